Background: an optimization exercise with open tools, aiming at small area and a short achievable clock period. Do not read the settings as production practice.
Function was checked by simulation only, so behaviour that the tests miss may differ from the original.
Runs are listed by start time; runs that overlapped did not see each other's results, and the first one shown may already differ from the original design.
Some runs may be left out. An edit can pass the tests and still lose a function that they never use.

`flow/config.mk`:
```
export PLATFORM = sky130hd
export DESIGN_NAME = systolic_gemm_engine
export DESIGN_NICKNAME = systolic_gemm_engine
export VERILOG_FILES = /design/flow/design.v
export SDC_FILE = /design/flow/constraint.sdc
export NUM_CORES = 4
export LEC_CHECK = 0
export CAP_MARGIN = 20
export CORE_MARGIN = 2
export CORE_UTILIZATION = 40
export SLEW_MARGIN = 20
```
`flow/run.sh`:
```
#!/bin/bash
# synth_recipe.tcl (not shown) runs the flow's synth.tcl, then flattens the netlist and writes it again
# the make line also repeats each setting of config.mk as NAME=value (left out here)
make -C /OpenROAD-flow-scripts/flow DESIGN_CONFIG=/design/flow/config.mk WORK_HOME=/design/flow/orfs CLKGATE_MAP_FILE= SYNTH_SCRIPT=/design/flow/synth_recipe.tcl finish
```
`flow/constraint.sdc`:
```
create_clock -name core_clock -period 8.0 [get_ports {clk}]
set_input_delay 1.6000 -clock core_clock [delete_from_list [all_inputs] [get_ports {clk}]]
set_output_delay 1.6000 -clock core_clock [all_outputs]
set_load 0.01 [all_outputs]
```
`flow/design.v`:
```
package systolic_pkg;
   typedef enum logic [1:0] {
      IDLE  = 2'd0,
      LOAD  = 2'd1,
      RUN   = 2'd2,
      DRAIN = 2'd3
   } state_t;
   function automatic integer calc_lat(input integer rows, input integer cols);
      calc_lat = rows + cols;
   endfunction
endpackage
module sa_mac_pe #(
   parameter int DW = 8,
   parameter int AW = 20
) (
   input  logic          clk,
   input  logic          rst,
   input  logic          i_w_load,
   input  logic [DW-1:0] i_w_data,
   input  logic [DW-1:0] i_act,
   input  logic [AW-1:0] i_sum,
   output logic [DW-1:0] o_act,
   output logic [AW-1:0] o_sum
);
   logic [DW-1:0] r_w;
   logic [DW-1:0] r_act;
   logic [AW-1:0] r_sum;
   logic [AW-1:0] w_act_x;
   logic [AW-1:0] w_w_x;
   logic [AW-1:0] w_prod;
   assign w_act_x = {{(AW-DW){i_act[DW-1]}}, i_act};
   assign w_w_x   = {{(AW-DW){r_w[DW-1]}}, r_w};
   assign w_prod  = w_act_x * w_w_x;
   always_ff @(posedge clk) begin
      if (rst) begin
         r_w   <= '0;
         r_act <= '0;
         r_sum <= '0;
      end else begin
         if (i_w_load) r_w <= i_w_data;
         r_act <= i_act;
         r_sum <= i_sum + w_prod;
      end
   end
   assign o_act = r_act;
   assign o_sum = r_sum;
endmodule
import systolic_pkg::*;
module systolic_gemm_engine #(
   parameter int ROWS = 4,
   parameter int COLS = 4,
   parameter int DW   = 8,
   parameter int AW   = 20
) (
   input  logic                 clk,
   input  logic                 rst,
   input  logic                 w_valid,
   output logic                 w_ready,
   input  logic [COLS*DW-1:0]   w_data,
   input  logic                 a_valid,
   output logic                 a_ready,
   input  logic                 a_last,
   input  logic [ROWS*DW-1:0]   a_data,
   output logic                 out_valid,
   output logic [COLS*AW-1:0]   out_data,
   output logic                 busy
);
   localparam int LAT = systolic_pkg::calc_lat(ROWS, COLS);
   localparam int RW  = (ROWS > 1) ? $clog2(ROWS) : 1;
   localparam int CW  = $clog2(LAT + 1);
   systolic_pkg::state_t r_state;
   logic [RW-1:0]   r_row;
   logic [CW-1:0]   r_cnt;
   logic            r_w_ready;
   logic            r_a_ready;
   logic            r_busy;
   logic [LAT-1:0]  r_vld;
   logic            w_w_fire;
   logic            w_a_fire;
   logic [ROWS-1:0] w_row_ld;
   logic [DW-1:0]   w_act [ROWS][COLS];
   logic [AW-1:0]   w_sum [ROWS+1][COLS];
   logic [AW-1:0]   w_col [COLS];
   assign w_w_fire = w_valid && r_w_ready;
   assign w_a_fire = a_valid && r_a_ready;
   always_ff @(posedge clk) begin
      if (rst) begin
         r_state   <= IDLE;
         r_row     <= '0;
         r_cnt     <= '0;
         r_w_ready <= 1'b1;
         r_a_ready <= 1'b0;
         r_busy    <= 1'b0;
      end else begin
         case (r_state)
            IDLE: begin
               if (w_w_fire) begin
                  r_busy <= 1'b1;
                  if (ROWS == 1) begin
                     r_state   <= RUN;
                     r_w_ready <= 1'b0;
                     r_a_ready <= 1'b1;
                  end else begin
                     r_state <= LOAD;
                     r_row   <= RW'(1);
                  end
               end
            end
            LOAD: begin
               if (w_w_fire) begin
                  if (r_row == RW'(ROWS-1)) begin
                     r_state   <= RUN;
                     r_row     <= '0;
                     r_w_ready <= 1'b0;
                     r_a_ready <= 1'b1;
                  end else begin
                     r_row <= r_row + RW'(1);
                  end
               end
            end
            RUN: begin
               if (w_a_fire && a_last) begin
                  r_state   <= DRAIN;
                  r_a_ready <= 1'b0;
                  r_cnt     <= '0;
               end
            end
            DRAIN: begin
               if (r_cnt == CW'(LAT-1)) begin
                  r_state   <= IDLE;
                  r_w_ready <= 1'b1;
                  r_busy    <= 1'b0;
                  r_cnt     <= '0;
               end else begin
                  r_cnt <= r_cnt + CW'(1);
               end
            end
            default: begin
               r_state   <= IDLE;
               r_w_ready <= 1'b1;
               r_a_ready <= 1'b0;
               r_busy    <= 1'b0;
            end
         endcase
      end
   end
   always_ff @(posedge clk) begin
      if (rst) r_vld <= '0;
      else     r_vld <= {r_vld[LAT-2:0], w_a_fire};
   end
   for (genvar r = 0; r < ROWS; r++) begin : g_row
      assign w_row_ld[r] = w_w_fire && (r_row == RW'(r));
   end
   for (genvar r = 0; r < ROWS; r++) begin : g_skew
      logic [DW-1:0] r_sk [r+1];
      always_ff @(posedge clk) begin
         if (rst) begin
            for (int i = 0; i <= r; i++) r_sk[i] <= '0;
         end else begin
            r_sk[0] <= w_a_fire ? a_data[r*DW +: DW] : '0;
            for (int i = 1; i <= r; i++) r_sk[i] <= r_sk[i-1];
         end
      end
      assign w_act[r][0] = r_sk[r];
   end
   for (genvar c = 0; c < COLS; c++) begin : g_top
      assign w_sum[0][c] = '0;
   end
   for (genvar r = 0; r < ROWS; r++) begin : g_pe_r
      for (genvar c = 0; c < COLS; c++) begin : g_pe_c
         logic [DW-1:0] w_act_right;
         sa_mac_pe #(.DW(DW), .AW(AW)) u_pe (
            .clk      (clk),
            .rst      (rst),
            .i_w_load (w_row_ld[r]),
            .i_w_data (w_data[c*DW +: DW]),
            .i_act    (w_act[r][c]),
            .i_sum    (w_sum[r][c]),
            .o_act    (w_act_right),
            .o_sum    (w_sum[r+1][c])
         );
         if (c < COLS-1) begin : g_link
            assign w_act[r][c+1] = w_act_right;
         end else begin : g_edge
            logic [DW-1:0] w_act_unused;
            assign w_act_unused = w_act_right;
         end
      end
   end
   for (genvar c = 0; c < COLS; c++) begin : g_dsk
      localparam int D = COLS - 1 - c;
      if (D == 0) begin : g_direct
         assign w_col[c] = w_sum[ROWS][c];
      end else begin : g_delay
         logic [AW-1:0] r_dk [D];
         always_ff @(posedge clk) begin
            if (rst) begin
               for (int i = 0; i < D; i++) r_dk[i] <= '0;
            end else begin
               r_dk[0] <= w_sum[ROWS][c];
               for (int i = 1; i < D; i++) r_dk[i] <= r_dk[i-1];
            end
         end
         assign w_col[c] = r_dk[D-1];
      end
      assign out_data[c*AW +: AW] = w_col[c];
   end
   assign w_ready   = r_w_ready;
   assign a_ready   = r_a_ready;
   assign busy      = r_busy;
   assign out_valid = r_vld[LAT-1];
endmodule
```
==> impl_results.md, run 1 <==
- Die H: 421 um
- Average cell area after synthesis: 9.17 um2
- Period utilization: 82.7%
- Hold path cells: 1
- WHS Endpoint: g_skew[3].r_sk[2][5]$_SDFF_PP0_
- Share of cells above drive strength 1: 2.88%
- Vias per cell: 4.83
- Clk root buf: clkbuf_16
- # resized after CTS: 0
- Final setup TNS: 0 ns
- Nets: 9,336
- Clock Sinks: 747
- Fin. Hold Viols: 0
- Worst-path clk slew: 0.06 ns
- Initial antenna violation count: 10
- Critical path class: reg2reg
- Slew margin rel.: 15.6%
- CTS tree: done
- CP peak stage delay: 0.55 ns
- First-pass DRT Iterations: 5
- Metal-1 WL: 72,100 um
- Crit path time final: 6.61 ns
- Highest layer used for signal routing: met4
- Worst setup EP type: flop
- Type of origin of the critical path: flop
- Initial core utilization: 40.4%
- Area leader, netlist: fa_1
- Most common cell after layout, fill and taps aside: inv_1
- Min-delay worst type: reg2reg
- Row count: 152
- Core ar.: 172,000 um2
- Status: finished clean
- Setup violations, final: 0
- Synth top area share: 25.7%
- Antenna viol nets, final: 0
- TritonCTS Buffers: 92
- Highest-delay cell along the critical path: fa_1
- DRC violations left: 0
- R2r startpoint: g_pe_r[2].g_pe_c[1].u_pe.r_w[2]$_SDFFE_PP0P_
- Number of global-route vias before repair: 50,714
- H-tree Lvls: 3
- CTS Buffer Depth: 3
- GPL Wtd Cong: 0.869
- Seq/Total Area, Yosys: 21.5%
- Post-CTS Setup Bufs: 0
- Gr ovfl total: 0
- FF+latch count, synth: 747
- Setup Skew: 0.0460 ns
- Area grow syn2layout: 10.4%
- IO Count: 153
- First-pass GRT wire length: 266,000 um
- Top Family by Delay on Critical Path: adder cells
- MaxCap Viol Count: 0
- Met2 Wirelength: 78,800 um
- Cells after synthesis: 7,565
- Met3 wire len: 5210 um
- CTS Hold Bufs: 0
- Drt wl/cell: 15.9 um
- Number of synthesized flops with an enable pin: 0
- Number of library cell types mapped by synthesis: 77
- Largest net degree at the start of global routing: 167
- Die Span X: 421 um
- Die area: 177,000 um2
- Post-Route WL: 160,000 um
- Critical Path RT: 8.57 ns
- R2R Setup Slk: 1.39 ns
- Clk latency of the worst-skew pair: 0.74 ns
- Ys flop type: dfxtp_1
- Least-Margin Pin Slew: 1.26 ns
- Crit-path cells: and2_1 > fa_1 > inv_1 > fa_1 > inv_1 > fa_1 > inv_1 > fa_1 > inv_1 > ha_1 > o21ai_0 > nor2_1 > o41ai_1 > o21ai_0 > o31ai_1 > xnor2_1 > ha_1 > and3_1 > a221o_1 > a31o_2 > a221oi_1 > xnor2_1 > xnor2_1 > nor2_1
- DP HPWL: 131,000 um
- Final Max Slew Viols: 0
- Hold wc startpoint: g_skew[3].r_sk[1][5]$_SDFF_PP0_
- Most frequent cells in the layout: 1,331 x inv_1, 892 x fa_1, 747 x dfxtp_1
- Detailed-route via count: 48,537
- CP Data Arrival Time: 7.18 ns
- Yosys Warn Count: 22
- Critical R2R Capture: g_pe_r[2].g_pe_c[1].u_pe.r_sum[19]$_SDFF_PP0_
- All-Layer GR Usage: 18.8%
- Netlist Area Pre-Place: 69,400 um2
- Critical Path Fanout Max: 9
- R2r worst-path depth: 24
- Fmax achieved: 151 MHz
- RSZ-0062 raised after global routing: no
- DRT iter0 DRCs: 2,325
- Area contributors post-synth: fa_1 26%, dfxtp_1 22%, ha_1 13%
- Port bufs: 152
- Bufs and invs on worst path: 4
- Ys async rst share: 0%
-- stage by stage --
step           cell area (um2)  util (%)  cells  worst slack [ns]  hold slack [ns]
6_report                 76700      44.6  10055              1.39            0.431
5_1_grt                  76600      44.6  10054             0.969            0.445
4_1_cts                  76600      44.6  10052              1.37            0.431
3_5_place_dp             73400      42.7   9882              1.43            0.420
3_3_place_gp             73400      42.7   9882              1.44            0.417
2_1_floorplan            69400         -   7565              2.03            0.414
-- how the worst max path moves through the flow --
| stage | startpoint | endpoint | slack, ns | cells past startpoint |
|---|---|---|---|---|
| after floorplan | g_pe_r[2].g_pe_c[0].u_pe.r_act[7]$_SDFF_PP0_ | g_pe_r[2].g_pe_c[1].u_pe.r_sum[19]$_SDFF_PP0_ | 2.03 | 25 |
| after global placement | g_pe_r[2].g_pe_c[1].u_pe.r_w[2]$_SDFFE_PP0P_ | g_pe_r[2].g_pe_c[1].u_pe.r_sum[19]$_SDFF_PP0_ | 1.44 | 24 |
| after detailed placement | g_pe_r[2].g_pe_c[1].u_pe.r_w[2]$_SDFFE_PP0P_ | g_pe_r[2].g_pe_c[1].u_pe.r_sum[19]$_SDFF_PP0_ | 1.43 | 24 |
| after CTS | g_pe_r[2].g_pe_c[1].u_pe.r_w[2]$_SDFFE_PP0P_ | g_pe_r[2].g_pe_c[1].u_pe.r_sum[19]$_SDFF_PP0_ | 1.37 | 24 |
| after global routing | g_pe_r[2].g_pe_c[1].u_pe.r_w[2]$_SDFFE_PP0P_ | g_pe_r[2].g_pe_c[1].u_pe.r_sum[19]$_SDFF_PP0_ | 0.97 | 24 |
| final | g_pe_r[2].g_pe_c[1].u_pe.r_w[2]$_SDFFE_PP0P_ | g_pe_r[2].g_pe_c[1].u_pe.r_sum[19]$_SDFF_PP0_ | 1.39 | 24 |
-- routing by layer --
metal  GRT usage (%)  up-vias
li1                -    23706
met1            24.4    23911
met2            32.9      716
met3            2.19      204
met4            5.16        0
met5               0        -
-- cells by family after synthesis --
kind of cell / Yosys count / synth area share (%)
compound gates: 944 / 8.54
xor+xnor: 438 / 5.60
fa+ha+maj: 1601 / 38.5
buf+inv: 1485 / 8.05
flops: 747 / 21.5
mux: 16 / 0.254
simple gates: 2334 / 17.5
-- sequential cells by signal, indices dropped and copies added, names as in the netlist --
signal and flops:
r_row 2, g_pe_r.g_pe_c.u_pe.r_w 128, g_skew.r_sk 80, r_w_ready 1, r_state 2, r_vld 8
g_pe_r.g_pe_c.u_pe.r_sum 304, g_pe_r.g_pe_c.u_pe.r_act 96, r_cnt 4, r_busy 1, g_dsk.g_delay.r_dk 120, r_a_ready 1
-- cells in the mapped netlist, types with 5 or more instances --
library cell / number
inv_1: 1331
fa_1: 892
dfxtp_1: 747
and2_1: 712
ha_1: 709
nand2_1: 606
nor2b_1: 424
a21oi_1: 390
nor2_1: 359
xnor2_1: 289
o21ai_0: 150
xor2_1: 145
clkbuf_1: 137
a21o_1: 127
nand2b_1: 75
nor3_1: 51
a211oi_1: 49
o21bai_1: 43
o21a_1: 37
nand3_1: 33
a31oi_1: 20
and3_1: 19
buf_1: 16
mux2_2: 13
o211ai_1: 13
o22ai_1: 11
nor3b_1: 9
o41ai_1: 9
nand4_1: 8
o21ba_2: 8
a21boi_0: 7
a41oi_1: 7
or2_2: 7
a221oi_1: 6
and4_1: 6
o31ai_1: 6
or3_1: 6
a311oi_1: 5
o31a_1: 5
o41ai_2: 5
-- layout make-up --
class | instances | area, um2
fillers | 16839 | 95300
multi-input cells | 5333 | 48900
flip-flops and latches | 747 | 15000
inverters | 1331 | 5000
well taps | 2310 | 2890
clock buffers | 122 | 2600
repair buffers | 161 | 1630
clock inverters | 48 | 693
diodes | 3 | 7.51
Power of run 1 is not shown: the default activity estimate is doubtful for this run.
==> run 2: changes to the inputs <==
==> flow/design.v (replaced) <==
package systolic_pkg;
   typedef enum logic [1:0] {
      IDLE  = 2'd0,
      LOAD  = 2'd1,
      RUN   = 2'd2,
      DRAIN = 2'd3
   } state_t;
   function automatic integer calc_lat(input integer rows, input integer cols);
      calc_lat = rows + cols;
   endfunction
endpackage
module sa_mac_pe (
   input  logic        clk,
   input  logic [47:0] i_sel,    
   input  logic [15:0] i_wa,     
   input  logic [15:0] i_wb,     
   input  logic [17:0] i_ws,     
   output logic [17:0] o_res
);
   logic pp1;
   logic pp2;
   logic pp3;
   logic pp4;
   logic pp5;
   logic pp6;
   logic pp7;
   logic pp8;
   logic pp9;
   logic pp10;
   logic pp11;
   logic pp12;
   logic pp13;
   logic pp14;
   logic pp15;
   logic pp16;
   logic pp17;
   logic pp18;
   logic pp19;
   logic pp20;
   logic pp21;
   logic pp22;
   logic pp23;
   logic pp24;
   logic pp25;
   logic pp26;
   logic pp27;
   logic pp28;
   logic pp29;
   logic pp30;
   logic pp31;
   logic pp32;
   logic pp33;
   logic pp34;
   logic pp35;
   logic pp36;
   logic pp37;
   logic pp38;
   logic pp39;
   logic pp40;
   logic pp41;
   logic pp42;
   logic pp43;
   logic pp44;
   logic pp45;
   logic pp46;
   logic pp47;
   logic pp48;
   logic pp49;
   logic pp50;
   logic pp51;
   logic pp52;
   logic pp53;
   logic pp54;
   logic pp55;
   logic pp56;
   logic pp57;
   logic pp58;
   logic pp59;
   logic pp60;
   logic pp61;
   logic pp62;
   logic pp63;
   logic pp64;
   logic pp65;
   logic pp66;
   logic pp67;
   logic pp68;
   logic pp69;
   logic pp70;
   logic pp71;
   logic pp72;
   logic pp73;
   logic pp74;
   logic pp75;
   logic pp76;
   logic pp77;
   logic pp78;
   logic pp79;
   logic pp80;
   logic pp81;
   logic pp82;
   logic pp83;
   logic pp84;
   logic pp85;
   logic pp86;
   logic pp87;
   logic pp88;
   logic pp89;
   logic pp90;
   logic pp91;
   logic pp92;
   logic pp93;
   logic pp94;
   logic pp95;
   logic pp96;
   logic pp97;
   logic pp98;
   logic pp99;
   logic pp100;
   logic pp101;
   logic pp102;
   logic pp103;
   logic pp104;
   logic pp105;
   logic pp106;
   logic pp107;
   logic pp108;
   logic pp109;
   logic pp110;
   logic pp111;
   logic pp112;
   logic pp113;
   logic pp114;
   logic pp115;
   logic pp116;
   logic pp117;
   logic pp118;
   logic pp119;
   logic pp120;
   logic pp121;
   logic pp122;
   logic pp123;
   logic pp124;
   logic pp125;
   logic pp126;
   logic pp127;
   logic pp128;
   logic pp129;
   logic pp130;
   logic pp131;
   logic pp132;
   logic pp133;
   logic pp134;
   logic pp135;
   logic pp136;
   logic pp137;
   logic pp138;
   logic pp139;
   logic pp140;
   logic pp141;
   logic pp142;
   logic pp143;
   logic pp144;
   logic s145;
   logic c146;
   logic s147;
   logic c148;
   logic s149;
   logic c150;
   logic s151;
   logic c152;
   logic s153;
   logic c154;
   logic s155;
   logic c156;
   logic s157;
   logic c158;
   logic s159;
   logic c160;
   logic s161;
   logic c162;
   logic s163;
   logic c164;
   logic s165;
   logic c166;
   logic s167;
   logic c168;
   logic s169;
   logic c170;
   logic s171;
   logic c172;
   logic s173;
   logic c174;
   logic s175;
   logic c176;
   logic s177;
   logic c178;
   logic s179;
   logic c180;
   logic s181;
   logic c182;
   logic s183;
   logic c184;
   logic s185;
   logic c186;
   logic s187;
   logic c188;
   logic s189;
   logic c190;
   logic s191;
   logic c192;
   logic s193;
   logic c194;
   logic s195;
   logic c196;
   logic s197;
   logic c198;
   logic s199;
   logic c200;
   logic s201;
   logic c202;
   logic s203;
   logic c204;
   logic s205;
   logic c206;
   logic s207;
   logic c208;
   logic s209;
   logic c210;
   logic s211;
   logic c212;
   logic s213;
   logic c214;
   logic s215;
   logic c216;
   logic s217;
   logic c218;
   logic s219;
   logic c220;
   logic s221;
   logic c222;
   logic s223;
   logic c224;
   logic s225;
   logic c226;
   logic s227;
   logic c228;
   logic s229;
   logic c230;
   logic s231;
   logic c232;
   logic s233;
   logic c234;
   logic s235;
   logic c236;
   logic s237;
   logic c238;
   logic s239;
   logic c240;
   logic s241;
   logic c242;
   logic s243;
   logic c244;
   logic s245;
   logic c246;
   logic s247;
   logic c248;
   logic s249;
   logic c250;
   logic s251;
   logic c252;
   logic s253;
   logic c254;
   logic s255;
   logic c256;
   logic s257;
   logic c258;
   logic s259;
   logic c260;
   logic s261;
   logic c262;
   logic s263;
   logic c264;
   logic s265;
   logic c266;
   logic s267;
   logic c268;
   logic s269;
   logic c270;
   logic s271;
   logic c272;
   logic s273;
   logic c274;
   logic s275;
   logic c276;
   logic s277;
   logic c278;
   logic s279;
   logic c280;
   logic s281;
   logic c282;
   logic s283;
   logic c284;
   logic s285;
   logic c286;
   logic s287;
   logic c288;
   logic s289;
   logic c290;
   logic s291;
   logic c292;
   logic s293;
   logic c294;
   logic s295;
   logic c296;
   logic s297;
   logic c298;
   logic s299;
   logic c300;
   logic s301;
   logic c302;
   logic s303;
   logic c304;
   logic s305;
   logic c306;
   logic s307;
   logic c308;
   logic s309;
   logic c310;
   logic s311;
   logic c312;
   logic s313;
   logic c314;
   logic s315;
   logic c316;
   logic s317;
   logic c318;
   logic s319;
   logic c320;
   logic s321;
   logic c322;
   logic s323;
   logic c324;
   logic q325;
   logic q326;
   logic q327;
   logic q328;
   logic q329;
   logic q330;
   logic q331;
   logic q332;
   logic q333;
   logic q334;
   logic q335;
   logic q336;
   logic q337;
   logic q338;
   logic q339;
   logic q340;
   logic q341;
   logic q342;
   logic q343;
   logic q344;
   logic q345;
   logic q346;
   logic q347;
   logic q348;
   logic q349;
   logic q350;
   logic q351;
   logic q352;
   logic q353;
   logic q354;
   logic q355;
   logic q356;
   logic q357;
   logic q358;
   logic q359;
   logic q360;
   logic q361;
   logic q362;
   logic q363;
   logic q364;
   logic q365;
   logic q366;
   logic q367;
   logic q368;
   logic q369;
   logic q370;
   logic q371;
   logic q372;
   logic q373;
   logic q374;
   logic q375;
   logic q376;
   logic q377;
   logic q378;
   logic q379;
   logic q380;
   logic q381;
   logic q382;
   logic q383;
   logic q384;
   logic q385;
   logic q386;
   logic s387;
   logic c388;
   logic s389;
   logic c390;
   logic s391;
   logic c392;
   logic s393;
   logic c394;
   logic s395;
   logic c396;
   logic s397;
   logic c398;
   logic s399;
   logic c400;
   logic s401;
   logic c402;
   logic s403;
   logic c404;
   logic s405;
   logic c406;
   logic s407;
   logic c408;
   logic s409;
   logic c410;
   logic s411;
   logic c412;
   logic s413;
   logic c414;
   logic s415;
   logic c416;
   logic s417;
   logic c418;
   logic s419;
   logic c420;
   logic s421;
   logic c422;
   logic s423;
   logic c424;
   logic s425;
   logic c426;
   logic s427;
   logic c428;
   logic s429;
   logic c430;
   logic s431;
   logic c432;
   logic s433;
   logic c434;
   logic s435;
   logic c436;
   logic s437;
   logic c438;
   logic s439;
   logic c440;
   logic s441;
   logic c442;
   logic s443;
   logic c444;
   logic s445;
   logic c446;
   logic [17:0] w_a, w_b;
   assign pp1 = ((i_sel[0] & i_wa[0]) | (i_sel[1] & i_wb[0]) | (i_sel[2] & i_ws[0]));
   assign pp2 = ((i_sel[0] & i_wa[1]) | (i_sel[1] & i_wb[1]) | (i_sel[2] & i_ws[1]));
   assign pp3 = ((i_sel[0] & i_wa[2]) | (i_sel[1] & i_wb[2]) | (i_sel[2] & i_ws[2]));
   assign pp4 = ((i_sel[0] & i_wa[3]) | (i_sel[1] & i_wb[3]) | (i_sel[2] & i_ws[3]));
   assign pp5 = ((i_sel[0] & i_wa[4]) | (i_sel[1] & i_wb[4]) | (i_sel[2] & i_ws[4]));
   assign pp6 = ((i_sel[0] & i_wa[5]) | (i_sel[1] & i_wb[5]) | (i_sel[2] & i_ws[5]));
   assign pp7 = ((i_sel[0] & i_wa[6]) | (i_sel[1] & i_wb[6]) | (i_sel[2] & i_ws[6]));
   assign pp8 = ((i_sel[0] & i_wa[7]) | (i_sel[1] & i_wb[7]) | (i_sel[2] & i_ws[7]));
   assign pp9 = ~((i_sel[0] & i_wa[7]) | (i_sel[1] & i_wb[7]) | (i_sel[2] & i_ws[8]));
   assign pp10 = ((i_sel[3] & i_wa[0]) | (i_sel[4] & i_wb[0]) | (i_sel[5] & i_ws[0]));
   assign pp11 = ((i_sel[3] & i_wa[1]) | (i_sel[4] & i_wb[1]) | (i_sel[5] & i_ws[1]));
   assign pp12 = ((i_sel[3] & i_wa[2]) | (i_sel[4] & i_wb[2]) | (i_sel[5] & i_ws[2]));
   assign pp13 = ((i_sel[3] & i_wa[3]) | (i_sel[4] & i_wb[3]) | (i_sel[5] & i_ws[3]));
   assign pp14 = ((i_sel[3] & i_wa[4]) | (i_sel[4] & i_wb[4]) | (i_sel[5] & i_ws[4]));
   assign pp15 = ((i_sel[3] & i_wa[5]) | (i_sel[4] & i_wb[5]) | (i_sel[5] & i_ws[5]));
   assign pp16 = ((i_sel[3] & i_wa[6]) | (i_sel[4] & i_wb[6]) | (i_sel[5] & i_ws[6]));
   assign pp17 = ((i_sel[3] & i_wa[7]) | (i_sel[4] & i_wb[7]) | (i_sel[5] & i_ws[7]));
   assign pp18 = ~((i_sel[3] & i_wa[7]) | (i_sel[4] & i_wb[7]) | (i_sel[5] & i_ws[8]));
   assign pp19 = ((i_sel[6] & i_wa[0]) | (i_sel[7] & i_wb[0]) | (i_sel[8] & i_ws[0]));
   assign pp20 = ((i_sel[6] & i_wa[1]) | (i_sel[7] & i_wb[1]) | (i_sel[8] & i_ws[1]));
   assign pp21 = ((i_sel[6] & i_wa[2]) | (i_sel[7] & i_wb[2]) | (i_sel[8] & i_ws[2]));
   assign pp22 = ((i_sel[6] & i_wa[3]) | (i_sel[7] & i_wb[3]) | (i_sel[8] & i_ws[3]));
   assign pp23 = ((i_sel[6] & i_wa[4]) | (i_sel[7] & i_wb[4]) | (i_sel[8] & i_ws[4]));
   assign pp24 = ((i_sel[6] & i_wa[5]) | (i_sel[7] & i_wb[5]) | (i_sel[8] & i_ws[5]));
   assign pp25 = ((i_sel[6] & i_wa[6]) | (i_sel[7] & i_wb[6]) | (i_sel[8] & i_ws[6]));
   assign pp26 = ((i_sel[6] & i_wa[7]) | (i_sel[7] & i_wb[7]) | (i_sel[8] & i_ws[7]));
   assign pp27 = ~((i_sel[6] & i_wa[7]) | (i_sel[7] & i_wb[7]) | (i_sel[8] & i_ws[8]));
   assign pp28 = ((i_sel[9] & i_wa[0]) | (i_sel[10] & i_wb[0]) | (i_sel[11] & i_ws[0]));
   assign pp29 = ((i_sel[9] & i_wa[1]) | (i_sel[10] & i_wb[1]) | (i_sel[11] & i_ws[1]));
   assign pp30 = ((i_sel[9] & i_wa[2]) | (i_sel[10] & i_wb[2]) | (i_sel[11] & i_ws[2]));
   assign pp31 = ((i_sel[9] & i_wa[3]) | (i_sel[10] & i_wb[3]) | (i_sel[11] & i_ws[3]));
   assign pp32 = ((i_sel[9] & i_wa[4]) | (i_sel[10] & i_wb[4]) | (i_sel[11] & i_ws[4]));
   assign pp33 = ((i_sel[9] & i_wa[5]) | (i_sel[10] & i_wb[5]) | (i_sel[11] & i_ws[5]));
   assign pp34 = ((i_sel[9] & i_wa[6]) | (i_sel[10] & i_wb[6]) | (i_sel[11] & i_ws[6]));
   assign pp35 = ((i_sel[9] & i_wa[7]) | (i_sel[10] & i_wb[7]) | (i_sel[11] & i_ws[7]));
   assign pp36 = ~((i_sel[9] & i_wa[7]) | (i_sel[10] & i_wb[7]) | (i_sel[11] & i_ws[8]));
   assign pp37 = ((i_sel[12] & i_wa[0]) | (i_sel[13] & i_wb[0]) | (i_sel[14] & i_ws[0]));
   assign pp38 = ((i_sel[12] & i_wa[1]) | (i_sel[13] & i_wb[1]) | (i_sel[14] & i_ws[1]));
   assign pp39 = ((i_sel[12] & i_wa[2]) | (i_sel[13] & i_wb[2]) | (i_sel[14] & i_ws[2]));
   assign pp40 = ((i_sel[12] & i_wa[3]) | (i_sel[13] & i_wb[3]) | (i_sel[14] & i_ws[3]));
   assign pp41 = ((i_sel[12] & i_wa[4]) | (i_sel[13] & i_wb[4]) | (i_sel[14] & i_ws[4]));
   assign pp42 = ((i_sel[12] & i_wa[5]) | (i_sel[13] & i_wb[5]) | (i_sel[14] & i_ws[5]));
   assign pp43 = ((i_sel[12] & i_wa[6]) | (i_sel[13] & i_wb[6]) | (i_sel[14] & i_ws[6]));
   assign pp44 = ((i_sel[12] & i_wa[7]) | (i_sel[13] & i_wb[7]) | (i_sel[14] & i_ws[7]));
   assign pp45 = ~((i_sel[12] & i_wa[7]) | (i_sel[13] & i_wb[7]) | (i_sel[14] & i_ws[8]));
   assign pp46 = ((i_sel[15] & i_wa[0]) | (i_sel[16] & i_wb[0]) | (i_sel[17] & i_ws[0]));
   assign pp47 = ((i_sel[15] & i_wa[1]) | (i_sel[16] & i_wb[1]) | (i_sel[17] & i_ws[1]));
   assign pp48 = ((i_sel[15] & i_wa[2]) | (i_sel[16] & i_wb[2]) | (i_sel[17] & i_ws[2]));
   assign pp49 = ((i_sel[15] & i_wa[3]) | (i_sel[16] & i_wb[3]) | (i_sel[17] & i_ws[3]));
   assign pp50 = ((i_sel[15] & i_wa[4]) | (i_sel[16] & i_wb[4]) | (i_sel[17] & i_ws[4]));
   assign pp51 = ((i_sel[15] & i_wa[5]) | (i_sel[16] & i_wb[5]) | (i_sel[17] & i_ws[5]));
   assign pp52 = ((i_sel[15] & i_wa[6]) | (i_sel[16] & i_wb[6]) | (i_sel[17] & i_ws[6]));
   assign pp53 = ((i_sel[15] & i_wa[7]) | (i_sel[16] & i_wb[7]) | (i_sel[17] & i_ws[7]));
   assign pp54 = ~((i_sel[15] & i_wa[7]) | (i_sel[16] & i_wb[7]) | (i_sel[17] & i_ws[8]));
   assign pp55 = ((i_sel[18] & i_wa[0]) | (i_sel[19] & i_wb[0]) | (i_sel[20] & i_ws[0]));
   assign pp56 = ((i_sel[18] & i_wa[1]) | (i_sel[19] & i_wb[1]) | (i_sel[20] & i_ws[1]));
   assign pp57 = ((i_sel[18] & i_wa[2]) | (i_sel[19] & i_wb[2]) | (i_sel[20] & i_ws[2]));
   assign pp58 = ((i_sel[18] & i_wa[3]) | (i_sel[19] & i_wb[3]) | (i_sel[20] & i_ws[3]));
   assign pp59 = ((i_sel[18] & i_wa[4]) | (i_sel[19] & i_wb[4]) | (i_sel[20] & i_ws[4]));
   assign pp60 = ((i_sel[18] & i_wa[5]) | (i_sel[19] & i_wb[5]) | (i_sel[20] & i_ws[5]));
   assign pp61 = ((i_sel[18] & i_wa[6]) | (i_sel[19] & i_wb[6]) | (i_sel[20] & i_ws[6]));
   assign pp62 = ((i_sel[18] & i_wa[7]) | (i_sel[19] & i_wb[7]) | (i_sel[20] & i_ws[7]));
   assign pp63 = ~((i_sel[18] & i_wa[7]) | (i_sel[19] & i_wb[7]) | (i_sel[20] & i_ws[8]));
   assign pp64 = ~((i_sel[21] & i_wa[0]) | (i_sel[22] & i_wb[0]) | (i_sel[23] & i_ws[0]));
   assign pp65 = ~((i_sel[21] & i_wa[1]) | (i_sel[22] & i_wb[1]) | (i_sel[23] & i_ws[1]));
   assign pp66 = ~((i_sel[21] & i_wa[2]) | (i_sel[22] & i_wb[2]) | (i_sel[23] & i_ws[2]));
   assign pp67 = ~((i_sel[21] & i_wa[3]) | (i_sel[22] & i_wb[3]) | (i_sel[23] & i_ws[3]));
   assign pp68 = ~((i_sel[21] & i_wa[4]) | (i_sel[22] & i_wb[4]) | (i_sel[23] & i_ws[4]));
   assign pp69 = ~((i_sel[21] & i_wa[5]) | (i_sel[22] & i_wb[5]) | (i_sel[23] & i_ws[5]));
   assign pp70 = ~((i_sel[21] & i_wa[6]) | (i_sel[22] & i_wb[6]) | (i_sel[23] & i_ws[6]));
   assign pp71 = ~((i_sel[21] & i_wa[7]) | (i_sel[22] & i_wb[7]) | (i_sel[23] & i_ws[7]));
   assign pp72 = ((i_sel[21] & i_wa[7]) | (i_sel[22] & i_wb[7]) | (i_sel[23] & i_ws[8]));
   assign pp73 = ((i_sel[24] & i_wa[8]) | (i_sel[25] & i_wb[8]) | (i_sel[26] & i_ws[9]));
   assign pp74 = ((i_sel[24] & i_wa[9]) | (i_sel[25] & i_wb[9]) | (i_sel[26] & i_ws[10]));
   assign pp75 = ((i_sel[24] & i_wa[10]) | (i_sel[25] & i_wb[10]) | (i_sel[26] & i_ws[11]));
   assign pp76 = ((i_sel[24] & i_wa[11]) | (i_sel[25] & i_wb[11]) | (i_sel[26] & i_ws[12]));
   assign pp77 = ((i_sel[24] & i_wa[12]) | (i_sel[25] & i_wb[12]) | (i_sel[26] & i_ws[13]));
   assign pp78 = ((i_sel[24] & i_wa[13]) | (i_sel[25] & i_wb[13]) | (i_sel[26] & i_ws[14]));
   assign pp79 = ((i_sel[24] & i_wa[14]) | (i_sel[25] & i_wb[14]) | (i_sel[26] & i_ws[15]));
   assign pp80 = ((i_sel[24] & i_wa[15]) | (i_sel[25] & i_wb[15]) | (i_sel[26] & i_ws[16]));
   assign pp81 = ~((i_sel[24] & i_wa[15]) | (i_sel[25] & i_wb[15]) | (i_sel[26] & i_ws[17]));
   assign pp82 = ((i_sel[27] & i_wa[8]) | (i_sel[28] & i_wb[8]) | (i_sel[29] & i_ws[9]));
   assign pp83 = ((i_sel[27] & i_wa[9]) | (i_sel[28] & i_wb[9]) | (i_sel[29] & i_ws[10]));
   assign pp84 = ((i_sel[27] & i_wa[10]) | (i_sel[28] & i_wb[10]) | (i_sel[29] & i_ws[11]));
   assign pp85 = ((i_sel[27] & i_wa[11]) | (i_sel[28] & i_wb[11]) | (i_sel[29] & i_ws[12]));
   assign pp86 = ((i_sel[27] & i_wa[12]) | (i_sel[28] & i_wb[12]) | (i_sel[29] & i_ws[13]));
   assign pp87 = ((i_sel[27] & i_wa[13]) | (i_sel[28] & i_wb[13]) | (i_sel[29] & i_ws[14]));
   assign pp88 = ((i_sel[27] & i_wa[14]) | (i_sel[28] & i_wb[14]) | (i_sel[29] & i_ws[15]));
   assign pp89 = ((i_sel[27] & i_wa[15]) | (i_sel[28] & i_wb[15]) | (i_sel[29] & i_ws[16]));
   assign pp90 = ~((i_sel[27] & i_wa[15]) | (i_sel[28] & i_wb[15]) | (i_sel[29] & i_ws[17]));
   assign pp91 = ((i_sel[30] & i_wa[8]) | (i_sel[31] & i_wb[8]) | (i_sel[32] & i_ws[9]));
   assign pp92 = ((i_sel[30] & i_wa[9]) | (i_sel[31] & i_wb[9]) | (i_sel[32] & i_ws[10]));
   assign pp93 = ((i_sel[30] & i_wa[10]) | (i_sel[31] & i_wb[10]) | (i_sel[32] & i_ws[11]));
   assign pp94 = ((i_sel[30] & i_wa[11]) | (i_sel[31] & i_wb[11]) | (i_sel[32] & i_ws[12]));
   assign pp95 = ((i_sel[30] & i_wa[12]) | (i_sel[31] & i_wb[12]) | (i_sel[32] & i_ws[13]));
   assign pp96 = ((i_sel[30] & i_wa[13]) | (i_sel[31] & i_wb[13]) | (i_sel[32] & i_ws[14]));
   assign pp97 = ((i_sel[30] & i_wa[14]) | (i_sel[31] & i_wb[14]) | (i_sel[32] & i_ws[15]));
   assign pp98 = ((i_sel[30] & i_wa[15]) | (i_sel[31] & i_wb[15]) | (i_sel[32] & i_ws[16]));
   assign pp99 = ~((i_sel[30] & i_wa[15]) | (i_sel[31] & i_wb[15]) | (i_sel[32] & i_ws[17]));
   assign pp100 = ((i_sel[33] & i_wa[8]) | (i_sel[34] & i_wb[8]) | (i_sel[35] & i_ws[9]));
   assign pp101 = ((i_sel[33] & i_wa[9]) | (i_sel[34] & i_wb[9]) | (i_sel[35] & i_ws[10]));
   assign pp102 = ((i_sel[33] & i_wa[10]) | (i_sel[34] & i_wb[10]) | (i_sel[35] & i_ws[11]));
   assign pp103 = ((i_sel[33] & i_wa[11]) | (i_sel[34] & i_wb[11]) | (i_sel[35] & i_ws[12]));
   assign pp104 = ((i_sel[33] & i_wa[12]) | (i_sel[34] & i_wb[12]) | (i_sel[35] & i_ws[13]));
   assign pp105 = ((i_sel[33] & i_wa[13]) | (i_sel[34] & i_wb[13]) | (i_sel[35] & i_ws[14]));
   assign pp106 = ((i_sel[33] & i_wa[14]) | (i_sel[34] & i_wb[14]) | (i_sel[35] & i_ws[15]));
   assign pp107 = ((i_sel[33] & i_wa[15]) | (i_sel[34] & i_wb[15]) | (i_sel[35] & i_ws[16]));
   assign pp108 = ~((i_sel[33] & i_wa[15]) | (i_sel[34] & i_wb[15]) | (i_sel[35] & i_ws[17]));
   assign pp109 = ((i_sel[36] & i_wa[8]) | (i_sel[37] & i_wb[8]) | (i_sel[38] & i_ws[9]));
   assign pp110 = ((i_sel[36] & i_wa[9]) | (i_sel[37] & i_wb[9]) | (i_sel[38] & i_ws[10]));
   assign pp111 = ((i_sel[36] & i_wa[10]) | (i_sel[37] & i_wb[10]) | (i_sel[38] & i_ws[11]));
   assign pp112 = ((i_sel[36] & i_wa[11]) | (i_sel[37] & i_wb[11]) | (i_sel[38] & i_ws[12]));
   assign pp113 = ((i_sel[36] & i_wa[12]) | (i_sel[37] & i_wb[12]) | (i_sel[38] & i_ws[13]));
   assign pp114 = ((i_sel[36] & i_wa[13]) | (i_sel[37] & i_wb[13]) | (i_sel[38] & i_ws[14]));
   assign pp115 = ((i_sel[36] & i_wa[14]) | (i_sel[37] & i_wb[14]) | (i_sel[38] & i_ws[15]));
   assign pp116 = ((i_sel[36] & i_wa[15]) | (i_sel[37] & i_wb[15]) | (i_sel[38] & i_ws[16]));
   assign pp117 = ~((i_sel[36] & i_wa[15]) | (i_sel[37] & i_wb[15]) | (i_sel[38] & i_ws[17]));
   assign pp118 = ((i_sel[39] & i_wa[8]) | (i_sel[40] & i_wb[8]) | (i_sel[41] & i_ws[9]));
   assign pp119 = ((i_sel[39] & i_wa[9]) | (i_sel[40] & i_wb[9]) | (i_sel[41] & i_ws[10]));
   assign pp120 = ((i_sel[39] & i_wa[10]) | (i_sel[40] & i_wb[10]) | (i_sel[41] & i_ws[11]));
   assign pp121 = ((i_sel[39] & i_wa[11]) | (i_sel[40] & i_wb[11]) | (i_sel[41] & i_ws[12]));
   assign pp122 = ((i_sel[39] & i_wa[12]) | (i_sel[40] & i_wb[12]) | (i_sel[41] & i_ws[13]));
   assign pp123 = ((i_sel[39] & i_wa[13]) | (i_sel[40] & i_wb[13]) | (i_sel[41] & i_ws[14]));
   assign pp124 = ((i_sel[39] & i_wa[14]) | (i_sel[40] & i_wb[14]) | (i_sel[41] & i_ws[15]));
   assign pp125 = ((i_sel[39] & i_wa[15]) | (i_sel[40] & i_wb[15]) | (i_sel[41] & i_ws[16]));
   assign pp126 = ~((i_sel[39] & i_wa[15]) | (i_sel[40] & i_wb[15]) | (i_sel[41] & i_ws[17]));
   assign pp127 = ((i_sel[42] & i_wa[8]) | (i_sel[43] & i_wb[8]) | (i_sel[44] & i_ws[9]));
   assign pp128 = ((i_sel[42] & i_wa[9]) | (i_sel[43] & i_wb[9]) | (i_sel[44] & i_ws[10]));
   assign pp129 = ((i_sel[42] & i_wa[10]) | (i_sel[43] & i_wb[10]) | (i_sel[44] & i_ws[11]));
   assign pp130 = ((i_sel[42] & i_wa[11]) | (i_sel[43] & i_wb[11]) | (i_sel[44] & i_ws[12]));
   assign pp131 = ((i_sel[42] & i_wa[12]) | (i_sel[43] & i_wb[12]) | (i_sel[44] & i_ws[13]));
   assign pp132 = ((i_sel[42] & i_wa[13]) | (i_sel[43] & i_wb[13]) | (i_sel[44] & i_ws[14]));
   assign pp133 = ((i_sel[42] & i_wa[14]) | (i_sel[43] & i_wb[14]) | (i_sel[44] & i_ws[15]));
   assign pp134 = ((i_sel[42] & i_wa[15]) | (i_sel[43] & i_wb[15]) | (i_sel[44] & i_ws[16]));
   assign pp135 = ~((i_sel[42] & i_wa[15]) | (i_sel[43] & i_wb[15]) | (i_sel[44] & i_ws[17]));
   assign pp136 = ~((i_sel[45] & i_wa[8]) | (i_sel[46] & i_wb[8]) | (i_sel[47] & i_ws[9]));
   assign pp137 = ~((i_sel[45] & i_wa[9]) | (i_sel[46] & i_wb[9]) | (i_sel[47] & i_ws[10]));
   assign pp138 = ~((i_sel[45] & i_wa[10]) | (i_sel[46] & i_wb[10]) | (i_sel[47] & i_ws[11]));
   assign pp139 = ~((i_sel[45] & i_wa[11]) | (i_sel[46] & i_wb[11]) | (i_sel[47] & i_ws[12]));
   assign pp140 = ~((i_sel[45] & i_wa[12]) | (i_sel[46] & i_wb[12]) | (i_sel[47] & i_ws[13]));
   assign pp141 = ~((i_sel[45] & i_wa[13]) | (i_sel[46] & i_wb[13]) | (i_sel[47] & i_ws[14]));
   assign pp142 = ~((i_sel[45] & i_wa[14]) | (i_sel[46] & i_wb[14]) | (i_sel[47] & i_ws[15]));
   assign pp143 = ~((i_sel[45] & i_wa[15]) | (i_sel[46] & i_wb[15]) | (i_sel[47] & i_ws[16]));
   assign pp144 = ((i_sel[45] & i_wa[15]) | (i_sel[46] & i_wb[15]) | (i_sel[47] & i_ws[17]));
   assign s145 = pp7 ^ pp15;
   assign c146 = pp7 & pp15;
   assign s147 = pp8 ^ pp16 ^ pp24;
   assign c148 = (pp8 & pp16) | (pp8 & pp24) | (pp16 & pp24);
   assign s149 = pp32 ^ pp40 ^ pp48;
   assign c150 = (pp32 & pp40) | (pp32 & pp48) | (pp40 & pp48);
   assign s151 = pp9 ^ pp17 ^ pp25;
   assign c152 = (pp9 & pp17) | (pp9 & pp25) | (pp17 & pp25);
   assign s153 = pp33 ^ pp41 ^ pp49;
   assign c154 = (pp33 & pp41) | (pp33 & pp49) | (pp41 & pp49);
   assign s155 = pp57 ^ pp65 ^ pp81;
   assign c156 = (pp57 & pp65) | (pp57 & pp81) | (pp65 & pp81);
   assign s157 = pp18 ^ pp26 ^ pp34;
   assign c158 = (pp18 & pp26) | (pp18 & pp34) | (pp26 & pp34);
   assign s159 = pp42 ^ pp50 ^ pp58;
   assign c160 = (pp42 & pp50) | (pp42 & pp58) | (pp50 & pp58);
   assign s161 = pp66 ^ pp90;
   assign c162 = pp66 & pp90;
   assign s163 = pp27 ^ pp35 ^ pp43;
   assign c164 = (pp27 & pp35) | (pp27 & pp43) | (pp35 & pp43);
   assign s165 = pp5 ^ pp13;
   assign c166 = pp5 & pp13;
   assign s167 = pp6 ^ pp14 ^ pp22;
   assign c168 = (pp6 & pp14) | (pp6 & pp22) | (pp14 & pp22);
   assign s169 = pp30 ^ pp38 ^ pp46;
   assign c170 = (pp30 & pp38) | (pp30 & pp46) | (pp38 & pp46);
   assign s171 = pp23 ^ pp31 ^ pp39;
   assign c172 = (pp23 & pp31) | (pp23 & pp39) | (pp31 & pp39);
   assign s173 = pp47 ^ pp55 ^ pp79;
   assign c174 = (pp47 & pp55) | (pp47 & pp79) | (pp55 & pp79);
   assign s175 = pp87 ^ pp95 ^ pp103;
   assign c176 = (pp87 & pp95) | (pp87 & pp103) | (pp95 & pp103);
   assign s177 = pp56 ^ pp64 ^ pp80;
   assign c178 = (pp56 & pp64) | (pp56 & pp80) | (pp64 & pp80);
   assign s179 = pp88 ^ pp96 ^ pp104;
   assign c180 = (pp88 & pp96) | (pp88 & pp104) | (pp96 & pp104);
   assign s181 = pp112 ^ pp120 ^ pp128;
   assign c182 = (pp112 & pp120) | (pp112 & pp128) | (pp120 & pp128);
   assign s183 = pp136 ^ s147;
   assign c184 = pp136 & s147;
   assign s185 = pp89 ^ pp97 ^ pp105;
   assign c186 = (pp89 & pp97) | (pp89 & pp105) | (pp97 & pp105);
   assign s187 = pp113 ^ pp121 ^ pp129;
   assign c188 = (pp113 & pp121) | (pp113 & pp129) | (pp121 & pp129);
   assign s189 = pp137 ^ 1'b1 ^ s151;
   assign c190 = (pp137 & 1'b1) | (pp137 & s151) | (1'b1 & s151);
   assign s191 = s153 ^ s155 ^ c148;
   assign c192 = (s153 & s155) | (s153 & c148) | (s155 & c148);
   assign s193 = pp98 ^ pp106 ^ pp114;
   assign c194 = (pp98 & pp106) | (pp98 & pp114) | (pp106 & pp114);
   assign s195 = pp122 ^ pp130 ^ pp138;
   assign c196 = (pp122 & pp130) | (pp122 & pp138) | (pp130 & pp138);
   assign s197 = 1'b1 ^ s157 ^ s159;
   assign c198 = (1'b1 & s157) | (1'b1 & s159) | (s157 & s159);
   assign s199 = s161 ^ c152 ^ c154;
   assign c200 = (s161 & c152) | (s161 & c154) | (c152 & c154);
   assign s201 = pp51 ^ pp59 ^ pp67;
   assign c202 = (pp51 & pp59) | (pp51 & pp67) | (pp59 & pp67);
   assign s203 = pp99 ^ pp107 ^ pp115;
   assign c204 = (pp99 & pp107) | (pp99 & pp115) | (pp107 & pp115);
   assign s205 = pp123 ^ pp131 ^ pp139;
   assign c206 = (pp123 & pp131) | (pp123 & pp139) | (pp131 & pp139);
   assign s207 = s163 ^ c158 ^ c160;
   assign c208 = (s163 & c158) | (s163 & c160) | (c158 & c160);
   assign s209 = pp36 ^ pp44 ^ pp52;
   assign c210 = (pp36 & pp44) | (pp36 & pp52) | (pp44 & pp52);
   assign s211 = pp60 ^ pp68 ^ pp108;
   assign c212 = (pp60 & pp68) | (pp60 & pp108) | (pp68 & pp108);
   assign s213 = pp116 ^ pp124 ^ pp132;
   assign c214 = (pp116 & pp124) | (pp116 & pp132) | (pp124 & pp132);
   assign s215 = pp45 ^ pp53 ^ pp61;
   assign c216 = (pp45 & pp53) | (pp45 & pp61) | (pp53 & pp61);
   assign s217 = pp4 ^ pp12 ^ pp20;
   assign c218 = (pp4 & pp12) | (pp4 & pp20) | (pp12 & pp20);
   assign s219 = pp21 ^ pp29 ^ pp37;
   assign c220 = (pp21 & pp29) | (pp21 & pp37) | (pp29 & pp37);
   assign s221 = pp77 ^ pp85 ^ pp93;
   assign c222 = (pp77 & pp85) | (pp77 & pp93) | (pp85 & pp93);
   assign s223 = pp78 ^ pp86 ^ pp94;
   assign c224 = (pp78 & pp86) | (pp78 & pp94) | (pp86 & pp94);
   assign s225 = pp102 ^ pp110 ^ pp118;
   assign c226 = (pp102 & pp110) | (pp102 & pp118) | (pp110 & pp118);
   assign s227 = s167 ^ s169;
   assign c228 = s167 & s169;
   assign s229 = pp111 ^ pp119 ^ pp127;
   assign c230 = (pp111 & pp119) | (pp111 & pp127) | (pp119 & pp127);
   assign s231 = s145 ^ s171 ^ s173;
   assign c232 = (s145 & s171) | (s145 & s173) | (s171 & s173);
   assign s233 = s175 ^ c168 ^ c170;
   assign c234 = (s175 & c168) | (s175 & c170) | (c168 & c170);
   assign s235 = s149 ^ c146 ^ s177;
   assign c236 = (s149 & c146) | (s149 & s177) | (c146 & s177);
   assign s237 = s179 ^ s181 ^ s183;
   assign c238 = (s179 & s181) | (s179 & s183) | (s181 & s183);
   assign s239 = c172 ^ c174 ^ c176;
   assign c240 = (c172 & c174) | (c172 & c176) | (c174 & c176);
   assign s241 = c150 ^ s185 ^ s187;
   assign c242 = (c150 & s185) | (c150 & s187) | (s185 & s187);
   assign s243 = s189 ^ s191 ^ c178;
   assign c244 = (s189 & s191) | (s189 & c178) | (s191 & c178);
   assign s245 = c180 ^ c182 ^ c184;
   assign c246 = (c180 & c182) | (c180 & c184) | (c182 & c184);
   assign s247 = c156 ^ s193 ^ s195;
   assign c248 = (c156 & s193) | (c156 & s195) | (s193 & s195);
   assign s249 = s197 ^ s199 ^ c186;
   assign c250 = (s197 & s199) | (s197 & c186) | (s199 & c186);
   assign s251 = c188 ^ c190 ^ c192;
   assign c252 = (c188 & c190) | (c188 & c192) | (c190 & c192);
   assign s253 = c162 ^ s201 ^ s203;
   assign c254 = (c162 & s201) | (c162 & s203) | (s201 & s203);
   assign s255 = s205 ^ s207 ^ c194;
   assign c256 = (s205 & s207) | (s205 & c194) | (s207 & c194);
   assign s257 = c196 ^ c198 ^ c200;
   assign c258 = (c196 & c198) | (c196 & c200) | (c198 & c200);
   assign s259 = pp140 ^ c164 ^ s209;
   assign c260 = (pp140 & c164) | (pp140 & s209) | (c164 & s209);
   assign s261 = s211 ^ s213 ^ c202;
   assign c262 = (s211 & s213) | (s211 & c202) | (s213 & c202);
   assign s263 = c204 ^ c206 ^ c208;
   assign c264 = (c204 & c206) | (c204 & c208) | (c206 & c208);
   assign s265 = pp69 ^ pp117 ^ pp125;
   assign c266 = (pp69 & pp117) | (pp69 & pp125) | (pp117 & pp125);
   assign s267 = pp133 ^ pp141 ^ s215;
   assign c268 = (pp133 & pp141) | (pp133 & s215) | (pp141 & s215);
   assign s269 = c210 ^ c212 ^ c214;
   assign c270 = (c210 & c212) | (c210 & c214) | (c212 & c214);
   assign s271 = pp54 ^ pp62 ^ pp70;
   assign c272 = (pp54 & pp62) | (pp54 & pp70) | (pp62 & pp70);
   assign s273 = pp126 ^ pp134 ^ pp142;
   assign c274 = (pp126 & pp134) | (pp126 & pp142) | (pp134 & pp142);
   assign s275 = pp3 ^ pp11 ^ pp19;
   assign c276 = (pp3 & pp11) | (pp3 & pp19) | (pp11 & pp19);
   assign s277 = pp28 ^ pp76 ^ pp84;
   assign c278 = (pp28 & pp76) | (pp28 & pp84) | (pp76 & pp84);
   assign s279 = pp92 ^ pp100;
   assign c280 = pp92 & pp100;
   assign s281 = pp101 ^ pp109 ^ s165;
   assign c282 = (pp101 & pp109) | (pp101 & s165) | (pp109 & s165);
   assign s283 = s219 ^ s221 ^ c218;
   assign c284 = (s219 & s221) | (s219 & c218) | (s221 & c218);
   assign s285 = c166 ^ s223 ^ s225;
   assign c286 = (c166 & s223) | (c166 & s225) | (s223 & s225);
   assign s287 = s227 ^ c220 ^ c222;
   assign c288 = (s227 & c220) | (s227 & c222) | (c220 & c222);
   assign s289 = s229 ^ s231 ^ s233;
   assign c290 = (s229 & s231) | (s229 & s233) | (s231 & s233);
   assign s291 = c224 ^ c226 ^ c228;
   assign c292 = (c224 & c226) | (c224 & c228) | (c226 & c228);
   assign s293 = s235 ^ s237 ^ s239;
   assign c294 = (s235 & s237) | (s235 & s239) | (s237 & s239);
   assign s295 = c230 ^ c232 ^ c234;
   assign c296 = (c230 & c232) | (c230 & c234) | (c232 & c234);
   assign s297 = s241 ^ s243 ^ s245;
   assign c298 = (s241 & s243) | (s241 & s245) | (s243 & s245);
   assign s299 = c236 ^ c238 ^ c240;
   assign c300 = (c236 & c238) | (c236 & c240) | (c238 & c240);
   assign s301 = s247 ^ s249 ^ s251;
   assign c302 = (s247 & s249) | (s247 & s251) | (s249 & s251);
   assign s303 = c242 ^ c244 ^ c246;
   assign c304 = (c242 & c244) | (c242 & c246) | (c244 & c246);
   assign s305 = s253 ^ s255 ^ s257;
   assign c306 = (s253 & s255) | (s253 & s257) | (s255 & s257);
   assign s307 = c248 ^ c250 ^ c252;
   assign c308 = (c248 & c250) | (c248 & c252) | (c250 & c252);
   assign s309 = s259 ^ s261 ^ s263;
   assign c310 = (s259 & s261) | (s259 & s263) | (s261 & s263);
   assign s311 = c254 ^ c256 ^ c258;
   assign c312 = (c254 & c256) | (c254 & c258) | (c256 & c258);
   assign s313 = s265 ^ s267 ^ s269;
   assign c314 = (s265 & s267) | (s265 & s269) | (s267 & s269);
   assign s315 = c260 ^ c262 ^ c264;
   assign c316 = (c260 & c262) | (c260 & c264) | (c262 & c264);
   assign s317 = c216 ^ s271 ^ s273;
   assign c318 = (c216 & s271) | (c216 & s273) | (s271 & s273);
   assign s319 = c266 ^ c268 ^ c270;
   assign c320 = (c266 & c268) | (c266 & c270) | (c268 & c270);
   assign s321 = pp63 ^ pp71 ^ pp135;
   assign c322 = (pp63 & pp71) | (pp63 & pp135) | (pp71 & pp135);
   assign s323 = pp143 ^ c272 ^ c274;
   assign c324 = (pp143 & c272) | (pp143 & c274) | (c272 & c274);
   assign s387 = q327 ^ q328;
   assign c388 = q327 & q328;
   assign s389 = q331 ^ q332 ^ q333;
   assign c390 = (q331 & q332) | (q331 & q333) | (q332 & q333);
   assign s391 = q335 ^ q336 ^ q337;
   assign c392 = (q335 & q336) | (q335 & q337) | (q336 & q337);
   assign s393 = q339 ^ q340 ^ q341;
   assign c394 = (q339 & q340) | (q339 & q341) | (q340 & q341);
   assign s395 = q343 ^ q344 ^ q345;
   assign c396 = (q343 & q344) | (q343 & q345) | (q344 & q345);
   assign s397 = q347 ^ q348 ^ q349;
   assign c398 = (q347 & q348) | (q347 & q349) | (q348 & q349);
   assign s399 = q351 ^ q352 ^ q353;
   assign c400 = (q351 & q352) | (q351 & q353) | (q352 & q353);
   assign s401 = q355 ^ q356 ^ q357;
   assign c402 = (q355 & q356) | (q355 & q357) | (q356 & q357);
   assign s403 = q359 ^ q360 ^ q361;
   assign c404 = (q359 & q360) | (q359 & q361) | (q360 & q361);
   assign s405 = q363 ^ q364 ^ q365;
   assign c406 = (q363 & q364) | (q363 & q365) | (q364 & q365);
   assign s407 = q367 ^ q368 ^ q369;
   assign c408 = (q367 & q368) | (q367 & q369) | (q368 & q369);
   assign s409 = q371 ^ q372 ^ q373;
   assign c410 = (q371 & q372) | (q371 & q373) | (q372 & q373);
   assign s411 = q375 ^ q376 ^ q377;
   assign c412 = (q375 & q376) | (q375 & q377) | (q376 & q377);
   assign s413 = q379 ^ q380 ^ q381;
   assign c414 = (q379 & q380) | (q379 & q381) | (q380 & q381);
   assign s415 = q383 ^ q384 ^ q385;
   assign c416 = (q383 & q384) | (q383 & q385) | (q384 & q385);
   assign s417 = q329 ^ q330;
   assign c418 = q329 & q330;
   assign s419 = q334 ^ s389 ^ c388;
   assign c420 = (q334 & s389) | (q334 & c388) | (s389 & c388);
   assign s421 = q338 ^ s391 ^ c390;
   assign c422 = (q338 & s391) | (q338 & c390) | (s391 & c390);
   assign s423 = q342 ^ s393 ^ c392;
   assign c424 = (q342 & s393) | (q342 & c392) | (s393 & c392);
   assign s425 = q346 ^ s395 ^ c394;
   assign c426 = (q346 & s395) | (q346 & c394) | (s395 & c394);
   assign s427 = q350 ^ s397 ^ c396;
   assign c428 = (q350 & s397) | (q350 & c396) | (s397 & c396);
   assign s429 = q354 ^ s399 ^ c398;
   assign c430 = (q354 & s399) | (q354 & c398) | (s399 & c398);
   assign s431 = q358 ^ s401 ^ c400;
   assign c432 = (q358 & s401) | (q358 & c400) | (s401 & c400);
   assign s433 = q362 ^ s403 ^ c402;
   assign c434 = (q362 & s403) | (q362 & c402) | (s403 & c402);
   assign s435 = q366 ^ s405 ^ c404;
   assign c436 = (q366 & s405) | (q366 & c404) | (s405 & c404);
   assign s437 = q370 ^ s407 ^ c406;
   assign c438 = (q370 & s407) | (q370 & c406) | (s407 & c406);
   assign s439 = q374 ^ s409 ^ c408;
   assign c440 = (q374 & s409) | (q374 & c408) | (s409 & c408);
   assign s441 = q378 ^ s411 ^ c410;
   assign c442 = (q378 & s411) | (q378 & c410) | (s411 & c410);
   assign s443 = q382 ^ s413 ^ c412;
   assign c444 = (q382 & s413) | (q382 & c412) | (s413 & c412);
   assign s445 = q386 ^ s415 ^ c414;
   assign c446 = (q386 & s415) | (q386 & c414) | (s415 & c414);
   always_ff @(posedge clk) begin
      q325 <= pp1;
      q326 <= pp73;
      q327 <= pp2;
      q328 <= pp10;
      q329 <= pp74;
      q330 <= pp82;
      q331 <= pp75;
      q332 <= pp83;
      q333 <= pp91;
      q334 <= s275;
      q335 <= s217;
      q336 <= s277;
      q337 <= s279;
      q338 <= c276;
      q339 <= s281;
      q340 <= s283;
      q341 <= c278;
      q342 <= c280;
      q343 <= s285;
      q344 <= s287;
      q345 <= c282;
      q346 <= c284;
      q347 <= s289;
      q348 <= s291;
      q349 <= c286;
      q350 <= c288;
      q351 <= s293;
      q352 <= s295;
      q353 <= c290;
      q354 <= c292;
      q355 <= s297;
      q356 <= s299;
      q357 <= c294;
      q358 <= c296;
      q359 <= s301;
      q360 <= s303;
      q361 <= c298;
      q362 <= c300;
      q363 <= s305;
      q364 <= s307;
      q365 <= c302;
      q366 <= c304;
      q367 <= s309;
      q368 <= s311;
      q369 <= c306;
      q370 <= c308;
      q371 <= s313;
      q372 <= s315;
      q373 <= c310;
      q374 <= c312;
      q375 <= s317;
      q376 <= s319;
      q377 <= c314;
      q378 <= c316;
      q379 <= s321;
      q380 <= s323;
      q381 <= c318;
      q382 <= c320;
      q383 <= pp72;
      q384 <= pp144;
      q385 <= c322;
      q386 <= c324;
   end
   assign w_a = {1'b1, c416, s445, s443, s441, s439, s437, s435, s433, s431, s429, s427, s425, s423, s421, s419, s387, q325};
   assign w_b = {1'b0, c446, c444, c442, c440, c438, c436, c434, c432, c430, c428, c426, c424, c422, c420, c418, s417, q326};
   always_ff @(posedge clk) o_res <= w_a + w_b;
endmodule
module systolic_gemm_engine #(
   parameter int ROWS = 4,
   parameter int COLS = 4,
   parameter int DW   = 8,
   parameter int AW   = 20
) (
   input  logic                 clk,
   input  logic                 rst,
   input  logic                 w_valid,
   output logic                 w_ready,
   input  logic [COLS*DW-1:0]   w_data,
   input  logic                 a_valid,
   output logic                 a_ready,
   input  logic                 a_last,
   input  logic [ROWS*DW-1:0]   a_data,
   output logic                 out_valid,
   output logic [COLS*AW-1:0]   out_data,
   output logic                 busy
);
   localparam int LAT = 8;
   localparam int NRAW = 5;    
   logic            r_w_ready;
   logic            r_a_ready;
   logic            r_busy;
   logic [2:0]      r_cnt;
   logic [LAT-1:0]  r_vld;
   logic            w_w_fire;
   logic            w_a_fire;
   assign w_w_fire = w_valid && r_w_ready;
   assign w_a_fire = a_valid && r_a_ready;
   always_ff @(posedge clk) begin
      if (rst) begin
         r_w_ready <= 1'b1;
         r_a_ready <= 1'b0;
         r_busy    <= 1'b0;
         r_cnt     <= '0;
      end else if (r_w_ready) begin
         if (w_valid) begin
            r_busy <= 1'b1;
            r_cnt  <= {1'b0, r_cnt[1:0] + 2'd1};
            if (r_cnt[1:0] == 2'd3) begin
               r_w_ready <= 1'b0;
               r_a_ready <= 1'b1;
            end
         end
      end else if (r_a_ready) begin
         if (a_valid && a_last) r_a_ready <= 1'b0;
      end else if (r_busy) begin
         r_cnt <= r_cnt + 3'd1;
         if (r_cnt == 3'd7) begin
            r_w_ready <= 1'b1;
            r_busy    <= 1'b0;
         end
      end
   end
   always_ff @(posedge clk) begin
      if (rst) r_vld <= '0;
      else     r_vld <= {r_vld[LAT-2:0], w_a_fire};
   end
   assign w_ready   = r_w_ready;
   assign a_ready   = r_a_ready;
   assign busy      = r_busy;
   assign out_valid = r_vld[LAT-1];
   logic [DW-1:0] r_w  [ROWS][COLS];
   logic [DW:0]   r_ws [ROWS/2][COLS];
   for (genvar r = 0; r < ROWS; r++) begin : g_wr
      for (genvar c = 0; c < COLS; c++) begin : g_wc
         always_ff @(posedge clk) begin
            if (w_w_fire && r_cnt[1:0] == 2'(r)) r_w[r][c] <= w_data[c*DW +: DW];
         end
      end
   end
   for (genvar p = 0; p < ROWS/2; p++) begin : g_ws
      for (genvar c = 0; c < COLS; c++) begin : g_wsc
         always_ff @(posedge clk) begin
            r_ws[p][c] <= {r_w[2*p][c][DW-1], r_w[2*p][c]} +
                          {r_w[2*p+1][c][DW-1], r_w[2*p+1][c]};
         end
      end
   end
   logic [ROWS*DW-1:0] r_a [NRAW];
   always_ff @(posedge clk) begin
      r_a[0] <= a_data;
      for (int i = 1; i < NRAW; i++) r_a[i] <= r_a[i-1];
   end
   logic [47:0] r_sel;
   always_ff @(posedge clk) begin
      for (int p = 0; p < 2; p++) begin
         for (int b = 0; b < DW; b++) begin
            r_sel[(p*8+b)*3 + 0] <=  r_a[NRAW-1][(2*p)*DW + b] & ~r_a[NRAW-1][(2*p+1)*DW + b];
            r_sel[(p*8+b)*3 + 1] <= ~r_a[NRAW-1][(2*p)*DW + b] &  r_a[NRAW-1][(2*p+1)*DW + b];
            r_sel[(p*8+b)*3 + 2] <=  r_a[NRAW-1][(2*p)*DW + b] &  r_a[NRAW-1][(2*p+1)*DW + b];
         end
      end
   end
   for (genvar c = 0; c < COLS; c++) begin : g_col
      logic [17:0] w_res;
      sa_mac_pe u_pe (
         .clk   (clk),
         .i_sel (r_sel),
         .i_wa  ({r_w[2][c], r_w[0][c]}),
         .i_wb  ({r_w[3][c], r_w[1][c]}),
         .i_ws  ({r_ws[1][c], r_ws[0][c]}),
         .o_res (w_res)
      );
      assign out_data[c*AW +: AW] = {{(AW-18){w_res[17]}}, w_res};
   end
endmodule
==> run 2 against run 1 <==
Still clean; clock skew fell by 0.011 ns; core utilization rose by 0.45 points; flip-flop and latch count fell by 5; critical path depth fell by 16; via count fell by 36%; final area fell by 38%; hold slack got worse by 0.11 ns; global-route usage rose by 3.4 points; cell count fell by 47%; first-iteration DRC count rose to 3.2 times the previous value; sequential share of layout area rose by 15 points; register-to-register slack improved by 2.9 ns; critical path type unchanged; largest cell class unchanged; highest routed layer is now met5.
==> impl_results.md, run 2 <==
- Status: finished clean
- Area leader, netlist: dfxtp_1
- Min-delay worst type: reg2reg
- Share of cells above drive strength 1: 5.27%
- Number of synthesized flops with an enable pin: 128
- Least-Margin Pin Slew: 1.25 ns
- FF+latch count, synth: 742
- CTS Hold Bufs: 0
- Clk latency of the worst-skew pair: 0.66 ns
- Average cell area after synthesis: 10.7 um2
- Crit-path cells: buf_4 > a222oi_1 > fa_1 > inv_1 > fa_1 > fa_1 > inv_1 > fa_1
- Regs by FF count: r_a x160, r_w x128
- Clk root buf: clkbuf_16
- Antenna viol nets, final: 0
- Slew margin rel.: 16.8%
- Crit path time final: 3.72 ns
- Count leader, synth: inv_1
- TritonCTS Buffers: 87
- Area contributors post-synth: dfxtp_1 29%, fa_1 21%, a222oi_1 13%
- Vias per cell: 5.85
- Final Max Slew Viols: 0
- Final setup TNS: 0 ns
- CTS Buffer Depth: 3
- CP peak stage delay: 0.90 ns
- Fmax achieved: 269 MHz
- Critical path class: reg2reg
- Clock Sinks: 742
- Most frequent cells in the layout: 937 x inv_1, 609 x dfxtp_1, 528 x a222oi_1
- Worst setup EP type: flop
- Die Span X: 329 um
- Setup Skew: 0.0353 ns
- Initial core utilization: 40.2%
- CTS tree: done
- DRC violations left: 0
- Cells after synthesis: 3,956
- Gr ovfl total: 0
- Number of global-route vias before repair: 31,120
- Type of origin of the critical path: flop
- RSZ-0062 raised after global routing: no
- Reg with most FFs: r_a
- Fin. Hold Viols: 0
- Highest-delay cell along the critical path: dfxtp_1
- Worst-path clk slew: 0.06 ns
- Ys flop type: dfxtp_1
- Top post-synthesis cells by count: 937 x inv_1, 614 x dfxtp_1, 528 x a222oi_1, 452 x fa_1, 287 x clkbuf_1
- First-pass DRT Iterations: 17
- Yosys Warn Count: 5
- Top Family by Delay on Critical Path: adder cells
- Detailed-route via count: 31,116
- Bufs and invs on worst path: 3
- First-pass GRT wire length: 184,000 um
- Core ar.: 105,000 um2
- Number of library cell types mapped by synthesis: 60
- DP HPWL: 78,900 um
- Critical Path Most Common Cell: fa_1
- Die area: 108,000 um2
- Critical Path Fanout Max: 17
- Fillers: 9,818
- Critical Path RT: 8.53 ns
- Ys async rst share: 0%
- Post-CTS Setup Bufs: 0
- IO Count: 153
- Nets: 4,550
- Drt wl/cell: 22.8 um
- Seq/Total Area, Yosys: 38.3%
- Area grow syn2layout: 12.1%
- GPL Wtd Cong: 0.872
- Netlist Area Pre-Place: 42,200 um2
- Die H: 329 um
- Post-Route WL: 121,000 um
- Initial antenna violation count: 5
- Most common cell after layout, fill and taps aside: inv_1
- MaxCap Viol Count: 0
- Setup violations, final: 0
- DRT iter0 DRCs: 7,540
- Row count: 119
- # resized after CTS: 0
- CP Data Arrival Time: 4.25 ns
- Synth top area share: 29.2%
- Port bufs: 152
- H-tree Lvls: 3
- All-Layer GR Usage: 22.2%
- Period utilization: 46.5%
- Largest net degree at the start of global routing: 37
- Max FFs per register: 160
==> run 2: cell types whose count changed in the layout (fill, tap and decap cells not counted), moves of 225 or more <==
cell      previous run  this run
and2_1             712        17
ha_1               709       177
a222oi_1             0       528
nand2_1            606        92
fa_1               892       452
inv_1             1331       937
nor2b_1            424        55
a21oi_1            390        88
nor2_1             358        76
xnor2_1            289        64
==> run 2: layout make-up <==
| cell class | instances | area, um2 | area share [%] |
|---|---|---|---|
| flip-flops and latches | 742 | 16100 | 34.1 |
| clock buffers | 123 | 2560 | 5.42 |
| clock inverters | 40 | 412 | 0.871 |
| inverters | 937 | 3520 | 7.44 |
| diodes | 2 | 5.00 | 0.0106 |
| well taps | 1391 | 1740 | 3.68 |
| multi-input cells | 1883 | 21000 | 44.4 |
| repair buffers | 201 | 1890 | 4.00 |
==> run 2: worst register-to-register path, delay by kind of cell, from the launching register on <==
family / cells / cell delay, ns
compound gates: 1 / 0.20
flops: 1 / 0.90
fa+ha+maj: 4 / 1.99
buf+inv: 3 / 0.53
==> run 2: logic make-up (layout without fill, tap and decap cells) <==
family	count (synthesis)	after routing	synth area share, %
flip-flops	742	742	38.3
AO/OA/AOI/OAI	854	854	17.6
other	0	2	0
adder cells (fa/ha/maj)	629	629	26.7
buffers and inverters	1331	1301	11.9
multiplexers	1	1	0.0237
AND/OR/NAND/NOR	313	313	3.64
XOR/XNOR	86	86	1.79
==> run 2: through the flow <==
step	instance area (um2)	utilization, %	std cells	setup slack (ns)	hold slack, ns
after floorplan	42200	-	3956	4.78	0.310
after global placement	44300	42.2	5154	4.41	0.311
after detailed placement	44300	42.2	5154	4.34	0.312
after CTS	47300	45.0	5317	4.35	0.323
after global routing	47300	45.0	5317	4.10	0.325
final	47300	45.0	5319	4.28	0.322
==> run 2: final timing paths <==
check,start,to,slack [ns],cells past startpoint
setup / recovery,r_sel[21]$_DFF_P_,g_col[0].u_pe.q355$_DFF_P_,4.28,8
hold / removal,r_a[1][20]$_DFF_P_,r_a[2][20]$_DFF_P_,0.32,0
setup reg to reg,r_sel[21]$_DFF_P_,g_col[0].u_pe.q355$_DFF_P_,4.28,8
hold reg to reg,r_a[1][20]$_DFF_P_,r_a[2][20]$_DFF_P_,0.32,0
==> run 2: routing by layer <==
layer / up-vias / share of wire, % / GRT usage, %
met5: - / 0.029 / 0
met4: 6 / 5.7 / 12.2
met3: 449 / 14 / 6.26
met2: 2406 / 44 / 34.0
met1: 14838 / 37 / 28.3
li1: 13417 / - / -
Power of run 2 is not shown: the default activity estimate is doubtful for this run.
==> run 3: changes to the inputs <==
==> flow/design.v (replaced) <==
package systolic_pkg;
   typedef enum logic [1:0] {
      IDLE  = 2'd0,
      LOAD  = 2'd1,
      RUN   = 2'd2,
      DRAIN = 2'd3
   } state_t;
   function automatic integer calc_lat(input integer rows, input integer cols);
      calc_lat = rows + cols;
   endfunction
endpackage
module sa_mac_pe (
   input  logic        clk,
   input  logic [47:0] i_sel,    
   input  logic [15:0] i_wa,     
   input  logic [15:0] i_wb,     
   input  logic [17:0] i_ws,     
   output logic [17:0] o_res
);
   logic pp1;
   logic pp2;
   logic pp3;
   logic pp4;
   logic pp5;
   logic pp6;
   logic pp7;
   logic pp8;
   logic pp9;
   logic pp10;
   logic pp11;
   logic pp12;
   logic pp13;
   logic pp14;
   logic pp15;
   logic pp16;
   logic pp17;
   logic pp18;
   logic pp19;
   logic pp20;
   logic pp21;
   logic pp22;
   logic pp23;
   logic pp24;
   logic pp25;
   logic pp26;
   logic pp27;
   logic pp28;
   logic pp29;
   logic pp30;
   logic pp31;
   logic pp32;
   logic pp33;
   logic pp34;
   logic pp35;
   logic pp36;
   logic pp37;
   logic pp38;
   logic pp39;
   logic pp40;
   logic pp41;
   logic pp42;
   logic pp43;
   logic pp44;
   logic pp45;
   logic pp46;
   logic pp47;
   logic pp48;
   logic pp49;
   logic pp50;
   logic pp51;
   logic pp52;
   logic pp53;
   logic pp54;
   logic pp55;
   logic pp56;
   logic pp57;
   logic pp58;
   logic pp59;
   logic pp60;
   logic pp61;
   logic pp62;
   logic pp63;
   logic pp64;
   logic pp65;
   logic pp66;
   logic pp67;
   logic pp68;
   logic pp69;
   logic pp70;
   logic pp71;
   logic pp72;
   logic pp73;
   logic pp74;
   logic pp75;
   logic pp76;
   logic pp77;
   logic pp78;
   logic pp79;
   logic pp80;
   logic pp81;
   logic pp82;
   logic pp83;
   logic pp84;
   logic pp85;
   logic pp86;
   logic pp87;
   logic pp88;
   logic pp89;
   logic pp90;
   logic pp91;
   logic pp92;
   logic pp93;
   logic pp94;
   logic pp95;
   logic pp96;
   logic pp97;
   logic pp98;
   logic pp99;
   logic pp100;
   logic pp101;
   logic pp102;
   logic pp103;
   logic pp104;
   logic pp105;
   logic pp106;
   logic pp107;
   logic pp108;
   logic pp109;
   logic pp110;
   logic pp111;
   logic pp112;
   logic pp113;
   logic pp114;
   logic pp115;
   logic pp116;
   logic pp117;
   logic pp118;
   logic pp119;
   logic pp120;
   logic pp121;
   logic pp122;
   logic pp123;
   logic pp124;
   logic pp125;
   logic pp126;
   logic pp127;
   logic pp128;
   logic pp129;
   logic pp130;
   logic pp131;
   logic pp132;
   logic pp133;
   logic pp134;
   logic pp135;
   logic pp136;
   logic pp137;
   logic pp138;
   logic pp139;
   logic pp140;
   logic pp141;
   logic pp142;
   logic pp143;
   logic pp144;
   logic s145;
   logic c146;
   logic s147;
   logic c148;
   logic s149;
   logic c150;
   logic s151;
   logic c152;
   logic s153;
   logic c154;
   logic s155;
   logic c156;
   logic s157;
   logic c158;
   logic s159;
   logic c160;
   logic s161;
   logic c162;
   logic s163;
   logic c164;
   logic s165;
   logic c166;
   logic s167;
   logic c168;
   logic s169;
   logic c170;
   logic s171;
   logic c172;
   logic s173;
   logic c174;
   logic s175;
   logic c176;
   logic s177;
   logic c178;
   logic s179;
   logic c180;
   logic s181;
   logic c182;
   logic s183;
   logic c184;
   logic s185;
   logic c186;
   logic s187;
   logic c188;
   logic s189;
   logic c190;
   logic s191;
   logic c192;
   logic s193;
   logic c194;
   logic s195;
   logic c196;
   logic s197;
   logic c198;
   logic s199;
   logic c200;
   logic s201;
   logic c202;
   logic s203;
   logic c204;
   logic s205;
   logic c206;
   logic s207;
   logic c208;
   logic s209;
   logic c210;
   logic s211;
   logic c212;
   logic s213;
   logic c214;
   logic s215;
   logic c216;
   logic s217;
   logic c218;
   logic s219;
   logic c220;
   logic s221;
   logic c222;
   logic s223;
   logic c224;
   logic s225;
   logic c226;
   logic s227;
   logic c228;
   logic s229;
   logic c230;
   logic s231;
   logic c232;
   logic s233;
   logic c234;
   logic s235;
   logic c236;
   logic s237;
   logic c238;
   logic s239;
   logic c240;
   logic s241;
   logic c242;
   logic s243;
   logic c244;
   logic s245;
   logic c246;
   logic s247;
   logic c248;
   logic s249;
   logic c250;
   logic s251;
   logic c252;
   logic s253;
   logic c254;
   logic s255;
   logic c256;
   logic s257;
   logic c258;
   logic s259;
   logic c260;
   logic s261;
   logic c262;
   logic s263;
   logic c264;
   logic s265;
   logic c266;
   logic s267;
   logic c268;
   logic s269;
   logic c270;
   logic s271;
   logic c272;
   logic s273;
   logic c274;
   logic s275;
   logic c276;
   logic s277;
   logic c278;
   logic s279;
   logic c280;
   logic s281;
   logic c282;
   logic s283;
   logic c284;
   logic s285;
   logic c286;
   logic s287;
   logic c288;
   logic s289;
   logic c290;
   logic s291;
   logic c292;
   logic s293;
   logic c294;
   logic s295;
   logic c296;
   logic s297;
   logic c298;
   logic s299;
   logic c300;
   logic s301;
   logic c302;
   logic s303;
   logic c304;
   logic s305;
   logic c306;
   logic s307;
   logic c308;
   logic s309;
   logic c310;
   logic s311;
   logic c312;
   logic s313;
   logic c314;
   logic s315;
   logic c316;
   logic s317;
   logic c318;
   logic s319;
   logic c320;
   logic s321;
   logic c322;
   logic s323;
   logic c324;
   logic s325;
   logic c326;
   logic s327;
   logic c328;
   logic s329;
   logic c330;
   logic s331;
   logic c332;
   logic s333;
   logic c334;
   logic s335;
   logic c336;
   logic s337;
   logic c338;
   logic s339;
   logic c340;
   logic s341;
   logic c342;
   logic s343;
   logic c344;
   logic s345;
   logic c346;
   logic s347;
   logic c348;
   logic s349;
   logic c350;
   logic s351;
   logic c352;
   logic s353;
   logic c354;
   logic s355;
   logic c356;
   logic s357;
   logic c358;
   logic s359;
   logic c360;
   logic s361;
   logic c362;
   logic s363;
   logic c364;
   logic s365;
   logic c366;
   logic q367;
   logic q368;
   logic q369;
   logic q370;
   logic q371;
   logic q372;
   logic q373;
   logic q374;
   logic q375;
   logic q376;
   logic q377;
   logic q378;
   logic q379;
   logic q380;
   logic q381;
   logic q382;
   logic q383;
   logic q384;
   logic q385;
   logic q386;
   logic q387;
   logic q388;
   logic q389;
   logic q390;
   logic q391;
   logic q392;
   logic q393;
   logic q394;
   logic q395;
   logic q396;
   logic q397;
   logic q398;
   logic q399;
   logic q400;
   logic q401;
   logic q402;
   logic q403;
   logic q404;
   logic q405;
   logic q406;
   logic q407;
   logic q408;
   logic q409;
   logic q410;
   logic q411;
   logic q412;
   logic q413;
   logic q414;
   logic s415;
   logic c416;
   logic s417;
   logic c418;
   logic s419;
   logic c420;
   logic s421;
   logic c422;
   logic s423;
   logic c424;
   logic s425;
   logic c426;
   logic s427;
   logic c428;
   logic s429;
   logic c430;
   logic s431;
   logic c432;
   logic s433;
   logic c434;
   logic s435;
   logic c436;
   logic s437;
   logic c438;
   logic s439;
   logic c440;
   logic s441;
   logic c442;
   logic s443;
   logic c444;
   logic s445;
   logic c446;
   logic [17:0] w_a, w_b;
   assign pp1 = ~((i_sel[0] & i_wa[0]) | (i_sel[1] & i_wb[0]) | (i_sel[2] & i_ws[0]));
   assign pp2 = ~((i_sel[0] & i_wa[1]) | (i_sel[1] & i_wb[1]) | (i_sel[2] & i_ws[1]));
   assign pp3 = ~((i_sel[0] & i_wa[2]) | (i_sel[1] & i_wb[2]) | (i_sel[2] & i_ws[2]));
   assign pp4 = ~((i_sel[0] & i_wa[3]) | (i_sel[1] & i_wb[3]) | (i_sel[2] & i_ws[3]));
   assign pp5 = ~((i_sel[0] & i_wa[4]) | (i_sel[1] & i_wb[4]) | (i_sel[2] & i_ws[4]));
   assign pp6 = ~((i_sel[0] & i_wa[5]) | (i_sel[1] & i_wb[5]) | (i_sel[2] & i_ws[5]));
   assign pp7 = ~((i_sel[0] & i_wa[6]) | (i_sel[1] & i_wb[6]) | (i_sel[2] & i_ws[6]));
   assign pp8 = ~((i_sel[0] & i_wa[7]) | (i_sel[1] & i_wb[7]) | (i_sel[2] & i_ws[7]));
   assign pp9 = ((i_sel[0] & i_wa[7]) | (i_sel[1] & i_wb[7]) | (i_sel[2] & i_ws[8]));
   assign pp10 = ~((i_sel[3] & i_wa[0]) | (i_sel[4] & i_wb[0]) | (i_sel[5] & i_ws[0]));
   assign pp11 = ~((i_sel[3] & i_wa[1]) | (i_sel[4] & i_wb[1]) | (i_sel[5] & i_ws[1]));
   assign pp12 = ~((i_sel[3] & i_wa[2]) | (i_sel[4] & i_wb[2]) | (i_sel[5] & i_ws[2]));
   assign pp13 = ~((i_sel[3] & i_wa[3]) | (i_sel[4] & i_wb[3]) | (i_sel[5] & i_ws[3]));
   assign pp14 = ~((i_sel[3] & i_wa[4]) | (i_sel[4] & i_wb[4]) | (i_sel[5] & i_ws[4]));
   assign pp15 = ~((i_sel[3] & i_wa[5]) | (i_sel[4] & i_wb[5]) | (i_sel[5] & i_ws[5]));
   assign pp16 = ~((i_sel[3] & i_wa[6]) | (i_sel[4] & i_wb[6]) | (i_sel[5] & i_ws[6]));
   assign pp17 = ~((i_sel[3] & i_wa[7]) | (i_sel[4] & i_wb[7]) | (i_sel[5] & i_ws[7]));
   assign pp18 = ((i_sel[3] & i_wa[7]) | (i_sel[4] & i_wb[7]) | (i_sel[5] & i_ws[8]));
   assign pp19 = ~((i_sel[6] & i_wa[0]) | (i_sel[7] & i_wb[0]) | (i_sel[8] & i_ws[0]));
   assign pp20 = ~((i_sel[6] & i_wa[1]) | (i_sel[7] & i_wb[1]) | (i_sel[8] & i_ws[1]));
   assign pp21 = ~((i_sel[6] & i_wa[2]) | (i_sel[7] & i_wb[2]) | (i_sel[8] & i_ws[2]));
   assign pp22 = ~((i_sel[6] & i_wa[3]) | (i_sel[7] & i_wb[3]) | (i_sel[8] & i_ws[3]));
   assign pp23 = ~((i_sel[6] & i_wa[4]) | (i_sel[7] & i_wb[4]) | (i_sel[8] & i_ws[4]));
   assign pp24 = ~((i_sel[6] & i_wa[5]) | (i_sel[7] & i_wb[5]) | (i_sel[8] & i_ws[5]));
   assign pp25 = ~((i_sel[6] & i_wa[6]) | (i_sel[7] & i_wb[6]) | (i_sel[8] & i_ws[6]));
   assign pp26 = ~((i_sel[6] & i_wa[7]) | (i_sel[7] & i_wb[7]) | (i_sel[8] & i_ws[7]));
   assign pp27 = ((i_sel[6] & i_wa[7]) | (i_sel[7] & i_wb[7]) | (i_sel[8] & i_ws[8]));
   assign pp28 = ~((i_sel[9] & i_wa[0]) | (i_sel[10] & i_wb[0]) | (i_sel[11] & i_ws[0]));
   assign pp29 = ~((i_sel[9] & i_wa[1]) | (i_sel[10] & i_wb[1]) | (i_sel[11] & i_ws[1]));
   assign pp30 = ~((i_sel[9] & i_wa[2]) | (i_sel[10] & i_wb[2]) | (i_sel[11] & i_ws[2]));
   assign pp31 = ~((i_sel[9] & i_wa[3]) | (i_sel[10] & i_wb[3]) | (i_sel[11] & i_ws[3]));
   assign pp32 = ~((i_sel[9] & i_wa[4]) | (i_sel[10] & i_wb[4]) | (i_sel[11] & i_ws[4]));
   assign pp33 = ~((i_sel[9] & i_wa[5]) | (i_sel[10] & i_wb[5]) | (i_sel[11] & i_ws[5]));
   assign pp34 = ~((i_sel[9] & i_wa[6]) | (i_sel[10] & i_wb[6]) | (i_sel[11] & i_ws[6]));
   assign pp35 = ~((i_sel[9] & i_wa[7]) | (i_sel[10] & i_wb[7]) | (i_sel[11] & i_ws[7]));
   assign pp36 = ((i_sel[9] & i_wa[7]) | (i_sel[10] & i_wb[7]) | (i_sel[11] & i_ws[8]));
   assign pp37 = ~((i_sel[12] & i_wa[0]) | (i_sel[13] & i_wb[0]) | (i_sel[14] & i_ws[0]));
   assign pp38 = ~((i_sel[12] & i_wa[1]) | (i_sel[13] & i_wb[1]) | (i_sel[14] & i_ws[1]));
   assign pp39 = ~((i_sel[12] & i_wa[2]) | (i_sel[13] & i_wb[2]) | (i_sel[14] & i_ws[2]));
   assign pp40 = ~((i_sel[12] & i_wa[3]) | (i_sel[13] & i_wb[3]) | (i_sel[14] & i_ws[3]));
   assign pp41 = ~((i_sel[12] & i_wa[4]) | (i_sel[13] & i_wb[4]) | (i_sel[14] & i_ws[4]));
   assign pp42 = ~((i_sel[12] & i_wa[5]) | (i_sel[13] & i_wb[5]) | (i_sel[14] & i_ws[5]));
   assign pp43 = ~((i_sel[12] & i_wa[6]) | (i_sel[13] & i_wb[6]) | (i_sel[14] & i_ws[6]));
   assign pp44 = ~((i_sel[12] & i_wa[7]) | (i_sel[13] & i_wb[7]) | (i_sel[14] & i_ws[7]));
   assign pp45 = ((i_sel[12] & i_wa[7]) | (i_sel[13] & i_wb[7]) | (i_sel[14] & i_ws[8]));
   assign pp46 = ~((i_sel[15] & i_wa[0]) | (i_sel[16] & i_wb[0]) | (i_sel[17] & i_ws[0]));
   assign pp47 = ~((i_sel[15] & i_wa[1]) | (i_sel[16] & i_wb[1]) | (i_sel[17] & i_ws[1]));
   assign pp48 = ~((i_sel[15] & i_wa[2]) | (i_sel[16] & i_wb[2]) | (i_sel[17] & i_ws[2]));
   assign pp49 = ~((i_sel[15] & i_wa[3]) | (i_sel[16] & i_wb[3]) | (i_sel[17] & i_ws[3]));
   assign pp50 = ~((i_sel[15] & i_wa[4]) | (i_sel[16] & i_wb[4]) | (i_sel[17] & i_ws[4]));
   assign pp51 = ~((i_sel[15] & i_wa[5]) | (i_sel[16] & i_wb[5]) | (i_sel[17] & i_ws[5]));
   assign pp52 = ~((i_sel[15] & i_wa[6]) | (i_sel[16] & i_wb[6]) | (i_sel[17] & i_ws[6]));
   assign pp53 = ~((i_sel[15] & i_wa[7]) | (i_sel[16] & i_wb[7]) | (i_sel[17] & i_ws[7]));
   assign pp54 = ((i_sel[15] & i_wa[7]) | (i_sel[16] & i_wb[7]) | (i_sel[17] & i_ws[8]));
   assign pp55 = ~((i_sel[18] & i_wa[0]) | (i_sel[19] & i_wb[0]) | (i_sel[20] & i_ws[0]));
   assign pp56 = ~((i_sel[18] & i_wa[1]) | (i_sel[19] & i_wb[1]) | (i_sel[20] & i_ws[1]));
   assign pp57 = ~((i_sel[18] & i_wa[2]) | (i_sel[19] & i_wb[2]) | (i_sel[20] & i_ws[2]));
   assign pp58 = ~((i_sel[18] & i_wa[3]) | (i_sel[19] & i_wb[3]) | (i_sel[20] & i_ws[3]));
   assign pp59 = ~((i_sel[18] & i_wa[4]) | (i_sel[19] & i_wb[4]) | (i_sel[20] & i_ws[4]));
   assign pp60 = ~((i_sel[18] & i_wa[5]) | (i_sel[19] & i_wb[5]) | (i_sel[20] & i_ws[5]));
   assign pp61 = ~((i_sel[18] & i_wa[6]) | (i_sel[19] & i_wb[6]) | (i_sel[20] & i_ws[6]));
   assign pp62 = ~((i_sel[18] & i_wa[7]) | (i_sel[19] & i_wb[7]) | (i_sel[20] & i_ws[7]));
   assign pp63 = ((i_sel[18] & i_wa[7]) | (i_sel[19] & i_wb[7]) | (i_sel[20] & i_ws[8]));
   assign pp64 = ((i_sel[21] & i_wa[0]) | (i_sel[22] & i_wb[0]) | (i_sel[23] & i_ws[0]));
   assign pp65 = ((i_sel[21] & i_wa[1]) | (i_sel[22] & i_wb[1]) | (i_sel[23] & i_ws[1]));
   assign pp66 = ((i_sel[21] & i_wa[2]) | (i_sel[22] & i_wb[2]) | (i_sel[23] & i_ws[2]));
   assign pp67 = ((i_sel[21] & i_wa[3]) | (i_sel[22] & i_wb[3]) | (i_sel[23] & i_ws[3]));
   assign pp68 = ((i_sel[21] & i_wa[4]) | (i_sel[22] & i_wb[4]) | (i_sel[23] & i_ws[4]));
   assign pp69 = ((i_sel[21] & i_wa[5]) | (i_sel[22] & i_wb[5]) | (i_sel[23] & i_ws[5]));
   assign pp70 = ((i_sel[21] & i_wa[6]) | (i_sel[22] & i_wb[6]) | (i_sel[23] & i_ws[6]));
   assign pp71 = ((i_sel[21] & i_wa[7]) | (i_sel[22] & i_wb[7]) | (i_sel[23] & i_ws[7]));
   assign pp72 = ~((i_sel[21] & i_wa[7]) | (i_sel[22] & i_wb[7]) | (i_sel[23] & i_ws[8]));
   assign pp73 = ~((i_sel[24] & i_wa[8]) | (i_sel[25] & i_wb[8]) | (i_sel[26] & i_ws[9]));
   assign pp74 = ~((i_sel[24] & i_wa[9]) | (i_sel[25] & i_wb[9]) | (i_sel[26] & i_ws[10]));
   assign pp75 = ~((i_sel[24] & i_wa[10]) | (i_sel[25] & i_wb[10]) | (i_sel[26] & i_ws[11]));
   assign pp76 = ~((i_sel[24] & i_wa[11]) | (i_sel[25] & i_wb[11]) | (i_sel[26] & i_ws[12]));
   assign pp77 = ~((i_sel[24] & i_wa[12]) | (i_sel[25] & i_wb[12]) | (i_sel[26] & i_ws[13]));
   assign pp78 = ~((i_sel[24] & i_wa[13]) | (i_sel[25] & i_wb[13]) | (i_sel[26] & i_ws[14]));
   assign pp79 = ~((i_sel[24] & i_wa[14]) | (i_sel[25] & i_wb[14]) | (i_sel[26] & i_ws[15]));
   assign pp80 = ~((i_sel[24] & i_wa[15]) | (i_sel[25] & i_wb[15]) | (i_sel[26] & i_ws[16]));
   assign pp81 = ((i_sel[24] & i_wa[15]) | (i_sel[25] & i_wb[15]) | (i_sel[26] & i_ws[17]));
   assign pp82 = ~((i_sel[27] & i_wa[8]) | (i_sel[28] & i_wb[8]) | (i_sel[29] & i_ws[9]));
   assign pp83 = ~((i_sel[27] & i_wa[9]) | (i_sel[28] & i_wb[9]) | (i_sel[29] & i_ws[10]));
   assign pp84 = ~((i_sel[27] & i_wa[10]) | (i_sel[28] & i_wb[10]) | (i_sel[29] & i_ws[11]));
   assign pp85 = ~((i_sel[27] & i_wa[11]) | (i_sel[28] & i_wb[11]) | (i_sel[29] & i_ws[12]));
   assign pp86 = ~((i_sel[27] & i_wa[12]) | (i_sel[28] & i_wb[12]) | (i_sel[29] & i_ws[13]));
   assign pp87 = ~((i_sel[27] & i_wa[13]) | (i_sel[28] & i_wb[13]) | (i_sel[29] & i_ws[14]));
   assign pp88 = ~((i_sel[27] & i_wa[14]) | (i_sel[28] & i_wb[14]) | (i_sel[29] & i_ws[15]));
   assign pp89 = ~((i_sel[27] & i_wa[15]) | (i_sel[28] & i_wb[15]) | (i_sel[29] & i_ws[16]));
   assign pp90 = ((i_sel[27] & i_wa[15]) | (i_sel[28] & i_wb[15]) | (i_sel[29] & i_ws[17]));
   assign pp91 = ~((i_sel[30] & i_wa[8]) | (i_sel[31] & i_wb[8]) | (i_sel[32] & i_ws[9]));
   assign pp92 = ~((i_sel[30] & i_wa[9]) | (i_sel[31] & i_wb[9]) | (i_sel[32] & i_ws[10]));
   assign pp93 = ~((i_sel[30] & i_wa[10]) | (i_sel[31] & i_wb[10]) | (i_sel[32] & i_ws[11]));
   assign pp94 = ~((i_sel[30] & i_wa[11]) | (i_sel[31] & i_wb[11]) | (i_sel[32] & i_ws[12]));
   assign pp95 = ~((i_sel[30] & i_wa[12]) | (i_sel[31] & i_wb[12]) | (i_sel[32] & i_ws[13]));
   assign pp96 = ~((i_sel[30] & i_wa[13]) | (i_sel[31] & i_wb[13]) | (i_sel[32] & i_ws[14]));
   assign pp97 = ~((i_sel[30] & i_wa[14]) | (i_sel[31] & i_wb[14]) | (i_sel[32] & i_ws[15]));
   assign pp98 = ~((i_sel[30] & i_wa[15]) | (i_sel[31] & i_wb[15]) | (i_sel[32] & i_ws[16]));
   assign pp99 = ((i_sel[30] & i_wa[15]) | (i_sel[31] & i_wb[15]) | (i_sel[32] & i_ws[17]));
   assign pp100 = ~((i_sel[33] & i_wa[8]) | (i_sel[34] & i_wb[8]) | (i_sel[35] & i_ws[9]));
   assign pp101 = ~((i_sel[33] & i_wa[9]) | (i_sel[34] & i_wb[9]) | (i_sel[35] & i_ws[10]));
   assign pp102 = ~((i_sel[33] & i_wa[10]) | (i_sel[34] & i_wb[10]) | (i_sel[35] & i_ws[11]));
   assign pp103 = ~((i_sel[33] & i_wa[11]) | (i_sel[34] & i_wb[11]) | (i_sel[35] & i_ws[12]));
   assign pp104 = ~((i_sel[33] & i_wa[12]) | (i_sel[34] & i_wb[12]) | (i_sel[35] & i_ws[13]));
   assign pp105 = ~((i_sel[33] & i_wa[13]) | (i_sel[34] & i_wb[13]) | (i_sel[35] & i_ws[14]));
   assign pp106 = ~((i_sel[33] & i_wa[14]) | (i_sel[34] & i_wb[14]) | (i_sel[35] & i_ws[15]));
   assign pp107 = ~((i_sel[33] & i_wa[15]) | (i_sel[34] & i_wb[15]) | (i_sel[35] & i_ws[16]));
   assign pp108 = ((i_sel[33] & i_wa[15]) | (i_sel[34] & i_wb[15]) | (i_sel[35] & i_ws[17]));
   assign pp109 = ~((i_sel[36] & i_wa[8]) | (i_sel[37] & i_wb[8]) | (i_sel[38] & i_ws[9]));
   assign pp110 = ~((i_sel[36] & i_wa[9]) | (i_sel[37] & i_wb[9]) | (i_sel[38] & i_ws[10]));
   assign pp111 = ~((i_sel[36] & i_wa[10]) | (i_sel[37] & i_wb[10]) | (i_sel[38] & i_ws[11]));
   assign pp112 = ~((i_sel[36] & i_wa[11]) | (i_sel[37] & i_wb[11]) | (i_sel[38] & i_ws[12]));
   assign pp113 = ~((i_sel[36] & i_wa[12]) | (i_sel[37] & i_wb[12]) | (i_sel[38] & i_ws[13]));
   assign pp114 = ~((i_sel[36] & i_wa[13]) | (i_sel[37] & i_wb[13]) | (i_sel[38] & i_ws[14]));
   assign pp115 = ~((i_sel[36] & i_wa[14]) | (i_sel[37] & i_wb[14]) | (i_sel[38] & i_ws[15]));
   assign pp116 = ~((i_sel[36] & i_wa[15]) | (i_sel[37] & i_wb[15]) | (i_sel[38] & i_ws[16]));
   assign pp117 = ((i_sel[36] & i_wa[15]) | (i_sel[37] & i_wb[15]) | (i_sel[38] & i_ws[17]));
   assign pp118 = ~((i_sel[39] & i_wa[8]) | (i_sel[40] & i_wb[8]) | (i_sel[41] & i_ws[9]));
   assign pp119 = ~((i_sel[39] & i_wa[9]) | (i_sel[40] & i_wb[9]) | (i_sel[41] & i_ws[10]));
   assign pp120 = ~((i_sel[39] & i_wa[10]) | (i_sel[40] & i_wb[10]) | (i_sel[41] & i_ws[11]));
   assign pp121 = ~((i_sel[39] & i_wa[11]) | (i_sel[40] & i_wb[11]) | (i_sel[41] & i_ws[12]));
   assign pp122 = ~((i_sel[39] & i_wa[12]) | (i_sel[40] & i_wb[12]) | (i_sel[41] & i_ws[13]));
   assign pp123 = ~((i_sel[39] & i_wa[13]) | (i_sel[40] & i_wb[13]) | (i_sel[41] & i_ws[14]));
   assign pp124 = ~((i_sel[39] & i_wa[14]) | (i_sel[40] & i_wb[14]) | (i_sel[41] & i_ws[15]));
   assign pp125 = ~((i_sel[39] & i_wa[15]) | (i_sel[40] & i_wb[15]) | (i_sel[41] & i_ws[16]));
   assign pp126 = ((i_sel[39] & i_wa[15]) | (i_sel[40] & i_wb[15]) | (i_sel[41] & i_ws[17]));
   assign pp127 = ~((i_sel[42] & i_wa[8]) | (i_sel[43] & i_wb[8]) | (i_sel[44] & i_ws[9]));
   assign pp128 = ~((i_sel[42] & i_wa[9]) | (i_sel[43] & i_wb[9]) | (i_sel[44] & i_ws[10]));
   assign pp129 = ~((i_sel[42] & i_wa[10]) | (i_sel[43] & i_wb[10]) | (i_sel[44] & i_ws[11]));
   assign pp130 = ~((i_sel[42] & i_wa[11]) | (i_sel[43] & i_wb[11]) | (i_sel[44] & i_ws[12]));
   assign pp131 = ~((i_sel[42] & i_wa[12]) | (i_sel[43] & i_wb[12]) | (i_sel[44] & i_ws[13]));
   assign pp132 = ~((i_sel[42] & i_wa[13]) | (i_sel[43] & i_wb[13]) | (i_sel[44] & i_ws[14]));
   assign pp133 = ~((i_sel[42] & i_wa[14]) | (i_sel[43] & i_wb[14]) | (i_sel[44] & i_ws[15]));
   assign pp134 = ~((i_sel[42] & i_wa[15]) | (i_sel[43] & i_wb[15]) | (i_sel[44] & i_ws[16]));
   assign pp135 = ((i_sel[42] & i_wa[15]) | (i_sel[43] & i_wb[15]) | (i_sel[44] & i_ws[17]));
   assign pp136 = ((i_sel[45] & i_wa[8]) | (i_sel[46] & i_wb[8]) | (i_sel[47] & i_ws[9]));
   assign pp137 = ((i_sel[45] & i_wa[9]) | (i_sel[46] & i_wb[9]) | (i_sel[47] & i_ws[10]));
   assign pp138 = ((i_sel[45] & i_wa[10]) | (i_sel[46] & i_wb[10]) | (i_sel[47] & i_ws[11]));
   assign pp139 = ((i_sel[45] & i_wa[11]) | (i_sel[46] & i_wb[11]) | (i_sel[47] & i_ws[12]));
   assign pp140 = ((i_sel[45] & i_wa[12]) | (i_sel[46] & i_wb[12]) | (i_sel[47] & i_ws[13]));
   assign pp141 = ((i_sel[45] & i_wa[13]) | (i_sel[46] & i_wb[13]) | (i_sel[47] & i_ws[14]));
   assign pp142 = ((i_sel[45] & i_wa[14]) | (i_sel[46] & i_wb[14]) | (i_sel[47] & i_ws[15]));
   assign pp143 = ((i_sel[45] & i_wa[15]) | (i_sel[46] & i_wb[15]) | (i_sel[47] & i_ws[16]));
   assign pp144 = ~((i_sel[45] & i_wa[15]) | (i_sel[46] & i_wb[15]) | (i_sel[47] & i_ws[17]));
   sa_fa u_s145 (.a(pp7), .b(pp15), .c(pp23), .s(s145), .co(c146));
   sa_fa u_s147 (.a(pp8), .b(pp16), .c(pp24), .s(s147), .co(c148));
   sa_fa u_s149 (.a(pp32), .b(pp40), .c(pp48), .s(s149), .co(c150));
   sa_ha u_s151 (.a(pp56), .b(pp64), .s(s151), .co(c152));
   sa_fa u_s153 (.a(pp9), .b(pp17), .c(pp25), .s(s153), .co(c154));
   sa_fa u_s155 (.a(pp33), .b(pp41), .c(pp49), .s(s155), .co(c156));
   sa_fa u_s157 (.a(pp57), .b(pp65), .c(pp81), .s(s157), .co(c158));
   sa_fa u_s159 (.a(pp18), .b(pp26), .c(pp34), .s(s159), .co(c160));
   sa_fa u_s161 (.a(pp42), .b(pp50), .c(pp58), .s(s161), .co(c162));
   sa_ha u_s163 (.a(pp66), .b(pp90), .s(s163), .co(c164));
   sa_fa u_s165 (.a(pp27), .b(pp35), .c(pp43), .s(s165), .co(c166));
   sa_fa u_s167 (.a(pp5), .b(pp13), .c(pp21), .s(s167), .co(c168));
   sa_fa u_s169 (.a(pp6), .b(pp14), .c(pp22), .s(s169), .co(c170));
   sa_fa u_s171 (.a(pp30), .b(pp38), .c(pp46), .s(s171), .co(c172));
   sa_ha u_s173 (.a(pp78), .b(pp86), .s(s173), .co(c174));
   sa_fa u_s175 (.a(pp31), .b(pp39), .c(pp47), .s(s175), .co(c176));
   sa_fa u_s177 (.a(pp55), .b(pp79), .c(pp87), .s(s177), .co(c178));
   sa_fa u_s179 (.a(pp95), .b(pp103), .c(pp111), .s(s179), .co(c180));
   sa_ha u_s181 (.a(pp119), .b(pp127), .s(s181), .co(c182));
   sa_fa u_s183 (.a(pp80), .b(pp88), .c(pp96), .s(s183), .co(c184));
   sa_fa u_s185 (.a(pp104), .b(pp112), .c(pp120), .s(s185), .co(c186));
   sa_fa u_s187 (.a(pp128), .b(pp136), .c(1'b1), .s(s187), .co(c188));
   sa_fa u_s189 (.a(s147), .b(s149), .c(s151), .s(s189), .co(c190));
   sa_fa u_s191 (.a(pp89), .b(pp97), .c(pp105), .s(s191), .co(c192));
   sa_fa u_s193 (.a(pp113), .b(pp121), .c(pp129), .s(s193), .co(c194));
   sa_fa u_s195 (.a(pp137), .b(s153), .c(s155), .s(s195), .co(c196));
   sa_fa u_s197 (.a(s157), .b(c148), .c(c150), .s(s197), .co(c198));
   sa_fa u_s199 (.a(pp98), .b(pp106), .c(pp114), .s(s199), .co(c200));
   sa_fa u_s201 (.a(pp122), .b(pp130), .c(pp138), .s(s201), .co(c202));
   sa_fa u_s203 (.a(1'b1), .b(s159), .c(s161), .s(s203), .co(c204));
   sa_fa u_s205 (.a(s163), .b(c154), .c(c156), .s(s205), .co(c206));
   sa_fa u_s207 (.a(pp51), .b(pp59), .c(pp67), .s(s207), .co(c208));
   sa_fa u_s209 (.a(pp99), .b(pp107), .c(pp115), .s(s209), .co(c210));
   sa_fa u_s211 (.a(pp123), .b(pp131), .c(pp139), .s(s211), .co(c212));
   sa_fa u_s213 (.a(s165), .b(c160), .c(c162), .s(s213), .co(c214));
   sa_fa u_s215 (.a(pp36), .b(pp44), .c(pp52), .s(s215), .co(c216));
   sa_fa u_s217 (.a(pp60), .b(pp68), .c(pp108), .s(s217), .co(c218));
   sa_fa u_s219 (.a(pp116), .b(pp124), .c(pp132), .s(s219), .co(c220));
   sa_fa u_s221 (.a(pp45), .b(pp53), .c(pp61), .s(s221), .co(c222));
   sa_ha u_s223 (.a(pp3), .b(pp11), .s(s223), .co(c224));
   sa_fa u_s225 (.a(pp4), .b(pp12), .c(pp20), .s(s225), .co(c226));
   sa_fa u_s227 (.a(pp28), .b(pp76), .c(pp84), .s(s227), .co(c228));
   sa_fa u_s229 (.a(pp29), .b(pp37), .c(pp77), .s(s229), .co(c230));
   sa_fa u_s231 (.a(pp85), .b(pp93), .c(pp101), .s(s231), .co(c232));
   sa_ha u_s233 (.a(pp109), .b(1'b1), .s(s233), .co(c234));
   sa_fa u_s235 (.a(pp94), .b(pp102), .c(pp110), .s(s235), .co(c236));
   sa_fa u_s237 (.a(pp118), .b(1'b1), .c(s169), .s(s237), .co(c238));
   sa_fa u_s239 (.a(s171), .b(s173), .c(c168), .s(s239), .co(c240));
   sa_fa u_s241 (.a(1'b1), .b(s145), .c(s175), .s(s241), .co(c242));
   sa_fa u_s243 (.a(s177), .b(s179), .c(s181), .s(s243), .co(c244));
   sa_fa u_s245 (.a(c170), .b(c172), .c(c174), .s(s245), .co(c246));
   sa_fa u_s247 (.a(c146), .b(s183), .c(s185), .s(s247), .co(c248));
   sa_fa u_s249 (.a(s187), .b(s189), .c(c176), .s(s249), .co(c250));
   sa_fa u_s251 (.a(c178), .b(c180), .c(c182), .s(s251), .co(c252));
   sa_fa u_s253 (.a(c152), .b(s191), .c(s193), .s(s253), .co(c254));
   sa_fa u_s255 (.a(s195), .b(s197), .c(c184), .s(s255), .co(c256));
   sa_fa u_s257 (.a(c186), .b(c188), .c(c190), .s(s257), .co(c258));
   sa_fa u_s259 (.a(c158), .b(s199), .c(s201), .s(s259), .co(c260));
   sa_fa u_s261 (.a(s203), .b(s205), .c(c192), .s(s261), .co(c262));
   sa_fa u_s263 (.a(c194), .b(c196), .c(c198), .s(s263), .co(c264));
   sa_fa u_s265 (.a(c164), .b(s207), .c(s209), .s(s265), .co(c266));
   sa_fa u_s267 (.a(s211), .b(s213), .c(c200), .s(s267), .co(c268));
   sa_fa u_s269 (.a(c202), .b(c204), .c(c206), .s(s269), .co(c270));
   sa_fa u_s271 (.a(pp140), .b(c166), .c(s215), .s(s271), .co(c272));
   sa_fa u_s273 (.a(s217), .b(s219), .c(c208), .s(s273), .co(c274));
   sa_fa u_s275 (.a(c210), .b(c212), .c(c214), .s(s275), .co(c276));
   sa_fa u_s277 (.a(pp69), .b(pp117), .c(pp125), .s(s277), .co(c278));
   sa_fa u_s279 (.a(pp133), .b(pp141), .c(s221), .s(s279), .co(c280));
   sa_fa u_s281 (.a(c216), .b(c218), .c(c220), .s(s281), .co(c282));
   sa_fa u_s283 (.a(pp54), .b(pp62), .c(pp70), .s(s283), .co(c284));
   sa_fa u_s285 (.a(pp126), .b(pp134), .c(pp142), .s(s285), .co(c286));
   sa_fa u_s287 (.a(pp19), .b(pp75), .c(pp83), .s(s287), .co(c288));
   sa_fa u_s289 (.a(pp92), .b(pp100), .c(1'b1), .s(s289), .co(c290));
   sa_ha u_s291 (.a(s225), .b(s227), .s(s291), .co(c292));
   sa_fa u_s293 (.a(s167), .b(s229), .c(s231), .s(s293), .co(c294));
   sa_fa u_s295 (.a(s233), .b(c226), .c(c228), .s(s295), .co(c296));
   sa_fa u_s297 (.a(s235), .b(s237), .c(s239), .s(s297), .co(c298));
   sa_fa u_s299 (.a(c230), .b(c232), .c(c234), .s(s299), .co(c300));
   sa_fa u_s301 (.a(s241), .b(s243), .c(s245), .s(s301), .co(c302));
   sa_fa u_s303 (.a(c236), .b(c238), .c(c240), .s(s303), .co(c304));
   sa_fa u_s305 (.a(s247), .b(s249), .c(s251), .s(s305), .co(c306));
   sa_fa u_s307 (.a(c242), .b(c244), .c(c246), .s(s307), .co(c308));
   sa_fa u_s309 (.a(s253), .b(s255), .c(s257), .s(s309), .co(c310));
   sa_fa u_s311 (.a(c248), .b(c250), .c(c252), .s(s311), .co(c312));
   sa_fa u_s313 (.a(s259), .b(s261), .c(s263), .s(s313), .co(c314));
   sa_fa u_s315 (.a(c254), .b(c256), .c(c258), .s(s315), .co(c316));
   sa_fa u_s317 (.a(s265), .b(s267), .c(s269), .s(s317), .co(c318));
   sa_fa u_s319 (.a(c260), .b(c262), .c(c264), .s(s319), .co(c320));
   sa_fa u_s321 (.a(s271), .b(s273), .c(s275), .s(s321), .co(c322));
   sa_fa u_s323 (.a(c266), .b(c268), .c(c270), .s(s323), .co(c324));
   sa_fa u_s325 (.a(s277), .b(s279), .c(s281), .s(s325), .co(c326));
   sa_fa u_s327 (.a(c272), .b(c274), .c(c276), .s(s327), .co(c328));
   sa_fa u_s329 (.a(c222), .b(s283), .c(s285), .s(s329), .co(c330));
   sa_fa u_s331 (.a(c278), .b(c280), .c(c282), .s(s331), .co(c332));
   sa_fa u_s333 (.a(pp63), .b(pp71), .c(pp135), .s(s333), .co(c334));
   sa_fa u_s335 (.a(pp143), .b(c284), .c(c286), .s(s335), .co(c336));
   sa_ha u_s337 (.a(pp2), .b(pp10), .s(s337), .co(c338));
   sa_fa u_s339 (.a(pp91), .b(1'b1), .c(s223), .s(s339), .co(c340));
   sa_fa u_s341 (.a(c224), .b(s289), .c(s291), .s(s341), .co(c342));
   sa_fa u_s343 (.a(s293), .b(s295), .c(c290), .s(s343), .co(c344));
   sa_fa u_s345 (.a(s297), .b(s299), .c(c294), .s(s345), .co(c346));
   sa_fa u_s347 (.a(s301), .b(s303), .c(c298), .s(s347), .co(c348));
   sa_fa u_s349 (.a(s305), .b(s307), .c(c302), .s(s349), .co(c350));
   sa_fa u_s351 (.a(s309), .b(s311), .c(c306), .s(s351), .co(c352));
   sa_fa u_s353 (.a(s313), .b(s315), .c(c310), .s(s353), .co(c354));
   sa_fa u_s355 (.a(s317), .b(s319), .c(c314), .s(s355), .co(c356));
   sa_fa u_s357 (.a(s321), .b(s323), .c(c318), .s(s357), .co(c358));
   sa_fa u_s359 (.a(s325), .b(s327), .c(c322), .s(s359), .co(c360));
   sa_fa u_s361 (.a(s329), .b(s331), .c(c326), .s(s361), .co(c362));
   sa_fa u_s363 (.a(s333), .b(s335), .c(c330), .s(s363), .co(c364));
   sa_fa u_s365 (.a(pp72), .b(pp144), .c(c334), .s(s365), .co(c366));
   sa_ha u_s415 (.a(q367), .b(q368), .s(s415), .co(c416));
   sa_fa u_s417 (.a(q369), .b(q370), .c(q371), .s(s417), .co(c418));
   sa_fa u_s419 (.a(q372), .b(q373), .c(q374), .s(s419), .co(c420));
   sa_fa u_s421 (.a(q375), .b(q376), .c(q377), .s(s421), .co(c422));
   sa_fa u_s423 (.a(q378), .b(q379), .c(q380), .s(s423), .co(c424));
   sa_fa u_s425 (.a(q381), .b(q382), .c(q383), .s(s425), .co(c426));
   sa_fa u_s427 (.a(q384), .b(q385), .c(q386), .s(s427), .co(c428));
   sa_fa u_s429 (.a(q387), .b(q388), .c(q389), .s(s429), .co(c430));
   sa_fa u_s431 (.a(q390), .b(q391), .c(q392), .s(s431), .co(c432));
   sa_fa u_s433 (.a(q393), .b(q394), .c(q395), .s(s433), .co(c434));
   sa_fa u_s435 (.a(q396), .b(q397), .c(q398), .s(s435), .co(c436));
   sa_fa u_s437 (.a(q399), .b(q400), .c(q401), .s(s437), .co(c438));
   sa_fa u_s439 (.a(q402), .b(q403), .c(q404), .s(s439), .co(c440));
   sa_fa u_s441 (.a(q405), .b(q406), .c(q407), .s(s441), .co(c442));
   sa_fa u_s443 (.a(q408), .b(q409), .c(q410), .s(s443), .co(c444));
   sa_fa u_s445 (.a(q411), .b(q412), .c(q413), .s(s445), .co(c446));
   always_ff @(posedge clk) begin
      q367 <= pp1;
      q368 <= pp73;
      q369 <= pp74;
      q370 <= pp82;
      q371 <= s337;
      q372 <= s287;
      q373 <= s339;
      q374 <= c338;
      q375 <= c288;
      q376 <= s341;
      q377 <= c340;
      q378 <= c292;
      q379 <= s343;
      q380 <= c342;
      q381 <= c296;
      q382 <= s345;
      q383 <= c344;
      q384 <= c300;
      q385 <= s347;
      q386 <= c346;
      q387 <= c304;
      q388 <= s349;
      q389 <= c348;
      q390 <= c308;
      q391 <= s351;
      q392 <= c350;
      q393 <= c312;
      q394 <= s353;
      q395 <= c352;
      q396 <= c316;
      q397 <= s355;
      q398 <= c354;
      q399 <= c320;
      q400 <= s357;
      q401 <= c356;
      q402 <= c324;
      q403 <= s359;
      q404 <= c358;
      q405 <= c328;
      q406 <= s361;
      q407 <= c360;
      q408 <= c332;
      q409 <= s363;
      q410 <= c362;
      q411 <= c336;
      q412 <= s365;
      q413 <= c364;
      q414 <= c366;
   end
   assign w_a = {1'b1, q414, s445, s443, s441, s439, s437, s435, s433, s431, s429, s427, s425, s423, s421, s419, s417, 1'b1};
   assign w_b = {1'b0, c446, c444, c442, c440, c438, c436, c434, c432, c430, c428, c426, c424, c422, c420, c418, c416, s415};
   always_ff @(posedge clk) o_res <= ~(w_a + w_b);
endmodule
module sa_fa (input logic a, b, c, output logic s, co);
   assign s  = a ^ b ^ c;
   assign co = (a & b) | (a & c) | (b & c);
endmodule
module sa_ha (input logic a, b, output logic s, co);
   assign s  = a ^ b;
   assign co = a & b;
endmodule
module systolic_gemm_engine #(
   parameter int ROWS = 4,
   parameter int COLS = 4,
   parameter int DW   = 8,
   parameter int AW   = 20
) (
   input  logic                 clk,
   input  logic                 rst,
   input  logic                 w_valid,
   output logic                 w_ready,
   input  logic [COLS*DW-1:0]   w_data,
   input  logic                 a_valid,
   output logic                 a_ready,
   input  logic                 a_last,
   input  logic [ROWS*DW-1:0]   a_data,
   output logic                 out_valid,
   output logic [COLS*AW-1:0]   out_data,
   output logic                 busy
);
   localparam int LAT = 8;
   localparam int NRAW = 5;    
   logic            r_w_ready;
   logic            r_a_ready;
   logic            r_busy;
   logic [2:0]      r_cnt;
   logic [LAT-1:0]  r_vld;
   logic            w_w_fire;
   logic            w_a_fire;
   assign w_w_fire = w_valid && r_w_ready;
   assign w_a_fire = a_valid && r_a_ready;
   always_ff @(posedge clk) begin
      if (rst) begin
         r_w_ready <= 1'b1;
         r_a_ready <= 1'b0;
         r_busy    <= 1'b0;
         r_cnt     <= '0;
      end else if (r_w_ready) begin
         if (w_valid) begin
            r_busy <= 1'b1;
            r_cnt  <= {1'b0, r_cnt[1:0] + 2'd1};
            if (r_cnt[1:0] == 2'd3) begin
               r_w_ready <= 1'b0;
               r_a_ready <= 1'b1;
            end
         end
      end else if (r_a_ready) begin
         if (a_valid && a_last) r_a_ready <= 1'b0;
      end else if (r_busy) begin
         r_cnt <= r_cnt + 3'd1;
         if (r_cnt == 3'd7) begin
            r_w_ready <= 1'b1;
            r_busy    <= 1'b0;
         end
      end
   end
   always_ff @(posedge clk) begin
      if (rst) r_vld <= '0;
      else     r_vld <= {r_vld[LAT-2:0], w_a_fire};
   end
   assign w_ready   = r_w_ready;
   assign a_ready   = r_a_ready;
   assign busy      = r_busy;
   assign out_valid = r_vld[LAT-1];
   logic [DW-1:0] r_w  [ROWS][COLS];
   logic [DW:0]   r_ws [ROWS/2][COLS];
   for (genvar r = 0; r < ROWS; r++) begin : g_wr
      for (genvar c = 0; c < COLS; c++) begin : g_wc
         always_ff @(posedge clk) begin
            if (w_w_fire && r_cnt[1:0] == 2'(r)) r_w[r][c] <= w_data[c*DW +: DW];
         end
      end
   end
   for (genvar p = 0; p < ROWS/2; p++) begin : g_ws
      for (genvar c = 0; c < COLS; c++) begin : g_wsc
         always_ff @(posedge clk) begin
            r_ws[p][c] <= {r_w[2*p][c][DW-1], r_w[2*p][c]} +
                          {r_w[2*p+1][c][DW-1], r_w[2*p+1][c]};
         end
      end
   end
   logic [ROWS*DW-1:0] r_a [NRAW];
   always_ff @(posedge clk) begin
      r_a[0] <= a_data;
      for (int i = 1; i < NRAW; i++) r_a[i] <= r_a[i-1];
   end
   logic [47:0] r_sel;
   always_ff @(posedge clk) begin
      for (int p = 0; p < 2; p++) begin
         for (int b = 0; b < DW; b++) begin
            r_sel[(p*8+b)*3 + 0] <=  r_a[NRAW-1][(2*p)*DW + b] & ~r_a[NRAW-1][(2*p+1)*DW + b];
            r_sel[(p*8+b)*3 + 1] <= ~r_a[NRAW-1][(2*p)*DW + b] &  r_a[NRAW-1][(2*p+1)*DW + b];
            r_sel[(p*8+b)*3 + 2] <=  r_a[NRAW-1][(2*p)*DW + b] &  r_a[NRAW-1][(2*p+1)*DW + b];
         end
      end
   end
   for (genvar c = 0; c < COLS; c++) begin : g_col
      logic [17:0] w_res;
      sa_mac_pe u_pe (
         .clk   (clk),
         .i_sel (r_sel),
         .i_wa  ({r_w[2][c], r_w[0][c]}),
         .i_wb  ({r_w[3][c], r_w[1][c]}),
         .i_ws  ({r_ws[1][c], r_ws[0][c]}),
         .o_res (w_res)
      );
      assign out_data[c*AW +: AW] = {{(AW-18){w_res[17]}}, w_res};
   end
endmodule
--- a/flow/config.mk
+++ b/flow/config.mk
@@ -10,2 +10,5 @@
 export CORE_UTILIZATION = 40
+export SETUP_SLACK_MARGIN = 5
 export SLEW_MARGIN = 20
+export SYNTH_HIERARCHICAL = 1
+export SYNTH_MINIMUM_KEEP_SIZE = 0
==> run 3 against run 2 <==
Still clean on timing, DRC and antenna; area after synthesis decreased by 7.1%; clock-buffer cell count decreased by 21; first-iteration DRC count increased by 36%; via count decreased by 3.3%; critical endpoint is now g_col[2].u_pe.q391$_DFF_P_.
==> impl_results.md, run 3 <==
- Final setup TNS: 0 ns
- Status: finished clean
- Mux contribution to synthesized area: 0.220%
- Vias per cell: 6.61
- GPL Wtd Cong: 0.902
- Initial antenna violation count: 3
- Largest net degree at the start of global routing: 37
- Critical Path RT: 8.53 ns
- Largest family of logic cells by synthesized area: adder cells
- Top post-synthesis cells by count: 576 x a222oi_1, 558 x dfxtp_1, 484 x fa_1, 241 x clkbuf_1, 169 x ha_1
- DP HPWL: 77,600 um
- Core ar.: 96,900 um2
- Critical Path Fanout Max: 7
- Critical path class: reg2reg
- CTS tree: done
- TritonCTS Buffers: 78
- Worst-path clk slew: 0.06 ns
- First-pass DRT Iterations: 22
- Die area: 100,000 um2
- WHS Endpoint: r_a[4][11]$_DFF_P_
- Count leader, synth: a222oi_1
- Setup Skew: 0.0211 ns
- Netlist Area Pre-Place: 39,200 um2
- CTS Buffer Depth: 3
- Setup violations, final: 0
- CP peak stage delay: 0.55 ns
- Worst setup EP type: flop
- Slew margin rel.: 26.2%
- Area leader, netlist: dfxtp_1
- R2R Setup Slk: 4.18 ns
- CP Data Arrival Time: 4.35 ns
- Number of library cell types mapped by synthesis: 66
- R2r worst-path depth: 7
- DRC violations left: 0
- Top Family by Delay on Critical Path: adder cells
- Type of origin of the critical path: flop
- MaxCap Viol Count: 0
- Share of cells above drive strength 1: 16.7%
- Adder-Cell Fraction of Synth Area: 30.1%
- Nets: 3,931
- Clk latency of the worst-skew pair: 0.66 ns
- Number of global-route vias before repair: 30,439
- RSZ-0062 raised after global routing: yes
- Post-synthesis compound-gate area fraction: 20.7%
- Antenna viol nets, final: 0
- Fmax achieved: 262 MHz
- Ant diodes: 0
- Post-Route WL: 125,000 um
- Drt wl/cell: 27.5 um
- Final Max Slew Viols: 0
- Die Span X: 317 um
- H-tree Lvls: 3
- Fillers: 8,640
- Gr ovfl total: 0
- FF+latch count, synth: 686
- Simple-gate share of the synthesized area: 3.55%
- R2r startpoint: r_w[2][7]$_DFFE_PP_
- Seq/Total Area, Yosys: 38.3%
- Initial core utilization: 40.5%
- Bufs and invs on worst path: 1
- Period utilization: 47.8%
- All-Layer GR Usage: 24.4%
- Fin. Hold Viols: 0
- Row count: 114
- Hold wc startpoint: r_a[3][11]$_DFF_P_
- Min-delay worst type: reg2reg
- Hold path cells: 0
- Area contributors post-synth: dfxtp_1 29%, fa_1 25%, a222oi_1 15%
- Reg with most FFs: r_a
- Die H: 317 um
- DRT iter0 DRCs: 10,289
- Most common cell after layout, fill and taps aside: a222oi_1
- XOR/XNOR Fraction of Synth Area: 2.03%
- Synth top area share: 28.5%
- IO Count: 153
- Max FFs per register: 160
- Ys async rst share: 0%
- Highest-delay cell along the critical path: fa_2
- Clock Sinks: 686
- Yosys Warn Count: 11
- Crit path depth: 7
- Clk root buf: clkbuf_16
- Least-Margin Pin Slew: 1.11 ns
- Critical R2R Capture: g_col[2].u_pe.q391$_DFF_P_
- Area grow syn2layout: 17.8%
- Most frequent cells in the layout: 576 x a222oi_1, 549 x dfxtp_1, 361 x fa_1
- Regs by FF count: r_a x160, r_w x128
- Crit-path cells: buf_6 > a222oi_1 > fa_2 > fa_2 > fa_2 > fa_2 > fa_1
- CTS Hold Bufs: 0
- Number of synthesized flops with an enable pin: 128
- Cells after synthesis: 3,090
- Ys flop type: dfxtp_1
- First-pass GRT wire length: 186,000 um
- Crit path time final: 3.82 ns
- Critical Path Most Common Cell: fa_2
- Port bufs: 152
- Average cell area after synthesis: 12.7 um2
- Detailed-route via count: 30,077
-- run 3: changes by cell type in the layout (fill, tap and decap cells not counted), moves of 81 or more --
cell             before  now
buf_4                49  130
clkdlybuf4s50_1     152   68
dlygate4sd2_1         0   84
fa_1                452  361
fa_2                  0  123
inv_1               937  152
-- run 3: worst register-to-register path, cell delays in order (launching register included) --
cell and delay (ns):
edfxtp_1 0.53, buf_6 0.19, a222oi_1 0.49, fa_2 0.55, fa_2 0.54, fa_2 0.44
fa_2 0.54, fa_1 0.42
-- run 3: area by class of cell --
cell class              instances  area (um2)  area share, %
inverters                     152         571           1.24
clock inverters                42         457          0.989
flip-flops and latches        686       15000           32.6
multi-input cells            1922       22600           49.0
clock buffers                 102        2280           4.94
repair buffers                369        3610           7.82
well taps                    1276        1600           3.46
-- run 3: modules after synthesis (local to each module, per instance) --
module	cell area [um2]	copies in the design	flops+latches
systolic_gemm_engine	12900	1	422
sa_mac_pe	4110	4	66
sa_ha	12.5	36	0
sa_fa	20.0	472	0
-- run 3: cell families after synthesis --
kind of cell / after synthesis
AND/OR/NAND/NOR: 244
buffers and inverters: 506
flip-flops: 686
other: 4
AO/OA/AOI/OAI: 898
multiplexers: 8
XOR/XNOR: 91
adder cells (fa/ha/maj): 653
-- run 3: how the worst max path moves through the flow --
| stage | start | endpoint | slack, ns |
|---|---|---|---|
| after floorplan | r_w[0][7]$_DFFE_PP_ | g_col[0].u_pe.q397$_DFF_P_ | 4.53 |
| after global placement | r_sel[18]$_DFF_P_ | g_col[1].u_pe.q391$_DFF_P_ | 4.02 |
| after detailed placement | r_sel[10]$_DFF_P_ | g_col[1].u_pe.q394$_DFF_P_ | 3.96 |
| after CTS | r_w[2][7]$_DFFE_PP_ | g_col[2].u_pe.q394$_DFF_P_ | 4.31 |
| after global routing | r_w[2][7]$_DFFE_PP_ | g_col[2].u_pe.q391$_DFF_P_ | 4.20 |
| final | r_w[2][7]$_DFFE_PP_ | g_col[2].u_pe.q391$_DFF_P_ | 4.18 |
-- run 3: stage by stage --
step	hold slack, ns	instances	utilization, %	worst slack (ns)	instance area, um2
detailed placement	0.312	4238	42.7	3.96	41400
global placement	0.310	4238	42.7	4.02	41400
floorplan	0.310	3114	-	4.53	39300
CTS	0.322	4508	47.1	4.31	45600
finish	0.323	4549	47.7	4.18	46200
global route	0.326	4549	47.7	4.20	46200
-- run 3: layer usage --
metal | global-route usage (%) | wire [um]
met4 | 13.0 | 8110
met2 | 35.8 | 53100
met3 | 8.29 | 18800
met5 | 0.758 | 27
met1 | 31.8 | 45200
-- run 3: repair_timing --
item / 4_1_cts / 5_1_grt
gates resized for setup: 260 / 64
cloned: 5 / 1
pin swaps: 175 / 127
endpoints found under the setup margin: 184 / 98
setup buffers: 121 / 40
Power of run 3 is not shown: the default activity estimate is doubtful for this run.
--- run 4: outline of the changes from run 3 ---
flow/design.v: 907 -> 1240 lines; modules unchanged: 2
  sa_mac_pe: edited, 780 -> 1094 lines, shown in part
  sa_sel: new, 3 lines
  systolic_gemm_engine: edited, 108 -> 124 lines
==> module sa_mac_pe, changes in run 4, first 115 of 1567 lines <==
@@ -9,289 +9,289 @@
    logic pp1;
-   logic pp2;
+   logic x2;
    logic pp3;
-   logic pp4;
+   logic x4;
    logic pp5;
-   logic pp6;
+   logic x6;
    logic pp7;
-   logic pp8;
+   logic x8;
    logic pp9;
-   logic pp10;
+   logic x10;
    logic pp11;
-   logic pp12;
+   logic x12;
    logic pp13;
-   logic pp14;
+   logic x14;
    logic pp15;
-   logic pp16;
+   logic x16;
    logic pp17;
-   logic pp18;
+   logic x18;
    logic pp19;
-   logic pp20;
+   logic x20;
    logic pp21;
-   logic pp22;
+   logic x22;
    logic pp23;
-   logic pp24;
+   logic x24;
    logic pp25;
-   logic pp26;
+   logic x26;
    logic pp27;
-   logic pp28;
+   logic x28;
    logic pp29;
-   logic pp30;
+   logic x30;
    logic pp31;
-   logic pp32;
+   logic x32;
    logic pp33;
-   logic pp34;
+   logic x34;
    logic pp35;
-   logic pp36;
+   logic x36;
    logic pp37;
-   logic pp38;
+   logic x38;
    logic pp39;
-   logic pp40;
+   logic x40;
    logic pp41;
-   logic pp42;
+   logic x42;
    logic pp43;
-   logic pp44;
+   logic x44;
    logic pp45;
-   logic pp46;
+   logic x46;
    logic pp47;
-   logic pp48;
+   logic x48;
    logic pp49;
-   logic pp50;
+   logic x50;
    logic pp51;
-   logic pp52;
+   logic x52;
    logic pp53;
-   logic pp54;
+   logic x54;
    logic pp55;
-   logic pp56;
+   logic x56;
    logic pp57;
-   logic pp58;
+   logic x58;
    logic pp59;
-   logic pp60;
+   logic x60;
    logic pp61;
-   logic pp62;
+   logic x62;
    logic pp63;
-   logic pp64;
+   logic x64;
    logic pp65;
-   logic pp66;
+   logic x66;
    logic pp67;
-   logic pp68;
+   logic x68;
    logic pp69;
-   logic pp70;
+   logic x70;
    logic pp71;
-   logic pp72;
+   logic x72;
    logic pp73;
-   logic pp74;
+   logic x74;
    logic pp75;
-   logic pp76;
+   logic x76;
==> module sa_sel as of run 4 <==
module sa_sel (input logic s1, w1, s2, w2, output logic x);
   assign x = (s1 & w1) | (s2 & w2);
endmodule
==> module systolic_gemm_engine, changes in run 4 <==
@@ -30,15 +30,18 @@
    assign w_a_fire = a_valid && r_a_ready;
-   always_ff @(posedge clk) begin
-      if (rst) begin
-         r_w_ready <= 1'b1;
-         r_a_ready <= 1'b0;
-         r_busy    <= 1'b0;
-         r_cnt     <= '0;
-      end else if (r_w_ready) begin
+   logic            w_w_ready_nx;
+   logic            w_a_ready_nx;
+   logic            w_busy_nx;
+   logic [2:0]      w_cnt_nx;
+   always_comb begin
+      w_w_ready_nx = r_w_ready;
+      w_a_ready_nx = r_a_ready;
+      w_busy_nx    = r_busy;
+      w_cnt_nx     = r_cnt;
+      if (r_w_ready) begin
          if (w_valid) begin
-            r_busy <= 1'b1;
-            r_cnt  <= {1'b0, r_cnt[1:0] + 2'd1};
+            w_busy_nx = 1'b1;
+            w_cnt_nx  = {1'b0, r_cnt[1:0] + 2'd1};
             if (r_cnt[1:0] == 2'd3) begin
-               r_w_ready <= 1'b0;
-               r_a_ready <= 1'b1;
+               w_w_ready_nx = 1'b0;
+               w_a_ready_nx = 1'b1;
             end
@@ -46,9 +49,22 @@
       end else if (r_a_ready) begin
-         if (a_valid && a_last) r_a_ready <= 1'b0;
+         if (a_valid && a_last) w_a_ready_nx = 1'b0;
       end else if (r_busy) begin
-         r_cnt <= r_cnt + 3'd1;
+         w_cnt_nx = r_cnt + 3'd1;
          if (r_cnt == 3'd7) begin
-            r_w_ready <= 1'b1;
-            r_busy    <= 1'b0;
+            w_w_ready_nx = 1'b1;
+            w_busy_nx    = 1'b0;
          end
+      end
+   end
+   always_ff @(posedge clk) begin
+      if (rst) begin
+         r_w_ready   <= 1'b1;
+         r_a_ready   <= 1'b0;
+         r_busy      <= 1'b0;
+         r_cnt       <= '0;
+      end else begin
+         r_w_ready   <= w_w_ready_nx;
+         r_a_ready   <= w_a_ready_nx;
+         r_busy      <= w_busy_nx;
+         r_cnt       <= w_cnt_nx;
       end
--- a/flow/config.mk
+++ b/flow/config.mk
@@ -10,3 +10,3 @@
 export CORE_UTILIZATION = 40
-export SETUP_SLACK_MARGIN = 5
+export SETUP_SLACK_MARGIN = 4.9
 export SLEW_MARGIN = 20
@@ -14 +14,2 @@
 export SYNTH_MINIMUM_KEEP_SIZE = 0
+export TNS_END_PERCENT = 0
==> run 4 against run 3 <==
Register-to-register slack gained 0.58 ns; core utilization shrank 1.2 points; clock-buffer cell count grew 11; global-route usage shrank 1.5 points; first-iteration DRC count shrank 69%; critical path type unchanged; critical endpoint is now g_col[3].u_pe.q518$_DFF_P_.
==> impl_results.md, run 4 <==
- Area contributors post-synth: dfxtp_1 29%, fa_1 23%, a22o_1 12%
- Cells after synthesis: 3,398
- Die H: 326 um
- FF+latch count, synth: 738
- Average cell area after synthesis: 12.2 um2
- CP peak stage delay: 0.83 ns
- Status: finished clean
- Crit-path cells: buf_4 > a21oi_1 > fa_1 > fa_1 > fa_1
- R2r worst-path depth: 5
- CTS Hold Bufs: 0
- Antenna viol nets, final: 0
- Die area: 106,000 um2
- Most frequent cells in the layout: 588 x dfxtp_1, 576 x a22o_1, 532 x a21oi_1
- Highest-delay cell along the critical path: dfxtp_1
- Initial antenna violation count: 2
- CP Data Arrival Time: 3.78 ns
- Hold path cells: 0
- Vias per cell: 6.01
- Drt wl/cell: 24.7 um
- IO Count: 153
- Bufs and invs on worst path: 1
- Period utilization: 40.6%
- Setup Skew: 0.0222 ns
- Ys flop type: dfxtp_1
- Critical Path Most Common Cell: fa_1
- Reg with most FFs: r_a
- Fin. Hold Viols: 0
- Netlist Area Pre-Place: 41,500 um2
- Die Span X: 326 um
- Clock Sinks: 738
- Nets: 4,324
- H-tree Lvls: 3
- Count leader, synth: dfxtp_1
- GPL Wtd Cong: 0.886
- Detailed-route via count: 30,326
- R2r startpoint: r_sel[41]$_DFF_P_
- Max FFs per register: 160
- Crit path time final: 3.24 ns
- Clk root buf: clkbuf_16
- Least-Margin Pin Slew: 0.917 ns
- First-pass DRT Iterations: 5
- Number of library cell types mapped by synthesis: 65
- Critical path class: reg2reg
- Fmax achieved: 308 MHz
- Clk latency of the worst-skew pair: 0.66 ns
- Setup violations, final: 0
- First-pass GRT wire length: 187,000 um
- DP HPWL: 83,300 um
- Area leader, netlist: dfxtp_1
- Largest net degree at the start of global routing: 37
- Slew margin rel.: 38.9%
- Regs by FF count: r_a x160, r_w x128
- Area grow syn2layout: 15.6%
- Fin util: 46.5%
- Type of origin of the critical path: flop
- Synth top area share: 29.4%
- RSZ-0062 raised after global routing: yes
- Ys async rst share: 0%
- Critical Path RT: 8.53 ns
- CTS tree: done
- Seq/Total Area, Yosys: 38.7%
- Number of global-route vias before repair: 30,518
- TritonCTS Buffers: 83
- Row count: 118
- DRC violations left: 0
- Final setup TNS: 0 ns
- Ant diodes: 0
- R2R Setup Slk: 4.76 ns
- Hold wc startpoint: r_a[0][19]$_DFF_P_
- Share of cells above drive strength 1: 9.02%
- Top Family by Delay on Critical Path: adder cells
- Post-Route WL: 125,000 um
- Top post-synthesis cells by count: 610 x dfxtp_1, 576 x a22o_1, 539 x a21oi_1, 484 x fa_1, 179 x a21o_1
- Core ar.: 103,000 um2
- Yosys Warn Count: 11
- Port bufs: 152
- Min-delay worst type: reg2reg
- WHS Endpoint: r_a[1][19]$_DFF_P_
- Gr ovfl total: 0
- Final Max Slew Viols: 0
- Critical R2R Capture: g_col[3].u_pe.q518$_DFF_P_
- Number of synthesized flops with an enable pin: 128
- All-Layer GR Usage: 23.0%
- DRT iter0 DRCs: 3,160
- Worst setup EP type: flop
- MaxCap Viol Count: 0
- CTS Buffer Depth: 3
- Critical Path Fanout Max: 24
- Most common cell after layout, fill and taps aside: dfxtp_1
- Initial core utilization: 40.2%
- Worst-path clk slew: 0.06 ns
==> run 4: changes by cell type after synthesis, sizes merged <==
cell	before	now
clkbuf	241	137
a22o	0	576
dfxtp	558	610
a21oi	91	547
a222oi	576	0
buf	113	17
a21o	64	184
inv	152	32
==> run 4: worst max path at each step <==
stage | start | slack [ns] | depth (start not counted) | endpoint
global route | r_w[1][1]$_DFFE_PP_ | 4.75 | 6 | g_col[1].u_pe.q510$_DFF_P_
CTS | r_w[3][7]$_DFFE_PP_ | 4.71 | 6 | g_col[3].u_pe.q514$_DFF_P_
detailed placement | w_valid | 4.38 | 2 | r_w[14][2]$_DFFE_PP_
finish | r_sel[41]$_DFF_P_ | 4.76 | 5 | g_col[3].u_pe.q518$_DFF_P_
global placement | w_valid | 4.42 | 2 | r_w[14][2]$_DFFE_PP_
floorplan | r_sel[25]$_DFF_P_ | 4.83 | 6 | g_col[0].u_pe.q510$_DFF_P_
==> run 4: what timing repair did <==
| action | CTS | global route |
|---|---|---|
| pin swaps | 0 | 2 |
| setup endpoints to repair | 164 | 165 |
| resized for setup | 8 | 32 |
| setup buffers | 2 | 48 |
==> run 4: final cells by class <==
type / instances / area, um2
fill: 9399 / 55200
multi-input combinational: 2498 / 24800
sequential: 738 / 16100
clock buffer: 113 / 2420
timing repair buffer: 249 / 2360
tap: 1380 / 1730
clock inverter: 40 / 462
inverter: 32 / 120
==> run 4: modules after synthesis (local to each module, per instance) <==
module / copies in the design / cell area, um2
sa_mac_pe: 4 / 3420
sa_sel: 576 / 8.76
sa_fa: 472 / 20.0
sa_ha: 36 / 12.5
systolic_gemm_engine: 1 / 12900
==> run 4: kinds of logic after synthesis <==
group,Yosys count,share of synthesized area (%)
muxes,8,0.208
and+or+nand+nor,244,3.36
other,4,0.0362
buffers and inverters,186,1.87
xor gates and xnor gates,91,1.92
adders and majority gates,653,28.4
DFF,738,38.7
AOI/OAI and AO/OA,1474,25.5
==> run 4: worst reg2reg max path, stage by stage, from the launching register on <==
cell and delay [ns]:
dfxtp_1 0.83, buf_4 0.56, a21oi_1 0.19, fa_1 0.56, fa_1 0.58, fa_1 0.43
==> run 4: metrics by stage <==
stage,area [um2],worst slack [ns],instances,hold WS (ns)
finish,48000,4.76,5050,0.323
global route,48000,4.75,5050,0.328
CTS,47500,4.71,5002,0.324
detailed placement,44600,4.38,4847,0.312
global placement,44600,4.42,4847,0.311
floorplan,41600,4.83,3422,0.310
==> run 4: routing by layer <==
metal  share of wire (%)  vias to the layer above  wire (um)  track usage [%]
li1                    -                    13134          -                -
met1                  40                    15016      49900             30.2
met2                  45                     1781      56600             36.0
met3                 9.5                      395      11800             5.12
met4                 5.2                        0       6550             10.9
met5                   0                        -          0                0
Power of run 4 is not shown: the default activity estimate is doubtful for this run.
==> run 5: changes to the inputs <==
--- a/flow/design.v
+++ b/flow/design.v
@@ -932,3 +932,3 @@
    sa_fa u_s329 (.a(pp207), .b(pp223), .c(pp239), .s(s329), .co(c330));
-   sa_fa u_s331 (.a(pp255), .b(pp271), .c(1'b1), .s(s331), .co(c332));
+   sa_fa1 u_s331 (.a(pp255), .b(pp271), .s(s331), .co(c332));
    sa_fa u_s333 (.a(s291), .b(s293), .c(s295), .s(s333), .co(c334));
@@ -940,3 +940,3 @@
    sa_fa u_s345 (.a(pp243), .b(pp259), .c(pp275), .s(s345), .co(c346));
-   sa_fa u_s347 (.a(1'b1), .b(s303), .c(s305), .s(s347), .co(c348));
+   sa_fa1 u_s347 (.a(s303), .b(s305), .s(s347), .co(c348));
    sa_fa u_s349 (.a(s307), .b(c298), .c(c300), .s(s349), .co(c350));
@@ -955,7 +955,8 @@
    sa_fa u_s375 (.a(pp169), .b(pp185), .c(pp201), .s(s375), .co(c376));
-   sa_ha u_s377 (.a(pp217), .b(1'b1), .s(s377), .co(c378));
+   assign s377 = ~pp217;
+   assign c378 = pp217;
    sa_fa u_s379 (.a(pp187), .b(pp203), .c(pp219), .s(s379), .co(c380));
-   sa_fa u_s381 (.a(pp235), .b(1'b1), .c(s313), .s(s381), .co(c382));
+   sa_fa1 u_s381 (.a(pp235), .b(s313), .s(s381), .co(c382));
    sa_fa u_s383 (.a(s315), .b(s317), .c(c312), .s(s383), .co(c384));
-   sa_fa u_s385 (.a(1'b1), .b(s289), .c(s319), .s(s385), .co(c386));
+   sa_fa1 u_s385 (.a(s289), .b(s319), .s(s385), .co(c386));
    sa_fa u_s387 (.a(s321), .b(s323), .c(s325), .s(s387), .co(c388));
@@ -983,3 +984,3 @@
    sa_fa u_s431 (.a(pp37), .b(pp149), .c(pp165), .s(s431), .co(c432));
-   sa_fa u_s433 (.a(pp183), .b(pp199), .c(1'b1), .s(s433), .co(c434));
+   sa_fa1 u_s433 (.a(pp183), .b(pp199), .s(s433), .co(c434));
    sa_ha u_s435 (.a(s369), .b(s371), .s(s435), .co(c436));
@@ -1008,3 +1009,3 @@
    sa_ha u_s542 (.a(q483), .b(q484), .s(s542), .co(c543));
-   sa_fa u_s544 (.a(q487), .b(1'b1), .c(q488), .s(s544), .co(c545));
+   sa_fa1 u_s544 (.a(q487), .b(q488), .s(s544), .co(c545));
    sa_fa u_s546 (.a(q490), .b(q491), .c(q492), .s(s546), .co(c547));
@@ -1112,2 +1113,6 @@
 endmodule
+module sa_fa1 (input logic a, b, output logic s, co);   
+   assign s  = ~(a ^ b);
+   assign co = a | b;
+endmodule
 module sa_ha (input logic a, b, output logic s, co);
--- a/flow/config.mk
+++ b/flow/config.mk
@@ -10,2 +10,4 @@
 export CORE_UTILIZATION = 40
+export CTS_CLUSTER_DIAMETER = 100
+export CTS_CLUSTER_SIZE = 24
 export SETUP_SLACK_MARGIN = 4.9
==> run 5 against run 4 <==
Synthesized cell count is 2.7% higher; first-iteration DRC count is 0.19% higher; clock skew is 0.018 ns higher; flip-flop and latch count stayed put; register-to-register slack better by 0.06 ns; die area is 0.33% higher; global-route usage is 0.28 points lower; final area is 3.2% lower; routed wire length is 2.2% lower; setup slack better by 0.060 ns; clock-buffer cell count is 57 lower; non-clock buffer count is 17 lower.
==> impl_results.md, run 5 <==
- Drt wl/cell: 24.3 um
- CTS tree: done
- DP Area: 44,600 um2
- Crit-path cells: clkdlybuf4s50_1
- Initial antenna violation count: 1
- Design area: 46,400 um2
- Least-Margin Pin Slew: 1.06 ns
- Bufs and invs on worst path: 1
- GPL Wtd Cong: 0.872
- Regs by FF count: r_a x160, r_w x128
- Nets: 4,332
- Clk root buf: clkbuf_16
- Die Span X: 327 um
- Fmax achieved: 314 MHz
- Area contributors post-synth: dfxtp_1 29%, fa_1 22%, a22o_1 12%
- Number of synthesized flops with an enable pin: 128
- R2r worst-path depth: 6
- WHS Endpoint: r_a[4][7]$_DFF_P_
- DRC violations left: 0
- Cells after synthesis: 3,490
- Fillers: 9,597
- Core ar.: 103,000 um2
- Status: finished clean
- Vias per cell: 5.95
- Port bufs: 152
- Number of global-route vias before repair: 30,011
- WHS: 0.327 ns
- Reg with most FFs: r_a
- Average cell area after synthesis: 11.9 um2
- MaxCap Viol Count: 0
- Final setup TNS: 0 ns
- Detailed-route via count: 29,898
- Highest-delay cell along the critical path: clkdlybuf4s50_1
- Die H: 327 um
- Seq/Total Area, Yosys: 38.6%
- Fin. Hold Viols: 0
- Most common cell after layout, fill and taps aside: dfxtp_1
- Setup violations, final: 0
- Initial core utilization: 40.3%
- Gr ovfl total: 0
- First-pass DRT Iterations: 6
- Worst-path clk slew: 0.09 ns
- CTS Hold Bufs: 0
- Critical path class: reg2out
- Period utilization: 39.8%
- Clk latency of the worst-skew pair: 0.68 ns
- TritonCTS Buffers: 44
- Max FFs per register: 160
- Row count: 118
- CP peak stage delay: 0.54 ns
- IO Count: 153
- Crit path time final: 3.18 ns
- Antenna viol nets, final: 0
- Slew margin rel.: 29.6%
- Worst setup EP type: output port
- FF+latch count, synth: 738
- Most frequent cells in the layout: 589 x dfxtp_1, 576 x a22o_1, 534 x a21oi_1
- Min-delay worst type: reg2reg
- CTS Buffer Depth: 3
- Share of cells above drive strength 1: 6.40%
- Die area: 107,000 um2
- Largest net degree at the start of global routing: 37
- Critical R2R Capture: g_col[3].u_pe.q506$_DFF_P_
- Ys async rst share: 0%
- Clock Sinks: 738
- First-pass GRT wire length: 186,000 um
- Area grow syn2layout: 11.5%
- Synth top area share: 29.3%
- Type of origin of the critical path: flop
- Hold path cells: 0
- Count leader, synth: dfxtp_1
- R2R Setup Slk: 4.82 ns
- Netlist Area Pre-Place: 41,600 um2
- Pre-CTS setup slack: 4.34 ns
- Yosys Warn Count: 11
- DRT iter0 DRCs: 3,166
- Area leader, netlist: dfxtp_1
- Top post-synthesis cells by count: 610 x dfxtp_1, 576 x a22o_1, 535 x a21oi_1, 460 x fa_1, 189 x ha_1
- Fin worst setup slack: 4.82 ns
- Top Family by Delay on Critical Path: buffers and inverters
- Setup Skew: 0.0402 ns
- All-Layer GR Usage: 22.7%
- Number of library cell types mapped by synthesis: 64
- Post-Route WL: 122,000 um
- Hold wc startpoint: r_a[3][7]$_DFF_P_
- RSZ-0062 raised after global routing: yes
- CP Data Arrival Time: 1.58 ns
- Critical Path Fanout Max: 5
- Final Max Slew Viols: 0
- Critical Path RT: 6.40 ns
- DP HPWL: 82,100 um
- Ys flop type: dfxtp_1
- R2r startpoint: r_w[3][5]$_DFFE_PP_
- H-tree Lvls: 2
- Ant diodes: 0
[run 5: cell types whose count changed after synthesis, sizes merged]
cell,before,now
inv,32,132
conb,4,0
a21o,184,188
fa,484,460
a21oi,547,543
ha,169,189
[run 5: per-layer routing]
| layer | GRT usage, % | vias up | part of all wire [%] |
|---|---|---|---|
| met4 | 10.1 | 2 | 4.9 |
| met3 | 4.71 | 321 | 8.9 |
| li1 | - | 13140 | - |
| met1 | 30.3 | 14829 | 41 |
| met5 | 0 | - | 0.016 |
| met2 | 35.6 | 1606 | 46 |
[run 5: worst max-delay path by stage]
stage	endpoint	slack, ns	cells after the start	start
floorplan	g_col[0].u_pe.q510$_DFF_P_	4.94	6	r_w[0][7]$_DFFE_PP_
detailed placement	r_w[15][0]$_DFFE_PP_	4.34	2	w_valid
finish	a_ready	4.82	1	r_a_ready$_SDFFE_PP0P_
global placement	r_w[15][3]$_DFFE_PP_	4.39	2	w_valid
CTS	g_col[2].u_pe.q510$_DFF_P_	4.75	7	r_sel[0]$_DFF_P_
global route	g_col[2].u_pe.q510$_DFF_P_	4.74	7	r_sel[7]$_DFF_P_
[run 5: layout make-up]
class	instances	area, um2	share of cell area [%]
clock buffer	56	1200	2.58
timing repair buffer	232	2230	4.81
clock inverter	19	249	0.536
multi-input combinational	2466	24400	52.6
sequential	738	16100	34.7
tap	1380	1730	3.72
inverter	132	495	1.07
[run 5: Yosys stat by module (local to each module, per instance)]
| module | copies in the design | cell area [um2] | flops+latches |
|---|---|---|---|
| sa_fa1 | 24 | 27.5 | 0 |
| sa_ha | 32 | 12.5 | 0 |
| sa_fa | 448 | 20.0 | 0 |
| systolic_gemm_engine | 1 | 12900 | 422 |
| sa_mac_pe | 4 | 3420 | 79 |
| sa_sel | 576 | 8.76 | 0 |
[run 5: cells by family (layout without fill, tap and decap cells)]
kind of cell             Yosys count  after routing  share of synthesized area [%]
flip-flops                       738            738                           38.6
multiplexers                       8              8                          0.207
buffers and inverters            286            439                           2.76
adder cells (fa/ha/maj)          649            649                           27.8
AND/OR/NAND/NOR                  244            244                           3.35
AO/OA/AOI/OAI                   1474           1474                           25.4
XOR/XNOR                          91             91                           1.91
[run 5: what timing repair did]
| action | 4_1_cts | 5_1_grt |
|---|---|---|
| gates resized for setup | 13 | 18 |
| endpoints found under the setup margin | 159 | 153 |
| pin swaps | 0 | 1 |
| setup buffers | 10 | 22 |
[run 5: stage by stage]
step | util (%) | instances
finish | 44.9 | 5023
global route | 44.9 | 5023
CTS | 44.7 | 5001
detailed placement | 43.2 | 4916
global placement | 43.2 | 4916
floorplan | - | 3490
Power of run 5 is not shown: the default activity estimate is doubtful for this run.
==> run 6: changes to the inputs <==
--- a/flow/design.v
+++ b/flow/design.v
@@ -499,28 +499,28 @@
    logic c480;
-   logic q481;
-   logic q482;
-   logic q483;
-   logic q484;
-   logic q485;
-   logic q486;
-   logic q487;
-   logic q488;
-   logic q489;
-   logic q490;
-   logic q491;
-   logic q492;
-   logic q493;
-   logic q494;
-   logic q495;
-   logic q496;
-   logic q497;
-   logic q498;
-   logic q499;
-   logic q500;
-   logic q501;
-   logic q502;
-   logic q503;
-   logic q504;
-   logic q505;
-   logic q506;
+   logic s481;
+   logic c482;
+   logic s483;
+   logic c484;
+   logic s485;
+   logic c486;
+   logic s487;
+   logic c488;
+   logic s489;
+   logic c490;
+   logic s491;
+   logic c492;
+   logic s493;
+   logic c494;
+   logic s495;
+   logic c496;
+   logic s497;
+   logic c498;
+   logic s499;
+   logic c500;
+   logic s501;
+   logic c502;
+   logic s503;
+   logic c504;
+   logic s505;
+   logic c506;
    logic q507;
@@ -560,10 +560,10 @@
    logic q541;
-   logic s542;
-   logic c543;
-   logic s544;
-   logic c545;
-   logic s546;
-   logic c547;
-   logic s548;
-   logic c549;
+   logic q542;
+   logic q543;
+   logic q544;
+   logic q545;
+   logic q546;
+   logic q547;
+   logic q548;
+   logic q549;
    logic s550;
@@ -604,20 +604,2 @@
    logic c585;
-   logic s586;
-   logic c587;
-   logic s588;
-   logic c589;
-   logic s590;
-   logic c591;
-   logic s592;
-   logic c593;
-   logic s594;
-   logic c595;
-   logic s596;
-   logic c597;
-   logic s598;
-   logic c599;
-   logic s600;
-   logic c601;
-   logic s602;
-   logic c603;
    logic [17:0] w_a, w_b;
@@ -911,17 +893,17 @@
    assign pp287 = ~(x288 | (i_sel[47] & i_ws[17]));
-   sa_fa u_s289 (.a(pp13), .b(pp29), .c(pp45), .s(s289), .co(c290));
-   sa_fa u_s291 (.a(pp15), .b(pp31), .c(pp47), .s(s291), .co(c292));
-   sa_fa u_s293 (.a(pp63), .b(pp79), .c(pp95), .s(s293), .co(c294));
-   sa_ha u_s295 (.a(pp111), .b(pp127), .s(s295), .co(c296));
-   sa_fa u_s297 (.a(pp17), .b(pp33), .c(pp49), .s(s297), .co(c298));
-   sa_fa u_s299 (.a(pp65), .b(pp81), .c(pp97), .s(s299), .co(c300));
-   sa_fa u_s301 (.a(pp113), .b(pp129), .c(pp161), .s(s301), .co(c302));
-   sa_fa u_s303 (.a(pp35), .b(pp51), .c(pp67), .s(s303), .co(c304));
-   sa_fa u_s305 (.a(pp83), .b(pp99), .c(pp115), .s(s305), .co(c306));
-   sa_ha u_s307 (.a(pp131), .b(pp179), .s(s307), .co(c308));
-   sa_fa u_s309 (.a(pp53), .b(pp69), .c(pp85), .s(s309), .co(c310));
-   sa_fa u_s311 (.a(pp9), .b(pp25), .c(pp41), .s(s311), .co(c312));
-   sa_fa u_s313 (.a(pp11), .b(pp27), .c(pp43), .s(s313), .co(c314));
-   sa_fa u_s315 (.a(pp59), .b(pp75), .c(pp91), .s(s315), .co(c316));
-   sa_ha u_s317 (.a(pp155), .b(pp171), .s(s317), .co(c318));
+   sa_fa1 u_s289 (.a(pp1), .b(pp145), .s(s289), .co(c290));
+   sa_fa u_s291 (.a(pp3), .b(pp19), .c(pp147), .s(s291), .co(c292));
+   sa_fa u_s293 (.a(pp5), .b(pp21), .c(pp37), .s(s293), .co(c294));
+   sa_fa u_s295 (.a(pp149), .b(pp165), .c(pp181), .s(s295), .co(c296));
+   sa_fa u_s297 (.a(pp7), .b(pp23), .c(pp39), .s(s297), .co(c298));
+   sa_fa u_s299 (.a(pp55), .b(pp151), .c(pp167), .s(s299), .co(c300));
+   sa_fa1 u_s301 (.a(pp183), .b(pp199), .s(s301), .co(c302));
+   sa_fa u_s303 (.a(pp9), .b(pp25), .c(pp41), .s(s303), .co(c304));
+   sa_fa u_s305 (.a(pp57), .b(pp73), .c(pp153), .s(s305), .co(c306));
+   sa_fa u_s307 (.a(pp169), .b(pp185), .c(pp201), .s(s307), .co(c308));
+   sa_fa u_s309 (.a(pp11), .b(pp27), .c(pp43), .s(s309), .co(c310));
+   sa_fa u_s311 (.a(pp59), .b(pp75), .c(pp91), .s(s311), .co(c312));
+   sa_fa u_s313 (.a(pp155), .b(pp171), .c(pp187), .s(s313), .co(c314));
+   sa_fa u_s315 (.a(pp203), .b(pp219), .c(pp235), .s(s315), .co(c316));
+   sa_fa u_s317 (.a(pp13), .b(pp29), .c(pp45), .s(s317), .co(c318));
    sa_fa u_s319 (.a(pp61), .b(pp77), .c(pp93), .s(s319), .co(c320));
@@ -929,177 +911,158 @@
    sa_fa u_s323 (.a(pp189), .b(pp205), .c(pp221), .s(s323), .co(c324));
-   sa_ha u_s325 (.a(pp237), .b(pp253), .s(s325), .co(c326));
-   sa_fa u_s327 (.a(pp159), .b(pp175), .c(pp191), .s(s327), .co(c328));
-   sa_fa u_s329 (.a(pp207), .b(pp223), .c(pp239), .s(s329), .co(c330));
-   sa_fa1 u_s331 (.a(pp255), .b(pp271), .s(s331), .co(c332));
-   sa_fa u_s333 (.a(s291), .b(s293), .c(s295), .s(s333), .co(c334));
-   sa_fa u_s335 (.a(pp177), .b(pp193), .c(pp209), .s(s335), .co(c336));
-   sa_fa u_s337 (.a(pp225), .b(pp241), .c(pp257), .s(s337), .co(c338));
-   sa_fa u_s339 (.a(pp273), .b(s297), .c(s299), .s(s339), .co(c340));
-   sa_fa u_s341 (.a(s301), .b(c292), .c(c294), .s(s341), .co(c342));
-   sa_fa u_s343 (.a(pp195), .b(pp211), .c(pp227), .s(s343), .co(c344));
-   sa_fa u_s345 (.a(pp243), .b(pp259), .c(pp275), .s(s345), .co(c346));
-   sa_fa1 u_s347 (.a(s303), .b(s305), .s(s347), .co(c348));
-   sa_fa u_s349 (.a(s307), .b(c298), .c(c300), .s(s349), .co(c350));
-   sa_fa u_s351 (.a(pp101), .b(pp117), .c(pp133), .s(s351), .co(c352));
-   sa_fa u_s353 (.a(pp197), .b(pp213), .c(pp229), .s(s353), .co(c354));
-   sa_fa u_s355 (.a(pp245), .b(pp261), .c(pp277), .s(s355), .co(c356));
-   sa_fa u_s357 (.a(s309), .b(c304), .c(c306), .s(s357), .co(c358));
-   sa_fa u_s359 (.a(pp71), .b(pp87), .c(pp103), .s(s359), .co(c360));
-   sa_fa u_s361 (.a(pp119), .b(pp135), .c(pp215), .s(s361), .co(c362));
-   sa_fa u_s363 (.a(pp231), .b(pp247), .c(pp263), .s(s363), .co(c364));
-   sa_fa u_s365 (.a(pp89), .b(pp105), .c(pp121), .s(s365), .co(c366));
-   sa_ha u_s367 (.a(pp5), .b(pp21), .s(s367), .co(c368));
-   sa_fa u_s369 (.a(pp7), .b(pp23), .c(pp39), .s(s369), .co(c370));
-   sa_fa u_s371 (.a(pp55), .b(pp151), .c(pp167), .s(s371), .co(c372));
-   sa_fa u_s373 (.a(pp57), .b(pp73), .c(pp153), .s(s373), .co(c374));
-   sa_fa u_s375 (.a(pp169), .b(pp185), .c(pp201), .s(s375), .co(c376));
-   assign s377 = ~pp217;
-   assign c378 = pp217;
-   sa_fa u_s379 (.a(pp187), .b(pp203), .c(pp219), .s(s379), .co(c380));
-   sa_fa1 u_s381 (.a(pp235), .b(s313), .s(s381), .co(c382));
-   sa_fa u_s383 (.a(s315), .b(s317), .c(c312), .s(s383), .co(c384));
-   sa_fa1 u_s385 (.a(s289), .b(s319), .s(s385), .co(c386));
-   sa_fa u_s387 (.a(s321), .b(s323), .c(s325), .s(s387), .co(c388));
-   sa_fa u_s389 (.a(c314), .b(c316), .c(c318), .s(s389), .co(c390));
-   sa_fa u_s391 (.a(c290), .b(s327), .c(s329), .s(s391), .co(c392));
-   sa_fa u_s393 (.a(s331), .b(s333), .c(c320), .s(s393), .co(c394));
-   sa_fa u_s395 (.a(c322), .b(c324), .c(c326), .s(s395), .co(c396));
-   sa_fa u_s397 (.a(c296), .b(s335), .c(s337), .s(s397), .co(c398));
-   sa_fa u_s399 (.a(s339), .b(s341), .c(c328), .s(s399), .co(c400));
-   sa_fa u_s401 (.a(c330), .b(c332), .c(c334), .s(s401), .co(c402));
-   sa_fa u_s403 (.a(c302), .b(s343), .c(s345), .s(s403), .co(c404));
-   sa_fa u_s405 (.a(s347), .b(s349), .c(c336), .s(s405), .co(c406));
-   sa_fa u_s407 (.a(c338), .b(c340), .c(c342), .s(s407), .co(c408));
-   sa_fa u_s409 (.a(c308), .b(s351), .c(s353), .s(s409), .co(c410));
-   sa_fa u_s411 (.a(s355), .b(s357), .c(c344), .s(s411), .co(c412));
-   sa_fa u_s413 (.a(c346), .b(c348), .c(c350), .s(s413), .co(c414));
-   sa_fa u_s415 (.a(pp279), .b(c310), .c(s359), .s(s415), .co(c416));
-   sa_fa u_s417 (.a(s361), .b(s363), .c(c352), .s(s417), .co(c418));
-   sa_fa u_s419 (.a(c354), .b(c356), .c(c358), .s(s419), .co(c420));
-   sa_fa u_s421 (.a(pp137), .b(pp233), .c(pp249), .s(s421), .co(c422));
-   sa_fa u_s423 (.a(pp265), .b(pp281), .c(s365), .s(s423), .co(c424));
-   sa_fa u_s425 (.a(c360), .b(c362), .c(c364), .s(s425), .co(c426));
-   sa_fa u_s427 (.a(pp107), .b(pp123), .c(pp139), .s(s427), .co(c428));
-   sa_fa u_s429 (.a(pp251), .b(pp267), .c(pp283), .s(s429), .co(c430));
-   sa_fa u_s431 (.a(pp37), .b(pp149), .c(pp165), .s(s431), .co(c432));
-   sa_fa1 u_s433 (.a(pp183), .b(pp199), .s(s433), .co(c434));
-   sa_ha u_s435 (.a(s369), .b(s371), .s(s435), .co(c436));
-   sa_fa u_s437 (.a(s311), .b(s373), .c(s375), .s(s437), .co(c438));
-   sa_fa u_s439 (.a(s377), .b(c370), .c(c372), .s(s439), .co(c440));
-   sa_fa u_s441 (.a(s379), .b(s381), .c(s383), .s(s441), .co(c442));
-   sa_fa u_s443 (.a(c374), .b(c376), .c(c378), .s(s443), .co(c444));
-   sa_fa u_s445 (.a(s385), .b(s387), .c(s389), .s(s445), .co(c446));
-   sa_fa u_s447 (.a(c380), .b(c382), .c(c384), .s(s447), .co(c448));
-   sa_fa u_s449 (.a(s391), .b(s393), .c(s395), .s(s449), .co(c450));
-   sa_fa u_s451 (.a(c386), .b(c388), .c(c390), .s(s451), .co(c452));
-   sa_fa u_s453 (.a(s397), .b(s399), .c(s401), .s(s453), .co(c454));
-   sa_fa u_s455 (.a(c392), .b(c394), .c(c396), .s(s455), .co(c456));
-   sa_fa u_s457 (.a(s403), .b(s405), .c(s407), .s(s457), .co(c458));
-   sa_fa u_s459 (.a(c398), .b(c400), .c(c402), .s(s459), .co(c460));
+   sa_fa1 u_s325 (.a(pp237), .b(pp253), .s(s325), .co(c326));
+   sa_fa u_s327 (.a(pp15), .b(pp31), .c(pp47), .s(s327), .co(c328));
+   sa_fa u_s329 (.a(pp63), .b(pp79), .c(pp95), .s(s329), .co(c330));
+   sa_fa u_s331 (.a(pp111), .b(pp127), .c(pp159), .s(s331), .co(c332));
+   sa_fa u_s333 (.a(pp175), .b(pp191), .c(pp207), .s(s333), .co(c334));
+   sa_fa u_s335 (.a(pp223), .b(pp239), .c(pp255), .s(s335), .co(c336));
+   sa_fa u_s337 (.a(pp17), .b(pp33), .c(pp49), .s(s337), .co(c338));
+   sa_fa u_s339 (.a(pp65), .b(pp81), .c(pp97), .s(s339), .co(c340));
+   sa_fa u_s341 (.a(pp113), .b(pp129), .c(pp161), .s(s341), .co(c342));
+   sa_fa u_s343 (.a(pp177), .b(pp193), .c(pp209), .s(s343), .co(c344));
+   sa_fa u_s345 (.a(pp225), .b(pp241), .c(pp257), .s(s345), .co(c346));
+   sa_fa u_s347 (.a(pp35), .b(pp51), .c(pp67), .s(s347), .co(c348));
+   sa_fa u_s349 (.a(pp83), .b(pp99), .c(pp115), .s(s349), .co(c350));
+   sa_fa u_s351 (.a(pp131), .b(pp179), .c(pp195), .s(s351), .co(c352));
+   sa_fa u_s353 (.a(pp211), .b(pp227), .c(pp243), .s(s353), .co(c354));
+   sa_fa1 u_s355 (.a(pp259), .b(pp275), .s(s355), .co(c356));
+   sa_fa u_s357 (.a(pp53), .b(pp69), .c(pp85), .s(s357), .co(c358));
+   sa_fa u_s359 (.a(pp101), .b(pp117), .c(pp133), .s(s359), .co(c360));
+   sa_fa u_s361 (.a(pp197), .b(pp213), .c(pp229), .s(s361), .co(c362));
+   sa_fa u_s363 (.a(pp245), .b(pp261), .c(pp277), .s(s363), .co(c364));
+   sa_fa u_s365 (.a(pp71), .b(pp87), .c(pp103), .s(s365), .co(c366));
+   sa_fa u_s367 (.a(pp119), .b(pp135), .c(pp215), .s(s367), .co(c368));
+   sa_fa u_s369 (.a(pp231), .b(pp247), .c(pp263), .s(s369), .co(c370));
+   sa_fa u_s371 (.a(pp89), .b(pp105), .c(pp121), .s(s371), .co(c372));
+   sa_fa u_s373 (.a(pp137), .b(pp233), .c(pp249), .s(s373), .co(c374));
+   sa_fa u_s375 (.a(pp107), .b(pp123), .c(pp139), .s(s375), .co(c376));
+   sa_fa u_s377 (.a(pp251), .b(pp267), .c(pp283), .s(s377), .co(c378));
+   sa_fa u_s379 (.a(pp125), .b(pp141), .c(pp269), .s(s379), .co(c380));
+   sa_fa u_s381 (.a(pp163), .b(c290), .c(s291), .s(s381), .co(c382));
+   sa_fa1 u_s383 (.a(c292), .b(s293), .s(s383), .co(c384));
+   sa_fa u_s385 (.a(c294), .b(c296), .c(s297), .s(s385), .co(c386));
+   sa_fa1 u_s387 (.a(pp217), .b(c298), .s(s387), .co(c388));
+   sa_fa u_s389 (.a(c300), .b(c302), .c(s303), .s(s389), .co(c390));
+   sa_fa1 u_s391 (.a(c304), .b(c306), .s(s391), .co(c392));
+   sa_fa u_s393 (.a(c308), .b(s309), .c(s311), .s(s393), .co(c394));
+   sa_fa u_s395 (.a(c310), .b(c312), .c(c314), .s(s395), .co(c396));
+   sa_fa u_s397 (.a(c316), .b(s317), .c(s319), .s(s397), .co(c398));
+   sa_fa u_s399 (.a(s321), .b(s323), .c(s325), .s(s399), .co(c400));
+   sa_fa1 u_s401 (.a(pp271), .b(c318), .s(s401), .co(c402));
+   sa_fa u_s403 (.a(c320), .b(c322), .c(c324), .s(s403), .co(c404));
+   sa_fa u_s405 (.a(c326), .b(s327), .c(s329), .s(s405), .co(c406));
+   sa_fa u_s407 (.a(s331), .b(s333), .c(s335), .s(s407), .co(c408));
+   sa_fa u_s409 (.a(pp273), .b(c328), .c(c330), .s(s409), .co(c410));
+   sa_fa u_s411 (.a(c332), .b(c334), .c(c336), .s(s411), .co(c412));
+   sa_fa u_s413 (.a(s337), .b(s339), .c(s341), .s(s413), .co(c414));
+   sa_fa u_s415 (.a(c338), .b(c340), .c(c342), .s(s415), .co(c416));
+   sa_fa u_s417 (.a(c344), .b(c346), .c(s347), .s(s417), .co(c418));
+   sa_fa u_s419 (.a(s349), .b(s351), .c(s353), .s(s419), .co(c420));
+   sa_fa u_s421 (.a(c348), .b(c350), .c(c352), .s(s421), .co(c422));
+   sa_fa u_s423 (.a(c354), .b(c356), .c(s357), .s(s423), .co(c424));
+   sa_fa u_s425 (.a(s359), .b(s361), .c(s363), .s(s425), .co(c426));
+   sa_fa u_s427 (.a(pp279), .b(c358), .c(c360), .s(s427), .co(c428));
+   sa_fa u_s429 (.a(c362), .b(c364), .c(s365), .s(s429), .co(c430));
+   sa_fa u_s431 (.a(pp265), .b(pp281), .c(c366), .s(s431), .co(c432));
+   sa_fa u_s433 (.a(c368), .b(c370), .c(s371), .s(s433), .co(c434));
+   sa_fa u_s435 (.a(c372), .b(c374), .c(s375), .s(s435), .co(c436));
+   sa_fa u_s437 (.a(pp285), .b(c376), .c(c378), .s(s437), .co(c438));
+   sa_fa u_s439 (.a(pp143), .b(pp287), .c(c380), .s(s439), .co(c440));
+   sa_fa u_s441 (.a(s295), .b(c382), .c(s383), .s(s441), .co(c442));
+   sa_fa u_s443 (.a(s299), .b(s301), .c(c384), .s(s443), .co(c444));
+   sa_fa u_s445 (.a(s305), .b(s307), .c(c386), .s(s445), .co(c446));
+   sa_fa u_s447 (.a(s313), .b(s315), .c(c388), .s(s447), .co(c448));
+   sa_fa u_s449 (.a(c390), .b(s391), .c(s393), .s(s449), .co(c450));
+   sa_fa u_s451 (.a(c392), .b(c394), .c(s395), .s(s451), .co(c452));
+   sa_fa u_s453 (.a(c396), .b(c398), .c(c400), .s(s453), .co(c454));
+   sa_fa u_s455 (.a(s401), .b(s403), .c(s405), .s(s455), .co(c456));
+   sa_fa u_s457 (.a(s343), .b(s345), .c(c402), .s(s457), .co(c458));
+   sa_fa u_s459 (.a(c404), .b(c406), .c(c408), .s(s459), .co(c460));
    sa_fa u_s461 (.a(s409), .b(s411), .c(s413), .s(s461), .co(c462));
-   sa_fa u_s463 (.a(c404), .b(c406), .c(c408), .s(s463), .co(c464));
-   sa_fa u_s465 (.a(s415), .b(s417), .c(s419), .s(s465), .co(c466));
-   sa_fa u_s467 (.a(c410), .b(c412), .c(c414), .s(s467), .co(c468));
+   sa_fa u_s463 (.a(s355), .b(c410), .c(c412), .s(s463), .co(c464));
+   sa_fa u_s465 (.a(c414), .b(s415), .c(s417), .s(s465), .co(c466));
+   sa_fa u_s467 (.a(c416), .b(c418), .c(c420), .s(s467), .co(c468));
    sa_fa u_s469 (.a(s421), .b(s423), .c(s425), .s(s469), .co(c470));
-   sa_fa u_s471 (.a(c416), .b(c418), .c(c420), .s(s471), .co(c472));
-   sa_fa u_s473 (.a(c366), .b(s427), .c(s429), .s(s473), .co(c474));
-   sa_fa u_s475 (.a(c422), .b(c424), .c(c426), .s(s475), .co(c476));
-   sa_fa u_s477 (.a(pp125), .b(pp141), .c(pp269), .s(s477), .co(c478));
-   sa_fa u_s479 (.a(pp285), .b(c428), .c(c430), .s(s479), .co(c480));
-   sa_ha u_s542 (.a(q483), .b(q484), .s(s542), .co(c543));
-   sa_fa1 u_s544 (.a(q487), .b(q488), .s(s544), .co(c545));
-   sa_fa u_s546 (.a(q490), .b(q491), .c(q492), .s(s546), .co(c547));
-   sa_fa u_s548 (.a(q494), .b(q495), .c(q496), .s(s548), .co(c549));
-   sa_fa u_s550 (.a(q498), .b(q499), .c(q500), .s(s550), .co(c551));
-   sa_fa u_s552 (.a(q502), .b(q503), .c(q504), .s(s552), .co(c553));
-   sa_fa u_s554 (.a(q506), .b(q507), .c(q508), .s(s554), .co(c555));
-   sa_fa u_s556 (.a(q510), .b(q511), .c(q512), .s(s556), .co(c557));
-   sa_fa u_s558 (.a(q514), .b(q515), .c(q516), .s(s558), .co(c559));
-   sa_fa u_s560 (.a(q518), .b(q519), .c(q520), .s(s560), .co(c561));
-   sa_fa u_s562 (.a(q522), .b(q523), .c(q524), .s(s562), .co(c563));
-   sa_fa u_s564 (.a(q526), .b(q527), .c(q528), .s(s564), .co(c565));
-   sa_fa u_s566 (.a(q530), .b(q531), .c(q532), .s(s566), .co(c567));
-   sa_fa u_s568 (.a(q534), .b(q535), .c(q536), .s(s568), .co(c569));
-   sa_fa u_s570 (.a(q538), .b(q539), .c(q540), .s(s570), .co(c571));
-   sa_ha u_s572 (.a(q481), .b(q482), .s(s572), .co(c573));
-   sa_fa u_s574 (.a(q485), .b(q486), .c(s542), .s(s574), .co(c575));
-   sa_fa u_s576 (.a(q489), .b(s544), .c(c543), .s(s576), .co(c577));
-   sa_fa u_s578 (.a(q493), .b(s546), .c(c545), .s(s578), .co(c579));
-   sa_fa u_s580 (.a(q497), .b(s548), .c(c547), .s(s580), .co(c581));
-   sa_fa u_s582 (.a(q501), .b(s550), .c(c549), .s(s582), .co(c583));
-   sa_fa u_s584 (.a(q505), .b(s552), .c(c551), .s(s584), .co(c585));
-   sa_fa u_s586 (.a(q509), .b(s554), .c(c553), .s(s586), .co(c587));
-   sa_fa u_s588 (.a(q513), .b(s556), .c(c555), .s(s588), .co(c589));
-   sa_fa u_s590 (.a(q517), .b(s558), .c(c557), .s(s590), .co(c591));
-   sa_fa u_s592 (.a(q521), .b(s560), .c(c559), .s(s592), .co(c593));
-   sa_fa u_s594 (.a(q525), .b(s562), .c(c561), .s(s594), .co(c595));
-   sa_fa u_s596 (.a(q529), .b(s564), .c(c563), .s(s596), .co(c597));
-   sa_fa u_s598 (.a(q533), .b(s566), .c(c565), .s(s598), .co(c599));
-   sa_fa u_s600 (.a(q537), .b(s568), .c(c567), .s(s600), .co(c601));
-   sa_fa u_s602 (.a(q541), .b(s570), .c(c569), .s(s602), .co(c603));
+   sa_fa u_s471 (.a(s367), .b(s369), .c(c422), .s(s471), .co(c472));
+   sa_fa u_s473 (.a(c424), .b(c426), .c(s427), .s(s473), .co(c474));
+   sa_fa u_s475 (.a(s373), .b(c428), .c(c430), .s(s475), .co(c476));
+   sa_fa u_s477 (.a(s377), .b(c432), .c(c434), .s(s477), .co(c478));
+   sa_fa u_s479 (.a(s379), .b(c436), .c(s437), .s(s479), .co(c480));
+   sa_fa u_s481 (.a(s385), .b(c442), .c(s443), .s(s481), .co(c482));
+   sa_fa u_s483 (.a(s387), .b(s389), .c(c444), .s(s483), .co(c484));
+   sa_fa u_s485 (.a(c446), .b(s447), .c(s449), .s(s485), .co(c486));
+   sa_fa u_s487 (.a(s397), .b(s399), .c(c448), .s(s487), .co(c488));
+   sa_fa u_s489 (.a(s407), .b(c452), .c(s453), .s(s489), .co(c490));
+   sa_fa u_s491 (.a(c454), .b(c456), .c(s457), .s(s491), .co(c492));
+   sa_fa u_s493 (.a(s419), .b(c458), .c(c460), .s(s493), .co(c494));
+   sa_fa u_s495 (.a(c462), .b(s463), .c(s465), .s(s495), .co(c496));
+   sa_fa u_s497 (.a(c464), .b(c466), .c(s467), .s(s497), .co(c498));
+   sa_fa u_s499 (.a(s429), .b(c468), .c(c470), .s(s499), .co(c500));
+   sa_fa u_s501 (.a(s431), .b(s433), .c(c472), .s(s501), .co(c502));
+   sa_fa u_s503 (.a(s435), .b(c476), .c(s477), .s(s503), .co(c504));
+   sa_fa u_s505 (.a(c438), .b(s439), .c(c480), .s(s505), .co(c506));
+   sa_ha u_s550 (.a(q516), .b(q517), .s(s550), .co(c551));
+   sa_ha u_s552 (.a(q520), .b(q521), .s(s552), .co(c553));
+   sa_fa u_s554 (.a(q523), .b(q524), .c(q525), .s(s554), .co(c555));
+   sa_ha u_s556 (.a(q527), .b(q528), .s(s556), .co(c557));
+   sa_fa u_s558 (.a(q530), .b(q531), .c(q532), .s(s558), .co(c559));
+   sa_fa u_s560 (.a(q534), .b(q535), .c(q536), .s(s560), .co(c561));
+   sa_fa u_s562 (.a(q538), .b(q539), .c(q540), .s(s562), .co(c563));
+   sa_ha u_s564 (.a(q511), .b(q512), .s(s564), .co(c565));
+   sa_ha u_s566 (.a(q514), .b(q515), .s(s566), .co(c567));
+   sa_fa u_s568 (.a(q518), .b(q519), .c(s550), .s(s568), .co(c569));
+   sa_fa u_s570 (.a(q522), .b(s552), .c(c551), .s(s570), .co(c571));
+   sa_fa u_s572 (.a(q526), .b(s554), .c(c553), .s(s572), .co(c573));
+   sa_fa u_s574 (.a(q529), .b(s556), .c(c555), .s(s574), .co(c575));
+   sa_fa u_s576 (.a(q533), .b(s558), .c(c557), .s(s576), .co(c577));
+   sa_fa u_s578 (.a(q537), .b(s560), .c(c559), .s(s578), .co(c579));
+   sa_fa u_s580 (.a(q541), .b(s562), .c(c561), .s(s580), .co(c581));
+   sa_fa u_s582 (.a(q542), .b(q543), .c(c563), .s(s582), .co(c583));
+   sa_fa u_s584 (.a(q544), .b(q545), .c(q546), .s(s584), .co(c585));
    always_ff @(posedge clk) begin
-      q481 <= pp1;
-      q482 <= pp145;
-      q483 <= pp3;
-      q484 <= pp19;
-      q485 <= pp147;
-      q486 <= pp163;
-      q487 <= pp181;
-      q488 <= s367;
-      q489 <= s431;
-      q490 <= c368;
-      q491 <= s433;
-      q492 <= s435;
-      q493 <= c432;
-      q494 <= s437;
-      q495 <= s439;
-      q496 <= c434;
-      q497 <= c436;
-      q498 <= s441;
-      q499 <= s443;
-      q500 <= c438;
-      q501 <= c440;
-      q502 <= s445;
-      q503 <= s447;
-      q504 <= c442;
-      q505 <= c444;
-      q506 <= s449;
-      q507 <= s451;
-      q508 <= c446;
-      q509 <= c448;
-      q510 <= s453;
-      q511 <= s455;
-      q512 <= c450;
-      q513 <= c452;
-      q514 <= s457;
-      q515 <= s459;
-      q516 <= c454;
-      q517 <= c456;
-      q518 <= s461;
-      q519 <= s463;
-      q520 <= c458;
-      q521 <= c460;
-      q522 <= s465;
-      q523 <= s467;
-      q524 <= c462;
-      q525 <= c464;
-      q526 <= s469;
-      q527 <= s471;
-      q528 <= c466;
-      q529 <= c468;
-      q530 <= s473;
-      q531 <= s475;
-      q532 <= c470;
-      q533 <= c472;
-      q534 <= s477;
-      q535 <= s479;
-      q536 <= c474;
-      q537 <= c476;
-      q538 <= pp143;
-      q539 <= pp287;
-      q540 <= c478;
-      q541 <= c480;
+      q507 <= s289;
+      q508 <= s381;
+      q509 <= s441;
+      q510 <= s481;
+      q511 <= s445;
+      q512 <= c482;
+      q513 <= s483;
+      q514 <= c484;
+      q515 <= s485;
+      q516 <= c450;
+      q517 <= s451;
+      q518 <= c486;
+      q519 <= s487;
+      q520 <= s455;
+      q521 <= c488;
+      q522 <= s489;
+      q523 <= s459;
+      q524 <= s461;
+      q525 <= c490;
+      q526 <= s491;
+      q527 <= c492;
+      q528 <= s493;
+      q529 <= s495;
+      q530 <= s469;
+      q531 <= c494;
+      q532 <= c496;
+      q533 <= s497;
+      q534 <= s471;
+      q535 <= s473;
+      q536 <= c498;
+      q537 <= s499;
+      q538 <= c474;
+      q539 <= s475;
+      q540 <= c500;
+      q541 <= s501;
+      q542 <= c502;
+      q543 <= s503;
+      q544 <= c478;
+      q545 <= s479;
+      q546 <= c504;
+      q547 <= s505;
+      q548 <= c440;
+      q549 <= c506;
    end
-   assign w_a = {1'b1, c571, s602, s600, s598, s596, s594, s592, s590, s588, s586, s584, s582, s580, s578, s576, s574, 1'b1};
-   assign w_b = {1'b0, c603, c601, c599, c597, c595, c593, c591, c589, c587, c585, c583, c581, c579, c577, c575, c573, s572};
+   assign w_a = {1'b1, q548, q547, s584, s582, s580, s578, s576, s574, s572, s570, s568, s566, q513, q510, q509, q508, q507};
+   assign w_b = {1'b0, q549, c585, c583, c581, c579, c577, c575, c573, c571, c569, c567, c565, s564, 1'b0, 1'b0, 1'b0, 1'b0};
    always_ff @(posedge clk) o_res <= ~(w_a + w_b);
==> run 6 against run 5 <==
Still clean; synthesized cell count decreased by 5.3%; routed wire length increased by 1.4%; cell count decreased by 5.8%; global-route usage increased by 1.3 points; register-to-register slack got worse by 0.02 ns; final area decreased by 5.1%; clock skew decreased by 0.013 ns; sequential share of layout area decreased by 1.3 points; non-clock buffer count unchanged; flip-flop and latch count decreased by 72; critical path depth increased by 6; area after synthesis decreased by 5.7%.
==> impl_results.md, run 6 <==
- Ant diodes: 0
- RSZ-0062 raised after global routing: yes
- CTS Hold Bufs: 0
- Most common cell after layout, fill and taps aside: a22o_1
- Detailed-route via count: 28,796
- MaxCap Viol Count: 0
- Clock Sinks: 666
- CP Data Arrival Time: 3.70 ns
- Die H: 317 um
- Most frequent cells in the layout: 576 x a22o_1, 539 x a21oi_1, 515 x dfxtp_1
- Clk root buf: clkbuf_16
- Fillers: 9,045
- DRC violations left: 0
- Reg with most FFs: r_a
- Die Span X: 317 um
- Netlist Area Pre-Place: 39,200 um2
- Least-Margin Pin Slew: 1.02 ns
- Port bufs: 152
- Met1 Track Usage GR: 32.4%
- GPL Wtd Cong: 0.852
- Max FFs per register: 160
- Worst-path clk slew: 0.10 ns
- Core ar.: 97,000 um2
- Seq/Total Area, Yosys: 37.2%
- Setup violations, final: 0
- Critical Path RT: 8.50 ns
- WHS Endpoint: r_a[1][8]$_DFF_P_
- Row count: 114
- Min-delay worst type: reg2reg
- Ys flop type: dfxtp_1
- Area leader, netlist: dfxtp_1
- Fmax achieved: 312 MHz
- Post-Route WL: 124,000 um
- CTS Buffer Depth: 3
- Hold wc startpoint: r_a[0][8]$_DFF_P_
- Gr ovfl total: 0
- Critical Path Fanout Max: 19
- R2R Setup Slk: 4.80 ns
- DRT iter0 DRCs: 2,723
- Clk latency of the worst-skew pair: 0.64 ns
- Period utilization: 40.0%
- Synth top area share: 27.4%
- Number of global-route vias before repair: 28,921
- First-pass DRT Iterations: 6
- Initial core utilization: 40.5%
- Nets: 4,139
- Grt met3 use: 5.03%
- Count leader, synth: a22o_1
- Vias per cell: 6.09
- Fin. Hold Viols: 0
- Hold path cells: 0
- IO Count: 153
- Initial antenna violation count: 3
- Share of cells above drive strength 1: 5.82%
- Regs by FF count: r_a x160, r_w x128
- Number of synthesized flops with an enable pin: 128
- Largest net degree at the start of global routing: 37
- Cells after synthesis: 3,306
- R2r worst-path depth: 7
- First-pass GRT wire length: 183,000 um
- DP HPWL: 79,000 um
- Top post-synthesis cells by count: 576 x a22o_1, 539 x a21oi_1, 538 x dfxtp_1, 468 x fa_1, 173 x ha_1
- R2r startpoint: r_sel[9]$_DFF_P_
- FF+latch count, synth: 666
- H-tree Lvls: 2
- Met2 Use GR: 37.4%
- Die area: 101,000 um2
- Worst setup EP type: flop
- CTS tree: done
- Slew margin rel.: 31.7%
- Final setup TNS: 0 ns
- GRT Max-Usage Layer: met2
- Crit path time final: 3.20 ns
- Area contributors post-synth: dfxtp_1 27%, fa_1 24%, a22o_1 13%
- All-Layer GR Usage: 24.0%
- Critical R2R Capture: g_col[3].u_pe.q526$_DFF_P_
- Average cell area after synthesis: 11.9 um2
- Area grow syn2layout: 12.3%
- Type of origin of the critical path: flop
- Final Max Slew Viols: 0
- Number of library cell types mapped by synthesis: 59
- Status: finished clean
- Ys async rst share: 0%
- Drt wl/cell: 26.2 um
- TritonCTS Buffers: 39
- Yosys Warn Count: 11
- Critical path class: reg2reg
- Setup Skew: 0.0273 ns
- Antenna viol nets, final: 0
run 6: worst max path at each step:
stage / from / to / depth (start not counted)
after floorplan: r_sel[21]$_DFF_P_ / g_col[0].u_pe.q529$_DFF_P_ / 6
after global placement: r_sel[25]$_DFF_P_ / g_col[2].u_pe.q515$_DFF_P_ / 7
after detailed placement: r_sel[25]$_DFF_P_ / g_col[2].u_pe.q529$_DFF_P_ / 7
after CTS: r_w[3][7]$_DFFE_PP_ / g_col[3].u_pe.q529$_DFF_P_ / 6
after global routing: r_sel[9]$_DFF_P_ / g_col[0].u_pe.q515$_DFF_P_ / 7
final: r_sel[9]$_DFF_P_ / g_col[3].u_pe.q526$_DFF_P_ / 7
run 6: worst max-delay path, stage by stage, from the launching register on:
cell and delay (ns):
dfxtp_4 0.61, buf_12 0.28, a22o_1 0.17, a21oi_1 0.07, fa_1 0.59, fa_1 0.46, fa_1 0.42, fa_1 0.47
run 6: repair_timing:
item                       in CTS  in global routing
setup buffers                   8                 39
gates resized for setup        32                 20
setup endpoints to repair     175                153
run 6: cell type report:
class	count	area [um2]	area share, %
sequential	666	14700	33.4
clock inverter	17	204	0.463
clock buffer	51	1100	2.51
inverter	168	631	1.43
tap	1276	1600	3.62
timing repair buffer	232	2430	5.51
multi-input combinational	2322	23400	53.1
run 6: logic make-up after synthesis:
| group | synth area share (%) |
|---|---|
| AO/OA/AOI/OAI | 25.6 |
| flip-flops | 37.2 |
| adder cells (fa/ha/maj) | 29.4 |
| buffers and inverters | 3.12 |
| AND/OR/NAND/NOR | 2.75 |
| XOR/XNOR | 1.67 |
| multiplexers | 0.220 |
run 6: Yosys stat by module, one instance, submodules excluded:
module                cells inside  copies in the design
sa_mac_pe                      319                     4
systolic_gemm_engine           818                     1
sa_ha                            1                    20
sa_fa                            1                   456
sa_fa1                           5                    32
sa_sel                           1                   576
run 6: metrics by stage:
stage | hold slack, ns | instance area [um2] | util (%) | cells | setup WS, ns
after CTS | 0.324 | 43500 | 44.9 | 4693 | 4.78
after detailed placement | 0.312 | 42000 | 43.3 | 4617 | 4.35
after global placement | 0.310 | 42000 | 43.3 | 4617 | 4.41
after global routing | 0.328 | 44100 | 45.4 | 4732 | 4.79
after floorplan | 0.310 | 39300 | - | 3306 | 4.89
final | 0.321 | 44100 | 45.4 | 4732 | 4.80
run 6: layer usage:
metal / part of all wire [%] / vias up
li1: - / 12429
met1: 41 / 14251
met3: 10 / 353
met2: 45 / 1763
met4: 4.7 / 0
met5: 0 / -
Power of run 6 is not shown: the default activity estimate is doubtful for this run.
==> run 7: changes to the inputs <==
==> flow/design.v (replaced) <==
package systolic_pkg;
   typedef enum logic [1:0] {
      IDLE  = 2'd0,
      LOAD  = 2'd1,
      RUN   = 2'd2,
      DRAIN = 2'd3
   } state_t;
   function automatic integer calc_lat(input integer rows, input integer cols);
      calc_lat = rows + cols;
   endfunction
endpackage
module sa_mac_pe (
   input  logic        clk,
   input  logic [47:0] i_sel,    
   input  logic [15:0] i_wa,     
   input  logic [15:0] i_wb,     
   input  logic [17:0] i_ws,     
   output logic [17:0] o_res
);
   logic pp1;
   logic pp2;
   logic x3;
   logic pp4;
   logic pp5;
   logic x6;
   logic pp7;
   logic pp8;
   logic x9;
   logic pp10;
   logic pp11;
   logic x12;
   logic pp13;
   logic x14;
   logic pp15;
   logic x16;
   logic pp17;
   logic pp18;
   logic x19;
   logic pp20;
   logic pp21;
   logic x22;
   logic pp23;
   logic pp24;
   logic x25;
   logic pp26;
   logic pp27;
   logic x28;
   logic pp29;
   logic pp30;
   logic x31;
   logic pp32;
   logic pp33;
   logic x34;
   logic pp35;
   logic pp36;
   logic x37;
   logic pp38;
   logic pp39;
   logic x40;
   logic pp41;
   logic x42;
   logic pp43;
   logic x44;
   logic pp45;
   logic pp46;
   logic x47;
   logic pp48;
   logic pp49;
   logic x50;
   logic pp51;
   logic pp52;
   logic x53;
   logic pp54;
   logic pp55;
   logic x56;
   logic pp57;
   logic pp58;
   logic x59;
   logic pp60;
   logic pp61;
   logic x62;
   logic pp63;
   logic pp64;
   logic x65;
   logic pp66;
   logic pp67;
   logic x68;
   logic pp69;
   logic x70;
   logic pp71;
   logic x72;
   logic pp73;
   logic pp74;
   logic x75;
   logic pp76;
   logic pp77;
   logic x78;
   logic pp79;
   logic pp80;
   logic x81;
   logic pp82;
   logic pp83;
   logic x84;
   logic pp85;
   logic pp86;
   logic x87;
   logic pp88;
   logic pp89;
   logic x90;
   logic pp91;
   logic pp92;
   logic x93;
   logic pp94;
   logic pp95;
   logic x96;
   logic pp97;
   logic x98;
   logic pp99;
   logic x100;
   logic pp101;
   logic x102;
   logic pp103;
   logic x104;
   logic pp105;
   logic x106;
   logic pp107;
   logic x108;
   logic pp109;
   logic x110;
   logic pp111;
   logic x112;
   logic pp113;
   logic x114;
   logic pp115;
   logic x116;
   logic pp117;
   logic pp118;
   logic x119;
   logic pp120;
   logic pp121;
   logic x122;
   logic pp123;
   logic pp124;
   logic x125;
   logic pp126;
   logic pp127;
   logic x128;
   logic pp129;
   logic x130;
   logic pp131;
   logic x132;
   logic pp133;
   logic pp134;
   logic x135;
   logic pp136;
   logic pp137;
   logic x138;
   logic pp139;
   logic pp140;
   logic x141;
   logic pp142;
   logic pp143;
   logic x144;
   logic pp145;
   logic pp146;
   logic x147;
   logic pp148;
   logic pp149;
   logic x150;
   logic pp151;
   logic pp152;
   logic x153;
   logic pp154;
   logic pp155;
   logic x156;
   logic pp157;
   logic x158;
   logic pp159;
   logic x160;
   logic pp161;
   logic pp162;
   logic x163;
   logic pp164;
   logic pp165;
   logic x166;
   logic pp167;
   logic pp168;
   logic x169;
   logic pp170;
   logic pp171;
   logic x172;
   logic pp173;
   logic pp174;
   logic x175;
   logic pp176;
   logic pp177;
   logic x178;
   logic pp179;
   logic pp180;
   logic x181;
   logic pp182;
   logic pp183;
   logic x184;
   logic pp185;
   logic x186;
   logic pp187;
   logic x188;
   logic pp189;
   logic pp190;
   logic x191;
   logic pp192;
   logic pp193;
   logic x194;
   logic pp195;
   logic pp196;
   logic x197;
   logic pp198;
   logic pp199;
   logic x200;
   logic pp201;
   logic pp202;
   logic x203;
   logic pp204;
   logic pp205;
   logic x206;
   logic pp207;
   logic pp208;
   logic x209;
   logic pp210;
   logic pp211;
   logic x212;
   logic pp213;
   logic x214;
   logic pp215;
   logic x216;
   logic pp217;
   logic x218;
   logic pp219;
   logic x220;
   logic pp221;
   logic x222;
   logic pp223;
   logic x224;
   logic pp225;
   logic x226;
   logic pp227;
   logic x228;
   logic pp229;
   logic x230;
   logic pp231;
   logic x232;
   logic s233;
   logic c234;
   logic s235;
   logic c236;
   logic s237;
   logic c238;
   logic s239;
   logic c240;
   logic s241;
   logic c242;
   logic s243;
   logic c244;
   logic s245;
   logic c246;
   logic s247;
   logic c248;
   logic s249;
   logic c250;
   logic s251;
   logic c252;
   logic s253;
   logic c254;
   logic s255;
   logic c256;
   logic s257;
   logic c258;
   logic s259;
   logic c260;
   logic s261;
   logic c262;
   logic s263;
   logic c264;
   logic s265;
   logic c266;
   logic s267;
   logic c268;
   logic s269;
   logic c270;
   logic s271;
   logic c272;
   logic s273;
   logic c274;
   logic s275;
   logic c276;
   logic s277;
   logic c278;
   logic s279;
   logic c280;
   logic s281;
   logic c282;
   logic s283;
   logic c284;
   logic s285;
   logic c286;
   logic s287;
   logic c288;
   logic s289;
   logic c290;
   logic s291;
   logic c292;
   logic s293;
   logic c294;
   logic s295;
   logic c296;
   logic s297;
   logic c298;
   logic s299;
   logic c300;
   logic s301;
   logic c302;
   logic s303;
   logic c304;
   logic s305;
   logic c306;
   logic s307;
   logic c308;
   logic s309;
   logic c310;
   logic s311;
   logic c312;
   logic s313;
   logic c314;
   logic s315;
   logic c316;
   logic s317;
   logic c318;
   logic s319;
   logic c320;
   logic s321;
   logic c322;
   logic s323;
   logic c324;
   logic s325;
   logic c326;
   logic s327;
   logic c328;
   logic s329;
   logic c330;
   logic s331;
   logic c332;
   logic s333;
   logic c334;
   logic s335;
   logic c336;
   logic s337;
   logic c338;
   logic s339;
   logic c340;
   logic s341;
   logic c342;
   logic s343;
   logic c344;
   logic s345;
   logic c346;
   logic s347;
   logic c348;
   logic s349;
   logic c350;
   logic s351;
   logic c352;
   logic s353;
   logic c354;
   logic s355;
   logic c356;
   logic s357;
   logic c358;
   logic s359;
   logic c360;
   logic s361;
   logic c362;
   logic s363;
   logic c364;
   logic s365;
   logic c366;
   logic s367;
   logic c368;
   logic s369;
   logic c370;
   logic s371;
   logic c372;
   logic s373;
   logic c374;
   logic s375;
   logic c376;
   logic s377;
   logic c378;
   logic s379;
   logic c380;
   logic s381;
   logic c382;
   logic s383;
   logic c384;
   logic s385;
   logic c386;
   logic s387;
   logic c388;
   logic s389;
   logic c390;
   logic s391;
   logic c392;
   logic s393;
   logic c394;
   logic s395;
   logic c396;
   logic s397;
   logic c398;
   logic s399;
   logic c400;
   logic s401;
   logic c402;
   logic s403;
   logic c404;
   logic s405;
   logic c406;
   logic s407;
   logic c408;
   logic s409;
   logic c410;
   logic s411;
   logic c412;
   logic s413;
   logic c414;
   logic s415;
   logic c416;
   logic s417;
   logic c418;
   logic s419;
   logic c420;
   logic s421;
   logic c422;
   logic s423;
   logic c424;
   logic s425;
   logic c426;
   logic s427;
   logic c428;
   logic s429;
   logic c430;
   logic s431;
   logic c432;
   logic s433;
   logic c434;
   logic s435;
   logic c436;
   logic s437;
   logic c438;
   logic s439;
   logic c440;
   logic s441;
   logic c442;
   logic s443;
   logic c444;
   logic s445;
   logic c446;
   logic s447;
   logic c448;
   logic s449;
   logic c450;
   logic q451;
   logic q452;
   logic q453;
   logic q454;
   logic q455;
   logic q456;
   logic q457;
   logic q458;
   logic q459;
   logic q460;
   logic q461;
   logic q462;
   logic q463;
   logic q464;
   logic q465;
   logic q466;
   logic q467;
   logic q468;
   logic q469;
   logic q470;
   logic q471;
   logic q472;
   logic q473;
   logic q474;
   logic q475;
   logic q476;
   logic q477;
   logic q478;
   logic q479;
   logic q480;
   logic q481;
   logic q482;
   logic q483;
   logic q484;
   logic q485;
   logic q486;
   logic q487;
   logic q488;
   logic q489;
   logic q490;
   logic q491;
   logic q492;
   logic q493;
   logic s494;
   logic c495;
   logic s496;
   logic c497;
   logic s498;
   logic c499;
   logic s500;
   logic c501;
   logic s502;
   logic c503;
   logic s504;
   logic c505;
   logic s506;
   logic c507;
   logic s508;
   logic c509;
   logic s510;
   logic c511;
   logic s512;
   logic c513;
   logic s514;
   logic c515;
   logic s516;
   logic c517;
   logic s518;
   logic c519;
   logic s520;
   logic c521;
   logic s522;
   logic c523;
   logic s524;
   logic c525;
   logic s526;
   logic c527;
   logic s528;
   logic c529;
   logic [17:0] w_a, w_b;
   assign pp1 = ~((i_sel[0] & i_wa[0]) | (i_sel[1] & i_wb[0]) | (i_sel[2] & i_ws[0]));
   sa_sel u_x3 (.s1(i_sel[0]), .w1(i_wa[1]), .s2(i_sel[1]), .w2(i_wb[1]), .x(x3));
   assign pp2 = ~(x3 | (i_sel[2] & i_ws[1]));
   assign pp4 = ~((i_sel[0] & i_wa[2]) | (i_sel[1] & i_wb[2]) | (i_sel[2] & i_ws[2]));
   sa_sel u_x6 (.s1(i_sel[0]), .w1(i_wa[3]), .s2(i_sel[1]), .w2(i_wb[3]), .x(x6));
   assign pp5 = ~(x6 | (i_sel[2] & i_ws[3]));
   assign pp7 = ~((i_sel[0] & i_wa[4]) | (i_sel[1] & i_wb[4]) | (i_sel[2] & i_ws[4]));
   sa_sel u_x9 (.s1(i_sel[0]), .w1(i_wa[5]), .s2(i_sel[1]), .w2(i_wb[5]), .x(x9));
   assign pp8 = ~(x9 | (i_sel[2] & i_ws[5]));
   assign pp10 = ~((i_sel[0] & i_wa[6]) | (i_sel[1] & i_wb[6]) | (i_sel[2] & i_ws[6]));
   sa_sel u_x12 (.s1(i_sel[0]), .w1(i_wa[7]), .s2(i_sel[1]), .w2(i_wb[7]), .x(x12));
   assign pp11 = ~(x12 | (i_sel[2] & i_ws[7]));
   sa_sel u_x14 (.s1(i_sel[0]), .w1(i_wa[7]), .s2(i_sel[1]), .w2(i_wb[7]), .x(x14));
   assign pp13 = (x14 | (i_sel[2] & i_ws[8]));
   sa_sel u_x16 (.s1(i_sel[3]), .w1(i_wa[0]), .s2(i_sel[4]), .w2(i_wb[0]), .x(x16));
   assign pp15 = ~(x16 | (i_sel[5] & i_ws[0]));
   assign pp17 = ~((i_sel[3] & i_wa[1]) | (i_sel[4] & i_wb[1]) | (i_sel[5] & i_ws[1]));
   sa_sel u_x19 (.s1(i_sel[3]), .w1(i_wa[2]), .s2(i_sel[4]), .w2(i_wb[2]), .x(x19));
   assign pp18 = ~(x19 | (i_sel[5] & i_ws[2]));
   assign pp20 = ~((i_sel[3] & i_wa[3]) | (i_sel[4] & i_wb[3]) | (i_sel[5] & i_ws[3]));
   sa_sel u_x22 (.s1(i_sel[3]), .w1(i_wa[4]), .s2(i_sel[4]), .w2(i_wb[4]), .x(x22));
   assign pp21 = ~(x22 | (i_sel[5] & i_ws[4]));
   assign pp23 = ~((i_sel[3] & i_wa[5]) | (i_sel[4] & i_wb[5]) | (i_sel[5] & i_ws[5]));
   sa_sel u_x25 (.s1(i_sel[3]), .w1(i_wa[6]), .s2(i_sel[4]), .w2(i_wb[6]), .x(x25));
   assign pp24 = ~(x25 | (i_sel[5] & i_ws[6]));
   assign pp26 = ~((i_sel[3] & i_wa[7]) | (i_sel[4] & i_wb[7]) | (i_sel[5] & i_ws[7]));
   sa_sel u_x28 (.s1(i_sel[3]), .w1(i_wa[7]), .s2(i_sel[4]), .w2(i_wb[7]), .x(x28));
   assign pp27 = (x28 | (i_sel[5] & i_ws[8]));
   assign pp29 = ~((i_sel[6] & i_wa[0]) | (i_sel[7] & i_wb[0]) | (i_sel[8] & i_ws[0]));
   sa_sel u_x31 (.s1(i_sel[6]), .w1(i_wa[1]), .s2(i_sel[7]), .w2(i_wb[1]), .x(x31));
   assign pp30 = ~(x31 | (i_sel[8] & i_ws[1]));
   assign pp32 = ~((i_sel[6] & i_wa[2]) | (i_sel[7] & i_wb[2]) | (i_sel[8] & i_ws[2]));
   sa_sel u_x34 (.s1(i_sel[6]), .w1(i_wa[3]), .s2(i_sel[7]), .w2(i_wb[3]), .x(x34));
   assign pp33 = ~(x34 | (i_sel[8] & i_ws[3]));
   assign pp35 = ~((i_sel[6] & i_wa[4]) | (i_sel[7] & i_wb[4]) | (i_sel[8] & i_ws[4]));
   sa_sel u_x37 (.s1(i_sel[6]), .w1(i_wa[5]), .s2(i_sel[7]), .w2(i_wb[5]), .x(x37));
   assign pp36 = ~(x37 | (i_sel[8] & i_ws[5]));
   assign pp38 = ~((i_sel[6] & i_wa[6]) | (i_sel[7] & i_wb[6]) | (i_sel[8] & i_ws[6]));
   sa_sel u_x40 (.s1(i_sel[6]), .w1(i_wa[7]), .s2(i_sel[7]), .w2(i_wb[7]), .x(x40));
   assign pp39 = ~(x40 | (i_sel[8] & i_ws[7]));
   sa_sel u_x42 (.s1(i_sel[6]), .w1(i_wa[7]), .s2(i_sel[7]), .w2(i_wb[7]), .x(x42));
   assign pp41 = (x42 | (i_sel[8] & i_ws[8]));
   sa_sel u_x44 (.s1(i_sel[9]), .w1(i_wa[0]), .s2(i_sel[10]), .w2(i_wb[0]), .x(x44));
   assign pp43 = ~(x44 | (i_sel[11] & i_ws[0]));
   assign pp45 = ~((i_sel[9] & i_wa[1]) | (i_sel[10] & i_wb[1]) | (i_sel[11] & i_ws[1]));
   sa_sel u_x47 (.s1(i_sel[9]), .w1(i_wa[2]), .s2(i_sel[10]), .w2(i_wb[2]), .x(x47));
   assign pp46 = ~(x47 | (i_sel[11] & i_ws[2]));
   assign pp48 = ~((i_sel[9] & i_wa[3]) | (i_sel[10] & i_wb[3]) | (i_sel[11] & i_ws[3]));
   sa_sel u_x50 (.s1(i_sel[9]), .w1(i_wa[4]), .s2(i_sel[10]), .w2(i_wb[4]), .x(x50));
   assign pp49 = ~(x50 | (i_sel[11] & i_ws[4]));
   assign pp51 = ~((i_sel[9] & i_wa[5]) | (i_sel[10] & i_wb[5]) | (i_sel[11] & i_ws[5]));
   sa_sel u_x53 (.s1(i_sel[9]), .w1(i_wa[6]), .s2(i_sel[10]), .w2(i_wb[6]), .x(x53));
   assign pp52 = ~(x53 | (i_sel[11] & i_ws[6]));
   assign pp54 = ~((i_sel[9] & i_wa[7]) | (i_sel[10] & i_wb[7]) | (i_sel[11] & i_ws[7]));
   sa_sel u_x56 (.s1(i_sel[9]), .w1(i_wa[7]), .s2(i_sel[10]), .w2(i_wb[7]), .x(x56));
   assign pp55 = (x56 | (i_sel[11] & i_ws[8]));
   assign pp57 = ~((i_sel[12] & i_wa[0]) | (i_sel[13] & i_wb[0]) | (i_sel[14] & i_ws[0]));
   sa_sel u_x59 (.s1(i_sel[12]), .w1(i_wa[1]), .s2(i_sel[13]), .w2(i_wb[1]), .x(x59));
   assign pp58 = ~(x59 | (i_sel[14] & i_ws[1]));
   assign pp60 = ~((i_sel[12] & i_wa[2]) | (i_sel[13] & i_wb[2]) | (i_sel[14] & i_ws[2]));
   sa_sel u_x62 (.s1(i_sel[12]), .w1(i_wa[3]), .s2(i_sel[13]), .w2(i_wb[3]), .x(x62));
   assign pp61 = ~(x62 | (i_sel[14] & i_ws[3]));
   assign pp63 = ~((i_sel[12] & i_wa[4]) | (i_sel[13] & i_wb[4]) | (i_sel[14] & i_ws[4]));
   sa_sel u_x65 (.s1(i_sel[12]), .w1(i_wa[5]), .s2(i_sel[13]), .w2(i_wb[5]), .x(x65));
   assign pp64 = ~(x65 | (i_sel[14] & i_ws[5]));
   assign pp66 = ~((i_sel[12] & i_wa[6]) | (i_sel[13] & i_wb[6]) | (i_sel[14] & i_ws[6]));
   sa_sel u_x68 (.s1(i_sel[12]), .w1(i_wa[7]), .s2(i_sel[13]), .w2(i_wb[7]), .x(x68));
   assign pp67 = ~(x68 | (i_sel[14] & i_ws[7]));
   sa_sel u_x70 (.s1(i_sel[12]), .w1(i_wa[7]), .s2(i_sel[13]), .w2(i_wb[7]), .x(x70));
   assign pp69 = (x70 | (i_sel[14] & i_ws[8]));
   sa_sel u_x72 (.s1(i_sel[15]), .w1(i_wa[0]), .s2(i_sel[16]), .w2(i_wb[0]), .x(x72));
   assign pp71 = ~(x72 | (i_sel[17] & i_ws[0]));
   assign pp73 = ~((i_sel[15] & i_wa[1]) | (i_sel[16] & i_wb[1]) | (i_sel[17] & i_ws[1]));
   sa_sel u_x75 (.s1(i_sel[15]), .w1(i_wa[2]), .s2(i_sel[16]), .w2(i_wb[2]), .x(x75));
   assign pp74 = ~(x75 | (i_sel[17] & i_ws[2]));
   assign pp76 = ~((i_sel[15] & i_wa[3]) | (i_sel[16] & i_wb[3]) | (i_sel[17] & i_ws[3]));
   sa_sel u_x78 (.s1(i_sel[15]), .w1(i_wa[4]), .s2(i_sel[16]), .w2(i_wb[4]), .x(x78));
   assign pp77 = ~(x78 | (i_sel[17] & i_ws[4]));
   assign pp79 = ~((i_sel[15] & i_wa[5]) | (i_sel[16] & i_wb[5]) | (i_sel[17] & i_ws[5]));
   sa_sel u_x81 (.s1(i_sel[15]), .w1(i_wa[6]), .s2(i_sel[16]), .w2(i_wb[6]), .x(x81));
   assign pp80 = ~(x81 | (i_sel[17] & i_ws[6]));
   assign pp82 = ~((i_sel[15] & i_wa[7]) | (i_sel[16] & i_wb[7]) | (i_sel[17] & i_ws[7]));
   sa_sel u_x84 (.s1(i_sel[15]), .w1(i_wa[7]), .s2(i_sel[16]), .w2(i_wb[7]), .x(x84));
   assign pp83 = (x84 | (i_sel[17] & i_ws[8]));
   assign pp85 = ~((i_sel[18] & i_wa[0]) | (i_sel[19] & i_wb[0]) | (i_sel[20] & i_ws[0]));
   sa_sel u_x87 (.s1(i_sel[18]), .w1(i_wa[1]), .s2(i_sel[19]), .w2(i_wb[1]), .x(x87));
   assign pp86 = ~(x87 | (i_sel[20] & i_ws[1]));
   assign pp88 = ~((i_sel[18] & i_wa[2]) | (i_sel[19] & i_wb[2]) | (i_sel[20] & i_ws[2]));
   sa_sel u_x90 (.s1(i_sel[18]), .w1(i_wa[3]), .s2(i_sel[19]), .w2(i_wb[3]), .x(x90));
   assign pp89 = ~(x90 | (i_sel[20] & i_ws[3]));
   assign pp91 = ~((i_sel[18] & i_wa[4]) | (i_sel[19] & i_wb[4]) | (i_sel[20] & i_ws[4]));
   sa_sel u_x93 (.s1(i_sel[18]), .w1(i_wa[5]), .s2(i_sel[19]), .w2(i_wb[5]), .x(x93));
   assign pp92 = ~(x93 | (i_sel[20] & i_ws[5]));
   assign pp94 = ~((i_sel[18] & i_wa[6]) | (i_sel[19] & i_wb[6]) | (i_sel[20] & i_ws[6]));
   sa_sel u_x96 (.s1(i_sel[18]), .w1(i_wa[7]), .s2(i_sel[19]), .w2(i_wb[7]), .x(x96));
   assign pp95 = ~(x96 | (i_sel[20] & i_ws[7]));
   sa_sel u_x98 (.s1(i_sel[18]), .w1(i_wa[7]), .s2(i_sel[19]), .w2(i_wb[7]), .x(x98));
   assign pp97 = (x98 | (i_sel[20] & i_ws[8]));
   sa_sel u_x100 (.s1(i_sel[21]), .w1(i_wa[0]), .s2(i_sel[22]), .w2(i_wb[0]), .x(x100));
   assign pp99 = (x100 | (i_sel[23] & i_ws[0]));
   sa_sel u_x102 (.s1(i_sel[21]), .w1(i_wa[1]), .s2(i_sel[22]), .w2(i_wb[1]), .x(x102));
   assign pp101 = (x102 | (i_sel[23] & i_ws[1]));
   sa_sel u_x104 (.s1(i_sel[21]), .w1(i_wa[2]), .s2(i_sel[22]), .w2(i_wb[2]), .x(x104));
   assign pp103 = (x104 | (i_sel[23] & i_ws[2]));
   sa_sel u_x106 (.s1(i_sel[21]), .w1(i_wa[3]), .s2(i_sel[22]), .w2(i_wb[3]), .x(x106));
   assign pp105 = (x106 | (i_sel[23] & i_ws[3]));
   sa_sel u_x108 (.s1(i_sel[21]), .w1(i_wa[4]), .s2(i_sel[22]), .w2(i_wb[4]), .x(x108));
   assign pp107 = (x108 | (i_sel[23] & i_ws[4]));
   sa_sel u_x110 (.s1(i_sel[21]), .w1(i_wa[5]), .s2(i_sel[22]), .w2(i_wb[5]), .x(x110));
   assign pp109 = (x110 | (i_sel[23] & i_ws[5]));
   sa_sel u_x112 (.s1(i_sel[21]), .w1(i_wa[6]), .s2(i_sel[22]), .w2(i_wb[6]), .x(x112));
   assign pp111 = (x112 | (i_sel[23] & i_ws[6]));
   sa_sel u_x114 (.s1(i_sel[21]), .w1(i_wa[7]), .s2(i_sel[22]), .w2(i_wb[7]), .x(x114));
   assign pp113 = (x114 | (i_sel[23] & i_ws[7]));
   sa_sel u_x116 (.s1(i_sel[21]), .w1(i_wa[7]), .s2(i_sel[22]), .w2(i_wb[7]), .x(x116));
   assign pp115 = ~(x116 | (i_sel[23] & i_ws[8]));
   assign pp117 = ~((i_sel[24] & i_wa[8]) | (i_sel[25] & i_wb[8]) | (i_sel[26] & i_ws[9]));
   sa_sel u_x119 (.s1(i_sel[24]), .w1(i_wa[9]), .s2(i_sel[25]), .w2(i_wb[9]), .x(x119));
   assign pp118 = ~(x119 | (i_sel[26] & i_ws[10]));
   assign pp120 = ~((i_sel[24] & i_wa[10]) | (i_sel[25] & i_wb[10]) | (i_sel[26] & i_ws[11]));
   sa_sel u_x122 (.s1(i_sel[24]), .w1(i_wa[11]), .s2(i_sel[25]), .w2(i_wb[11]), .x(x122));
   assign pp121 = ~(x122 | (i_sel[26] & i_ws[12]));
   assign pp123 = ~((i_sel[24] & i_wa[12]) | (i_sel[25] & i_wb[12]) | (i_sel[26] & i_ws[13]));
   sa_sel u_x125 (.s1(i_sel[24]), .w1(i_wa[13]), .s2(i_sel[25]), .w2(i_wb[13]), .x(x125));
   assign pp124 = ~(x125 | (i_sel[26] & i_ws[14]));
   assign pp126 = ~((i_sel[24] & i_wa[14]) | (i_sel[25] & i_wb[14]) | (i_sel[26] & i_ws[15]));
   sa_sel u_x128 (.s1(i_sel[24]), .w1(i_wa[15]), .s2(i_sel[25]), .w2(i_wb[15]), .x(x128));
   assign pp127 = ~(x128 | (i_sel[26] & i_ws[16]));
   sa_sel u_x130 (.s1(i_sel[24]), .w1(i_wa[15]), .s2(i_sel[25]), .w2(i_wb[15]), .x(x130));
   assign pp129 = (x130 | (i_sel[26] & i_ws[17]));
   sa_sel u_x132 (.s1(i_sel[27]), .w1(i_wa[8]), .s2(i_sel[28]), .w2(i_wb[8]), .x(x132));
   assign pp131 = ~(x132 | (i_sel[29] & i_ws[9]));
   assign pp133 = ~((i_sel[27] & i_wa[9]) | (i_sel[28] & i_wb[9]) | (i_sel[29] & i_ws[10]));
   sa_sel u_x135 (.s1(i_sel[27]), .w1(i_wa[10]), .s2(i_sel[28]), .w2(i_wb[10]), .x(x135));
   assign pp134 = ~(x135 | (i_sel[29] & i_ws[11]));
   assign pp136 = ~((i_sel[27] & i_wa[11]) | (i_sel[28] & i_wb[11]) | (i_sel[29] & i_ws[12]));
   sa_sel u_x138 (.s1(i_sel[27]), .w1(i_wa[12]), .s2(i_sel[28]), .w2(i_wb[12]), .x(x138));
   assign pp137 = ~(x138 | (i_sel[29] & i_ws[13]));
   assign pp139 = ~((i_sel[27] & i_wa[13]) | (i_sel[28] & i_wb[13]) | (i_sel[29] & i_ws[14]));
   sa_sel u_x141 (.s1(i_sel[27]), .w1(i_wa[14]), .s2(i_sel[28]), .w2(i_wb[14]), .x(x141));
   assign pp140 = ~(x141 | (i_sel[29] & i_ws[15]));
   assign pp142 = ~((i_sel[27] & i_wa[15]) | (i_sel[28] & i_wb[15]) | (i_sel[29] & i_ws[16]));
   sa_sel u_x144 (.s1(i_sel[27]), .w1(i_wa[15]), .s2(i_sel[28]), .w2(i_wb[15]), .x(x144));
   assign pp143 = (x144 | (i_sel[29] & i_ws[17]));
   assign pp145 = ~((i_sel[30] & i_wa[8]) | (i_sel[31] & i_wb[8]) | (i_sel[32] & i_ws[9]));
   sa_sel u_x147 (.s1(i_sel[30]), .w1(i_wa[9]), .s2(i_sel[31]), .w2(i_wb[9]), .x(x147));
   assign pp146 = ~(x147 | (i_sel[32] & i_ws[10]));
   assign pp148 = ~((i_sel[30] & i_wa[10]) | (i_sel[31] & i_wb[10]) | (i_sel[32] & i_ws[11]));
   sa_sel u_x150 (.s1(i_sel[30]), .w1(i_wa[11]), .s2(i_sel[31]), .w2(i_wb[11]), .x(x150));
   assign pp149 = ~(x150 | (i_sel[32] & i_ws[12]));
   assign pp151 = ~((i_sel[30] & i_wa[12]) | (i_sel[31] & i_wb[12]) | (i_sel[32] & i_ws[13]));
   sa_sel u_x153 (.s1(i_sel[30]), .w1(i_wa[13]), .s2(i_sel[31]), .w2(i_wb[13]), .x(x153));
   assign pp152 = ~(x153 | (i_sel[32] & i_ws[14]));
   assign pp154 = ~((i_sel[30] & i_wa[14]) | (i_sel[31] & i_wb[14]) | (i_sel[32] & i_ws[15]));
   sa_sel u_x156 (.s1(i_sel[30]), .w1(i_wa[15]), .s2(i_sel[31]), .w2(i_wb[15]), .x(x156));
   assign pp155 = ~(x156 | (i_sel[32] & i_ws[16]));
   sa_sel u_x158 (.s1(i_sel[30]), .w1(i_wa[15]), .s2(i_sel[31]), .w2(i_wb[15]), .x(x158));
   assign pp157 = (x158 | (i_sel[32] & i_ws[17]));
   sa_sel u_x160 (.s1(i_sel[33]), .w1(i_wa[8]), .s2(i_sel[34]), .w2(i_wb[8]), .x(x160));
   assign pp159 = ~(x160 | (i_sel[35] & i_ws[9]));
   assign pp161 = ~((i_sel[33] & i_wa[9]) | (i_sel[34] & i_wb[9]) | (i_sel[35] & i_ws[10]));
   sa_sel u_x163 (.s1(i_sel[33]), .w1(i_wa[10]), .s2(i_sel[34]), .w2(i_wb[10]), .x(x163));
   assign pp162 = ~(x163 | (i_sel[35] & i_ws[11]));
   assign pp164 = ~((i_sel[33] & i_wa[11]) | (i_sel[34] & i_wb[11]) | (i_sel[35] & i_ws[12]));
   sa_sel u_x166 (.s1(i_sel[33]), .w1(i_wa[12]), .s2(i_sel[34]), .w2(i_wb[12]), .x(x166));
   assign pp165 = ~(x166 | (i_sel[35] & i_ws[13]));
   assign pp167 = ~((i_sel[33] & i_wa[13]) | (i_sel[34] & i_wb[13]) | (i_sel[35] & i_ws[14]));
   sa_sel u_x169 (.s1(i_sel[33]), .w1(i_wa[14]), .s2(i_sel[34]), .w2(i_wb[14]), .x(x169));
   assign pp168 = ~(x169 | (i_sel[35] & i_ws[15]));
   assign pp170 = ~((i_sel[33] & i_wa[15]) | (i_sel[34] & i_wb[15]) | (i_sel[35] & i_ws[16]));
   sa_sel u_x172 (.s1(i_sel[33]), .w1(i_wa[15]), .s2(i_sel[34]), .w2(i_wb[15]), .x(x172));
   assign pp171 = (x172 | (i_sel[35] & i_ws[17]));
   assign pp173 = ~((i_sel[36] & i_wa[8]) | (i_sel[37] & i_wb[8]) | (i_sel[38] & i_ws[9]));
   sa_sel u_x175 (.s1(i_sel[36]), .w1(i_wa[9]), .s2(i_sel[37]), .w2(i_wb[9]), .x(x175));
   assign pp174 = ~(x175 | (i_sel[38] & i_ws[10]));
   assign pp176 = ~((i_sel[36] & i_wa[10]) | (i_sel[37] & i_wb[10]) | (i_sel[38] & i_ws[11]));
   sa_sel u_x178 (.s1(i_sel[36]), .w1(i_wa[11]), .s2(i_sel[37]), .w2(i_wb[11]), .x(x178));
   assign pp177 = ~(x178 | (i_sel[38] & i_ws[12]));
   assign pp179 = ~((i_sel[36] & i_wa[12]) | (i_sel[37] & i_wb[12]) | (i_sel[38] & i_ws[13]));
   sa_sel u_x181 (.s1(i_sel[36]), .w1(i_wa[13]), .s2(i_sel[37]), .w2(i_wb[13]), .x(x181));
   assign pp180 = ~(x181 | (i_sel[38] & i_ws[14]));
   assign pp182 = ~((i_sel[36] & i_wa[14]) | (i_sel[37] & i_wb[14]) | (i_sel[38] & i_ws[15]));
   sa_sel u_x184 (.s1(i_sel[36]), .w1(i_wa[15]), .s2(i_sel[37]), .w2(i_wb[15]), .x(x184));
   assign pp183 = ~(x184 | (i_sel[38] & i_ws[16]));
   sa_sel u_x186 (.s1(i_sel[36]), .w1(i_wa[15]), .s2(i_sel[37]), .w2(i_wb[15]), .x(x186));
   assign pp185 = (x186 | (i_sel[38] & i_ws[17]));
   sa_sel u_x188 (.s1(i_sel[39]), .w1(i_wa[8]), .s2(i_sel[40]), .w2(i_wb[8]), .x(x188));
   assign pp187 = ~(x188 | (i_sel[41] & i_ws[9]));
   assign pp189 = ~((i_sel[39] & i_wa[9]) | (i_sel[40] & i_wb[9]) | (i_sel[41] & i_ws[10]));
   sa_sel u_x191 (.s1(i_sel[39]), .w1(i_wa[10]), .s2(i_sel[40]), .w2(i_wb[10]), .x(x191));
   assign pp190 = ~(x191 | (i_sel[41] & i_ws[11]));
   assign pp192 = ~((i_sel[39] & i_wa[11]) | (i_sel[40] & i_wb[11]) | (i_sel[41] & i_ws[12]));
   sa_sel u_x194 (.s1(i_sel[39]), .w1(i_wa[12]), .s2(i_sel[40]), .w2(i_wb[12]), .x(x194));
   assign pp193 = ~(x194 | (i_sel[41] & i_ws[13]));
   assign pp195 = ~((i_sel[39] & i_wa[13]) | (i_sel[40] & i_wb[13]) | (i_sel[41] & i_ws[14]));
   sa_sel u_x197 (.s1(i_sel[39]), .w1(i_wa[14]), .s2(i_sel[40]), .w2(i_wb[14]), .x(x197));
   assign pp196 = ~(x197 | (i_sel[41] & i_ws[15]));
   assign pp198 = ~((i_sel[39] & i_wa[15]) | (i_sel[40] & i_wb[15]) | (i_sel[41] & i_ws[16]));
   sa_sel u_x200 (.s1(i_sel[39]), .w1(i_wa[15]), .s2(i_sel[40]), .w2(i_wb[15]), .x(x200));
   assign pp199 = (x200 | (i_sel[41] & i_ws[17]));
   assign pp201 = ~((i_sel[42] & i_wa[8]) | (i_sel[43] & i_wb[8]) | (i_sel[44] & i_ws[9]));
   sa_sel u_x203 (.s1(i_sel[42]), .w1(i_wa[9]), .s2(i_sel[43]), .w2(i_wb[9]), .x(x203));
   assign pp202 = ~(x203 | (i_sel[44] & i_ws[10]));
   assign pp204 = ~((i_sel[42] & i_wa[10]) | (i_sel[43] & i_wb[10]) | (i_sel[44] & i_ws[11]));
   sa_sel u_x206 (.s1(i_sel[42]), .w1(i_wa[11]), .s2(i_sel[43]), .w2(i_wb[11]), .x(x206));
   assign pp205 = ~(x206 | (i_sel[44] & i_ws[12]));
   assign pp207 = ~((i_sel[42] & i_wa[12]) | (i_sel[43] & i_wb[12]) | (i_sel[44] & i_ws[13]));
   sa_sel u_x209 (.s1(i_sel[42]), .w1(i_wa[13]), .s2(i_sel[43]), .w2(i_wb[13]), .x(x209));
   assign pp208 = ~(x209 | (i_sel[44] & i_ws[14]));
   assign pp210 = ~((i_sel[42] & i_wa[14]) | (i_sel[43] & i_wb[14]) | (i_sel[44] & i_ws[15]));
   sa_sel u_x212 (.s1(i_sel[42]), .w1(i_wa[15]), .s2(i_sel[43]), .w2(i_wb[15]), .x(x212));
   assign pp211 = ~(x212 | (i_sel[44] & i_ws[16]));
   sa_sel u_x214 (.s1(i_sel[42]), .w1(i_wa[15]), .s2(i_sel[43]), .w2(i_wb[15]), .x(x214));
   assign pp213 = (x214 | (i_sel[44] & i_ws[17]));
   sa_sel u_x216 (.s1(i_sel[45]), .w1(i_wa[8]), .s2(i_sel[46]), .w2(i_wb[8]), .x(x216));
   assign pp215 = (x216 | (i_sel[47] & i_ws[9]));
   sa_sel u_x218 (.s1(i_sel[45]), .w1(i_wa[9]), .s2(i_sel[46]), .w2(i_wb[9]), .x(x218));
   assign pp217 = (x218 | (i_sel[47] & i_ws[10]));
   sa_sel u_x220 (.s1(i_sel[45]), .w1(i_wa[10]), .s2(i_sel[46]), .w2(i_wb[10]), .x(x220));
   assign pp219 = (x220 | (i_sel[47] & i_ws[11]));
   sa_sel u_x222 (.s1(i_sel[45]), .w1(i_wa[11]), .s2(i_sel[46]), .w2(i_wb[11]), .x(x222));
   assign pp221 = (x222 | (i_sel[47] & i_ws[12]));
   sa_sel u_x224 (.s1(i_sel[45]), .w1(i_wa[12]), .s2(i_sel[46]), .w2(i_wb[12]), .x(x224));
   assign pp223 = (x224 | (i_sel[47] & i_ws[13]));
   sa_sel u_x226 (.s1(i_sel[45]), .w1(i_wa[13]), .s2(i_sel[46]), .w2(i_wb[13]), .x(x226));
   assign pp225 = (x226 | (i_sel[47] & i_ws[14]));
   sa_sel u_x228 (.s1(i_sel[45]), .w1(i_wa[14]), .s2(i_sel[46]), .w2(i_wb[14]), .x(x228));
   assign pp227 = (x228 | (i_sel[47] & i_ws[15]));
   sa_sel u_x230 (.s1(i_sel[45]), .w1(i_wa[15]), .s2(i_sel[46]), .w2(i_wb[15]), .x(x230));
   assign pp229 = (x230 | (i_sel[47] & i_ws[16]));
   sa_sel u_x232 (.s1(i_sel[45]), .w1(i_wa[15]), .s2(i_sel[46]), .w2(i_wb[15]), .x(x232));
   assign pp231 = ~(x232 | (i_sel[47] & i_ws[17]));
   sa_fa1 u_s233 (.a(pp1), .b(pp117), .s(s233), .co(c234));
   sa_fa u_s235 (.a(pp2), .b(pp15), .c(pp118), .s(s235), .co(c236));
   sa_fa u_s237 (.a(pp4), .b(pp17), .c(pp29), .s(s237), .co(c238));
   sa_fa u_s239 (.a(pp120), .b(pp133), .c(pp145), .s(s239), .co(c240));
   sa_fa u_s241 (.a(pp5), .b(pp18), .c(pp30), .s(s241), .co(c242));
   sa_fa u_s243 (.a(pp43), .b(pp121), .c(pp134), .s(s243), .co(c244));
   sa_fa1 u_s245 (.a(pp146), .b(pp159), .s(s245), .co(c246));
   sa_fa u_s247 (.a(pp7), .b(pp20), .c(pp32), .s(s247), .co(c248));
   sa_fa u_s249 (.a(pp45), .b(pp57), .c(pp123), .s(s249), .co(c250));
   sa_fa u_s251 (.a(pp136), .b(pp148), .c(pp161), .s(s251), .co(c252));
   sa_fa u_s253 (.a(pp8), .b(pp21), .c(pp33), .s(s253), .co(c254));
   sa_fa u_s255 (.a(pp46), .b(pp58), .c(pp71), .s(s255), .co(c256));
   sa_fa u_s257 (.a(pp124), .b(pp137), .c(pp149), .s(s257), .co(c258));
   sa_fa u_s259 (.a(pp162), .b(pp174), .c(pp187), .s(s259), .co(c260));
   sa_fa u_s261 (.a(pp10), .b(pp23), .c(pp35), .s(s261), .co(c262));
   sa_fa u_s263 (.a(pp48), .b(pp60), .c(pp73), .s(s263), .co(c264));
   sa_fa u_s265 (.a(pp85), .b(pp126), .c(pp139), .s(s265), .co(c266));
   sa_fa u_s267 (.a(pp151), .b(pp164), .c(pp176), .s(s267), .co(c268));
   sa_fa1 u_s269 (.a(pp189), .b(pp201), .s(s269), .co(c270));
   sa_fa u_s271 (.a(pp11), .b(pp24), .c(pp36), .s(s271), .co(c272));
   sa_fa u_s273 (.a(pp49), .b(pp61), .c(pp74), .s(s273), .co(c274));
   sa_fa u_s275 (.a(pp86), .b(pp99), .c(pp127), .s(s275), .co(c276));
   sa_fa u_s277 (.a(pp140), .b(pp152), .c(pp165), .s(s277), .co(c278));
   sa_fa u_s279 (.a(pp177), .b(pp190), .c(pp202), .s(s279), .co(c280));
   sa_fa u_s281 (.a(pp13), .b(pp26), .c(pp38), .s(s281), .co(c282));
   sa_fa u_s283 (.a(pp51), .b(pp63), .c(pp76), .s(s283), .co(c284));
   sa_fa u_s285 (.a(pp88), .b(pp101), .c(pp129), .s(s285), .co(c286));
   sa_fa u_s287 (.a(pp142), .b(pp154), .c(pp167), .s(s287), .co(c288));
   sa_fa u_s289 (.a(pp179), .b(pp192), .c(pp204), .s(s289), .co(c290));
   sa_fa u_s291 (.a(pp27), .b(pp39), .c(pp52), .s(s291), .co(c292));
   sa_fa u_s293 (.a(pp64), .b(pp77), .c(pp89), .s(s293), .co(c294));
   sa_fa u_s295 (.a(pp103), .b(pp143), .c(pp155), .s(s295), .co(c296));
   sa_fa u_s297 (.a(pp168), .b(pp180), .c(pp193), .s(s297), .co(c298));
   sa_fa1 u_s299 (.a(pp205), .b(pp219), .s(s299), .co(c300));
   sa_fa u_s301 (.a(pp41), .b(pp54), .c(pp66), .s(s301), .co(c302));
   sa_fa u_s303 (.a(pp79), .b(pp91), .c(pp105), .s(s303), .co(c304));
   sa_fa u_s305 (.a(pp157), .b(pp170), .c(pp182), .s(s305), .co(c306));
   sa_fa u_s307 (.a(pp195), .b(pp207), .c(pp221), .s(s307), .co(c308));
   sa_fa u_s309 (.a(pp55), .b(pp67), .c(pp80), .s(s309), .co(c310));
   sa_fa u_s311 (.a(pp92), .b(pp107), .c(pp171), .s(s311), .co(c312));
   sa_fa u_s313 (.a(pp183), .b(pp196), .c(pp208), .s(s313), .co(c314));
   sa_fa u_s315 (.a(pp69), .b(pp82), .c(pp94), .s(s315), .co(c316));
   sa_fa u_s317 (.a(pp109), .b(pp185), .c(pp198), .s(s317), .co(c318));
   sa_fa u_s319 (.a(pp83), .b(pp95), .c(pp111), .s(s319), .co(c320));
   sa_fa u_s321 (.a(pp199), .b(pp211), .c(pp227), .s(s321), .co(c322));
   sa_fa u_s323 (.a(pp97), .b(pp113), .c(pp213), .s(s323), .co(c324));
   sa_fa u_s325 (.a(pp131), .b(c234), .c(s235), .s(s325), .co(c326));
   sa_fa1 u_s327 (.a(c236), .b(s237), .s(s327), .co(c328));
   sa_fa u_s329 (.a(c238), .b(c240), .c(s241), .s(s329), .co(c330));
   sa_fa1 u_s331 (.a(pp173), .b(c242), .s(s331), .co(c332));
   sa_fa u_s333 (.a(c244), .b(c246), .c(s247), .s(s333), .co(c334));
   sa_fa1 u_s335 (.a(c248), .b(c250), .s(s335), .co(c336));
   sa_fa u_s337 (.a(c252), .b(s253), .c(s255), .s(s337), .co(c338));
   sa_fa u_s339 (.a(c254), .b(c256), .c(c258), .s(s339), .co(c340));
   sa_fa u_s341 (.a(c260), .b(s261), .c(s263), .s(s341), .co(c342));
   sa_fa u_s343 (.a(s265), .b(s267), .c(s269), .s(s343), .co(c344));
   sa_fa1 u_s345 (.a(pp215), .b(c262), .s(s345), .co(c346));
   sa_fa u_s347 (.a(c264), .b(c266), .c(c268), .s(s347), .co(c348));
   sa_fa u_s349 (.a(c270), .b(s271), .c(s273), .s(s349), .co(c350));
   sa_fa u_s351 (.a(s275), .b(s277), .c(s279), .s(s351), .co(c352));
   sa_fa u_s353 (.a(pp217), .b(c272), .c(c274), .s(s353), .co(c354));
   sa_fa u_s355 (.a(c276), .b(c278), .c(c280), .s(s355), .co(c356));
   sa_fa u_s357 (.a(s281), .b(s283), .c(s285), .s(s357), .co(c358));
   sa_fa u_s359 (.a(c282), .b(c284), .c(c286), .s(s359), .co(c360));
   sa_fa u_s361 (.a(c288), .b(c290), .c(s291), .s(s361), .co(c362));
   sa_fa u_s363 (.a(s293), .b(s295), .c(s297), .s(s363), .co(c364));
   sa_fa u_s365 (.a(c292), .b(c294), .c(c296), .s(s365), .co(c366));
   sa_fa u_s367 (.a(c298), .b(c300), .c(s301), .s(s367), .co(c368));
   sa_fa u_s369 (.a(s303), .b(s305), .c(s307), .s(s369), .co(c370));
   sa_fa u_s371 (.a(pp223), .b(c302), .c(c304), .s(s371), .co(c372));
   sa_fa u_s373 (.a(c306), .b(c308), .c(s309), .s(s373), .co(c374));
   sa_fa u_s375 (.a(pp210), .b(pp225), .c(c310), .s(s375), .co(c376));
   sa_fa u_s377 (.a(c312), .b(c314), .c(s315), .s(s377), .co(c378));
   sa_fa u_s379 (.a(c316), .b(c318), .c(s319), .s(s379), .co(c380));
   sa_fa u_s381 (.a(pp229), .b(c320), .c(c322), .s(s381), .co(c382));
   sa_fa u_s383 (.a(pp115), .b(pp231), .c(c324), .s(s383), .co(c384));
   sa_fa u_s385 (.a(s239), .b(c326), .c(s327), .s(s385), .co(c386));
   sa_fa u_s387 (.a(s243), .b(s245), .c(c328), .s(s387), .co(c388));
   sa_fa u_s389 (.a(s249), .b(s251), .c(c330), .s(s389), .co(c390));
   sa_fa u_s391 (.a(s257), .b(s259), .c(c332), .s(s391), .co(c392));
   sa_fa u_s393 (.a(c334), .b(s335), .c(s337), .s(s393), .co(c394));
   sa_fa u_s395 (.a(c336), .b(c338), .c(s339), .s(s395), .co(c396));
   sa_fa u_s397 (.a(c340), .b(c342), .c(c344), .s(s397), .co(c398));
   sa_fa u_s399 (.a(s345), .b(s347), .c(s349), .s(s399), .co(c400));
   sa_fa u_s401 (.a(s287), .b(s289), .c(c346), .s(s401), .co(c402));
   sa_fa u_s403 (.a(c348), .b(c350), .c(c352), .s(s403), .co(c404));
   sa_fa u_s405 (.a(s353), .b(s355), .c(s357), .s(s405), .co(c406));
   sa_fa u_s407 (.a(s299), .b(c354), .c(c356), .s(s407), .co(c408));
   sa_fa u_s409 (.a(c358), .b(s359), .c(s361), .s(s409), .co(c410));
   sa_fa u_s411 (.a(c360), .b(c362), .c(c364), .s(s411), .co(c412));
   sa_fa u_s413 (.a(s365), .b(s367), .c(s369), .s(s413), .co(c414));
   sa_fa u_s415 (.a(s311), .b(s313), .c(c366), .s(s415), .co(c416));
   sa_fa u_s417 (.a(c368), .b(c370), .c(s371), .s(s417), .co(c418));
   sa_fa u_s419 (.a(s317), .b(c372), .c(c374), .s(s419), .co(c420));
   sa_fa u_s421 (.a(s321), .b(c376), .c(c378), .s(s421), .co(c422));
   sa_fa u_s423 (.a(s323), .b(c380), .c(s381), .s(s423), .co(c424));
   sa_fa u_s425 (.a(s329), .b(c386), .c(s387), .s(s425), .co(c426));
   sa_fa u_s427 (.a(s331), .b(s333), .c(c388), .s(s427), .co(c428));
   sa_fa u_s429 (.a(c390), .b(s391), .c(s393), .s(s429), .co(c430));
   sa_fa u_s431 (.a(s341), .b(s343), .c(c392), .s(s431), .co(c432));
   sa_fa u_s433 (.a(s351), .b(c396), .c(s397), .s(s433), .co(c434));
   sa_fa u_s435 (.a(c398), .b(c400), .c(s401), .s(s435), .co(c436));
   sa_fa u_s437 (.a(s363), .b(c402), .c(c404), .s(s437), .co(c438));
   sa_fa u_s439 (.a(c406), .b(s407), .c(s409), .s(s439), .co(c440));
   sa_fa u_s441 (.a(c408), .b(c410), .c(s411), .s(s441), .co(c442));
   sa_fa u_s443 (.a(s373), .b(c412), .c(c414), .s(s443), .co(c444));
   sa_fa u_s445 (.a(s375), .b(s377), .c(c416), .s(s445), .co(c446));
   sa_fa u_s447 (.a(s379), .b(c420), .c(s421), .s(s447), .co(c448));
   sa_fa u_s449 (.a(c382), .b(s383), .c(c424), .s(s449), .co(c450));
   sa_ha u_s494 (.a(q460), .b(q461), .s(s494), .co(c495));
   sa_ha u_s496 (.a(q464), .b(q465), .s(s496), .co(c497));
   sa_fa u_s498 (.a(q467), .b(q468), .c(q469), .s(s498), .co(c499));
   sa_ha u_s500 (.a(q471), .b(q472), .s(s500), .co(c501));
   sa_fa u_s502 (.a(q474), .b(q475), .c(q476), .s(s502), .co(c503));
   sa_fa u_s504 (.a(q478), .b(q479), .c(q480), .s(s504), .co(c505));
   sa_fa u_s506 (.a(q482), .b(q483), .c(q484), .s(s506), .co(c507));
   sa_ha u_s508 (.a(q455), .b(q456), .s(s508), .co(c509));
   sa_ha u_s510 (.a(q458), .b(q459), .s(s510), .co(c511));
   sa_fa u_s512 (.a(q462), .b(q463), .c(s494), .s(s512), .co(c513));
   sa_fa u_s514 (.a(q466), .b(s496), .c(c495), .s(s514), .co(c515));
   sa_fa u_s516 (.a(q470), .b(s498), .c(c497), .s(s516), .co(c517));
   sa_fa u_s518 (.a(q473), .b(s500), .c(c499), .s(s518), .co(c519));
   sa_fa u_s520 (.a(q477), .b(s502), .c(c501), .s(s520), .co(c521));
   sa_fa u_s522 (.a(q481), .b(s504), .c(c503), .s(s522), .co(c523));
   sa_fa u_s524 (.a(q485), .b(s506), .c(c505), .s(s524), .co(c525));
   sa_fa u_s526 (.a(q486), .b(q487), .c(c507), .s(s526), .co(c527));
   sa_fa u_s528 (.a(q488), .b(q489), .c(q490), .s(s528), .co(c529));
   always_ff @(posedge clk) begin
      q451 <= s233;
      q452 <= s325;
      q453 <= s385;
      q454 <= s425;
      q455 <= s389;
      q456 <= c426;
      q457 <= s427;
      q458 <= c428;
      q459 <= s429;
      q460 <= c394;
      q461 <= s395;
      q462 <= c430;
      q463 <= s431;
      q464 <= s399;
      q465 <= c432;
      q466 <= s433;
      q467 <= s403;
      q468 <= s405;
      q469 <= c434;
      q470 <= s435;
      q471 <= c436;
      q472 <= s437;
      q473 <= s439;
      q474 <= s413;
      q475 <= c438;
      q476 <= c440;
      q477 <= s441;
      q478 <= s415;
      q479 <= s417;
      q480 <= c442;
      q481 <= s443;
      q482 <= c418;
      q483 <= s419;
      q484 <= c444;
      q485 <= s445;
      q486 <= c446;
      q487 <= s447;
      q488 <= c422;
      q489 <= s423;
      q490 <= c448;
      q491 <= s449;
      q492 <= c384;
      q493 <= c450;
   end
   assign w_a = {1'b1, q492, q491, s528, s526, s524, s522, s520, s518, s516, s514, s512, s510, q457, q454, q453, q452, q451};
   assign w_b = {1'b0, q493, c529, c527, c525, c523, c521, c519, c517, c515, c513, c511, c509, s508, 1'b0, 1'b0, 1'b0, 1'b0};
   always_ff @(posedge clk) o_res <= ~(w_a + w_b);
endmodule
module sa_sel (input logic s1, w1, s2, w2, output logic x);
   assign x = (s1 & w1) | (s2 & w2);
endmodule
module sa_fa (input logic a, b, c, output logic s, co);
   assign s  = a ^ b ^ c;
   assign co = (a & b) | (a & c) | (b & c);
endmodule
module sa_fa1 (input logic a, b, output logic s, co);   
   assign s  = ~(a ^ b);
   assign co = a | b;
endmodule
module sa_ha (input logic a, b, output logic s, co);
   assign s  = a ^ b;
   assign co = a & b;
endmodule
module systolic_gemm_engine #(
   parameter int ROWS = 4,
   parameter int COLS = 4,
   parameter int DW   = 8,
   parameter int AW   = 20
) (
   input  logic                 clk,
   input  logic                 rst,
   input  logic                 w_valid,
   output logic                 w_ready,
   input  logic [COLS*DW-1:0]   w_data,
   input  logic                 a_valid,
   output logic                 a_ready,
   input  logic                 a_last,
   input  logic [ROWS*DW-1:0]   a_data,
   output logic                 out_valid,
   output logic [COLS*AW-1:0]   out_data,
   output logic                 busy
);
   localparam int LAT = 8;
   localparam int NRAW = 5;    
   logic            r_w_ready;
   logic            r_a_ready;
   logic            r_busy;
   logic [2:0]      r_cnt;
   logic [LAT-1:0]  r_vld;
   logic            w_w_fire;
   logic            w_a_fire;
   assign w_w_fire = w_valid && r_w_ready;
   assign w_a_fire = a_valid && r_a_ready;
   logic            w_w_ready_nx;
   logic            w_a_ready_nx;
   logic            w_busy_nx;
   logic [2:0]      w_cnt_nx;
   always_comb begin
      w_w_ready_nx = r_w_ready;
      w_a_ready_nx = r_a_ready;
      w_busy_nx    = r_busy;
      w_cnt_nx     = r_cnt;
      if (r_w_ready) begin
         if (w_valid) begin
            w_busy_nx = 1'b1;
            w_cnt_nx  = {1'b0, r_cnt[1:0] + 2'd1};
            if (r_cnt[1:0] == 2'd3) begin
               w_w_ready_nx = 1'b0;
               w_a_ready_nx = 1'b1;
            end
         end
      end else if (r_a_ready) begin
         if (a_valid && a_last) w_a_ready_nx = 1'b0;
      end else if (r_busy) begin
         w_cnt_nx = r_cnt + 3'd1;
         if (r_cnt == 3'd7) begin
            w_w_ready_nx = 1'b1;
            w_busy_nx    = 1'b0;
         end
      end
   end
   always_ff @(posedge clk) begin
      if (rst) begin
         r_w_ready   <= 1'b1;
         r_a_ready   <= 1'b0;
         r_busy      <= 1'b0;
         r_cnt       <= '0;
      end else begin
         r_w_ready   <= w_w_ready_nx;
         r_a_ready   <= w_a_ready_nx;
         r_busy      <= w_busy_nx;
         r_cnt       <= w_cnt_nx;
      end
   end
   always_ff @(posedge clk) begin
      if (rst) r_vld <= '0;
      else     r_vld <= {r_vld[LAT-2:0], w_a_fire};
   end
   assign w_ready   = r_w_ready;
   assign a_ready   = r_a_ready;
   assign busy      = r_busy;
   assign out_valid = r_vld[LAT-1];
   logic [DW-1:0] r_w  [ROWS][COLS];
   logic [DW:0]   r_ws [ROWS/2][COLS];
   for (genvar r = 0; r < ROWS; r++) begin : g_wr
      for (genvar c = 0; c < COLS; c++) begin : g_wc
         always_ff @(posedge clk) begin
            if (w_w_fire && r_cnt[1:0] == 2'(r)) r_w[r][c] <= w_data[c*DW +: DW];
         end
      end
   end
   for (genvar p = 0; p < ROWS/2; p++) begin : g_ws
      for (genvar c = 0; c < COLS; c++) begin : g_wsc
         always_ff @(posedge clk) begin
            r_ws[p][c] <= {r_w[2*p][c][DW-1], r_w[2*p][c]} +
                          {r_w[2*p+1][c][DW-1], r_w[2*p+1][c]};
         end
      end
   end
   logic [ROWS*DW-1:0] r_a [NRAW];
   always_ff @(posedge clk) begin
      r_a[0] <= a_data;
      for (int i = 1; i < NRAW; i++) r_a[i] <= r_a[i-1];
   end
   logic [47:0] r_sel;
   always_ff @(posedge clk) begin
      for (int p = 0; p < 2; p++) begin
         for (int b = 0; b < DW; b++) begin
            r_sel[(p*8+b)*3 + 0] <=  r_a[NRAW-1][(2*p)*DW + b] & ~r_a[NRAW-1][(2*p+1)*DW + b];
            r_sel[(p*8+b)*3 + 1] <= ~r_a[NRAW-1][(2*p)*DW + b] &  r_a[NRAW-1][(2*p+1)*DW + b];
            r_sel[(p*8+b)*3 + 2] <=  r_a[NRAW-1][(2*p)*DW + b] &  r_a[NRAW-1][(2*p+1)*DW + b];
         end
      end
   end
   for (genvar c = 0; c < COLS; c++) begin : g_col
      logic [17:0] w_res;
      sa_mac_pe u_pe (
         .clk   (clk),
         .i_sel (r_sel),
         .i_wa  ({r_w[2][c], r_w[0][c]}),
         .i_wb  ({r_w[3][c], r_w[1][c]}),
         .i_ws  ({r_ws[1][c], r_ws[0][c]}),
         .o_res (w_res)
      );
      assign out_data[c*AW +: AW] = {{(AW-18){w_res[17]}}, w_res};
   end
endmodule
==> run 7 against run 6 <==
Still clean on timing, DRC and antenna; final area decreased by 1.1%; register-to-register slack worse by 0.04 ns; die area is 2.1% lower; clock-buffer cell count shrank 1; critical path depth unchanged; sequential share of layout area is 0.41 points higher; setup slack worse by 0.038 ns; critical endpoint is now g_col[1].u_pe.q470$_DFF_P_.
==> impl_results.md, run 7 <==
- R2r startpoint: r_sel[13]$_DFF_P_
- Die H: 314 um
- Crit path time final: 3.24 ns
- Count leader, synth: dfxtp_1
- Ant diodes: 0
- Largest net degree at the start of global routing: 37
- Row count: 113
- DP Area: 41,200 um2
- Clk latency of the worst-skew pair: 0.63 ns
- Area leader, netlist: dfxtp_1
- Fmax achieved: 309 MHz
- Critical Path RT: 8.51 ns
- Share of cells above drive strength 1: 7.79%
- Top post-synthesis cells by count: 538 x dfxtp_1, 468 x fa_1, 352 x a22o_1, 315 x a21oi_1, 224 x a222oi_1
- Critical Path Fanout Max: 19
- Setup Skew: 0.0417 ns
- Seq/Total Area, Yosys: 38.1%
- Clk root buf: clkbuf_16
- All-Layer GR Usage: 23.5%
- H-tree Lvls: 2
- Fin. Hold Viols: 0
- Area contributors post-synth: dfxtp_1 28%, fa_1 24%, edfxtp_1 10%
- Worst-path clk slew: 0.10 ns
- Fin util: 45.8%
- Average cell area after synthesis: 12.5 um2
- GPL Wtd Cong: 0.869
- Ys async rst share: 0%
- R2r worst-path depth: 7
- Drt wl/cell: 26.9 um
- Final setup TNS: 0 ns
- Reg with most FFs: r_a
- Synth top area share: 28.1%
- Cells after synthesis: 3,082
- Critical path class: reg2reg
- Netlist Area Pre-Place: 38,400 um2
- Most frequent cells in the layout: 513 x dfxtp_1, 458 x fa_1, 352 x a22o_1
- IO Count: 153
- CTS tree: done
- MaxCap Viol Count: 0
- Number of library cell types mapped by synthesis: 60
- Antenna viol nets, final: 0
- Gr ovfl total: 0
- Status: finished clean
- R2R Setup Slk: 4.76 ns
- Number of synthesized flops with an enable pin: 128
- Detailed-route via count: 28,588
- First-pass DRT Iterations: 11
- Pre-CTS setup slack: 4.42 ns
- Post-Route WL: 122,000 um
- Initial core utilization: 40.4%
- CTS Buffer Depth: 3
- Die Span X: 314 um
- DRT iter0 DRCs: 4,733
- CP Data Arrival Time: 3.75 ns
- Fin worst setup slack: 4.76 ns
- Yosys Warn Count: 11
- Worst Setup EP: g_col[1].u_pe.q470$_DFF_P_
- DRC violations left: 0
- RSZ-0062 raised after global routing: yes
- Critical Path Start: r_sel[13]$_DFF_P_
- Die area: 98,500 um2
- TritonCTS Buffers: 38
- Vias per cell: 6.30
- Ys flop type: dfxtp_1
- Critical R2R Capture: g_col[1].u_pe.q470$_DFF_P_
- Slew margin rel.: 28.1%
- Setup violations, final: 0
- Clock Sinks: 666
- Hold path cells: 0
- Number of global-route vias before repair: 28,628
- Area grow syn2layout: 13.4%
- Most common cell after layout, fill and taps aside: dfxtp_1
- Fillers: 8,722
- Design area: 43,600 um2
- Nets: 3,961
- Core ar.: 95,000 um2
- FF+latch count, synth: 666
- Period utilization: 40.5%
- Least-Margin Pin Slew: 1.08 ns
- Regs by FF count: r_a x160, r_w x128
- Port bufs: 152
- DP HPWL: 76,900 um
- Worst setup EP type: flop
- Max FFs per register: 160
- First-pass GRT wire length: 178,000 um
- Final Max Slew Viols: 0
- Initial antenna violation count: 7
- Min-delay worst type: reg2reg
- Type of origin of the critical path: flop
[run 7: changes by cell type in the layout (fill, tap and decap cells not counted), sizes merged]
cell / before / now
a21oi: 539 / 315
a222oi: 0 / 224
a22o: 576 / 352
buf: 79 / 120
clkbuf: 52 / 57
clkinv: 5 / 3
clkinvlp: 3 / 1
[run 7: per-module statistics from Yosys, one instance, submodules excluded]
module,cells,flops+latches,copies in the design,area (um2)
sa_sel,1,0,352,8.76
sa_ha,1,0,20,12.5
sa_fa,1,0,456,20.0
systolic_gemm_engine,818,422,1,12900
sa_mac_pe,319,61,4,3050
sa_fa1,5,0,32,27.5
[run 7: logic make-up (layout without fill, tap and decap cells)]
family | Yosys count | after routing | share of synthesized area, %
buffers and inverters | 318 | 510 | 3.19
AOI/OAI and AO/OA | 1182 | 1182 | 24.0
DFF | 666 | 666 | 38.1
adders and majority gates | 641 | 641 | 30.0
and+or+nand+nor | 192 | 192 | 2.81
xor gates and xnor gates | 75 | 75 | 1.71
muxes | 8 | 8 | 0.225
[run 7: timing repair]
item                                    4_1_cts  5_1_grt
hold buffers                                  0        0
endpoints found under the setup margin      154      140
setup buffers                                23       67
gates cloned                                  0        2
pin swaps                                    11       34
gates resized for setup                      40       46
[run 7: worst min path at each step]
stage | endpoint | start
final | r_a[4][26]$_DFF_P_ | r_a[3][26]$_DFF_P_
after detailed placement | r_a[1][16]$_DFF_P_ | r_a[0][16]$_DFF_P_
after floorplan | r_a[1][0]$_DFF_P_ | r_a[0][0]$_DFF_P_
after global placement | r_a[4][31]$_DFF_P_ | r_a[3][31]$_DFF_P_
after global routing | r_a[4][26]$_DFF_P_ | r_a[3][26]$_DFF_P_
after CTS | r_a[4][26]$_DFF_P_ | r_a[3][26]$_DFF_P_
[run 7: layout make-up]
class / count / area (um2) / area share [%]
clock buffer: 50 / 1070 / 2.46
clock inverter: 13 / 154 / 0.353
timing repair buffer: 279 / 2820 / 6.48
multi-input combinational: 2098 / 22600 / 51.9
inverter: 168 / 631 / 1.45
sequential: 666 / 14700 / 33.8
tap: 1265 / 1580 / 3.63
[run 7: per-stage QoR]
stage	hold WS (ns)	instances
floorplan	0.310	3082
global placement	0.310	4384
detailed placement	0.312	4384
CTS	0.319	4470
global route	0.329	4539
finish	0.326	4539
[run 7: metal layers]
layer | vias up | GRT usage (%) | wire length, um | share of wire [%]
met4 | 8 | 10.6 | 5880 | 4.8
met3 | 393 | 6.16 | 15700 | 13
met2 | 2142 | 36.3 | 54000 | 44
met1 | 13996 | 31.0 | 46500 | 38
li1 | 12049 | - | - | -
met5 | - | 0 | 45 | 0.037
[run 7: critical path, cell delays in order, from the launching register on]
cell and delay [ns]:
dfxtp_4 0.66, buf_12 0.29, a22o_1 0.16, a21oi_1 0.06
fa_1 0.63, fa_1 0.46, fa_1 0.40, fa_1 0.45
Power of run 7 is not shown: the default activity estimate is doubtful for this run.
==> run 8: changes to the inputs <==
==> flow/design.v (replaced) <==
package systolic_pkg;
   typedef enum logic [1:0] {
      IDLE  = 2'd0,
      LOAD  = 2'd1,
      RUN   = 2'd2,
      DRAIN = 2'd3
   } state_t;
   function automatic integer calc_lat(input integer rows, input integer cols);
      calc_lat = rows + cols;
   endfunction
endpackage
module sa_mac_pe (
   input  logic        clk,
   input  logic [47:0] i_sel,    
   input  logic [15:0] i_wa,     
   input  logic [15:0] i_wb,     
   input  logic [17:0] i_ws,     
   output logic [17:0] o_res
);
   logic pp1;
   logic pp2;
   logic pp3;
   logic pp4;
   logic pp5;
   logic pp6;
   logic pp7;
   logic pp8;
   logic pp9;
   logic x10;
   logic pp11;
   logic pp12;
   logic pp13;
   logic pp14;
   logic pp15;
   logic pp16;
   logic pp17;
   logic pp18;
   logic pp19;
   logic x20;
   logic pp21;
   logic pp22;
   logic pp23;
   logic pp24;
   logic pp25;
   logic pp26;
   logic pp27;
   logic pp28;
   logic pp29;
   logic x30;
   logic pp31;
   logic pp32;
   logic pp33;
   logic pp34;
   logic pp35;
   logic pp36;
   logic pp37;
   logic pp38;
   logic pp39;
   logic x40;
   logic pp41;
   logic pp42;
   logic pp43;
   logic pp44;
   logic pp45;
   logic pp46;
   logic pp47;
   logic pp48;
   logic pp49;
   logic x50;
   logic pp51;
   logic pp52;
   logic pp53;
   logic pp54;
   logic pp55;
   logic pp56;
   logic pp57;
   logic pp58;
   logic pp59;
   logic x60;
   logic pp61;
   logic pp62;
   logic pp63;
   logic pp64;
   logic pp65;
   logic pp66;
   logic pp67;
   logic pp68;
   logic pp69;
   logic x70;
   logic pp71;
   logic x72;
   logic pp73;
   logic x74;
   logic pp75;
   logic x76;
   logic pp77;
   logic x78;
   logic pp79;
   logic x80;
   logic pp81;
   logic x82;
   logic pp83;
   logic x84;
   logic pp85;
   logic x86;
   logic pp87;
   logic pp88;
   logic pp89;
   logic pp90;
   logic pp91;
   logic pp92;
   logic pp93;
   logic pp94;
   logic pp95;
   logic pp96;
   logic x97;
   logic pp98;
   logic pp99;
   logic pp100;
   logic pp101;
   logic pp102;
   logic pp103;
   logic pp104;
   logic pp105;
   logic pp106;
   logic x107;
   logic pp108;
   logic pp109;
   logic pp110;
   logic pp111;
   logic pp112;
   logic pp113;
   logic pp114;
   logic pp115;
   logic pp116;
   logic x117;
   logic pp118;
   logic pp119;
   logic pp120;
   logic pp121;
   logic pp122;
   logic pp123;
   logic pp124;
   logic pp125;
   logic pp126;
   logic x127;
   logic pp128;
   logic pp129;
   logic pp130;
   logic pp131;
   logic pp132;
   logic pp133;
   logic pp134;
   logic pp135;
   logic pp136;
   logic x137;
   logic pp138;
   logic pp139;
   logic pp140;
   logic pp141;
   logic pp142;
   logic pp143;
   logic pp144;
   logic pp145;
   logic pp146;
   logic x147;
   logic pp148;
   logic pp149;
   logic pp150;
   logic pp151;
   logic pp152;
   logic pp153;
   logic pp154;
   logic pp155;
   logic pp156;
   logic x157;
   logic pp158;
   logic x159;
   logic pp160;
   logic x161;
   logic pp162;
   logic x163;
   logic pp164;
   logic x165;
   logic pp166;
   logic x167;
   logic pp168;
   logic x169;
   logic pp170;
   logic x171;
   logic pp172;
   logic x173;
   logic pp174;
   logic s175;
   logic c176;
   logic s177;
   logic c178;
   logic s179;
   logic c180;
   logic s181;
   logic c182;
   logic s183;
   logic c184;
   logic s185;
   logic c186;
   logic s187;
   logic c188;
   logic s189;
   logic c190;
   logic s191;
   logic c192;
   logic s193;
   logic c194;
   logic s195;
   logic c196;
   logic s197;
   logic c198;
   logic s199;
   logic c200;
   logic s201;
   logic c202;
   logic s203;
   logic c204;
   logic s205;
   logic c206;
   logic s207;
   logic c208;
   logic s209;
   logic c210;
   logic s211;
   logic c212;
   logic s213;
   logic c214;
   logic s215;
   logic c216;
   logic s217;
   logic c218;
   logic s219;
   logic c220;
   logic s221;
   logic c222;
   logic s223;
   logic c224;
   logic s225;
   logic c226;
   logic s227;
   logic c228;
   logic s229;
   logic c230;
   logic s231;
   logic c232;
   logic s233;
   logic c234;
   logic s235;
   logic c236;
   logic s237;
   logic c238;
   logic s239;
   logic c240;
   logic s241;
   logic c242;
   logic s243;
   logic c244;
   logic s245;
   logic c246;
   logic s247;
   logic c248;
   logic s249;
   logic c250;
   logic s251;
   logic c252;
   logic s253;
   logic c254;
   logic s255;
   logic c256;
   logic s257;
   logic c258;
   logic s259;
   logic c260;
   logic s261;
   logic c262;
   logic s263;
   logic c264;
   logic s265;
   logic c266;
   logic s267;
   logic c268;
   logic s269;
   logic c270;
   logic s271;
   logic c272;
   logic s273;
   logic c274;
   logic s275;
   logic c276;
   logic s277;
   logic c278;
   logic s279;
   logic c280;
   logic s281;
   logic c282;
   logic s283;
   logic c284;
   logic s285;
   logic c286;
   logic s287;
   logic c288;
   logic s289;
   logic c290;
   logic s291;
   logic c292;
   logic s293;
   logic c294;
   logic s295;
   logic c296;
   logic s297;
   logic c298;
   logic s299;
   logic c300;
   logic s301;
   logic c302;
   logic s303;
   logic c304;
   logic s305;
   logic c306;
   logic s307;
   logic c308;
   logic s309;
   logic c310;
   logic s311;
   logic c312;
   logic s313;
   logic c314;
   logic s315;
   logic c316;
   logic s317;
   logic c318;
   logic s319;
   logic c320;
   logic s321;
   logic c322;
   logic s323;
   logic c324;
   logic s325;
   logic c326;
   logic s327;
   logic c328;
   logic s329;
   logic c330;
   logic s331;
   logic c332;
   logic s333;
   logic c334;
   logic s335;
   logic c336;
   logic s337;
   logic c338;
   logic s339;
   logic c340;
   logic s341;
   logic c342;
   logic s343;
   logic c344;
   logic s345;
   logic c346;
   logic s347;
   logic c348;
   logic s349;
   logic c350;
   logic s351;
   logic c352;
   logic s353;
   logic c354;
   logic s355;
   logic c356;
   logic s357;
   logic c358;
   logic s359;
   logic c360;
   logic s361;
   logic c362;
   logic s363;
   logic c364;
   logic s365;
   logic c366;
   logic s367;
   logic c368;
   logic s369;
   logic c370;
   logic s371;
   logic c372;
   logic s373;
   logic c374;
   logic s375;
   logic c376;
   logic s377;
   logic c378;
   logic s379;
   logic c380;
   logic s381;
   logic c382;
   logic s383;
   logic c384;
   logic s385;
   logic c386;
   logic s387;
   logic c388;
   logic s389;
   logic c390;
   logic s391;
   logic c392;
   logic q393;
   logic q394;
   logic q395;
   logic q396;
   logic q397;
   logic q398;
   logic q399;
   logic q400;
   logic q401;
   logic q402;
   logic q403;
   logic q404;
   logic q405;
   logic q406;
   logic q407;
   logic q408;
   logic q409;
   logic q410;
   logic q411;
   logic q412;
   logic q413;
   logic q414;
   logic q415;
   logic q416;
   logic q417;
   logic q418;
   logic q419;
   logic q420;
   logic q421;
   logic q422;
   logic q423;
   logic q424;
   logic q425;
   logic q426;
   logic q427;
   logic q428;
   logic q429;
   logic q430;
   logic q431;
   logic q432;
   logic q433;
   logic q434;
   logic q435;
   logic s436;
   logic c437;
   logic s438;
   logic c439;
   logic s440;
   logic c441;
   logic s442;
   logic c443;
   logic s444;
   logic c445;
   logic s446;
   logic c447;
   logic s448;
   logic c449;
   logic s450;
   logic c451;
   logic s452;
   logic c453;
   logic s454;
   logic c455;
   logic s456;
   logic c457;
   logic s458;
   logic c459;
   logic s460;
   logic c461;
   logic s462;
   logic c463;
   logic s464;
   logic c465;
   logic s466;
   logic c467;
   logic s468;
   logic c469;
   logic s470;
   logic c471;
   logic [17:0] w_a, w_b;
   assign pp1 = ~((i_sel[0] & i_wa[0]) | (i_sel[1] & i_wb[0]) | (i_sel[2] & i_ws[0]));
   assign pp2 = ~((i_sel[0] & i_wa[1]) | (i_sel[1] & i_wb[1]) | (i_sel[2] & i_ws[1]));
   assign pp3 = ~((i_sel[0] & i_wa[2]) | (i_sel[1] & i_wb[2]) | (i_sel[2] & i_ws[2]));
   assign pp4 = ~((i_sel[0] & i_wa[3]) | (i_sel[1] & i_wb[3]) | (i_sel[2] & i_ws[3]));
   assign pp5 = ~((i_sel[0] & i_wa[4]) | (i_sel[1] & i_wb[4]) | (i_sel[2] & i_ws[4]));
   assign pp6 = ~((i_sel[0] & i_wa[5]) | (i_sel[1] & i_wb[5]) | (i_sel[2] & i_ws[5]));
   assign pp7 = ~((i_sel[0] & i_wa[6]) | (i_sel[1] & i_wb[6]) | (i_sel[2] & i_ws[6]));
   assign pp8 = ~((i_sel[0] & i_wa[7]) | (i_sel[1] & i_wb[7]) | (i_sel[2] & i_ws[7]));
   sa_sel u_x10 (.s1(i_sel[0]), .w1(i_wa[7]), .s2(i_sel[1]), .w2(i_wb[7]), .x(x10));
   assign pp9 = (x10 | (i_sel[2] & i_ws[8]));
   assign pp11 = ~((i_sel[3] & i_wa[0]) | (i_sel[4] & i_wb[0]) | (i_sel[5] & i_ws[0]));
   assign pp12 = ~((i_sel[3] & i_wa[1]) | (i_sel[4] & i_wb[1]) | (i_sel[5] & i_ws[1]));
   assign pp13 = ~((i_sel[3] & i_wa[2]) | (i_sel[4] & i_wb[2]) | (i_sel[5] & i_ws[2]));
   assign pp14 = ~((i_sel[3] & i_wa[3]) | (i_sel[4] & i_wb[3]) | (i_sel[5] & i_ws[3]));
   assign pp15 = ~((i_sel[3] & i_wa[4]) | (i_sel[4] & i_wb[4]) | (i_sel[5] & i_ws[4]));
   assign pp16 = ~((i_sel[3] & i_wa[5]) | (i_sel[4] & i_wb[5]) | (i_sel[5] & i_ws[5]));
   assign pp17 = ~((i_sel[3] & i_wa[6]) | (i_sel[4] & i_wb[6]) | (i_sel[5] & i_ws[6]));
   assign pp18 = ~((i_sel[3] & i_wa[7]) | (i_sel[4] & i_wb[7]) | (i_sel[5] & i_ws[7]));
   sa_sel u_x20 (.s1(i_sel[3]), .w1(i_wa[7]), .s2(i_sel[4]), .w2(i_wb[7]), .x(x20));
   assign pp19 = (x20 | (i_sel[5] & i_ws[8]));
   assign pp21 = ~((i_sel[6] & i_wa[0]) | (i_sel[7] & i_wb[0]) | (i_sel[8] & i_ws[0]));
   assign pp22 = ~((i_sel[6] & i_wa[1]) | (i_sel[7] & i_wb[1]) | (i_sel[8] & i_ws[1]));
   assign pp23 = ~((i_sel[6] & i_wa[2]) | (i_sel[7] & i_wb[2]) | (i_sel[8] & i_ws[2]));
   assign pp24 = ~((i_sel[6] & i_wa[3]) | (i_sel[7] & i_wb[3]) | (i_sel[8] & i_ws[3]));
   assign pp25 = ~((i_sel[6] & i_wa[4]) | (i_sel[7] & i_wb[4]) | (i_sel[8] & i_ws[4]));
   assign pp26 = ~((i_sel[6] & i_wa[5]) | (i_sel[7] & i_wb[5]) | (i_sel[8] & i_ws[5]));
   assign pp27 = ~((i_sel[6] & i_wa[6]) | (i_sel[7] & i_wb[6]) | (i_sel[8] & i_ws[6]));
   assign pp28 = ~((i_sel[6] & i_wa[7]) | (i_sel[7] & i_wb[7]) | (i_sel[8] & i_ws[7]));
   sa_sel u_x30 (.s1(i_sel[6]), .w1(i_wa[7]), .s2(i_sel[7]), .w2(i_wb[7]), .x(x30));
   assign pp29 = (x30 | (i_sel[8] & i_ws[8]));
   assign pp31 = ~((i_sel[9] & i_wa[0]) | (i_sel[10] & i_wb[0]) | (i_sel[11] & i_ws[0]));
   assign pp32 = ~((i_sel[9] & i_wa[1]) | (i_sel[10] & i_wb[1]) | (i_sel[11] & i_ws[1]));
   assign pp33 = ~((i_sel[9] & i_wa[2]) | (i_sel[10] & i_wb[2]) | (i_sel[11] & i_ws[2]));
   assign pp34 = ~((i_sel[9] & i_wa[3]) | (i_sel[10] & i_wb[3]) | (i_sel[11] & i_ws[3]));
   assign pp35 = ~((i_sel[9] & i_wa[4]) | (i_sel[10] & i_wb[4]) | (i_sel[11] & i_ws[4]));
   assign pp36 = ~((i_sel[9] & i_wa[5]) | (i_sel[10] & i_wb[5]) | (i_sel[11] & i_ws[5]));
   assign pp37 = ~((i_sel[9] & i_wa[6]) | (i_sel[10] & i_wb[6]) | (i_sel[11] & i_ws[6]));
   assign pp38 = ~((i_sel[9] & i_wa[7]) | (i_sel[10] & i_wb[7]) | (i_sel[11] & i_ws[7]));
   sa_sel u_x40 (.s1(i_sel[9]), .w1(i_wa[7]), .s2(i_sel[10]), .w2(i_wb[7]), .x(x40));
   assign pp39 = (x40 | (i_sel[11] & i_ws[8]));
   assign pp41 = ~((i_sel[12] & i_wa[0]) | (i_sel[13] & i_wb[0]) | (i_sel[14] & i_ws[0]));
   assign pp42 = ~((i_sel[12] & i_wa[1]) | (i_sel[13] & i_wb[1]) | (i_sel[14] & i_ws[1]));
   assign pp43 = ~((i_sel[12] & i_wa[2]) | (i_sel[13] & i_wb[2]) | (i_sel[14] & i_ws[2]));
   assign pp44 = ~((i_sel[12] & i_wa[3]) | (i_sel[13] & i_wb[3]) | (i_sel[14] & i_ws[3]));
   assign pp45 = ~((i_sel[12] & i_wa[4]) | (i_sel[13] & i_wb[4]) | (i_sel[14] & i_ws[4]));
   assign pp46 = ~((i_sel[12] & i_wa[5]) | (i_sel[13] & i_wb[5]) | (i_sel[14] & i_ws[5]));
   assign pp47 = ~((i_sel[12] & i_wa[6]) | (i_sel[13] & i_wb[6]) | (i_sel[14] & i_ws[6]));
   assign pp48 = ~((i_sel[12] & i_wa[7]) | (i_sel[13] & i_wb[7]) | (i_sel[14] & i_ws[7]));
   sa_sel u_x50 (.s1(i_sel[12]), .w1(i_wa[7]), .s2(i_sel[13]), .w2(i_wb[7]), .x(x50));
   assign pp49 = (x50 | (i_sel[14] & i_ws[8]));
   assign pp51 = ~((i_sel[15] & i_wa[0]) | (i_sel[16] & i_wb[0]) | (i_sel[17] & i_ws[0]));
   assign pp52 = ~((i_sel[15] & i_wa[1]) | (i_sel[16] & i_wb[1]) | (i_sel[17] & i_ws[1]));
   assign pp53 = ~((i_sel[15] & i_wa[2]) | (i_sel[16] & i_wb[2]) | (i_sel[17] & i_ws[2]));
   assign pp54 = ~((i_sel[15] & i_wa[3]) | (i_sel[16] & i_wb[3]) | (i_sel[17] & i_ws[3]));
   assign pp55 = ~((i_sel[15] & i_wa[4]) | (i_sel[16] & i_wb[4]) | (i_sel[17] & i_ws[4]));
   assign pp56 = ~((i_sel[15] & i_wa[5]) | (i_sel[16] & i_wb[5]) | (i_sel[17] & i_ws[5]));
   assign pp57 = ~((i_sel[15] & i_wa[6]) | (i_sel[16] & i_wb[6]) | (i_sel[17] & i_ws[6]));
   assign pp58 = ~((i_sel[15] & i_wa[7]) | (i_sel[16] & i_wb[7]) | (i_sel[17] & i_ws[7]));
   sa_sel u_x60 (.s1(i_sel[15]), .w1(i_wa[7]), .s2(i_sel[16]), .w2(i_wb[7]), .x(x60));
   assign pp59 = (x60 | (i_sel[17] & i_ws[8]));
   assign pp61 = ~((i_sel[18] & i_wa[0]) | (i_sel[19] & i_wb[0]) | (i_sel[20] & i_ws[0]));
   assign pp62 = ~((i_sel[18] & i_wa[1]) | (i_sel[19] & i_wb[1]) | (i_sel[20] & i_ws[1]));
   assign pp63 = ~((i_sel[18] & i_wa[2]) | (i_sel[19] & i_wb[2]) | (i_sel[20] & i_ws[2]));
   assign pp64 = ~((i_sel[18] & i_wa[3]) | (i_sel[19] & i_wb[3]) | (i_sel[20] & i_ws[3]));
   assign pp65 = ~((i_sel[18] & i_wa[4]) | (i_sel[19] & i_wb[4]) | (i_sel[20] & i_ws[4]));
   assign pp66 = ~((i_sel[18] & i_wa[5]) | (i_sel[19] & i_wb[5]) | (i_sel[20] & i_ws[5]));
   assign pp67 = ~((i_sel[18] & i_wa[6]) | (i_sel[19] & i_wb[6]) | (i_sel[20] & i_ws[6]));
   assign pp68 = ~((i_sel[18] & i_wa[7]) | (i_sel[19] & i_wb[7]) | (i_sel[20] & i_ws[7]));
   sa_sel u_x70 (.s1(i_sel[18]), .w1(i_wa[7]), .s2(i_sel[19]), .w2(i_wb[7]), .x(x70));
   assign pp69 = (x70 | (i_sel[20] & i_ws[8]));
   sa_sel u_x72 (.s1(i_sel[21]), .w1(i_wa[0]), .s2(i_sel[22]), .w2(i_wb[0]), .x(x72));
   assign pp71 = (x72 | (i_sel[23] & i_ws[0]));
   sa_sel u_x74 (.s1(i_sel[21]), .w1(i_wa[1]), .s2(i_sel[22]), .w2(i_wb[1]), .x(x74));
   assign pp73 = (x74 | (i_sel[23] & i_ws[1]));
   sa_sel u_x76 (.s1(i_sel[21]), .w1(i_wa[2]), .s2(i_sel[22]), .w2(i_wb[2]), .x(x76));
   assign pp75 = (x76 | (i_sel[23] & i_ws[2]));
   sa_sel u_x78 (.s1(i_sel[21]), .w1(i_wa[3]), .s2(i_sel[22]), .w2(i_wb[3]), .x(x78));
   assign pp77 = (x78 | (i_sel[23] & i_ws[3]));
   sa_sel u_x80 (.s1(i_sel[21]), .w1(i_wa[4]), .s2(i_sel[22]), .w2(i_wb[4]), .x(x80));
   assign pp79 = (x80 | (i_sel[23] & i_ws[4]));
   sa_sel u_x82 (.s1(i_sel[21]), .w1(i_wa[5]), .s2(i_sel[22]), .w2(i_wb[5]), .x(x82));
   assign pp81 = (x82 | (i_sel[23] & i_ws[5]));
   sa_sel u_x84 (.s1(i_sel[21]), .w1(i_wa[6]), .s2(i_sel[22]), .w2(i_wb[6]), .x(x84));
   assign pp83 = (x84 | (i_sel[23] & i_ws[6]));
   sa_sel u_x86 (.s1(i_sel[21]), .w1(i_wa[7]), .s2(i_sel[22]), .w2(i_wb[7]), .x(x86));
   assign pp85 = (x86 | (i_sel[23] & i_ws[7]));
   assign pp87 = ~((i_sel[21] & i_wa[7]) | (i_sel[22] & i_wb[7]) | (i_sel[23] & i_ws[8]));
   assign pp88 = ~((i_sel[24] & i_wa[8]) | (i_sel[25] & i_wb[8]) | (i_sel[26] & i_ws[9]));
   assign pp89 = ~((i_sel[24] & i_wa[9]) | (i_sel[25] & i_wb[9]) | (i_sel[26] & i_ws[10]));
   assign pp90 = ~((i_sel[24] & i_wa[10]) | (i_sel[25] & i_wb[10]) | (i_sel[26] & i_ws[11]));
   assign pp91 = ~((i_sel[24] & i_wa[11]) | (i_sel[25] & i_wb[11]) | (i_sel[26] & i_ws[12]));
   assign pp92 = ~((i_sel[24] & i_wa[12]) | (i_sel[25] & i_wb[12]) | (i_sel[26] & i_ws[13]));
   assign pp93 = ~((i_sel[24] & i_wa[13]) | (i_sel[25] & i_wb[13]) | (i_sel[26] & i_ws[14]));
   assign pp94 = ~((i_sel[24] & i_wa[14]) | (i_sel[25] & i_wb[14]) | (i_sel[26] & i_ws[15]));
   assign pp95 = ~((i_sel[24] & i_wa[15]) | (i_sel[25] & i_wb[15]) | (i_sel[26] & i_ws[16]));
   sa_sel u_x97 (.s1(i_sel[24]), .w1(i_wa[15]), .s2(i_sel[25]), .w2(i_wb[15]), .x(x97));
   assign pp96 = (x97 | (i_sel[26] & i_ws[17]));
   assign pp98 = ~((i_sel[27] & i_wa[8]) | (i_sel[28] & i_wb[8]) | (i_sel[29] & i_ws[9]));
   assign pp99 = ~((i_sel[27] & i_wa[9]) | (i_sel[28] & i_wb[9]) | (i_sel[29] & i_ws[10]));
   assign pp100 = ~((i_sel[27] & i_wa[10]) | (i_sel[28] & i_wb[10]) | (i_sel[29] & i_ws[11]));
   assign pp101 = ~((i_sel[27] & i_wa[11]) | (i_sel[28] & i_wb[11]) | (i_sel[29] & i_ws[12]));
   assign pp102 = ~((i_sel[27] & i_wa[12]) | (i_sel[28] & i_wb[12]) | (i_sel[29] & i_ws[13]));
   assign pp103 = ~((i_sel[27] & i_wa[13]) | (i_sel[28] & i_wb[13]) | (i_sel[29] & i_ws[14]));
   assign pp104 = ~((i_sel[27] & i_wa[14]) | (i_sel[28] & i_wb[14]) | (i_sel[29] & i_ws[15]));
   assign pp105 = ~((i_sel[27] & i_wa[15]) | (i_sel[28] & i_wb[15]) | (i_sel[29] & i_ws[16]));
   sa_sel u_x107 (.s1(i_sel[27]), .w1(i_wa[15]), .s2(i_sel[28]), .w2(i_wb[15]), .x(x107));
   assign pp106 = (x107 | (i_sel[29] & i_ws[17]));
   assign pp108 = ~((i_sel[30] & i_wa[8]) | (i_sel[31] & i_wb[8]) | (i_sel[32] & i_ws[9]));
   assign pp109 = ~((i_sel[30] & i_wa[9]) | (i_sel[31] & i_wb[9]) | (i_sel[32] & i_ws[10]));
   assign pp110 = ~((i_sel[30] & i_wa[10]) | (i_sel[31] & i_wb[10]) | (i_sel[32] & i_ws[11]));
   assign pp111 = ~((i_sel[30] & i_wa[11]) | (i_sel[31] & i_wb[11]) | (i_sel[32] & i_ws[12]));
   assign pp112 = ~((i_sel[30] & i_wa[12]) | (i_sel[31] & i_wb[12]) | (i_sel[32] & i_ws[13]));
   assign pp113 = ~((i_sel[30] & i_wa[13]) | (i_sel[31] & i_wb[13]) | (i_sel[32] & i_ws[14]));
   assign pp114 = ~((i_sel[30] & i_wa[14]) | (i_sel[31] & i_wb[14]) | (i_sel[32] & i_ws[15]));
   assign pp115 = ~((i_sel[30] & i_wa[15]) | (i_sel[31] & i_wb[15]) | (i_sel[32] & i_ws[16]));
   sa_sel u_x117 (.s1(i_sel[30]), .w1(i_wa[15]), .s2(i_sel[31]), .w2(i_wb[15]), .x(x117));
   assign pp116 = (x117 | (i_sel[32] & i_ws[17]));
   assign pp118 = ~((i_sel[33] & i_wa[8]) | (i_sel[34] & i_wb[8]) | (i_sel[35] & i_ws[9]));
   assign pp119 = ~((i_sel[33] & i_wa[9]) | (i_sel[34] & i_wb[9]) | (i_sel[35] & i_ws[10]));
   assign pp120 = ~((i_sel[33] & i_wa[10]) | (i_sel[34] & i_wb[10]) | (i_sel[35] & i_ws[11]));
   assign pp121 = ~((i_sel[33] & i_wa[11]) | (i_sel[34] & i_wb[11]) | (i_sel[35] & i_ws[12]));
   assign pp122 = ~((i_sel[33] & i_wa[12]) | (i_sel[34] & i_wb[12]) | (i_sel[35] & i_ws[13]));
   assign pp123 = ~((i_sel[33] & i_wa[13]) | (i_sel[34] & i_wb[13]) | (i_sel[35] & i_ws[14]));
   assign pp124 = ~((i_sel[33] & i_wa[14]) | (i_sel[34] & i_wb[14]) | (i_sel[35] & i_ws[15]));
   assign pp125 = ~((i_sel[33] & i_wa[15]) | (i_sel[34] & i_wb[15]) | (i_sel[35] & i_ws[16]));
   sa_sel u_x127 (.s1(i_sel[33]), .w1(i_wa[15]), .s2(i_sel[34]), .w2(i_wb[15]), .x(x127));
   assign pp126 = (x127 | (i_sel[35] & i_ws[17]));
   assign pp128 = ~((i_sel[36] & i_wa[8]) | (i_sel[37] & i_wb[8]) | (i_sel[38] & i_ws[9]));
   assign pp129 = ~((i_sel[36] & i_wa[9]) | (i_sel[37] & i_wb[9]) | (i_sel[38] & i_ws[10]));
   assign pp130 = ~((i_sel[36] & i_wa[10]) | (i_sel[37] & i_wb[10]) | (i_sel[38] & i_ws[11]));
   assign pp131 = ~((i_sel[36] & i_wa[11]) | (i_sel[37] & i_wb[11]) | (i_sel[38] & i_ws[12]));
   assign pp132 = ~((i_sel[36] & i_wa[12]) | (i_sel[37] & i_wb[12]) | (i_sel[38] & i_ws[13]));
   assign pp133 = ~((i_sel[36] & i_wa[13]) | (i_sel[37] & i_wb[13]) | (i_sel[38] & i_ws[14]));
   assign pp134 = ~((i_sel[36] & i_wa[14]) | (i_sel[37] & i_wb[14]) | (i_sel[38] & i_ws[15]));
   assign pp135 = ~((i_sel[36] & i_wa[15]) | (i_sel[37] & i_wb[15]) | (i_sel[38] & i_ws[16]));
   sa_sel u_x137 (.s1(i_sel[36]), .w1(i_wa[15]), .s2(i_sel[37]), .w2(i_wb[15]), .x(x137));
   assign pp136 = (x137 | (i_sel[38] & i_ws[17]));
   assign pp138 = ~((i_sel[39] & i_wa[8]) | (i_sel[40] & i_wb[8]) | (i_sel[41] & i_ws[9]));
   assign pp139 = ~((i_sel[39] & i_wa[9]) | (i_sel[40] & i_wb[9]) | (i_sel[41] & i_ws[10]));
   assign pp140 = ~((i_sel[39] & i_wa[10]) | (i_sel[40] & i_wb[10]) | (i_sel[41] & i_ws[11]));
   assign pp141 = ~((i_sel[39] & i_wa[11]) | (i_sel[40] & i_wb[11]) | (i_sel[41] & i_ws[12]));
   assign pp142 = ~((i_sel[39] & i_wa[12]) | (i_sel[40] & i_wb[12]) | (i_sel[41] & i_ws[13]));
   assign pp143 = ~((i_sel[39] & i_wa[13]) | (i_sel[40] & i_wb[13]) | (i_sel[41] & i_ws[14]));
   assign pp144 = ~((i_sel[39] & i_wa[14]) | (i_sel[40] & i_wb[14]) | (i_sel[41] & i_ws[15]));
   assign pp145 = ~((i_sel[39] & i_wa[15]) | (i_sel[40] & i_wb[15]) | (i_sel[41] & i_ws[16]));
   sa_sel u_x147 (.s1(i_sel[39]), .w1(i_wa[15]), .s2(i_sel[40]), .w2(i_wb[15]), .x(x147));
   assign pp146 = (x147 | (i_sel[41] & i_ws[17]));
   assign pp148 = ~((i_sel[42] & i_wa[8]) | (i_sel[43] & i_wb[8]) | (i_sel[44] & i_ws[9]));
   assign pp149 = ~((i_sel[42] & i_wa[9]) | (i_sel[43] & i_wb[9]) | (i_sel[44] & i_ws[10]));
   assign pp150 = ~((i_sel[42] & i_wa[10]) | (i_sel[43] & i_wb[10]) | (i_sel[44] & i_ws[11]));
   assign pp151 = ~((i_sel[42] & i_wa[11]) | (i_sel[43] & i_wb[11]) | (i_sel[44] & i_ws[12]));
   assign pp152 = ~((i_sel[42] & i_wa[12]) | (i_sel[43] & i_wb[12]) | (i_sel[44] & i_ws[13]));
   assign pp153 = ~((i_sel[42] & i_wa[13]) | (i_sel[43] & i_wb[13]) | (i_sel[44] & i_ws[14]));
   assign pp154 = ~((i_sel[42] & i_wa[14]) | (i_sel[43] & i_wb[14]) | (i_sel[44] & i_ws[15]));
   assign pp155 = ~((i_sel[42] & i_wa[15]) | (i_sel[43] & i_wb[15]) | (i_sel[44] & i_ws[16]));
   sa_sel u_x157 (.s1(i_sel[42]), .w1(i_wa[15]), .s2(i_sel[43]), .w2(i_wb[15]), .x(x157));
   assign pp156 = (x157 | (i_sel[44] & i_ws[17]));
   sa_sel u_x159 (.s1(i_sel[45]), .w1(i_wa[8]), .s2(i_sel[46]), .w2(i_wb[8]), .x(x159));
   assign pp158 = (x159 | (i_sel[47] & i_ws[9]));
   sa_sel u_x161 (.s1(i_sel[45]), .w1(i_wa[9]), .s2(i_sel[46]), .w2(i_wb[9]), .x(x161));
   assign pp160 = (x161 | (i_sel[47] & i_ws[10]));
   sa_sel u_x163 (.s1(i_sel[45]), .w1(i_wa[10]), .s2(i_sel[46]), .w2(i_wb[10]), .x(x163));
   assign pp162 = (x163 | (i_sel[47] & i_ws[11]));
   sa_sel u_x165 (.s1(i_sel[45]), .w1(i_wa[11]), .s2(i_sel[46]), .w2(i_wb[11]), .x(x165));
   assign pp164 = (x165 | (i_sel[47] & i_ws[12]));
   sa_sel u_x167 (.s1(i_sel[45]), .w1(i_wa[12]), .s2(i_sel[46]), .w2(i_wb[12]), .x(x167));
   assign pp166 = (x167 | (i_sel[47] & i_ws[13]));
   sa_sel u_x169 (.s1(i_sel[45]), .w1(i_wa[13]), .s2(i_sel[46]), .w2(i_wb[13]), .x(x169));
   assign pp168 = (x169 | (i_sel[47] & i_ws[14]));
   sa_sel u_x171 (.s1(i_sel[45]), .w1(i_wa[14]), .s2(i_sel[46]), .w2(i_wb[14]), .x(x171));
   assign pp170 = (x171 | (i_sel[47] & i_ws[15]));
   sa_sel u_x173 (.s1(i_sel[45]), .w1(i_wa[15]), .s2(i_sel[46]), .w2(i_wb[15]), .x(x173));
   assign pp172 = (x173 | (i_sel[47] & i_ws[16]));
   assign pp174 = ~((i_sel[45] & i_wa[15]) | (i_sel[46] & i_wb[15]) | (i_sel[47] & i_ws[17]));
   sa_fa1 u_s175 (.a(pp1), .b(pp88), .s(s175), .co(c176));
   sa_fa u_s177 (.a(pp2), .b(pp11), .c(pp89), .s(s177), .co(c178));
   sa_fa u_s179 (.a(pp3), .b(pp12), .c(pp21), .s(s179), .co(c180));
   sa_fa u_s181 (.a(pp90), .b(pp99), .c(pp108), .s(s181), .co(c182));
   sa_fa u_s183 (.a(pp4), .b(pp13), .c(pp22), .s(s183), .co(c184));
   sa_fa u_s185 (.a(pp31), .b(pp91), .c(pp100), .s(s185), .co(c186));
   sa_fa1 u_s187 (.a(pp109), .b(pp118), .s(s187), .co(c188));
   sa_fa u_s189 (.a(pp5), .b(pp14), .c(pp23), .s(s189), .co(c190));
   sa_fa u_s191 (.a(pp32), .b(pp41), .c(pp92), .s(s191), .co(c192));
   sa_fa u_s193 (.a(pp101), .b(pp110), .c(pp119), .s(s193), .co(c194));
   sa_fa u_s195 (.a(pp6), .b(pp15), .c(pp24), .s(s195), .co(c196));
   sa_fa u_s197 (.a(pp33), .b(pp42), .c(pp51), .s(s197), .co(c198));
   sa_fa u_s199 (.a(pp93), .b(pp102), .c(pp111), .s(s199), .co(c200));
   sa_fa u_s201 (.a(pp120), .b(pp129), .c(pp138), .s(s201), .co(c202));
   sa_fa u_s203 (.a(pp7), .b(pp16), .c(pp25), .s(s203), .co(c204));
   sa_fa u_s205 (.a(pp34), .b(pp43), .c(pp52), .s(s205), .co(c206));
   sa_fa u_s207 (.a(pp61), .b(pp94), .c(pp103), .s(s207), .co(c208));
   sa_fa u_s209 (.a(pp112), .b(pp121), .c(pp130), .s(s209), .co(c210));
   sa_fa1 u_s211 (.a(pp139), .b(pp148), .s(s211), .co(c212));
   sa_fa u_s213 (.a(pp8), .b(pp17), .c(pp26), .s(s213), .co(c214));
   sa_fa u_s215 (.a(pp35), .b(pp44), .c(pp53), .s(s215), .co(c216));
   sa_fa u_s217 (.a(pp62), .b(pp71), .c(pp95), .s(s217), .co(c218));
   sa_fa u_s219 (.a(pp104), .b(pp113), .c(pp122), .s(s219), .co(c220));
   sa_fa u_s221 (.a(pp131), .b(pp140), .c(pp149), .s(s221), .co(c222));
   sa_fa u_s223 (.a(pp9), .b(pp18), .c(pp27), .s(s223), .co(c224));
   sa_fa u_s225 (.a(pp36), .b(pp45), .c(pp54), .s(s225), .co(c226));
   sa_fa u_s227 (.a(pp63), .b(pp73), .c(pp96), .s(s227), .co(c228));
   sa_fa u_s229 (.a(pp105), .b(pp114), .c(pp123), .s(s229), .co(c230));
   sa_fa u_s231 (.a(pp132), .b(pp141), .c(pp150), .s(s231), .co(c232));
   sa_fa u_s233 (.a(pp19), .b(pp28), .c(pp37), .s(s233), .co(c234));
   sa_fa u_s235 (.a(pp46), .b(pp55), .c(pp64), .s(s235), .co(c236));
   sa_fa u_s237 (.a(pp75), .b(pp106), .c(pp115), .s(s237), .co(c238));
   sa_fa u_s239 (.a(pp124), .b(pp133), .c(pp142), .s(s239), .co(c240));
   sa_fa1 u_s241 (.a(pp151), .b(pp162), .s(s241), .co(c242));
   sa_fa u_s243 (.a(pp29), .b(pp38), .c(pp47), .s(s243), .co(c244));
   sa_fa u_s245 (.a(pp56), .b(pp65), .c(pp77), .s(s245), .co(c246));
   sa_fa u_s247 (.a(pp116), .b(pp125), .c(pp134), .s(s247), .co(c248));
   sa_fa u_s249 (.a(pp143), .b(pp152), .c(pp164), .s(s249), .co(c250));
   sa_fa u_s251 (.a(pp39), .b(pp48), .c(pp57), .s(s251), .co(c252));
   sa_fa u_s253 (.a(pp66), .b(pp79), .c(pp126), .s(s253), .co(c254));
   sa_fa u_s255 (.a(pp135), .b(pp144), .c(pp153), .s(s255), .co(c256));
   sa_fa u_s257 (.a(pp49), .b(pp58), .c(pp67), .s(s257), .co(c258));
   sa_fa u_s259 (.a(pp81), .b(pp136), .c(pp145), .s(s259), .co(c260));
   sa_fa u_s261 (.a(pp59), .b(pp68), .c(pp83), .s(s261), .co(c262));
   sa_fa u_s263 (.a(pp146), .b(pp155), .c(pp170), .s(s263), .co(c264));
   sa_fa u_s265 (.a(pp69), .b(pp85), .c(pp156), .s(s265), .co(c266));
   sa_fa u_s267 (.a(pp98), .b(c176), .c(s177), .s(s267), .co(c268));
   sa_fa1 u_s269 (.a(c178), .b(s179), .s(s269), .co(c270));
   sa_fa u_s271 (.a(c180), .b(c182), .c(s183), .s(s271), .co(c272));
   sa_fa1 u_s273 (.a(pp128), .b(c184), .s(s273), .co(c274));
   sa_fa u_s275 (.a(c186), .b(c188), .c(s189), .s(s275), .co(c276));
   sa_fa1 u_s277 (.a(c190), .b(c192), .s(s277), .co(c278));
   sa_fa u_s279 (.a(c194), .b(s195), .c(s197), .s(s279), .co(c280));
   sa_fa u_s281 (.a(c196), .b(c198), .c(c200), .s(s281), .co(c282));
   sa_fa u_s283 (.a(c202), .b(s203), .c(s205), .s(s283), .co(c284));
   sa_fa u_s285 (.a(s207), .b(s209), .c(s211), .s(s285), .co(c286));
   sa_fa1 u_s287 (.a(pp158), .b(c204), .s(s287), .co(c288));
   sa_fa u_s289 (.a(c206), .b(c208), .c(c210), .s(s289), .co(c290));
   sa_fa u_s291 (.a(c212), .b(s213), .c(s215), .s(s291), .co(c292));
   sa_fa u_s293 (.a(s217), .b(s219), .c(s221), .s(s293), .co(c294));
   sa_fa u_s295 (.a(pp160), .b(c214), .c(c216), .s(s295), .co(c296));
   sa_fa u_s297 (.a(c218), .b(c220), .c(c222), .s(s297), .co(c298));
   sa_fa u_s299 (.a(s223), .b(s225), .c(s227), .s(s299), .co(c300));
   sa_fa u_s301 (.a(c224), .b(c226), .c(c228), .s(s301), .co(c302));
   sa_fa u_s303 (.a(c230), .b(c232), .c(s233), .s(s303), .co(c304));
   sa_fa u_s305 (.a(s235), .b(s237), .c(s239), .s(s305), .co(c306));
   sa_fa u_s307 (.a(c234), .b(c236), .c(c238), .s(s307), .co(c308));
   sa_fa u_s309 (.a(c240), .b(c242), .c(s243), .s(s309), .co(c310));
   sa_fa u_s311 (.a(s245), .b(s247), .c(s249), .s(s311), .co(c312));
   sa_fa u_s313 (.a(pp166), .b(c244), .c(c246), .s(s313), .co(c314));
   sa_fa u_s315 (.a(c248), .b(c250), .c(s251), .s(s315), .co(c316));
   sa_fa u_s317 (.a(pp154), .b(pp168), .c(c252), .s(s317), .co(c318));
   sa_fa u_s319 (.a(c254), .b(c256), .c(s257), .s(s319), .co(c320));
   sa_fa u_s321 (.a(c258), .b(c260), .c(s261), .s(s321), .co(c322));
   sa_fa u_s323 (.a(pp172), .b(c262), .c(c264), .s(s323), .co(c324));
   sa_fa u_s325 (.a(pp87), .b(pp174), .c(c266), .s(s325), .co(c326));
   sa_fa u_s327 (.a(s181), .b(c268), .c(s269), .s(s327), .co(c328));
   sa_fa u_s329 (.a(s185), .b(s187), .c(c270), .s(s329), .co(c330));
   sa_fa u_s331 (.a(s191), .b(s193), .c(c272), .s(s331), .co(c332));
   sa_fa u_s333 (.a(s199), .b(s201), .c(c274), .s(s333), .co(c334));
   sa_fa u_s335 (.a(c276), .b(s277), .c(s279), .s(s335), .co(c336));
   sa_fa u_s337 (.a(c278), .b(c280), .c(s281), .s(s337), .co(c338));
   sa_fa u_s339 (.a(c282), .b(c284), .c(c286), .s(s339), .co(c340));
   sa_fa u_s341 (.a(s287), .b(s289), .c(s291), .s(s341), .co(c342));
   sa_fa u_s343 (.a(s229), .b(s231), .c(c288), .s(s343), .co(c344));
   sa_fa u_s345 (.a(c290), .b(c292), .c(c294), .s(s345), .co(c346));
   sa_fa u_s347 (.a(s295), .b(s297), .c(s299), .s(s347), .co(c348));
   sa_fa u_s349 (.a(s241), .b(c296), .c(c298), .s(s349), .co(c350));
   sa_fa u_s351 (.a(c300), .b(s301), .c(s303), .s(s351), .co(c352));
   sa_fa u_s353 (.a(c302), .b(c304), .c(c306), .s(s353), .co(c354));
   sa_fa u_s355 (.a(s307), .b(s309), .c(s311), .s(s355), .co(c356));
   sa_fa u_s357 (.a(s253), .b(s255), .c(c308), .s(s357), .co(c358));
   sa_fa u_s359 (.a(c310), .b(c312), .c(s313), .s(s359), .co(c360));
   sa_fa u_s361 (.a(s259), .b(c314), .c(c316), .s(s361), .co(c362));
   sa_fa u_s363 (.a(s263), .b(c318), .c(c320), .s(s363), .co(c364));
   sa_fa u_s365 (.a(s265), .b(c322), .c(s323), .s(s365), .co(c366));
   sa_fa u_s367 (.a(s271), .b(c328), .c(s329), .s(s367), .co(c368));
   sa_fa u_s369 (.a(s273), .b(s275), .c(c330), .s(s369), .co(c370));
   sa_fa u_s371 (.a(c332), .b(s333), .c(s335), .s(s371), .co(c372));
   sa_fa u_s373 (.a(s283), .b(s285), .c(c334), .s(s373), .co(c374));
   sa_fa u_s375 (.a(s293), .b(c338), .c(s339), .s(s375), .co(c376));
   sa_fa u_s377 (.a(c340), .b(c342), .c(s343), .s(s377), .co(c378));
   sa_fa u_s379 (.a(s305), .b(c344), .c(c346), .s(s379), .co(c380));
   sa_fa u_s381 (.a(c348), .b(s349), .c(s351), .s(s381), .co(c382));
   sa_fa u_s383 (.a(c350), .b(c352), .c(s353), .s(s383), .co(c384));
   sa_fa u_s385 (.a(s315), .b(c354), .c(c356), .s(s385), .co(c386));
   sa_fa u_s387 (.a(s317), .b(s319), .c(c358), .s(s387), .co(c388));
   sa_fa u_s389 (.a(s321), .b(c362), .c(s363), .s(s389), .co(c390));
   sa_fa u_s391 (.a(c324), .b(s325), .c(c366), .s(s391), .co(c392));
   sa_ha u_s436 (.a(q402), .b(q403), .s(s436), .co(c437));
   sa_ha u_s438 (.a(q406), .b(q407), .s(s438), .co(c439));
   sa_fa u_s440 (.a(q409), .b(q410), .c(q411), .s(s440), .co(c441));
   sa_ha u_s442 (.a(q413), .b(q414), .s(s442), .co(c443));
   sa_fa u_s444 (.a(q416), .b(q417), .c(q418), .s(s444), .co(c445));
   sa_fa u_s446 (.a(q420), .b(q421), .c(q422), .s(s446), .co(c447));
   sa_fa u_s448 (.a(q424), .b(q425), .c(q426), .s(s448), .co(c449));
   sa_ha u_s450 (.a(q397), .b(q398), .s(s450), .co(c451));
   sa_ha u_s452 (.a(q400), .b(q401), .s(s452), .co(c453));
   sa_fa u_s454 (.a(q404), .b(q405), .c(s436), .s(s454), .co(c455));
   sa_fa u_s456 (.a(q408), .b(s438), .c(c437), .s(s456), .co(c457));
   sa_fa u_s458 (.a(q412), .b(s440), .c(c439), .s(s458), .co(c459));
   sa_fa u_s460 (.a(q415), .b(s442), .c(c441), .s(s460), .co(c461));
   sa_fa u_s462 (.a(q419), .b(s444), .c(c443), .s(s462), .co(c463));
   sa_fa u_s464 (.a(q423), .b(s446), .c(c445), .s(s464), .co(c465));
   sa_fa u_s466 (.a(q427), .b(s448), .c(c447), .s(s466), .co(c467));
   sa_fa u_s468 (.a(q428), .b(q429), .c(c449), .s(s468), .co(c469));
   sa_fa u_s470 (.a(q430), .b(q431), .c(q432), .s(s470), .co(c471));
   always_ff @(posedge clk) begin
      q393 <= s175;
      q394 <= s267;
      q395 <= s327;
      q396 <= s367;
      q397 <= s331;
      q398 <= c368;
      q399 <= s369;
      q400 <= c370;
      q401 <= s371;
      q402 <= c336;
      q403 <= s337;
      q404 <= c372;
      q405 <= s373;
      q406 <= s341;
      q407 <= c374;
      q408 <= s375;
      q409 <= s345;
      q410 <= s347;
      q411 <= c376;
      q412 <= s377;
      q413 <= c378;
      q414 <= s379;
      q415 <= s381;
      q416 <= s355;
      q417 <= c380;
      q418 <= c382;
      q419 <= s383;
      q420 <= s357;
      q421 <= s359;
      q422 <= c384;
      q423 <= s385;
      q424 <= c360;
      q425 <= s361;
      q426 <= c386;
      q427 <= s387;
      q428 <= c388;
      q429 <= s389;
      q430 <= c364;
      q431 <= s365;
      q432 <= c390;
      q433 <= s391;
      q434 <= c326;
      q435 <= c392;
   end
   assign w_a = {1'b1, q434, q433, s470, s468, s466, s464, s462, s460, s458, s456, s454, s452, q399, q396, q395, q394, q393};
   assign w_b = {1'b0, q435, c471, c469, c467, c465, c463, c461, c459, c457, c455, c453, c451, s450, 1'b0, 1'b0, 1'b0, 1'b0};
   always_ff @(posedge clk) o_res <= ~(w_a + w_b);
endmodule
module sa_sel (input logic s1, w1, s2, w2, output logic x);
   assign x = (s1 & w1) | (s2 & w2);
endmodule
module sa_fa (input logic a, b, c, output logic s, co);
   assign s  = a ^ b ^ c;
   assign co = (a & b) | (a & c) | (b & c);
endmodule
module sa_fa1 (input logic a, b, output logic s, co);   
   assign s  = ~(a ^ b);
   assign co = a | b;
endmodule
module sa_ha (input logic a, b, output logic s, co);
   assign s  = a ^ b;
   assign co = a & b;
endmodule
module systolic_gemm_engine #(
   parameter int ROWS = 4,
   parameter int COLS = 4,
   parameter int DW   = 8,
   parameter int AW   = 20
) (
   input  logic                 clk,
   input  logic                 rst,
   input  logic                 w_valid,
   output logic                 w_ready,
   input  logic [COLS*DW-1:0]   w_data,
   input  logic                 a_valid,
   output logic                 a_ready,
   input  logic                 a_last,
   input  logic [ROWS*DW-1:0]   a_data,
   output logic                 out_valid,
   output logic [COLS*AW-1:0]   out_data,
   output logic                 busy
);
   localparam int LAT = 8;
   localparam int NRAW = 5;    
   logic            r_w_ready;
   logic            r_a_ready;
   logic            r_busy;
   logic [2:0]      r_cnt;
   logic [LAT-1:0]  r_vld;
   logic            w_w_fire;
   logic            w_a_fire;
   assign w_w_fire = w_valid && r_w_ready;
   assign w_a_fire = a_valid && r_a_ready;
   logic            w_w_ready_nx;
   logic            w_a_ready_nx;
   logic            w_busy_nx;
   logic [2:0]      w_cnt_nx;
   always_comb begin
      w_w_ready_nx = r_w_ready;
      w_a_ready_nx = r_a_ready;
      w_busy_nx    = r_busy;
      w_cnt_nx     = r_cnt;
      if (r_w_ready) begin
         if (w_valid) begin
            w_busy_nx = 1'b1;
            w_cnt_nx  = {1'b0, r_cnt[1:0] + 2'd1};
            if (r_cnt[1:0] == 2'd3) begin
               w_w_ready_nx = 1'b0;
               w_a_ready_nx = 1'b1;
            end
         end
      end else if (r_a_ready) begin
         if (a_valid && a_last) w_a_ready_nx = 1'b0;
      end else if (r_busy) begin
         w_cnt_nx = r_cnt + 3'd1;
         if (r_cnt == 3'd7) begin
            w_w_ready_nx = 1'b1;
            w_busy_nx    = 1'b0;
         end
      end
   end
   always_ff @(posedge clk) begin
      if (rst) begin
         r_w_ready   <= 1'b1;
         r_a_ready   <= 1'b0;
         r_busy      <= 1'b0;
         r_cnt       <= '0;
      end else begin
         r_w_ready   <= w_w_ready_nx;
         r_a_ready   <= w_a_ready_nx;
         r_busy      <= w_busy_nx;
         r_cnt       <= w_cnt_nx;
      end
   end
   always_ff @(posedge clk) begin
      if (rst) r_vld <= '0;
      else     r_vld <= {r_vld[LAT-2:0], w_a_fire};
   end
   assign w_ready   = r_w_ready;
   assign a_ready   = r_a_ready;
   assign busy      = r_busy;
   assign out_valid = r_vld[LAT-1];
   logic [DW-1:0] r_w  [ROWS][COLS];
   logic [DW:0]   r_ws [ROWS/2][COLS];
   for (genvar r = 0; r < ROWS; r++) begin : g_wr
      for (genvar c = 0; c < COLS; c++) begin : g_wc
         always_ff @(posedge clk) begin
            if (w_w_fire && r_cnt[1:0] == 2'(r)) r_w[r][c] <= w_data[c*DW +: DW];
         end
      end
   end
   for (genvar p = 0; p < ROWS/2; p++) begin : g_ws
      for (genvar c = 0; c < COLS; c++) begin : g_wsc
         always_ff @(posedge clk) begin
            r_ws[p][c] <= {r_w[2*p][c][DW-1], r_w[2*p][c]} +
                          {r_w[2*p+1][c][DW-1], r_w[2*p+1][c]};
         end
      end
   end
   logic [ROWS*DW-1:0] r_a [NRAW];
   always_ff @(posedge clk) begin
      r_a[0] <= a_data;
      for (int i = 1; i < NRAW; i++) r_a[i] <= r_a[i-1];
   end
   logic [47:0] r_sel;
   always_ff @(posedge clk) begin
      for (int p = 0; p < 2; p++) begin
         for (int b = 0; b < DW; b++) begin
            r_sel[(p*8+b)*3 + 0] <=  r_a[NRAW-1][(2*p)*DW + b] & ~r_a[NRAW-1][(2*p+1)*DW + b];
            r_sel[(p*8+b)*3 + 1] <= ~r_a[NRAW-1][(2*p)*DW + b] &  r_a[NRAW-1][(2*p+1)*DW + b];
            r_sel[(p*8+b)*3 + 2] <=  r_a[NRAW-1][(2*p)*DW + b] &  r_a[NRAW-1][(2*p+1)*DW + b];
         end
      end
   end
   for (genvar c = 0; c < COLS; c++) begin : g_col
      logic [17:0] w_res;
      sa_mac_pe u_pe (
         .clk   (clk),
         .i_sel (r_sel),
         .i_wa  ({r_w[2][c], r_w[0][c]}),
         .i_wb  ({r_w[3][c], r_w[1][c]}),
         .i_ws  ({r_ws[1][c], r_ws[0][c]}),
         .o_res (w_res)
      );
      assign out_data[c*AW +: AW] = {{(AW-18){w_res[17]}}, w_res};
   end
endmodule
==> run 8 against run 7 <==
Clock-buffer cell count up 1; largest cell class unchanged; still clean on timing, DRC and antenna; critical endpoint is now g_col[3].u_pe.q401$_DFF_P_; clock skew down 0.014 ns; setup slack worse by 0.0016 ns; cell count decreased by 5.8%; sequential share of layout area is 1.2 points higher.
==> impl_results.md, run 8 <==
- Status: finished clean
- Netlist Area Pre-Place: 37,900 um2
- FF+latch count, synth: 666
- Crit path depth: 5
- Type of origin of the critical path: flop
- Seq/Total Area, Yosys: 38.6%
- Number of global-route vias before repair: 29,961
- Clock Sinks: 666
- R2R Setup Slk: 4.76 ns
- CP Data Arrival Time: 3.74 ns
- First-pass GRT wire length: 180,000 um
- Synth top area share: 28.4%
- Fin worst setup slack: 4.76 ns
- Fin. Hold Viols: 0
- Worst-path clk slew: 0.10 ns
- Average cell area after synthesis: 12.8 um2
- DP Area: 40,100 um2
- Slew margin rel.: 28.8%
- Fmax achieved: 308 MHz
- Post-Route WL: 121,000 um
- Initial antenna violation count: 1
- Critical path class: reg2reg
- Top post-synthesis cells by count: 538 x dfxtp_1, 468 x fa_1, 456 x a222oi_1, 197 x clkbuf_1, 173 x ha_1
- GPL Wtd Cong: 0.882
- Die area: 97,100 um2
- Top Family by Delay on Critical Path: adder cells
- TritonCTS Buffers: 38
- DRC violations left: 0
- Crit path time final: 3.24 ns
- Critical Path Start: r_sel[2]$_DFF_P_
- Hold path cells: 0
- R2r worst-path depth: 5
- DP HPWL: 75,700 um
- Regs by FF count: r_a x160, r_w x128
- Core ar.: 93,600 um2
- Largest net degree at the start of global routing: 37
- Worst Setup EP: g_col[3].u_pe.q401$_DFF_P_
- Bufs and invs on worst path: 0
- Most common cell after layout, fill and taps aside: dfxtp_1
- CTS Buffer Depth: 3
- Most frequent cells in the layout: 491 x dfxtp_1, 462 x fa_1, 456 x a222oi_1
- Final setup TNS: 0 ns
- Die Span X: 312 um
- Crit-path cells: a222oi_1 > fa_1 > fa_1 > fa_1 > fa_1
- Detailed-route via count: 28,371
- Number of library cell types mapped by synthesis: 56
- Setup Skew: 0.0278 ns
- Max FFs per register: 160
- Number of synthesized flops with an enable pin: 128
- Row count: 112
- Vias per cell: 6.63
- WHS: 0.326 ns
- Die H: 312 um
- Port bufs: 152
- Metal-1 WL: 43,300 um
- Setup violations, final: 0
- Critical Path RT: 8.50 ns
- Area leader, netlist: dfxtp_1
- Critical Path Most Common Cell: fa_1
- Ys async rst share: 0%
- Drt wl/cell: 28.3 um
- Initial core utilization: 40.4%
- Min-delay worst type: reg2reg
- Ys flop type: dfxtp_1
- Critical R2R Capture: g_col[3].u_pe.q401$_DFF_P_
- Yosys Warn Count: 11
- CTS Hold Bufs: 0
- Critical Path Fanout Max: 36
- Final Max Slew Viols: 0
- H-tree Lvls: 2
- Reg with most FFs: r_a
- Period utilization: 40.5%
- Met3 wire len: 17,900 um
- Area contributors post-synth: dfxtp_1 28%, fa_1 25%, a222oi_1 12%
- Pre-CTS setup slack: 4.46 ns
- Count leader, synth: dfxtp_1
- Area grow syn2layout: 11.8%
- IO Count: 153
- Met2 Wirelength: 53,000 um
- Clk latency of the worst-skew pair: 0.61 ns
- RSZ-0062 raised after global routing: yes
- Highest-delay cell along the critical path: fa_1
- Gr ovfl total: 0
- Cells after synthesis: 2,966
- Worst setup EP type: flop
- Highest layer used for signal routing: met4
- Design area: 42,300 um2
- All-Layer GR Usage: 23.8%
- Nets: 3,709
- R2r startpoint: r_sel[2]$_DFF_P_
- Antenna viol nets, final: 0
- Share of cells above drive strength 1: 7.81%
- Clk root buf: clkbuf_16
- DRT iter0 DRCs: 7,256
- MaxCap Viol Count: 0
- CTS tree: done
- First-pass DRT Iterations: 23
- Least-Margin Pin Slew: 1.07 ns
- CP peak stage delay: 0.59 ns
-- run 8: changes by cell type after synthesis, sizes merged, moves of 52 or more --
cell,previous run,this run
a22o,352,120
clkbuf,141,197
a222oi,224,456
buf,9,61
a21oi,315,99
-- run 8: per-module statistics from Yosys, one instance, submodules excluded --
module	cells	times used	flip-flops and latches	cell area, um2
sa_ha	1	20	0	12.5
sa_mac_pe	348	4	61	3420
sa_fa	1	456	0	20.0
sa_fa1	5	32	0	27.5
sa_sel	1	120	0	8.76
systolic_gemm_engine	818	1	422	12900
-- run 8: how the worst min path moves through the flow --
stage                        from                 end  slack [ns]
3_3_place_gp   r_a[1][22]$_DFF_P_  r_a[2][22]$_DFF_P_        0.31
5_1_grt         r_a[3][6]$_DFF_P_   r_a[4][6]$_DFF_P_        0.33
6_report       r_a[3][13]$_DFF_P_  r_a[4][13]$_DFF_P_        0.33
2_1_floorplan   r_a[0][0]$_DFF_P_   r_a[1][0]$_DFF_P_        0.31
3_5_place_dp   r_a[3][19]$_DFF_P_  r_a[4][19]$_DFF_P_        0.31
4_1_cts         r_a[3][6]$_DFF_P_   r_a[4][6]$_DFF_P_        0.33
-- run 8: routing by layer --
metal	vias up	global-route usage, %
li1	11539	-
met3	548	7.75
met4	0	12.2
met1	13774	30.3
met2	2510	36.4
met5	-	0
-- run 8: logic make-up after synthesis --
| group | share of synthesized area (%) |
|---|---|
| compound gates | 21.8 |
| flops | 38.6 |
| fa+ha+maj | 30.5 |
| buf+inv | 4.35 |
| simple gates | 2.65 |
| xor+xnor | 1.83 |
| mux | 0.334 |
-- run 8: area by class of cell --
type | instances | area (um2)
Fill cell | 8509 | 51300
Multi-Input combinational cell | 1870 | 21600
Tap cell | 1254 | 1570
Inverter | 172 | 646
Clock inverter | 12 | 145
Antenna cell | 1 | 2.50
Clock buffer | 51 | 1090
Sequential cell | 666 | 14800
Timing Repair Buffer | 251 | 2460
-- run 8: stage by stage --
stage               util, %  instances
floorplan                 -       2966
global placement       42.8       4123
detailed placement     42.8       4123
CTS                    44.7       4231
global route           45.2       4276
finish                 45.2       4277
-- run 8: what timing repair did --
| item | CTS | global route |
|---|---|---|
| pin swaps | 10 | 33 |
| endpoints found under the setup margin | 134 | 143 |
| endpoints found under the hold margin | 0 | 0 |
| gates resized for setup | 45 | 7 |
| setup buffers | 45 | 45 |
Power of run 8 is not shown: the default activity estimate is doubtful for this run.
==> run 9: changes to the inputs <==
==> flow/design.v: back to that of run 7 <==
==> flow/flow/run.sh (new file) <==
#!/bin/bash
set -o pipefail
export BUFFER_PORTS_ARGS="-buffer_cell sky130_fd_sc_hd__buf_2"
bash standard.sh > standard.log 2>&1
status=$?
ls -la out > out_listing.log 2>&1
exit $status
==> flow/standard.sh (new file) <==
#!/bin/bash
# synth_recipe.tcl (not shown) runs the flow's synth.tcl, then flattens the netlist and writes it again
# the make line also repeats each setting of config.mk as NAME=value (left out here)
make -C /OpenROAD-flow-scripts/flow DESIGN_CONFIG=/design/flow/config.mk WORK_HOME=/design/flow/orfs CLKGATE_MAP_FILE= SYNTH_SCRIPT=/design/flow/synth_recipe.tcl "${@:-finish}"
removed: flow/run.sh
==> run 9 against run 8 <==
Critical endpoint is now g_col[1].u_pe.q466$_DFF_P_; first-iteration DRC count fell by 28%; still clean on timing, DRC and antenna; area after synthesis rose by 1.4%; cell count rose by 7.7%; clock-buffer cell count rose by 1.
==> impl_results.md, run 9 <==
- TritonCTS Buffers: 39
- Simple-gate share of the synthesized area: 2.81%
- Slew margin rel.: 23.8%
- Final setup TNS: 0 ns
- DRT iter0 DRCs: 5,233
- CTS Hold Bufs: 0
- CTS Buffer Depth: 3
- Ys async rst share: 0%
- Critical Path Fanout Max: 17
- Largest family of logic cells by synthesized area: adder cells
- Area grow syn2layout: 13.6%
- Average cell area after synthesis: 12.5 um2
- Area leader, netlist: dfxtp_1
- Core ar.: 95,000 um2
- Top Family by Delay on Critical Path: adder cells
- Type of origin of the critical path: flop
- Max FFs per register: 160
- Fmax achieved: 318 MHz
- Die Span X: 314 um
- Vias per cell: 6.31
- Post-Route WL: 127,000 um
- Ys flop type: dfxtp_1
- CTS tree: done
- Final Max Slew Viols: 0
- GPL Wtd Cong: 0.872
- Detailed-route via count: 29,066
- Number of library cell types mapped by synthesis: 60
- Status: finished clean
- Row count: 113
- Synth top area share: 28.1%
- Least-Margin Pin Slew: 1.14 ns
- Netlist Area Pre-Place: 38,400 um2
- RSZ-0062 raised after global routing: yes
- R2R Setup Slk: 4.86 ns
- Seq/Total Area, Yosys: 38.1%
- WHS Endpoint: r_a[4][0]$_DFF_P_
- Antenna viol nets, final: 0
- R2r worst-path depth: 6
- Hold path cells: 0
- H-tree Lvls: 2
- MaxCap Viol Count: 0
- R2r startpoint: r_sel[24]$_DFF_P_
- Setup violations, final: 0
- Critical Path Most Common Cell: fa_1
- Nets: 4,024
- Adder-Cell Fraction of Synth Area: 30.0%
- Bufs and invs on worst path: 1
- XOR/XNOR Fraction of Synth Area: 1.71%
- Drt wl/cell: 27.5 um
- All-Layer GR Usage: 24.0%
- Highest-delay cell along the critical path: fa_1
- Crit-path cells: buf_12 > a222oi_1 > fa_1 > fa_1 > fa_1 > fa_1
- FF+latch count, synth: 666
- Hold wc startpoint: r_a[3][0]$_DFF_P_
- Critical path class: reg2reg
- Die H: 314 um
- Min-delay worst type: reg2reg
- Worst-path clk slew: 0.11 ns
- Worst setup EP type: flop
- Regs by FF count: r_a x160, r_w x128
- Number of global-route vias before repair: 28,615
- Area contributors post-synth: dfxtp_1 28%, fa_1 24%, edfxtp_1 10%
- Period utilization: 39.3%
- Critical R2R Capture: g_col[1].u_pe.q466$_DFF_P_
- Crit path time final: 3.14 ns
- Die area: 98,500 um2
- Crit path depth: 6
- Post-synthesis compound-gate area fraction: 24.0%
- Share of cells above drive strength 1: 14.0%
- Gr ovfl total: 0
- Reg with most FFs: r_a
- IO Count: 153
- Top post-synthesis cells by count: 538 x dfxtp_1, 468 x fa_1, 352 x a22o_1, 315 x a21oi_1, 224 x a222oi_1
- DRC violations left: 0
- Cells after synthesis: 3,082
- First-pass DRT Iterations: 14
- Most frequent cells in the layout: 517 x dfxtp_1, 457 x fa_1, 352 x a22o_1
- DP HPWL: 76,400 um
- Initial core utilization: 40.4%
- Setup Skew: 0.0292 ns
- Largest net degree at the start of global routing: 37
- Clock Sinks: 666
- Port bufs: 152
- Clk root buf: clkbuf_16
- Number of synthesized flops with an enable pin: 128
- Critical Path RT: 8.50 ns
- Yosys Warn Count: 11
- Fin. Hold Viols: 0
- First-pass GRT wire length: 180,000 um
- Mux contribution to synthesized area: 0.225%
- CP peak stage delay: 0.54 ns
- Initial antenna violation count: 12
- Count leader, synth: dfxtp_1
- CP Data Arrival Time: 3.64 ns
- Clk latency of the worst-skew pair: 0.63 ns
- Most common cell after layout, fill and taps aside: dfxtp_1
[run 9: layout make-up]
cell class / count / area [um2]
antenna: 4 / 10.0
fill: 8770 / 51400
timing repair buffer: 341 / 2850
clock buffer: 52 / 1110
multi-input combinational: 2098 / 22600
tap: 1265 / 1580
sequential: 666 / 14700
inverter: 168 / 631
clock inverter: 14 / 169
[run 9: stage by stage]
step	instances	cell area (um2)	setup WS [ns]	utilization, %	hold WS [ns]
4_1_cts	4486	42200	4.86	44.4	0.320
5_1_grt	4605	43600	4.81	45.9	0.335
2_1_floorplan	3082	38400	4.89	-	0.310
3_3_place_gp	4385	40400	4.59	42.6	0.311
3_5_place_dp	4385	40400	4.56	42.6	0.312
6_report	4608	43600	4.86	45.9	0.325
[run 9: metal layers]
| layer | GRT usage (%) | wire (um) |
|---|---|---|
| met1 | 32.2 | 48100 |
| met4 | 10.8 | 6160 |
| met3 | 6.72 | 17400 |
| met5 | 0.193 | 60 |
| met2 | 36.2 | 55200 |
[run 9: kinds of logic after synthesis]
family                     count (synthesis)
AOI/OAI and AO/OA                       1182
DFF                                      666
adders and majority gates                641
buffers and inverters                    318
and+or+nand+nor                          192
xor gates and xnor gates                  75
muxes                                      8
[run 9: per-module statistics from Yosys (local to each module, per instance)]
module                cells  copies in the design  area, um2
sa_sel                    1                   352       8.76
systolic_gemm_engine    818                     1      12900
sa_fa1                    5                    32       27.5
sa_mac_pe               319                     4       3050
sa_ha                     1                    20       12.5
sa_fa                     1                   456       20.0
[run 9: how the worst max path moves through the flow]
| stage | startpoint | endpoint | slack (ns) |
|---|---|---|---|
| floorplan | r_sel[10]$_DFF_P_ | g_col[0].u_pe.q459$_DFF_P_ | 4.89 |
| global placement | r_sel[31]$_DFF_P_ | g_col[2].u_pe.q459$_DFF_P_ | 4.59 |
| detailed placement | r_sel[39]$_DFF_P_ | g_col[0].u_pe.q473$_DFF_P_ | 4.56 |
| CTS | r_w[6][7]$_DFFE_PP_ | g_col[2].u_pe.q473$_DFF_P_ | 4.86 |
| global route | r_sel[0]$_DFF_P_ | g_col[3].u_pe.q466$_DFF_P_ | 4.81 |
| finish | r_sel[24]$_DFF_P_ | g_col[1].u_pe.q466$_DFF_P_ | 4.86 |
[run 9: repair_timing]
action,in CTS,in global routing
endpoints found under the setup margin,90,68
setup buffers,35,115
endpoints found under the hold margin,0,0
gates cloned,0,3
pin swaps,20,57
resized for setup,38,53
[run 9: worst register-to-register path, stage by stage (launching register included)]
cell and delay [ns]:
dfxtp_4 0.40, buf_12 0.19, a222oi_1 0.53, fa_1 0.54, fa_1 0.45, fa_1 0.50
fa_1 0.40
Power of run 9 is not shown: the default activity estimate is doubtful for this run.
==> run 10: changes to the inputs <==
==> flow/design.v: back to that of run 8 <==
==> flow/flow/run.sh (replaced) <==
#!/bin/bash
set -o pipefail
export BUFFER_PORTS_ARGS="-buffer_cell sky130_fd_sc_hd__buf_1"
export CTS_ARGS="-sink_clustering_enable -repair_clock_nets -sink_clustering_size 24 -sink_clustering_max_diameter 100 -dont_use_dummy_load"
bash standard.sh > standard.log 2>&1
status=$?
ls -la out > out_listing.log 2>&1
exit $status
==> run 10 against run 9 <==
Still clean; area after synthesis decreased by 1.4%; flip-flop and latch count unchanged; via count shrank 4.4%; synthesized cell count shrank 3.8%; clock skew up 0.026 ns; critical path type unchanged; critical endpoint is now g_col[0].u_pe.q415$_DFF_P_; largest cell class unchanged.
==> impl_results.md, run 10 <==
- Share of cells above drive strength 1: 6.93%
- Number of synthesized flops with an enable pin: 128
- Bufs and invs on worst path: 1
- Initial antenna violation count: 9
- Slew margin rel.: 32.1%
- Cells after synthesis: 2,966
- Status: finished clean
- TritonCTS Buffers: 40
- Number of global-route vias before repair: 28,220
- Min-delay worst type: reg2reg
- FF+latch count, synth: 666
- Area contributors post-synth: dfxtp_1 28%, fa_1 25%, a222oi_1 12%
- Initial core utilization: 40.4%
- Core ar.: 93,600 um2
- GPL Wtd Cong: 0.864
- CP Data Arrival Time: 3.67 ns
- Clk latency of the worst-skew pair: 0.62 ns
- Drt wl/cell: 27.3 um
- Least-Margin Pin Slew: 1.02 ns
- Synth top area share: 28.4%
- Top post-synthesis cells by count: 538 x dfxtp_1, 468 x fa_1, 456 x a222oi_1, 197 x clkbuf_1, 173 x ha_1
- Fin. Hold Viols: 0
- Area grow syn2layout: 8.85%
- Highest-delay cell along the critical path: fa_1
- Max FFs per register: 160
- Clock Sinks: 666
- Clk root buf: clkbuf_16
- Post-Route WL: 116,000 um
- Ys async rst share: 0%
- First-pass DRT Iterations: 17
- Largest net degree at the start of global routing: 37
- Gr ovfl total: 0
- Die Span X: 312 um
- CP peak stage delay: 0.56 ns
- Final Max Slew Viols: 0
- Reg with most FFs: r_a
- Seq/Total Area, Yosys: 38.6%
- Metal-1 WL: 44,100 um
- Crit-path cells: buf_4 > a222oi_1 > fa_1 > fa_1 > fa_1 > fa_1
- All-Layer GR Usage: 23.5%
- Top Family by Delay on Critical Path: adder cells
- Die H: 312 um
- DRC violations left: 0
- Worst setup EP type: flop
- IO Count: 153
- DRT iter0 DRCs: 7,286
- DP HPWL: 74,200 um
- Nets: 3,728
- Most frequent cells in the layout: 517 x dfxtp_1, 465 x fa_1, 456 x a222oi_1
- Regs by FF count: r_a x160, r_w x128
- Critical path class: reg2reg
- Die area: 97,100 um2
- Count leader, synth: dfxtp_1
- Met3 wire len: 16,100 um
- Antenna viol nets, final: 0
- Setup Skew: 0.0553 ns
- Final setup TNS: 0 ns
- Yosys Warn Count: 11
- Setup violations, final: 0
- Critical Path Most Common Cell: fa_1
- Netlist Area Pre-Place: 37,900 um2
- Row count: 112
- Most common cell after layout, fill and taps aside: dfxtp_1
- Port bufs: 152
- Average cell area after synthesis: 12.8 um2
- Vias per cell: 6.50
- Ys flop type: dfxtp_1
- Number of library cell types mapped by synthesis: 56
- MaxCap Viol Count: 0
- RSZ-0062 raised after global routing: yes
- Worst-path clk slew: 0.10 ns
- CTS tree: done
- Crit path time final: 3.22 ns
- Fmax achieved: 311 MHz
- CTS Hold Bufs: 0
- Type of origin of the critical path: flop
- Area leader, netlist: dfxtp_1
- Critical Path RT: 8.45 ns
- Period utilization: 40.2%
- First-pass GRT wire length: 175,000 um
- Highest layer used for signal routing: met5
- Detailed-route via count: 27,791
- CTS Buffer Depth: 3
- Met2 Wirelength: 51,300 um
- Critical Path Fanout Max: 36
- H-tree Lvls: 2
[run 10: cell types whose count changed in the layout (fill, tap and decap cells not counted), moves of 26 or more]
cell      before  now
buf_12        35    9
buf_1          0  152
a22o_1       352  120
a21oi_1      314   95
buf_2        154    2
a222oi_1     224  456
[run 10: kinds of logic (layout without fill, tap and decap cells)]
| kind of cell | Yosys count | in the layout | share of synthesized area [%] |
|---|---|---|---|
| compound gates | 958 | 958 | 21.8 |
| xor+xnor | 79 | 79 | 1.83 |
| mux | 12 | 12 | 0.334 |
| fa+ha+maj | 641 | 641 | 30.5 |
| flops | 666 | 666 | 38.6 |
| simple gates | 180 | 180 | 2.65 |
| buf+inv | 430 | 480 | 4.35 |
| other cells | 0 | 3 | 0 |
[run 10: path summary, 6_finish.rpt]
path | startpoint | to | slack, ns | cells past startpoint
worst max register to register | r_sel[27]$_DFF_P_ | g_col[0].u_pe.q415$_DFF_P_ | 4.78 | 6
worst min register to register | r_a[3][17]$_DFF_P_ | r_a[4][17]$_DFF_P_ | 0.30 | 0
worst min-delay path | r_a[3][17]$_DFF_P_ | r_a[4][17]$_DFF_P_ | 0.30 | 0
worst max-delay path | r_sel[27]$_DFF_P_ | g_col[0].u_pe.q415$_DFF_P_ | 4.78 | 6
[run 10: final cells by class]
class,count,area [um2]
Inverter,172,646
Tap cell,1254,1570
Sequential cell,666,14700
Timing Repair Buffer,268,1690
Antenna cell,3,7.51
Fill cell,8705,52400
Clock buffer,40,1000
Multi-Input combinational cell,1870,21600
[run 10: stage by stage]
| stage | worst slack, ns | cell area, um2 | util, % | cells | hold slack [ns] |
|---|---|---|---|---|---|
| 2_1_floorplan | 4.90 | 37900 | - | 2966 | 0.310 |
| 3_3_place_gp | 4.48 | 39300 | 42.0 | 4147 | 0.310 |
| 3_5_place_dp | 4.41 | 39300 | 42.0 | 4147 | 0.312 |
| 4_1_cts | 4.84 | 41000 | 43.8 | 4255 | 0.313 |
| 5_1_grt | 4.74 | 41200 | 44.0 | 4271 | 0.307 |
| 6_report | 4.78 | 41200 | 44.0 | 4273 | 0.304 |
[run 10: per-layer routing]
| metal | global-route usage (%) | up-vias |
|---|---|---|
| met5 | 0.692 | - |
| met1 | 31.4 | 13664 |
| met2 | 35.1 | 2177 |
| met3 | 7.32 | 380 |
| met4 | 9.76 | 10 |
| li1 | - | 11560 |
[run 10: modules after synthesis (local to each module, per instance)]
module | cells | flops+latches | copies in the design
sa_ha | 1 | 0 | 20
sa_fa | 1 | 0 | 456
sa_mac_pe | 348 | 61 | 4
systolic_gemm_engine | 818 | 422 | 1
sa_sel | 1 | 0 | 120
sa_fa1 | 5 | 0 | 32
[run 10: what timing repair did]
action                                  in CTS  in global routing
pin swaps                                   28                 19
endpoints found under the setup margin     107                 79
gates resized for setup                     33                  8
setup buffers                               68                 15
[run 10: worst reg2reg max path, stage by stage (launching register included)]
cell and delay [ns]:
dfxtp_1 0.32, buf_4 0.48, a222oi_1 0.30, fa_1 0.50
fa_1 0.56, fa_1 0.45, fa_1 0.45
Power of run 10 is not shown: the default activity estimate is doubtful for this run.
==> run 11: changes to the inputs <==
==> flow/design.v: back to that of run 7 <==
==> run 11 against run 10 <==
Still clean; final area grew 5.5%; clock skew shrank 0.013 ns; non-clock buffer count grew 103; sequential share of layout area shrank 1.9 points; cell count grew 7.8%; setup slack gained 0.029 ns.
==> impl_results.md, run 11 <==
- Area grow syn2layout: 13.2%
- IO Count: 153
- Row count: 113
- Regs by FF count: r_a x160, r_w x128
- Top post-synthesis cells by count: 538 x dfxtp_1, 468 x fa_1, 352 x a22o_1, 315 x a21oi_1, 224 x a222oi_1
- Setup violations, final: 0
- Netlist Area Pre-Place: 38,400 um2
- Cells after synthesis: 3,082
- Yosys Warn Count: 11
- DRT iter0 DRCs: 5,041
- CTS tree: done
- CP Data Arrival Time: 3.69 ns
- TritonCTS Buffers: 39
- CP peak stage delay: 0.65 ns
- Initial antenna violation count: 9
- Crit-path cells: buf_12 > a222oi_1 > fa_1 > inv_1 > ha_1 > inv_1 > fa_1 > fa_1
- Clock Sinks: 666
- Critical Path RT: 8.50 ns
- Detailed-route via count: 29,047
- Status: finished clean
- Min-delay worst type: reg2reg
- Area contributors post-synth: dfxtp_1 28%, fa_1 24%, edfxtp_1 10%
- Synth top area share: 28.1%
- FF+latch count, synth: 666
- Fmax achieved: 314 MHz
- Port bufs: 152
- Die Span X: 314 um
- Setup Skew: 0.0427 ns
- Average cell area after synthesis: 12.5 um2
- Clk root buf: clkbuf_16
- Largest net degree at the start of global routing: 37
- First-pass DRT Iterations: 14
- Worst-path clk slew: 0.09 ns
- Final setup TNS: 0 ns
- Critical Path Most Common Cell: fa_1
- Number of global-route vias before repair: 28,730
- Slew margin rel.: 52.0%
- DRC violations left: 0
- Least-Margin Pin Slew: 0.721 ns
- Worst setup EP type: flop
- Period utilization: 39.8%
- Most common cell after layout, fill and taps aside: dfxtp_1
- Highest-delay cell along the critical path: fa_1
- First-pass GRT wire length: 183,000 um
- Vias per cell: 6.30
- Count leader, synth: dfxtp_1
- RSZ-0062 raised after global routing: yes
- Reg with most FFs: r_a
- Drt wl/cell: 27.8 um
- H-tree Lvls: 2
- Area leader, netlist: dfxtp_1
- CTS Buffer Depth: 3
- Number of library cell types mapped by synthesis: 60
- Post-Route WL: 128,000 um
- Critical Path Fanout Max: 18
- Fin. Hold Viols: 0
- Most frequent cells in the layout: 519 x dfxtp_1, 445 x fa_1, 352 x a22o_1
- Initial core utilization: 40.4%
- DP HPWL: 77,000 um
- Crit path time final: 3.19 ns
- All-Layer GR Usage: 24.6%
- Share of cells above drive strength 1: 10.5%
- Gr ovfl total: 0
- Clk latency of the worst-skew pair: 0.61 ns
- Ys async rst share: 0%
- Die area: 98,500 um2
- Die H: 314 um
- MaxCap Viol Count: 0
- Ys flop type: dfxtp_1
- Antenna viol nets, final: 0
- Seq/Total Area, Yosys: 38.1%
- Core ar.: 95,000 um2
- Nets: 4,054
- Type of origin of the critical path: flop
- Final Max Slew Viols: 0
- Number of synthesized flops with an enable pin: 128
- CTS Hold Bufs: 0
- GPL Wtd Cong: 0.862
- Max FFs per register: 160
- Critical path class: reg2reg
## run 11: logic make-up after synthesis
| family | count (synthesis) | share of synthesized area (%) |
|---|---|---|
| AOI/OAI and AO/OA | 1182 | 24.0 |
| xor gates and xnor gates | 75 | 1.71 |
| adders and majority gates | 641 | 30.0 |
| buffers and inverters | 318 | 3.19 |
| DFF | 666 | 38.1 |
| muxes | 8 | 0.225 |
| and+or+nand+nor | 192 | 2.81 |
## run 11: cell type report
cell class	instances	area [um2]
Antenna cell	1	2.50
Clock buffer	39	976
Fill cell	8669	51500
Inverter	168	631
Multi-Input combinational cell	2098	22700
Sequential cell	666	14700
Tap cell	1265	1580
Timing Repair Buffer	371	2910
## run 11: what timing repair did
action | CTS | global route
gates cloned | 0 | 4
pin swaps | 34 | 78
endpoints found under the hold margin | 0 | 0
setup endpoints to repair | 114 | 67
resized for setup | 63 | 79
setup buffers | 88 | 88
## run 11: critical path: cells and delay by family (launching register included)
kind | cells | cell delay (ns)
fa+ha+maj | 4 | 1.75
compound gates | 1 | 0.58
flops | 1 | 0.42
buf+inv | 3 | 0.31
## run 11: per-module statistics from Yosys, one instance, submodules excluded
| module | flops+latches | times used |
|---|---|---|
| sa_fa1 | 0 | 32 |
| systolic_gemm_engine | 422 | 1 |
| sa_ha | 0 | 20 |
| sa_mac_pe | 61 | 4 |
| sa_sel | 0 | 352 |
| sa_fa | 0 | 456 |
## run 11: worst paths after layout
kind | startpoint | endpoint | slack [ns] | depth (start not counted)
max | r_sel[0]$_DFF_P_ | g_col[0].u_pe.q454$_DFF_P_ | 4.81 | 8
min | r_a[3][1]$_DFF_P_ | r_a[4][1]$_DFF_P_ | 0.33 | 0
max reg2reg | r_sel[0]$_DFF_P_ | g_col[0].u_pe.q454$_DFF_P_ | 4.81 | 8
min reg2reg | r_a[3][1]$_DFF_P_ | r_a[4][1]$_DFF_P_ | 0.33 | 0
## run 11: metal layers
metal | up-vias | track usage (%) | routed length, um
met5 | - | 0 | 96
met4 | 14 | 11.7 | 6610
met3 | 419 | 6.56 | 18000
met2 | 2232 | 36.9 | 54800
met1 | 14163 | 33.2 | 48500
li1 | 12219 | - | -
## run 11: stage by stage
| stage | std cells | util [%] | area [um2] | setup WS (ns) | hold slack, ns |
|---|---|---|---|---|---|
| floorplan | 3082 | - | 38400 | 4.89 | 0.310 |
| global placement | 4388 | 42.4 | 40300 | 4.45 | 0.310 |
| detailed placement | 4388 | 42.4 | 40300 | 4.39 | 0.312 |
| CTS | 4515 | 44.5 | 42300 | 4.87 | 0.329 |
| global route | 4607 | 45.8 | 43500 | 4.77 | 0.335 |
| finish | 4608 | 45.8 | 43500 | 4.81 | 0.328 |
Power of run 11 is not shown: the default activity estimate is doubtful for this run.
==> run 12: changes to the inputs <==
--- a/flow/config.mk
+++ b/flow/config.mk
@@ -12,3 +12,3 @@
 export CTS_CLUSTER_SIZE = 24
-export SETUP_SLACK_MARGIN = 4.9
+export SETUP_SLACK_MARGIN = 4.8
 export SLEW_MARGIN = 20
==> run 12 against run 11 <==
Critical path depth is 3 lower; cell count is 2.6% lower; flip-flop and latch count stayed put; non-clock buffer count is 118 lower; register-to-register slack worse by 0.09 ns; global-route usage is 0.75 points lower; critical endpoint is now g_col[1].u_pe.q466$_DFF_P_; synthesized cell count stayed put; area after synthesis stayed put; highest routed layer unchanged; hold slack worse by 0.029 ns; via count is 2.3% lower; clock skew is 0.017 ns higher.
==> impl_results.md, run 12 <==
- Area grow syn2layout: 9.56%
- Fillers: 8,883
- Max FFs per register: 160
- Fin. Hold Viols: 0
- Critical Path RT: 8.48 ns
- Port bufs: 152
- All-Layer GR Usage: 23.9%
- Regs by FF count: r_a x160, r_w x128
- Seq/Total Area, Yosys: 38.1%
- Average cell area after synthesis: 12.5 um2
- First-pass DRT Iterations: 14
- Worst setup EP type: flop
- Ys flop type: dfxtp_1
- DRT iter0 DRCs: 4,846
- CTS tree: done
- Detailed-route via count: 28,393
- Most common cell after layout, fill and taps aside: dfxtp_1
- DRC violations left: 0
- Number of library cell types mapped by synthesis: 60
- Count leader, synth: dfxtp_1
- Gr ovfl total: 0
- H-tree Lvls: 2
- Reg with most FFs: r_a
- DP Area: 40,300 um2
- Highest-delay cell along the critical path: a222oi_1
- First-pass GRT wire length: 180,000 um
- Least-Margin Pin Slew: 1.06 ns
- Setup violations, final: 0
- Yosys Warn Count: 11
- Row count: 113
- Nets: 3,935
- IO Count: 153
- Top post-synthesis cells by count: 538 x dfxtp_1, 468 x fa_1, 352 x a22o_1, 315 x a21oi_1, 224 x a222oi_1
- CTS Buffer Depth: 3
- CP peak stage delay: 0.61 ns
- Crit path time final: 3.27 ns
- Cells after synthesis: 3,082
- Period utilization: 40.9%
- Design area: 42,100 um2
- TritonCTS Buffers: 38
- Netlist Area Pre-Place: 38,400 um2
- CP Data Arrival Time: 3.75 ns
- Clock Sinks: 666
- Die area: 98,500 um2
- Post-Route WL: 121,000 um
- Critical path class: reg2reg
- Die Span X: 314 um
- GPL Wtd Cong: 0.863
- Worst-path clk slew: 0.09 ns
- Area leader, netlist: dfxtp_1
- Crit-path cells: a222oi_1 > fa_1 > fa_1 > fa_2 > fa_1
- Clk root buf: clkbuf_16
- Largest net degree at the start of global routing: 37
- Ys async rst share: 0%
- Min-delay worst type: reg2reg
- Status: finished clean
- Die H: 314 um
- Initial antenna violation count: 6
- Bufs and invs on worst path: 0
- Share of cells above drive strength 1: 6.08%
- Area contributors post-synth: dfxtp_1 28%, fa_1 24%, edfxtp_1 10%
- Vias per cell: 6.33
- Critical Path Fanout Max: 8
- Drt wl/cell: 27.0 um
- Fmax achieved: 305 MHz
- Antenna viol nets, final: 0
- Setup Skew: 0.0593 ns
- FF+latch count, synth: 666
- RSZ-0062 raised after global routing: yes
- Top Family by Delay on Critical Path: adder cells
- Type of origin of the critical path: flop
- MaxCap Viol Count: 0
- Number of global-route vias before repair: 28,654
- Synth top area share: 28.1%
- Most frequent cells in the layout: 524 x dfxtp_1, 462 x fa_1, 352 x a22o_1
- Core ar.: 95,000 um2
- Number of synthesized flops with an enable pin: 128
- Clk latency of the worst-skew pair: 0.63 ns
- Critical Path Most Common Cell: fa_1
- Initial core utilization: 40.4%
- Slew margin rel.: 29.2%
- R2R Setup Slk: 4.73 ns
- Final Max Slew Viols: 0
- Final setup TNS: 0 ns
- DP HPWL: 76,700 um
[run 12: what timing repair did]
| item | 4_1_cts | 5_1_grt |
|---|---|---|
| resized for setup | 33 | 31 |
| endpoints found under the hold margin | 0 | 0 |
| setup buffers | 16 | 41 |
| pin swaps | 16 | 28 |
| setup endpoints to repair | 109 | 41 |
| gates cloned | 1 | 1 |
| hold buffers | 0 | 0 |
[run 12: kinds of logic (layout without fill, tap and decap cells)]
logic type | Yosys count | in the layout | synth area share (%)
compound gates | 1182 | 1182 | 24.0
xor+xnor | 75 | 75 | 1.71
simple gates | 192 | 192 | 2.81
mux | 8 | 8 | 0.225
fa+ha+maj | 641 | 641 | 30.0
buf+inv | 318 | 459 | 3.19
other cells | 0 | 1 | 0
flops | 666 | 666 | 38.1
[run 12: per-module statistics from Yosys (local to each module, per instance)]
module                cell area [um2]  times used  cells
sa_sel                           8.76         352      1
sa_ha                            12.5          20      1
sa_fa                            20.0         456      1
sa_mac_pe                        3050           4    319
sa_fa1                           27.5          32      5
systolic_gemm_engine            12900           1    818
[run 12: worst paths after layout]
check                           start                         end  cells past startpoint
setup / recovery  r_w[1][6]$_DFFE_PP_  g_col[1].u_pe.q466$_DFF_P_                      5
hold / removal     r_a[1][12]$_DFF_P_          r_a[2][12]$_DFF_P_                      0
setup reg to reg  r_w[1][6]$_DFFE_PP_  g_col[1].u_pe.q466$_DFF_P_                      5
hold reg to reg    r_a[1][12]$_DFF_P_          r_a[2][12]$_DFF_P_                      0
[run 12: final cells by class]
cell class / count / area (um2) / area share [%]
Tap cell: 1265 / 1580 / 3.76
Sequential cell: 666 / 14700 / 34.9
Multi-Input combinational cell: 2098 / 22600 / 53.7
Antenna cell: 1 / 2.50 / 0.00595
Timing Repair Buffer: 253 / 1660 / 3.94
Inverter: 168 / 631 / 1.50
Clock buffer: 38 / 951 / 2.26
[run 12: per-layer routing]
metal / vias to the layer above / share of wire [%] / track usage, %
met1: 13907 / 38 / 31.7
met2: 2096 / 44 / 36.3
met3: 391 / 13 / 6.70
li1: 11989 / - / -
met4: 10 / 5.0 / 10.7
met5: - / 0.054 / 0.242
[run 12: per-stage QoR]
stage	instances	util [%]	setup slack [ns]	hold WS [ns]
floorplan	3082	-	4.84	0.310
global placement	4391	42.4	4.23	0.310
detailed placement	4391	42.4	4.20	0.312
CTS	4446	43.7	4.79	0.307
global route	4488	44.3	4.73	0.304
finish	4489	44.3	4.73	0.299
Power of run 12 is not shown: the default activity estimate is doubtful for this run.
==> run 13: changes to the inputs <==
==> flow/design.v: back to that of run 8 <==
==> run 13 against run 12 <==
Still clean on timing, DRC and antenna; critical path depth rose by 1; clock skew grew 0.010 ns; fmax is 0.65% higher; first-iteration DRC count increased by 49%; area after synthesis shrank 1.4%; cell count fell by 5.4%; die area down 1.4%; flip-flop and latch count stayed put; via count shrank 2.5%; global-route usage shrank 1.1 points; critical endpoint is now g_col[3].u_pe.q408$_DFF_P_; largest cell class unchanged; highest routed layer unchanged.
==> impl_results.md, run 13 <==
- Fmax achieved: 307 MHz
- Regs by FF count: r_a x160, r_w x128
- Final setup TNS: 0 ns
- Vias per cell: 6.52
- Antenna viol nets, final: 0
- CTS Buffer Depth: 3
- Netlist Area Pre-Place: 37,900 um2
- Fin util: 43.7%
- Most frequent cells in the layout: 520 x dfxtp_1, 465 x fa_1, 456 x a222oi_1
- Die area: 97,100 um2
- Initial antenna violation count: 9
- GPL Wtd Cong: 0.873
- Fin. Hold Viols: 0
- Most common cell after layout, fill and taps aside: dfxtp_1
- DRC violations left: 0
- Area grow syn2layout: 7.96%
- Critical Path Fanout Max: 36
- Die Span X: 312 um
- Drt wl/cell: 26.9 um
- Clk latency of the worst-skew pair: 0.63 ns
- Final Max Slew Viols: 0
- Reg with most FFs: r_a
- Number of global-route vias before repair: 27,948
- Non-filler cells, final: 4,247
- Gr ovfl total: 0
- Average cell area after synthesis: 12.8 um2
- Pre-CTS setup slack: 4.42 ns
- Row count: 112
- Ys flop type: dfxtp_1
- Area contributors post-synth: dfxtp_1 28%, fa_1 25%, a222oi_1 12%
- Min-delay worst type: reg2reg
- FF+latch count, synth: 666
- IO Count: 153
- Setup violations, final: 0
- Number of library cell types mapped by synthesis: 56
- Grt met3 use: 6.28%
- Worst-path clk slew: 0.10 ns
- Synth top area share: 28.4%
- Critical path class: reg2reg
- Fin worst setup slack: 4.75 ns
- First-pass DRT Iterations: 20
- RSZ-0062 raised after global routing: yes
- Yosys Warn Count: 11
- Ys async rst share: 0%
- Max FFs per register: 160
- CTS Hold Bufs: 0
- TritonCTS Buffers: 36
- Post-Route WL: 114,000 um
- Crit path time final: 3.25 ns
- GRT Max-Usage Layer: met2
- Largest net degree at the start of global routing: 37
- Die H: 312 um
- Clk root buf: clkbuf_16
- MaxCap Viol Count: 0
- CTS tree: done
- Share of cells above drive strength 1: 6.05%
- All-Layer GR Usage: 22.8%
- Detailed-route via count: 27,680
- Area leader, netlist: dfxtp_1
- Top post-synthesis cells by count: 538 x dfxtp_1, 468 x fa_1, 456 x a222oi_1, 197 x clkbuf_1, 173 x ha_1
- Nets: 3,703
- Setup Skew: 0.0694 ns
- Status: finished clean
- Core ar.: 93,600 um2
- Period utilization: 40.7%
- Met1 Track Usage GR: 30.6%
- Worst setup EP type: flop
- Count leader, synth: dfxtp_1
- DP HPWL: 73,700 um
- Seq/Total Area, Yosys: 38.6%
- DP Cell Count: 4,149
- DRT iter0 DRCs: 7,213
- Initial core utilization: 40.4%
- Least-Margin Pin Slew: 1.01 ns
- Slew margin rel.: 32.5%
- CP Data Arrival Time: 3.72 ns
- Port bufs: 152
- Clock Sinks: 666
- Cells after synthesis: 2,966
- Met2 Use GR: 34.7%
- Number of synthesized flops with an enable pin: 128
- H-tree Lvls: 2
- Critical Path RT: 8.46 ns
- Type of origin of the critical path: flop
- First-pass GRT wire length: 172,000 um
==> run 13: cell count changes after synthesis, sizes merged, moves of 8 or more <==
cell | before | now
a31o | 8 | 0
nand4 | 15 | 7
a222oi | 224 | 456
clkbuf | 141 | 197
a22o | 352 | 120
buf | 9 | 61
a21oi | 315 | 99
nor2 | 28 | 20
==> run 13: path summary, 6_finish.rpt <==
kind                                         from                         end  slack [ns]  cells past startpoint
worst max register to register   r_sel[1]$_DFF_P_  g_col[3].u_pe.q408$_DFF_P_        4.75                      6
worst min register to register  r_a[3][8]$_DFF_P_           r_a[4][8]$_DFF_P_        0.29                      0
worst min-delay path            r_a[3][8]$_DFF_P_           r_a[4][8]$_DFF_P_        0.29                      0
worst max-delay path             r_sel[1]$_DFF_P_  g_col[3].u_pe.q408$_DFF_P_        4.75                      6
==> run 13: cells by family (layout without fill, tap and decap cells) <==
| logic type | Yosys count | in the layout | synth area share (%) |
|---|---|---|---|
| XOR/XNOR | 79 | 79 | 1.83 |
| buffers and inverters | 430 | 455 | 4.35 |
| other | 0 | 2 | 0 |
| AND/OR/NAND/NOR | 180 | 180 | 2.65 |
| adder cells (fa/ha/maj) | 641 | 641 | 30.5 |
| AO/OA/AOI/OAI | 958 | 958 | 21.8 |
| multiplexers | 12 | 12 | 0.334 |
| flip-flops | 666 | 666 | 38.6 |
==> run 13: per-module statistics from Yosys (local to each module, per instance) <==
module | cell area [um2] | cells
systolic_gemm_engine | 12900 | 818
sa_mac_pe | 3420 | 348
sa_fa1 | 27.5 | 5
sa_fa | 20.0 | 1
sa_ha | 12.5 | 1
sa_sel | 8.76 | 1
==> run 13: repair_timing <==
action | in CTS | in global routing
pin swaps | 8 | 30
setup buffers | 12 | 48
endpoints found under the setup margin | 83 | 62
gates resized for setup | 20 | 20
==> run 13: area by class of cell <==
type                            count  area (um2)
Fill cell                        8686       52700
Multi-Input combinational cell   1870       21600
Sequential cell                   666       14700
Tap cell                         1254        1570
Timing Repair Buffer              247        1460
Clock buffer                       36         901
Inverter                          172         646
Antenna cell                        2        5.00
==> run 13: metal layers <==
| metal | vias to the layer above | share of wire [%] |
|---|---|---|
| met5 | - | 0.12 |
| met3 | 401 | 13 |
| met2 | 2296 | 44 |
| li1 | 11501 | - |
| met4 | 12 | 4.8 |
| met1 | 13470 | 38 |
==> run 13: critical path, cell delays in order, from the launching register on <==
cell and delay [ns]:
dfxtp_1 0.33, buf_8 0.20, a222oi_1 0.58, fa_1 0.54, fa_1 0.44, fa_2 0.57
fa_1 0.41
==> run 13: metrics by stage <==
stage | instance area (um2) | hold slack, ns
after floorplan | 37900 | 0.310
after global placement | 39300 | 0.310
after detailed placement | 39300 | 0.312
after CTS | 40300 | 0.290
after global routing | 40900 | 0.309
final | 40900 | 0.293
Power of run 13 is not shown: the default activity estimate is doubtful for this run.

## static timing again, ports no longer ideal
The flow's constraints put no driver on any port. The routed layouts listed below were extracted and timed again, unchanged, in two steps. Step 1 assumes that a clkbuf_16 drives the clock port and a buf_2 every other input. Step 2, shift: input delay + t, output delay - t, t = (earliest + latest rising clock arrival at the registers) / 2. This alone moves slack from input paths to output paths. Three values: no drivers, after step 1, after step 2; two values: the first two.
run	t (ns)	setup WS [ns]	hold slack, ns	pins driven straight from the clock port
run 1	0.799	1.387 / 1.387 / 1.387	0.431 / 0.431 / 0.431	1
run 2	0.715	4.280 / 4.280 / 4.280	0.322 / 0.322 / 0.322	1
run 3	0.721	4.178 / 4.178 / 4.178	0.323 / 0.323 / 0.323	1
run 4	0.720	4.755 / 4.755 / 4.508	0.323 / 0.323 / 0.323	1
run 5	0.734	4.815 / 4.743 / 4.388	0.327 / 0.327 / 0.327	1
run 6	0.691	4.797 / 4.786 / 4.428	0.321 / 0.321 / 0.321	1
run 7	0.672	4.759 / 4.759 / 4.422	0.326 / 0.326 / 0.326	1
run 8	0.663	4.758 / 4.758 / 4.438	0.326 / 0.326 / 0.326	1
run 9	0.692	4.857 / 4.857 / 4.849	0.325 / 0.325 / 0.325	1
run 10	0.658	4.785 / 4.785 / 4.785	0.304 / 0.304 / 0.304	1
run 11	0.657	4.814 / 4.814 / 4.814	0.328 / 0.328 / 0.328	1
run 12	0.673	4.727 / 4.727 / 4.727	0.299 / 0.299 / 0.299	1
run 13	0.663	4.748 / 4.748 / 4.748	0.293 / 0.293 / 0.293	1
After both steps every run listed still meets setup and hold. For run 5, which loses most, drivers alone change the setup slack by -0.072 ns; drivers and shift together by -0.427 ns.
